Source: an optimization exercise on an open RTL-to-GDS flow (aim: small area, a short achievable clock period and few clock cycles per item). Production flows keep margins and buffers that such runs may drop.
At most, simulation tests tie the RTL to the original design; equivalence was not proved.
Order is by start time. A run may have started before the one above it ended, and the first run may already hold edits.
Not every run is shown, and edits may drop behaviour that the tests do not exercise.
Only the layout flow was run in runs 1 and 2; the RTL was not checked for function there.

<file path="flow/constraint.sdc">
create_clock -name core_clock -period 12.0 [get_ports {clk}]
set_input_delay 2.4000 -clock core_clock [delete_from_list [all_inputs] [get_ports {clk}]]
set_output_delay 2.4000 -clock core_clock [all_outputs]
set_load 0.01 [all_outputs]
</file>
<file path="flow/run.sh">
#!/bin/bash
# synth_recipe.tcl (not shown) runs the flow's synth.tcl, then flattens the netlist and writes it again
# the make line also repeats each setting of config.mk as NAME=value (left out here)
make -C /OpenROAD-flow-scripts/flow DESIGN_CONFIG=/design/flow/config.mk WORK_HOME=/design/flow/orfs CLKGATE_MAP_FILE= SYNTH_SCRIPT=/design/flow/synth_recipe.tcl finish
</file>
<file path="flow/design.v">
    localparam int NUM_AGENTS_DEF = 5;
    localparam int FRAC_BITS      = 16;
    localparam int Q_W            = 32;
    function automatic logic [31:0] sat33(input logic [32:0] v);
        if (v[32] != v[31])
            sat33 = v[32] ? 32'h8000_0000 : 32'h7fff_ffff;
        else
            sat33 = v[31:0];
    endfunction
    function automatic logic [31:0] qsub(input logic [31:0] a, input logic [31:0] b);
        qsub = sat33({a[31], a} - {b[31], b});
    endfunction
    function automatic logic [31:0] qadd(input logic [31:0] a, input logic [31:0] b);
        qadd = sat33({a[31], a} + {b[31], b});
    endfunction
    function automatic logic [31:0] qscale(input logic [63:0] p);
        if (p[63:47] != {17{p[63]}})
            qscale = p[63] ? 32'h8000_0000 : 32'h7fff_ffff;
        else
            qscale = p[47:16];
    endfunction
module fcv_mul (
    input  logic [31:0] a,
    input  logic [31:0] b,
    output logic [63:0] ps,
    output logic [63:0] pc
);
    logic [15:0] neg, one, two;
    logic [32:0] pp0;
    logic [32:0] pp1;
    logic [32:0] pp2;
    logic [32:0] pp3;
    logic [32:0] pp4;
    logic [32:0] pp5;
    logic [32:0] pp6;
    logic [32:0] pp7;
    logic [32:0] pp8;
    logic [32:0] pp9;
    logic [32:0] pp10;
    logic [32:0] pp11;
    logic [32:0] pp12;
    logic [32:0] pp13;
    logic [32:0] pp14;
    logic [32:0] pp15;
    logic s1;
    logic c2;
    logic s3;
    logic c4;
    logic s5;
    logic c6;
    logic s7;
    logic c8;
    logic s9;
    logic c10;
    logic s11;
    logic c12;
    logic s13;
    logic c14;
    logic s15;
    logic c16;
    logic s17;
    logic c18;
    logic s19;
    logic c20;
    logic s21;
    logic c22;
    logic s23;
    logic c24;
    logic s25;
    logic c26;
    logic s27;
    logic c28;
    logic s29;
    logic c30;
    logic s31;
    logic c32;
    logic s33;
    logic c34;
    logic s35;
    logic c36;
    logic s37;
    logic c38;
    logic s39;
    logic c40;
    logic s41;
    logic c42;
    logic s43;
    logic c44;
    logic s45;
    logic c46;
    logic s47;
    logic c48;
    logic s49;
    logic c50;
    logic s51;
    logic c52;
    logic s53;
    logic c54;
    logic s55;
    logic c56;
    logic s57;
    logic c58;
    logic s59;
    logic c60;
    logic s61;
    logic c62;
    logic s63;
    logic c64;
    logic s65;
    logic c66;
    logic s67;
    logic c68;
    logic s69;
    logic c70;
    logic s71;
    logic c72;
    logic s73;
    logic c74;
    logic s75;
    logic c76;
    logic s77;
    logic c78;
    logic s79;
    logic c80;
    logic s81;
    logic c82;
    logic s83;
    logic c84;
    logic s85;
    logic c86;
    logic s87;
    logic c88;
    logic s89;
    logic c90;
    logic s91;
    logic c92;
    logic s93;
    logic c94;
    logic s95;
    logic c96;
    logic s97;
    logic c98;
    logic s99;
    logic c100;
    logic s101;
    logic c102;
    logic s103;
    logic c104;
    logic s105;
    logic c106;
    logic s107;
    logic c108;
    logic s109;
    logic c110;
    logic s111;
    logic c112;
    logic s113;
    logic c114;
    logic s115;
    logic c116;
    logic s117;
    logic c118;
    logic s119;
    logic c120;
    logic s121;
    logic c122;
    logic s123;
    logic c124;
    logic s125;
    logic c126;
    logic s127;
    logic c128;
    logic s129;
    logic c130;
    logic s131;
    logic c132;
    logic s133;
    logic c134;
    logic s135;
    logic c136;
    logic s137;
    logic c138;
    logic s139;
    logic c140;
    logic s141;
    logic c142;
    logic s143;
    logic c144;
    logic s145;
    logic c146;
    logic s147;
    logic c148;
    logic s149;
    logic c150;
    logic s151;
    logic c152;
    logic s153;
    logic c154;
    logic s155;
    logic c156;
    logic s157;
    logic c158;
    logic s159;
    logic c160;
    logic s161;
    logic c162;
    logic s163;
    logic c164;
    logic s165;
    logic c166;
    logic s167;
    logic c168;
    logic s169;
    logic c170;
    logic s171;
    logic c172;
    logic s173;
    logic c174;
    logic s175;
    logic c176;
    logic s177;
    logic c178;
    logic s179;
    logic c180;
    logic s181;
    logic c182;
    logic s183;
    logic c184;
    logic s185;
    logic c186;
    logic s187;
    logic c188;
    logic s189;
    logic c190;
    logic s191;
    logic c192;
    logic s193;
    logic c194;
    logic s195;
    logic c196;
    logic s197;
    logic c198;
    logic s199;
    logic c200;
    logic s201;
    logic c202;
    logic s203;
    logic c204;
    logic s205;
    logic c206;
    logic s207;
    logic c208;
    logic s209;
    logic c210;
    logic s211;
    logic c212;
    logic s213;
    logic c214;
    logic s215;
    logic c216;
    logic s217;
    logic c218;
    logic s219;
    logic c220;
    logic s221;
    logic c222;
    logic s223;
    logic c224;
    logic s225;
    logic c226;
    logic s227;
    logic c228;
    logic s229;
    logic c230;
    logic s231;
    logic c232;
    logic s233;
    logic c234;
    logic s235;
    logic c236;
    logic s237;
    logic c238;
    logic s239;
    logic c240;
    logic s241;
    logic c242;
    logic s243;
    logic c244;
    logic s245;
    logic c246;
    logic s247;
    logic c248;
    logic s249;
    logic c250;
    logic s251;
    logic c252;
    logic s253;
    logic c254;
    logic s255;
    logic c256;
    logic s257;
    logic c258;
    logic s259;
    logic c260;
    logic s261;
    logic c262;
    logic s263;
    logic c264;
    logic s265;
    logic c266;
    logic s267;
    logic c268;
    logic s269;
    logic c270;
    logic s271;
    logic c272;
    logic s273;
    logic c274;
    logic s275;
    logic c276;
    logic s277;
    logic c278;
    logic s279;
    logic c280;
    logic s281;
    logic c282;
    logic s283;
    logic c284;
    logic s285;
    logic c286;
    logic s287;
    logic c288;
    logic s289;
    logic c290;
    logic s291;
    logic c292;
    logic s293;
    logic c294;
    logic s295;
    logic c296;
    logic s297;
    logic c298;
    logic s299;
    logic c300;
    logic s301;
    logic c302;
    logic s303;
    logic c304;
    logic s305;
    logic c306;
    logic s307;
    logic c308;
    logic s309;
    logic c310;
    logic s311;
    logic c312;
    logic s313;
    logic c314;
    logic s315;
    logic c316;
    logic s317;
    logic c318;
    logic s319;
    logic c320;
    logic s321;
    logic c322;
    logic s323;
    logic c324;
    logic s325;
    logic c326;
    logic s327;
    logic c328;
    logic s329;
    logic c330;
    logic s331;
    logic c332;
    logic s333;
    logic c334;
    logic s335;
    logic c336;
    logic s337;
    logic c338;
    logic s339;
    logic c340;
    logic s341;
    logic c342;
    logic s343;
    logic c344;
    logic s345;
    logic c346;
    logic s347;
    logic c348;
    logic s349;
    logic c350;
    logic s351;
    logic c352;
    logic s353;
    logic c354;
    logic s355;
    logic c356;
    logic s357;
    logic c358;
    logic s359;
    logic c360;
    logic s361;
    logic c362;
    logic s363;
    logic c364;
    logic s365;
    logic c366;
    logic s367;
    logic c368;
    logic s369;
    logic c370;
    logic s371;
    logic c372;
    logic s373;
    logic c374;
    logic s375;
    logic c376;
    logic s377;
    logic c378;
    logic s379;
    logic c380;
    logic s381;
    logic c382;
    logic s383;
    logic c384;
    logic s385;
    logic c386;
    logic s387;
    logic c388;
    logic s389;
    logic c390;
    logic s391;
    logic c392;
    logic s393;
    logic c394;
    logic s395;
    logic c396;
    logic s397;
    logic c398;
    logic s399;
    logic c400;
    logic s401;
    logic c402;
    logic s403;
    logic c404;
    logic s405;
    logic c406;
    logic s407;
    logic c408;
    logic s409;
    logic c410;
    logic s411;
    logic c412;
    logic s413;
    logic c414;
    logic s415;
    logic c416;
    logic s417;
    logic c418;
    logic s419;
    logic c420;
    logic s421;
    logic c422;
    logic s423;
    logic c424;
    logic s425;
    logic c426;
    logic s427;
    logic c428;
    logic s429;
    logic c430;
    logic s431;
    logic c432;
    logic s433;
    logic c434;
    logic s435;
    logic c436;
    logic s437;
    logic c438;
    logic s439;
    logic c440;
    logic s441;
    logic c442;
    logic s443;
    logic c444;
    logic s445;
    logic c446;
    logic s447;
    logic c448;
    logic s449;
    logic c450;
    logic s451;
    logic c452;
    logic s453;
    logic c454;
    logic s455;
    logic c456;
    logic s457;
    logic c458;
    logic s459;
    logic c460;
    logic s461;
    logic c462;
    logic s463;
    logic c464;
    logic s465;
    logic c466;
    logic s467;
    logic c468;
    logic s469;
    logic c470;
    logic s471;
    logic c472;
    logic s473;
    logic c474;
    logic s475;
    logic c476;
    logic s477;
    logic c478;
    logic s479;
    logic c480;
    logic s481;
    logic c482;
    logic s483;
    logic c484;
    logic s485;
    logic c486;
    logic s487;
    logic c488;
    logic s489;
    logic c490;
    logic s491;
    logic c492;
    logic s493;
    logic c494;
    logic s495;
    logic c496;
    logic s497;
    logic c498;
    logic s499;
    logic c500;
    logic s501;
    logic c502;
    logic s503;
    logic c504;
    logic s505;
    logic c506;
    logic s507;
    logic c508;
    logic s509;
    logic c510;
    logic s511;
    logic c512;
    logic s513;
    logic c514;
    logic s515;
    logic c516;
    logic s517;
    logic c518;
    logic s519;
    logic c520;
    logic s521;
    logic c522;
    logic s523;
    logic c524;
    logic s525;
    logic c526;
    logic s527;
    logic c528;
    logic s529;
    logic c530;
    logic s531;
    logic c532;
    logic s533;
    logic c534;
    logic s535;
    logic c536;
    logic s537;
    logic c538;
    logic s539;
    logic c540;
    logic s541;
    logic c542;
    logic s543;
    logic c544;
    logic s545;
    logic c546;
    logic s547;
    logic c548;
    logic s549;
    logic c550;
    logic s551;
    logic c552;
    logic s553;
    logic c554;
    logic s555;
    logic c556;
    logic s557;
    logic c558;
    logic s559;
    logic c560;
    logic s561;
    logic c562;
    logic s563;
    logic c564;
    logic s565;
    logic c566;
    logic s567;
    logic c568;
    logic s569;
    logic c570;
    logic s571;
    logic c572;
    logic s573;
    logic c574;
    logic s575;
    logic c576;
    logic s577;
    logic c578;
    logic s579;
    logic c580;
    logic s581;
    logic c582;
    logic s583;
    logic c584;
    logic s585;
    logic c586;
    logic s587;
    logic c588;
    logic s589;
    logic c590;
    logic s591;
    logic c592;
    logic s593;
    logic c594;
    logic s595;
    logic c596;
    logic s597;
    logic c598;
    logic s599;
    logic c600;
    logic s601;
    logic c602;
    logic s603;
    logic c604;
    logic s605;
    logic c606;
    logic s607;
    logic c608;
    logic s609;
    logic c610;
    logic s611;
    logic c612;
    logic s613;
    logic c614;
    logic s615;
    logic c616;
    logic s617;
    logic c618;
    logic s619;
    logic c620;
    logic s621;
    logic c622;
    logic s623;
    logic c624;
    logic s625;
    logic c626;
    logic s627;
    logic c628;
    logic s629;
    logic c630;
    logic s631;
    logic c632;
    logic s633;
    logic c634;
    logic s635;
    logic c636;
    logic s637;
    logic c638;
    logic s639;
    logic c640;
    logic s641;
    logic c642;
    logic s643;
    logic c644;
    logic s645;
    logic c646;
    logic s647;
    logic c648;
    logic s649;
    logic c650;
    logic s651;
    logic c652;
    logic s653;
    logic c654;
    logic s655;
    logic c656;
    logic s657;
    logic c658;
    logic s659;
    logic c660;
    logic s661;
    logic c662;
    logic s663;
    logic c664;
    logic s665;
    logic c666;
    logic s667;
    logic c668;
    logic s669;
    logic c670;
    logic s671;
    logic c672;
    logic s673;
    logic c674;
    logic s675;
    logic c676;
    logic s677;
    logic c678;
    logic s679;
    logic c680;
    logic s681;
    logic c682;
    logic s683;
    logic c684;
    logic s685;
    logic c686;
    logic s687;
    logic c688;
    logic s689;
    logic c690;
    logic s691;
    logic c692;
    logic s693;
    logic c694;
    logic s695;
    logic c696;
    logic s697;
    logic c698;
    logic s699;
    logic c700;
    logic s701;
    logic c702;
    logic s703;
    logic c704;
    logic s705;
    logic c706;
    logic s707;
    logic c708;
    logic s709;
    logic c710;
    logic s711;
    logic c712;
    logic s713;
    logic c714;
    logic s715;
    logic c716;
    logic s717;
    logic c718;
    logic s719;
    logic c720;
    logic s721;
    logic c722;
    logic s723;
    logic c724;
    logic s725;
    logic c726;
    logic s727;
    logic c728;
    logic s729;
    logic c730;
    logic s731;
    logic c732;
    logic s733;
    logic c734;
    logic s735;
    logic c736;
    logic s737;
    logic c738;
    logic s739;
    logic c740;
    logic s741;
    logic c742;
    logic s743;
    logic c744;
    logic s745;
    logic c746;
    logic s747;
    logic c748;
    logic s749;
    logic c750;
    logic s751;
    logic c752;
    logic s753;
    logic c754;
    logic s755;
    logic c756;
    logic s757;
    logic c758;
    logic s759;
    logic c760;
    logic s761;
    logic c762;
    logic s763;
    logic c764;
    logic s765;
    logic c766;
    logic s767;
    logic c768;
    logic s769;
    logic c770;
    logic s771;
    logic c772;
    logic s773;
    logic c774;
    logic s775;
    logic c776;
    logic s777;
    logic c778;
    logic s779;
    logic c780;
    logic s781;
    logic c782;
    logic s783;
    logic c784;
    logic s785;
    logic c786;
    logic s787;
    logic c788;
    logic s789;
    logic c790;
    logic s791;
    logic c792;
    logic s793;
    logic c794;
    logic s795;
    logic c796;
    logic s797;
    logic c798;
    logic s799;
    logic c800;
    logic s801;
    logic c802;
    logic s803;
    logic c804;
    logic s805;
    logic c806;
    logic s807;
    logic c808;
    logic s809;
    logic c810;
    logic s811;
    logic c812;
    logic s813;
    logic c814;
    logic s815;
    logic c816;
    logic s817;
    logic c818;
    logic s819;
    logic c820;
    logic s821;
    logic c822;
    logic s823;
    logic c824;
    logic s825;
    logic c826;
    logic s827;
    logic c828;
    logic s829;
    logic c830;
    logic s831;
    logic c832;
    logic s833;
    logic c834;
    logic s835;
    logic c836;
    logic s837;
    logic c838;
    logic s839;
    logic c840;
    logic s841;
    logic c842;
    logic s843;
    logic c844;
    logic s845;
    logic c846;
    logic s847;
    logic c848;
    logic s849;
    logic c850;
    logic s851;
    logic c852;
    logic s853;
    logic c854;
    logic s855;
    logic c856;
    logic s857;
    logic c858;
    logic s859;
    logic c860;
    logic s861;
    logic c862;
    logic s863;
    logic c864;
    logic s865;
    logic c866;
    logic s867;
    logic c868;
    logic s869;
    logic c870;
    logic s871;
    logic c872;
    logic s873;
    logic c874;
    logic s875;
    logic c876;
    logic s877;
    logic c878;
    logic s879;
    logic c880;
    logic s881;
    logic c882;
    logic s883;
    logic c884;
    logic s885;
    logic c886;
    logic s887;
    logic c888;
    logic s889;
    logic c890;
    logic s891;
    logic c892;
    logic s893;
    logic c894;
    logic s895;
    logic c896;
    logic s897;
    logic c898;
    logic s899;
    logic c900;
    logic s901;
    logic c902;
    logic s903;
    logic c904;
    logic s905;
    logic c906;
    logic s907;
    logic c908;
    logic s909;
    logic c910;
    logic s911;
    logic c912;
    logic s913;
    logic c914;
    logic s915;
    logic c916;
    logic s917;
    logic c918;
    logic s919;
    logic c920;
    logic s921;
    logic c922;
    logic s923;
    logic c924;
    logic s925;
    logic c926;
    logic s927;
    logic c928;
    logic s929;
    logic c930;
    logic s931;
    logic c932;
    logic s933;
    logic c934;
    logic s935;
    logic c936;
    logic s937;
    logic c938;
    logic s939;
    logic c940;
    logic s941;
    logic c942;
    logic s943;
    logic c944;
    logic s945;
    logic c946;
    logic s947;
    logic c948;
    logic s949;
    logic c950;
    logic s951;
    logic c952;
    logic s953;
    logic c954;
    logic s955;
    logic c956;
    logic s957;
    logic c958;
    logic s959;
    logic c960;
    assign neg[0] = b[1];
    assign one[0] = b[0] ^ 1'b0;
    assign two[0] = (b[1] & ~b[0] & ~1'b0) | (~b[1] & b[0] & 1'b0);
    assign pp0[0] = ((one[0] & a[0]) | (two[0] & 1'b0)) ^ neg[0];
    assign pp0[1] = ((one[0] & a[1]) | (two[0] & a[0])) ^ neg[0];
    assign pp0[2] = ((one[0] & a[2]) | (two[0] & a[1])) ^ neg[0];
    assign pp0[3] = ((one[0] & a[3]) | (two[0] & a[2])) ^ neg[0];
    assign pp0[4] = ((one[0] & a[4]) | (two[0] & a[3])) ^ neg[0];
    assign pp0[5] = ((one[0] & a[5]) | (two[0] & a[4])) ^ neg[0];
    assign pp0[6] = ((one[0] & a[6]) | (two[0] & a[5])) ^ neg[0];
    assign pp0[7] = ((one[0] & a[7]) | (two[0] & a[6])) ^ neg[0];
    assign pp0[8] = ((one[0] & a[8]) | (two[0] & a[7])) ^ neg[0];
    assign pp0[9] = ((one[0] & a[9]) | (two[0] & a[8])) ^ neg[0];
    assign pp0[10] = ((one[0] & a[10]) | (two[0] & a[9])) ^ neg[0];
    assign pp0[11] = ((one[0] & a[11]) | (two[0] & a[10])) ^ neg[0];
    assign pp0[12] = ((one[0] & a[12]) | (two[0] & a[11])) ^ neg[0];
    assign pp0[13] = ((one[0] & a[13]) | (two[0] & a[12])) ^ neg[0];
    assign pp0[14] = ((one[0] & a[14]) | (two[0] & a[13])) ^ neg[0];
    assign pp0[15] = ((one[0] & a[15]) | (two[0] & a[14])) ^ neg[0];
    assign pp0[16] = ((one[0] & a[16]) | (two[0] & a[15])) ^ neg[0];
    assign pp0[17] = ((one[0] & a[17]) | (two[0] & a[16])) ^ neg[0];
    assign pp0[18] = ((one[0] & a[18]) | (two[0] & a[17])) ^ neg[0];
    assign pp0[19] = ((one[0] & a[19]) | (two[0] & a[18])) ^ neg[0];
    assign pp0[20] = ((one[0] & a[20]) | (two[0] & a[19])) ^ neg[0];
    assign pp0[21] = ((one[0] & a[21]) | (two[0] & a[20])) ^ neg[0];
    assign pp0[22] = ((one[0] & a[22]) | (two[0] & a[21])) ^ neg[0];
    assign pp0[23] = ((one[0] & a[23]) | (two[0] & a[22])) ^ neg[0];
    assign pp0[24] = ((one[0] & a[24]) | (two[0] & a[23])) ^ neg[0];
    assign pp0[25] = ((one[0] & a[25]) | (two[0] & a[24])) ^ neg[0];
    assign pp0[26] = ((one[0] & a[26]) | (two[0] & a[25])) ^ neg[0];
    assign pp0[27] = ((one[0] & a[27]) | (two[0] & a[26])) ^ neg[0];
    assign pp0[28] = ((one[0] & a[28]) | (two[0] & a[27])) ^ neg[0];
    assign pp0[29] = ((one[0] & a[29]) | (two[0] & a[28])) ^ neg[0];
    assign pp0[30] = ((one[0] & a[30]) | (two[0] & a[29])) ^ neg[0];
    assign pp0[31] = ((one[0] & a[31]) | (two[0] & a[30])) ^ neg[0];
    assign pp0[32] = ((one[0] & a[31]) | (two[0] & a[31])) ^ neg[0];
    assign neg[1] = b[3];
    assign one[1] = b[2] ^ b[1];
    assign two[1] = (b[3] & ~b[2] & ~b[1]) | (~b[3] & b[2] & b[1]);
    assign pp1[0] = ((one[1] & a[0]) | (two[1] & 1'b0)) ^ neg[1];
    assign pp1[1] = ((one[1] & a[1]) | (two[1] & a[0])) ^ neg[1];
    assign pp1[2] = ((one[1] & a[2]) | (two[1] & a[1])) ^ neg[1];
    assign pp1[3] = ((one[1] & a[3]) | (two[1] & a[2])) ^ neg[1];
    assign pp1[4] = ((one[1] & a[4]) | (two[1] & a[3])) ^ neg[1];
    assign pp1[5] = ((one[1] & a[5]) | (two[1] & a[4])) ^ neg[1];
    assign pp1[6] = ((one[1] & a[6]) | (two[1] & a[5])) ^ neg[1];
    assign pp1[7] = ((one[1] & a[7]) | (two[1] & a[6])) ^ neg[1];
    assign pp1[8] = ((one[1] & a[8]) | (two[1] & a[7])) ^ neg[1];
    assign pp1[9] = ((one[1] & a[9]) | (two[1] & a[8])) ^ neg[1];
    assign pp1[10] = ((one[1] & a[10]) | (two[1] & a[9])) ^ neg[1];
    assign pp1[11] = ((one[1] & a[11]) | (two[1] & a[10])) ^ neg[1];
    assign pp1[12] = ((one[1] & a[12]) | (two[1] & a[11])) ^ neg[1];
    assign pp1[13] = ((one[1] & a[13]) | (two[1] & a[12])) ^ neg[1];
    assign pp1[14] = ((one[1] & a[14]) | (two[1] & a[13])) ^ neg[1];
    assign pp1[15] = ((one[1] & a[15]) | (two[1] & a[14])) ^ neg[1];
    assign pp1[16] = ((one[1] & a[16]) | (two[1] & a[15])) ^ neg[1];
    assign pp1[17] = ((one[1] & a[17]) | (two[1] & a[16])) ^ neg[1];
    assign pp1[18] = ((one[1] & a[18]) | (two[1] & a[17])) ^ neg[1];
    assign pp1[19] = ((one[1] & a[19]) | (two[1] & a[18])) ^ neg[1];
    assign pp1[20] = ((one[1] & a[20]) | (two[1] & a[19])) ^ neg[1];
    assign pp1[21] = ((one[1] & a[21]) | (two[1] & a[20])) ^ neg[1];
    assign pp1[22] = ((one[1] & a[22]) | (two[1] & a[21])) ^ neg[1];
    assign pp1[23] = ((one[1] & a[23]) | (two[1] & a[22])) ^ neg[1];
    assign pp1[24] = ((one[1] & a[24]) | (two[1] & a[23])) ^ neg[1];
    assign pp1[25] = ((one[1] & a[25]) | (two[1] & a[24])) ^ neg[1];
    assign pp1[26] = ((one[1] & a[26]) | (two[1] & a[25])) ^ neg[1];
    assign pp1[27] = ((one[1] & a[27]) | (two[1] & a[26])) ^ neg[1];
    assign pp1[28] = ((one[1] & a[28]) | (two[1] & a[27])) ^ neg[1];
    assign pp1[29] = ((one[1] & a[29]) | (two[1] & a[28])) ^ neg[1];
    assign pp1[30] = ((one[1] & a[30]) | (two[1] & a[29])) ^ neg[1];
    assign pp1[31] = ((one[1] & a[31]) | (two[1] & a[30])) ^ neg[1];
    assign pp1[32] = ((one[1] & a[31]) | (two[1] & a[31])) ^ neg[1];
    assign neg[2] = b[5];
    assign one[2] = b[4] ^ b[3];
    assign two[2] = (b[5] & ~b[4] & ~b[3]) | (~b[5] & b[4] & b[3]);
    assign pp2[0] = ((one[2] & a[0]) | (two[2] & 1'b0)) ^ neg[2];
    assign pp2[1] = ((one[2] & a[1]) | (two[2] & a[0])) ^ neg[2];
    assign pp2[2] = ((one[2] & a[2]) | (two[2] & a[1])) ^ neg[2];
    assign pp2[3] = ((one[2] & a[3]) | (two[2] & a[2])) ^ neg[2];
    assign pp2[4] = ((one[2] & a[4]) | (two[2] & a[3])) ^ neg[2];
    assign pp2[5] = ((one[2] & a[5]) | (two[2] & a[4])) ^ neg[2];
    assign pp2[6] = ((one[2] & a[6]) | (two[2] & a[5])) ^ neg[2];
    assign pp2[7] = ((one[2] & a[7]) | (two[2] & a[6])) ^ neg[2];
    assign pp2[8] = ((one[2] & a[8]) | (two[2] & a[7])) ^ neg[2];
    assign pp2[9] = ((one[2] & a[9]) | (two[2] & a[8])) ^ neg[2];
    assign pp2[10] = ((one[2] & a[10]) | (two[2] & a[9])) ^ neg[2];
    assign pp2[11] = ((one[2] & a[11]) | (two[2] & a[10])) ^ neg[2];
    assign pp2[12] = ((one[2] & a[12]) | (two[2] & a[11])) ^ neg[2];
    assign pp2[13] = ((one[2] & a[13]) | (two[2] & a[12])) ^ neg[2];
    assign pp2[14] = ((one[2] & a[14]) | (two[2] & a[13])) ^ neg[2];
    assign pp2[15] = ((one[2] & a[15]) | (two[2] & a[14])) ^ neg[2];
    assign pp2[16] = ((one[2] & a[16]) | (two[2] & a[15])) ^ neg[2];
    assign pp2[17] = ((one[2] & a[17]) | (two[2] & a[16])) ^ neg[2];
    assign pp2[18] = ((one[2] & a[18]) | (two[2] & a[17])) ^ neg[2];
    assign pp2[19] = ((one[2] & a[19]) | (two[2] & a[18])) ^ neg[2];
    assign pp2[20] = ((one[2] & a[20]) | (two[2] & a[19])) ^ neg[2];
    assign pp2[21] = ((one[2] & a[21]) | (two[2] & a[20])) ^ neg[2];
    assign pp2[22] = ((one[2] & a[22]) | (two[2] & a[21])) ^ neg[2];
    assign pp2[23] = ((one[2] & a[23]) | (two[2] & a[22])) ^ neg[2];
    assign pp2[24] = ((one[2] & a[24]) | (two[2] & a[23])) ^ neg[2];
    assign pp2[25] = ((one[2] & a[25]) | (two[2] & a[24])) ^ neg[2];
    assign pp2[26] = ((one[2] & a[26]) | (two[2] & a[25])) ^ neg[2];
    assign pp2[27] = ((one[2] & a[27]) | (two[2] & a[26])) ^ neg[2];
    assign pp2[28] = ((one[2] & a[28]) | (two[2] & a[27])) ^ neg[2];
    assign pp2[29] = ((one[2] & a[29]) | (two[2] & a[28])) ^ neg[2];
    assign pp2[30] = ((one[2] & a[30]) | (two[2] & a[29])) ^ neg[2];
    assign pp2[31] = ((one[2] & a[31]) | (two[2] & a[30])) ^ neg[2];
    assign pp2[32] = ((one[2] & a[31]) | (two[2] & a[31])) ^ neg[2];
    assign neg[3] = b[7];
    assign one[3] = b[6] ^ b[5];
    assign two[3] = (b[7] & ~b[6] & ~b[5]) | (~b[7] & b[6] & b[5]);
    assign pp3[0] = ((one[3] & a[0]) | (two[3] & 1'b0)) ^ neg[3];
    assign pp3[1] = ((one[3] & a[1]) | (two[3] & a[0])) ^ neg[3];
    assign pp3[2] = ((one[3] & a[2]) | (two[3] & a[1])) ^ neg[3];
    assign pp3[3] = ((one[3] & a[3]) | (two[3] & a[2])) ^ neg[3];
    assign pp3[4] = ((one[3] & a[4]) | (two[3] & a[3])) ^ neg[3];
    assign pp3[5] = ((one[3] & a[5]) | (two[3] & a[4])) ^ neg[3];
    assign pp3[6] = ((one[3] & a[6]) | (two[3] & a[5])) ^ neg[3];
    assign pp3[7] = ((one[3] & a[7]) | (two[3] & a[6])) ^ neg[3];
    assign pp3[8] = ((one[3] & a[8]) | (two[3] & a[7])) ^ neg[3];
    assign pp3[9] = ((one[3] & a[9]) | (two[3] & a[8])) ^ neg[3];
    assign pp3[10] = ((one[3] & a[10]) | (two[3] & a[9])) ^ neg[3];
    assign pp3[11] = ((one[3] & a[11]) | (two[3] & a[10])) ^ neg[3];
    assign pp3[12] = ((one[3] & a[12]) | (two[3] & a[11])) ^ neg[3];
    assign pp3[13] = ((one[3] & a[13]) | (two[3] & a[12])) ^ neg[3];
    assign pp3[14] = ((one[3] & a[14]) | (two[3] & a[13])) ^ neg[3];
    assign pp3[15] = ((one[3] & a[15]) | (two[3] & a[14])) ^ neg[3];
    assign pp3[16] = ((one[3] & a[16]) | (two[3] & a[15])) ^ neg[3];
    assign pp3[17] = ((one[3] & a[17]) | (two[3] & a[16])) ^ neg[3];
    assign pp3[18] = ((one[3] & a[18]) | (two[3] & a[17])) ^ neg[3];
    assign pp3[19] = ((one[3] & a[19]) | (two[3] & a[18])) ^ neg[3];
    assign pp3[20] = ((one[3] & a[20]) | (two[3] & a[19])) ^ neg[3];
    assign pp3[21] = ((one[3] & a[21]) | (two[3] & a[20])) ^ neg[3];
    assign pp3[22] = ((one[3] & a[22]) | (two[3] & a[21])) ^ neg[3];
    assign pp3[23] = ((one[3] & a[23]) | (two[3] & a[22])) ^ neg[3];
    assign pp3[24] = ((one[3] & a[24]) | (two[3] & a[23])) ^ neg[3];
    assign pp3[25] = ((one[3] & a[25]) | (two[3] & a[24])) ^ neg[3];
    assign pp3[26] = ((one[3] & a[26]) | (two[3] & a[25])) ^ neg[3];
    assign pp3[27] = ((one[3] & a[27]) | (two[3] & a[26])) ^ neg[3];
    assign pp3[28] = ((one[3] & a[28]) | (two[3] & a[27])) ^ neg[3];
    assign pp3[29] = ((one[3] & a[29]) | (two[3] & a[28])) ^ neg[3];
    assign pp3[30] = ((one[3] & a[30]) | (two[3] & a[29])) ^ neg[3];
    assign pp3[31] = ((one[3] & a[31]) | (two[3] & a[30])) ^ neg[3];
    assign pp3[32] = ((one[3] & a[31]) | (two[3] & a[31])) ^ neg[3];
    assign neg[4] = b[9];
    assign one[4] = b[8] ^ b[7];
    assign two[4] = (b[9] & ~b[8] & ~b[7]) | (~b[9] & b[8] & b[7]);
    assign pp4[0] = ((one[4] & a[0]) | (two[4] & 1'b0)) ^ neg[4];
    assign pp4[1] = ((one[4] & a[1]) | (two[4] & a[0])) ^ neg[4];
    assign pp4[2] = ((one[4] & a[2]) | (two[4] & a[1])) ^ neg[4];
    assign pp4[3] = ((one[4] & a[3]) | (two[4] & a[2])) ^ neg[4];
    assign pp4[4] = ((one[4] & a[4]) | (two[4] & a[3])) ^ neg[4];
    assign pp4[5] = ((one[4] & a[5]) | (two[4] & a[4])) ^ neg[4];
    assign pp4[6] = ((one[4] & a[6]) | (two[4] & a[5])) ^ neg[4];
    assign pp4[7] = ((one[4] & a[7]) | (two[4] & a[6])) ^ neg[4];
    assign pp4[8] = ((one[4] & a[8]) | (two[4] & a[7])) ^ neg[4];
    assign pp4[9] = ((one[4] & a[9]) | (two[4] & a[8])) ^ neg[4];
    assign pp4[10] = ((one[4] & a[10]) | (two[4] & a[9])) ^ neg[4];
    assign pp4[11] = ((one[4] & a[11]) | (two[4] & a[10])) ^ neg[4];
    assign pp4[12] = ((one[4] & a[12]) | (two[4] & a[11])) ^ neg[4];
    assign pp4[13] = ((one[4] & a[13]) | (two[4] & a[12])) ^ neg[4];
    assign pp4[14] = ((one[4] & a[14]) | (two[4] & a[13])) ^ neg[4];
    assign pp4[15] = ((one[4] & a[15]) | (two[4] & a[14])) ^ neg[4];
    assign pp4[16] = ((one[4] & a[16]) | (two[4] & a[15])) ^ neg[4];
    assign pp4[17] = ((one[4] & a[17]) | (two[4] & a[16])) ^ neg[4];
    assign pp4[18] = ((one[4] & a[18]) | (two[4] & a[17])) ^ neg[4];
    assign pp4[19] = ((one[4] & a[19]) | (two[4] & a[18])) ^ neg[4];
    assign pp4[20] = ((one[4] & a[20]) | (two[4] & a[19])) ^ neg[4];
    assign pp4[21] = ((one[4] & a[21]) | (two[4] & a[20])) ^ neg[4];
    assign pp4[22] = ((one[4] & a[22]) | (two[4] & a[21])) ^ neg[4];
    assign pp4[23] = ((one[4] & a[23]) | (two[4] & a[22])) ^ neg[4];
    assign pp4[24] = ((one[4] & a[24]) | (two[4] & a[23])) ^ neg[4];
    assign pp4[25] = ((one[4] & a[25]) | (two[4] & a[24])) ^ neg[4];
    assign pp4[26] = ((one[4] & a[26]) | (two[4] & a[25])) ^ neg[4];
    assign pp4[27] = ((one[4] & a[27]) | (two[4] & a[26])) ^ neg[4];
    assign pp4[28] = ((one[4] & a[28]) | (two[4] & a[27])) ^ neg[4];
    assign pp4[29] = ((one[4] & a[29]) | (two[4] & a[28])) ^ neg[4];
    assign pp4[30] = ((one[4] & a[30]) | (two[4] & a[29])) ^ neg[4];
    assign pp4[31] = ((one[4] & a[31]) | (two[4] & a[30])) ^ neg[4];
    assign pp4[32] = ((one[4] & a[31]) | (two[4] & a[31])) ^ neg[4];
    assign neg[5] = b[11];
    assign one[5] = b[10] ^ b[9];
    assign two[5] = (b[11] & ~b[10] & ~b[9]) | (~b[11] & b[10] & b[9]);
    assign pp5[0] = ((one[5] & a[0]) | (two[5] & 1'b0)) ^ neg[5];
    assign pp5[1] = ((one[5] & a[1]) | (two[5] & a[0])) ^ neg[5];
    assign pp5[2] = ((one[5] & a[2]) | (two[5] & a[1])) ^ neg[5];
    assign pp5[3] = ((one[5] & a[3]) | (two[5] & a[2])) ^ neg[5];
    assign pp5[4] = ((one[5] & a[4]) | (two[5] & a[3])) ^ neg[5];
    assign pp5[5] = ((one[5] & a[5]) | (two[5] & a[4])) ^ neg[5];
    assign pp5[6] = ((one[5] & a[6]) | (two[5] & a[5])) ^ neg[5];
    assign pp5[7] = ((one[5] & a[7]) | (two[5] & a[6])) ^ neg[5];
    assign pp5[8] = ((one[5] & a[8]) | (two[5] & a[7])) ^ neg[5];
    assign pp5[9] = ((one[5] & a[9]) | (two[5] & a[8])) ^ neg[5];
    assign pp5[10] = ((one[5] & a[10]) | (two[5] & a[9])) ^ neg[5];
    assign pp5[11] = ((one[5] & a[11]) | (two[5] & a[10])) ^ neg[5];
    assign pp5[12] = ((one[5] & a[12]) | (two[5] & a[11])) ^ neg[5];
    assign pp5[13] = ((one[5] & a[13]) | (two[5] & a[12])) ^ neg[5];
    assign pp5[14] = ((one[5] & a[14]) | (two[5] & a[13])) ^ neg[5];
    assign pp5[15] = ((one[5] & a[15]) | (two[5] & a[14])) ^ neg[5];
    assign pp5[16] = ((one[5] & a[16]) | (two[5] & a[15])) ^ neg[5];
    assign pp5[17] = ((one[5] & a[17]) | (two[5] & a[16])) ^ neg[5];
    assign pp5[18] = ((one[5] & a[18]) | (two[5] & a[17])) ^ neg[5];
    assign pp5[19] = ((one[5] & a[19]) | (two[5] & a[18])) ^ neg[5];
    assign pp5[20] = ((one[5] & a[20]) | (two[5] & a[19])) ^ neg[5];
    assign pp5[21] = ((one[5] & a[21]) | (two[5] & a[20])) ^ neg[5];
    assign pp5[22] = ((one[5] & a[22]) | (two[5] & a[21])) ^ neg[5];
    assign pp5[23] = ((one[5] & a[23]) | (two[5] & a[22])) ^ neg[5];
    assign pp5[24] = ((one[5] & a[24]) | (two[5] & a[23])) ^ neg[5];
    assign pp5[25] = ((one[5] & a[25]) | (two[5] & a[24])) ^ neg[5];
    assign pp5[26] = ((one[5] & a[26]) | (two[5] & a[25])) ^ neg[5];
    assign pp5[27] = ((one[5] & a[27]) | (two[5] & a[26])) ^ neg[5];
    assign pp5[28] = ((one[5] & a[28]) | (two[5] & a[27])) ^ neg[5];
    assign pp5[29] = ((one[5] & a[29]) | (two[5] & a[28])) ^ neg[5];
    assign pp5[30] = ((one[5] & a[30]) | (two[5] & a[29])) ^ neg[5];
    assign pp5[31] = ((one[5] & a[31]) | (two[5] & a[30])) ^ neg[5];
    assign pp5[32] = ((one[5] & a[31]) | (two[5] & a[31])) ^ neg[5];
    assign neg[6] = b[13];
    assign one[6] = b[12] ^ b[11];
    assign two[6] = (b[13] & ~b[12] & ~b[11]) | (~b[13] & b[12] & b[11]);
    assign pp6[0] = ((one[6] & a[0]) | (two[6] & 1'b0)) ^ neg[6];
    assign pp6[1] = ((one[6] & a[1]) | (two[6] & a[0])) ^ neg[6];
    assign pp6[2] = ((one[6] & a[2]) | (two[6] & a[1])) ^ neg[6];
    assign pp6[3] = ((one[6] & a[3]) | (two[6] & a[2])) ^ neg[6];
    assign pp6[4] = ((one[6] & a[4]) | (two[6] & a[3])) ^ neg[6];
    assign pp6[5] = ((one[6] & a[5]) | (two[6] & a[4])) ^ neg[6];
    assign pp6[6] = ((one[6] & a[6]) | (two[6] & a[5])) ^ neg[6];
    assign pp6[7] = ((one[6] & a[7]) | (two[6] & a[6])) ^ neg[6];
    assign pp6[8] = ((one[6] & a[8]) | (two[6] & a[7])) ^ neg[6];
    assign pp6[9] = ((one[6] & a[9]) | (two[6] & a[8])) ^ neg[6];
    assign pp6[10] = ((one[6] & a[10]) | (two[6] & a[9])) ^ neg[6];
    assign pp6[11] = ((one[6] & a[11]) | (two[6] & a[10])) ^ neg[6];
    assign pp6[12] = ((one[6] & a[12]) | (two[6] & a[11])) ^ neg[6];
    assign pp6[13] = ((one[6] & a[13]) | (two[6] & a[12])) ^ neg[6];
    assign pp6[14] = ((one[6] & a[14]) | (two[6] & a[13])) ^ neg[6];
    assign pp6[15] = ((one[6] & a[15]) | (two[6] & a[14])) ^ neg[6];
    assign pp6[16] = ((one[6] & a[16]) | (two[6] & a[15])) ^ neg[6];
    assign pp6[17] = ((one[6] & a[17]) | (two[6] & a[16])) ^ neg[6];
    assign pp6[18] = ((one[6] & a[18]) | (two[6] & a[17])) ^ neg[6];
    assign pp6[19] = ((one[6] & a[19]) | (two[6] & a[18])) ^ neg[6];
    assign pp6[20] = ((one[6] & a[20]) | (two[6] & a[19])) ^ neg[6];
    assign pp6[21] = ((one[6] & a[21]) | (two[6] & a[20])) ^ neg[6];
    assign pp6[22] = ((one[6] & a[22]) | (two[6] & a[21])) ^ neg[6];
    assign pp6[23] = ((one[6] & a[23]) | (two[6] & a[22])) ^ neg[6];
    assign pp6[24] = ((one[6] & a[24]) | (two[6] & a[23])) ^ neg[6];
    assign pp6[25] = ((one[6] & a[25]) | (two[6] & a[24])) ^ neg[6];
    assign pp6[26] = ((one[6] & a[26]) | (two[6] & a[25])) ^ neg[6];
    assign pp6[27] = ((one[6] & a[27]) | (two[6] & a[26])) ^ neg[6];
    assign pp6[28] = ((one[6] & a[28]) | (two[6] & a[27])) ^ neg[6];
    assign pp6[29] = ((one[6] & a[29]) | (two[6] & a[28])) ^ neg[6];
    assign pp6[30] = ((one[6] & a[30]) | (two[6] & a[29])) ^ neg[6];
    assign pp6[31] = ((one[6] & a[31]) | (two[6] & a[30])) ^ neg[6];
    assign pp6[32] = ((one[6] & a[31]) | (two[6] & a[31])) ^ neg[6];
    assign neg[7] = b[15];
    assign one[7] = b[14] ^ b[13];
    assign two[7] = (b[15] & ~b[14] & ~b[13]) | (~b[15] & b[14] & b[13]);
    assign pp7[0] = ((one[7] & a[0]) | (two[7] & 1'b0)) ^ neg[7];
    assign pp7[1] = ((one[7] & a[1]) | (two[7] & a[0])) ^ neg[7];
    assign pp7[2] = ((one[7] & a[2]) | (two[7] & a[1])) ^ neg[7];
    assign pp7[3] = ((one[7] & a[3]) | (two[7] & a[2])) ^ neg[7];
    assign pp7[4] = ((one[7] & a[4]) | (two[7] & a[3])) ^ neg[7];
    assign pp7[5] = ((one[7] & a[5]) | (two[7] & a[4])) ^ neg[7];
    assign pp7[6] = ((one[7] & a[6]) | (two[7] & a[5])) ^ neg[7];
    assign pp7[7] = ((one[7] & a[7]) | (two[7] & a[6])) ^ neg[7];
    assign pp7[8] = ((one[7] & a[8]) | (two[7] & a[7])) ^ neg[7];
    assign pp7[9] = ((one[7] & a[9]) | (two[7] & a[8])) ^ neg[7];
    assign pp7[10] = ((one[7] & a[10]) | (two[7] & a[9])) ^ neg[7];
    assign pp7[11] = ((one[7] & a[11]) | (two[7] & a[10])) ^ neg[7];
    assign pp7[12] = ((one[7] & a[12]) | (two[7] & a[11])) ^ neg[7];
    assign pp7[13] = ((one[7] & a[13]) | (two[7] & a[12])) ^ neg[7];
    assign pp7[14] = ((one[7] & a[14]) | (two[7] & a[13])) ^ neg[7];
    assign pp7[15] = ((one[7] & a[15]) | (two[7] & a[14])) ^ neg[7];
    assign pp7[16] = ((one[7] & a[16]) | (two[7] & a[15])) ^ neg[7];
    assign pp7[17] = ((one[7] & a[17]) | (two[7] & a[16])) ^ neg[7];
    assign pp7[18] = ((one[7] & a[18]) | (two[7] & a[17])) ^ neg[7];
    assign pp7[19] = ((one[7] & a[19]) | (two[7] & a[18])) ^ neg[7];
    assign pp7[20] = ((one[7] & a[20]) | (two[7] & a[19])) ^ neg[7];
    assign pp7[21] = ((one[7] & a[21]) | (two[7] & a[20])) ^ neg[7];
    assign pp7[22] = ((one[7] & a[22]) | (two[7] & a[21])) ^ neg[7];
    assign pp7[23] = ((one[7] & a[23]) | (two[7] & a[22])) ^ neg[7];
    assign pp7[24] = ((one[7] & a[24]) | (two[7] & a[23])) ^ neg[7];
    assign pp7[25] = ((one[7] & a[25]) | (two[7] & a[24])) ^ neg[7];
    assign pp7[26] = ((one[7] & a[26]) | (two[7] & a[25])) ^ neg[7];
    assign pp7[27] = ((one[7] & a[27]) | (two[7] & a[26])) ^ neg[7];
    assign pp7[28] = ((one[7] & a[28]) | (two[7] & a[27])) ^ neg[7];
    assign pp7[29] = ((one[7] & a[29]) | (two[7] & a[28])) ^ neg[7];
    assign pp7[30] = ((one[7] & a[30]) | (two[7] & a[29])) ^ neg[7];
    assign pp7[31] = ((one[7] & a[31]) | (two[7] & a[30])) ^ neg[7];
    assign pp7[32] = ((one[7] & a[31]) | (two[7] & a[31])) ^ neg[7];
    assign neg[8] = b[17];
    assign one[8] = b[16] ^ b[15];
    assign two[8] = (b[17] & ~b[16] & ~b[15]) | (~b[17] & b[16] & b[15]);
    assign pp8[0] = ((one[8] & a[0]) | (two[8] & 1'b0)) ^ neg[8];
    assign pp8[1] = ((one[8] & a[1]) | (two[8] & a[0])) ^ neg[8];
    assign pp8[2] = ((one[8] & a[2]) | (two[8] & a[1])) ^ neg[8];
    assign pp8[3] = ((one[8] & a[3]) | (two[8] & a[2])) ^ neg[8];
    assign pp8[4] = ((one[8] & a[4]) | (two[8] & a[3])) ^ neg[8];
    assign pp8[5] = ((one[8] & a[5]) | (two[8] & a[4])) ^ neg[8];
    assign pp8[6] = ((one[8] & a[6]) | (two[8] & a[5])) ^ neg[8];
    assign pp8[7] = ((one[8] & a[7]) | (two[8] & a[6])) ^ neg[8];
    assign pp8[8] = ((one[8] & a[8]) | (two[8] & a[7])) ^ neg[8];
    assign pp8[9] = ((one[8] & a[9]) | (two[8] & a[8])) ^ neg[8];
    assign pp8[10] = ((one[8] & a[10]) | (two[8] & a[9])) ^ neg[8];
    assign pp8[11] = ((one[8] & a[11]) | (two[8] & a[10])) ^ neg[8];
    assign pp8[12] = ((one[8] & a[12]) | (two[8] & a[11])) ^ neg[8];
    assign pp8[13] = ((one[8] & a[13]) | (two[8] & a[12])) ^ neg[8];
    assign pp8[14] = ((one[8] & a[14]) | (two[8] & a[13])) ^ neg[8];
    assign pp8[15] = ((one[8] & a[15]) | (two[8] & a[14])) ^ neg[8];
    assign pp8[16] = ((one[8] & a[16]) | (two[8] & a[15])) ^ neg[8];
    assign pp8[17] = ((one[8] & a[17]) | (two[8] & a[16])) ^ neg[8];
    assign pp8[18] = ((one[8] & a[18]) | (two[8] & a[17])) ^ neg[8];
    assign pp8[19] = ((one[8] & a[19]) | (two[8] & a[18])) ^ neg[8];
    assign pp8[20] = ((one[8] & a[20]) | (two[8] & a[19])) ^ neg[8];
    assign pp8[21] = ((one[8] & a[21]) | (two[8] & a[20])) ^ neg[8];
    assign pp8[22] = ((one[8] & a[22]) | (two[8] & a[21])) ^ neg[8];
    assign pp8[23] = ((one[8] & a[23]) | (two[8] & a[22])) ^ neg[8];
    assign pp8[24] = ((one[8] & a[24]) | (two[8] & a[23])) ^ neg[8];
    assign pp8[25] = ((one[8] & a[25]) | (two[8] & a[24])) ^ neg[8];
    assign pp8[26] = ((one[8] & a[26]) | (two[8] & a[25])) ^ neg[8];
    assign pp8[27] = ((one[8] & a[27]) | (two[8] & a[26])) ^ neg[8];
    assign pp8[28] = ((one[8] & a[28]) | (two[8] & a[27])) ^ neg[8];
    assign pp8[29] = ((one[8] & a[29]) | (two[8] & a[28])) ^ neg[8];
    assign pp8[30] = ((one[8] & a[30]) | (two[8] & a[29])) ^ neg[8];
    assign pp8[31] = ((one[8] & a[31]) | (two[8] & a[30])) ^ neg[8];
    assign pp8[32] = ((one[8] & a[31]) | (two[8] & a[31])) ^ neg[8];
    assign neg[9] = b[19];
    assign one[9] = b[18] ^ b[17];
    assign two[9] = (b[19] & ~b[18] & ~b[17]) | (~b[19] & b[18] & b[17]);
    assign pp9[0] = ((one[9] & a[0]) | (two[9] & 1'b0)) ^ neg[9];
    assign pp9[1] = ((one[9] & a[1]) | (two[9] & a[0])) ^ neg[9];
    assign pp9[2] = ((one[9] & a[2]) | (two[9] & a[1])) ^ neg[9];
    assign pp9[3] = ((one[9] & a[3]) | (two[9] & a[2])) ^ neg[9];
    assign pp9[4] = ((one[9] & a[4]) | (two[9] & a[3])) ^ neg[9];
    assign pp9[5] = ((one[9] & a[5]) | (two[9] & a[4])) ^ neg[9];
    assign pp9[6] = ((one[9] & a[6]) | (two[9] & a[5])) ^ neg[9];
    assign pp9[7] = ((one[9] & a[7]) | (two[9] & a[6])) ^ neg[9];
    assign pp9[8] = ((one[9] & a[8]) | (two[9] & a[7])) ^ neg[9];
    assign pp9[9] = ((one[9] & a[9]) | (two[9] & a[8])) ^ neg[9];
    assign pp9[10] = ((one[9] & a[10]) | (two[9] & a[9])) ^ neg[9];
    assign pp9[11] = ((one[9] & a[11]) | (two[9] & a[10])) ^ neg[9];
    assign pp9[12] = ((one[9] & a[12]) | (two[9] & a[11])) ^ neg[9];
    assign pp9[13] = ((one[9] & a[13]) | (two[9] & a[12])) ^ neg[9];
    assign pp9[14] = ((one[9] & a[14]) | (two[9] & a[13])) ^ neg[9];
    assign pp9[15] = ((one[9] & a[15]) | (two[9] & a[14])) ^ neg[9];
    assign pp9[16] = ((one[9] & a[16]) | (two[9] & a[15])) ^ neg[9];
    assign pp9[17] = ((one[9] & a[17]) | (two[9] & a[16])) ^ neg[9];
    assign pp9[18] = ((one[9] & a[18]) | (two[9] & a[17])) ^ neg[9];
    assign pp9[19] = ((one[9] & a[19]) | (two[9] & a[18])) ^ neg[9];
    assign pp9[20] = ((one[9] & a[20]) | (two[9] & a[19])) ^ neg[9];
    assign pp9[21] = ((one[9] & a[21]) | (two[9] & a[20])) ^ neg[9];
    assign pp9[22] = ((one[9] & a[22]) | (two[9] & a[21])) ^ neg[9];
    assign pp9[23] = ((one[9] & a[23]) | (two[9] & a[22])) ^ neg[9];
    assign pp9[24] = ((one[9] & a[24]) | (two[9] & a[23])) ^ neg[9];
    assign pp9[25] = ((one[9] & a[25]) | (two[9] & a[24])) ^ neg[9];
    assign pp9[26] = ((one[9] & a[26]) | (two[9] & a[25])) ^ neg[9];
    assign pp9[27] = ((one[9] & a[27]) | (two[9] & a[26])) ^ neg[9];
    assign pp9[28] = ((one[9] & a[28]) | (two[9] & a[27])) ^ neg[9];
    assign pp9[29] = ((one[9] & a[29]) | (two[9] & a[28])) ^ neg[9];
    assign pp9[30] = ((one[9] & a[30]) | (two[9] & a[29])) ^ neg[9];
    assign pp9[31] = ((one[9] & a[31]) | (two[9] & a[30])) ^ neg[9];
    assign pp9[32] = ((one[9] & a[31]) | (two[9] & a[31])) ^ neg[9];
    assign neg[10] = b[21];
    assign one[10] = b[20] ^ b[19];
    assign two[10] = (b[21] & ~b[20] & ~b[19]) | (~b[21] & b[20] & b[19]);
    assign pp10[0] = ((one[10] & a[0]) | (two[10] & 1'b0)) ^ neg[10];
    assign pp10[1] = ((one[10] & a[1]) | (two[10] & a[0])) ^ neg[10];
    assign pp10[2] = ((one[10] & a[2]) | (two[10] & a[1])) ^ neg[10];
    assign pp10[3] = ((one[10] & a[3]) | (two[10] & a[2])) ^ neg[10];
    assign pp10[4] = ((one[10] & a[4]) | (two[10] & a[3])) ^ neg[10];
    assign pp10[5] = ((one[10] & a[5]) | (two[10] & a[4])) ^ neg[10];
    assign pp10[6] = ((one[10] & a[6]) | (two[10] & a[5])) ^ neg[10];
    assign pp10[7] = ((one[10] & a[7]) | (two[10] & a[6])) ^ neg[10];
    assign pp10[8] = ((one[10] & a[8]) | (two[10] & a[7])) ^ neg[10];
    assign pp10[9] = ((one[10] & a[9]) | (two[10] & a[8])) ^ neg[10];
    assign pp10[10] = ((one[10] & a[10]) | (two[10] & a[9])) ^ neg[10];
    assign pp10[11] = ((one[10] & a[11]) | (two[10] & a[10])) ^ neg[10];
    assign pp10[12] = ((one[10] & a[12]) | (two[10] & a[11])) ^ neg[10];
    assign pp10[13] = ((one[10] & a[13]) | (two[10] & a[12])) ^ neg[10];
    assign pp10[14] = ((one[10] & a[14]) | (two[10] & a[13])) ^ neg[10];
    assign pp10[15] = ((one[10] & a[15]) | (two[10] & a[14])) ^ neg[10];
    assign pp10[16] = ((one[10] & a[16]) | (two[10] & a[15])) ^ neg[10];
    assign pp10[17] = ((one[10] & a[17]) | (two[10] & a[16])) ^ neg[10];
    assign pp10[18] = ((one[10] & a[18]) | (two[10] & a[17])) ^ neg[10];
    assign pp10[19] = ((one[10] & a[19]) | (two[10] & a[18])) ^ neg[10];
    assign pp10[20] = ((one[10] & a[20]) | (two[10] & a[19])) ^ neg[10];
    assign pp10[21] = ((one[10] & a[21]) | (two[10] & a[20])) ^ neg[10];
    assign pp10[22] = ((one[10] & a[22]) | (two[10] & a[21])) ^ neg[10];
    assign pp10[23] = ((one[10] & a[23]) | (two[10] & a[22])) ^ neg[10];
    assign pp10[24] = ((one[10] & a[24]) | (two[10] & a[23])) ^ neg[10];
    assign pp10[25] = ((one[10] & a[25]) | (two[10] & a[24])) ^ neg[10];
    assign pp10[26] = ((one[10] & a[26]) | (two[10] & a[25])) ^ neg[10];
    assign pp10[27] = ((one[10] & a[27]) | (two[10] & a[26])) ^ neg[10];
    assign pp10[28] = ((one[10] & a[28]) | (two[10] & a[27])) ^ neg[10];
    assign pp10[29] = ((one[10] & a[29]) | (two[10] & a[28])) ^ neg[10];
    assign pp10[30] = ((one[10] & a[30]) | (two[10] & a[29])) ^ neg[10];
    assign pp10[31] = ((one[10] & a[31]) | (two[10] & a[30])) ^ neg[10];
    assign pp10[32] = ((one[10] & a[31]) | (two[10] & a[31])) ^ neg[10];
    assign neg[11] = b[23];
    assign one[11] = b[22] ^ b[21];
    assign two[11] = (b[23] & ~b[22] & ~b[21]) | (~b[23] & b[22] & b[21]);
    assign pp11[0] = ((one[11] & a[0]) | (two[11] & 1'b0)) ^ neg[11];
    assign pp11[1] = ((one[11] & a[1]) | (two[11] & a[0])) ^ neg[11];
    assign pp11[2] = ((one[11] & a[2]) | (two[11] & a[1])) ^ neg[11];
    assign pp11[3] = ((one[11] & a[3]) | (two[11] & a[2])) ^ neg[11];
    assign pp11[4] = ((one[11] & a[4]) | (two[11] & a[3])) ^ neg[11];
    assign pp11[5] = ((one[11] & a[5]) | (two[11] & a[4])) ^ neg[11];
    assign pp11[6] = ((one[11] & a[6]) | (two[11] & a[5])) ^ neg[11];
    assign pp11[7] = ((one[11] & a[7]) | (two[11] & a[6])) ^ neg[11];
    assign pp11[8] = ((one[11] & a[8]) | (two[11] & a[7])) ^ neg[11];
    assign pp11[9] = ((one[11] & a[9]) | (two[11] & a[8])) ^ neg[11];
    assign pp11[10] = ((one[11] & a[10]) | (two[11] & a[9])) ^ neg[11];
    assign pp11[11] = ((one[11] & a[11]) | (two[11] & a[10])) ^ neg[11];
    assign pp11[12] = ((one[11] & a[12]) | (two[11] & a[11])) ^ neg[11];
    assign pp11[13] = ((one[11] & a[13]) | (two[11] & a[12])) ^ neg[11];
    assign pp11[14] = ((one[11] & a[14]) | (two[11] & a[13])) ^ neg[11];
    assign pp11[15] = ((one[11] & a[15]) | (two[11] & a[14])) ^ neg[11];
    assign pp11[16] = ((one[11] & a[16]) | (two[11] & a[15])) ^ neg[11];
    assign pp11[17] = ((one[11] & a[17]) | (two[11] & a[16])) ^ neg[11];
    assign pp11[18] = ((one[11] & a[18]) | (two[11] & a[17])) ^ neg[11];
    assign pp11[19] = ((one[11] & a[19]) | (two[11] & a[18])) ^ neg[11];
    assign pp11[20] = ((one[11] & a[20]) | (two[11] & a[19])) ^ neg[11];
    assign pp11[21] = ((one[11] & a[21]) | (two[11] & a[20])) ^ neg[11];
    assign pp11[22] = ((one[11] & a[22]) | (two[11] & a[21])) ^ neg[11];
    assign pp11[23] = ((one[11] & a[23]) | (two[11] & a[22])) ^ neg[11];
    assign pp11[24] = ((one[11] & a[24]) | (two[11] & a[23])) ^ neg[11];
    assign pp11[25] = ((one[11] & a[25]) | (two[11] & a[24])) ^ neg[11];
    assign pp11[26] = ((one[11] & a[26]) | (two[11] & a[25])) ^ neg[11];
    assign pp11[27] = ((one[11] & a[27]) | (two[11] & a[26])) ^ neg[11];
    assign pp11[28] = ((one[11] & a[28]) | (two[11] & a[27])) ^ neg[11];
    assign pp11[29] = ((one[11] & a[29]) | (two[11] & a[28])) ^ neg[11];
    assign pp11[30] = ((one[11] & a[30]) | (two[11] & a[29])) ^ neg[11];
    assign pp11[31] = ((one[11] & a[31]) | (two[11] & a[30])) ^ neg[11];
    assign pp11[32] = ((one[11] & a[31]) | (two[11] & a[31])) ^ neg[11];
    assign neg[12] = b[25];
    assign one[12] = b[24] ^ b[23];
    assign two[12] = (b[25] & ~b[24] & ~b[23]) | (~b[25] & b[24] & b[23]);
    assign pp12[0] = ((one[12] & a[0]) | (two[12] & 1'b0)) ^ neg[12];
    assign pp12[1] = ((one[12] & a[1]) | (two[12] & a[0])) ^ neg[12];
    assign pp12[2] = ((one[12] & a[2]) | (two[12] & a[1])) ^ neg[12];
    assign pp12[3] = ((one[12] & a[3]) | (two[12] & a[2])) ^ neg[12];
    assign pp12[4] = ((one[12] & a[4]) | (two[12] & a[3])) ^ neg[12];
    assign pp12[5] = ((one[12] & a[5]) | (two[12] & a[4])) ^ neg[12];
    assign pp12[6] = ((one[12] & a[6]) | (two[12] & a[5])) ^ neg[12];
    assign pp12[7] = ((one[12] & a[7]) | (two[12] & a[6])) ^ neg[12];
    assign pp12[8] = ((one[12] & a[8]) | (two[12] & a[7])) ^ neg[12];
    assign pp12[9] = ((one[12] & a[9]) | (two[12] & a[8])) ^ neg[12];
    assign pp12[10] = ((one[12] & a[10]) | (two[12] & a[9])) ^ neg[12];
    assign pp12[11] = ((one[12] & a[11]) | (two[12] & a[10])) ^ neg[12];
    assign pp12[12] = ((one[12] & a[12]) | (two[12] & a[11])) ^ neg[12];
    assign pp12[13] = ((one[12] & a[13]) | (two[12] & a[12])) ^ neg[12];
    assign pp12[14] = ((one[12] & a[14]) | (two[12] & a[13])) ^ neg[12];
    assign pp12[15] = ((one[12] & a[15]) | (two[12] & a[14])) ^ neg[12];
    assign pp12[16] = ((one[12] & a[16]) | (two[12] & a[15])) ^ neg[12];
    assign pp12[17] = ((one[12] & a[17]) | (two[12] & a[16])) ^ neg[12];
    assign pp12[18] = ((one[12] & a[18]) | (two[12] & a[17])) ^ neg[12];
    assign pp12[19] = ((one[12] & a[19]) | (two[12] & a[18])) ^ neg[12];
    assign pp12[20] = ((one[12] & a[20]) | (two[12] & a[19])) ^ neg[12];
    assign pp12[21] = ((one[12] & a[21]) | (two[12] & a[20])) ^ neg[12];
    assign pp12[22] = ((one[12] & a[22]) | (two[12] & a[21])) ^ neg[12];
    assign pp12[23] = ((one[12] & a[23]) | (two[12] & a[22])) ^ neg[12];
    assign pp12[24] = ((one[12] & a[24]) | (two[12] & a[23])) ^ neg[12];
    assign pp12[25] = ((one[12] & a[25]) | (two[12] & a[24])) ^ neg[12];
    assign pp12[26] = ((one[12] & a[26]) | (two[12] & a[25])) ^ neg[12];
    assign pp12[27] = ((one[12] & a[27]) | (two[12] & a[26])) ^ neg[12];
    assign pp12[28] = ((one[12] & a[28]) | (two[12] & a[27])) ^ neg[12];
    assign pp12[29] = ((one[12] & a[29]) | (two[12] & a[28])) ^ neg[12];
    assign pp12[30] = ((one[12] & a[30]) | (two[12] & a[29])) ^ neg[12];
    assign pp12[31] = ((one[12] & a[31]) | (two[12] & a[30])) ^ neg[12];
    assign pp12[32] = ((one[12] & a[31]) | (two[12] & a[31])) ^ neg[12];
    assign neg[13] = b[27];
    assign one[13] = b[26] ^ b[25];
    assign two[13] = (b[27] & ~b[26] & ~b[25]) | (~b[27] & b[26] & b[25]);
    assign pp13[0] = ((one[13] & a[0]) | (two[13] & 1'b0)) ^ neg[13];
    assign pp13[1] = ((one[13] & a[1]) | (two[13] & a[0])) ^ neg[13];
    assign pp13[2] = ((one[13] & a[2]) | (two[13] & a[1])) ^ neg[13];
    assign pp13[3] = ((one[13] & a[3]) | (two[13] & a[2])) ^ neg[13];
    assign pp13[4] = ((one[13] & a[4]) | (two[13] & a[3])) ^ neg[13];
    assign pp13[5] = ((one[13] & a[5]) | (two[13] & a[4])) ^ neg[13];
    assign pp13[6] = ((one[13] & a[6]) | (two[13] & a[5])) ^ neg[13];
    assign pp13[7] = ((one[13] & a[7]) | (two[13] & a[6])) ^ neg[13];
    assign pp13[8] = ((one[13] & a[8]) | (two[13] & a[7])) ^ neg[13];
    assign pp13[9] = ((one[13] & a[9]) | (two[13] & a[8])) ^ neg[13];
    assign pp13[10] = ((one[13] & a[10]) | (two[13] & a[9])) ^ neg[13];
    assign pp13[11] = ((one[13] & a[11]) | (two[13] & a[10])) ^ neg[13];
    assign pp13[12] = ((one[13] & a[12]) | (two[13] & a[11])) ^ neg[13];
    assign pp13[13] = ((one[13] & a[13]) | (two[13] & a[12])) ^ neg[13];
    assign pp13[14] = ((one[13] & a[14]) | (two[13] & a[13])) ^ neg[13];
    assign pp13[15] = ((one[13] & a[15]) | (two[13] & a[14])) ^ neg[13];
    assign pp13[16] = ((one[13] & a[16]) | (two[13] & a[15])) ^ neg[13];
    assign pp13[17] = ((one[13] & a[17]) | (two[13] & a[16])) ^ neg[13];
    assign pp13[18] = ((one[13] & a[18]) | (two[13] & a[17])) ^ neg[13];
    assign pp13[19] = ((one[13] & a[19]) | (two[13] & a[18])) ^ neg[13];
    assign pp13[20] = ((one[13] & a[20]) | (two[13] & a[19])) ^ neg[13];
    assign pp13[21] = ((one[13] & a[21]) | (two[13] & a[20])) ^ neg[13];
    assign pp13[22] = ((one[13] & a[22]) | (two[13] & a[21])) ^ neg[13];
    assign pp13[23] = ((one[13] & a[23]) | (two[13] & a[22])) ^ neg[13];
    assign pp13[24] = ((one[13] & a[24]) | (two[13] & a[23])) ^ neg[13];
    assign pp13[25] = ((one[13] & a[25]) | (two[13] & a[24])) ^ neg[13];
    assign pp13[26] = ((one[13] & a[26]) | (two[13] & a[25])) ^ neg[13];
    assign pp13[27] = ((one[13] & a[27]) | (two[13] & a[26])) ^ neg[13];
    assign pp13[28] = ((one[13] & a[28]) | (two[13] & a[27])) ^ neg[13];
    assign pp13[29] = ((one[13] & a[29]) | (two[13] & a[28])) ^ neg[13];
    assign pp13[30] = ((one[13] & a[30]) | (two[13] & a[29])) ^ neg[13];
    assign pp13[31] = ((one[13] & a[31]) | (two[13] & a[30])) ^ neg[13];
    assign pp13[32] = ((one[13] & a[31]) | (two[13] & a[31])) ^ neg[13];
    assign neg[14] = b[29];
    assign one[14] = b[28] ^ b[27];
    assign two[14] = (b[29] & ~b[28] & ~b[27]) | (~b[29] & b[28] & b[27]);
    assign pp14[0] = ((one[14] & a[0]) | (two[14] & 1'b0)) ^ neg[14];
    assign pp14[1] = ((one[14] & a[1]) | (two[14] & a[0])) ^ neg[14];
    assign pp14[2] = ((one[14] & a[2]) | (two[14] & a[1])) ^ neg[14];
    assign pp14[3] = ((one[14] & a[3]) | (two[14] & a[2])) ^ neg[14];
    assign pp14[4] = ((one[14] & a[4]) | (two[14] & a[3])) ^ neg[14];
    assign pp14[5] = ((one[14] & a[5]) | (two[14] & a[4])) ^ neg[14];
    assign pp14[6] = ((one[14] & a[6]) | (two[14] & a[5])) ^ neg[14];
    assign pp14[7] = ((one[14] & a[7]) | (two[14] & a[6])) ^ neg[14];
    assign pp14[8] = ((one[14] & a[8]) | (two[14] & a[7])) ^ neg[14];
    assign pp14[9] = ((one[14] & a[9]) | (two[14] & a[8])) ^ neg[14];
    assign pp14[10] = ((one[14] & a[10]) | (two[14] & a[9])) ^ neg[14];
    assign pp14[11] = ((one[14] & a[11]) | (two[14] & a[10])) ^ neg[14];
    assign pp14[12] = ((one[14] & a[12]) | (two[14] & a[11])) ^ neg[14];
    assign pp14[13] = ((one[14] & a[13]) | (two[14] & a[12])) ^ neg[14];
    assign pp14[14] = ((one[14] & a[14]) | (two[14] & a[13])) ^ neg[14];
    assign pp14[15] = ((one[14] & a[15]) | (two[14] & a[14])) ^ neg[14];
    assign pp14[16] = ((one[14] & a[16]) | (two[14] & a[15])) ^ neg[14];
    assign pp14[17] = ((one[14] & a[17]) | (two[14] & a[16])) ^ neg[14];
    assign pp14[18] = ((one[14] & a[18]) | (two[14] & a[17])) ^ neg[14];
    assign pp14[19] = ((one[14] & a[19]) | (two[14] & a[18])) ^ neg[14];
    assign pp14[20] = ((one[14] & a[20]) | (two[14] & a[19])) ^ neg[14];
    assign pp14[21] = ((one[14] & a[21]) | (two[14] & a[20])) ^ neg[14];
    assign pp14[22] = ((one[14] & a[22]) | (two[14] & a[21])) ^ neg[14];
    assign pp14[23] = ((one[14] & a[23]) | (two[14] & a[22])) ^ neg[14];
    assign pp14[24] = ((one[14] & a[24]) | (two[14] & a[23])) ^ neg[14];
    assign pp14[25] = ((one[14] & a[25]) | (two[14] & a[24])) ^ neg[14];
    assign pp14[26] = ((one[14] & a[26]) | (two[14] & a[25])) ^ neg[14];
    assign pp14[27] = ((one[14] & a[27]) | (two[14] & a[26])) ^ neg[14];
    assign pp14[28] = ((one[14] & a[28]) | (two[14] & a[27])) ^ neg[14];
    assign pp14[29] = ((one[14] & a[29]) | (two[14] & a[28])) ^ neg[14];
    assign pp14[30] = ((one[14] & a[30]) | (two[14] & a[29])) ^ neg[14];
    assign pp14[31] = ((one[14] & a[31]) | (two[14] & a[30])) ^ neg[14];
    assign pp14[32] = ((one[14] & a[31]) | (two[14] & a[31])) ^ neg[14];
    assign neg[15] = b[31];
    assign one[15] = b[30] ^ b[29];
    assign two[15] = (b[31] & ~b[30] & ~b[29]) | (~b[31] & b[30] & b[29]);
    assign pp15[0] = ((one[15] & a[0]) | (two[15] & 1'b0)) ^ neg[15];
    assign pp15[1] = ((one[15] & a[1]) | (two[15] & a[0])) ^ neg[15];
    assign pp15[2] = ((one[15] & a[2]) | (two[15] & a[1])) ^ neg[15];
    assign pp15[3] = ((one[15] & a[3]) | (two[15] & a[2])) ^ neg[15];
    assign pp15[4] = ((one[15] & a[4]) | (two[15] & a[3])) ^ neg[15];
    assign pp15[5] = ((one[15] & a[5]) | (two[15] & a[4])) ^ neg[15];
    assign pp15[6] = ((one[15] & a[6]) | (two[15] & a[5])) ^ neg[15];
    assign pp15[7] = ((one[15] & a[7]) | (two[15] & a[6])) ^ neg[15];
    assign pp15[8] = ((one[15] & a[8]) | (two[15] & a[7])) ^ neg[15];
    assign pp15[9] = ((one[15] & a[9]) | (two[15] & a[8])) ^ neg[15];
    assign pp15[10] = ((one[15] & a[10]) | (two[15] & a[9])) ^ neg[15];
    assign pp15[11] = ((one[15] & a[11]) | (two[15] & a[10])) ^ neg[15];
    assign pp15[12] = ((one[15] & a[12]) | (two[15] & a[11])) ^ neg[15];
    assign pp15[13] = ((one[15] & a[13]) | (two[15] & a[12])) ^ neg[15];
    assign pp15[14] = ((one[15] & a[14]) | (two[15] & a[13])) ^ neg[15];
    assign pp15[15] = ((one[15] & a[15]) | (two[15] & a[14])) ^ neg[15];
    assign pp15[16] = ((one[15] & a[16]) | (two[15] & a[15])) ^ neg[15];
    assign pp15[17] = ((one[15] & a[17]) | (two[15] & a[16])) ^ neg[15];
    assign pp15[18] = ((one[15] & a[18]) | (two[15] & a[17])) ^ neg[15];
    assign pp15[19] = ((one[15] & a[19]) | (two[15] & a[18])) ^ neg[15];
    assign pp15[20] = ((one[15] & a[20]) | (two[15] & a[19])) ^ neg[15];
    assign pp15[21] = ((one[15] & a[21]) | (two[15] & a[20])) ^ neg[15];
    assign pp15[22] = ((one[15] & a[22]) | (two[15] & a[21])) ^ neg[15];
    assign pp15[23] = ((one[15] & a[23]) | (two[15] & a[22])) ^ neg[15];
    assign pp15[24] = ((one[15] & a[24]) | (two[15] & a[23])) ^ neg[15];
    assign pp15[25] = ((one[15] & a[25]) | (two[15] & a[24])) ^ neg[15];
    assign pp15[26] = ((one[15] & a[26]) | (two[15] & a[25])) ^ neg[15];
    assign pp15[27] = ((one[15] & a[27]) | (two[15] & a[26])) ^ neg[15];
    assign pp15[28] = ((one[15] & a[28]) | (two[15] & a[27])) ^ neg[15];
    assign pp15[29] = ((one[15] & a[29]) | (two[15] & a[28])) ^ neg[15];
    assign pp15[30] = ((one[15] & a[30]) | (two[15] & a[29])) ^ neg[15];
    assign pp15[31] = ((one[15] & a[31]) | (two[15] & a[30])) ^ neg[15];
    assign pp15[32] = ((one[15] & a[31]) | (two[15] & a[31])) ^ neg[15];
    assign s1 = pp0[24] ^ pp1[22];
    assign c2 = pp0[24] & pp1[22];
    assign s3 = pp0[25] ^ pp1[23];
    assign c4 = pp0[25] & pp1[23];
    assign s5 = pp0[26] ^ pp1[24] ^ pp2[22];
    assign c6 = (pp0[26] & pp1[24]) | (pp2[22] & (pp0[26] ^ pp1[24]));
    assign s7 = pp3[20] ^ pp4[18];
    assign c8 = pp3[20] & pp4[18];
    assign s9 = pp0[27] ^ pp1[25] ^ pp2[23];
    assign c10 = (pp0[27] & pp1[25]) | (pp2[23] & (pp0[27] ^ pp1[25]));
    assign s11 = pp3[21] ^ pp4[19];
    assign c12 = pp3[21] & pp4[19];
    assign s13 = pp0[28] ^ pp1[26] ^ pp2[24];
    assign c14 = (pp0[28] & pp1[26]) | (pp2[24] & (pp0[28] ^ pp1[26]));
    assign s15 = pp3[22] ^ pp4[20] ^ pp5[18];
    assign c16 = (pp3[22] & pp4[20]) | (pp5[18] & (pp3[22] ^ pp4[20]));
    assign s17 = pp6[16] ^ pp7[14];
    assign c18 = pp6[16] & pp7[14];
    assign s19 = pp0[29] ^ pp1[27] ^ pp2[25];
    assign c20 = (pp0[29] & pp1[27]) | (pp2[25] & (pp0[29] ^ pp1[27]));
    assign s21 = pp3[23] ^ pp4[21] ^ pp5[19];
    assign c22 = (pp3[23] & pp4[21]) | (pp5[19] & (pp3[23] ^ pp4[21]));
    assign s23 = pp6[17] ^ pp7[15];
    assign c24 = pp6[17] & pp7[15];
    assign s25 = pp0[30] ^ pp1[28] ^ pp2[26];
    assign c26 = (pp0[30] & pp1[28]) | (pp2[26] & (pp0[30] ^ pp1[28]));
    assign s27 = pp3[24] ^ pp4[22] ^ pp5[20];
    assign c28 = (pp3[24] & pp4[22]) | (pp5[20] & (pp3[24] ^ pp4[22]));
    assign s29 = pp6[18] ^ pp7[16] ^ pp8[14];
    assign c30 = (pp6[18] & pp7[16]) | (pp8[14] & (pp6[18] ^ pp7[16]));
    assign s31 = pp9[12] ^ pp10[10];
    assign c32 = pp9[12] & pp10[10];
    assign s33 = pp0[31] ^ pp1[29] ^ pp2[27];
    assign c34 = (pp0[31] & pp1[29]) | (pp2[27] & (pp0[31] ^ pp1[29]));
    assign s35 = pp3[25] ^ pp4[23] ^ pp5[21];
    assign c36 = (pp3[25] & pp4[23]) | (pp5[21] & (pp3[25] ^ pp4[23]));
    assign s37 = pp6[19] ^ pp7[17] ^ pp8[15];
    assign c38 = (pp6[19] & pp7[17]) | (pp8[15] & (pp6[19] ^ pp7[17]));
    assign s39 = pp9[13] ^ pp10[11];
    assign c40 = pp9[13] & pp10[11];
    assign s41 = ~pp0[32] ^ pp1[30] ^ pp2[28];
    assign c42 = (~pp0[32] & pp1[30]) | (pp2[28] & (~pp0[32] ^ pp1[30]));
    assign s43 = pp3[26] ^ pp4[24] ^ pp5[22];
    assign c44 = (pp3[26] & pp4[24]) | (pp5[22] & (pp3[26] ^ pp4[24]));
    assign s45 = pp6[20] ^ pp7[18] ^ pp8[16];
    assign c46 = (pp6[20] & pp7[18]) | (pp8[16] & (pp6[20] ^ pp7[18]));
    assign s47 = pp9[14] ^ pp10[12] ^ pp11[10];
    assign c48 = (pp9[14] & pp10[12]) | (pp11[10] & (pp9[14] ^ pp10[12]));
    assign s49 = pp1[31] ^ pp2[29] ^ pp3[27];
    assign c50 = (pp1[31] & pp2[29]) | (pp3[27] & (pp1[31] ^ pp2[29]));
    assign s51 = pp4[25] ^ pp5[23] ^ pp6[21];
    assign c52 = (pp4[25] & pp5[23]) | (pp6[21] & (pp4[25] ^ pp5[23]));
    assign s53 = pp7[19] ^ pp8[17] ^ pp9[15];
    assign c54 = (pp7[19] & pp8[17]) | (pp9[15] & (pp7[19] ^ pp8[17]));
    assign s55 = pp10[13] ^ pp11[11];
    assign c56 = pp10[13] & pp11[11];
    assign s57 = ~pp1[32] ^ pp2[30] ^ pp3[28];
    assign c58 = (~pp1[32] & pp2[30]) | (pp3[28] & (~pp1[32] ^ pp2[30]));
    assign s59 = pp4[26] ^ pp5[24] ^ pp6[22];
    assign c60 = (pp4[26] & pp5[24]) | (pp6[22] & (pp4[26] ^ pp5[24]));
    assign s61 = pp7[20] ^ pp8[18] ^ pp9[16];
    assign c62 = (pp7[20] & pp8[18]) | (pp9[16] & (pp7[20] ^ pp8[18]));
    assign s63 = pp2[31] ^ pp3[29] ^ pp4[27];
    assign c64 = (pp2[31] & pp3[29]) | (pp4[27] & (pp2[31] ^ pp3[29]));
    assign s65 = pp5[25] ^ pp6[23] ^ pp7[21];
    assign c66 = (pp5[25] & pp6[23]) | (pp7[21] & (pp5[25] ^ pp6[23]));
    assign s67 = pp8[19] ^ pp9[17];
    assign c68 = pp8[19] & pp9[17];
    assign s69 = ~pp2[32] ^ pp3[30] ^ pp4[28];
    assign c70 = (~pp2[32] & pp3[30]) | (pp4[28] & (~pp2[32] ^ pp3[30]));
    assign s71 = pp5[26] ^ pp6[24] ^ pp7[22];
    assign c72 = (pp5[26] & pp6[24]) | (pp7[22] & (pp5[26] ^ pp6[24]));
    assign s73 = pp3[31] ^ pp4[29] ^ pp5[27];
    assign c74 = (pp3[31] & pp4[29]) | (pp5[27] & (pp3[31] ^ pp4[29]));
    assign s75 = pp6[25] ^ pp7[23];
    assign c76 = pp6[25] & pp7[23];
    assign s77 = ~pp3[32] ^ pp4[30] ^ pp5[28];
    assign c78 = (~pp3[32] & pp4[30]) | (pp5[28] & (~pp3[32] ^ pp4[30]));
    assign s79 = pp4[31] ^ pp5[29];
    assign c80 = pp4[31] & pp5[29];
    assign s81 = pp0[16] ^ pp1[14];
    assign c82 = pp0[16] & pp1[14];
    assign s83 = pp0[17] ^ pp1[15];
    assign c84 = pp0[17] & pp1[15];
    assign s85 = pp0[18] ^ pp1[16] ^ pp2[14];
    assign c86 = (pp0[18] & pp1[16]) | (pp2[14] & (pp0[18] ^ pp1[16]));
    assign s87 = pp3[12] ^ pp4[10];
    assign c88 = pp3[12] & pp4[10];
    assign s89 = pp0[19] ^ pp1[17] ^ pp2[15];
    assign c90 = (pp0[19] & pp1[17]) | (pp2[15] & (pp0[19] ^ pp1[17]));
    assign s91 = pp3[13] ^ pp4[11];
    assign c92 = pp3[13] & pp4[11];
    assign s93 = pp0[20] ^ pp1[18] ^ pp2[16];
    assign c94 = (pp0[20] & pp1[18]) | (pp2[16] & (pp0[20] ^ pp1[18]));
    assign s95 = pp3[14] ^ pp4[12] ^ pp5[10];
    assign c96 = (pp3[14] & pp4[12]) | (pp5[10] & (pp3[14] ^ pp4[12]));
    assign s97 = pp6[8] ^ pp7[6];
    assign c98 = pp6[8] & pp7[6];
    assign s99 = pp0[21] ^ pp1[19] ^ pp2[17];
    assign c100 = (pp0[21] & pp1[19]) | (pp2[17] & (pp0[21] ^ pp1[19]));
    assign s101 = pp3[15] ^ pp4[13] ^ pp5[11];
    assign c102 = (pp3[15] & pp4[13]) | (pp5[11] & (pp3[15] ^ pp4[13]));
    assign s103 = pp6[9] ^ pp7[7];
    assign c104 = pp6[9] & pp7[7];
    assign s105 = pp0[22] ^ pp1[20] ^ pp2[18];
    assign c106 = (pp0[22] & pp1[20]) | (pp2[18] & (pp0[22] ^ pp1[20]));
    assign s107 = pp3[16] ^ pp4[14] ^ pp5[12];
    assign c108 = (pp3[16] & pp4[14]) | (pp5[12] & (pp3[16] ^ pp4[14]));
    assign s109 = pp6[10] ^ pp7[8] ^ pp8[6];
    assign c110 = (pp6[10] & pp7[8]) | (pp8[6] & (pp6[10] ^ pp7[8]));
    assign s111 = pp9[4] ^ pp10[2];
    assign c112 = pp9[4] & pp10[2];
    assign s113 = pp0[23] ^ pp1[21] ^ pp2[19];
    assign c114 = (pp0[23] & pp1[21]) | (pp2[19] & (pp0[23] ^ pp1[21]));
    assign s115 = pp3[17] ^ pp4[15] ^ pp5[13];
    assign c116 = (pp3[17] & pp4[15]) | (pp5[13] & (pp3[17] ^ pp4[15]));
    assign s117 = pp6[11] ^ pp7[9] ^ pp8[7];
    assign c118 = (pp6[11] & pp7[9]) | (pp8[7] & (pp6[11] ^ pp7[9]));
    assign s119 = pp9[5] ^ pp10[3];
    assign c120 = pp9[5] & pp10[3];
    assign s121 = s1 ^ pp2[20] ^ pp3[18];
    assign c122 = (s1 & pp2[20]) | (pp3[18] & (s1 ^ pp2[20]));
    assign s123 = pp4[16] ^ pp5[14] ^ pp6[12];
    assign c124 = (pp4[16] & pp5[14]) | (pp6[12] & (pp4[16] ^ pp5[14]));
    assign s125 = pp7[10] ^ pp8[8] ^ pp9[6];
    assign c126 = (pp7[10] & pp8[8]) | (pp9[6] & (pp7[10] ^ pp8[8]));
    assign s127 = pp10[4] ^ pp11[2] ^ pp12[0];
    assign c128 = (pp10[4] & pp11[2]) | (pp12[0] & (pp10[4] ^ pp11[2]));
    assign s129 = s3 ^ pp2[21] ^ pp3[19];
    assign c130 = (s3 & pp2[21]) | (pp3[19] & (s3 ^ pp2[21]));
    assign s131 = pp4[17] ^ pp5[15] ^ pp6[13];
    assign c132 = (pp4[17] & pp5[15]) | (pp6[13] & (pp4[17] ^ pp5[15]));
    assign s133 = pp7[11] ^ pp8[9] ^ pp9[7];
    assign c134 = (pp7[11] & pp8[9]) | (pp9[7] & (pp7[11] ^ pp8[9]));
    assign s135 = pp10[5] ^ pp11[3] ^ pp12[1];
    assign c136 = (pp10[5] & pp11[3]) | (pp12[1] & (pp10[5] ^ pp11[3]));
    assign s137 = s5 ^ s7 ^ pp5[16];
    assign c138 = (s5 & s7) | (pp5[16] & (s5 ^ s7));
    assign s139 = pp6[14] ^ pp7[12] ^ pp8[10];
    assign c140 = (pp6[14] & pp7[12]) | (pp8[10] & (pp6[14] ^ pp7[12]));
    assign s141 = pp9[8] ^ pp10[6] ^ pp11[4];
    assign c142 = (pp9[8] & pp10[6]) | (pp11[4] & (pp9[8] ^ pp10[6]));
    assign s143 = pp12[2] ^ pp13[0] ^ neg[13];
    assign c144 = (pp12[2] & pp13[0]) | (neg[13] & (pp12[2] ^ pp13[0]));
    assign s145 = s9 ^ s11 ^ pp5[17];
    assign c146 = (s9 & s11) | (pp5[17] & (s9 ^ s11));
    assign s147 = pp6[15] ^ pp7[13] ^ pp8[11];
    assign c148 = (pp6[15] & pp7[13]) | (pp8[11] & (pp6[15] ^ pp7[13]));
    assign s149 = pp9[9] ^ pp10[7] ^ pp11[5];
    assign c150 = (pp9[9] & pp10[7]) | (pp11[5] & (pp9[9] ^ pp10[7]));
    assign s151 = pp12[3] ^ pp13[1] ^ c6;
    assign c152 = (pp12[3] & pp13[1]) | (c6 & (pp12[3] ^ pp13[1]));
    assign s153 = s13 ^ s15 ^ s17;
    assign c154 = (s13 & s15) | (s17 & (s13 ^ s15));
    assign s155 = pp8[12] ^ pp9[10] ^ pp10[8];
    assign c156 = (pp8[12] & pp9[10]) | (pp10[8] & (pp8[12] ^ pp9[10]));
    assign s157 = pp11[6] ^ pp12[4] ^ pp13[2];
    assign c158 = (pp11[6] & pp12[4]) | (pp13[2] & (pp11[6] ^ pp12[4]));
    assign s159 = pp14[0] ^ neg[14] ^ c10;
    assign c160 = (pp14[0] & neg[14]) | (c10 & (pp14[0] ^ neg[14]));
    assign s161 = s19 ^ s21 ^ s23;
    assign c162 = (s19 & s21) | (s23 & (s19 ^ s21));
    assign s163 = pp8[13] ^ pp9[11] ^ pp10[9];
    assign c164 = (pp8[13] & pp9[11]) | (pp10[9] & (pp8[13] ^ pp9[11]));
    assign s165 = pp11[7] ^ pp12[5] ^ pp13[3];
    assign c166 = (pp11[7] & pp12[5]) | (pp13[3] & (pp11[7] ^ pp12[5]));
    assign s167 = pp14[1] ^ c14 ^ c16;
    assign c168 = (pp14[1] & c14) | (c16 & (pp14[1] ^ c14));
    assign s169 = s25 ^ s27 ^ s29;
    assign c170 = (s25 & s27) | (s29 & (s25 ^ s27));
    assign s171 = s31 ^ pp11[8] ^ pp12[6];
    assign c172 = (s31 & pp11[8]) | (pp12[6] & (s31 ^ pp11[8]));
    assign s173 = pp13[4] ^ pp14[2] ^ pp15[0];
    assign c174 = (pp13[4] & pp14[2]) | (pp15[0] & (pp13[4] ^ pp14[2]));
    assign s175 = neg[15] ^ c20 ^ c22;
    assign c176 = (neg[15] & c20) | (c22 & (neg[15] ^ c20));
    assign s177 = s33 ^ s35 ^ s37;
    assign c178 = (s33 & s35) | (s37 & (s33 ^ s35));
    assign s179 = s39 ^ pp11[9] ^ pp12[7];
    assign c180 = (s39 & pp11[9]) | (pp12[7] & (s39 ^ pp11[9]));
    assign s181 = pp13[5] ^ pp14[3] ^ pp15[1];
    assign c182 = (pp13[5] & pp14[3]) | (pp15[1] & (pp13[5] ^ pp14[3]));
    assign s183 = c26 ^ c28 ^ c30;
    assign c184 = (c26 & c28) | (c30 & (c26 ^ c28));
    assign s185 = s41 ^ s43 ^ s45;
    assign c186 = (s41 & s43) | (s45 & (s41 ^ s43));
    assign s187 = s47 ^ pp12[8] ^ pp13[6];
    assign c188 = (s47 & pp12[8]) | (pp13[6] & (s47 ^ pp12[8]));
    assign s189 = pp14[4] ^ pp15[2] ^ 1'b1;
    assign c190 = (pp14[4] & pp15[2]) | (1'b1 & (pp14[4] ^ pp15[2]));
    assign s191 = c34 ^ c36 ^ c38;
    assign c192 = (c34 & c36) | (c38 & (c34 ^ c36));
    assign s193 = s49 ^ s51 ^ s53;
    assign c194 = (s49 & s51) | (s53 & (s49 ^ s51));
    assign s195 = s55 ^ pp12[9] ^ pp13[7];
    assign c196 = (s55 & pp12[9]) | (pp13[7] & (s55 ^ pp12[9]));
    assign s197 = pp14[5] ^ pp15[3] ^ 1'b1;
    assign c198 = (pp14[5] & pp15[3]) | (1'b1 & (pp14[5] ^ pp15[3]));
    assign s199 = c42 ^ c44 ^ c46;
    assign c200 = (c42 & c44) | (c46 & (c42 ^ c44));
    assign s201 = s57 ^ s59 ^ s61;
    assign c202 = (s57 & s59) | (s61 & (s57 ^ s59));
    assign s203 = pp10[14] ^ pp11[12] ^ pp12[10];
    assign c204 = (pp10[14] & pp11[12]) | (pp12[10] & (pp10[14] ^ pp11[12]));
    assign s205 = pp13[8] ^ pp14[6] ^ pp15[4];
    assign c206 = (pp13[8] & pp14[6]) | (pp15[4] & (pp13[8] ^ pp14[6]));
    assign s207 = c50 ^ c52 ^ c54;
    assign c208 = (c50 & c52) | (c54 & (c50 ^ c52));
    assign s209 = s63 ^ s65 ^ s67;
    assign c210 = (s63 & s65) | (s67 & (s63 ^ s65));
    assign s211 = pp10[15] ^ pp11[13] ^ pp12[11];
    assign c212 = (pp10[15] & pp11[13]) | (pp12[11] & (pp10[15] ^ pp11[13]));
    assign s213 = pp13[9] ^ pp14[7] ^ pp15[5];
    assign c214 = (pp13[9] & pp14[7]) | (pp15[5] & (pp13[9] ^ pp14[7]));
    assign s215 = 1'b1 ^ c58 ^ c60;
    assign c216 = (1'b1 & c58) | (c60 & (1'b1 ^ c58));
    assign s217 = s69 ^ s71 ^ pp8[20];
    assign c218 = (s69 & s71) | (pp8[20] & (s69 ^ s71));
    assign s219 = pp9[18] ^ pp10[16] ^ pp11[14];
    assign c220 = (pp9[18] & pp10[16]) | (pp11[14] & (pp9[18] ^ pp10[16]));
    assign s221 = pp12[12] ^ pp13[10] ^ pp14[8];
    assign c222 = (pp12[12] & pp13[10]) | (pp14[8] & (pp12[12] ^ pp13[10]));
    assign s223 = pp15[6] ^ c64 ^ c66;
    assign c224 = (pp15[6] & c64) | (c66 & (pp15[6] ^ c64));
    assign s225 = s73 ^ s75 ^ pp8[21];
    assign c226 = (s73 & s75) | (pp8[21] & (s73 ^ s75));
    assign s227 = pp9[19] ^ pp10[17] ^ pp11[15];
    assign c228 = (pp9[19] & pp10[17]) | (pp11[15] & (pp9[19] ^ pp10[17]));
    assign s229 = pp12[13] ^ pp13[11] ^ pp14[9];
    assign c230 = (pp12[13] & pp13[11]) | (pp14[9] & (pp12[13] ^ pp13[11]));
    assign s231 = pp15[7] ^ 1'b1 ^ c70;
    assign c232 = (pp15[7] & 1'b1) | (c70 & (pp15[7] ^ 1'b1));
    assign s233 = s77 ^ pp6[26] ^ pp7[24];
    assign c234 = (s77 & pp6[26]) | (pp7[24] & (s77 ^ pp6[26]));
    assign s235 = pp8[22] ^ pp9[20] ^ pp10[18];
    assign c236 = (pp8[22] & pp9[20]) | (pp10[18] & (pp8[22] ^ pp9[20]));
    assign s237 = pp11[16] ^ pp12[14] ^ pp13[12];
    assign c238 = (pp11[16] & pp12[14]) | (pp13[12] & (pp11[16] ^ pp12[14]));
    assign s239 = pp14[10] ^ pp15[8] ^ c74;
    assign c240 = (pp14[10] & pp15[8]) | (c74 & (pp14[10] ^ pp15[8]));
    assign s241 = s79 ^ pp6[27] ^ pp7[25];
    assign c242 = (s79 & pp6[27]) | (pp7[25] & (s79 ^ pp6[27]));
    assign s243 = pp8[23] ^ pp9[21] ^ pp10[19];
    assign c244 = (pp8[23] & pp9[21]) | (pp10[19] & (pp8[23] ^ pp9[21]));
    assign s245 = pp11[17] ^ pp12[15] ^ pp13[13];
    assign c246 = (pp11[17] & pp12[15]) | (pp13[13] & (pp11[17] ^ pp12[15]));
    assign s247 = pp14[11] ^ pp15[9] ^ 1'b1;
    assign c248 = (pp14[11] & pp15[9]) | (1'b1 & (pp14[11] ^ pp15[9]));
    assign s249 = ~pp4[32] ^ pp5[30] ^ pp6[28];
    assign c250 = (~pp4[32] & pp5[30]) | (pp6[28] & (~pp4[32] ^ pp5[30]));
    assign s251 = pp7[26] ^ pp8[24] ^ pp9[22];
    assign c252 = (pp7[26] & pp8[24]) | (pp9[22] & (pp7[26] ^ pp8[24]));
    assign s253 = pp10[20] ^ pp11[18] ^ pp12[16];
    assign c254 = (pp10[20] & pp11[18]) | (pp12[16] & (pp10[20] ^ pp11[18]));
    assign s255 = pp13[14] ^ pp14[12] ^ pp15[10];
    assign c256 = (pp13[14] & pp14[12]) | (pp15[10] & (pp13[14] ^ pp14[12]));
    assign s257 = pp5[31] ^ pp6[29] ^ pp7[27];
    assign c258 = (pp5[31] & pp6[29]) | (pp7[27] & (pp5[31] ^ pp6[29]));
    assign s259 = pp8[25] ^ pp9[23] ^ pp10[21];
    assign c260 = (pp8[25] & pp9[23]) | (pp10[21] & (pp8[25] ^ pp9[23]));
    assign s261 = pp11[19] ^ pp12[17] ^ pp13[15];
    assign c262 = (pp11[19] & pp12[17]) | (pp13[15] & (pp11[19] ^ pp12[17]));
    assign s263 = pp14[13] ^ pp15[11];
    assign c264 = pp14[13] & pp15[11];
    assign s265 = ~pp5[32] ^ pp6[30] ^ pp7[28];
    assign c266 = (~pp5[32] & pp6[30]) | (pp7[28] & (~pp5[32] ^ pp6[30]));
    assign s267 = pp8[26] ^ pp9[24] ^ pp10[22];
    assign c268 = (pp8[26] & pp9[24]) | (pp10[22] & (pp8[26] ^ pp9[24]));
    assign s269 = pp11[20] ^ pp12[18] ^ pp13[16];
    assign c270 = (pp11[20] & pp12[18]) | (pp13[16] & (pp11[20] ^ pp12[18]));
    assign s271 = pp6[31] ^ pp7[29] ^ pp8[27];
    assign c272 = (pp6[31] & pp7[29]) | (pp8[27] & (pp6[31] ^ pp7[29]));
    assign s273 = pp9[25] ^ pp10[23] ^ pp11[21];
    assign c274 = (pp9[25] & pp10[23]) | (pp11[21] & (pp9[25] ^ pp10[23]));
    assign s275 = pp12[19] ^ pp13[17];
    assign c276 = pp12[19] & pp13[17];
    assign s277 = ~pp6[32] ^ pp7[30] ^ pp8[28];
    assign c278 = (~pp6[32] & pp7[30]) | (pp8[28] & (~pp6[32] ^ pp7[30]));
    assign s279 = pp9[26] ^ pp10[24] ^ pp11[22];
    assign c280 = (pp9[26] & pp10[24]) | (pp11[22] & (pp9[26] ^ pp10[24]));
    assign s281 = pp7[31] ^ pp8[29] ^ pp9[27];
    assign c282 = (pp7[31] & pp8[29]) | (pp9[27] & (pp7[31] ^ pp8[29]));
    assign s283 = pp10[25] ^ pp11[23];
    assign c284 = pp10[25] & pp11[23];
    assign s285 = ~pp7[32] ^ pp8[30] ^ pp9[28];
    assign c286 = (~pp7[32] & pp8[30]) | (pp9[28] & (~pp7[32] ^ pp8[30]));
    assign s287 = pp8[31] ^ pp9[29];
    assign c288 = pp8[31] & pp9[29];
    assign s289 = pp0[10] ^ pp1[8];
    assign c290 = pp0[10] & pp1[8];
    assign s291 = pp0[11] ^ pp1[9];
    assign c292 = pp0[11] & pp1[9];
    assign s293 = pp0[12] ^ pp1[10] ^ pp2[8];
    assign c294 = (pp0[12] & pp1[10]) | (pp2[8] & (pp0[12] ^ pp1[10]));
    assign s295 = pp3[6] ^ pp4[4];
    assign c296 = pp3[6] & pp4[4];
    assign s297 = pp0[13] ^ pp1[11] ^ pp2[9];
    assign c298 = (pp0[13] & pp1[11]) | (pp2[9] & (pp0[13] ^ pp1[11]));
    assign s299 = pp3[7] ^ pp4[5];
    assign c300 = pp3[7] & pp4[5];
    assign s301 = pp0[14] ^ pp1[12] ^ pp2[10];
    assign c302 = (pp0[14] & pp1[12]) | (pp2[10] & (pp0[14] ^ pp1[12]));
    assign s303 = pp3[8] ^ pp4[6] ^ pp5[4];
    assign c304 = (pp3[8] & pp4[6]) | (pp5[4] & (pp3[8] ^ pp4[6]));
    assign s305 = pp6[2] ^ pp7[0];
    assign c306 = pp6[2] & pp7[0];
    assign s307 = pp0[15] ^ pp1[13] ^ pp2[11];
    assign c308 = (pp0[15] & pp1[13]) | (pp2[11] & (pp0[15] ^ pp1[13]));
    assign s309 = pp3[9] ^ pp4[7] ^ pp5[5];
    assign c310 = (pp3[9] & pp4[7]) | (pp5[5] & (pp3[9] ^ pp4[7]));
    assign s311 = pp6[3] ^ pp7[1];
    assign c312 = pp6[3] & pp7[1];
    assign s313 = s81 ^ pp2[12] ^ pp3[10];
    assign c314 = (s81 & pp2[12]) | (pp3[10] & (s81 ^ pp2[12]));
    assign s315 = pp4[8] ^ pp5[6] ^ pp6[4];
    assign c316 = (pp4[8] & pp5[6]) | (pp6[4] & (pp4[8] ^ pp5[6]));
    assign s317 = pp7[2] ^ pp8[0] ^ neg[8];
    assign c318 = (pp7[2] & pp8[0]) | (neg[8] & (pp7[2] ^ pp8[0]));
    assign s319 = s83 ^ pp2[13] ^ pp3[11];
    assign c320 = (s83 & pp2[13]) | (pp3[11] & (s83 ^ pp2[13]));
    assign s321 = pp4[9] ^ pp5[7] ^ pp6[5];
    assign c322 = (pp4[9] & pp5[7]) | (pp6[5] & (pp4[9] ^ pp5[7]));
    assign s323 = pp7[3] ^ pp8[1] ^ c82;
    assign c324 = (pp7[3] & pp8[1]) | (c82 & (pp7[3] ^ pp8[1]));
    assign s325 = s85 ^ s87 ^ pp5[8];
    assign c326 = (s85 & s87) | (pp5[8] & (s85 ^ s87));
    assign s327 = pp6[6] ^ pp7[4] ^ pp8[2];
    assign c328 = (pp6[6] & pp7[4]) | (pp8[2] & (pp6[6] ^ pp7[4]));
    assign s329 = pp9[0] ^ neg[9] ^ c84;
    assign c330 = (pp9[0] & neg[9]) | (c84 & (pp9[0] ^ neg[9]));
    assign s331 = s89 ^ s91 ^ pp5[9];
    assign c332 = (s89 & s91) | (pp5[9] & (s89 ^ s91));
    assign s333 = pp6[7] ^ pp7[5] ^ pp8[3];
    assign c334 = (pp6[7] & pp7[5]) | (pp8[3] & (pp6[7] ^ pp7[5]));
    assign s335 = pp9[1] ^ c86 ^ c88;
    assign c336 = (pp9[1] & c86) | (c88 & (pp9[1] ^ c86));
    assign s337 = s93 ^ s95 ^ s97;
    assign c338 = (s93 & s95) | (s97 & (s93 ^ s95));
    assign s339 = pp8[4] ^ pp9[2] ^ pp10[0];
    assign c340 = (pp8[4] & pp9[2]) | (pp10[0] & (pp8[4] ^ pp9[2]));
    assign s341 = neg[10] ^ c90 ^ c92;
    assign c342 = (neg[10] & c90) | (c92 & (neg[10] ^ c90));
    assign s343 = s99 ^ s101 ^ s103;
    assign c344 = (s99 & s101) | (s103 & (s99 ^ s101));
    assign s345 = pp8[5] ^ pp9[3] ^ pp10[1];
    assign c346 = (pp8[5] & pp9[3]) | (pp10[1] & (pp8[5] ^ pp9[3]));
    assign s347 = c94 ^ c96 ^ c98;
    assign c348 = (c94 & c96) | (c98 & (c94 ^ c96));
    assign s349 = s105 ^ s107 ^ s109;
    assign c350 = (s105 & s107) | (s109 & (s105 ^ s107));
    assign s351 = s111 ^ pp11[0] ^ neg[11];
    assign c352 = (s111 & pp11[0]) | (neg[11] & (s111 ^ pp11[0]));
    assign s353 = c100 ^ c102 ^ c104;
    assign c354 = (c100 & c102) | (c104 & (c100 ^ c102));
    assign s355 = s113 ^ s115 ^ s117;
    assign c356 = (s113 & s115) | (s117 & (s113 ^ s115));
    assign s357 = s119 ^ pp11[1] ^ c106;
    assign c358 = (s119 & pp11[1]) | (c106 & (s119 ^ pp11[1]));
    assign s359 = c108 ^ c110 ^ c112;
    assign c360 = (c108 & c110) | (c112 & (c108 ^ c110));
    assign s361 = s121 ^ s123 ^ s125;
    assign c362 = (s121 & s123) | (s125 & (s121 ^ s123));
    assign s363 = s127 ^ neg[12] ^ c114;
    assign c364 = (s127 & neg[12]) | (c114 & (s127 ^ neg[12]));
    assign s365 = c116 ^ c118 ^ c120;
    assign c366 = (c116 & c118) | (c120 & (c116 ^ c118));
    assign s367 = s129 ^ s131 ^ s133;
    assign c368 = (s129 & s131) | (s133 & (s129 ^ s131));
    assign s369 = s135 ^ c2 ^ c122;
    assign c370 = (s135 & c2) | (c122 & (s135 ^ c2));
    assign s371 = c124 ^ c126 ^ c128;
    assign c372 = (c124 & c126) | (c128 & (c124 ^ c126));
    assign s373 = s137 ^ s139 ^ s141;
    assign c374 = (s137 & s139) | (s141 & (s137 ^ s139));
    assign s375 = s143 ^ c4 ^ c130;
    assign c376 = (s143 & c4) | (c130 & (s143 ^ c4));
    assign s377 = c132 ^ c134 ^ c136;
    assign c378 = (c132 & c134) | (c136 & (c132 ^ c134));
    assign s379 = s145 ^ s147 ^ s149;
    assign c380 = (s145 & s147) | (s149 & (s145 ^ s147));
    assign s381 = s151 ^ c8 ^ c138;
    assign c382 = (s151 & c8) | (c138 & (s151 ^ c8));
    assign s383 = c140 ^ c142 ^ c144;
    assign c384 = (c140 & c142) | (c144 & (c140 ^ c142));
    assign s385 = s153 ^ s155 ^ s157;
    assign c386 = (s153 & s155) | (s157 & (s153 ^ s155));
    assign s387 = s159 ^ c12 ^ c146;
    assign c388 = (s159 & c12) | (c146 & (s159 ^ c12));
    assign s389 = c148 ^ c150 ^ c152;
    assign c390 = (c148 & c150) | (c152 & (c148 ^ c150));
    assign s391 = s161 ^ s163 ^ s165;
    assign c392 = (s161 & s163) | (s165 & (s161 ^ s163));
    assign s393 = s167 ^ c18 ^ c154;
    assign c394 = (s167 & c18) | (c154 & (s167 ^ c18));
    assign s395 = c156 ^ c158 ^ c160;
    assign c396 = (c156 & c158) | (c160 & (c156 ^ c158));
    assign s397 = s169 ^ s171 ^ s173;
    assign c398 = (s169 & s171) | (s173 & (s169 ^ s171));
    assign s399 = s175 ^ c24 ^ c162;
    assign c400 = (s175 & c24) | (c162 & (s175 ^ c24));
    assign s401 = c164 ^ c166 ^ c168;
    assign c402 = (c164 & c166) | (c168 & (c164 ^ c166));
    assign s403 = s177 ^ s179 ^ s181;
    assign c404 = (s177 & s179) | (s181 & (s177 ^ s179));
    assign s405 = s183 ^ c32 ^ c170;
    assign c406 = (s183 & c32) | (c170 & (s183 ^ c32));
    assign s407 = c172 ^ c174 ^ c176;
    assign c408 = (c172 & c174) | (c176 & (c172 ^ c174));
    assign s409 = s185 ^ s187 ^ s189;
    assign c410 = (s185 & s187) | (s189 & (s185 ^ s187));
    assign s411 = s191 ^ c40 ^ c178;
    assign c412 = (s191 & c40) | (c178 & (s191 ^ c40));
    assign s413 = c180 ^ c182 ^ c184;
    assign c414 = (c180 & c182) | (c184 & (c180 ^ c182));
    assign s415 = s193 ^ s195 ^ s197;
    assign c416 = (s193 & s195) | (s197 & (s193 ^ s195));
    assign s417 = s199 ^ c48 ^ c186;
    assign c418 = (s199 & c48) | (c186 & (s199 ^ c48));
    assign s419 = c188 ^ c190 ^ c192;
    assign c420 = (c188 & c190) | (c192 & (c188 ^ c190));
    assign s421 = s201 ^ s203 ^ s205;
    assign c422 = (s201 & s203) | (s205 & (s201 ^ s203));
    assign s423 = s207 ^ c56 ^ c194;
    assign c424 = (s207 & c56) | (c194 & (s207 ^ c56));
    assign s425 = c196 ^ c198 ^ c200;
    assign c426 = (c196 & c198) | (c200 & (c196 ^ c198));
    assign s427 = s209 ^ s211 ^ s213;
    assign c428 = (s209 & s211) | (s213 & (s209 ^ s211));
    assign s429 = s215 ^ c62 ^ c202;
    assign c430 = (s215 & c62) | (c202 & (s215 ^ c62));
    assign s431 = c204 ^ c206 ^ c208;
    assign c432 = (c204 & c206) | (c208 & (c204 ^ c206));
    assign s433 = s217 ^ s219 ^ s221;
    assign c434 = (s217 & s219) | (s221 & (s217 ^ s219));
    assign s435 = s223 ^ c68 ^ c210;
    assign c436 = (s223 & c68) | (c210 & (s223 ^ c68));
    assign s437 = c212 ^ c214 ^ c216;
    assign c438 = (c212 & c214) | (c216 & (c212 ^ c214));
    assign s439 = s225 ^ s227 ^ s229;
    assign c440 = (s225 & s227) | (s229 & (s225 ^ s227));
    assign s441 = s231 ^ c72 ^ c218;
    assign c442 = (s231 & c72) | (c218 & (s231 ^ c72));
    assign s443 = c220 ^ c222 ^ c224;
    assign c444 = (c220 & c222) | (c224 & (c220 ^ c222));
    assign s445 = s233 ^ s235 ^ s237;
    assign c446 = (s233 & s235) | (s237 & (s233 ^ s235));
    assign s447 = s239 ^ c76 ^ c226;
    assign c448 = (s239 & c76) | (c226 & (s239 ^ c76));
    assign s449 = c228 ^ c230 ^ c232;
    assign c450 = (c228 & c230) | (c232 & (c228 ^ c230));
    assign s451 = s241 ^ s243 ^ s245;
    assign c452 = (s241 & s243) | (s245 & (s241 ^ s243));
    assign s453 = s247 ^ c78 ^ c234;
    assign c454 = (s247 & c78) | (c234 & (s247 ^ c78));
    assign s455 = c236 ^ c238 ^ c240;
    assign c456 = (c236 & c238) | (c240 & (c236 ^ c238));
    assign s457 = s249 ^ s251 ^ s253;
    assign c458 = (s249 & s251) | (s253 & (s249 ^ s251));
    assign s459 = s255 ^ c80 ^ c242;
    assign c460 = (s255 & c80) | (c242 & (s255 ^ c80));
    assign s461 = c244 ^ c246 ^ c248;
    assign c462 = (c244 & c246) | (c248 & (c244 ^ c246));
    assign s463 = s257 ^ s259 ^ s261;
    assign c464 = (s257 & s259) | (s261 & (s257 ^ s259));
    assign s465 = s263 ^ 1'b1 ^ c250;
    assign c466 = (s263 & 1'b1) | (c250 & (s263 ^ 1'b1));
    assign s467 = c252 ^ c254 ^ c256;
    assign c468 = (c252 & c254) | (c256 & (c252 ^ c254));
    assign s469 = s265 ^ s267 ^ s269;
    assign c470 = (s265 & s267) | (s269 & (s265 ^ s267));
    assign s471 = pp14[14] ^ pp15[12] ^ c258;
    assign c472 = (pp14[14] & pp15[12]) | (c258 & (pp14[14] ^ pp15[12]));
    assign s473 = c260 ^ c262 ^ c264;
    assign c474 = (c260 & c262) | (c264 & (c260 ^ c262));
    assign s475 = s271 ^ s273 ^ s275;
    assign c476 = (s271 & s273) | (s275 & (s271 ^ s273));
    assign s477 = pp14[15] ^ pp15[13] ^ 1'b1;
    assign c478 = (pp14[15] & pp15[13]) | (1'b1 & (pp14[15] ^ pp15[13]));
    assign s479 = c266 ^ c268 ^ c270;
    assign c480 = (c266 & c268) | (c270 & (c266 ^ c268));
    assign s481 = s277 ^ s279 ^ pp12[20];
    assign c482 = (s277 & s279) | (pp12[20] & (s277 ^ s279));
    assign s483 = pp13[18] ^ pp14[16] ^ pp15[14];
    assign c484 = (pp13[18] & pp14[16]) | (pp15[14] & (pp13[18] ^ pp14[16]));
    assign s485 = c272 ^ c274 ^ c276;
    assign c486 = (c272 & c274) | (c276 & (c272 ^ c274));
    assign s487 = s281 ^ s283 ^ pp12[21];
    assign c488 = (s281 & s283) | (pp12[21] & (s281 ^ s283));
    assign s489 = pp13[19] ^ pp14[17] ^ pp15[15];
    assign c490 = (pp13[19] & pp14[17]) | (pp15[15] & (pp13[19] ^ pp14[17]));
    assign s491 = 1'b1 ^ c278 ^ c280;
    assign c492 = (1'b1 & c278) | (c280 & (1'b1 ^ c278));
    assign s493 = s285 ^ pp10[26] ^ pp11[24];
    assign c494 = (s285 & pp10[26]) | (pp11[24] & (s285 ^ pp10[26]));
    assign s495 = pp12[22] ^ pp13[20] ^ pp14[18];
    assign c496 = (pp12[22] & pp13[20]) | (pp14[18] & (pp12[22] ^ pp13[20]));
    assign s497 = pp15[16] ^ c282 ^ c284;
    assign c498 = (pp15[16] & c282) | (c284 & (pp15[16] ^ c282));
    assign s499 = s287 ^ pp10[27] ^ pp11[25];
    assign c500 = (s287 & pp10[27]) | (pp11[25] & (s287 ^ pp10[27]));
    assign s501 = pp12[23] ^ pp13[21] ^ pp14[19];
    assign c502 = (pp12[23] & pp13[21]) | (pp14[19] & (pp12[23] ^ pp13[21]));
    assign s503 = pp15[17] ^ 1'b1 ^ c286;
    assign c504 = (pp15[17] & 1'b1) | (c286 & (pp15[17] ^ 1'b1));
    assign s505 = ~pp8[32] ^ pp9[30] ^ pp10[28];
    assign c506 = (~pp8[32] & pp9[30]) | (pp10[28] & (~pp8[32] ^ pp9[30]));
    assign s507 = pp11[26] ^ pp12[24] ^ pp13[22];
    assign c508 = (pp11[26] & pp12[24]) | (pp13[22] & (pp11[26] ^ pp12[24]));
    assign s509 = pp14[20] ^ pp15[18] ^ c288;
    assign c510 = (pp14[20] & pp15[18]) | (c288 & (pp14[20] ^ pp15[18]));
    assign s511 = pp9[31] ^ pp10[29] ^ pp11[27];
    assign c512 = (pp9[31] & pp10[29]) | (pp11[27] & (pp9[31] ^ pp10[29]));
    assign s513 = pp12[25] ^ pp13[23] ^ pp14[21];
    assign c514 = (pp12[25] & pp13[23]) | (pp14[21] & (pp12[25] ^ pp13[23]));
    assign s515 = pp15[19] ^ 1'b1;
    assign c516 = pp15[19] & 1'b1;
    assign s517 = ~pp9[32] ^ pp10[30] ^ pp11[28];
    assign c518 = (~pp9[32] & pp10[30]) | (pp11[28] & (~pp9[32] ^ pp10[30]));
    assign s519 = pp12[26] ^ pp13[24] ^ pp14[22];
    assign c520 = (pp12[26] & pp13[24]) | (pp14[22] & (pp12[26] ^ pp13[24]));
    assign s521 = pp10[31] ^ pp11[29] ^ pp12[27];
    assign c522 = (pp10[31] & pp11[29]) | (pp12[27] & (pp10[31] ^ pp11[29]));
    assign s523 = pp13[25] ^ pp14[23];
    assign c524 = pp13[25] & pp14[23];
    assign s525 = ~pp10[32] ^ pp11[30] ^ pp12[28];
    assign c526 = (~pp10[32] & pp11[30]) | (pp12[28] & (~pp10[32] ^ pp11[30]));
    assign s527 = pp11[31] ^ pp12[29];
    assign c528 = pp11[31] & pp12[29];
    assign s529 = pp0[6] ^ pp1[4];
    assign c530 = pp0[6] & pp1[4];
    assign s531 = pp0[7] ^ pp1[5];
    assign c532 = pp0[7] & pp1[5];
    assign s533 = pp0[8] ^ pp1[6] ^ pp2[4];
    assign c534 = (pp0[8] & pp1[6]) | (pp2[4] & (pp0[8] ^ pp1[6]));
    assign s535 = pp3[2] ^ pp4[0];
    assign c536 = pp3[2] & pp4[0];
    assign s537 = pp0[9] ^ pp1[7] ^ pp2[5];
    assign c538 = (pp0[9] & pp1[7]) | (pp2[5] & (pp0[9] ^ pp1[7]));
    assign s539 = pp3[3] ^ pp4[1];
    assign c540 = pp3[3] & pp4[1];
    assign s541 = s289 ^ pp2[6] ^ pp3[4];
    assign c542 = (s289 & pp2[6]) | (pp3[4] & (s289 ^ pp2[6]));
    assign s543 = pp4[2] ^ pp5[0] ^ neg[5];
    assign c544 = (pp4[2] & pp5[0]) | (neg[5] & (pp4[2] ^ pp5[0]));
    assign s545 = s291 ^ pp2[7] ^ pp3[5];
    assign c546 = (s291 & pp2[7]) | (pp3[5] & (s291 ^ pp2[7]));
    assign s547 = pp4[3] ^ pp5[1] ^ c290;
    assign c548 = (pp4[3] & pp5[1]) | (c290 & (pp4[3] ^ pp5[1]));
    assign s549 = s293 ^ s295 ^ pp5[2];
    assign c550 = (s293 & s295) | (pp5[2] & (s293 ^ s295));
    assign s551 = pp6[0] ^ neg[6] ^ c292;
    assign c552 = (pp6[0] & neg[6]) | (c292 & (pp6[0] ^ neg[6]));
    assign s553 = s297 ^ s299 ^ pp5[3];
    assign c554 = (s297 & s299) | (pp5[3] & (s297 ^ s299));
    assign s555 = pp6[1] ^ c294 ^ c296;
    assign c556 = (pp6[1] & c294) | (c296 & (pp6[1] ^ c294));
    assign s557 = s301 ^ s303 ^ s305;
    assign c558 = (s301 & s303) | (s305 & (s301 ^ s303));
    assign s559 = neg[7] ^ c298 ^ c300;
    assign c560 = (neg[7] & c298) | (c300 & (neg[7] ^ c298));
    assign s561 = s307 ^ s309 ^ s311;
    assign c562 = (s307 & s309) | (s311 & (s307 ^ s309));
    assign s563 = c302 ^ c304 ^ c306;
    assign c564 = (c302 & c304) | (c306 & (c302 ^ c304));
    assign s565 = s313 ^ s315 ^ s317;
    assign c566 = (s313 & s315) | (s317 & (s313 ^ s315));
    assign s567 = c308 ^ c310 ^ c312;
    assign c568 = (c308 & c310) | (c312 & (c308 ^ c310));
    assign s569 = s319 ^ s321 ^ s323;
    assign c570 = (s319 & s321) | (s323 & (s319 ^ s321));
    assign s571 = c314 ^ c316 ^ c318;
    assign c572 = (c314 & c316) | (c318 & (c314 ^ c316));
    assign s573 = s325 ^ s327 ^ s329;
    assign c574 = (s325 & s327) | (s329 & (s325 ^ s327));
    assign s575 = c320 ^ c322 ^ c324;
    assign c576 = (c320 & c322) | (c324 & (c320 ^ c322));
    assign s577 = s331 ^ s333 ^ s335;
    assign c578 = (s331 & s333) | (s335 & (s331 ^ s333));
    assign s579 = c326 ^ c328 ^ c330;
    assign c580 = (c326 & c328) | (c330 & (c326 ^ c328));
    assign s581 = s337 ^ s339 ^ s341;
    assign c582 = (s337 & s339) | (s341 & (s337 ^ s339));
    assign s583 = c332 ^ c334 ^ c336;
    assign c584 = (c332 & c334) | (c336 & (c332 ^ c334));
    assign s585 = s343 ^ s345 ^ s347;
    assign c586 = (s343 & s345) | (s347 & (s343 ^ s345));
    assign s587 = c338 ^ c340 ^ c342;
    assign c588 = (c338 & c340) | (c342 & (c338 ^ c340));
    assign s589 = s349 ^ s351 ^ s353;
    assign c590 = (s349 & s351) | (s353 & (s349 ^ s351));
    assign s591 = c344 ^ c346 ^ c348;
    assign c592 = (c344 & c346) | (c348 & (c344 ^ c346));
    assign s593 = s355 ^ s357 ^ s359;
    assign c594 = (s355 & s357) | (s359 & (s355 ^ s357));
    assign s595 = c350 ^ c352 ^ c354;
    assign c596 = (c350 & c352) | (c354 & (c350 ^ c352));
    assign s597 = s361 ^ s363 ^ s365;
    assign c598 = (s361 & s363) | (s365 & (s361 ^ s363));
    assign s599 = c356 ^ c358 ^ c360;
    assign c600 = (c356 & c358) | (c360 & (c356 ^ c358));
    assign s601 = s367 ^ s369 ^ s371;
    assign c602 = (s367 & s369) | (s371 & (s367 ^ s369));
    assign s603 = c362 ^ c364 ^ c366;
    assign c604 = (c362 & c364) | (c366 & (c362 ^ c364));
    assign s605 = s373 ^ s375 ^ s377;
    assign c606 = (s373 & s375) | (s377 & (s373 ^ s375));
    assign s607 = c368 ^ c370 ^ c372;
    assign c608 = (c368 & c370) | (c372 & (c368 ^ c370));
    assign s609 = s379 ^ s381 ^ s383;
    assign c610 = (s379 & s381) | (s383 & (s379 ^ s381));
    assign s611 = c374 ^ c376 ^ c378;
    assign c612 = (c374 & c376) | (c378 & (c374 ^ c376));
    assign s613 = s385 ^ s387 ^ s389;
    assign c614 = (s385 & s387) | (s389 & (s385 ^ s387));
    assign s615 = c380 ^ c382 ^ c384;
    assign c616 = (c380 & c382) | (c384 & (c380 ^ c382));
    assign s617 = s391 ^ s393 ^ s395;
    assign c618 = (s391 & s393) | (s395 & (s391 ^ s393));
    assign s619 = c386 ^ c388 ^ c390;
    assign c620 = (c386 & c388) | (c390 & (c386 ^ c388));
    assign s621 = s397 ^ s399 ^ s401;
    assign c622 = (s397 & s399) | (s401 & (s397 ^ s399));
    assign s623 = c392 ^ c394 ^ c396;
    assign c624 = (c392 & c394) | (c396 & (c392 ^ c394));
    assign s625 = s403 ^ s405 ^ s407;
    assign c626 = (s403 & s405) | (s407 & (s403 ^ s405));
    assign s627 = c398 ^ c400 ^ c402;
    assign c628 = (c398 & c400) | (c402 & (c398 ^ c400));
    assign s629 = s409 ^ s411 ^ s413;
    assign c630 = (s409 & s411) | (s413 & (s409 ^ s411));
    assign s631 = c404 ^ c406 ^ c408;
    assign c632 = (c404 & c406) | (c408 & (c404 ^ c406));
    assign s633 = s415 ^ s417 ^ s419;
    assign c634 = (s415 & s417) | (s419 & (s415 ^ s417));
    assign s635 = c410 ^ c412 ^ c414;
    assign c636 = (c410 & c412) | (c414 & (c410 ^ c412));
    assign s637 = s421 ^ s423 ^ s425;
    assign c638 = (s421 & s423) | (s425 & (s421 ^ s423));
    assign s639 = c416 ^ c418 ^ c420;
    assign c640 = (c416 & c418) | (c420 & (c416 ^ c418));
    assign s641 = s427 ^ s429 ^ s431;
    assign c642 = (s427 & s429) | (s431 & (s427 ^ s429));
    assign s643 = c422 ^ c424 ^ c426;
    assign c644 = (c422 & c424) | (c426 & (c422 ^ c424));
    assign s645 = s433 ^ s435 ^ s437;
    assign c646 = (s433 & s435) | (s437 & (s433 ^ s435));
    assign s647 = c428 ^ c430 ^ c432;
    assign c648 = (c428 & c430) | (c432 & (c428 ^ c430));
    assign s649 = s439 ^ s441 ^ s443;
    assign c650 = (s439 & s441) | (s443 & (s439 ^ s441));
    assign s651 = c434 ^ c436 ^ c438;
    assign c652 = (c434 & c436) | (c438 & (c434 ^ c436));
    assign s653 = s445 ^ s447 ^ s449;
    assign c654 = (s445 & s447) | (s449 & (s445 ^ s447));
    assign s655 = c440 ^ c442 ^ c444;
    assign c656 = (c440 & c442) | (c444 & (c440 ^ c442));
    assign s657 = s451 ^ s453 ^ s455;
    assign c658 = (s451 & s453) | (s455 & (s451 ^ s453));
    assign s659 = c446 ^ c448 ^ c450;
    assign c660 = (c446 & c448) | (c450 & (c446 ^ c448));
    assign s661 = s457 ^ s459 ^ s461;
    assign c662 = (s457 & s459) | (s461 & (s457 ^ s459));
    assign s663 = c452 ^ c454 ^ c456;
    assign c664 = (c452 & c454) | (c456 & (c452 ^ c454));
    assign s665 = s463 ^ s465 ^ s467;
    assign c666 = (s463 & s465) | (s467 & (s463 ^ s465));
    assign s667 = c458 ^ c460 ^ c462;
    assign c668 = (c458 & c460) | (c462 & (c458 ^ c460));
    assign s669 = s469 ^ s471 ^ s473;
    assign c670 = (s469 & s471) | (s473 & (s469 ^ s471));
    assign s671 = c464 ^ c466 ^ c468;
    assign c672 = (c464 & c466) | (c468 & (c464 ^ c466));
    assign s673 = s475 ^ s477 ^ s479;
    assign c674 = (s475 & s477) | (s479 & (s475 ^ s477));
    assign s675 = c470 ^ c472 ^ c474;
    assign c676 = (c470 & c472) | (c474 & (c470 ^ c472));
    assign s677 = s481 ^ s483 ^ s485;
    assign c678 = (s481 & s483) | (s485 & (s481 ^ s483));
    assign s679 = c476 ^ c478 ^ c480;
    assign c680 = (c476 & c478) | (c480 & (c476 ^ c478));
    assign s681 = s487 ^ s489 ^ s491;
    assign c682 = (s487 & s489) | (s491 & (s487 ^ s489));
    assign s683 = c482 ^ c484 ^ c486;
    assign c684 = (c482 & c484) | (c486 & (c482 ^ c484));
    assign s685 = s493 ^ s495 ^ s497;
    assign c686 = (s493 & s495) | (s497 & (s493 ^ s495));
    assign s687 = c488 ^ c490 ^ c492;
    assign c688 = (c488 & c490) | (c492 & (c488 ^ c490));
    assign s689 = s499 ^ s501 ^ s503;
    assign c690 = (s499 & s501) | (s503 & (s499 ^ s501));
    assign s691 = c494 ^ c496 ^ c498;
    assign c692 = (c494 & c496) | (c498 & (c494 ^ c496));
    assign s693 = s505 ^ s507 ^ s509;
    assign c694 = (s505 & s507) | (s509 & (s505 ^ s507));
    assign s695 = c500 ^ c502 ^ c504;
    assign c696 = (c500 & c502) | (c504 & (c500 ^ c502));
    assign s697 = s511 ^ s513 ^ s515;
    assign c698 = (s511 & s513) | (s515 & (s511 ^ s513));
    assign s699 = c506 ^ c508 ^ c510;
    assign c700 = (c506 & c508) | (c510 & (c506 ^ c508));
    assign s701 = s517 ^ s519 ^ pp15[20];
    assign c702 = (s517 & s519) | (pp15[20] & (s517 ^ s519));
    assign s703 = c512 ^ c514 ^ c516;
    assign c704 = (c512 & c514) | (c516 & (c512 ^ c514));
    assign s705 = s521 ^ s523 ^ pp15[21];
    assign c706 = (s521 & s523) | (pp15[21] & (s521 ^ s523));
    assign s707 = 1'b1 ^ c518 ^ c520;
    assign c708 = (1'b1 & c518) | (c520 & (1'b1 ^ c518));
    assign s709 = s525 ^ pp13[26] ^ pp14[24];
    assign c710 = (s525 & pp13[26]) | (pp14[24] & (s525 ^ pp13[26]));
    assign s711 = pp15[22] ^ c522 ^ c524;
    assign c712 = (pp15[22] & c522) | (c524 & (pp15[22] ^ c522));
    assign s713 = s527 ^ pp13[27] ^ pp14[25];
    assign c714 = (s527 & pp13[27]) | (pp14[25] & (s527 ^ pp13[27]));
    assign s715 = pp15[23] ^ 1'b1 ^ c526;
    assign c716 = (pp15[23] & 1'b1) | (c526 & (pp15[23] ^ 1'b1));
    assign s717 = ~pp11[32] ^ pp12[30] ^ pp13[28];
    assign c718 = (~pp11[32] & pp12[30]) | (pp13[28] & (~pp11[32] ^ pp12[30]));
    assign s719 = pp14[26] ^ pp15[24] ^ c528;
    assign c720 = (pp14[26] & pp15[24]) | (c528 & (pp14[26] ^ pp15[24]));
    assign s721 = pp12[31] ^ pp13[29] ^ pp14[27];
    assign c722 = (pp12[31] & pp13[29]) | (pp14[27] & (pp12[31] ^ pp13[29]));
    assign s723 = pp15[25] ^ 1'b1;
    assign c724 = pp15[25] & 1'b1;
    assign s725 = ~pp12[32] ^ pp13[30] ^ pp14[28];
    assign c726 = (~pp12[32] & pp13[30]) | (pp14[28] & (~pp12[32] ^ pp13[30]));
    assign s727 = pp13[31] ^ pp14[29];
    assign c728 = pp13[31] & pp14[29];
    assign s729 = pp0[4] ^ pp1[2];
    assign c730 = pp0[4] & pp1[2];
    assign s731 = pp0[5] ^ pp1[3];
    assign c732 = pp0[5] & pp1[3];
    assign s733 = s529 ^ pp2[2] ^ pp3[0];
    assign c734 = (s529 & pp2[2]) | (pp3[0] & (s529 ^ pp2[2]));
    assign s735 = s531 ^ pp2[3] ^ pp3[1];
    assign c736 = (s531 & pp2[3]) | (pp3[1] & (s531 ^ pp2[3]));
    assign s737 = s533 ^ s535 ^ neg[4];
    assign c738 = (s533 & s535) | (neg[4] & (s533 ^ s535));
    assign s739 = s537 ^ s539 ^ c534;
    assign c740 = (s537 & s539) | (c534 & (s537 ^ s539));
    assign s741 = s541 ^ s543 ^ c538;
    assign c742 = (s541 & s543) | (c538 & (s541 ^ s543));
    assign s743 = s545 ^ s547 ^ c542;
    assign c744 = (s545 & s547) | (c542 & (s545 ^ s547));
    assign s745 = s549 ^ s551 ^ c546;
    assign c746 = (s549 & s551) | (c546 & (s549 ^ s551));
    assign s747 = s553 ^ s555 ^ c550;
    assign c748 = (s553 & s555) | (c550 & (s553 ^ s555));
    assign s749 = s557 ^ s559 ^ c554;
    assign c750 = (s557 & s559) | (c554 & (s557 ^ s559));
    assign s751 = s561 ^ s563 ^ c558;
    assign c752 = (s561 & s563) | (c558 & (s561 ^ s563));
    assign s753 = s565 ^ s567 ^ c562;
    assign c754 = (s565 & s567) | (c562 & (s565 ^ s567));
    assign s755 = s569 ^ s571 ^ c566;
    assign c756 = (s569 & s571) | (c566 & (s569 ^ s571));
    assign s757 = s573 ^ s575 ^ c570;
    assign c758 = (s573 & s575) | (c570 & (s573 ^ s575));
    assign s759 = s577 ^ s579 ^ c574;
    assign c760 = (s577 & s579) | (c574 & (s577 ^ s579));
    assign s761 = s581 ^ s583 ^ c578;
    assign c762 = (s581 & s583) | (c578 & (s581 ^ s583));
    assign s763 = s585 ^ s587 ^ c582;
    assign c764 = (s585 & s587) | (c582 & (s585 ^ s587));
    assign s765 = s589 ^ s591 ^ c586;
    assign c766 = (s589 & s591) | (c586 & (s589 ^ s591));
    assign s767 = s593 ^ s595 ^ c590;
    assign c768 = (s593 & s595) | (c590 & (s593 ^ s595));
    assign s769 = s597 ^ s599 ^ c594;
    assign c770 = (s597 & s599) | (c594 & (s597 ^ s599));
    assign s771 = s601 ^ s603 ^ c598;
    assign c772 = (s601 & s603) | (c598 & (s601 ^ s603));
    assign s773 = s605 ^ s607 ^ c602;
    assign c774 = (s605 & s607) | (c602 & (s605 ^ s607));
    assign s775 = s609 ^ s611 ^ c606;
    assign c776 = (s609 & s611) | (c606 & (s609 ^ s611));
    assign s777 = s613 ^ s615 ^ c610;
    assign c778 = (s613 & s615) | (c610 & (s613 ^ s615));
    assign s779 = s617 ^ s619 ^ c614;
    assign c780 = (s617 & s619) | (c614 & (s617 ^ s619));
    assign s781 = s621 ^ s623 ^ c618;
    assign c782 = (s621 & s623) | (c618 & (s621 ^ s623));
    assign s783 = s625 ^ s627 ^ c622;
    assign c784 = (s625 & s627) | (c622 & (s625 ^ s627));
    assign s785 = s629 ^ s631 ^ c626;
    assign c786 = (s629 & s631) | (c626 & (s629 ^ s631));
    assign s787 = s633 ^ s635 ^ c630;
    assign c788 = (s633 & s635) | (c630 & (s633 ^ s635));
    assign s789 = s637 ^ s639 ^ c634;
    assign c790 = (s637 & s639) | (c634 & (s637 ^ s639));
    assign s791 = s641 ^ s643 ^ c638;
    assign c792 = (s641 & s643) | (c638 & (s641 ^ s643));
    assign s793 = s645 ^ s647 ^ c642;
    assign c794 = (s645 & s647) | (c642 & (s645 ^ s647));
    assign s795 = s649 ^ s651 ^ c646;
    assign c796 = (s649 & s651) | (c646 & (s649 ^ s651));
    assign s797 = s653 ^ s655 ^ c650;
    assign c798 = (s653 & s655) | (c650 & (s653 ^ s655));
    assign s799 = s657 ^ s659 ^ c654;
    assign c800 = (s657 & s659) | (c654 & (s657 ^ s659));
    assign s801 = s661 ^ s663 ^ c658;
    assign c802 = (s661 & s663) | (c658 & (s661 ^ s663));
    assign s803 = s665 ^ s667 ^ c662;
    assign c804 = (s665 & s667) | (c662 & (s665 ^ s667));
    assign s805 = s669 ^ s671 ^ c666;
    assign c806 = (s669 & s671) | (c666 & (s669 ^ s671));
    assign s807 = s673 ^ s675 ^ c670;
    assign c808 = (s673 & s675) | (c670 & (s673 ^ s675));
    assign s809 = s677 ^ s679 ^ c674;
    assign c810 = (s677 & s679) | (c674 & (s677 ^ s679));
    assign s811 = s681 ^ s683 ^ c678;
    assign c812 = (s681 & s683) | (c678 & (s681 ^ s683));
    assign s813 = s685 ^ s687 ^ c682;
    assign c814 = (s685 & s687) | (c682 & (s685 ^ s687));
    assign s815 = s689 ^ s691 ^ c686;
    assign c816 = (s689 & s691) | (c686 & (s689 ^ s691));
    assign s817 = s693 ^ s695 ^ c690;
    assign c818 = (s693 & s695) | (c690 & (s693 ^ s695));
    assign s819 = s697 ^ s699 ^ c694;
    assign c820 = (s697 & s699) | (c694 & (s697 ^ s699));
    assign s821 = s701 ^ s703 ^ c698;
    assign c822 = (s701 & s703) | (c698 & (s701 ^ s703));
    assign s823 = s705 ^ s707 ^ c702;
    assign c824 = (s705 & s707) | (c702 & (s705 ^ s707));
    assign s825 = s709 ^ s711 ^ c706;
    assign c826 = (s709 & s711) | (c706 & (s709 ^ s711));
    assign s827 = s713 ^ s715 ^ c710;
    assign c828 = (s713 & s715) | (c710 & (s713 ^ s715));
    assign s829 = s717 ^ s719 ^ c714;
    assign c830 = (s717 & s719) | (c714 & (s717 ^ s719));
    assign s831 = s721 ^ s723 ^ c718;
    assign c832 = (s721 & s723) | (c718 & (s721 ^ s723));
    assign s833 = s725 ^ pp15[26] ^ c722;
    assign c834 = (s725 & pp15[26]) | (c722 & (s725 ^ pp15[26]));
    assign s835 = s727 ^ pp15[27] ^ 1'b1;
    assign c836 = (s727 & pp15[27]) | (1'b1 & (s727 ^ pp15[27]));
    assign s837 = ~pp13[32] ^ pp14[30] ^ pp15[28];
    assign c838 = (~pp13[32] & pp14[30]) | (pp15[28] & (~pp13[32] ^ pp14[30]));
    assign s839 = pp14[31] ^ pp15[29];
    assign c840 = pp14[31] & pp15[29];
    assign s841 = pp0[2] ^ pp1[0];
    assign c842 = pp0[2] & pp1[0];
    assign s843 = pp0[3] ^ pp1[1];
    assign c844 = pp0[3] & pp1[1];
    assign s845 = s729 ^ pp2[0] ^ neg[2];
    assign c846 = (s729 & pp2[0]) | (neg[2] & (s729 ^ pp2[0]));
    assign s847 = s731 ^ pp2[1] ^ c730;
    assign c848 = (s731 & pp2[1]) | (c730 & (s731 ^ pp2[1]));
    assign s849 = s733 ^ neg[3] ^ c732;
    assign c850 = (s733 & neg[3]) | (c732 & (s733 ^ neg[3]));
    assign s851 = s735 ^ c530 ^ c734;
    assign c852 = (s735 & c530) | (c734 & (s735 ^ c530));
    assign s853 = s737 ^ c532 ^ c736;
    assign c854 = (s737 & c532) | (c736 & (s737 ^ c532));
    assign s855 = s739 ^ c536 ^ c738;
    assign c856 = (s739 & c536) | (c738 & (s739 ^ c536));
    assign s857 = s741 ^ c540 ^ c740;
    assign c858 = (s741 & c540) | (c740 & (s741 ^ c540));
    assign s859 = s743 ^ c544 ^ c742;
    assign c860 = (s743 & c544) | (c742 & (s743 ^ c544));
    assign s861 = s745 ^ c548 ^ c744;
    assign c862 = (s745 & c548) | (c744 & (s745 ^ c548));
    assign s863 = s747 ^ c552 ^ c746;
    assign c864 = (s747 & c552) | (c746 & (s747 ^ c552));
    assign s865 = s749 ^ c556 ^ c748;
    assign c866 = (s749 & c556) | (c748 & (s749 ^ c556));
    assign s867 = s751 ^ c560 ^ c750;
    assign c868 = (s751 & c560) | (c750 & (s751 ^ c560));
    assign s869 = s753 ^ c564 ^ c752;
    assign c870 = (s753 & c564) | (c752 & (s753 ^ c564));
    assign s871 = s755 ^ c568 ^ c754;
    assign c872 = (s755 & c568) | (c754 & (s755 ^ c568));
    assign s873 = s757 ^ c572 ^ c756;
    assign c874 = (s757 & c572) | (c756 & (s757 ^ c572));
    assign s875 = s759 ^ c576 ^ c758;
    assign c876 = (s759 & c576) | (c758 & (s759 ^ c576));
    assign s877 = s761 ^ c580 ^ c760;
    assign c878 = (s761 & c580) | (c760 & (s761 ^ c580));
    assign s879 = s763 ^ c584 ^ c762;
    assign c880 = (s763 & c584) | (c762 & (s763 ^ c584));
    assign s881 = s765 ^ c588 ^ c764;
    assign c882 = (s765 & c588) | (c764 & (s765 ^ c588));
    assign s883 = s767 ^ c592 ^ c766;
    assign c884 = (s767 & c592) | (c766 & (s767 ^ c592));
    assign s885 = s769 ^ c596 ^ c768;
    assign c886 = (s769 & c596) | (c768 & (s769 ^ c596));
    assign s887 = s771 ^ c600 ^ c770;
    assign c888 = (s771 & c600) | (c770 & (s771 ^ c600));
    assign s889 = s773 ^ c604 ^ c772;
    assign c890 = (s773 & c604) | (c772 & (s773 ^ c604));
    assign s891 = s775 ^ c608 ^ c774;
    assign c892 = (s775 & c608) | (c774 & (s775 ^ c608));
    assign s893 = s777 ^ c612 ^ c776;
    assign c894 = (s777 & c612) | (c776 & (s777 ^ c612));
    assign s895 = s779 ^ c616 ^ c778;
    assign c896 = (s779 & c616) | (c778 & (s779 ^ c616));
    assign s897 = s781 ^ c620 ^ c780;
    assign c898 = (s781 & c620) | (c780 & (s781 ^ c620));
    assign s899 = s783 ^ c624 ^ c782;
    assign c900 = (s783 & c624) | (c782 & (s783 ^ c624));
    assign s901 = s785 ^ c628 ^ c784;
    assign c902 = (s785 & c628) | (c784 & (s785 ^ c628));
    assign s903 = s787 ^ c632 ^ c786;
    assign c904 = (s787 & c632) | (c786 & (s787 ^ c632));
    assign s905 = s789 ^ c636 ^ c788;
    assign c906 = (s789 & c636) | (c788 & (s789 ^ c636));
    assign s907 = s791 ^ c640 ^ c790;
    assign c908 = (s791 & c640) | (c790 & (s791 ^ c640));
    assign s909 = s793 ^ c644 ^ c792;
    assign c910 = (s793 & c644) | (c792 & (s793 ^ c644));
    assign s911 = s795 ^ c648 ^ c794;
    assign c912 = (s795 & c648) | (c794 & (s795 ^ c648));
    assign s913 = s797 ^ c652 ^ c796;
    assign c914 = (s797 & c652) | (c796 & (s797 ^ c652));
    assign s915 = s799 ^ c656 ^ c798;
    assign c916 = (s799 & c656) | (c798 & (s799 ^ c656));
    assign s917 = s801 ^ c660 ^ c800;
    assign c918 = (s801 & c660) | (c800 & (s801 ^ c660));
    assign s919 = s803 ^ c664 ^ c802;
    assign c920 = (s803 & c664) | (c802 & (s803 ^ c664));
    assign s921 = s805 ^ c668 ^ c804;
    assign c922 = (s805 & c668) | (c804 & (s805 ^ c668));
    assign s923 = s807 ^ c672 ^ c806;
    assign c924 = (s807 & c672) | (c806 & (s807 ^ c672));
    assign s925 = s809 ^ c676 ^ c808;
    assign c926 = (s809 & c676) | (c808 & (s809 ^ c676));
    assign s927 = s811 ^ c680 ^ c810;
    assign c928 = (s811 & c680) | (c810 & (s811 ^ c680));
    assign s929 = s813 ^ c684 ^ c812;
    assign c930 = (s813 & c684) | (c812 & (s813 ^ c684));
    assign s931 = s815 ^ c688 ^ c814;
    assign c932 = (s815 & c688) | (c814 & (s815 ^ c688));
    assign s933 = s817 ^ c692 ^ c816;
    assign c934 = (s817 & c692) | (c816 & (s817 ^ c692));
    assign s935 = s819 ^ c696 ^ c818;
    assign c936 = (s819 & c696) | (c818 & (s819 ^ c696));
    assign s937 = s821 ^ c700 ^ c820;
    assign c938 = (s821 & c700) | (c820 & (s821 ^ c700));
    assign s939 = s823 ^ c704 ^ c822;
    assign c940 = (s823 & c704) | (c822 & (s823 ^ c704));
    assign s941 = s825 ^ c708 ^ c824;
    assign c942 = (s825 & c708) | (c824 & (s825 ^ c708));
    assign s943 = s827 ^ c712 ^ c826;
    assign c944 = (s827 & c712) | (c826 & (s827 ^ c712));
    assign s945 = s829 ^ c716 ^ c828;
    assign c946 = (s829 & c716) | (c828 & (s829 ^ c716));
    assign s947 = s831 ^ c720 ^ c830;
    assign c948 = (s831 & c720) | (c830 & (s831 ^ c720));
    assign s949 = s833 ^ c724 ^ c832;
    assign c950 = (s833 & c724) | (c832 & (s833 ^ c724));
    assign s951 = s835 ^ c726 ^ c834;
    assign c952 = (s835 & c726) | (c834 & (s835 ^ c726));
    assign s953 = s837 ^ c728 ^ c836;
    assign c954 = (s837 & c728) | (c836 & (s837 ^ c728));
    assign s955 = s839 ^ 1'b1 ^ c838;
    assign c956 = (s839 & 1'b1) | (c838 & (s839 ^ 1'b1));
    assign s957 = ~pp14[32] ^ pp15[30] ^ c840;
    assign c958 = (~pp14[32] & pp15[30]) | (c840 & (~pp14[32] ^ pp15[30]));
    assign s959 = pp15[31] ^ 1'b1;
    assign c960 = pp15[31] & 1'b1;
    assign ps[0] = pp0[0];
    assign pc[0] = neg[0];
    assign ps[1] = pp0[1];
    assign pc[1] = 1'b0;
    assign ps[2] = s841;
    assign pc[2] = neg[1];
    assign ps[3] = s843;
    assign pc[3] = c842;
    assign ps[4] = s845;
    assign pc[4] = c844;
    assign ps[5] = s847;
    assign pc[5] = c846;
    assign ps[6] = s849;
    assign pc[6] = c848;
    assign ps[7] = s851;
    assign pc[7] = c850;
    assign ps[8] = s853;
    assign pc[8] = c852;
    assign ps[9] = s855;
    assign pc[9] = c854;
    assign ps[10] = s857;
    assign pc[10] = c856;
    assign ps[11] = s859;
    assign pc[11] = c858;
    assign ps[12] = s861;
    assign pc[12] = c860;
    assign ps[13] = s863;
    assign pc[13] = c862;
    assign ps[14] = s865;
    assign pc[14] = c864;
    assign ps[15] = s867;
    assign pc[15] = c866;
    assign ps[16] = s869;
    assign pc[16] = c868;
    assign ps[17] = s871;
    assign pc[17] = c870;
    assign ps[18] = s873;
    assign pc[18] = c872;
    assign ps[19] = s875;
    assign pc[19] = c874;
    assign ps[20] = s877;
    assign pc[20] = c876;
    assign ps[21] = s879;
    assign pc[21] = c878;
    assign ps[22] = s881;
    assign pc[22] = c880;
    assign ps[23] = s883;
    assign pc[23] = c882;
    assign ps[24] = s885;
    assign pc[24] = c884;
    assign ps[25] = s887;
    assign pc[25] = c886;
    assign ps[26] = s889;
    assign pc[26] = c888;
    assign ps[27] = s891;
    assign pc[27] = c890;
    assign ps[28] = s893;
    assign pc[28] = c892;
    assign ps[29] = s895;
    assign pc[29] = c894;
    assign ps[30] = s897;
    assign pc[30] = c896;
    assign ps[31] = s899;
    assign pc[31] = c898;
    assign ps[32] = s901;
    assign pc[32] = c900;
    assign ps[33] = s903;
    assign pc[33] = c902;
    assign ps[34] = s905;
    assign pc[34] = c904;
    assign ps[35] = s907;
    assign pc[35] = c906;
    assign ps[36] = s909;
    assign pc[36] = c908;
    assign ps[37] = s911;
    assign pc[37] = c910;
    assign ps[38] = s913;
    assign pc[38] = c912;
    assign ps[39] = s915;
    assign pc[39] = c914;
    assign ps[40] = s917;
    assign pc[40] = c916;
    assign ps[41] = s919;
    assign pc[41] = c918;
    assign ps[42] = s921;
    assign pc[42] = c920;
    assign ps[43] = s923;
    assign pc[43] = c922;
    assign ps[44] = s925;
    assign pc[44] = c924;
    assign ps[45] = s927;
    assign pc[45] = c926;
    assign ps[46] = s929;
    assign pc[46] = c928;
    assign ps[47] = s931;
    assign pc[47] = c930;
    assign ps[48] = s933;
    assign pc[48] = c932;
    assign ps[49] = s935;
    assign pc[49] = c934;
    assign ps[50] = s937;
    assign pc[50] = c936;
    assign ps[51] = s939;
    assign pc[51] = c938;
    assign ps[52] = s941;
    assign pc[52] = c940;
    assign ps[53] = s943;
    assign pc[53] = c942;
    assign ps[54] = s945;
    assign pc[54] = c944;
    assign ps[55] = s947;
    assign pc[55] = c946;
    assign ps[56] = s949;
    assign pc[56] = c948;
    assign ps[57] = s951;
    assign pc[57] = c950;
    assign ps[58] = s953;
    assign pc[58] = c952;
    assign ps[59] = s955;
    assign pc[59] = c954;
    assign ps[60] = s957;
    assign pc[60] = c956;
    assign ps[61] = s959;
    assign pc[61] = c958;
    assign ps[62] = ~pp15[32];
    assign pc[62] = c960;
    assign ps[63] = 1'b1;
    assign pc[63] = 1'b0;
endmodule
module fcv_div
(
    input  logic        clk,
    input  logic        rst_n,
    input  logic        init,
    input  logic [63:0] num_abs,
    input  logic        num_neg,
    input  logic [46:0] den_abs,
    input  logic        den_neg,
    output logic        done,
    output logic [31:0] quot
);
    localparam int NUM_AGENTS_DEF = 5;
    localparam int FRAC_BITS      = 16;
    localparam int Q_W            = 32;
    function automatic logic [31:0] sat33(input logic [32:0] v);
        if (v[32] != v[31])
            sat33 = v[32] ? 32'h8000_0000 : 32'h7fff_ffff;
        else
            sat33 = v[31:0];
    endfunction
    function automatic logic [31:0] qsub(input logic [31:0] a, input logic [31:0] b);
        qsub = sat33({a[31], a} - {b[31], b});
    endfunction
    function automatic logic [31:0] qadd(input logic [31:0] a, input logic [31:0] b);
        qadd = sat33({a[31], a} + {b[31], b});
    endfunction
    function automatic logic [31:0] qscale(input logic [63:0] p);
        if (p[63:47] != {17{p[63]}})
            qscale = p[63] ? 32'h8000_0000 : 32'h7fff_ffff;
        else
            qscale = p[47:16];
    endfunction
    logic        run_reg;
    logic        done_reg;
    logic [3:0]  cnt_reg;
    logic [46:0] rem_reg;
    logic [31:0] quo_reg;
    logic        ovf_reg;
    logic        neg_reg;
    logic [47:0] r1, r2;
    logic [47:0] d1, d2;
    logic        ge1, ge2;
    logic [46:0] rem1;
    logic        sat;
    always_comb
    begin
        r1   = {rem_reg, quo_reg[31]};
        d1   = r1 - {1'b0, den_abs};
        ge1  = !d1[47];
        rem1 = ge1 ? d1[46:0] : r1[46:0];
        r2   = {rem1, quo_reg[30]};
        d2   = r2 - {1'b0, den_abs};
        ge2  = !d2[47];
    end
    always_ff @(posedge clk or negedge rst_n)
    begin
        if (!rst_n)
        begin
            run_reg  <= 1'b0;
            done_reg <= 1'b0;
            cnt_reg  <= '0;
        end
        else if (init)
        begin
            run_reg  <= 1'b1;
            done_reg <= 1'b0;
            cnt_reg  <= '0;
        end
        else if (run_reg)
        begin
            cnt_reg <= cnt_reg + 4'd1;
            if (cnt_reg == 4'd15)
            begin
                run_reg  <= 1'b0;
                done_reg <= 1'b1;
            end
        end
    end
    always_ff @(posedge clk)
    begin
        if (init)
        begin
            rem_reg <= {15'd0, num_abs[63:32]};
            quo_reg <= num_abs[31:0];
            ovf_reg <= ({15'd0, num_abs[63:32]} >= den_abs);
            neg_reg <= num_neg ^ den_neg;
        end
        else if (run_reg)
        begin
            rem_reg <= ge2 ? d2[46:0] : r2[46:0];
            quo_reg <= {quo_reg[29:0], ge1, ge2};
        end
    end
    assign done = done_reg;
    assign sat  = ovf_reg | quo_reg[31];
    assign quot = neg_reg ? (sat ? 32'h8000_0000 : (32'd0 - quo_reg))
                          : (sat ? 32'h7fff_ffff : quo_reg);
endmodule
module formation_consensus_velocity
#(
    parameter int NUM_AGENTS = 5
)(
    input  logic        clk,
    input  logic        rst_n,
    input  logic        start,
    output logic        busy,
    input  logic [2:0]  kind,
    input  logic [7:0]  agent_id,
    input  logic signed [31:0] pos_x,
    input  logic signed [31:0] pos_y,
    input  logic [2:0]  row_index,
    input  logic [2:0]  col_index,
    input  logic signed [31:0] table_word,
    output logic        done,
    output logic signed [31:0] velocity_x,
    output logic signed [31:0] velocity_y,
    output logic        id_known,
    output logic        localized,
    output logic        singular,
    input  logic        psel,
    input  logic        penable,
    input  logic        pwrite,
    input  logic [2:0]  paddr,
    input  logic [31:0] pwdata,
    output logic [31:0] prdata,
    output logic        pready
);
    localparam int NUM_AGENTS_DEF = 5;
    localparam int FRAC_BITS      = 16;
    localparam int Q_W            = 32;
    function automatic logic [31:0] sat33(input logic [32:0] v);
        if (v[32] != v[31])
            sat33 = v[32] ? 32'h8000_0000 : 32'h7fff_ffff;
        else
            sat33 = v[31:0];
    endfunction
    function automatic logic [31:0] qsub(input logic [31:0] a, input logic [31:0] b);
        qsub = sat33({a[31], a} - {b[31], b});
    endfunction
    function automatic logic [31:0] qadd(input logic [31:0] a, input logic [31:0] b);
        qadd = sat33({a[31], a} + {b[31], b});
    endfunction
    function automatic logic [31:0] qscale(input logic [63:0] p);
        if (p[63:47] != {17{p[63]}})
            qscale = p[63] ? 32'h8000_0000 : 32'h7fff_ffff;
        else
            qscale = p[47:16];
    endfunction
    localparam logic [2:0] KIND_REPORT  = 3'd0;
    localparam logic [2:0] KIND_COMPUTE = 3'd1;
    localparam logic [2:0] KIND_GAIN    = 3'd2;
    localparam logic [2:0] KIND_SHAPE   = 3'd3;
    localparam logic [2:0] KIND_MASK    = 3'd4;
    localparam logic [2:0] KIND_ID      = 3'd5;
    localparam int AC_A00 = 0;
    localparam int AC_A01 = 1;
    localparam int AC_A11 = 2;
    localparam int AC_B00 = 3;
    localparam int AC_B01 = 4;
    localparam int AC_B10 = 5;
    localparam int AC_B11 = 6;
    localparam int AC_VX  = 7;
    localparam int AC_VY  = 8;
    localparam int AC_N   = 9;
    localparam logic [3:0] S_IDLE   = 4'd0;
    localparam logic [3:0] S_VX     = 4'd1;
    localparam logic [3:0] S_VY     = 4'd2;
    localparam logic [3:0] S_SELF   = 4'd3;
    localparam logic [3:0] S_L      = 4'd4;
    localparam logic [3:0] S_DET    = 4'd5;
    localparam logic [3:0] S_N      = 4'd6;
    localparam logic [3:0] S_TFETCH = 4'd7;
    localparam logic [3:0] S_TWAIT  = 4'd8;
    localparam logic [3:0] S_TW1    = 4'd9;
    localparam logic [3:0] S_TW2    = 4'd10;
    localparam logic [3:0] S_POS    = 4'd11;
    logic [7:0]  id_reg    [5];
    logic [4:0]  mask_reg  [5];
    logic [31:0] gain_reg  [5][5];
    logic [31:0] shx_tab   [5];
    logic [31:0] shy_tab   [5];
    logic [31:0] px_tab    [5];
    logic [31:0] py_tab    [5];
    logic [4:0]  pos_valid_reg;
    logic [2:0]  miss_reg;
    logic [3:0]  state_reg;
    logic        busy_reg;
    logic [2:0]  lop_reg;
    logic [1:0]  tr_reg;
    logic [2:0]  slot_reg;
    logic [4:0]  nb_reg;
    logic [4:0]  nrem_reg;
    logic [4:0]  lrem_reg;
    logic        vfirst_reg;
    logic        lfirst_reg;
    logic        known_reg;
    logic        loc_reg;
    logic        sing_reg;
    logic [31:0] cx_reg, cy_reg;
    logic [31:0] shx_reg, shy_reg;
    logic [31:0] hx_reg, hy_reg, xx_reg, xy_reg;
    logic [31:0] a_reg, b_reg;
    logic        m_v, m_q, m_first, m_last, m_clr, m_load, m_neg, m_dq, m_init;
    logic [3:0]  m_dst;
    logic [1:0]  m_lane;
    logic [2:0]  m_flags;
    logic [63:0] ps_reg, pc_reg;
    logic        x_v, x_q, x_first, x_last, x_clr, x_load, x_neg, x_dq, x_init;
    logic [3:0]  x_dst;
    logic [1:0]  x_lane;
    logic [2:0]  x_flags;
    logic [31:0] acc_reg [AC_N];
    logic [63:0] wide_reg;
    logic        dqcap_reg;
    logic [3:0]  linit_reg;
    logic [46:0] dabs_reg;
    logic        dneg_reg;
    logic        done_reg;
    logic [2:0]  oflags_reg;
    logic        accept;
    logic        hit;
    logic [2:0]  hit_slot;
    logic        miss_valid;
    logic        row_ok, col_ok;
    assign accept     = start && !busy_reg;
    assign miss_valid = (miss_reg < 3'd5);
    assign row_ok     = (row_index < 3'd5);
    assign col_ok     = (col_index < 3'd5);
    always_comb
    begin
        hit      = 1'b0;
        hit_slot = '0;
        for (int s = 4; s >= 0; s--)
        begin
            if (id_reg[s] == agent_id)
            begin
                hit      = 1'b1;
                hit_slot = 3'(s);
            end
        end
    end
    logic [4:0] hit_mask;
    assign hit_mask = mask_reg[hit_slot];
    function automatic logic [2:0] lowest(input logic [4:0] m);
        lowest = 3'd0;
        for (int i = 4; i >= 0; i--)
            if (m[i]) lowest = 3'(i);
    endfunction
    logic [2:0]  kk;
    logic [2:0]  kv, kl;
    logic [31:0] rd_gain, rd_px, rd_py, rd_shx, rd_shy;
    logic [31:0] sub_a_in, sub_b_in;
    logic [31:0] qa, qb, qc, qd;
    assign kv = lowest(nrem_reg);
    assign kl = lowest(lrem_reg);
    always_comb
    begin
        unique case (state_reg)
            S_L:      kk = kl;
            S_TFETCH: kk = miss_reg;
            default:  kk = kv;
        endcase
    end
    assign rd_gain = gain_reg[slot_reg][kk];
    assign rd_px   = pos_valid_reg[kk] ? px_tab[kk] : 32'd0;
    assign rd_py   = pos_valid_reg[kk] ? py_tab[kk] : 32'd0;
    assign rd_shx  = shx_tab[kk];
    assign rd_shy  = shy_tab[kk];
    assign sub_a_in = (state_reg == S_POS) ? acc_reg[AC_A00] : rd_px;
    assign sub_b_in = (state_reg == S_POS) ? acc_reg[AC_A01] : rd_py;
    assign qa = qsub(cx_reg, sub_a_in);
    assign qb = qsub(cy_reg, sub_b_in);
    assign qc = qsub(shx_reg, rd_shx);
    assign qd = qsub(shy_reg, rd_shy);
    logic [63:0] wide_abs;
    logic [3:0]  lane_done;
    logic [31:0] lane_q [4];
    assign wide_abs = wide_reg[63] ? (64'd0 - wide_reg) : wide_reg;
    genvar gl;
    generate
        for (gl = 0; gl < 4; gl++)
        begin : g_lane
            fcv_div u_lane (
                .clk(clk),
                .rst_n(rst_n),
                .init(linit_reg[gl]),
                .num_abs(wide_abs),
                .num_neg(wide_reg[63]),
                .den_abs(dabs_reg),
                .den_neg(dneg_reg),
                .done(lane_done[gl]),
                .quot(lane_q[gl])
            );
        end
    endgenerate
    logic [3:0]  state_n;
    logic        busy_n;
    logic        iv, iq, ifirst, ilast, iclr, iload, ineg, idq, iinit;
    logic [3:0]  idst;
    logic [1:0]  ilane;
    logic [31:0] ia, ib;
    always_comb
    begin
        state_n = state_reg;
        busy_n  = busy_reg;
        iv = 1'b0; iq = 1'b1; ifirst = 1'b0; ilast = 1'b0; iclr = 1'b0;
        iload = 1'b0; ineg = 1'b0; idq = 1'b0; iinit = 1'b0;
        idst = 4'(AC_VX); ilane = 2'd0;
        ia = a_reg; ib = b_reg;
        unique case (state_reg)
            S_VX:
            begin
                iv = 1'b1;
                if (nrem_reg == 5'd0)
                begin
                    iclr    = 1'b1;
                    ilast   = 1'b1;
                    ia      = 32'd0;
                    ib      = 32'd0;
                    state_n = S_IDLE;
                    busy_n  = 1'b0;
                end
                else
                begin
                    ia      = rd_gain;
                    ib      = qa;
                    ifirst  = vfirst_reg;
                    idst    = 4'(AC_VX);
                    state_n = S_VY;
                    busy_n  = ((nrem_reg & ~(5'd1 << kv)) != 5'd0);
                end
            end
            S_VY:
            begin
                iv     = 1'b1;
                ib     = xy_reg;
                ifirst = vfirst_reg;
                idst   = 4'(AC_VY);
                ilast  = (nrem_reg == 5'd0);
                if (nrem_reg == 5'd0)
                begin
                    state_n = S_IDLE;
                    busy_n  = 1'b0;
                end
                else
                begin
                    state_n = S_VX;
                    busy_n  = 1'b1;
                end
            end
            S_SELF:
            begin
                state_n = S_L;
            end
            S_L:
            begin
                unique case (lop_reg)
                    3'd0:
                    begin
                        if (lrem_reg == 5'd0)
                        begin
                            state_n = lfirst_reg ? S_VX : S_DET;
                        end
                        else
                        begin
                            iv = 1'b1; ia = qc; ib = qc; idst = 4'(AC_A00); ifirst = lfirst_reg;
                        end
                    end
                    3'd1: begin iv = 1'b1; ia = hx_reg; ib = hy_reg; idst = 4'(AC_A01); ifirst = lfirst_reg; end
                    3'd2: begin iv = 1'b1; ia = hx_reg; ib = xx_reg; idst = 4'(AC_B00); ifirst = lfirst_reg; end
                    3'd3: begin iv = 1'b1; ia = hx_reg; ib = xy_reg; idst = 4'(AC_B01); ifirst = lfirst_reg; end
                    3'd4: begin iv = 1'b1; ia = hy_reg; ib = hy_reg; idst = 4'(AC_A11); ifirst = lfirst_reg; end
                    3'd5: begin iv = 1'b1; ia = hy_reg; ib = xx_reg; idst = 4'(AC_B10); ifirst = lfirst_reg; end
                    default: begin iv = 1'b1; ia = hy_reg; ib = xy_reg; idst = 4'(AC_B11); ifirst = lfirst_reg; end
                endcase
            end
            S_DET:
            begin
                iv = 1'b1; iq = 1'b0;
                if (lop_reg[0] == 1'b0)
                begin
                    ia = acc_reg[AC_A00]; ib = acc_reg[AC_A11]; iload = 1'b1;
                end
                else
                begin
                    ia = acc_reg[AC_A01]; ib = acc_reg[AC_A01]; ineg = 1'b1; idq = 1'b1;
                    state_n = S_N;
                end
            end
            S_N:
            begin
                iv = 1'b1; iq = 1'b0;
                ilane = lop_reg[2:1];
                unique case (lop_reg)
                    3'd0: begin ia = acc_reg[AC_A11]; ib = acc_reg[AC_B00]; iload = 1'b1; end
                    3'd1: begin ia = acc_reg[AC_A01]; ib = acc_reg[AC_B10]; ineg = 1'b1; iinit = 1'b1; end
                    3'd2: begin ia = acc_reg[AC_A11]; ib = acc_reg[AC_B01]; iload = 1'b1; end
                    3'd3: begin ia = acc_reg[AC_A01]; ib = acc_reg[AC_B11]; ineg = 1'b1; iinit = 1'b1; end
                    3'd4: begin ia = acc_reg[AC_A01]; ib = acc_reg[AC_B00]; iload = 1'b1; ineg = 1'b1; end
                    3'd5: begin ia = acc_reg[AC_A00]; ib = acc_reg[AC_B10]; iinit = 1'b1; end
                    3'd6: begin ia = acc_reg[AC_A01]; ib = acc_reg[AC_B01]; iload = 1'b1; ineg = 1'b1; end
                    default: begin ia = acc_reg[AC_A00]; ib = acc_reg[AC_B11]; iinit = 1'b1; end
                endcase
                if (lop_reg == 3'd7)
                begin
                    state_n = S_TFETCH;
                end
            end
            S_TFETCH:
            begin
                state_n = sing_reg ? S_VX : S_TWAIT;
            end
            S_TWAIT:
            begin
                if (lane_done[tr_reg])
                begin
                    iv     = 1'b1;
                    ia     = lane_q[tr_reg];
                    ib     = tr_reg[1] ? hy_reg : hx_reg;
                    idst   = tr_reg[0] ? 4'(AC_A01) : 4'(AC_A00);
                    ifirst = !tr_reg[1];
                    if (tr_reg == 2'd3)
                    begin
                        state_n = S_TW1;
                    end
                end
            end
            S_TW1:   state_n = S_TW2;
            S_TW2:   state_n = S_POS;
            S_POS:   state_n = S_VX;
            default: state_n = S_IDLE;
        endcase
        if (accept && kind == KIND_COMPUTE)
        begin
            busy_n = 1'b1;
            if (hit && miss_valid && hit_mask[miss_reg])
                state_n = S_SELF;
            else
                state_n = S_VX;
        end
    end
    always_ff @(posedge clk or negedge rst_n)
    begin
        if (!rst_n)
        begin
            state_reg     <= S_IDLE;
            busy_reg      <= 1'b0;
            miss_reg      <= 3'd5;
            pos_valid_reg <= '0;
            m_v           <= 1'b0;
            x_v           <= 1'b0;
            done_reg      <= 1'b0;
            dqcap_reg     <= 1'b0;
            linit_reg     <= '0;
        end
        else
        begin
            state_reg <= state_n;
            busy_reg  <= busy_n;
            m_v       <= iv;
            x_v       <= m_v;
            done_reg  <= x_v && x_last;
            dqcap_reg <= x_v && x_dq;
            for (int r = 0; r < 4; r++)
                linit_reg[r] <= x_v && x_init && (x_lane == 2'(r));
            if (psel && penable && pwrite && !paddr[2])
                miss_reg <= pwdata[2:0];
            if (accept && kind == KIND_REPORT && hit && !(miss_valid && hit_slot == miss_reg))
                pos_valid_reg[hit_slot] <= 1'b1;
            if (state_reg == S_POS)
                pos_valid_reg[miss_reg] <= 1'b1;
        end
    end
    always_ff @(posedge clk)
    begin
        if (accept)
        begin
            unique case (kind)
                KIND_REPORT:
                begin
                    if (hit && !(miss_valid && hit_slot == miss_reg))
                    begin
                        px_tab[hit_slot] <= pos_x;
                        py_tab[hit_slot] <= pos_y;
                    end
                end
                KIND_GAIN:
                begin
                    if (row_ok && col_ok)
                        gain_reg[row_index][col_index] <= table_word;
                end
                KIND_SHAPE:
                begin
                    if (row_ok)
                    begin
                        shx_tab[row_index] <= pos_x;
                        shy_tab[row_index] <= pos_y;
                    end
                end
                KIND_MASK:
                begin
                    if (row_ok)
                        mask_reg[row_index] <= table_word[4:0];
                end
                KIND_ID:
                begin
                    if (row_ok)
                        id_reg[row_index] <= table_word[7:0];
                end
                default: ;
            endcase
        end
        if (state_reg == S_POS)
        begin
            px_tab[miss_reg] <= qa;
            py_tab[miss_reg] <= qb;
        end
        if (accept && kind == KIND_COMPUTE)
        begin
            known_reg  <= hit;
            slot_reg   <= hit_slot;
            nb_reg     <= hit_mask;
            nrem_reg   <= hit ? hit_mask : 5'd0;
            lrem_reg   <= hit_mask & ~(5'd1 << miss_reg);
            vfirst_reg <= 1'b1;
            lfirst_reg <= 1'b1;
            loc_reg    <= 1'b0;
            sing_reg   <= 1'b0;
            cx_reg     <= pos_x;
            cy_reg     <= pos_y;
            lop_reg    <= 3'd0;
            tr_reg     <= 2'd0;
        end
        else
        begin
            unique case (state_reg)
                S_VX:
                begin
                    if (nrem_reg != 5'd0)
                    begin
                        xy_reg   <= qb;
                        nrem_reg <= nrem_reg & ~(5'd1 << kv);
                    end
                end
                S_VY:
                begin
                    vfirst_reg <= 1'b0;
                end
                S_SELF:
                begin
                    shx_reg <= shx_tab[slot_reg];
                    shy_reg <= shy_tab[slot_reg];
                    lop_reg <= 3'd0;
                end
                S_L:
                begin
                    if (lop_reg == 3'd0)
                    begin
                        if (lrem_reg == 5'd0)
                        begin
                            if (lfirst_reg)
                            begin
                                sing_reg   <= 1'b1;
                                nrem_reg   <= nb_reg;
                                vfirst_reg <= 1'b1;
                            end
                        end
                        else
                        begin
                            hx_reg  <= qc;
                            hy_reg  <= qd;
                            xx_reg  <= qa;
                            xy_reg  <= qb;
                            lop_reg <= 3'd1;
                        end
                    end
                    else if (lop_reg == 3'd6)
                    begin
                        lop_reg    <= 3'd0;
                        lfirst_reg <= 1'b0;
                        lrem_reg   <= lrem_reg & ~(5'd1 << kl);
                    end
                    else
                    begin
                        lop_reg <= lop_reg + 3'd1;
                    end
                end
                S_DET:
                begin
                    lop_reg <= lop_reg[0] ? 3'd0 : 3'd1;
                end
                S_N:
                begin
                    lop_reg <= lop_reg + 3'd1;
                end
                S_TFETCH:
                begin
                    hx_reg <= qc;
                    hy_reg <= qd;
                    tr_reg <= 2'd0;
                    if (sing_reg)
                    begin
                        nrem_reg   <= nb_reg;
                        vfirst_reg <= 1'b1;
                    end
                end
                S_TWAIT:
                begin
                    if (lane_done[tr_reg])
                        tr_reg <= tr_reg + 2'd1;
                end
                S_POS:
                begin
                    loc_reg    <= 1'b1;
                    nrem_reg   <= nb_reg;
                    vfirst_reg <= 1'b1;
                end
                default: ;
            endcase
        end
        if (dqcap_reg)
        begin
            dabs_reg <= wide_abs[62:16];
            dneg_reg <= wide_reg[63];
            if (wide_abs[62:16] == 47'd0)
                sing_reg <= 1'b1;
        end
        a_reg   <= ia;
        b_reg   <= ib;
        m_q     <= iq;
        m_first <= ifirst;
        m_last  <= ilast;
        m_clr   <= iclr;
        m_load  <= iload;
        m_neg   <= ineg;
        m_dq    <= idq;
        m_init  <= iinit;
        m_dst   <= idst;
        m_lane  <= ilane;
        m_flags <= {known_reg, loc_reg || (state_reg == S_POS), sing_reg};
    end
    logic [63:0] ps, pc;
    fcv_mul u_mul (
        .a(a_reg),
        .b(b_reg),
        .ps(ps),
        .pc(pc)
    );
    always_ff @(posedge clk)
    begin
        ps_reg  <= ps;
        pc_reg  <= pc;
        x_q     <= m_q;
        x_first <= m_first;
        x_last  <= m_last;
        x_clr   <= m_clr;
        x_load  <= m_load;
        x_neg   <= m_neg;
        x_dq    <= m_dq;
        x_init  <= m_init;
        x_dst   <= m_dst;
        x_lane  <= m_lane;
        x_flags <= m_flags;
    end
    logic [63:0] prod;
    logic [31:0] qv;
    logic [31:0] acc_in;
    logic [31:0] acc_sum;
    logic [63:0] wide_in;
    logic [63:0] wide_sum;
    assign prod     = ps_reg + pc_reg;
    assign qv       = qscale(prod);
    assign acc_in   = x_first ? 32'd0 : acc_reg[x_dst];
    assign acc_sum  = qadd(acc_in, qv);
    assign wide_in  = x_load ? 64'd0 : wide_reg;
    assign wide_sum = x_neg ? (wide_in - prod) : (wide_in + prod);
    always_ff @(posedge clk)
    begin
        if (x_v)
        begin
            if (x_clr)
            begin
                acc_reg[AC_VX] <= 32'd0;
                acc_reg[AC_VY] <= 32'd0;
            end
            else if (x_q)
            begin
                acc_reg[x_dst] <= acc_sum;
            end
            else
            begin
                wide_reg <= wide_sum;
            end
            if (x_last)
                oflags_reg <= x_flags;
        end
    end
    assign busy       = busy_reg;
    assign done       = done_reg;
    assign velocity_x = acc_reg[AC_VX];
    assign velocity_y = acc_reg[AC_VY];
    assign id_known   = oflags_reg[2];
    assign localized  = oflags_reg[1];
    assign singular   = oflags_reg[0];
    assign pready     = 1'b1;
    assign prdata     = paddr[2] ? 32'd0 : {29'd0, miss_reg};
endmodule
</file>
<file path="flow/config.mk">
export PLATFORM = sky130hd
export DESIGN_NAME = formation_consensus_velocity
export DESIGN_NICKNAME = formation_consensus_velocity
export VERILOG_FILES = /design/flow/design.v
export SDC_FILE = /design/flow/constraint.sdc
export NUM_CORES = 4
export LEC_CHECK = 0
export ABC_AREA = 1
export CAP_MARGIN = 20
export CORE_MARGIN = 2
export CORE_UTILIZATION = 35
export PLACE_DENSITY = 0.5
export SLEW_MARGIN = 20
</file>
==> qor.yml, run 1 <==
synth:
  netlist-cell-type-count: 69
  post-synth-top-count-cell: "nand2_1"
  ys_seq_area_share_pct: 42.8
  syn_area_um2: 204000
  synthArstFlopShare_pct: 1.50
  synth_area_leader_cell: "edfxtp_1"
  ys_ff_latch: 3008
  synth_ff_type: "edfxtp_1"
  ys_warn_count: 3
  synth_edf_count: 2703
  syn_avg_cell_area_um2: 8.23
  synthTopCellsByCount: "nand2_1, inv_1, edfxtp_1"
  synth_area_leaders: "edfxtp_1, nand2_1, inv_1"
  synth_top_area_share_pct: 39.7
  synthCells: 24800
min_path:
  holdPathStages: 0
  hp-start: "m_dst[2]"
  min_to: "x_dst[2]"
  hp-class: "register to register"
setup_path:
  crit_required_ns: 12.64
  arrival_ns: 9.23
  start_kind: "register"
  path_class: "register to register"
  r2r-start: "ps_reg[41]"
  r2r-end: "acc_reg[4][9]"
  endpoint_kind: "register"
  rrSetupSlack_ns: 3.40
  rr_worst_depth: 30
  worst_path_largest_cell_delay_ns: 0.91
  path_common_cell: "nand2_1"
  critPathMaxFanout: 31
  slowest_stage: "a21oi_4"
die:
  die_h_um: 768
  fp.dieArea_um2: 590000
  core_area_um2: 581000
  start_util_pct: 35.1
  die_x_um: 768
  boundaryPins: 256
  num_rows: 280
drt:
  vias: 181000
  via_per_inst: 5.52
  drt_wl_total_um: 849000
  ant_nets: 0
  drt_iter0_markers: 18900
  first_pass_iters: 8
  routedWlPerCell_um: 26.0
  post-route-drc-count: 0
clock_tree:
  clock_latency_ns: 1.02
  cts_setup_buffers: 0
  htreeDepth: 5
  clk_path_buf_depth: 4
  holdBufCountCts: 0
  cts_root_buf: "clkbuf_16"
  clock_sinks: 3008
  cts_resized: 0
  cts_tree: "built"
  path_clk_slew_ns: 0.06
  numCtsBuffers: 358
timing:
  finalHoldViolCount: 0
  slew_violations: 0
  fin_crit_ns: 8.60
  finClkSkew_ns: 0.100
  setup_viol: 0
  fin_hold_ws_ns: 0.325
  rsz0062_at_grt: "false"
  fmax_mhz: 116
  slew_headroom_pct: 8.95
  max_slew.worst_pin.slew_ns: 1.35
  setup_tns_ns: 0
  period_share_pct: 71.6
placement:
  dpl.hpwl_um: 619000
  placed_area_um2: 215000
  port_buffers: 194
  gp_congestion: 0.980
layout:
  fin_nets: 26000
  drive_above_1_share_pct: 4.96
  final_cell_area_um2: 227000
  largest_reg_flops: 800
  syn2layout_area_growth_pct: 11.1
global_route:
  grt_use_total_pct: 27.7
  grt_pass1_vias: 170000
  grt_max_degree: 159
  grt_pass1_wl_um: 1210000
  antenna_found_initial: 51
  grt_overflow: 0
status:
  status: "complete, no violations"
job:
  max_cap_violations: 0
[final cells by class]
| type | instances | area, um2 |
|---|---|---|
| Sequential cell | 3008 | 87500 |
| Inverter | 2973 | 11200 |
| Multi-Input combinational cell | 17700 | 102000 |
| Antenna cell | 31 | 77.6 |
| Clock inverter | 201 | 1810 |
| Fill cell | 59500 | 354000 |
| Clock buffer | 463 | 9670 |
| Tap cell | 7755 | 9700 |
| Timing Repair Buffer | 614 | 5160 |
[through the flow]
| step | cells | utilization, % | worst slack, ns |
|---|---|---|---|
| global route | 32700 | 39.0 | 2.87 |
| floorplan | 24800 | - | 2.91 |
| detailed placement | 32000 | 37.0 | 3.78 |
| global placement | 32000 | 37.0 | 3.76 |
| CTS | 32700 | 39.0 | 3.66 |
| finish | 32700 | 39.0 | 3.40 |
[critical path: cells and delay by family (launching register included)]
kind | cells | cell delay [ns]
AND/OR/NAND/NOR | 18 | 3.23
AO/OA/AOI/OAI | 7 | 2.89
flip-flops | 1 | 0.31
XOR/XNOR | 1 | 0.08
adder cells (fa/ha/maj) | 2 | 0.95
buffers and inverters | 2 | 0.68
[logic make-up (layout without fill, tap and decap cells)]
logic type | after synthesis | after routing | synth area share [%]
adders and majority gates | 1230 | 1230 | 9.12
DFF | 3008 | 3008 | 42.8
buffers and inverters | 4155 | 4251 | 7.76
muxes | 21 | 21 | 0.104
other | 2 | 61 | 0.00368
xor gates and xnor gates | 1136 | 1136 | 4.87
AOI/OAI and AO/OA | 5926 | 5926 | 16.7
and+or+nand+nor | 9340 | 9340 | 18.6
[cell usage in the layout, fill, tap and decap left out, drive strengths merged, types with 79 or more instances in the layout]
| master | netlist | final |
|---|---|---|
| nand4 | 150 | 150 |
| nor3 | 194 | 194 |
| o21bai | 84 | 84 |
| o211ai | 197 | 197 |
| o21a | 147 | 147 |
| clkdlybuf4s50 | 0 | 191 |
| a221oi | 133 | 133 |
| a22oi | 95 | 95 |
| xor2 | 863 | 863 |
| nand3 | 1122 | 1122 |
| clkbuf | 916 | 464 |
| edfxtp | 2703 | 2703 |
| a21oi | 1681 | 1681 |
| ha | 800 | 800 |
| o21ai | 2148 | 2148 |
| o22ai | 638 | 638 |
| a31oi | 390 | 390 |
| inv | 2958 | 2978 |
| buf | 266 | 422 |
| xnor2 | 273 | 273 |
| or2 | 100 | 100 |
| nand2 | 5285 | 5285 |
| dfxtp | 260 | 260 |
| a21o | 79 | 79 |
| clkinv | 15 | 173 |
| nor2 | 2302 | 2302 |
| fa | 430 | 430 |
| nor4 | 91 | 91 |
[how the worst max path moves through the flow]
stage	from	endpoint	slack [ns]	cells past startpoint
global placement	state_reg[1]	b_reg[17]	3.76	28
finish	ps_reg[41]	acc_reg[4][9]	3.40	30
CTS	pc_reg[44]	acc_reg[4][9]	3.66	30
detailed placement	pc_reg[44]	acc_reg[1][28]	3.78	32
floorplan	agent_id[5]	px_tab[0][0]	2.91	11
global route	pc_reg[44]	acc_reg[1][28]	2.87	32
[per-layer routing]
metal / routed length (um) / vias to the layer above / track usage, %
met5: 125 / - / 0
met1: 357000 / 87700 / 37.0
li1: - / 84300 / -
met2: 384000 / 7184 / 44.4
met4: 41600 / 20 / 11.7
met3: 67300 / 1493 / 4.76
Power of run 1 is not shown: default switching activity piles up to over one toggle a cycle in this logic, so the estimate is an artifact.
==> run 2, diff against run 1 <==
--- a/flow/design.v
+++ b/flow/design.v
@@ -2674,10 +2674,13 @@
     input  logic        init,
     input  logic [63:0] num_abs,
     input  logic        num_neg,
+    input  logic        num_ovf,
     input  logic [46:0] den_abs,
     input  logic        den_neg,
     output logic        done,
-    output logic [31:0] quot
+    output logic [31:0] quo,
+    output logic        sat,
+    output logic        neg
 );
     localparam int NUM_AGENTS_DEF = 5;
     localparam int FRAC_BITS      = 16;
@@ -2711,17 +2714,14 @@
     logic [47:0] d1, d2;
     logic        ge1, ge2;
     logic [46:0] rem1;
-    logic        sat;
-    always_comb
-    begin
-        r1   = {rem_reg, quo_reg[31]};
-        d1   = r1 - {1'b0, den_abs};
-        ge1  = !d1[47];
-        rem1 = ge1 ? d1[46:0] : r1[46:0];
-        r2   = {rem1, quo_reg[30]};
-        d2   = r2 - {1'b0, den_abs};
-        ge2  = !d2[47];
-    end
+    logic co1, co2;
+    assign r1 = {rem_reg, quo_reg[31]};
+    fcv_add #(48) u_sub1 (.a(r1), .b(~{1'b0, den_abs}), .cin(1'b1), .s(d1), .cout(co1));
+    assign ge1  = co1;
+    assign rem1 = ge1 ? d1[46:0] : r1[46:0];
+    assign r2   = {rem1, quo_reg[30]};
+    fcv_add #(48) u_sub2 (.a(r2), .b(~{1'b0, den_abs}), .cin(1'b1), .s(d2), .cout(co2));
+    assign ge2  = co2;
     always_ff @(posedge clk or negedge rst_n)
     begin
         if (!rst_n)
@@ -2752,7 +2752,7 @@
         begin
             rem_reg <= {15'd0, num_abs[63:32]};
             quo_reg <= num_abs[31:0];
-            ovf_reg <= ({15'd0, num_abs[63:32]} >= den_abs);
+            ovf_reg <= num_ovf;
             neg_reg <= num_neg ^ den_neg;
         end
         else if (run_reg)
@@ -2763,8 +2763,71 @@
     end
     assign done = done_reg;
     assign sat  = ovf_reg | quo_reg[31];
-    assign quot = neg_reg ? (sat ? 32'h8000_0000 : (32'd0 - quo_reg))
-                          : (sat ? 32'h7fff_ffff : quo_reg);
+    assign quo  = quo_reg;
+    assign neg  = neg_reg;
+endmodule
+module fcv_add #(parameter int W = 48) (
+    input  logic [W-1:0] a, b,
+    input  logic         cin,
+    output logic [W-1:0] s,
+    output logic         cout
+);
+    localparam int L = $clog2(W + 1);
+    logic [W:0] g [0:2*L+1];
+    logic [W:0] p [0:2*L+1];
+    genvar i, l;
+    assign g[0][0] = cin;
+    assign p[0][0] = 1'b0;
+    for (i = 0; i < W; i++) begin : g_bit
+        assign g[0][i+1] = a[i] & b[i];
+        assign p[0][i+1] = a[i] ^ b[i];
+    end
+    for (l = 0; l < L; l++) begin : g_up
+        for (i = 0; i <= W; i++) begin : g_n
+            if (((i + 1) % (1 << (l + 1))) == 0) begin : g_c
+                assign g[l+1][i] = g[l][i] | (p[l][i] & g[l][i - (1 << l)]);
+                assign p[l+1][i] = p[l][i] & p[l][i - (1 << l)];
+            end else begin : g_p
+                assign g[l+1][i] = g[l][i];
+                assign p[l+1][i] = p[l][i];
+            end
+        end
+    end
+    for (l = L - 1; l >= 1; l--) begin : g_dn
+        for (i = 0; i <= W; i++) begin : g_n
+            if (((i + 1) % (1 << l)) == (1 << (l - 1)) && i >= (1 << l)) begin : g_c
+                assign g[2*L-l][i] = g[2*L-l-1][i] | (p[2*L-l-1][i] & g[2*L-l-1][i - (1 << (l - 1))]);
+                assign p[2*L-l][i] = p[2*L-l-1][i] & p[2*L-l-1][i - (1 << (l - 1))];
+            end else begin : g_p
+                assign g[2*L-l][i] = g[2*L-l-1][i];
+                assign p[2*L-l][i] = p[2*L-l-1][i];
+            end
+        end
+    end
+    for (i = 0; i < W; i++) begin : g_s
+        assign s[i] = p[0][i+1] ^ g[2*L-1][i];
+    end
+    assign cout = g[2*L-1][W];
+endmodule
+module fcv_qsub (
+    input  logic [31:0] a,
+    input  logic [31:0] b,
+    output logic [31:0] y
+);
+    logic [32:0] d;
+    logic        co;
+    fcv_add #(33) u_add (.a({a[31], a}), .b(~{b[31], b}), .cin(1'b1), .s(d), .cout(co));
+    assign y = (d[32] != d[31]) ? (d[32] ? 32'h8000_0000 : 32'h7fff_ffff) : d[31:0];
+endmodule
+module fcv_qadd (
+    input  logic [31:0] a,
+    input  logic [31:0] b,
+    output logic [31:0] y
+);
+    logic [32:0] d;
+    logic        co;
+    fcv_add #(33) u_add (.a({a[31], a}), .b({b[31], b}), .cin(1'b0), .s(d), .cout(co));
+    assign y = (d[32] != d[31]) ? (d[32] ? 32'h8000_0000 : 32'h7fff_ffff) : d[31:0];
 endmodule
 module formation_consensus_velocity
 #(
@@ -2835,15 +2898,14 @@
     localparam logic [3:0] S_IDLE   = 4'd0;
     localparam logic [3:0] S_VX     = 4'd1;
     localparam logic [3:0] S_VY     = 4'd2;
-    localparam logic [3:0] S_SELF   = 4'd3;
-    localparam logic [3:0] S_L      = 4'd4;
-    localparam logic [3:0] S_DET    = 4'd5;
-    localparam logic [3:0] S_N      = 4'd6;
-    localparam logic [3:0] S_TFETCH = 4'd7;
-    localparam logic [3:0] S_TWAIT  = 4'd8;
-    localparam logic [3:0] S_TW1    = 4'd9;
-    localparam logic [3:0] S_TW2    = 4'd10;
-    localparam logic [3:0] S_POS    = 4'd11;
+    localparam logic [3:0] S_L      = 4'd3;
+    localparam logic [3:0] S_DET    = 4'd4;
+    localparam logic [3:0] S_N      = 4'd5;
+    localparam logic [3:0] S_TWAIT  = 4'd6;
+    localparam logic [3:0] S_TW1    = 4'd7;
+    localparam logic [3:0] S_TW2    = 4'd8;
+    localparam logic [3:0] S_POS    = 4'd9;
+    localparam logic [3:0] S_TW3    = 4'd10;
     logic [7:0]  id_reg    [5];
     logic [4:0]  mask_reg  [5];
     logic [31:0] gain_reg  [5][5];
@@ -2867,8 +2929,7 @@
     logic        loc_reg;
     logic        sing_reg;
     logic [31:0] cx_reg, cy_reg;
-    logic [31:0] shx_reg, shy_reg;
-    logic [31:0] hx_reg, hy_reg, xx_reg, xy_reg;
+    logic        vlow_reg;
     logic [31:0] a_reg, b_reg;
     logic        m_v, m_q, m_first, m_last, m_clr, m_load, m_neg, m_dq, m_init;
     logic [3:0]  m_dst;
@@ -2879,6 +2940,11 @@
     logic [3:0]  x_dst;
     logic [1:0]  x_lane;
     logic [2:0]  x_flags;
+    logic [63:0] prod_reg;
+    logic        y_v, y_q, y_first, y_last, y_clr, y_load, y_neg, y_dq, y_init;
+    logic [3:0]  y_dst;
+    logic [1:0]  y_lane;
+    logic [2:0]  y_flags;
     logic [31:0] acc_reg [AC_N];
     logic [63:0] wide_reg;
     logic        dqcap_reg;
@@ -2927,7 +2993,7 @@
     begin
         unique case (state_reg)
             S_L:      kk = kl;
-            S_TFETCH: kk = miss_reg;
+            S_TWAIT:  kk = miss_reg;
             default:  kk = kv;
         endcase
     end
@@ -2938,14 +3004,29 @@
     assign rd_shy  = shy_tab[kk];
     assign sub_a_in = (state_reg == S_POS) ? acc_reg[AC_A00] : rd_px;
     assign sub_b_in = (state_reg == S_POS) ? acc_reg[AC_A01] : rd_py;
-    assign qa = qsub(cx_reg, sub_a_in);
-    assign qb = qsub(cy_reg, sub_b_in);
-    assign qc = qsub(shx_reg, rd_shx);
-    assign qd = qsub(shy_reg, rd_shy);
+    fcv_qsub u_qa (.a(cx_reg), .b(sub_a_in), .y(qa));
+    fcv_qsub u_qb (.a(cy_reg), .b(sub_b_in), .y(qb));
+    fcv_qsub u_qc (.a(shx_tab[slot_reg]), .b(rd_shx), .y(qc));
+    fcv_qsub u_qd (.a(shy_tab[slot_reg]), .b(rd_shy), .y(qd));
     logic [63:0] wide_abs;
     logic [3:0]  lane_done;
-    logic [31:0] lane_q [4];
-    assign wide_abs = wide_reg[63] ? (64'd0 - wide_reg) : wide_reg;
+    logic [31:0] lane_quo [4];
+    logic [3:0]  lane_sat, lane_neg;
+    logic        wide_ovf;
+    logic [31:0] theta_q;
+    logic [31:0] theta;
+    logic [63:0] wide_negv;
+    logic [46:0] ovf_d;
+    logic [31:0] theta_neg;
+    logic        c_wn, c_ovf, c_tn;
+    fcv_add #(64) u_wneg (.a(~wide_reg), .b(64'd0), .cin(1'b1), .s(wide_negv), .cout(c_wn));
+    assign wide_abs = wide_reg[63] ? wide_negv : wide_reg;
+    fcv_add #(47) u_ovf (.a({15'd0, wide_abs[63:32]}), .b(~dabs_reg), .cin(1'b1), .s(ovf_d), .cout(c_ovf));
+    assign wide_ovf = c_ovf;
+    assign theta_q  = lane_quo[tr_reg];
+    fcv_add #(32) u_tneg (.a(~theta_q), .b(32'd0), .cin(1'b1), .s(theta_neg), .cout(c_tn));
+    assign theta    = lane_neg[tr_reg] ? (lane_sat[tr_reg] ? 32'h8000_0000 : theta_neg)
+                                       : (lane_sat[tr_reg] ? 32'h7fff_ffff : theta_q);
     genvar gl;
     generate
         for (gl = 0; gl < 4; gl++)
@@ -2956,10 +3037,13 @@
                 .init(linit_reg[gl]),
                 .num_abs(wide_abs),
                 .num_neg(wide_reg[63]),
+                .num_ovf(wide_ovf),
                 .den_abs(dabs_reg),
                 .den_neg(dneg_reg),
                 .done(lane_done[gl]),
-                .quot(lane_q[gl])
+                .quo(lane_quo[gl]),
+                .sat(lane_sat[gl]),
+                .neg(lane_neg[gl])
             );
         end
     endgenerate
@@ -2976,52 +3060,59 @@
         iv = 1'b0; iq = 1'b1; ifirst = 1'b0; ilast = 1'b0; iclr = 1'b0;
         iload = 1'b0; ineg = 1'b0; idq = 1'b0; iinit = 1'b0;
         idst = 4'(AC_VX); ilane = 2'd0;
-        ia = a_reg; ib = b_reg;
+        ia = qc; ib = qa;
         unique case (state_reg)
             S_VX:
             begin
-                iv = 1'b1;
                 if (nrem_reg == 5'd0)
                 begin
-                    iclr    = 1'b1;
-                    ilast   = 1'b1;
-                    ia      = 32'd0;
-                    ib      = 32'd0;
-                    state_n = S_IDLE;
-                    busy_n  = 1'b0;
+                    if (vlow_reg)
+                    begin
+                        state_n = S_TWAIT;
+                    end
+                    else
+                    begin
+                        iv      = 1'b1;
+                        iclr    = 1'b1;
+                        ilast   = 1'b1;
+                        ia      = 32'd0;
+                        ib      = 32'd0;
+                        state_n = S_IDLE;
+                        busy_n  = 1'b0;
+                    end
                 end
                 else
                 begin
+                    iv      = 1'b1;
                     ia      = rd_gain;
                     ib      = qa;
                     ifirst  = vfirst_reg;
                     idst    = 4'(AC_VX);
                     state_n = S_VY;
-                    busy_n  = ((nrem_reg & ~(5'd1 << kv)) != 5'd0);
+                    busy_n  = vlow_reg || ((nrem_reg & ~(5'd1 << kv)) != 5'd0);
                 end
             end
             S_VY:
             begin
                 iv     = 1'b1;
-                ib     = xy_reg;
+                ia     = rd_gain;
+                ib     = qb;
                 ifirst = vfirst_reg;
                 idst   = 4'(AC_VY);
-                ilast  = (nrem_reg == 5'd0);
-                if (nrem_reg == 5'd0)
+                if ((nrem_reg & ~(5'd1 << kv)) != 5'd0)
                 begin
-                    state_n = S_IDLE;
-                    busy_n  = 1'b0;
+                    state_n = S_VX;
+                end
+                else if (vlow_reg)
+                begin
+                    state_n = S_TWAIT;
                 end
                 else
                 begin
-                    state_n = S_VX;
-                    busy_n  = 1'b1;
+                    ilast   = 1'b1;
+                    state_n = S_IDLE;
                 end
             end
-            S_SELF:
-            begin
-                state_n = S_L;
-            end
             S_L:
             begin
                 unique case (lop_reg)
@@ -3036,12 +3127,12 @@
                             iv = 1'b1; ia = qc; ib = qc; idst = 4'(AC_A00); ifirst = lfirst_reg;
                         end
                     end
-                    3'd1: begin iv = 1'b1; ia = hx_reg; ib = hy_reg; idst = 4'(AC_A01); ifirst = lfirst_reg; end
-                    3'd2: begin iv = 1'b1; ia = hx_reg; ib = xx_reg; idst = 4'(AC_B00); ifirst = lfirst_reg; end
-                    3'd3: begin iv = 1'b1; ia = hx_reg; ib = xy_reg; idst = 4'(AC_B01); ifirst = lfirst_reg; end
-                    3'd4: begin iv = 1'b1; ia = hy_reg; ib = hy_reg; idst = 4'(AC_A11); ifirst = lfirst_reg; end
-                    3'd5: begin iv = 1'b1; ia = hy_reg; ib = xx_reg; idst = 4'(AC_B10); ifirst = lfirst_reg; end
-                    default: begin iv = 1'b1; ia = hy_reg; ib = xy_reg; idst = 4'(AC_B11); ifirst = lfirst_reg; end
+                    3'd1: begin iv = 1'b1; ia = qc; ib = qd; idst = 4'(AC_A01); ifirst = lfirst_reg; end
+                    3'd2: begin iv = 1'b1; ia = qd; ib = qd; idst = 4'(AC_A11); ifirst = lfirst_reg; end
+                    3'd3: begin iv = 1'b1; ia = qc; ib = qa; idst = 4'(AC_B00); ifirst = lfirst_reg; end
+                    3'd4: begin iv = 1'b1; ia = qc; ib = qb; idst = 4'(AC_B01); ifirst = lfirst_reg; end
+                    3'd5: begin iv = 1'b1; ia = qd; ib = qa; idst = 4'(AC_B10); ifirst = lfirst_reg; end
+                    default: begin iv = 1'b1; ia = qd; ib = qb; idst = 4'(AC_B11); ifirst = lfirst_reg; end
                 endcase
             end
             S_DET:
@@ -3073,20 +3164,20 @@
                 endcase
                 if (lop_reg == 3'd7)
                 begin
-                    state_n = S_TFETCH;
+                    state_n = S_VX;
                 end
             end
-            S_TFETCH:
-            begin
-                state_n = sing_reg ? S_VX : S_TWAIT;
-            end
             S_TWAIT:
             begin
-                if (lane_done[tr_reg])
+                if (sing_reg)
+                begin
+                    state_n = S_VX;
+                end
+                else if (lane_done[tr_reg])
                 begin
                     iv     = 1'b1;
-                    ia     = lane_q[tr_reg];
-                    ib     = tr_reg[1] ? hy_reg : hx_reg;
+                    ia     = theta;
+                    ib     = tr_reg[1] ? qd : qc;
                     idst   = tr_reg[0] ? 4'(AC_A01) : 4'(AC_A00);
                     ifirst = !tr_reg[1];
                     if (tr_reg == 2'd3)
@@ -3096,7 +3187,8 @@
                 end
             end
             S_TW1:   state_n = S_TW2;
-            S_TW2:   state_n = S_POS;
+            S_TW2:   state_n = S_TW3;
+            S_TW3:   state_n = S_POS;
             S_POS:   state_n = S_VX;
             default: state_n = S_IDLE;
         endcase
@@ -3104,7 +3196,7 @@
         begin
             busy_n = 1'b1;
             if (hit && miss_valid && hit_mask[miss_reg])
-                state_n = S_SELF;
+                state_n = S_L;
             else
                 state_n = S_VX;
         end
@@ -3119,6 +3211,7 @@
             pos_valid_reg <= '0;
             m_v           <= 1'b0;
             x_v           <= 1'b0;
+            y_v           <= 1'b0;
             done_reg      <= 1'b0;
             dqcap_reg     <= 1'b0;
             linit_reg     <= '0;
@@ -3129,10 +3222,11 @@
             busy_reg  <= busy_n;
             m_v       <= iv;
             x_v       <= m_v;
-            done_reg  <= x_v && x_last;
-            dqcap_reg <= x_v && x_dq;
+            y_v       <= x_v;
+            done_reg  <= y_v && y_last;
+            dqcap_reg <= y_v && y_dq;
             for (int r = 0; r < 4; r++)
-                linit_reg[r] <= x_v && x_init && (x_lane == 2'(r));
+                linit_reg[r] <= y_v && y_init && (y_lane == 2'(r));
             if (psel && penable && pwrite && !paddr[2])
                 miss_reg <= pwdata[2:0];
             if (accept && kind == KIND_REPORT && hit && !(miss_valid && hit_slot == miss_reg))
@@ -3190,7 +3284,16 @@
             known_reg  <= hit;
             slot_reg   <= hit_slot;
             nb_reg     <= hit_mask;
-            nrem_reg   <= hit ? hit_mask : 5'd0;
+            if (hit && miss_valid && hit_mask[miss_reg])
+            begin
+                nrem_reg <= hit_mask & ((5'd1 << miss_reg) - 5'd1);
+                vlow_reg <= 1'b1;
+            end
+            else
+            begin
+                nrem_reg <= hit ? hit_mask : 5'd0;
+                vlow_reg <= 1'b0;
+            end
             lrem_reg   <= hit_mask & ~(5'd1 << miss_reg);
             vfirst_reg <= 1'b1;
             lfirst_reg <= 1'b1;
@@ -3204,23 +3307,10 @@
         else
         begin
             unique case (state_reg)
-                S_VX:
-                begin
-                    if (nrem_reg != 5'd0)
-                    begin
-                        xy_reg   <= qb;
-                        nrem_reg <= nrem_reg & ~(5'd1 << kv);
-                    end
-                end
                 S_VY:
                 begin
                     vfirst_reg <= 1'b0;
-                end
-                S_SELF:
-                begin
-                    shx_reg <= shx_tab[slot_reg];
-                    shy_reg <= shy_tab[slot_reg];
-                    lop_reg <= 3'd0;
+                    nrem_reg   <= nrem_reg & ~(5'd1 << kv);
                 end
                 S_L:
                 begin
@@ -3230,17 +3320,13 @@
                         begin
                             if (lfirst_reg)
                             begin
-                                sing_reg   <= 1'b1;
-                                nrem_reg   <= nb_reg;
-                                vfirst_reg <= 1'b1;
+                                sing_reg <= 1'b1;
+                                nrem_reg <= nb_reg;
+                                vlow_reg <= 1'b0;
                             end
                         end
                         else
                         begin
-                            hx_reg  <= qc;
-                            hy_reg  <= qd;
-                            xx_reg  <= qa;
-                            xy_reg  <= qb;
                             lop_reg <= 3'd1;
                         end
                     end
@@ -3263,27 +3349,23 @@
                 begin
                     lop_reg <= lop_reg + 3'd1;
                 end
-                S_TFETCH:
+                S_TWAIT:
                 begin
-                    hx_reg <= qc;
-                    hy_reg <= qd;
-                    tr_reg <= 2'd0;
                     if (sing_reg)
                     begin
-                        nrem_reg   <= nb_reg;
-                        vfirst_reg <= 1'b1;
+                        nrem_reg <= nb_reg & ~((5'd1 << miss_reg) - 5'd1);
+                        vlow_reg <= 1'b0;
                     end
-                end
-                S_TWAIT:
-                begin
-                    if (lane_done[tr_reg])
+                    else if (lane_done[tr_reg])
+                    begin
                         tr_reg <= tr_reg + 2'd1;
+                    end
                 end
                 S_POS:
                 begin
-                    loc_reg    <= 1'b1;
-                    nrem_reg   <= nb_reg;
-                    vfirst_reg <= 1'b1;
+                    loc_reg  <= 1'b1;
+                    nrem_reg <= nb_reg & ~((5'd1 << miss_reg) - 5'd1);
+                    vlow_reg <= 1'b0;
                 end
                 default: ;
             endcase
@@ -3333,36 +3415,53 @@
         x_flags <= m_flags;
     end
     logic [63:0] prod;
+    logic        c_prod;
+    fcv_add #(64) u_prod (.a(ps_reg), .b(pc_reg), .cin(1'b0), .s(prod), .cout(c_prod));
+    always_ff @(posedge clk)
+    begin
+        prod_reg <= prod;
+        y_q      <= x_q;
+        y_first  <= x_first;
+        y_last   <= x_last;
+        y_clr    <= x_clr;
+        y_load   <= x_load;
+        y_neg    <= x_neg;
+        y_dq     <= x_dq;
+        y_init   <= x_init;
+        y_dst    <= x_dst;
+        y_lane   <= x_lane;
+        y_flags  <= x_flags;
+    end
     logic [31:0] qv;
     logic [31:0] acc_in;
     logic [31:0] acc_sum;
     logic [63:0] wide_in;
     logic [63:0] wide_sum;
-    assign prod     = ps_reg + pc_reg;
-    assign qv       = qscale(prod);
-    assign acc_in   = x_first ? 32'd0 : acc_reg[x_dst];
-    assign acc_sum  = qadd(acc_in, qv);
-    assign wide_in  = x_load ? 64'd0 : wide_reg;
-    assign wide_sum = x_neg ? (wide_in - prod) : (wide_in + prod);
+    logic        c_wide;
+    assign qv       = qscale(prod_reg);
+    assign acc_in   = y_first ? 32'd0 : acc_reg[y_dst];
+    fcv_qadd u_acc (.a(acc_in), .b(qv), .y(acc_sum));
+    assign wide_in  = y_load ? 64'd0 : wide_reg;
+    fcv_add #(64) u_wide (.a(wide_in), .b(prod_reg ^ {64{y_neg}}), .cin(y_neg), .s(wide_sum), .cout(c_wide));
     always_ff @(posedge clk)
     begin
-        if (x_v)
+        if (y_v)
         begin
-            if (x_clr)
+            if (y_clr)
             begin
                 acc_reg[AC_VX] <= 32'd0;
                 acc_reg[AC_VY] <= 32'd0;
             end
-            else if (x_q)
+            else if (y_q)
             begin
-                acc_reg[x_dst] <= acc_sum;
+                acc_reg[y_dst] <= acc_sum;
             end
             else
             begin
                 wide_reg <= wide_sum;
             end
-            if (x_last)
-                oflags_reg <= x_flags;
+            if (y_last)
+                oflags_reg <= y_flags;
         end
     end
     assign busy       = busy_reg;
==> run 2 against run 1 <==
Against the previous run:
- still clean on timing, DRC and antenna
- wire length down 19%
- sequential share of layout area up 2.8 points
- critical path depth up 9
- final area down 12%
- highest routed layer unchanged
==> qor.yml, run 2 <==
status:
  status: "complete, no violations"
synth:
  synth_ff_type: "edfxtp_1"
  netlist-cell-type-count: 81  # +17%
  ys_ff_latch: 2902  # -3.5%
  ys_warn_count: 18  # +15
  ys_seq_area_share_pct: 46.4  # +3.6 points
  syn_avg_cell_area_um2: 9.53  # +16%
  synthTopCellsByCount: "nand2_1, edfxtp_1, o21ai_0"
  syn_area_um2: 178000  # -13%
  synth_area_leader_cell: "edfxtp_1"
  post-synth-top-count-cell: "nand2_1"
  synth_top_area_share_pct: 41.2  # +1.5 points
  synthArstFlopShare_pct: 1.59  # +0.089 points
  synthCells: 18700  # -25%
  synth_edf_count: 2448  # -9.4%
  synth_area_leaders: "edfxtp_1, fa_1, nand2_1"
placement:
  dpl.hpwl_um: 469000  # -24%
  port_buffers: 194  # unchanged
  gp_congestion: 0.999  # +1.9%
global_route:
  grt_max_degree: 165  # +3.8%
  grt_pass1_vias: 136000  # -20%
  grt_pass1_wl_um: 987000  # -19%
  grt_use_total_pct: 26.0  # -1.7 points
  antenna_found_initial: 51  # unchanged
  grt_overflow: 0  # unchanged
setup_path:
  crit_required_ns: 12.84  # +0.20 ns
  arrival_ns: 10.72  # +1.49 ns
  crit_buf_inv: 10  # +8
  path_class: "register to register"
  start_kind: "register"
  slowest_stage: "fa_1"
  worst_path_largest_cell_delay_ns: 0.66  # -0.25 ns
  critPathMaxFanout: 69  # +120%
  critPathTopFamily: "buffers and inverters"
  path_common_cell: "nand2_1"
  endpoint_kind: "register"
timing:
  setup_viol: 0  # unchanged
  setup_tns_ns: 0  # unchanged
  finalHoldViolCount: 0  # unchanged
  slew_violations: 0  # unchanged
  rsz0062_at_grt: "false"
  fmax_mhz: 101  # -13%
  period_share_pct: 82.3  # +11 points
  slew_headroom_pct: 12.4  # +3.4 points
  max_slew.worst_pin.slew_ns: 1.28  # -0.0701 ns
  fin_crit_ns: 9.88  # +1.28 ns
  finClkSkew_ns: 0.109  # +0.00829 ns
clock_tree:
  path_clk_slew_ns: 0.07  # about the same
  clk_path_buf_depth: 4  # unchanged
  numCtsBuffers: 340  # -5.0%
  cts_setup_buffers: 0  # unchanged
  clock_latency_ns: 1.04  # +0.02 ns
  cts_root_buf: "clkbuf_16"
  holdBufCountCts: 0  # unchanged
  htreeDepth: 5  # unchanged
  cts_resized: 0  # unchanged
  clock_sinks: 2902  # -3.5%
  cts_tree: "built"
die:
  num_rows: 262  # -6.4%
  start_util_pct: 35.1  # -0.050 points
  die_x_um: 718  # -6.5%
  die_h_um: 718  # -6.5%
  fp.dieArea_um2: 515000  # -13%
  core_area_um2: 508000  # -13%
  boundaryPins: 256  # unchanged
layout:
  multi_input_area_um2: 85300  # -16%
  post-route-util_pct: 39.4  # +0.34 points
  largest_reg_flops: 800  # unchanged
  drive_above_1_share_pct: 7.46  # +2.5 points
  final_common_cell: "nand2_1"
  fillers: 50100  # -16%
  syn2layout_area_growth_pct: 12.2
  ff_latch_area_um2: 82900  # -5.3%
  fin_nets: 20300  # -22%
  layout_common_cells: "nand2_1, edfxtp_1, o21ai_0"
drt:
  post-route-drc-count: 0  # unchanged
  first_pass_iters: 6  # -2
  routedWlPerCell_um: 26.9  # +3.8%
  via_per_inst: 5.55  # +0.42%
  vias: 142000  # -21%
  drt_iter0_markers: 14900  # -21%
  ant_nets: 0  # unchanged
  drt_wl_total_um: 691000  # -19%
job:
  max_cap_violations: 0  # unchanged
min_path:
  hp-class: "register to register"
## run 2: worst paths after layout
check,end,cells past startpoint,start,slack [ns]
max in group asynchronous,dqcap_reg,2,rst_n,9.69
min in group asynchronous,done_reg,1,rst_n,1.31
worst max-delay path,b_reg[15],39,state_reg[1],2.12
worst max register to register,b_reg[15],39,state_reg[1],2.12
worst min register to register,x_dst[3],0,m_dst[3],0.30
worst min-delay path,x_dst[3],0,m_dst[3],0.30
## run 2: metrics by stage
stage | setup WS, ns | cells | hold slack (ns) | cell area [um2]
2_1_floorplan | 2.98 | 18800 | 0.310 | 179000
3_3_place_gp | 2.48 | 25000 | 0.312 | 189000
3_5_place_dp | 2.54 | 25000 | 0.312 | 189000
4_1_cts | 2.50 | 25600 | 0.304 | 200000
5_1_grt | 1.70 | 25600 | 0.303 | 200000
6_report | 2.12 | 25700 | 0.302 | 200000
## run 2: cell type report
| class | count | share of cell area [%] |
|---|---|---|
| diodes | 32 | 0.0400 |
| clock buffers | 457 | 4.69 |
| clock inverters | 162 | 0.970 |
| inverters | 1723 | 3.25 |
| multi-input cells | 13000 | 42.6 |
| flip-flops and latches | 2902 | 41.4 |
| well taps | 6732 | 4.21 |
| repair buffers | 672 | 2.87 |
## run 2: cell families after synthesis
kind of cell    Yosys count  synth area share (%)
xor+xnor                853                  4.19
mux                      16                0.0912
simple gates           5922                  13.7
flops                  2902                  46.4
compound gates         4581                  15.2
other cells               2               0.00421
buf+inv                2875                  6.28
fa+ha+maj              1575                  14.2
## run 2: metal layers
| layer | global-route usage (%) | up-vias | part of all wire, % | wire length [um] |
|---|---|---|---|---|
| li1 | - | 64700 | - | - |
| met1 | 33.6 | 70300 | 41 | 282000 |
| met2 | 41.5 | 5848 | 45 | 313000 |
| met3 | 5.52 | 1363 | 8.4 | 57800 |
| met4 | 12.3 | 36 | 5.5 | 38000 |
| met5 | 0 | - | 0.034 | 233 |
## run 2: worst register-to-register path: cells and delay by family (launching register included)
family | cells | cell delay, ns
fa+ha+maj | 3 | 1.27
buf+inv | 10 | 3.00
compound gates | 10 | 2.60
flops | 1 | 0.44
simple gates | 16 | 2.45
Power of run 2 is left out for the same reason.
==> run 3, diff against run 2 <==
--- a/flow/design.v
+++ b/flow/design.v
@@ -2672,7 +2672,8 @@
     input  logic        clk,
     input  logic        rst_n,
     input  logic        init,
-    input  logic [63:0] num_abs,
+    input  logic [78:0] num_sh,
+    input  logic [3:0]  cycles,
     input  logic        num_neg,
     input  logic        num_ovf,
     input  logic [46:0] den_abs,
@@ -2682,27 +2683,6 @@
     output logic        sat,
     output logic        neg
 );
-    localparam int NUM_AGENTS_DEF = 5;
-    localparam int FRAC_BITS      = 16;
-    localparam int Q_W            = 32;
-    function automatic logic [31:0] sat33(input logic [32:0] v);
-        if (v[32] != v[31])
-            sat33 = v[32] ? 32'h8000_0000 : 32'h7fff_ffff;
-        else
-            sat33 = v[31:0];
-    endfunction
-    function automatic logic [31:0] qsub(input logic [31:0] a, input logic [31:0] b);
-        qsub = sat33({a[31], a} - {b[31], b});
-    endfunction
-    function automatic logic [31:0] qadd(input logic [31:0] a, input logic [31:0] b);
-        qadd = sat33({a[31], a} + {b[31], b});
-    endfunction
-    function automatic logic [31:0] qscale(input logic [63:0] p);
-        if (p[63:47] != {17{p[63]}})
-            qscale = p[63] ? 32'h8000_0000 : 32'h7fff_ffff;
-        else
-            qscale = p[47:16];
-    endfunction
     logic        run_reg;
     logic        done_reg;
     logic [3:0]  cnt_reg;
@@ -2714,7 +2694,7 @@
     logic [47:0] d1, d2;
     logic        ge1, ge2;
     logic [46:0] rem1;
-    logic co1, co2;
+    logic        co1, co2;
     assign r1 = {rem_reg, quo_reg[31]};
     fcv_add #(48) u_sub1 (.a(r1), .b(~{1'b0, den_abs}), .cin(1'b1), .s(d1), .cout(co1));
     assign ge1  = co1;
@@ -2734,12 +2714,12 @@
         begin
             run_reg  <= 1'b1;
             done_reg <= 1'b0;
-            cnt_reg  <= '0;
+            cnt_reg  <= cycles;
         end
         else if (run_reg)
         begin
-            cnt_reg <= cnt_reg + 4'd1;
-            if (cnt_reg == 4'd15)
+            cnt_reg <= cnt_reg - 4'd1;
+            if (cnt_reg == 4'd0)
             begin
                 run_reg  <= 1'b0;
                 done_reg <= 1'b1;
@@ -2750,8 +2730,8 @@
     begin
         if (init)
         begin
-            rem_reg <= {15'd0, num_abs[63:32]};
-            quo_reg <= num_abs[31:0];
+            rem_reg <= num_sh[78:32];
+            quo_reg <= num_sh[31:0];
             ovf_reg <= num_ovf;
             neg_reg <= num_neg ^ den_neg;
         end
@@ -2919,10 +2899,11 @@
     logic        busy_reg;
     logic [2:0]  lop_reg;
     logic [1:0]  tr_reg;
-    logic [2:0]  slot_reg;
     logic [4:0]  nb_reg;
     logic [4:0]  nrem_reg;
     logic [4:0]  lrem_reg;
+    logic [4:0]  kk_oh;
+    logic [4:0]  slot_oh;
     logic        vfirst_reg;
     logic        lfirst_reg;
     logic        known_reg;
@@ -2950,6 +2931,7 @@
     logic        dqcap_reg;
     logic [3:0]  linit_reg;
     logic [46:0] dabs_reg;
+    logic [5:0]  dlen_reg;
     logic        dneg_reg;
     logic        done_reg;
     logic [2:0]  oflags_reg;
@@ -2977,37 +2959,43 @@
     end
     logic [4:0] hit_mask;
     assign hit_mask = mask_reg[hit_slot];
-    function automatic logic [2:0] lowest(input logic [4:0] m);
-        lowest = 3'd0;
-        for (int i = 4; i >= 0; i--)
-            if (m[i]) lowest = 3'(i);
+    function automatic logic [4:0] lowbit(input logic [4:0] m);
+        lowbit = m & (~m + 5'd1);
     endfunction
-    logic [2:0]  kk;
-    logic [2:0]  kv, kl;
-    logic [31:0] rd_gain, rd_px, rd_py, rd_shx, rd_shy;
+    logic [4:0]  miss_oh;
+    logic [4:0]  low_miss;
+    logic [31:0] rd_gain, rd_px, rd_py, rd_shx, rd_shy, self_shx, self_shy;
     logic [31:0] sub_a_in, sub_b_in;
     logic [31:0] qa, qb, qc, qd;
-    assign kv = lowest(nrem_reg);
-    assign kl = lowest(lrem_reg);
+    assign miss_oh  = 5'd1 << miss_reg;
+    assign low_miss = miss_oh - 5'd1;
     always_comb
     begin
-        unique case (state_reg)
-            S_L:      kk = kl;
-            S_TWAIT:  kk = miss_reg;
-            default:  kk = kv;
-        endcase
+        rd_gain  = '0;
+        rd_px    = '0;
+        rd_py    = '0;
+        rd_shx   = '0;
+        rd_shy   = '0;
+        self_shx = '0;
+        self_shy = '0;
+        for (int k = 0; k < 5; k++)
+        begin
+            rd_px    = rd_px    | ({32{kk_oh[k] & pos_valid_reg[k]}} & px_tab[k]);
+            rd_py    = rd_py    | ({32{kk_oh[k] & pos_valid_reg[k]}} & py_tab[k]);
+            rd_shx   = rd_shx   | ({32{kk_oh[k]}} & shx_tab[k]);
+            rd_shy   = rd_shy   | ({32{kk_oh[k]}} & shy_tab[k]);
+            self_shx = self_shx | ({32{slot_oh[k]}} & shx_tab[k]);
+            self_shy = self_shy | ({32{slot_oh[k]}} & shy_tab[k]);
+            for (int r = 0; r < 5; r++)
+                rd_gain = rd_gain | ({32{slot_oh[r] & kk_oh[k]}} & gain_reg[r][k]);
+        end
     end
-    assign rd_gain = gain_reg[slot_reg][kk];
-    assign rd_px   = pos_valid_reg[kk] ? px_tab[kk] : 32'd0;
-    assign rd_py   = pos_valid_reg[kk] ? py_tab[kk] : 32'd0;
-    assign rd_shx  = shx_tab[kk];
-    assign rd_shy  = shy_tab[kk];
     assign sub_a_in = (state_reg == S_POS) ? acc_reg[AC_A00] : rd_px;
     assign sub_b_in = (state_reg == S_POS) ? acc_reg[AC_A01] : rd_py;
     fcv_qsub u_qa (.a(cx_reg), .b(sub_a_in), .y(qa));
     fcv_qsub u_qb (.a(cy_reg), .b(sub_b_in), .y(qb));
-    fcv_qsub u_qc (.a(shx_tab[slot_reg]), .b(rd_shx), .y(qc));
-    fcv_qsub u_qd (.a(shy_tab[slot_reg]), .b(rd_shy), .y(qd));
+    fcv_qsub u_qc (.a(self_shx), .b(rd_shx), .y(qc));
+    fcv_qsub u_qd (.a(self_shy), .b(rd_shy), .y(qd));
     logic [63:0] wide_abs;
     logic [3:0]  lane_done;
     logic [31:0] lane_quo [4];
@@ -3023,6 +3011,36 @@
     assign wide_abs = wide_reg[63] ? wide_negv : wide_reg;
     fcv_add #(47) u_ovf (.a({15'd0, wide_abs[63:32]}), .b(~dabs_reg), .cin(1'b1), .s(ovf_d), .cout(c_ovf));
     assign wide_ovf = c_ovf;
+    function automatic logic [6:0] bitlen64(input logic [63:0] v);
+        bitlen64 = 7'd0;
+        for (int i = 0; i < 64; i++)
+            if (v[i]) bitlen64 = 7'(i + 1);
+    endfunction
+    function automatic logic [5:0] bitlen47(input logic [46:0] v);
+        bitlen47 = 6'd0;
+        for (int i = 0; i < 47; i++)
+            if (v[i]) bitlen47 = 6'(i + 1);
+    endfunction
+    logic [6:0]  nlen;
+    logic [7:0]  ediff;
+    logic [4:0]  jtop;
+    logic [4:0]  lsh;
+    logic [3:0]  lcyc;
+    logic [78:0] num_sh;
+    assign nlen  = bitlen64(wide_reg ^ {64{wide_reg[63]}});
+    assign ediff = {1'b0, nlen} + 8'd1 - {2'd0, dlen_reg};
+    always_comb
+    begin
+        if (ediff[7] || ediff[6:0] <= 7'd1)
+            jtop = 5'd1;
+        else if (ediff[6:0] >= 7'd31)
+            jtop = 5'd31;
+        else
+            jtop = ediff[4:0] | 5'd1;
+    end
+    assign lsh    = 5'd31 - jtop;
+    assign lcyc   = jtop[4:1];
+    assign num_sh = {15'd0, wide_abs} << lsh;
     assign theta_q  = lane_quo[tr_reg];
     fcv_add #(32) u_tneg (.a(~theta_q), .b(32'd0), .cin(1'b1), .s(theta_neg), .cout(c_tn));
     assign theta    = lane_neg[tr_reg] ? (lane_sat[tr_reg] ? 32'h8000_0000 : theta_neg)
@@ -3035,7 +3053,8 @@
                 .clk(clk),
                 .rst_n(rst_n),
                 .init(linit_reg[gl]),
-                .num_abs(wide_abs),
+                .num_sh(num_sh),
+                .cycles(lcyc),
                 .num_neg(wide_reg[63]),
                 .num_ovf(wide_ovf),
                 .den_abs(dabs_reg),
@@ -3064,7 +3083,7 @@
         unique case (state_reg)
             S_VX:
             begin
-                if (nrem_reg == 5'd0)
+                if (kk_oh == 5'd0)
                 begin
                     if (vlow_reg)
                     begin
@@ -3089,7 +3108,7 @@
                     ifirst  = vfirst_reg;
                     idst    = 4'(AC_VX);
                     state_n = S_VY;
-                    busy_n  = vlow_reg || ((nrem_reg & ~(5'd1 << kv)) != 5'd0);
+                    busy_n  = vlow_reg || (nrem_reg != 5'd0);
                 end
             end
             S_VY:
@@ -3099,7 +3118,7 @@
                 ib     = qb;
                 ifirst = vfirst_reg;
                 idst   = 4'(AC_VY);
-                if ((nrem_reg & ~(5'd1 << kv)) != 5'd0)
+                if (nrem_reg != 5'd0)
                 begin
                     state_n = S_VX;
                 end
@@ -3118,7 +3137,7 @@
                 unique case (lop_reg)
                     3'd0:
                     begin
-                        if (lrem_reg == 5'd0)
+                        if (kk_oh == 5'd0)
                         begin
                             state_n = lfirst_reg ? S_VX : S_DET;
                         end
@@ -3282,19 +3301,21 @@
         if (accept && kind == KIND_COMPUTE)
         begin
             known_reg  <= hit;
-            slot_reg   <= hit_slot;
             nb_reg     <= hit_mask;
+            slot_oh    <= 5'd1 << hit_slot;
             if (hit && miss_valid && hit_mask[miss_reg])
             begin
-                nrem_reg <= hit_mask & ((5'd1 << miss_reg) - 5'd1);
+                nrem_reg <= hit_mask & low_miss;
                 vlow_reg <= 1'b1;
+                kk_oh    <= lowbit(hit_mask & ~miss_oh);
+                lrem_reg <= (hit_mask & ~miss_oh) & ~lowbit(hit_mask & ~miss_oh);
             end
             else
             begin
-                nrem_reg <= hit ? hit_mask : 5'd0;
+                nrem_reg <= (hit ? hit_mask : 5'd0) & ~lowbit(hit_mask);
                 vlow_reg <= 1'b0;
+                kk_oh    <= hit ? lowbit(hit_mask) : 5'd0;
             end
-            lrem_reg   <= hit_mask & ~(5'd1 << miss_reg);
             vfirst_reg <= 1'b1;
             lfirst_reg <= 1'b1;
             loc_reg    <= 1'b0;
@@ -3310,18 +3331,32 @@
                 S_VY:
                 begin
                     vfirst_reg <= 1'b0;
-                    nrem_reg   <= nrem_reg & ~(5'd1 << kv);
+                    if (nrem_reg != 5'd0)
+                    begin
+                        kk_oh    <= lowbit(nrem_reg);
+                        nrem_reg <= nrem_reg & ~lowbit(nrem_reg);
+                    end
+                    else
+                    begin
+                        kk_oh <= miss_oh;
+                    end
+                end
+                S_VX:
+                begin
+                    if (kk_oh == 5'd0)
+                        kk_oh <= miss_oh;
                 end
                 S_L:
                 begin
                     if (lop_reg == 3'd0)
                     begin
-                        if (lrem_reg == 5'd0)
+                        if (kk_oh == 5'd0)
                         begin
                             if (lfirst_reg)
                             begin
                                 sing_reg <= 1'b1;
-                                nrem_reg <= nb_reg;
+                                kk_oh    <= lowbit(nb_reg);
+                                nrem_reg <= nb_reg & ~lowbit(nb_reg);
                                 vlow_reg <= 1'b0;
                             end
                         end
@@ -3334,7 +3369,8 @@
                     begin
                         lop_reg    <= 3'd0;
                         lfirst_reg <= 1'b0;
-                        lrem_reg   <= lrem_reg & ~(5'd1 << kl);
+                        kk_oh      <= lowbit(lrem_reg);
+                        lrem_reg   <= lrem_reg & ~lowbit(lrem_reg);
                     end
                     else
                     begin
@@ -3348,12 +3384,18 @@
                 S_N:
                 begin
                     lop_reg <= lop_reg + 3'd1;
+                    if (lop_reg == 3'd7)
+                    begin
+                        kk_oh    <= lowbit(nrem_reg);
+                        nrem_reg <= nrem_reg & ~lowbit(nrem_reg);
+                    end
                 end
                 S_TWAIT:
                 begin
                     if (sing_reg)
                     begin
-                        nrem_reg <= nb_reg & ~((5'd1 << miss_reg) - 5'd1);
+                        kk_oh    <= lowbit(nb_reg & ~low_miss);
+                        nrem_reg <= (nb_reg & ~low_miss) & ~lowbit(nb_reg & ~low_miss);
                         vlow_reg <= 1'b0;
                     end
                     else if (lane_done[tr_reg])
@@ -3364,7 +3406,8 @@
                 S_POS:
                 begin
                     loc_reg  <= 1'b1;
-                    nrem_reg <= nb_reg & ~((5'd1 << miss_reg) - 5'd1);
+                    kk_oh    <= lowbit(nb_reg & ~low_miss);
+                    nrem_reg <= (nb_reg & ~low_miss) & ~lowbit(nb_reg & ~low_miss);
                     vlow_reg <= 1'b0;
                 end
                 default: ;
@@ -3373,6 +3416,7 @@
         if (dqcap_reg)
         begin
             dabs_reg <= wide_abs[62:16];
+            dlen_reg <= bitlen47(wide_abs[62:16]);
             dneg_reg <= wide_reg[63];
             if (wide_abs[62:16] == 47'd0)
                 sing_reg <= 1'b1;
--- a/flow/config.mk
+++ b/flow/config.mk
@@ -8,6 +8,6 @@
 export ABC_AREA = 1
 export CAP_MARGIN = 20
 export CORE_MARGIN = 2
-export CORE_UTILIZATION = 35
-export PLACE_DENSITY = 0.5
+export CORE_UTILIZATION = 30
+export PLACE_DENSITY = 0.4
 export SLEW_MARGIN = 20
==> run 3 against run 2 <==
Against the previous run:
- wire length rose by 4.5%
- utilization decreased by 5.2 points
- final cell count grew 0.88%
- clock-buffer cell count rose by 33
- clock skew up 0.014 ns
==> qor.yml, run 3 <==
status:
  status: "complete, no violations"
synth:
  synthCells: 17700  # -5.6%
  ys_seq_area_share_pct: 47.4  # +0.97 points
  syn_area_um2: 177000  # -0.98%
  synth_area_leader_cell: "edfxtp_1"
  syn_avg_cell_area_um2: 9.99  # +4.8%
  ys_ff_latch: 2911  # +0.31%
  synth_edf_count: 2520  # +2.9%
  synthTopCellsByCount: "nand2_1, edfxtp_1, inv_1"
  ys_warn_count: 18  # unchanged
  synth_ff_type: "edfxtp_1"
  netlist-cell-type-count: 104  # +28%
  synth_top_area_share_pct: 42.8  # +1.6 points
  post-synth-top-count-cell: "nand2_1"
  synth_area_leaders: "edfxtp_1, fa_1, nand2_1"
  synthArstFlopShare_pct: 1.58  # -0.0049 points
clock_tree:
  numCtsBuffers: 360  # +5.9%
  clock_latency_ns: 1.05  # about the same
  cts_tree: "built"
  clk_path_buf_depth: 4  # unchanged
  path_clk_slew_ns: 0.06  # about the same
  cts_root_buf: "clkbuf_16"
  cts_resized: 0  # unchanged
  htreeDepth: 5  # unchanged
  holdBufCountCts: 0  # unchanged
  cts_setup_buffers: 0  # unchanged
  clock_sinks: 2911  # +0.31%
setup_path:
  start_kind: "register"
  slowest_stage: "edfxtp_1"
  crit_required_ns: 12.64  # -0.20 ns
  path_class: "register to register"
  worst_path_largest_cell_delay_ns: 0.56  # -0.10 ns
  path_common_cell: "nand2_2"
  arrival_ns: 11.39  # +0.67 ns
  critPathMaxFanout: 37  # -46%
  endpoint_kind: "register"
drt:
  via_per_inst: 5.23  # -5.7%
  vias: 135000  # -4.8%
  post-route-drc-count: 0  # unchanged
  drt_iter0_markers: 11300  # -24%
  first_pass_iters: 6  # unchanged
  drt_wl_total_um: 722000  # +4.5%
  ant_nets: 0  # unchanged
  routedWlPerCell_um: 27.9  # +3.6%
global_route:
  grt_pass1_vias: 134000  # -1.7%
  grt_use_total_pct: 23.7  # -2.3 points
  grt_pass1_wl_um: 1020000  # +3.6%
  antenna_found_initial: 57  # +12%
  grt_overflow: 0  # unchanged
  grt_max_degree: 108  # -35%
layout:
  multi_input_area_um2: 82100  # -3.7%
  fin_nets: 19500  # -4.1%
  syn2layout_area_growth_pct: 13.3
  final_common_cell: "nand2_1"
  largest_reg_flops: 800  # unchanged
  layout_common_cells: "nand2_1, edfxtp_1, inv_1"
  drive_above_1_share_pct: 8.50  # +1.0 points
  fillers: 59600  # +19%
  ff_latch_area_um2: 83800  # +1.1%
die:
  start_util_pct: 30.1  # -4.9 points
  die_x_um: 771  # +7.4%
  core_area_um2: 586000  # +15%
  fp.dieArea_um2: 595000  # +15%
  num_rows: 281  # +7.3%
  die_h_um: 771  # +7.4%
  boundaryPins: 256  # unchanged
timing:
  fmax_mhz: 93.0  # -8.1%
  max_slew.worst_pin.slew_ns: 1.39  # +0.108 ns
  slew_headroom_pct: 6.94  # -5.4 points
  finalHoldViolCount: 0  # unchanged
  setup_viol: 0  # unchanged
  finClkSkew_ns: 0.122  # +0.0136 ns
  period_share_pct: 89.6  # +7.3 points
  slew_violations: 0  # unchanged
  setup_tns_ns: 0  # unchanged
  rsz0062_at_grt: "false"
  fin_crit_ns: 10.75  # +0.873 ns
job:
  max_cap_violations: 0  # unchanged
min_path:
  hp-class: "register to register"
placement:
  dpl.hpwl_um: 523000  # +12%
  gp_congestion: 0.978  # -2.0%
  port_buffers: 194  # unchanged
==> run 3: cell count changes in the layout (fill, tap and decap cells not counted), moves of 71 or more <==
cell | previous run | this run
nor2_1 | 1207 | 865
o221ai_1 | 182 | 107
xnor2_1 | 197 | 285
edfxtp_1 | 2448 | 2520
nand2_1 | 3473 | 3209
nand3_1 | 770 | 351
a31o_2 | 82 | 8
o21ai_0 | 1725 | 1478
nand3b_1 | 74 | 3
o21ai_1 | 49 | 186
a21oi_1 | 1102 | 860
a221oi_1 | 34 | 340
==> run 3: cell families after synthesis <==
logic type,after synthesis,share of synthesized area (%)
buf+inv,2814,6.57
compound gates,4456,15.4
mux,36,0.213
xor+xnor,909,4.51
other cells,2,0.00425
flops,2911,47.4
simple gates,4978,11.5
fa+ha+maj,1580,14.3
==> run 3: metrics by stage <==
step	std cells	worst slack [ns]	utilization (%)	cell area, um2	hold WS, ns
floorplan	17700	2.75	-	177000	0.310
global route	25900	0.216	34.1	200000	0.322
CTS	25900	1.03	34.1	200000	0.315
detailed placement	25200	1.08	32.2	189000	0.312
finish	25900	1.25	34.2	200000	0.320
global placement	25200	1.07	32.2	188000	0.311
==> run 3: critical path: cells and delay by family (launching register included) <==
| kind | cells | cell delay (ns) |
|---|---|---|
| and+or+nand+nor | 54 | 5.21 |
| AOI/OAI and AO/OA | 18 | 2.84 |
| adders and majority gates | 2 | 0.59 |
| DFF | 1 | 0.56 |
| buffers and inverters | 9 | 1.02 |
==> run 3: layout make-up <==
cell class                 instances  area share (%)
antenna                           27          0.0338
timing repair buffer             737            3.11
clock inverter                   168           0.796
tap                             7782            4.86
clock buffer                     490            4.98
sequential                      2911            41.8
inverter                        1778            3.35
multi-input combinational      12000            41.0
==> run 3: path summary, 6_finish.rpt <==
kind	from	endpoint	slack (ns)	depth (start not counted)
worst max-delay path	dabs_reg[1]	g_lane[3].u_lane.rem_reg[11]	1.25	83
worst min-delay path	x_flags[0]	y_flags[0]	0.32	0
worst max register to register	dabs_reg[1]	g_lane[3].u_lane.rem_reg[11]	1.25	83
worst min register to register	x_flags[0]	y_flags[0]	0.32	0
max in group asynchronous	rst_n	linit_reg[3]	9.62	1
min in group asynchronous	rst_n	pos_valid_reg[4]	1.46	1
==> run 3: layer usage <==
metal	track usage, %	wire length, um	up-vias
met5	0	294	-
met4	11.0	39600	42
met3	3.72	41800	1205
met2	40.2	345000	4059
met1	29.7	296000	67900
li1	-	-	62200
Testbench counts for the RTL of run 3, summed over its fixed seeds: cycles 12,283, items 864.
Power of run 3 is left out for the same reason.
==> run 4, diff against run 3 <==
--- a/flow/design.v
+++ b/flow/design.v
@@ -2671,12 +2671,14 @@
 (
     input  logic        clk,
     input  logic        rst_n,
+    input  logic        clr,
     input  logic        init,
     input  logic [78:0] num_sh,
     input  logic [3:0]  cycles,
     input  logic        num_neg,
     input  logic        num_ovf,
     input  logic [46:0] den_abs,
+    input  logic [48:0] den_abs3,
     input  logic        den_neg,
     output logic        done,
     output logic [31:0] quo,
@@ -2690,18 +2692,34 @@
     logic [31:0] quo_reg;
     logic        ovf_reg;
     logic        neg_reg;
-    logic [47:0] r1, r2;
-    logic [47:0] d1, d2;
-    logic        ge1, ge2;
-    logic [46:0] rem1;
-    logic        co1, co2;
-    assign r1 = {rem_reg, quo_reg[31]};
-    fcv_add #(48) u_sub1 (.a(r1), .b(~{1'b0, den_abs}), .cin(1'b1), .s(d1), .cout(co1));
-    assign ge1  = co1;
-    assign rem1 = ge1 ? d1[46:0] : r1[46:0];
-    assign r2   = {rem1, quo_reg[30]};
-    fcv_add #(48) u_sub2 (.a(r2), .b(~{1'b0, den_abs}), .cin(1'b1), .s(d2), .cout(co2));
-    assign ge2  = co2;
+    logic [48:0] r;
+    logic [48:0] s1, s2, s3;
+    logic        ge1, ge2, ge3;
+    logic [46:0] rem_n;
+    logic [1:0]  dig;
+    assign r = {rem_reg, quo_reg[31:30]};
+    fcv_add #(49) u_sub1 (.a(r), .b(~{2'b00, den_abs}), .cin(1'b1), .s(s1), .cout(ge1));
+    fcv_add #(49) u_sub2 (.a(r), .b(~{1'b0, den_abs, 1'b0}), .cin(1'b1), .s(s2), .cout(ge2));
+    fcv_add #(49) u_sub3 (.a(r), .b(~den_abs3), .cin(1'b1), .s(s3), .cout(ge3));
+    always_comb
+    begin
+        if (ge3)
+        begin
+            dig = 2'd3; rem_n = s3[46:0];
+        end
+        else if (ge2)
+        begin
+            dig = 2'd2; rem_n = s2[46:0];
+        end
+        else if (ge1)
+        begin
+            dig = 2'd1; rem_n = s1[46:0];
+        end
+        else
+        begin
+            dig = 2'd0; rem_n = r[46:0];
+        end
+    end
     always_ff @(posedge clk or negedge rst_n)
     begin
         if (!rst_n)
@@ -2716,6 +2734,11 @@
             done_reg <= 1'b0;
             cnt_reg  <= cycles;
         end
+        else if (clr)
+        begin
+            run_reg  <= 1'b0;
+            done_reg <= 1'b0;
+        end
         else if (run_reg)
         begin
             cnt_reg <= cnt_reg - 4'd1;
@@ -2737,8 +2760,8 @@
         end
         else if (run_reg)
         begin
-            rem_reg <= ge2 ? d2[46:0] : r2[46:0];
-            quo_reg <= {quo_reg[29:0], ge1, ge2};
+            rem_reg <= rem_n;
+            quo_reg <= {quo_reg[29:0], dig};
         end
     end
     assign done = done_reg;
@@ -2882,10 +2905,37 @@
     localparam logic [3:0] S_DET    = 4'd4;
     localparam logic [3:0] S_N      = 4'd5;
     localparam logic [3:0] S_TWAIT  = 4'd6;
-    localparam logic [3:0] S_TW1    = 4'd7;
-    localparam logic [3:0] S_TW2    = 4'd8;
+    localparam logic [3:0] S_TW     = 4'd7;
+    localparam logic [3:0] S_PF     = 4'd8;
     localparam logic [3:0] S_POS    = 4'd9;
-    localparam logic [3:0] S_TW3    = 4'd10;
+    localparam logic [3:0] OP_ZERO  = 4'd0;
+    localparam logic [3:0] OP_G     = 4'd1;
+    localparam logic [3:0] OP_QA    = 4'd2;
+    localparam logic [3:0] OP_QB    = 4'd3;
+    localparam logic [3:0] OP_QC    = 4'd4;
+    localparam logic [3:0] OP_QD    = 4'd5;
+    localparam logic [3:0] OP_A00   = 4'd6;
+    localparam logic [3:0] OP_A01   = 4'd7;
+    localparam logic [3:0] OP_A11   = 4'd8;
+    localparam logic [3:0] OP_B00   = 4'd9;
+    localparam logic [3:0] OP_B01   = 4'd10;
+    localparam logic [3:0] OP_B10   = 4'd11;
+    localparam logic [3:0] OP_B11   = 4'd12;
+    localparam logic [3:0] OP_TH    = 4'd13;
+    localparam int TK_W = 17;
+    typedef struct packed {
+        logic       q;       
+        logic       first;   
+        logic       last;    
+        logic       clr;     
+        logic       load;    
+        logic       neg;     
+        logic       dq;      
+        logic       init;    
+        logic [1:0] lane;
+        logic [3:0] dst;
+        logic [2:0] flags;   
+    } tok_t;
     logic [7:0]  id_reg    [5];
     logic [4:0]  mask_reg  [5];
     logic [31:0] gain_reg  [5][5];
@@ -2904,37 +2954,38 @@
     logic [4:0]  lrem_reg;
     logic [4:0]  kk_oh;
     logic [4:0]  slot_oh;
+    logic        vlow_reg;
     logic        vfirst_reg;
     logic        lfirst_reg;
     logic        known_reg;
     logic        loc_reg;
     logic        sing_reg;
     logic [31:0] cx_reg, cy_reg;
-    logic        vlow_reg;
+    logic [31:0] fg_reg, fqa_reg, fqb_reg, fqc_reg, fqd_reg;
+    logic        f_v;
+    logic [3:0]  f_asel, f_bsel;
+    logic [1:0]  f_th;
+    tok_t        f_tok;
     logic [31:0] a_reg, b_reg;
-    logic        m_v, m_q, m_first, m_last, m_clr, m_load, m_neg, m_dq, m_init;
-    logic [3:0]  m_dst;
-    logic [1:0]  m_lane;
-    logic [2:0]  m_flags;
+    logic        m_v, x_v, y_v, z_v;
+    tok_t        m_tok, x_tok, y_tok, z_tok;
     logic [63:0] ps_reg, pc_reg;
-    logic        x_v, x_q, x_first, x_last, x_clr, x_load, x_neg, x_dq, x_init;
-    logic [3:0]  x_dst;
-    logic [1:0]  x_lane;
-    logic [2:0]  x_flags;
     logic [63:0] prod_reg;
-    logic        y_v, y_q, y_first, y_last, y_clr, y_load, y_neg, y_dq, y_init;
-    logic [3:0]  y_dst;
-    logic [1:0]  y_lane;
-    logic [2:0]  y_flags;
+    logic [31:0] qv_reg;
+    logic [31:0] accin_reg;
     logic [31:0] acc_reg [AC_N];
     logic [63:0] wide_reg;
-    logic        dqcap_reg;
-    logic [3:0]  linit_reg;
+    logic        done_reg;
+    logic [2:0]  oflags_reg;
+    logic        dq1_reg, dq2_reg;
+    logic [3:0]  li1_reg, li2_reg;
+    logic [63:0] nabs_reg;
+    logic [6:0]  nlen_reg;
+    logic        nneg_reg;
     logic [46:0] dabs_reg;
+    logic [48:0] dabs3_reg;
     logic [5:0]  dlen_reg;
     logic        dneg_reg;
-    logic        done_reg;
-    logic [2:0]  oflags_reg;
     logic        accept;
     logic        hit;
     logic [2:0]  hit_slot;
@@ -2959,6 +3010,47 @@
     end
     logic [4:0] hit_mask;
     assign hit_mask = mask_reg[hit_slot];
+    logic [4:0]  eq_id;
+    logic [4:0]  hit_oh;
+    logic [4:0]  locreq_s;
+    logic [4:0]  kk_init_s   [5];
+    logic [4:0]  nrem_init_s [5];
+    logic [4:0]  lrem_init_s [5];
+    logic [4:0]  sel_kk, sel_nrem, sel_lrem, sel_nb;
+    logic        sel_loc;
+    logic [4:0]  miss_oh_c;
+    logic [4:0]  low_miss_c;
+    assign miss_oh_c  = 5'd1 << miss_reg;
+    assign low_miss_c = miss_oh_c - 5'd1;
+    always_comb
+    begin
+        for (int k = 0; k < 5; k++)
+        begin
+            eq_id[k]       = (id_reg[k] == agent_id);
+            locreq_s[k]    = miss_valid && mask_reg[k][miss_reg];
+            kk_init_s[k]   = locreq_s[k] ? lowbit(mask_reg[k] & ~miss_oh_c) : lowbit(mask_reg[k]);
+            nrem_init_s[k] = locreq_s[k] ? (mask_reg[k] & low_miss_c) : (mask_reg[k] & ~lowbit(mask_reg[k]));
+            lrem_init_s[k] = (mask_reg[k] & ~miss_oh_c) & ~lowbit(mask_reg[k] & ~miss_oh_c);
+        end
+        hit_oh[0] = eq_id[0];
+        hit_oh[1] = eq_id[1] && !eq_id[0];
+        hit_oh[2] = eq_id[2] && (eq_id[1:0] == 2'b00);
+        hit_oh[3] = eq_id[3] && (eq_id[2:0] == 3'b000);
+        hit_oh[4] = eq_id[4] && (eq_id[3:0] == 4'b0000);
+        sel_kk   = '0;
+        sel_nrem = '0;
+        sel_lrem = '0;
+        sel_nb   = '0;
+        sel_loc  = 1'b0;
+        for (int k = 0; k < 5; k++)
+        begin
+            sel_kk   = sel_kk   | ({5{hit_oh[k]}} & kk_init_s[k]);
+            sel_nrem = sel_nrem | ({5{hit_oh[k]}} & nrem_init_s[k]);
+            sel_lrem = sel_lrem | ({5{hit_oh[k]}} & lrem_init_s[k]);
+            sel_nb   = sel_nb   | ({5{hit_oh[k]}} & mask_reg[k]);
+            sel_loc  = sel_loc  | (hit_oh[k] & locreq_s[k]);
+        end
+    end
     function automatic logic [4:0] lowbit(input logic [4:0] m);
         lowbit = m & (~m + 5'd1);
     endfunction
@@ -2996,21 +3088,6 @@
     fcv_qsub u_qb (.a(cy_reg), .b(sub_b_in), .y(qb));
     fcv_qsub u_qc (.a(self_shx), .b(rd_shx), .y(qc));
     fcv_qsub u_qd (.a(self_shy), .b(rd_shy), .y(qd));
-    logic [63:0] wide_abs;
-    logic [3:0]  lane_done;
-    logic [31:0] lane_quo [4];
-    logic [3:0]  lane_sat, lane_neg;
-    logic        wide_ovf;
-    logic [31:0] theta_q;
-    logic [31:0] theta;
-    logic [63:0] wide_negv;
-    logic [46:0] ovf_d;
-    logic [31:0] theta_neg;
-    logic        c_wn, c_ovf, c_tn;
-    fcv_add #(64) u_wneg (.a(~wide_reg), .b(64'd0), .cin(1'b1), .s(wide_negv), .cout(c_wn));
-    assign wide_abs = wide_reg[63] ? wide_negv : wide_reg;
-    fcv_add #(47) u_ovf (.a({15'd0, wide_abs[63:32]}), .b(~dabs_reg), .cin(1'b1), .s(ovf_d), .cout(c_ovf));
-    assign wide_ovf = c_ovf;
     function automatic logic [6:0] bitlen64(input logic [63:0] v);
         bitlen64 = 7'd0;
         for (int i = 0; i < 64; i++)
@@ -3021,14 +3098,26 @@
         for (int i = 0; i < 47; i++)
             if (v[i]) bitlen47 = 6'(i + 1);
     endfunction
-    logic [6:0]  nlen;
+    logic [63:0] wide_negv;
+    logic        c_wn;
+    fcv_add #(64) u_wneg (.a(~wide_reg), .b(64'd0), .cin(1'b1), .s(wide_negv), .cout(c_wn));
+    logic [3:0]  lane_done;
+    logic [31:0] lane_quo [4];
+    logic [3:0]  lane_sat, lane_neg;
+    logic        nabs_ovf;
+    logic [46:0] ovf_d;
+    logic        c_ovf;
+    logic [48:0] d3_sum;
+    logic        c_d3;
+    fcv_add #(47) u_ovf (.a({15'd0, nabs_reg[63:32]}), .b(~dabs_reg), .cin(1'b1), .s(ovf_d), .cout(c_ovf));
+    assign nabs_ovf = c_ovf;
+    fcv_add #(49) u_d3 (.a({2'd0, dabs_reg}), .b({1'b0, dabs_reg, 1'b0}), .cin(1'b0), .s(d3_sum), .cout(c_d3));
     logic [7:0]  ediff;
     logic [4:0]  jtop;
     logic [4:0]  lsh;
     logic [3:0]  lcyc;
     logic [78:0] num_sh;
-    assign nlen  = bitlen64(wide_reg ^ {64{wide_reg[63]}});
-    assign ediff = {1'b0, nlen} + 8'd1 - {2'd0, dlen_reg};
+    assign ediff = {1'b0, nlen_reg} - {2'd0, dlen_reg};
     always_comb
     begin
         if (ediff[7] || ediff[6:0] <= 7'd1)
@@ -3040,11 +3129,7 @@
     end
     assign lsh    = 5'd31 - jtop;
     assign lcyc   = jtop[4:1];
-    assign num_sh = {15'd0, wide_abs} << lsh;
-    assign theta_q  = lane_quo[tr_reg];
-    fcv_add #(32) u_tneg (.a(~theta_q), .b(32'd0), .cin(1'b1), .s(theta_neg), .cout(c_tn));
-    assign theta    = lane_neg[tr_reg] ? (lane_sat[tr_reg] ? 32'h8000_0000 : theta_neg)
-                                       : (lane_sat[tr_reg] ? 32'h7fff_ffff : theta_q);
+    assign num_sh = {15'd0, nabs_reg} << lsh;
     genvar gl;
     generate
         for (gl = 0; gl < 4; gl++)
@@ -3052,12 +3137,14 @@
             fcv_div u_lane (
                 .clk(clk),
                 .rst_n(rst_n),
-                .init(linit_reg[gl]),
+                .clr(accept && kind == KIND_COMPUTE),
+                .init(li2_reg[gl]),
                 .num_sh(num_sh),
                 .cycles(lcyc),
-                .num_neg(wide_reg[63]),
-                .num_ovf(wide_ovf),
+                .num_neg(nneg_reg),
+                .num_ovf(nabs_ovf),
                 .den_abs(dabs_reg),
+                .den_abs3(dabs3_reg),
                 .den_neg(dneg_reg),
                 .done(lane_done[gl]),
                 .quo(lane_quo[gl]),
@@ -3066,20 +3153,30 @@
             );
         end
     endgenerate
+    logic [31:0] theta_q;
+    logic [31:0] theta_neg;
+    logic [31:0] theta;
+    logic        c_tn;
+    assign theta_q = lane_quo[f_th];
+    fcv_add #(32) u_tneg (.a(~theta_q), .b(32'd0), .cin(1'b1), .s(theta_neg), .cout(c_tn));
+    assign theta   = lane_neg[f_th] ? (lane_sat[f_th] ? 32'h8000_0000 : theta_neg)
+                                    : (lane_sat[f_th] ? 32'h7fff_ffff : theta_q);
     logic [3:0]  state_n;
     logic        busy_n;
-    logic        iv, iq, ifirst, ilast, iclr, iload, ineg, idq, iinit;
-    logic [3:0]  idst;
-    logic [1:0]  ilane;
-    logic [31:0] ia, ib;
+    logic        iv;
+    logic [3:0]  ia, ib;
+    tok_t        it;
     always_comb
     begin
         state_n = state_reg;
         busy_n  = busy_reg;
-        iv = 1'b0; iq = 1'b1; ifirst = 1'b0; ilast = 1'b0; iclr = 1'b0;
-        iload = 1'b0; ineg = 1'b0; idq = 1'b0; iinit = 1'b0;
-        idst = 4'(AC_VX); ilane = 2'd0;
-        ia = qc; ib = qa;
+        iv      = 1'b0;
+        ia      = OP_ZERO;
+        ib      = OP_ZERO;
+        it      = '0;
+        it.q    = 1'b1;
+        it.dst  = 4'(AC_VX);
+        it.flags = {known_reg, loc_reg, sing_reg};
         unique case (state_reg)
             S_VX:
             begin
@@ -3091,33 +3188,31 @@
                     end
                     else
                     begin
-                        iv      = 1'b1;
-                        iclr    = 1'b1;
-                        ilast   = 1'b1;
-                        ia      = 32'd0;
-                        ib      = 32'd0;
-                        state_n = S_IDLE;
-                        busy_n  = 1'b0;
+                        iv       = 1'b1;
+                        it.clr   = 1'b1;
+                        it.last  = 1'b1;
+                        state_n  = S_IDLE;
+                        busy_n   = 1'b0;
                     end
                 end
                 else
                 begin
-                    iv      = 1'b1;
-                    ia      = rd_gain;
-                    ib      = qa;
-                    ifirst  = vfirst_reg;
-                    idst    = 4'(AC_VX);
-                    state_n = S_VY;
-                    busy_n  = vlow_reg || (nrem_reg != 5'd0);
+                    iv       = 1'b1;
+                    ia       = OP_G;
+                    ib       = OP_QA;
+                    it.first = vfirst_reg;
+                    it.dst   = 4'(AC_VX);
+                    state_n  = S_VY;
+                    busy_n   = vlow_reg || (nrem_reg != 5'd0);
                 end
             end
             S_VY:
             begin
-                iv     = 1'b1;
-                ia     = rd_gain;
-                ib     = qb;
-                ifirst = vfirst_reg;
-                idst   = 4'(AC_VY);
+                iv       = 1'b1;
+                ia       = OP_G;
+                ib       = OP_QB;
+                it.first = vfirst_reg;
+                it.dst   = 4'(AC_VY);
                 if (nrem_reg != 5'd0)
                 begin
                     state_n = S_VX;
@@ -3128,12 +3223,13 @@
                 end
                 else
                 begin
-                    ilast   = 1'b1;
+                    it.last = 1'b1;
                     state_n = S_IDLE;
                 end
             end
             S_L:
             begin
+                it.first = lfirst_reg;
                 unique case (lop_reg)
                     3'd0:
                     begin
@@ -3143,43 +3239,48 @@
                         end
                         else
                         begin
-                            iv = 1'b1; ia = qc; ib = qc; idst = 4'(AC_A00); ifirst = lfirst_reg;
+                            iv = 1'b1; ia = OP_QC; ib = OP_QC; it.dst = 4'(AC_A00);
                         end
                     end
-                    3'd1: begin iv = 1'b1; ia = qc; ib = qd; idst = 4'(AC_A01); ifirst = lfirst_reg; end
-                    3'd2: begin iv = 1'b1; ia = qd; ib = qd; idst = 4'(AC_A11); ifirst = lfirst_reg; end
-                    3'd3: begin iv = 1'b1; ia = qc; ib = qa; idst = 4'(AC_B00); ifirst = lfirst_reg; end
-                    3'd4: begin iv = 1'b1; ia = qc; ib = qb; idst = 4'(AC_B01); ifirst = lfirst_reg; end
-                    3'd5: begin iv = 1'b1; ia = qd; ib = qa; idst = 4'(AC_B10); ifirst = lfirst_reg; end
-                    default: begin iv = 1'b1; ia = qd; ib = qb; idst = 4'(AC_B11); ifirst = lfirst_reg; end
+                    3'd1: begin iv = 1'b1; ia = OP_QC; ib = OP_QD; it.dst = 4'(AC_A01); end
+                    3'd2: begin iv = 1'b1; ia = OP_QD; ib = OP_QD; it.dst = 4'(AC_A11); end
+                    3'd3: begin iv = 1'b1; ia = OP_QC; ib = OP_QA; it.dst = 4'(AC_B00); end
+                    3'd4: begin iv = 1'b1; ia = OP_QC; ib = OP_QB; it.dst = 4'(AC_B01); end
+                    3'd5: begin iv = 1'b1; ia = OP_QD; ib = OP_QA; it.dst = 4'(AC_B10); end
+                    default:
+                    begin
+                        iv = 1'b1; ia = OP_QD; ib = OP_QB; it.dst = 4'(AC_B11);
+                        if (lrem_reg == 5'd0)
+                            state_n = S_DET;
+                    end
                 endcase
             end
             S_DET:
             begin
-                iv = 1'b1; iq = 1'b0;
+                iv = 1'b1; it.q = 1'b0;
                 if (lop_reg[0] == 1'b0)
                 begin
-                    ia = acc_reg[AC_A00]; ib = acc_reg[AC_A11]; iload = 1'b1;
+                    ia = OP_A00; ib = OP_A11; it.load = 1'b1;
                 end
                 else
                 begin
-                    ia = acc_reg[AC_A01]; ib = acc_reg[AC_A01]; ineg = 1'b1; idq = 1'b1;
+                    ia = OP_A01; ib = OP_A01; it.neg = 1'b1; it.dq = 1'b1;
                     state_n = S_N;
                 end
             end
             S_N:
             begin
-                iv = 1'b1; iq = 1'b0;
-                ilane = lop_reg[2:1];
+                iv = 1'b1; it.q = 1'b0;
+                it.lane = lop_reg[2:1];
                 unique case (lop_reg)
-                    3'd0: begin ia = acc_reg[AC_A11]; ib = acc_reg[AC_B00]; iload = 1'b1; end
-                    3'd1: begin ia = acc_reg[AC_A01]; ib = acc_reg[AC_B10]; ineg = 1'b1; iinit = 1'b1; end
-                    3'd2: begin ia = acc_reg[AC_A11]; ib = acc_reg[AC_B01]; iload = 1'b1; end
-                    3'd3: begin ia = acc_reg[AC_A01]; ib = acc_reg[AC_B11]; ineg = 1'b1; iinit = 1'b1; end
-                    3'd4: begin ia = acc_reg[AC_A01]; ib = acc_reg[AC_B00]; iload = 1'b1; ineg = 1'b1; end
-                    3'd5: begin ia = acc_reg[AC_A00]; ib = acc_reg[AC_B10]; iinit = 1'b1; end
-                    3'd6: begin ia = acc_reg[AC_A01]; ib = acc_reg[AC_B01]; iload = 1'b1; ineg = 1'b1; end
-                    default: begin ia = acc_reg[AC_A00]; ib = acc_reg[AC_B11]; iinit = 1'b1; end
+                    3'd0: begin ia = OP_A11; ib = OP_B00; it.load = 1'b1; end
+                    3'd1: begin ia = OP_A01; ib = OP_B10; it.neg = 1'b1; it.init = 1'b1; end
+                    3'd2: begin ia = OP_A11; ib = OP_B01; it.load = 1'b1; end
+                    3'd3: begin ia = OP_A01; ib = OP_B11; it.neg = 1'b1; it.init = 1'b1; end
+                    3'd4: begin ia = OP_A01; ib = OP_B00; it.load = 1'b1; it.neg = 1'b1; end
+                    3'd5: begin ia = OP_A00; ib = OP_B10; it.init = 1'b1; end
+                    3'd6: begin ia = OP_A01; ib = OP_B01; it.load = 1'b1; it.neg = 1'b1; end
+                    default: begin ia = OP_A00; ib = OP_B11; it.init = 1'b1; end
                 endcase
                 if (lop_reg == 3'd7)
                 begin
@@ -3194,27 +3295,25 @@
                 end
                 else if (lane_done[tr_reg])
                 begin
-                    iv     = 1'b1;
-                    ia     = theta;
-                    ib     = tr_reg[1] ? qd : qc;
-                    idst   = tr_reg[0] ? 4'(AC_A01) : 4'(AC_A00);
-                    ifirst = !tr_reg[1];
+                    iv       = 1'b1;
+                    ia       = OP_TH;
+                    ib       = tr_reg[1] ? OP_QD : OP_QC;
+                    it.dst   = tr_reg[0] ? 4'(AC_A01) : 4'(AC_A00);
+                    it.first = !tr_reg[1];
                     if (tr_reg == 2'd3)
                     begin
-                        state_n = S_TW1;
+                        state_n = S_TW;
                     end
                 end
             end
-            S_TW1:   state_n = S_TW2;
-            S_TW2:   state_n = S_TW3;
-            S_TW3:   state_n = S_POS;
+            S_TW:    state_n = (lop_reg == 3'd4) ? S_POS : S_TW;
             S_POS:   state_n = S_VX;
             default: state_n = S_IDLE;
         endcase
         if (accept && kind == KIND_COMPUTE)
         begin
             busy_n = 1'b1;
-            if (hit && miss_valid && hit_mask[miss_reg])
+            if (sel_loc)
                 state_n = S_L;
             else
                 state_n = S_VX;
@@ -3228,24 +3327,32 @@
             busy_reg      <= 1'b0;
             miss_reg      <= 3'd5;
             pos_valid_reg <= '0;
+            f_v           <= 1'b0;
             m_v           <= 1'b0;
             x_v           <= 1'b0;
             y_v           <= 1'b0;
+            z_v           <= 1'b0;
             done_reg      <= 1'b0;
-            dqcap_reg     <= 1'b0;
-            linit_reg     <= '0;
+            dq1_reg       <= 1'b0;
+            dq2_reg       <= 1'b0;
+            li1_reg       <= '0;
+            li2_reg       <= '0;
         end
         else
         begin
             state_reg <= state_n;
             busy_reg  <= busy_n;
-            m_v       <= iv;
+            f_v       <= iv;
+            m_v       <= f_v;
             x_v       <= m_v;
             y_v       <= x_v;
-            done_reg  <= y_v && y_last;
-            dqcap_reg <= y_v && y_dq;
+            z_v       <= y_v;
+            done_reg  <= z_v && z_tok.last;
+            dq1_reg   <= y_v && !y_tok.q && y_tok.dq;
+            dq2_reg   <= dq1_reg;
             for (int r = 0; r < 4; r++)
-                linit_reg[r] <= y_v && y_init && (y_lane == 2'(r));
+                li1_reg[r] <= y_v && !y_tok.q && y_tok.init && (y_tok.lane == 2'(r));
+            li2_reg   <= li1_reg;
             if (psel && penable && pwrite && !paddr[2])
                 miss_reg <= pwdata[2:0];
             if (accept && kind == KIND_REPORT && hit && !(miss_valid && hit_slot == miss_reg))
@@ -3301,21 +3408,12 @@
         if (accept && kind == KIND_COMPUTE)
         begin
             known_reg  <= hit;
-            nb_reg     <= hit_mask;
-            slot_oh    <= 5'd1 << hit_slot;
-            if (hit && miss_valid && hit_mask[miss_reg])
-            begin
-                nrem_reg <= hit_mask & low_miss;
-                vlow_reg <= 1'b1;
-                kk_oh    <= lowbit(hit_mask & ~miss_oh);
-                lrem_reg <= (hit_mask & ~miss_oh) & ~lowbit(hit_mask & ~miss_oh);
-            end
-            else
-            begin
-                nrem_reg <= (hit ? hit_mask : 5'd0) & ~lowbit(hit_mask);
-                vlow_reg <= 1'b0;
-                kk_oh    <= hit ? lowbit(hit_mask) : 5'd0;
-            end
+            nb_reg     <= sel_nb;
+            slot_oh    <= hit_oh;
+            nrem_reg   <= sel_nrem;
+            vlow_reg   <= sel_loc;
+            kk_oh      <= sel_kk;
+            lrem_reg   <= sel_lrem;
             vfirst_reg <= 1'b1;
             lfirst_reg <= 1'b1;
             loc_reg    <= 1'b0;
@@ -3392,6 +3490,7 @@
                 end
                 S_TWAIT:
                 begin
+                    lop_reg <= 3'd0;
                     if (sing_reg)
                     begin
                         kk_oh    <= lowbit(nb_reg & ~low_miss);
@@ -3403,6 +3502,10 @@
                         tr_reg <= tr_reg + 2'd1;
                     end
                 end
+                S_TW:
+                begin
+                    lop_reg <= lop_reg + 3'd1;
+                end
                 S_POS:
                 begin
                     loc_reg  <= 1'b1;
@@ -3413,27 +3516,51 @@
                 default: ;
             endcase
         end
-        if (dqcap_reg)
-        begin
-            dabs_reg <= wide_abs[62:16];
-            dlen_reg <= bitlen47(wide_abs[62:16]);
-            dneg_reg <= wide_reg[63];
-            if (wide_abs[62:16] == 47'd0)
+        nabs_reg <= wide_reg[63] ? wide_negv : wide_reg;
+        nlen_reg <= bitlen64(wide_reg ^ {64{wide_reg[63]}}) + 7'd1;
+        nneg_reg <= wide_reg[63];
+        if (dq2_reg)
+        begin
+            dabs_reg <= nabs_reg[62:16];
+            dlen_reg <= bitlen47(nabs_reg[62:16]);
+            dneg_reg <= nneg_reg;
+            if (nabs_reg[62:16] == 47'd0)
                 sing_reg <= 1'b1;
         end
-        a_reg   <= ia;
-        b_reg   <= ib;
-        m_q     <= iq;
-        m_first <= ifirst;
-        m_last  <= ilast;
-        m_clr   <= iclr;
-        m_load  <= iload;
-        m_neg   <= ineg;
-        m_dq    <= idq;
-        m_init  <= iinit;
-        m_dst   <= idst;
-        m_lane  <= ilane;
-        m_flags <= {known_reg, loc_reg || (state_reg == S_POS), sing_reg};
+        dabs3_reg <= d3_sum;
+        fg_reg  <= rd_gain;
+        fqa_reg <= qa;
+        fqb_reg <= qb;
+        fqc_reg <= qc;
+        fqd_reg <= qd;
+        f_asel  <= ia;
+        f_bsel  <= ib;
+        f_th    <= tr_reg;
+        f_tok   <= it;
+    end
+    function automatic logic [31:0] opsel(input logic [3:0] sel, input logic [31:0] th);
+        unique case (sel)
+            OP_G:    opsel = fg_reg;
+            OP_QA:   opsel = fqa_reg;
+            OP_QB:   opsel = fqb_reg;
+            OP_QC:   opsel = fqc_reg;
+            OP_QD:   opsel = fqd_reg;
+            OP_A00:  opsel = acc_reg[AC_A00];
+            OP_A01:  opsel = acc_reg[AC_A01];
+            OP_A11:  opsel = acc_reg[AC_A11];
+            OP_B00:  opsel = acc_reg[AC_B00];
+            OP_B01:  opsel = acc_reg[AC_B01];
+            OP_B10:  opsel = acc_reg[AC_B10];
+            OP_B11:  opsel = acc_reg[AC_B11];
+            OP_TH:   opsel = th;
+            default: opsel = 32'd0;
+        endcase
+    endfunction
+    always_ff @(posedge clk)
+    begin
+        a_reg <= opsel(f_asel, theta);
+        b_reg <= opsel(f_bsel, theta);
+        m_tok <= f_tok;
     end
     logic [63:0] ps, pc;
     fcv_mul u_mul (
@@ -3444,19 +3571,9 @@
     );
     always_ff @(posedge clk)
     begin
-        ps_reg  <= ps;
-        pc_reg  <= pc;
-        x_q     <= m_q;
-        x_first <= m_first;
-        x_last  <= m_last;
-        x_clr   <= m_clr;
-        x_load  <= m_load;
-        x_neg   <= m_neg;
-        x_dq    <= m_dq;
-        x_init  <= m_init;
-        x_dst   <= m_dst;
-        x_lane  <= m_lane;
-        x_flags <= m_flags;
+        ps_reg <= ps;
+        pc_reg <= pc;
+        x_tok  <= m_tok;
     end
     logic [63:0] prod;
     logic        c_prod;
@@ -3464,48 +3581,49 @@
     always_ff @(posedge clk)
     begin
         prod_reg <= prod;
-        y_q      <= x_q;
-        y_first  <= x_first;
-        y_last   <= x_last;
-        y_clr    <= x_clr;
-        y_load   <= x_load;
-        y_neg    <= x_neg;
-        y_dq     <= x_dq;
-        y_init   <= x_init;
-        y_dst    <= x_dst;
-        y_lane   <= x_lane;
-        y_flags  <= x_flags;
+        y_tok    <= x_tok;
     end
-    logic [31:0] qv;
-    logic [31:0] acc_in;
-    logic [31:0] acc_sum;
     logic [63:0] wide_in;
     logic [63:0] wide_sum;
     logic        c_wide;
-    assign qv       = qscale(prod_reg);
-    assign acc_in   = y_first ? 32'd0 : acc_reg[y_dst];
-    fcv_qadd u_acc (.a(acc_in), .b(qv), .y(acc_sum));
-    assign wide_in  = y_load ? 64'd0 : wide_reg;
-    fcv_add #(64) u_wide (.a(wide_in), .b(prod_reg ^ {64{y_neg}}), .cin(y_neg), .s(wide_sum), .cout(c_wide));
+    assign wide_in = y_tok.load ? 64'd0 : wide_reg;
+    fcv_add #(64) u_wide (.a(wide_in), .b(prod_reg ^ {64{y_tok.neg}}), .cin(y_tok.neg), .s(wide_sum), .cout(c_wide));
     always_ff @(posedge clk)
     begin
-        if (y_v)
+        qv_reg    <= qscale(prod_reg);
+        accin_reg <= y_tok.first ? 32'd0 : acc_rd;
+        z_tok     <= y_tok;
+        if (y_v && !y_tok.q)
+            wide_reg <= wide_sum;
+    end
+    logic [31:0] acc_rd;
+    always_comb
+    begin
+        acc_rd = '0;
+        for (int i = 0; i < AC_N; i++)
+            acc_rd = acc_rd | ({32{y_tok.dst == 4'(i)}} & acc_reg[i]);
+    end
+    logic [31:0] acc_in;
+    logic [31:0] acc_sum;
+    assign acc_in = accin_reg;
+    fcv_qadd u_acc (.a(acc_in), .b(qv_reg), .y(acc_sum));
+    always_ff @(posedge clk)
+    begin
+        if (z_v)
         begin
-            if (y_clr)
+            if (z_tok.clr)
             begin
                 acc_reg[AC_VX] <= 32'd0;
                 acc_reg[AC_VY] <= 32'd0;
             end
-            else if (y_q)
-            begin
-                acc_reg[y_dst] <= acc_sum;
-            end
-            else
+            else if (z_tok.q)
             begin
-                wide_reg <= wide_sum;
+                for (int i = 0; i < AC_N; i++)
+                    if (z_tok.dst == 4'(i))
+                        acc_reg[i] <= acc_sum;
             end
-            if (y_last)
-                oflags_reg <= y_flags;
+            if (z_tok.last)
+                oflags_reg <= z_tok.flags;
         end
     end
     assign busy       = busy_reg;
--- a/flow/config.mk
+++ b/flow/config.mk
@@ -8,6 +8,7 @@
 export ABC_AREA = 1
 export CAP_MARGIN = 20
 export CORE_MARGIN = 2
-export CORE_UTILIZATION = 30
-export PLACE_DENSITY = 0.4
+export CORE_UTILIZATION = 40
+export PLACE_DENSITY = 0.55
+export SETUP_SLACK_MARGIN = 5
 export SLEW_MARGIN = 20
==> run 4 against run 3 <==
Against the previous run:
- hold slack worse by 0.0032 ns
- highest routed layer unchanged
- critical path depth shrank 65
- synthesized area up 5.9%
- clock-buffer cell count is 10 lower
- global-route usage is 4.7 points higher
- utilization rose by 11 points
- setup slack improved by 4.0 ns
- non-clock buffer count shrank 59
==> qor.yml, run 4 <==
setup_path:
  start_kind: "primary input"
  path_class: "primary input to register"
  endpoint_kind: "register"
  crit_required_ns: 12.58  # -0.06 ns
  arrival_ns: 7.31  # -4.08 ns
  rr_worst_depth: 37  # -55%
  critPathMaxFanout: 38  # +2.7%
die:
  die_h_um: 688  # -11%
  core_area_um2: 466000  # -20%
  die_x_um: 688  # -11%
  num_rows: 251  # -11%
  start_util_pct: 40.1  # +10 points
  boundaryPins: 256  # unchanged
  fp.dieArea_um2: 473000  # -20%
synth:
  synth_fa_ha_area_share_pct: 16.3  # +2.0 points
  synthTopCellsByCount: "nand2_1, edfxtp_1, inv_1"
  synth_area_leaders: "edfxtp_1, fa_1, dfxtp_1"
  synth_edf_count: 2328  # -7.6%
  synth_compound_area_share_pct: 15.4  # -0.055 points
  ys_ff_latch: 3076  # +5.7%
  synthArstFlopShare_pct: 1.72  # +0.14 points
  synth_comb_area_leader: "adder cells"
  synth_ff_type: "edfxtp_1"
  post-synth-top-count-cell: "nand2_1"
  ys_seq_area_share_pct: 45.5  # -1.9 points
  syn_avg_cell_area_um2: 9.98  # about the same
  ys_warn_count: 26  # +8
  synth_mux_area_share_pct: 0.157  # -0.057 points
  syn_area_um2: 187000  # +5.9%
  netlist-cell-type-count: 103  # -0.96%
  synthCells: 18700  # +6.0%
  synth-xor-area-share_pct: 5.17  # +0.66 points
  synth_top_area_share_pct: 37.4  # -5.5 points
  synth_area_leader_cell: "edfxtp_1"
  yosys.area_share.simple_pct: 10.9  # -0.62 points
clock_tree:
  holdBufCountCts: 0  # unchanged
  cts_tree: "built"
  clk_path_buf_depth: 4  # unchanged
  htreeDepth: 5  # unchanged
  cts_root_buf: "clkbuf_16"
  path_clk_slew_ns: 0.06  # about the same
  clock_sinks: 3076  # +5.7%
  numCtsBuffers: 353  # -1.9%
  clock_latency_ns: 1.00  # -0.05 ns
timing:
  setup_slack_ns: 5.27  # +4.02 ns
  fin_crit_ns: 6.73  # -4.02 ns
  fmax_mhz: 149  # +60%
  rsz0062_at_grt: "true"
  finalHoldViolCount: 0  # unchanged
  fin_hold_ws_ns: 0.316  # -0.00323 ns
  slew_violations: 0  # unchanged
  finClkSkew_ns: 0.0651  # -0.0570 ns
  slew_headroom_pct: 15.6  # +8.7 points
  setup_viol: 0  # unchanged
  setup_tns_ns: 0  # unchanged
  period_share_pct: 56.1  # -34 points
  max_slew.worst_pin.slew_ns: 1.26  # -0.125 ns
global_route:
  grt_pass1_wl_um: 992000  # -3.0%
  grt_max_degree: 80  # -26%
  busiest_layer: "met2"
  met1_usage_pct: 38.5  # +8.8 points
  grt_overflow: 0  # unchanged
  use_met3_pct: 5.80  # +2.1 points
  grt_pass1_vias: 141000  # +5.2%
  grtUsageMet2_pct: 43.5  # +3.3 points
  grt_use_total_pct: 28.5  # +4.7 points
  antenna_found_initial: 40  # -30%
layout:
  largest_reg_flops: 800  # unchanged
  final_common_cell: "nand2_1"
  drive_above_1_share_pct: 8.09  # -0.42 points
  layout_common_cells: "nand2_1, edfxtp_1, inv_1"
  syn2layout_area_growth_pct: 12.1
  fin_nets: 20900  # +7.1%
drt:
  routedWlPerCell_um: 27.3  # -2.3%
  drt_wl_total_um: 691000  # -4.4%
  via_per_inst: 5.81  # +11%
  vias: 147000  # +8.6%
  post-route-drc-count: 0  # unchanged
  first_pass_iters: 7  # +1
  ant_nets: 0  # unchanged
  drt_iter0_markers: 17500  # +54%
job:
  max_cap_violations: 0  # unchanged
placement:
  pre_cts_slack_ns: 3.09  # +2.01 ns
  port_buffers: 194  # unchanged
  dpl.hpwl_um: 480000  # -8.2%
  gp_congestion: 0.991  # +1.3%
min_path:
  hp-class: "register to register"
  holdPathStages: 0  # unchanged
status:
  status: "complete, no violations"
==> run 4: what timing repair did <==
action	4_1_cts	5_1_grt
setup buffers	36	59
setup endpoints to repair	638	832
hold endpoints to repair	0	0
gates cloned	1	3
resized for setup	94	153
pin swaps	10	51
==> run 4: final timing paths <==
check | startpoint | endpoint | slack (ns)
worst max-delay path | agent_id[1] | py_tab[1][17] | 5.27
worst min-delay path | f_tok[14] | m_tok[14] | 0.32
worst max register to register | state_reg[1] | px_tab[4][0] | 5.29
worst min register to register | f_tok[14] | m_tok[14] | 0.32
max in group asynchronous | rst_n | li2_reg[3] | 9.82
min in group asynchronous | rst_n | done_reg | 1.22
==> run 4: cells by family (layout without fill, tap and decap cells) <==
| family | Yosys count | in the layout |
|---|---|---|
| simple gates | 4905 | 4906 |
| compound gates | 4630 | 4630 |
| flops | 3076 | 3076 |
| buf+inv | 3062 | 3409 |
| fa+ha+maj | 1931 | 1931 |
| xor+xnor | 1104 | 1104 |
| mux | 29 | 29 |
| other cells | 2 | 39 |
==> run 4: critical path, stage by stage <==
cell and delay (ns):
clkdlybuf4s50_1 0.60, inv_1 0.14, or2_2 0.29, nand4_1 0.09, nor3_1 0.06, nand2_1 0.39
clkinv_1 0.41, nor2_1 0.29, nand2_1 0.10, inv_1 0.06, nand2_1 0.30, xor2_1 0.26
nand4_1 0.11, nand2_1 0.26, inv_1 0.23, nand2_1 0.13, nand2_4 0.45, buf_4 0.67
==> run 4: layout make-up <==
| type | count | area [um2] |
|---|---|---|
| Timing Repair Buffer | 678 | 6030 |
| Antenna cell | 9 | 22.5 |
| Inverter | 2078 | 7940 |
| Clock buffer | 480 | 10000 |
| Multi-Input combinational cell | 12600 | 91000 |
| Sequential cell | 3076 | 85200 |
| Fill cell | 44000 | 257000 |
| Tap cell | 6198 | 7750 |
| Clock inverter | 173 | 1760 |
==> run 4: metal layers <==
metal	up-vias	part of all wire, %
li1	65900	-
met1	72400	41
met2	7231	43
met3	1471	9.6
met4	24	5.9
met5	-	0.025
==> run 4: through the flow <==
stage | instances | area, um2 | util, %
finish | 25300 | 210000 | 45.0
global route | 25300 | 210000 | 45.0
CTS | 25200 | 208000 | 44.7
detailed placement | 24600 | 196000 | 42.0
global placement | 24600 | 196000 | 42.0
floorplan | 18800 | 187000 | -
Testbench counts for the RTL of run 4, summed over its fixed seeds: cycles 12,917, items 864.
Power of run 4 is left out for the same reason.
==> run 5, diff against run 4 <==
--- a/flow/design.v
+++ b/flow/design.v
@@ -2967,11 +2967,10 @@
     logic [1:0]  f_th;
     tok_t        f_tok;
     logic [31:0] a_reg, b_reg;
-    logic        m_v, x_v, y_v, z_v;
-    tok_t        m_tok, x_tok, y_tok, z_tok;
+    logic        m_v, x_v, y_v;
+    tok_t        m_tok, x_tok, y_tok;
     logic [63:0] ps_reg, pc_reg;
     logic [63:0] prod_reg;
-    logic [31:0] qv_reg;
     logic [31:0] accin_reg;
     logic [31:0] acc_reg [AC_N];
     logic [63:0] wide_reg;
@@ -3306,7 +3305,7 @@
                     end
                 end
             end
-            S_TW:    state_n = (lop_reg == 3'd4) ? S_POS : S_TW;
+            S_TW:    state_n = (lop_reg == 3'd3) ? S_POS : S_TW;
             S_POS:   state_n = S_VX;
             default: state_n = S_IDLE;
         endcase
@@ -3331,7 +3330,6 @@
             m_v           <= 1'b0;
             x_v           <= 1'b0;
             y_v           <= 1'b0;
-            z_v           <= 1'b0;
             done_reg      <= 1'b0;
             dq1_reg       <= 1'b0;
             dq2_reg       <= 1'b0;
@@ -3346,8 +3344,7 @@
             m_v       <= f_v;
             x_v       <= m_v;
             y_v       <= x_v;
-            z_v       <= y_v;
-            done_reg  <= z_v && z_tok.last;
+            done_reg  <= y_v && y_tok.last;
             dq1_reg   <= y_v && !y_tok.q && y_tok.dq;
             dq2_reg   <= dq1_reg;
             for (int r = 0; r < 4; r++)
@@ -3580,8 +3577,9 @@
     fcv_add #(64) u_prod (.a(ps_reg), .b(pc_reg), .cin(1'b0), .s(prod), .cout(c_prod));
     always_ff @(posedge clk)
     begin
-        prod_reg <= prod;
-        y_tok    <= x_tok;
+        prod_reg  <= prod;
+        accin_reg <= x_tok.first ? 32'd0 : acc_rd;
+        y_tok     <= x_tok;
     end
     logic [63:0] wide_in;
     logic [63:0] wide_sum;
@@ -3590,9 +3588,6 @@
     fcv_add #(64) u_wide (.a(wide_in), .b(prod_reg ^ {64{y_tok.neg}}), .cin(y_tok.neg), .s(wide_sum), .cout(c_wide));
     always_ff @(posedge clk)
     begin
-        qv_reg    <= qscale(prod_reg);
-        accin_reg <= y_tok.first ? 32'd0 : acc_rd;
-        z_tok     <= y_tok;
         if (y_v && !y_tok.q)
             wide_reg <= wide_sum;
     end
@@ -3601,29 +3596,29 @@
     begin
         acc_rd = '0;
         for (int i = 0; i < AC_N; i++)
-            acc_rd = acc_rd | ({32{y_tok.dst == 4'(i)}} & acc_reg[i]);
+            acc_rd = acc_rd | ({32{x_tok.dst == 4'(i)}} & acc_reg[i]);
     end
     logic [31:0] acc_in;
     logic [31:0] acc_sum;
     assign acc_in = accin_reg;
-    fcv_qadd u_acc (.a(acc_in), .b(qv_reg), .y(acc_sum));
+    fcv_qadd u_acc (.a(acc_in), .b(qscale(prod_reg)), .y(acc_sum));
     always_ff @(posedge clk)
     begin
-        if (z_v)
+        if (y_v)
         begin
-            if (z_tok.clr)
+            if (y_tok.clr)
             begin
                 acc_reg[AC_VX] <= 32'd0;
                 acc_reg[AC_VY] <= 32'd0;
             end
-            else if (z_tok.q)
+            else if (y_tok.q)
             begin
                 for (int i = 0; i < AC_N; i++)
-                    if (z_tok.dst == 4'(i))
+                    if (y_tok.dst == 4'(i))
                         acc_reg[i] <= acc_sum;
             end
-            if (z_tok.last)
-                oflags_reg <= z_tok.flags;
+            if (y_tok.last)
+                oflags_reg <= y_tok.flags;
         end
     end
     assign busy       = busy_reg;
==> run 5 against run 4 <==
Against the previous run:
- setup slack got worse by 0.15 ns
- synthesized area down 0.64%
- first-iteration DRC count rose by 0.10%
- critical path depth up 28
- register-to-register slack worse by 0.17 ns
- fmax fell by 2.2%
- sequential cell count shrank 44
- final cell count up 0.71%
- final area increased by 0.68%
- die area down 0.64%
- via count increased by 1.0%
- utilization up 0.61 points
- critical path type is now register to register
- largest cell class unchanged
==> qor.yml, run 5 <==
global_route:
  grt_pass1_wl_um: 994000  # +0.17%
  grt_overflow: 0  # unchanged
  antenna_found_initial: 54  # +35%
  grt_use_total_pct: 28.6  # +0.19 points
  grt_pass1_vias: 141000  # +0.072%
  grt_max_degree: 89  # +11%
timing:
  period_share_pct: 57.4  # +1.3 points
  setup_tns_ns: 0  # unchanged
  fin_crit_ns: 6.88  # +0.155 ns
  max_slew.worst_pin.slew_ns: 1.37  # +0.102 ns
  rsz0062_at_grt: "true"
  fmax_mhz: 145  # -2.2%
  finalHoldViolCount: 0  # unchanged
  slew_violations: 0  # unchanged
  slew_headroom_pct: 8.90  # -6.7 points
  setup_viol: 0  # unchanged
  finClkSkew_ns: 0.0779  # +0.0127 ns
clock_tree:
  clock_latency_ns: 0.99  # about the same
  clock_sinks: 3032  # -1.4%
  clk_path_buf_depth: 4  # unchanged
  cts_tree: "built"
  holdBufCountCts: 0  # unchanged
  numCtsBuffers: 348  # -1.4%
  htreeDepth: 5  # unchanged
  cts_root_buf: "clkbuf_16"
  path_clk_slew_ns: 0.06  # about the same
synth:
  syn_avg_cell_area_um2: 9.87  # -1.1%
  synth_top_area_share_pct: 37.6  # +0.24 points
  syn_area_um2: 186000  # -0.64%
  post-synth-top-count-cell: "nand2_1"
  synth_area_leader_cell: "edfxtp_1"
  synthCells: 18800  # +0.48%
  ys_seq_area_share_pct: 45.3  # -0.18 points
  netlist-cell-type-count: 86  # -17%
  ys_warn_count: 26  # unchanged
  synth_area_leaders: "edfxtp_1, fa_1, ha_1"
  synthTopCellsByCount: "nand2_1, edfxtp_1, inv_1"
  synth_ff_type: "edfxtp_1"
  ys_ff_latch: 3032  # -1.4%
  synth_edf_count: 2328  # unchanged
  synthArstFlopShare_pct: 1.72  # -0.0080 points
drt:
  post-route-drc-count: 0  # unchanged
  routedWlPerCell_um: 27.3  # +0.25%
  via_per_inst: 5.83  # +0.31%
  ant_nets: 0  # unchanged
  vias: 149000  # +1.0%
  drt_iter0_markers: 17500  # +0.10%
  first_pass_iters: 7  # unchanged
  drt_wl_total_um: 697000  # +0.97%
setup_path:
  path_common_cell: "a21oi_2"
  critPathMaxFanout: 15  # -61%
  worst_path_largest_cell_delay_ns: 0.51  # -0.16 ns
  critPathTopFamily: "compound AO/OA/AOI/OAI gates"
  arrival_ns: 7.54  # +0.23 ns
  start_kind: "register"
  crit_buf_inv: 8  # +2
  crit_required_ns: 12.66  # +0.08 ns
  endpoint_kind: "register"
  path_class: "register to register"
  slowest_stage: "fa_2"
layout:
  fin_nets: 21100  # +0.91%
  fin_cells: 25500  # +0.71%
  drive_above_1_share_pct: 9.03  # +0.94 points
  syn2layout_area_growth_pct: 13.6
  largest_reg_flops: 800  # unchanged
  layout_common_cells: "nand2_1, edfxtp_1, inv_1"
  final_cell_area_um2: 211000  # +0.68%
  final_common_cell: "nand2_1"
placement:
  gp_congestion: 1.02  # +2.5%
  dpl.hpwl_um: 477000  # -0.70%
  port_buffers: 194  # unchanged
  placed_area_um2: 195000  # -0.53%
  place_inst: 24600  # +0.20%
die:
  num_rows: 250  # -0.40%
  fp.dieArea_um2: 470000  # -0.64%
  start_util_pct: 40.1  # about the same
  die_x_um: 686  # -0.32%
  core_area_um2: 463000  # -0.67%
  die_h_um: 686  # -0.32%
  boundaryPins: 256  # unchanged
job:
  max_cap_violations: 0  # unchanged
status:
  status: "complete, no violations"
min_path:
  hp-class: "register to register"
-- run 5: cell count changes after synthesis, moves of 21 or more --
| cell | before | now |
|---|---|---|
| nor3_1 | 144 | 120 |
| nand3_1 | 436 | 468 |
| o21ai_2 | 30 | 9 |
| inv_1 | 2003 | 2085 |
| o22ai_1 | 758 | 728 |
| nand2_1 | 3009 | 3112 |
| dfxtp_1 | 695 | 652 |
| a221oi_1 | 487 | 443 |
| clkbuf_1 | 726 | 757 |
| o21ai_0 | 1398 | 1492 |
| o211ai_1 | 69 | 120 |
| o21ai_1 | 214 | 148 |
| xnor2_1 | 236 | 215 |
-- run 5: cell families (layout without fill, tap and decap cells) --
logic type                 after synthesis  in the layout  share of synthesized area [%]
AOI/OAI and AO/OA                     4604           4605                           15.2
xor gates and xnor gates              1076           1076                           5.07
buffers and inverters                 3127           3570                           6.52
other                                    2             55                        0.00404
muxes                                   30             30                          0.163
adders and majority gates             1931           1931                           16.4
DFF                                   3032           3032                           45.3
and+or+nand+nor                       5027           5029                           11.2
-- run 5: final timing paths --
kind	to	slack, ns	startpoint	depth (start not counted)
worst max-delay path	py_tab[3][9]	5.12	state_reg[0]	46
worst min-delay path	m_tok[10]	0.32	f_tok[10]	0
worst max register to register	py_tab[3][9]	5.12	state_reg[0]	46
worst min register to register	m_tok[10]	0.32	f_tok[10]	0
max in group asynchronous	li2_reg[2]	9.47	rst_n	2
min in group asynchronous	done_reg	1.24	rst_n	1
-- run 5: stage by stage --
| step | hold WS, ns | util (%) | setup slack [ns] |
|---|---|---|---|
| 6_report | 0.320 | 45.6 | 5.12 |
| 5_1_grt | 0.326 | 45.6 | 4.69 |
| 3_5_place_dp | 0.312 | 42.1 | 3.27 |
| 2_1_floorplan | 0.310 | - | 4.74 |
| 4_1_cts | 0.323 | 45.0 | 4.90 |
| 3_3_place_gp | 0.310 | 42.1 | 3.29 |
-- run 5: cell type report --
type | instances | area, um2
diodes | 25 | 62.6
clock buffers | 476 | 9990
clock inverters | 169 | 1540
fillers | 43600 | 252000
inverters | 2146 | 8250
multi-input cells | 12700 | 91900
flip-flops and latches | 3032 | 84300
well taps | 6174 | 7720
repair buffers | 777 | 7400
repair inverters | 2 | 15.0
-- run 5: what timing repair did --
item	in CTS	in global routing
setup endpoints to repair	1139	1065
pin swaps	32	129
gates cloned	12	13
setup buffers	72	123
resized for setup	241	382
-- run 5: per-layer routing --
metal / wire length, um / up-vias / GRT usage [%]
li1: - / 66200 / -
met1: 273000 / 72700 / 37.5
met2: 303000 / 7913 / 43.9
met3: 65300 / 1749 / 4.94
met4: 56000 / 22 / 18.7
met5: 126 / - / 0.0408
Testbench counts for the RTL of run 5, summed over its fixed seeds: cycles 12,693, items 864.
Power of run 5 is not shown: the default activity estimate is doubtful for this run.
==> run 6, diff against run 5 <==
--- a/flow/design.v
+++ b/flow/design.v
@@ -2680,8 +2680,12 @@
     input  logic [46:0] den_abs,
     input  logic [48:0] den_abs3,
     input  logic        den_neg,
+    input  logic        wq,
+    input  logic        wr,
+    input  logic [31:0] wdata,
     output logic        done,
     output logic [31:0] quo,
+    output logic [31:0] rem_lo,
     output logic        sat,
     output logic        neg
 );
@@ -2763,10 +2767,18 @@
             rem_reg <= rem_n;
             quo_reg <= {quo_reg[29:0], dig};
         end
+        else
+        begin
+            if (wq)
+                quo_reg <= wdata;
+            if (wr)
+                rem_reg[31:0] <= wdata;
+        end
     end
     assign done = done_reg;
     assign sat  = ovf_reg | quo_reg[31];
-    assign quo  = quo_reg;
+    assign quo    = quo_reg;
+    assign rem_lo = rem_reg[31:0];
     assign neg  = neg_reg;
 endmodule
 module fcv_add #(parameter int W = 48) (
@@ -2895,6 +2907,8 @@
     localparam int AC_B01 = 4;
     localparam int AC_B10 = 5;
     localparam int AC_B11 = 6;
+    localparam int AC_T0  = 9;
+    localparam int AC_T1  = 10;
     localparam int AC_VX  = 7;
     localparam int AC_VY  = 8;
     localparam int AC_N   = 9;
@@ -2972,7 +2986,7 @@
     logic [63:0] ps_reg, pc_reg;
     logic [63:0] prod_reg;
     logic [31:0] accin_reg;
-    logic [31:0] acc_reg [AC_N];
+    logic [31:0] acc_reg [AC_N];   
     logic [63:0] wide_reg;
     logic        done_reg;
     logic [2:0]  oflags_reg;
@@ -3081,8 +3095,8 @@
                 rd_gain = rd_gain | ({32{slot_oh[r] & kk_oh[k]}} & gain_reg[r][k]);
         end
     end
-    assign sub_a_in = (state_reg == S_POS) ? acc_reg[AC_A00] : rd_px;
-    assign sub_b_in = (state_reg == S_POS) ? acc_reg[AC_A01] : rd_py;
+    assign sub_a_in = (state_reg == S_POS) ? wide_reg[31:0] : rd_px;
+    assign sub_b_in = (state_reg == S_POS) ? wide_reg[63:32] : rd_py;
     fcv_qsub u_qa (.a(cx_reg), .b(sub_a_in), .y(qa));
     fcv_qsub u_qb (.a(cy_reg), .b(sub_b_in), .y(qb));
     fcv_qsub u_qc (.a(self_shx), .b(rd_shx), .y(qc));
@@ -3102,6 +3116,10 @@
     fcv_add #(64) u_wneg (.a(~wide_reg), .b(64'd0), .cin(1'b1), .s(wide_negv), .cout(c_wn));
     logic [3:0]  lane_done;
     logic [31:0] lane_quo [4];
+    logic [31:0] lane_rem [4];
+    logic [3:0]  lane_wq, lane_wr;
+    logic [31:0] acc_sum;
+    logic        lkill_reg;
     logic [3:0]  lane_sat, lane_neg;
     logic        nabs_ovf;
     logic [46:0] ovf_d;
@@ -3137,7 +3155,7 @@
                 .clk(clk),
                 .rst_n(rst_n),
                 .clr(accept && kind == KIND_COMPUTE),
-                .init(li2_reg[gl]),
+                .init(li2_reg[gl] && !lkill_reg),
                 .num_sh(num_sh),
                 .cycles(lcyc),
                 .num_neg(nneg_reg),
@@ -3146,7 +3164,11 @@
                 .den_abs3(dabs3_reg),
                 .den_neg(dneg_reg),
                 .done(lane_done[gl]),
+                .wq(lane_wq[gl]),
+                .wr(lane_wr[gl]),
+                .wdata(acc_sum),
                 .quo(lane_quo[gl]),
+                .rem_lo(lane_rem[gl]),
                 .sat(lane_sat[gl]),
                 .neg(lane_neg[gl])
             );
@@ -3297,7 +3319,7 @@
                     iv       = 1'b1;
                     ia       = OP_TH;
                     ib       = tr_reg[1] ? OP_QD : OP_QC;
-                    it.dst   = tr_reg[0] ? 4'(AC_A01) : 4'(AC_A00);
+                    it.dst   = tr_reg[0] ? 4'(AC_T1) : 4'(AC_T0);
                     it.first = !tr_reg[1];
                     if (tr_reg == 2'd3)
                     begin
@@ -3524,6 +3546,8 @@
             if (nabs_reg[62:16] == 47'd0)
                 sing_reg <= 1'b1;
         end
+        if (dq2_reg)
+            lkill_reg <= (nabs_reg[62:16] == 47'd0);
         dabs3_reg <= d3_sum;
         fg_reg  <= rd_gain;
         fqa_reg <= qa;
@@ -3542,13 +3566,13 @@
             OP_QB:   opsel = fqb_reg;
             OP_QC:   opsel = fqc_reg;
             OP_QD:   opsel = fqd_reg;
-            OP_A00:  opsel = acc_reg[AC_A00];
-            OP_A01:  opsel = acc_reg[AC_A01];
-            OP_A11:  opsel = acc_reg[AC_A11];
-            OP_B00:  opsel = acc_reg[AC_B00];
-            OP_B01:  opsel = acc_reg[AC_B01];
-            OP_B10:  opsel = acc_reg[AC_B10];
-            OP_B11:  opsel = acc_reg[AC_B11];
+            OP_A00:  opsel = lane_quo[2];
+            OP_A01:  opsel = lane_quo[1];
+            OP_A11:  opsel = lane_quo[0];
+            OP_B00:  opsel = lane_rem[0];
+            OP_B01:  opsel = lane_rem[2];
+            OP_B10:  opsel = lane_rem[1];
+            OP_B11:  opsel = lane_quo[3];
             OP_TH:   opsel = th;
             default: opsel = 32'd0;
         endcase
@@ -3590,18 +3614,45 @@
     begin
         if (y_v && !y_tok.q)
             wide_reg <= wide_sum;
+        else if (y_v && y_tok.q && !y_tok.clr && y_tok.dst == 4'(AC_T0))
+            wide_reg[31:0] <= acc_sum;
+        else if (y_v && y_tok.q && !y_tok.clr && y_tok.dst == 4'(AC_T1))
+            wide_reg[63:32] <= acc_sum;
     end
     logic [31:0] acc_rd;
     always_comb
     begin
-        acc_rd = '0;
-        for (int i = 0; i < AC_N; i++)
-            acc_rd = acc_rd | ({32{x_tok.dst == 4'(i)}} & acc_reg[i]);
+        unique case (x_tok.dst)
+            4'(AC_A00): acc_rd = lane_quo[2];
+            4'(AC_A01): acc_rd = lane_quo[1];
+            4'(AC_A11): acc_rd = lane_quo[0];
+            4'(AC_B00): acc_rd = lane_rem[0];
+            4'(AC_B01): acc_rd = lane_rem[2];
+            4'(AC_B10): acc_rd = lane_rem[1];
+            4'(AC_B11): acc_rd = lane_quo[3];
+            4'(AC_VX):  acc_rd = acc_reg[AC_VX];
+            4'(AC_VY):  acc_rd = acc_reg[AC_VY];
+            4'(AC_T0):  acc_rd = wide_reg[31:0];
+            default:    acc_rd = wide_reg[63:32];
+        endcase
     end
     logic [31:0] acc_in;
-    logic [31:0] acc_sum;
+    logic        acc_we;
     assign acc_in = accin_reg;
     fcv_qadd u_acc (.a(acc_in), .b(qscale(prod_reg)), .y(acc_sum));
+    assign acc_we = y_v && y_tok.q && !y_tok.clr;
+    always_comb
+    begin
+        lane_wq = '0;
+        lane_wr = '0;
+        lane_wq[2] = acc_we && (y_tok.dst == 4'(AC_A00));
+        lane_wq[1] = acc_we && (y_tok.dst == 4'(AC_A01));
+        lane_wq[0] = acc_we && (y_tok.dst == 4'(AC_A11));
+        lane_wr[0] = acc_we && (y_tok.dst == 4'(AC_B00));
+        lane_wr[2] = acc_we && (y_tok.dst == 4'(AC_B01));
+        lane_wr[1] = acc_we && (y_tok.dst == 4'(AC_B10));
+        lane_wq[3] = acc_we && (y_tok.dst == 4'(AC_B11));
+    end
     always_ff @(posedge clk)
     begin
         if (y_v)
@@ -3611,11 +3662,13 @@
                 acc_reg[AC_VX] <= 32'd0;
                 acc_reg[AC_VY] <= 32'd0;
             end
-            else if (y_tok.q)
+            else if (y_tok.q && y_tok.dst == 4'(AC_VX))
+            begin
+                acc_reg[AC_VX] <= acc_sum;
+            end
+            else if (y_tok.q && y_tok.dst == 4'(AC_VY))
             begin
-                for (int i = 0; i < AC_N; i++)
-                    if (y_tok.dst == 4'(i))
-                        acc_reg[i] <= acc_sum;
+                acc_reg[AC_VY] <= acc_sum;
             end
             if (y_tok.last)
                 oflags_reg <= y_tok.flags;
==> run 6 against run 5 <==
Against the previous run:
- via count increased by 4.1%
- still clean on timing, DRC and antenna
- final cell count is essentially flat
- utilization up 0.29 points
- critical endpoint is now g_lane[1].u_lane.rem_reg[44]
- final area down 1.7%
- wire length grew 21%
- synthesized area down 2.2%
- setup slack improved by 0.012 ns
==> qor.yml, run 6 <==
status:
  status: "complete, no violations"
drt:
  via_per_inst: 6.07  # +4.2%
  routedWlPerCell_um: 33.0  # +21%
  post-route-drc-count: 0  # unchanged
  vias: 155000  # +4.1%
  drt_wl_total_um: 841000  # +21%
  ant_nets: 0  # unchanged
  first_pass_iters: 10  # +3
  drt_iter0_markers: 20000  # +14%
timing:
  finalHoldViolCount: 0  # unchanged
  slew_violations: 0  # unchanged
  period_share_pct: 57.3  # -0.10 points
  fin_hold_ws_ns: 0.311  # -0.00892 ns
  finClkSkew_ns: 0.0673  # -0.0106 ns
  setup_slack_ns: 5.13  # +0.0124 ns
  setup_viol: 0  # unchanged
  max_slew.worst_pin.slew_ns: 1.38  # +0.0121 ns
  rsz0062_at_grt: "true"
  fin_crit_ns: 6.87  # -0.0124 ns
  slew_headroom_pct: 7.24  # -1.7 points
  fmax_mhz: 146  # +0.18%
  setup_tns_ns: 0  # unchanged
global_route:
  grt_pass1_wl_um: 1150000  # +16%
  antenna_found_initial: 128  # +140%
  grt_pass1_vias: 146000  # +3.4%
  grt_overflow: 0  # unchanged
  grt_use_total_pct: 35.4  # +6.8 points
  grt_max_degree: 94  # +5.6%
placement:
  port_buffers: 194  # unchanged
  dpl.hpwl_um: 611000  # +28%
  placed_area_um2: 191000  # -1.9%
  pre_cts_slack_ns: 2.73  # -0.545 ns
  gp_congestion: 1.08  # +6.1%
synth:
  ys_seq_area_share_pct: 42.7  # -2.6 points
  ys_ff_latch: 2809  # -7.4%
  synth_edf_count: 2105  # -9.6%
  synthArstFlopShare_pct: 1.85  # +0.14 points
  post-synth-top-count-cell: "nand2_1"
  syn_avg_cell_area_um2: 9.67  # -2.0%
  yosys.area_share.simple_pct: 11.3  # +0.039 points
  synth_area_leader_cell: "edfxtp_1"
  synth_top_area_share_pct: 34.8  # -2.8 points
  synthTopCellsByCount: "nand2_1, edfxtp_1, inv_1"
  syn_area_um2: 182000  # -2.2%
  synthCells: 18800  # -0.27%
  synth_mux_area_share_pct: 0.454  # +0.29 points
  synth_compound_area_share_pct: 16.7  # +1.5 points
  synth_ff_type: "edfxtp_1"
  netlist-cell-type-count: 106  # +23%
  ys_warn_count: 27  # +3.8%
  synth_area_leaders: "edfxtp_1, fa_1, ha_1"
  synth_comb_area_leader: "adder cells"
  synth-xor-area-share_pct: 5.28  # +0.21 points
  synth_fa_ha_area_share_pct: 16.8  # +0.38 points
layout:
  syn2layout_area_growth_pct: 14.2
  multi_input_area_um2: 94200  # +2.6%
  layout_common_cells: "nand2_1, edfxtp_1, inv_1"
  final_cell_area_um2: 208000  # -1.7%
  fin_nets: 21200  # +0.29%
  fillers: 43300  # -0.59%
  drive_above_1_share_pct: 10.1  # +1.1 points
  final_common_cell: "nand2_1"
  ff_latch_area_um2: 77600  # -7.9%
  largest_reg_flops: 800  # unchanged
die:
  num_rows: 247  # -1.2%
  boundaryPins: 256  # unchanged
  core_area_um2: 452000  # -2.3%
  die_x_um: 678  # -1.1%
  die_h_um: 678  # -1.1%
  fp.dieArea_um2: 460000  # -2.2%
  start_util_pct: 40.1  # about the same
setup_path:
  path_class: "register to register"
  path_common_cell: "nor2_1"
  critPathMaxFanout: 39  # +24
  crit_required_ns: 12.71  # +0.05 ns
  worst_path_largest_cell_delay_ns: 0.87  # +0.36 ns
  arrival_ns: 7.58  # +0.04 ns
  endpoint_kind: "register"
  start_kind: "register"
  slowest_stage: "edfxtp_1"
min_path:
  hp-class: "register to register"
clock_tree:
  cts_tree: "built"
  clk_path_buf_depth: 4  # unchanged
  path_clk_slew_ns: 0.06  # about the same
  clock_sinks: 2809  # -7.4%
  numCtsBuffers: 330  # -5.2%
  clock_latency_ns: 1.04  # +0.05 ns
  cts_root_buf: "clkbuf_16"
  holdBufCountCts: 0  # unchanged
  htreeDepth: 5  # unchanged
job:
  max_cap_violations: 0  # unchanged
## run 6: cell count changes in the layout (fill, tap and decap cells not counted), sizes merged, moves of 87 or more
| cell | delta |
|---|---|
| a22oi | +103 |
| buf | +174 |
| o22ai | +87 |
| edfxtp | -223 |
| nand2 | -100 |
| diode | +137 |
## run 6: kinds of logic (layout without fill, tap and decap cells)
group,count (synthesis),after routing
XOR/XNOR,1095,1095
AO/OA/AOI/OAI,4850,4850
adder cells (fa/ha/maj),1932,1932
buffers and inverters,3127,3659
other,2,192
flip-flops,2809,2809
multiplexers,81,81
AND/OR/NAND/NOR,4882,4892
## run 6: worst max-delay path: cells and delay by family, from the launching register on
| kind | cells | cell delay [ns] |
|---|---|---|
| buffers and inverters | 6 | 1.61 |
| AND/OR/NAND/NOR | 13 | 1.52 |
| multiplexers | 1 | 0.37 |
| AO/OA/AOI/OAI | 9 | 1.60 |
| adder cells (fa/ha/maj) | 1 | 0.58 |
| flip-flops | 1 | 0.87 |
## run 6: cell type report
type | count | share of cell area [%]
Multi-Input combinational cell | 12900 | 45.4
Clock inverter | 145 | 0.835
Timing Repair inverter | 1 | 0.00362
Clock buffer | 467 | 4.50
Tap cell | 5976 | 3.60
Inverter | 2107 | 3.89
Antenna cell | 162 | 0.195
Sequential cell | 2809 | 37.4
Timing Repair Buffer | 939 | 4.16
## run 6: worst paths after layout
check / start / depth (start not counted) / slack, ns / end
max: dabs_reg[14] / 30 / 5.13 / g_lane[1].u_lane.rem_reg[44]
min: x_tok[12] / 0 / 0.31 / y_tok[12]
max reg2reg: dabs_reg[14] / 30 / 5.13 / g_lane[1].u_lane.rem_reg[44]
max in group asynchronous: rst_n / 2 / 9.62 / g_lane[1].u_lane.run_reg
min reg2reg: x_tok[12] / 0 / 0.31 / y_tok[12]
min in group asynchronous: rst_n / 1 / 1.27 / pos_valid_reg[1]
## run 6: metal layers
| metal | global-route usage, % | vias up | part of all wire, % |
|---|---|---|---|
| li1 | - | 66800 | - |
| met1 | 44.0 | 76400 | 38 |
| met2 | 52.2 | 9088 | 42 |
| met3 | 10.0 | 2342 | 11 |
| met4 | 26.9 | 56 | 9.1 |
| met5 | 0 | - | 0.042 |
## run 6: repair_timing
item	CTS	global route
pin swaps	54	88
gates resized for setup	271	268
setup endpoints to repair	938	1073
setup buffers	127	93
gates cloned	15	6
## run 6: per-stage QoR
step	instances	util [%]
floorplan	18800	-
global placement	24500	42.3
detailed placement	24500	42.3
CTS	25200	45.3
global route	25400	45.8
finish	25500	45.9
Testbench counts for the RTL of run 6, summed over its fixed seeds: cycles 12,693, items 864.
Power of run 6 is not shown: default switching activity piles up to over one toggle a cycle in this logic, so the estimate is an artifact.
==> run 7, diff against run 6 <==
--- a/flow/config.mk
+++ b/flow/config.mk
@@ -8,7 +8,7 @@
 export ABC_AREA = 1
 export CAP_MARGIN = 20
 export CORE_MARGIN = 2
-export CORE_UTILIZATION = 40
-export PLACE_DENSITY = 0.55
+export CORE_UTILIZATION = 45
+export PLACE_DENSITY = 0.6
 export SETUP_SLACK_MARGIN = 5
 export SLEW_MARGIN = 20
==> run 7 against run 6 <==
Against the previous run:
- sequential share of layout area up 0.42 points
- synthesized area is the same
- die area is 11% lower
- hold slack gained 0.0094 ns
- wire length increased by 1.5%
- synthesized cell count stayed put
- critical path depth shrank 2
- setup slack worse by 0.093 ns
- first-iteration DRC count increased by 10%
==> qor.yml, run 7 <==
die:
  start_util_pct: 45.2  # +5.0 points
  die_h_um: 639  # -5.7%
  die_x_um: 639  # -5.7%
  fp.dieArea_um2: 409000  # -11%
  core_area_um2: 402000  # -11%
  num_rows: 233  # -5.7%
  boundaryPins: 256  # unchanged
layout:
  final_common_cell: "nand2_1"
  fillers: 36900  # -15%
  drive_above_1_share_pct: 9.72  # -0.36 points
  final_cell_area_um2: 205000  # -1.1%
  layout_common_cells: "nand2_1, edfxtp_1, inv_1"
  syn2layout_area_growth_pct: 13.0
  post-route-util_pct: 51.0  # +5.1 points
  fin_cells: 24700  # -3.2%
  fin_nets: 21100  # -0.40%
  largest_reg_flops: 800  # unchanged
global_route:
  grt_pass1_wl_um: 1170000  # +1.1%
  grt_use_total_pct: 40.7  # +5.3 points
  antenna_found_initial: 109  # -15%
  grt_max_degree: 126  # +34%
  grt_pass1_vias: 145000  # -0.17%
  grt_overflow: 0  # unchanged
clock_tree:
  clk_path_buf_depth: 4  # unchanged
  clock_latency_ns: 0.98  # -0.06 ns
  path_clk_slew_ns: 0.06  # about the same
  cts_tree: "built"
  clock_sinks: 2809  # unchanged
  cts_root_buf: "clkbuf_16"
  holdBufCountCts: 0  # unchanged
  numCtsBuffers: 319  # -3.3%
  htreeDepth: 5  # unchanged
timing:
  max_slew.worst_pin.slew_ns: 1.40  # +0.0226 ns
  setup_tns_ns: 0  # unchanged
  rsz0062_at_grt: "true"
  finalHoldViolCount: 0  # unchanged
  setup_viol: 0  # unchanged
  slew_violations: 0  # unchanged
  slew_headroom_pct: 6.58  # -0.66 points
  period_share_pct: 58.0  # +0.78 points
  fin_crit_ns: 6.96  # +0.0933 ns
  finClkSkew_ns: 0.0645  # -0.00281 ns
  fmax_mhz: 144  # -1.3%
drt:
  via_per_inst: 6.34  # +4.5%
  post-route-drc-count: 0  # unchanged
  vias: 157000  # +1.2%
  ant_nets: 0  # unchanged
  first_pass_iters: 10  # unchanged
  drt_wl_total_um: 854000  # +1.5%
  drt_iter0_markers: 22100  # +10%
  routedWlPerCell_um: 34.6  # +4.8%
synth:
  ys_warn_count: 27  # unchanged
  synth_area_leader_cell: "edfxtp_1"
  synthCells: 18800  # unchanged
  ys_seq_area_share_pct: 42.7  # unchanged
  syn_area_um2: 182000  # unchanged
  syn_avg_cell_area_um2: 9.67  # unchanged
  synthArstFlopShare_pct: 1.85  # unchanged
  netlist-cell-type-count: 106  # unchanged
  synth_top_area_share_pct: 34.8  # unchanged
  post-synth-top-count-cell: "nand2_1"
  synthTopCellsByCount: "nand2_1, edfxtp_1, inv_1"
  synth_area_leaders: "edfxtp_1, fa_1, ha_1"
  synth_ff_type: "edfxtp_1"
  synth_edf_count: 2105  # unchanged
  ys_ff_latch: 2809  # unchanged
status:
  status: "complete, no violations"
setup_path:
  worst_path_largest_cell_delay_ns: 0.89  # +0.02 ns
  slowest_stage: "a221oi_1"
  crit_required_ns: 12.69  # -0.02 ns
  arrival_ns: 7.66  # +0.08 ns
  path_class: "register to register"
  critPathMaxFanout: 20  # -49%
  endpoint_kind: "register"
  start_kind: "register"
placement:
  port_buffers: 194  # unchanged
  placed_area_um2: 190000  # -0.66%
  place_inst: 23700  # -3.0%
  dpl.hpwl_um: 616000  # +0.72%
  gp_congestion: 1.10  # +2.1%
min_path:
  hp-class: "register to register"
job:
  max_cap_violations: 0  # unchanged
[run 7: kinds of logic after synthesis]
kind of cell	Yosys count	share of synthesized area (%)
other cells	2	0.00413
compound gates	4850	16.7
xor+xnor	1095	5.28
flops	2809	42.7
mux	81	0.454
buf+inv	3127	6.76
fa+ha+maj	1932	16.8
simple gates	4882	11.3
[run 7: layout make-up]
class                           instances  area, um2  share of cell area (%)
Multi-Input combinational cell      12900      94000                    45.8
Sequential cell                      2809      77600                    37.8
Inverter                             2107       8100                    3.95
Antenna cell                          137        343                   0.167
Clock buffer                          433       8930                    4.35
Clock inverter                        155       1410                   0.688
Tap cell                             5287       6620                    3.22
Timing Repair Buffer                  869       8170                    3.98
[run 7: metal layers]
metal / wire (um) / global-route usage, %
met5: 238 / 0
met4: 88500 / 34.3
met3: 101000 / 11.7
met1: 315000 / 51.0
met2: 349000 / 57.8
[run 7: repair_timing]
action	CTS	global route
resized for setup	227	292
setup buffers	87	105
pin swaps	25	94
cloned	14	10
setup endpoints to repair	944	958
[run 7: critical path, delay by kind of cell (launching register included)]
kind / cells / cell delay [ns]
adder cells (fa/ha/maj): 1 / 0.30
AND/OR/NAND/NOR: 13 / 2.37
buffers and inverters: 9 / 1.94
flip-flops: 1 / 0.30
AO/OA/AOI/OAI: 5 / 1.75
[run 7: metrics by stage]
step                      setup slack (ns)  hold slack [ns]
after floorplan                       4.67            0.310
after global placement                2.67            0.310
after detailed placement              2.74            0.312
after CTS                             5.00            0.318
after global routing                  4.86            0.331
final                                 5.04            0.320
[run 7: worst paths after layout]
kind,from,endpoint,slack (ns),depth (start not counted)
max,f_th[1],b_reg[29],5.04,28
min,m_tok[12],x_tok[12],0.32,0
max reg2reg,f_th[1],b_reg[29],5.04,28
min reg2reg,m_tok[12],x_tok[12],0.32,0
max in group asynchronous,rst_n,g_lane[2].u_lane.run_reg,9.37,2
min in group asynchronous,rst_n,pos_valid_reg[3],1.40,1
Power of run 7 is left out for the same reason.

==> separate check: timing with driven ports <==
In the flow no input, the clock included, has a driving cell. The finished layouts below were timed again as built, in two steps.
Step 1 assumes that a clkbuf_16 drives the clock port and a buf_2 every other input.
Step 2 moves the port delays by t, midway between the first and last clock arrival at a register: inputs arrive t later, outputs are due t later. That takes back most of the time a late clock gives input paths.
Slacks: ideal / step 1 / step 2; pairs: ideal / step 1.
run	shift t [ns]	slack for setup (ns)	worst setup path after step 2	latest minus earliest clock arrival (ns)	worst register clock-pin slew, ns
run 1	1.113	3.404 / 3.404 / 3.404	register to register	0.101 / 0.101	0.07 / 0.07
run 2	1.106	2.120 / 2.120 / 2.120	register to register	0.120 / 0.119	0.08 / 0.08
run 3	1.114	1.248 / 1.248 / 1.248	register to register	0.136 / 0.136	0.07 / 0.07
run 4	1.111	5.272 / 5.287 / 4.272	input to register	0.083 / 0.083	0.07 / 0.07
run 5	1.075	5.117 / 5.117 / 4.269	input to register	0.085 / 0.085	0.07 / 0.07
run 6	1.111	5.130 / 5.130 / 4.200	input to register	0.075 / 0.075	0.07 / 0.07
run 7	1.077	5.037 / 5.037 / 4.272	input to register	0.065 / 0.065	0.07 / 0.07
After both steps every run listed still meets setup and hold. For run 4, which loses most, drivers alone change the setup slack by +0.015 ns; drivers and shift together by -1.000 ns.
